Context: an optimization exercise on an open-source flow, tuned for small area, a short achievable clock period and few clock cycles per item. The choices shown serve that exercise and are no tape-out recipe. RTL that was checked went through simulation tests only; none was proved equivalent to the original. Order is by start time. A run may have started before the one above it ended, and the first run may already hold edits. Some runs may be left out. An edit can pass the tests and still lose a function that they never use. Function not checked in runs 2, 3, 12, 13, 16 to 18, 20, 22, 23, 28 to 33, 38, 39, 47, 53 and 54: the RTL went through the layout flow alone.

`flow/constraint.sdc`:
```
create_clock -name core_clock -period 7.0 [get_ports {clk}]
set_input_delay 1.4000 -clock core_clock [delete_from_list [all_inputs] [get_ports {clk}]]
set_output_delay 1.4000 -clock core_clock [all_outputs]
set_load 0.01 [all_outputs]
```
`flow/config.mk`:
```
export PLATFORM = sky130hd
export DESIGN_NAME = iir_df1_biquad_axis
export DESIGN_NICKNAME = iir_df1_biquad_axis
export VERILOG_FILES = /design/flow/design.v
export SDC_FILE = /design/flow/constraint.sdc
export NUM_CORES = 4
export LEC_CHECK = 0
export CAP_MARGIN = 20
export CORE_MARGIN = 2
export CORE_UTILIZATION = 40
export SLEW_MARGIN = 20
```
`flow/design.v`:
```
package iir_df1_biquad_axis_pkg;
    localparam int unsigned acc_guard_bits = 3;
endpackage
module iir_biquad_sat
#(
    parameter int acc_width    = 32,
    parameter int inout_width  = 16,
    parameter int scale_factor = 14
) (
    input  logic [acc_width-1:scale_factor] acc,
    output logic [inout_width-1:0]          y
);
    localparam int top = scale_factor + inout_width - 1;
    logic hi_ok;
    assign hi_ok = (acc[acc_width-1:top] == '0) || (acc[acc_width-1:top] == '1);
    assign y = hi_ok ? acc[top:scale_factor] : {acc[acc_width-1], {(inout_width-1){~acc[acc_width-1]}}};
endmodule
module iir_sum_r (
    input  logic [15:0] x1,
    input  logic [15:0] x2,
    output logic [17:0] s
);
    logic t1, t2, t3, t4, t5, t6, t7, t8, t9, t10, t11, t12, t13, t14, t15, t16;
    logic t17, t18, t19, t20, t21, t22, t23, t24, t25, t26, t27, t28, t29, t30;
    logic [17:0] ra, rb, sum;
    assign t3 = x1[1] ^ x2[2];
    assign t4 = ~x1[1] & x2[2];
    assign t5 = x1[2] ^ x2[3];
    assign t6 = ~x1[2] & x2[3];
    assign t7 = x1[3] ^ x2[4];
    assign t8 = ~x1[3] & x2[4];
    assign t9 = x1[4] ^ x2[5];
    assign t10 = ~x1[4] & x2[5];
    assign t11 = x1[5] ^ x2[6];
    assign t12 = ~x1[5] & x2[6];
    assign t13 = x1[6] ^ x2[7];
    assign t14 = ~x1[6] & x2[7];
    assign t15 = x1[7] ^ x2[8];
    assign t16 = ~x1[7] & x2[8];
    assign t17 = x1[8] ^ x2[9];
    assign t18 = ~x1[8] & x2[9];
    assign t19 = x1[9] ^ x2[10];
    assign t20 = ~x1[9] & x2[10];
    assign t21 = x1[10] ^ x2[11];
    assign t22 = ~x1[10] & x2[11];
    assign t23 = x1[11] ^ x2[12];
    assign t24 = ~x1[11] & x2[12];
    assign t25 = x1[12] ^ x2[13];
    assign t26 = ~x1[12] & x2[13];
    assign t27 = x1[13] ^ x2[14];
    assign t28 = ~x1[13] & x2[14];
    assign t29 = 1'b0 ^ x1[14] ^ x2[15];
    assign t30 = (1'b0 & x1[14]) | (1'b0 & x2[15]) | (x1[14] & x2[15]);
    assign ra = {1'b1, ~t30, t28, t26, t24, t22, t20, t18, t16, t14, t12, t10, t8, t6, t4, ~x1[0], x1[0], x2[0]};
    assign rb = {1'b0, x1[15], ~t29, ~t27, ~t25, ~t23, ~t21, ~t19, ~t17, ~t15, ~t13, ~t11, ~t9, ~t7, ~t5, ~t3, x2[1], 1'b0};
    assign sum = ra + rb;
    assign s = sum[17:0];
endmodule
module iir_sum_t (
    input  logic [15:0] x0,
    input  logic [17:0] r,
    output logic [17:0] s
);
    logic t1, t2, t3, t4;
    logic [17:0] ra, rb, sum;
    assign ra = {r[16], ~x0[15], x0[15], x0[14], x0[13], x0[12], x0[11], x0[10], x0[9], x0[8], x0[7], x0[6], x0[5], x0[4], x0[3], x0[2], x0[1], x0[0]};
    assign rb = {~r[17], ~r[16], r[15], r[14], r[13], r[12], r[11], r[10], r[9], r[8], r[7], r[6], r[5], r[4], r[3], r[2], r[1], r[0]};
    assign sum = ra + rb;
    assign s = sum[17:0];
endmodule
module iir_sum_f (
    input  logic [17:0] t,
    input  logic [15:0] x1,
    output logic [25:0] s
);
    logic t1, t2, t3, t4, t5, t6, t7, t8, t9, t10, t11, t12, t13, t14, t15, t16;
    logic t17, t18, t19, t20, t21, t22, t23, t24, t25, t26, t27, t28, t29, t30, t31, t32;
    logic t33, t34, t35, t36, t37, t38, t39, t40, t41, t42, t43, t44, t45, t46, t47, t48;
    logic t49, t50, t51, t52, t53, t54, t55, t56, t57, t58, t59, t60, t61, t62, t63, t64;
    logic t65, t66, t67, t68, t69, t70, t71, t72, t73, t74, t75, t76, t77, t78, t79, t80;
    logic t81, t82, t83, t84, t85, t86, t87, t88, t89, t90, t91, t92, t93, t94, t95, t96;
    logic t97, t98, t99, t100, t101, t102, t103, t104, t105, t106, t107, t108, t109, t110, t111, t112;
    logic t113, t114, t115, t116, t117, t118, t119, t120, t121;
    logic [25:0] ra, rb, sum;
    assign t1 = t[7] ^ t[4];
    assign t2 = ~t[7] & t[4];
    assign t3 = ~t[8];
    assign t4 = t3 ^ t[5] ^ t[3];
    assign t5 = (t3 & t[5]) | (t3 & t[3]) | (t[5] & t[3]);
    assign t6 = ~t[9];
    assign t7 = t6 ^ t[6] ^ t[4];
    assign t8 = (t6 & t[6]) | (t6 & t[4]) | (t[6] & t[4]);
    assign t9 = ~t[10];
    assign t10 = t9 ^ t[7] ^ t[5];
    assign t11 = (t9 & t[7]) | (t9 & t[5]) | (t[7] & t[5]);
    assign t12 = ~t[11];
    assign t13 = t12 ^ t[8] ^ t[6];
    assign t14 = (t12 & t[8]) | (t12 & t[6]) | (t[8] & t[6]);
    assign t15 = ~t[12];
    assign t16 = t15 ^ t[9] ^ t[7];
    assign t17 = (t15 & t[9]) | (t15 & t[7]) | (t[9] & t[7]);
    assign t18 = ~t[13];
    assign t19 = t18 ^ t[10] ^ t[8];
    assign t20 = (t18 & t[10]) | (t18 & t[8]) | (t[10] & t[8]);
    assign t21 = ~t[14];
    assign t22 = t21 ^ t[11] ^ t[9];
    assign t23 = (t21 & t[11]) | (t21 & t[9]) | (t[11] & t[9]);
    assign t24 = ~t[15];
    assign t25 = t24 ^ t[12] ^ t[10];
    assign t26 = (t24 & t[12]) | (t24 & t[10]) | (t[12] & t[10]);
    assign t27 = ~t[16];
    assign t28 = t27 ^ t[13] ^ t[11];
    assign t29 = (t27 & t[13]) | (t27 & t[11]) | (t[13] & t[11]);
    assign t30 = 1'b1 ^ t[17] ^ t[14];
    assign t31 = (1'b1 & t[17]) | (1'b1 & t[14]) | (t[17] & t[14]);
    assign t32 = t[12] ^ t[10];
    assign t33 = t[12] & t[10];
    assign t34 = 1'b1 ^ t[15] ^ t[13];
    assign t35 = (1'b1 & t[15]) | (1'b1 & t[13]) | (t[15] & t[13]);
    assign t36 = t[11] ^ x1[13];
    assign t37 = t[11] & x1[13];
    assign t38 = 1'b1 ^ t[16] ^ t[14];
    assign t39 = (1'b1 & t[16]) | (1'b1 & t[14]) | (t[16] & t[14]);
    assign t40 = t[12] ^ x1[14];
    assign t41 = t[12] & x1[14];
    assign t42 = ~t[17];
    assign t43 = 1'b1 ^ t42 ^ t[15];
    assign t44 = (1'b1 & t42) | (1'b1 & t[15]) | (t42 & t[15]);
    assign t45 = t[13] ^ x1[15];
    assign t46 = t[13] & ~x1[15];
    assign t47 = t[5] ^ t[2];
    assign t48 = ~t[5] & t[2];
    assign t49 = ~t[6];
    assign t50 = t49 ^ t[3] ^ t[1];
    assign t51 = (t49 & t[3]) | (t49 & t[1]) | (t[3] & t[1]);
    assign t52 = t[2] ^ t[0] ^ x1[2];
    assign t53 = (t[2] & t[0]) | (t[2] & x1[2]) | (t[0] & x1[2]);
    assign t54 = t[1] ^ x1[3] ^ t2;
    assign t55 = (t[1] & x1[3]) | (t[1] & t2) | (x1[3] & t2);
    assign t56 = t[2] ^ x1[4] ^ t5;
    assign t57 = (t[2] & x1[4]) | (t[2] & t5) | (x1[4] & t5);
    assign t58 = t[3] ^ x1[5] ^ t8;
    assign t59 = (t[3] & x1[5]) | (t[3] & t8) | (x1[5] & t8);
    assign t60 = t[4] ^ x1[6] ^ t11;
    assign t61 = (t[4] & x1[6]) | (t[4] & t11) | (x1[6] & t11);
    assign t62 = t[5] ^ x1[7] ^ t14;
    assign t63 = (t[5] & x1[7]) | (t[5] & t14) | (x1[7] & t14);
    assign t64 = t[6] ^ x1[8] ^ t17;
    assign t65 = (t[6] & x1[8]) | (t[6] & t17) | (x1[8] & t17);
    assign t66 = t[7] ^ x1[9] ^ t20;
    assign t67 = (t[7] & x1[9]) | (t[7] & t20) | (x1[9] & t20);
    assign t68 = t[8] ^ x1[10] ^ t23;
    assign t69 = (t[8] & x1[10]) | (t[8] & t23) | (x1[10] & t23);
    assign t70 = t[9] ^ x1[11] ^ t26;
    assign t71 = (t[9] & x1[11]) | (t[9] & t26) | (x1[11] & t26);
    assign t72 = x1[12] ^ t32 ^ t29;
    assign t73 = (x1[12] & t32) | (x1[12] & t29) | (t32 & t29);
    assign t74 = t33 ^ t36 ^ t31;
    assign t75 = (t33 & t36) | (t33 & t31) | (t36 & t31);
    assign t76 = t37 ^ t40 ^ t35;
    assign t77 = (t37 & t40) | (t37 & t35) | (t40 & t35);
    assign t78 = ~t45;
    assign t79 = t41 ^ t78 ^ t39;
    assign t80 = (t41 & t78) | (t41 & t39) | (t78 & t39);
    assign t81 = t[16] ^ t[14] ^ t46;
    assign t82 = (t[16] & t[14]) | (t[16] & t46) | (t[14] & t46);
    assign t83 = t[0] ^ x1[0];
    assign t84 = t[0] & x1[0];
    assign t85 = x1[1] ^ t48 ^ t50;
    assign t86 = (x1[1] & t48) | (x1[1] & t50) | (t48 & t50);
    assign t87 = ~t1;
    assign t88 = t87 ^ t51 ^ t52;
    assign t89 = (t87 & t51) | (t87 & t52) | (t51 & t52);
    assign t90 = t53 ^ t4 ^ t54;
    assign t91 = (t53 & t4) | (t53 & t54) | (t4 & t54);
    assign t92 = t7 ^ t55 ^ t56;
    assign t93 = (t7 & t55) | (t7 & t56) | (t55 & t56);
    assign t94 = t10 ^ t57 ^ t58;
    assign t95 = (t10 & t57) | (t10 & t58) | (t57 & t58);
    assign t96 = t13 ^ t59 ^ t60;
    assign t97 = (t13 & t59) | (t13 & t60) | (t59 & t60);
    assign t98 = t16 ^ t61 ^ t62;
    assign t99 = (t16 & t61) | (t16 & t62) | (t61 & t62);
    assign t100 = t19 ^ t63 ^ t64;
    assign t101 = (t19 & t63) | (t19 & t64) | (t63 & t64);
    assign t102 = t22 ^ t65 ^ t66;
    assign t103 = (t22 & t65) | (t22 & t66) | (t65 & t66);
    assign t104 = t25 ^ t67 ^ t68;
    assign t105 = (t25 & t67) | (t25 & t68) | (t67 & t68);
    assign t106 = t28 ^ t69 ^ t70;
    assign t107 = (t28 & t69) | (t28 & t70) | (t69 & t70);
    assign t108 = t30 ^ t71 ^ t72;
    assign t109 = (t30 & t71) | (t30 & t72) | (t71 & t72);
    assign t110 = t34 ^ t73 ^ t74;
    assign t111 = (t34 & t73) | (t34 & t74) | (t73 & t74);
    assign t112 = t38 ^ t75 ^ t76;
    assign t113 = (t38 & t75) | (t38 & t76) | (t75 & t76);
    assign t114 = t43 ^ t77 ^ t79;
    assign t115 = (t43 & t77) | (t43 & t79) | (t77 & t79);
    assign t116 = t44 ^ t81 ^ t80;
    assign t117 = (t44 & t81) | (t44 & t80) | (t81 & t80);
    assign t118 = t42 ^ t[15] ^ t82;
    assign t119 = (t42 & t[15]) | (t42 & t82) | (t[15] & t82);
    assign ra = {1'b1, t[16], t119, t117, t115, t113, t111, t109, t107, t105, t103, t101, t99, t97, t95, t93, t91, t89, t86, t84, t83, ~t[4], ~t[3], ~t[2], ~t[1], 1'b1};
    assign rb = {1'b0, ~t[17], ~t[16], t118, t116, t114, t112, t110, t108, t106, t104, t102, t100, t98, t96, t94, t92, t90, t88, t85, ~t47, t[1], t[0], 1'b0, 1'b0, ~t[0]};
    assign sum = ra + rb;
    assign s = sum[25:0];
endmodule
module iir_sum_g (
    input  logic [25:0] f,
    input  logic [15:0] y2,
    output logic [31:0] s
);
    logic t1, t2, t3, t4, t5, t6, t7, t8, t9, t10, t11, t12, t13, t14, t15, t16;
    logic t17, t18, t19, t20, t21, t22, t23, t24, t25, t26, t27, t28, t29, t30, t31, t32;
    logic t33, t34, t35, t36, t37, t38, t39, t40, t41, t42, t43, t44, t45, t46, t47, t48;
    logic t49, t50, t51, t52, t53, t54, t55, t56, t57, t58, t59, t60, t61, t62, t63, t64;
    logic t65, t66, t67, t68, t69, t70, t71, t72, t73, t74, t75, t76, t77, t78, t79, t80;
    logic t81, t82, t83, t84, t85, t86, t87, t88, t89, t90, t91, t92, t93, t94, t95, t96;
    logic t97, t98, t99, t100, t101, t102, t103, t104, t105, t106, t107, t108, t109, t110, t111, t112;
    logic t113, t114, t115, t116, t117, t118, t119, t120, t121, t122, t123, t124, t125, t126, t127, t128;
    logic t129, t130, t131, t132, t133, t134, t135, t136, t137, t138, t139, t140, t141, t142, t143, t144;
    logic t145, t146, t147, t148, t149, t150, t151, t152, t153, t154, t155, t156, t157, t158, t159, t160;
    logic t161, t162, t163, t164, t165, t166, t167, t168, t169, t170, t171, t172, t173, t174, t175, t176;
    logic t177, t178, t179, t180, t181, t182, t183, t184, t185, t186, t187, t188, t189, t190, t191, t192;
    logic t193, t194, t195, t196, t197, t198, t199, t200, t201, t202, t203, t204, t205, t206, t207, t208;
    logic t209, t210, t211, t212, t213, t214, t215, t216, t217, t218, t219, t220, t221, t222, t223, t224;
    logic t225, t226, t227, t228, t229, t230, t231, t232, t233, t234, t235, t236, t237, t238, t239, t240;
    logic t241, t242, t243, t244, t245, t246, t247, t248, t249;
    logic [31:0] ra, rb, sum;
    assign t3 = f[9] ^ y2[9];
    assign t4 = f[9] & y2[9];
    assign t5 = 1'b1 ^ f[10] ^ y2[10];
    assign t6 = (1'b1 & f[10]) | (1'b1 & y2[10]) | (f[10] & y2[10]);
    assign t7 = y2[8] ^ y2[6];
    assign t8 = y2[8] & y2[6];
    assign t9 = f[11] ^ y2[11] ^ y2[9];
    assign t10 = (f[11] & y2[11]) | (f[11] & y2[9]) | (y2[11] & y2[9]);
    assign t11 = y2[7] ^ y2[5];
    assign t12 = y2[7] & y2[5];
    assign t13 = f[12] ^ y2[12] ^ y2[10];
    assign t14 = (f[12] & y2[12]) | (f[12] & y2[10]) | (y2[12] & y2[10]);
    assign t15 = y2[8] ^ y2[6];
    assign t16 = y2[8] & y2[6];
    assign t17 = f[13] ^ y2[13] ^ y2[11];
    assign t18 = (f[13] & y2[13]) | (f[13] & y2[11]) | (y2[13] & y2[11]);
    assign t19 = y2[9] ^ y2[7];
    assign t20 = y2[9] & y2[7];
    assign t21 = 1'b1 ^ f[14] ^ y2[14];
    assign t22 = (1'b1 & f[14]) | (1'b1 & y2[14]) | (f[14] & y2[14]);
    assign t23 = y2[12] ^ y2[10] ^ y2[8];
    assign t24 = (y2[12] & y2[10]) | (y2[12] & y2[8]) | (y2[10] & y2[8]);
    assign t25 = y2[6] ^ y2[4];
    assign t26 = ~y2[6] & y2[4];
    assign t27 = ~y2[15];
    assign t28 = 1'b1 ^ f[15] ^ t27;
    assign t29 = (1'b1 & f[15]) | (1'b1 & t27) | (f[15] & t27);
    assign t30 = y2[13] ^ y2[11] ^ y2[9];
    assign t31 = (y2[13] & y2[11]) | (y2[13] & y2[9]) | (y2[11] & y2[9]);
    assign t32 = ~y2[5];
    assign t33 = y2[7] ^ t32 ^ y2[1];
    assign t34 = (y2[7] & t32) | (y2[7] & y2[1]) | (t32 & y2[1]);
    assign t35 = 1'b1 ^ f[16] ^ y2[14];
    assign t36 = (1'b1 & f[16]) | (1'b1 & y2[14]) | (f[16] & y2[14]);
    assign t37 = ~y2[8];
    assign t38 = y2[12] ^ y2[10] ^ t37;
    assign t39 = (y2[12] & y2[10]) | (y2[12] & t37) | (y2[10] & t37);
    assign t40 = y2[6] ^ y2[2];
    assign t41 = y2[6] & ~y2[2];
    assign t42 = f[17] ^ t27 ^ y2[13];
    assign t43 = (f[17] & t27) | (f[17] & y2[13]) | (t27 & y2[13]);
    assign t44 = ~y2[9];
    assign t45 = y2[11] ^ t44 ^ y2[7];
    assign t46 = (y2[11] & t44) | (y2[11] & y2[7]) | (t44 & y2[7]);
    assign t47 = f[18] ^ y2[14] ^ y2[12];
    assign t48 = (f[18] & y2[14]) | (f[18] & y2[12]) | (y2[14] & y2[12]);
    assign t49 = f[19] ^ y2[15];
    assign t50 = f[19] & ~y2[15];
    assign t53 = f[6] ^ y2[6];
    assign t54 = f[6] & y2[6];
    assign t55 = f[7] ^ y2[7] ^ y2[5];
    assign t56 = (f[7] & y2[7]) | (f[7] & y2[5]) | (y2[7] & y2[5]);
    assign t57 = y2[8] ^ y2[6] ^ y2[4];
    assign t58 = (y2[8] & y2[6]) | (y2[8] & y2[4]) | (y2[6] & y2[4]);
    assign t59 = y2[2] ^ y2[0];
    assign t60 = y2[2] & ~y2[0];
    assign t61 = y2[7] ^ y2[5] ^ y2[3];
    assign t62 = (y2[7] & y2[5]) | (y2[7] & y2[3]) | (y2[5] & y2[3]);
    assign t63 = ~y2[1];
    assign t64 = t63 ^ f[8] ^ t3;
    assign t65 = (t63 & f[8]) | (t63 & t3) | (f[8] & t3);
    assign t66 = ~y2[2];
    assign t67 = y2[4] ^ t66 ^ y2[0];
    assign t68 = (y2[4] & t66) | (y2[4] & y2[0]) | (t66 & y2[0]);
    assign t69 = t4 ^ t7 ^ t5;
    assign t70 = (t4 & t7) | (t4 & t5) | (t7 & t5);
    assign t71 = ~y2[3];
    assign t72 = t71 ^ y2[1] ^ t8;
    assign t73 = (t71 & y2[1]) | (t71 & t8) | (y2[1] & t8);
    assign t74 = t11 ^ t6 ^ t9;
    assign t75 = (t11 & t6) | (t11 & t9) | (t6 & t9);
    assign t76 = ~y2[4];
    assign t77 = t76 ^ y2[2] ^ t12;
    assign t78 = (t76 & y2[2]) | (t76 & t12) | (y2[2] & t12);
    assign t79 = t15 ^ t10 ^ t13;
    assign t80 = (t15 & t10) | (t15 & t13) | (t10 & t13);
    assign t81 = t32 ^ y2[3] ^ t16;
    assign t82 = (t32 & y2[3]) | (t32 & t16) | (y2[3] & t16);
    assign t83 = t19 ^ t14 ^ t17;
    assign t84 = (t19 & t14) | (t19 & t17) | (t14 & t17);
    assign t85 = ~t20;
    assign t86 = y2[0] ^ t85 ^ t25;
    assign t87 = (y2[0] & t85) | (y2[0] & t25) | (t85 & t25);
    assign t88 = t18 ^ t21 ^ t23;
    assign t89 = (t18 & t21) | (t18 & t23) | (t21 & t23);
    assign t90 = t26 ^ t22 ^ t24;
    assign t91 = (t26 & t22) | (t26 & t24) | (t22 & t24);
    assign t92 = ~t33;
    assign t93 = t28 ^ t30 ^ t92;
    assign t94 = (t28 & t30) | (t28 & t92) | (t30 & t92);
    assign t95 = ~t40;
    assign t96 = t95 ^ t29 ^ t31;
    assign t97 = (t95 & t29) | (t95 & t31) | (t29 & t31);
    assign t98 = ~t34;
    assign t99 = t98 ^ t35 ^ t38;
    assign t100 = (t98 & t35) | (t98 & t38) | (t35 & t38);
    assign t101 = t71 ^ t41 ^ t36;
    assign t102 = (t71 & t41) | (t71 & t36) | (t41 & t36);
    assign t103 = t39 ^ t42 ^ t45;
    assign t104 = (t39 & t42) | (t39 & t45) | (t42 & t45);
    assign t105 = y2[10] ^ t37 ^ y2[4];
    assign t106 = (y2[10] & t37) | (y2[10] & y2[4]) | (t37 & y2[4]);
    assign t107 = t43 ^ t46 ^ t47;
    assign t108 = (t43 & t46) | (t43 & t47) | (t46 & t47);
    assign t109 = ~y2[11];
    assign t110 = y2[13] ^ t109 ^ y2[9];
    assign t111 = (y2[13] & t109) | (y2[13] & y2[9]) | (t109 & y2[9]);
    assign t112 = ~t48;
    assign t113 = y2[5] ^ t49 ^ t112;
    assign t114 = (y2[5] & t49) | (y2[5] & t112) | (t49 & t112);
    assign t115 = ~y2[12];
    assign t116 = y2[14] ^ t115 ^ y2[10];
    assign t117 = (y2[14] & t115) | (y2[14] & y2[10]) | (t115 & y2[10]);
    assign t118 = ~t50;
    assign t119 = y2[6] ^ t118 ^ f[20];
    assign t120 = (y2[6] & t118) | (y2[6] & f[20]) | (t118 & f[20]);
    assign t121 = ~f[21];
    assign t122 = t121 ^ y2[15] ^ y2[13];
    assign t123 = (t121 & y2[15]) | (t121 & y2[13]) | (y2[15] & y2[13]);
    assign t124 = ~y2[7];
    assign t125 = y2[11] ^ t124 ^ f[20];
    assign t126 = (y2[11] & t124) | (y2[11] & f[20]) | (t124 & f[20]);
    assign t127 = ~y2[14];
    assign t128 = f[22] ^ t127 ^ y2[12];
    assign t129 = (f[22] & t127) | (f[22] & y2[12]) | (t127 & y2[12]);
    assign t130 = f[23] ^ y2[15];
    assign t131 = f[23] & y2[15];
    assign t134 = f[4] ^ y2[4];
    assign t135 = f[4] & y2[4];
    assign t136 = f[5] ^ y2[5] ^ y2[3];
    assign t137 = (f[5] & y2[5]) | (f[5] & y2[3]) | (y2[5] & y2[3]);
    assign t138 = y2[4] ^ y2[2] ^ y2[0];
    assign t139 = (y2[4] & y2[2]) | (y2[4] & y2[0]) | (y2[2] & y2[0]);
    assign t140 = y2[3] ^ y2[1] ^ t54;
    assign t141 = (y2[3] & y2[1]) | (y2[3] & t54) | (y2[1] & t54);
    assign t142 = ~t56;
    assign t143 = t59 ^ f[8] ^ t142;
    assign t144 = (t59 & f[8]) | (t59 & t142) | (f[8] & t142);
    assign t145 = t60 ^ t58 ^ t61;
    assign t146 = (t60 & t58) | (t60 & t61) | (t58 & t61);
    assign t147 = t62 ^ t67 ^ t65;
    assign t148 = (t62 & t67) | (t62 & t65) | (t67 & t65);
    assign t149 = t68 ^ t72 ^ t70;
    assign t150 = (t68 & t72) | (t68 & t70) | (t72 & t70);
    assign t151 = t73 ^ t77 ^ t75;
    assign t152 = (t73 & t77) | (t73 & t75) | (t77 & t75);
    assign t153 = t78 ^ t81 ^ t80;
    assign t154 = (t78 & t81) | (t78 & t80) | (t81 & t80);
    assign t155 = ~t86;
    assign t156 = t82 ^ t155 ^ t84;
    assign t157 = (t82 & t155) | (t82 & t84) | (t155 & t84);
    assign t158 = ~t87;
    assign t159 = t158 ^ t89 ^ t90;
    assign t160 = (t158 & t89) | (t158 & t90) | (t89 & t90);
    assign t161 = t91 ^ t94 ^ t96;
    assign t162 = (t91 & t94) | (t91 & t96) | (t94 & t96);
    assign t163 = t97 ^ t100 ^ t101;
    assign t164 = (t97 & t100) | (t97 & t101) | (t100 & t101);
    assign t165 = ~t105;
    assign t166 = t165 ^ t102 ^ t104;
    assign t167 = (t165 & t102) | (t165 & t104) | (t102 & t104);
    assign t168 = ~t106;
    assign t169 = t168 ^ t110 ^ t108;
    assign t170 = (t168 & t110) | (t168 & t108) | (t110 & t108);
    assign t171 = ~t119;
    assign t172 = t111 ^ t116 ^ t171;
    assign t173 = (t111 & t116) | (t111 & t171) | (t116 & t171);
    assign t174 = ~t117;
    assign t175 = t174 ^ t122 ^ t120;
    assign t176 = (t174 & t122) | (t174 & t120) | (t122 & t120);
    assign t177 = ~t128;
    assign t178 = y2[8] ^ t123 ^ t177;
    assign t179 = (y2[8] & t123) | (y2[8] & t177) | (t123 & t177);
    assign t180 = y2[13] ^ t44 ^ t130;
    assign t181 = (y2[13] & t44) | (y2[13] & t130) | (t44 & t130);
    assign t182 = ~y2[10];
    assign t183 = y2[14] ^ t182 ^ t131;
    assign t184 = (y2[14] & t182) | (y2[14] & t131) | (t182 & t131);
    assign t185 = f[25] ^ y2[15] ^ y2[11];
    assign t186 = (f[25] & y2[15]) | (f[25] & y2[11]) | (y2[15] & y2[11]);
    assign t187 = f[2] ^ y2[2];
    assign t188 = f[2] & y2[2];
    assign t189 = f[3] ^ y2[3] ^ y2[1];
    assign t190 = (f[3] & y2[3]) | (f[3] & y2[1]) | (y2[3] & y2[1]);
    assign t191 = y2[2] ^ y2[0] ^ t134;
    assign t192 = (y2[2] & y2[0]) | (y2[2] & t134) | (y2[0] & t134);
    assign t193 = y2[1] ^ t135 ^ t136;
    assign t194 = (y2[1] & t135) | (y2[1] & t136) | (t135 & t136);
    assign t195 = t53 ^ t137 ^ t138;
    assign t196 = (t53 & t137) | (t53 & t138) | (t137 & t138);
    assign t197 = t139 ^ t55 ^ t140;
    assign t198 = (t139 & t55) | (t139 & t140) | (t55 & t140);
    assign t199 = ~t143;
    assign t200 = t57 ^ t141 ^ t199;
    assign t201 = (t57 & t141) | (t57 & t199) | (t141 & t199);
    assign t202 = ~t144;
    assign t203 = t64 ^ t202 ^ t145;
    assign t204 = (t64 & t202) | (t64 & t145) | (t202 & t145);
    assign t205 = t146 ^ t69 ^ t147;
    assign t206 = (t146 & t69) | (t146 & t147) | (t69 & t147);
    assign t207 = t74 ^ t148 ^ t149;
    assign t208 = (t74 & t148) | (t74 & t149) | (t148 & t149);
    assign t209 = t79 ^ t150 ^ t151;
    assign t210 = (t79 & t150) | (t79 & t151) | (t150 & t151);
    assign t211 = t83 ^ t152 ^ t153;
    assign t212 = (t83 & t152) | (t83 & t153) | (t152 & t153);
    assign t213 = t88 ^ t154 ^ t156;
    assign t214 = (t88 & t154) | (t88 & t156) | (t154 & t156);
    assign t215 = t93 ^ t157 ^ t159;
    assign t216 = (t93 & t157) | (t93 & t159) | (t157 & t159);
    assign t217 = t99 ^ t160 ^ t161;
    assign t218 = (t99 & t160) | (t99 & t161) | (t160 & t161);
    assign t219 = t103 ^ t162 ^ t163;
    assign t220 = (t103 & t162) | (t103 & t163) | (t162 & t163);
    assign t221 = t107 ^ t164 ^ t166;
    assign t222 = (t107 & t164) | (t107 & t166) | (t164 & t166);
    assign t223 = ~t113;
    assign t224 = t223 ^ t167 ^ t169;
    assign t225 = (t223 & t167) | (t223 & t169) | (t167 & t169);
    assign t226 = ~t114;
    assign t227 = t226 ^ t172 ^ t170;
    assign t228 = (t226 & t172) | (t226 & t170) | (t172 & t170);
    assign t229 = ~t175;
    assign t230 = t125 ^ t173 ^ t229;
    assign t231 = (t125 & t173) | (t125 & t229) | (t173 & t229);
    assign t232 = ~t126;
    assign t233 = t232 ^ t178 ^ t176;
    assign t234 = (t232 & t178) | (t232 & t176) | (t178 & t176);
    assign t235 = ~t179;
    assign t236 = t129 ^ t180 ^ t235;
    assign t237 = (t129 & t180) | (t129 & t235) | (t180 & t235);
    assign t238 = ~f[24];
    assign t239 = t238 ^ t181 ^ t183;
    assign t240 = (t238 & t181) | (t238 & t183) | (t181 & t183);
    assign t241 = ~t185;
    assign t242 = f[24] ^ t241 ^ t184;
    assign t243 = (f[24] & t241) | (f[24] & t184) | (t241 & t184);
    assign t244 = y2[12] ^ t186;
    assign t245 = ~(y2[12] | t186);
    assign ra = {1'b1, 1'b0, ~y2[14], ~y2[13], t245, t243, t240, t237, ~t234, t231, t228, t225, t222, t220, t218, t216, t214, t212, t210, t208, t206, t204, t201, t198, t196, t194, t192, t190, t188, t187, f[1], f[0]};
    assign rb = {1'b0, 1'b0, y2[15], y2[14], y2[13], t244, t242, t239, t236, ~t233, t230, t227, t224, t221, t219, t217, t215, t213, t211, t209, t207, t205, t203, t200, t197, t195, t193, t191, t189, y2[0], y2[1], y2[0]};
    assign sum = ra + rb;
    assign s = sum[31:0];
endmodule
module iir_sum_loop (
    input  logic [31:0] g,
    input  logic [15:0] y1,
    output logic [31:14] s
);
    logic t1, t2, t3, t4, t5, t6, t7, t8, t9, t10, t11, t12, t13, t14, t15, t16;
    logic t17, t18, t19, t20, t21, t22, t23, t24, t25, t26, t27, t28, t29, t30, t31, t32;
    logic t33, t34, t35, t36, t37, t38, t39, t40, t41, t42, t43, t44, t45, t46, t47, t48;
    logic t49, t50, t51, t52, t53, t54, t55, t56, t57, t58, t59, t60, t61, t62, t63, t64;
    logic t65, t66, t67, t68, t69, t70, t71, t72, t73, t74, t75, t76, t77, t78, t79, t80;
    logic t81, t82, t83, t84, t85, t86, t87, t88, t89, t90, t91, t92, t93, t94, t95, t96;
    logic t97, t98, t99, t100, t101, t102, t103, t104, t105, t106, t107, t108, t109, t110, t111, t112;
    logic t113;
    logic [31:0] ra, rb, sum;
    assign t1 = g[15] ^ y1[12];
    assign t2 = g[15] & y1[12];
    assign t3 = g[16] ^ y1[13] ^ y1[9];
    assign t4 = (g[16] & y1[13]) | (g[16] & y1[9]) | (y1[13] & y1[9]);
    assign t5 = g[17] ^ y1[14] ^ y1[10];
    assign t6 = (g[17] & y1[14]) | (g[17] & y1[10]) | (y1[14] & y1[10]);
    assign t7 = ~y1[15];
    assign t8 = g[18] ^ t7 ^ y1[11];
    assign t9 = (g[18] & t7) | (g[18] & y1[11]) | (t7 & y1[11]);
    assign t10 = g[19] ^ y1[12];
    assign t11 = g[19] & y1[12];
    assign t12 = g[20] ^ y1[13];
    assign t13 = g[20] & y1[13];
    assign t14 = g[21] ^ y1[14];
    assign t15 = g[21] & y1[14];
    assign t16 = g[22] ^ y1[15];
    assign t17 = g[22] & ~y1[15];
    assign t18 = g[10] ^ y1[7];
    assign t19 = g[10] & y1[7];
    assign t20 = g[11] ^ y1[8] ^ y1[4];
    assign t21 = (g[11] & y1[8]) | (g[11] & y1[4]) | (y1[8] & y1[4]);
    assign t22 = g[12] ^ y1[9] ^ y1[5];
    assign t23 = (g[12] & y1[9]) | (g[12] & y1[5]) | (y1[9] & y1[5]);
    assign t24 = g[13] ^ y1[10] ^ y1[6];
    assign t25 = (g[13] & y1[10]) | (g[13] & y1[6]) | (y1[10] & y1[6]);
    assign t26 = g[14] ^ y1[11] ^ y1[7];
    assign t27 = (g[14] & y1[11]) | (g[14] & y1[7]) | (y1[11] & y1[7]);
    assign t28 = ~y1[5];
    assign t29 = y1[8] ^ t28 ^ y1[0];
    assign t30 = (y1[8] & t28) | (y1[8] & y1[0]) | (t28 & y1[0]);
    assign t31 = ~y1[6];
    assign t32 = t31 ^ y1[1] ^ t2;
    assign t33 = (t31 & y1[1]) | (t31 & t2) | (y1[1] & t2);
    assign t34 = ~y1[7];
    assign t35 = t34 ^ y1[2] ^ t4;
    assign t36 = (t34 & y1[2]) | (t34 & t4) | (y1[2] & t4);
    assign t37 = ~y1[8];
    assign t38 = t37 ^ y1[3] ^ t6;
    assign t39 = (t37 & y1[3]) | (t37 & t6) | (y1[3] & t6);
    assign t40 = ~y1[9];
    assign t41 = t40 ^ y1[4] ^ t10;
    assign t42 = (t40 & y1[4]) | (t40 & t10) | (y1[4] & t10);
    assign t43 = ~y1[10];
    assign t44 = t43 ^ y1[5] ^ t11;
    assign t45 = (t43 & y1[5]) | (t43 & t11) | (y1[5] & t11);
    assign t46 = ~y1[11];
    assign t47 = t46 ^ y1[6] ^ t13;
    assign t48 = (t46 & y1[6]) | (t46 & t13) | (y1[6] & t13);
    assign t49 = ~y1[12];
    assign t50 = t49 ^ y1[7] ^ t15;
    assign t51 = (t49 & y1[7]) | (t49 & t15) | (y1[7] & t15);
    assign t52 = ~y1[13];
    assign t53 = g[23] ^ t52 ^ y1[8];
    assign t54 = (g[23] & t52) | (g[23] & y1[8]) | (t52 & y1[8]);
    assign t55 = g[24] ^ y1[14];
    assign t56 = g[24] & ~y1[14];
    assign t57 = g[25] ^ y1[15];
    assign t58 = g[25] & y1[15];
    assign t59 = g[7] ^ y1[4];
    assign t60 = g[7] & y1[4];
    assign t61 = g[8] ^ y1[5] ^ y1[1];
    assign t62 = (g[8] & y1[5]) | (g[8] & y1[1]) | (y1[5] & y1[1]);
    assign t63 = g[9] ^ y1[6] ^ y1[2];
    assign t64 = (g[9] & y1[6]) | (g[9] & y1[2]) | (y1[6] & y1[2]);
    assign t65 = ~y1[0];
    assign t66 = y1[3] ^ t65 ^ t18;
    assign t67 = (y1[3] & t65) | (y1[3] & t18) | (t65 & t18);
    assign t68 = ~y1[1];
    assign t69 = t68 ^ t19 ^ t20;
    assign t70 = (t68 & t19) | (t68 & t20) | (t19 & t20);
    assign t71 = ~y1[2];
    assign t72 = t71 ^ t21 ^ t22;
    assign t73 = (t71 & t21) | (t71 & t22) | (t21 & t22);
    assign t74 = ~y1[3];
    assign t75 = t74 ^ t23 ^ t24;
    assign t76 = (t74 & t23) | (t74 & t24) | (t23 & t24);
    assign t77 = ~y1[4];
    assign t78 = t77 ^ t25 ^ t26;
    assign t79 = (t77 & t25) | (t77 & t26) | (t25 & t26);
    assign t80 = t1 ^ t27 ^ t29;
    assign t81 = (t1 & t27) | (t1 & t29) | (t27 & t29);
    assign t82 = t30 ^ t3 ^ t32;
    assign t83 = (t30 & t3) | (t30 & t32) | (t3 & t32);
    assign t84 = t5 ^ t33 ^ t35;
    assign t85 = (t5 & t33) | (t5 & t35) | (t33 & t35);
    assign t86 = t8 ^ t36 ^ t38;
    assign t87 = (t8 & t36) | (t8 & t38) | (t36 & t38);
    assign t88 = t9 ^ t41 ^ t39;
    assign t89 = (t9 & t41) | (t9 & t39) | (t41 & t39);
    assign t90 = t12 ^ t42 ^ t44;
    assign t91 = (t12 & t42) | (t12 & t44) | (t42 & t44);
    assign t92 = t14 ^ t45 ^ t47;
    assign t93 = (t14 & t45) | (t14 & t47) | (t45 & t47);
    assign t94 = ~t16;
    assign t95 = t94 ^ t48 ^ t50;
    assign t96 = (t94 & t48) | (t94 & t50) | (t48 & t50);
    assign t97 = t17 ^ t53 ^ t51;
    assign t98 = (t17 & t53) | (t17 & t51) | (t53 & t51);
    assign t99 = ~t55;
    assign t100 = y1[9] ^ t99 ^ t54;
    assign t101 = (y1[9] & t99) | (y1[9] & t54) | (t99 & t54);
    assign t102 = y1[10] ^ t56 ^ t57;
    assign t103 = (y1[10] & t56) | (y1[10] & t57) | (t56 & t57);
    assign t104 = g[26] ^ y1[11] ^ t58;
    assign t105 = (g[26] & y1[11]) | (g[26] & t58) | (y1[11] & t58);
    assign t106 = g[27] ^ y1[12];
    assign t107 = g[27] & y1[12];
    assign t108 = g[28] ^ y1[13];
    assign t109 = g[28] & y1[13];
    assign t110 = g[29] ^ y1[14];
    assign t111 = g[29] & y1[14];
    assign t112 = g[30] ^ y1[15];
    assign t113 = g[30] & ~y1[15];
    assign ra = {t113, t111, t109, t107, t105, t103, t101, t98, t96, t93, t91, t89, t87, t85, t83, t81, t79, t76, t73, t70, t67, t64, t62, t60, t59, g[6], g[5], g[4], g[3], g[2], g[1], g[0]};
    assign rb = {g[31], ~t112, t110, t108, t106, t104, t102, t100, t97, t95, t92, t90, t88, t86, t84, t82, t80, t78, t75, t72, t69, t66, t63, t61, y1[0], y1[3], y1[2], y1[1], y1[0], 1'b0, 1'b0, 1'b0};
    assign sum = ra + rb;
    assign s = sum[31:14];
endmodule
module iir_df1_biquad_axis
#(
    parameter int unsigned coeff_width  = 16,
    parameter int unsigned inout_width  = 16,
    parameter int unsigned scale_factor = 14,
    parameter int          a1_int_coeff = -31880,
    parameter int          a2_int_coeff = 15531,
    parameter int          bo_int_coeff = 167,
    parameter int          b1_int_coeff = -302,
    parameter int          b2_int_coeff = 167
) (
    input  logic                          clk,
    input  logic                          rst,
    input  logic                          s_axis_tvalid,
    input  logic signed [inout_width-1:0] s_axis_tdata,
    output logic                          m_axis_tready,
    output logic signed [inout_width-1:0] m_axis_tdata,
    output logic                          m_axis_tvalid
);
    logic        v1_q, v2_q, v3_q, v4_q;  
    logic [15:0] hx1_q, hx2_q;            
    logic [15:0] y1_q, y2_q;              
    logic [17:0] r, t_d, t_q;
    logic [25:0] f_d, f_q;
    logic [15:0] y_old;
    logic [31:0] g_d, g_q;
    logic [31:14] acc;
    logic [15:0] y_sat;
    iir_sum_r u_r (.x1(hx1_q), .x2(hx2_q), .s(r));
    iir_sum_t u_t (.x0(s_axis_tdata), .r(r), .s(t_d));
    iir_sum_f u_f (.t(t_q), .x1(hx2_q), .s(f_d));
    assign y_old = v3_q ? y1_q : y2_q;
    iir_sum_g u_g (.f(f_q), .y2(y_old), .s(g_d));
    iir_sum_loop u_loop (.g(g_q), .y1(y1_q), .s(acc));
    iir_biquad_sat #(.acc_width(32), .inout_width(16), .scale_factor(14)) u_sat (
        .acc (acc),
        .y   (y_sat)
    );
    always_ff @(posedge clk) begin
        t_q <= t_d;
        f_q <= f_d;
        g_q <= g_d;
        if (rst) begin
            v1_q  <= 1'b0;
            v2_q  <= 1'b0;
            v3_q  <= 1'b0;
            v4_q  <= 1'b0;
            hx1_q <= '0;
            hx2_q <= '0;
            y1_q  <= '0;
            y2_q  <= '0;
        end else begin
            v1_q <= s_axis_tvalid;
            v2_q <= v1_q;
            v3_q <= v2_q;
            v4_q <= v3_q;
            if (s_axis_tvalid) begin
                hx1_q <= s_axis_tdata;
                hx2_q <= hx1_q;
            end
            if (v3_q) begin
                y1_q <= y_sat;
                y2_q <= y1_q;
            end
        end
    end
    assign m_axis_tready = 1'b1;
    assign m_axis_tdata  = y1_q;
    assign m_axis_tvalid = v4_q;
endmodule
```
`flow/run.sh`:
```
#!/bin/bash
# synth_recipe.tcl (not shown) runs the flow's synth.tcl, then flattens the netlist and writes it again
# the make line also repeats each setting of config.mk as NAME=value (left out here)
make -C /OpenROAD-flow-scripts/flow DESIGN_CONFIG=/design/flow/config.mk WORK_HOME=/design/flow/orfs CLKGATE_MAP_FILE= SYNTH_SCRIPT=/design/flow/synth_recipe.tcl finish
```
==> results of run 1 <==
cells by family after synthesis:
kind of cell    synth area share
simple gates              0.0996
buf+inv                   0.0917
mux                       0.0374
fa+ha+maj                  0.388
other cells             0.000272
flops                      0.203
xor+xnor                  0.0520
compound gates             0.128
worst paths after layout:
kind                            slack [ns]  start  cells past startpoint      end
worst min-delay path                  0.44   v2_q                      1     v3_q
worst max-delay path                  1.39   v3_q                     18  g_q[29]
worst max register to register        1.39   v3_q                     18  g_q[29]
worst min register to register        0.44   v2_q                      1     v3_q
routing by layer:
| metal | wire [um] | share of wire |
|---|---|---|
| met5 | 0 | 0 |
| met4 | 600 | 0.021 |
| met3 | 736 | 0.025 |
| met2 | 14700 | 0.51 |
| met1 | 13000 | 0.45 |
synthesized netlist by cell type (all sizes together), types with 17 or more instances:
| master | n |
|---|---|
| nor3 | 19 |
| nor2 | 128 |
| dfxtp | 140 |
| xnor2 | 54 |
| a21oi | 70 |
| mux2i | 50 |
| fa | 161 |
| nand2 | 35 |
| inv | 306 |
| ha | 169 |
| or3 | 17 |
| xor2 | 27 |
| a21o | 31 |
| o21ai | 39 |
placed cells by master, fill, tap and decap left out, drive strengths merged, types with 4 or more instances in the layout:
cell           instances
a211oi                12
a21o                  31
a21oi                 70
a31o                   4
a31oi                 15
and3                  10
and4                   5
buf                   16
clkbuf                19
clkdlybuf4s50         33
clkinvlp               4
dfxtp                140
fa                   161
ha                   169
inv                  313
mux2i                 50
nand2                 35
nand2b                11
nand3                 16
nand4                 11
nor2                 128
nor2b                 10
nor3                  19
nor4                   4
nor4b                  4
o211ai                10
o21a                  14
o21ai                 39
o21bai                12
o22ai                  4
o32ai                 13
or2                    4
or3                   17
xnor2                 54
xor2                  27
registers in the layout (all words and copies together) (netlist names):
register and flops:
v4_q 1, hx1_q 16, v3_q 1, v2_q 1, y2_q 16, f_q 26
g_q 28, t_q 18, y1_q 16, hx2_q 16, v1_q 1
worst max-delay path, delay by kind of cell (launching register included):
family                     cells  cell delay [ns]
adders and majority gates      5             2.24
AOI/OAI and AO/OA              7             1.37
buffers and inverters          4             0.82
muxes                          1             0.74
DFF                            1             0.30
and+or+nand+nor                1             0.06
layout make-up:
| cell class | count | area (um2) | share of cell area |
|---|---|---|---|
| multi-input cells | 1003 | 9720 | 0.637 |
| flip-flops and latches | 140 | 2800 | 0.184 |
| inverters | 306 | 1150 | 0.0753 |
| well taps | 448 | 561 | 0.0367 |
| clock buffers | 19 | 453 | 0.0297 |
| repair buffers | 49 | 445 | 0.0292 |
| clock inverters | 13 | 129 | 0.00845 |
through the flow:
stage	std cells	hold slack, ns	utilization
floorplan	1473	0.414	-
CTS	1978	0.437	0.453
detailed placement	1946	0.423	0.436
global route	1978	0.461	0.453
finish	1978	0.436	0.453
global placement	1946	0.418	0.436
==> reports/qor.txt, run 1 <==
Ys flop type -> dfxtp_1
Number of cell rows -> 67
First-pass GRT wire length -> 48400 um
Vias post-DR -> 9702
Area Growth Syn to Fin -> 10.7%
Final instance area -> 15300 um2
Post-route minimum period -> 5.61 ns
Worst EP required -> 7.38 ns
Final slew viol count -> 0
Core Box Area -> 33700 um2
Post-Syn Instances -> 1473
Final wirelength -> 29000 um
Final setup fails -> 0
Number of synthesized flops with an enable pin -> 0
First-pass DRT Iterations -> 4
Initial core utilization -> 0.409
Count of cell types in the netlist -> 72
Met3 usage -> 0.0249
Hold buffer count at cts -> 0
Worst-path fanout max -> 36
Mapped Area -> 13800 um2
Final-report hold violation count -> 0
Gr usage total -> 0.170
Max-Cap Viols -> 0
Gp weighted congestion -> 0.873
Num CTS Buffers -> 17
Clk slew on worst S/H paths -> 0.06 ns
Synth Warn # -> 1
Pre-CTS setup slack -> 1.39 ns
Synth area leaders -> fa_1, dfxtp_1, ha_1
Placed cell area -> 14700 um2
Relative slew slack -> 0.329
Tightest Pin Transition -> 1.01 ns
Post-CTS sizing -> 0
Capturing element type of the critical path -> flip-flop
CTS tree -> done
Syn_nets -> 1822
CP cell instances -> buf_4 > mux2i_1 > inv_1 > fa_1 > inv_1 > fa_1 > fa_1 > fa_1 > inv_1 > ha_1 > a21oi_1 > o21bai_1 > a21oi_1 > nor2_1 > a21oi_1 > o2111ai_1 > a2111oi_0 > a211o_1
Final net count -> 1866
Clock skew -> 0.0108 ns
CP Class -> flip-flop to flip-flop
FILL cells -> 3257
Post-route ant nets -> 0
CP max stage cell -> mux2i_1
Post-synth ARST share -> 0
Crit path arrival time -> 6.00 ns
Vias per cell -> 4.90
Post-route setup TNS -> 0 ns
Fmax -> 0.178 GHz
Initial DRC count -> 397
Die Area -> 36000 um2
Largest net degree at the start of global routing -> 82
Outcome -> complete, no violations
Root Driver -> clkbuf_16
Die width -> 190 um
Initial antenna violation count -> 0
RSZ-0062 raised after global routing -> false
Most frequent CP cell -> fa_1
Met2 GRT Util -> 0.313
H-tree lvl count -> 4
#FFs+latches synth -> 140
Period utilisation layout -> 0.802
Die Height -> 190 um
Synth top area share -> 0.234
Clk buf depth -> 2
GR peak layer -> met2
Skew-Pair Late Insertion Delay -> 0.44 ns
Register area share after synthesis -> 0.203
Tightest Hold Check Type -> flip-flop to flip-flop
Residual DRC -> 0
Worst setup SP type -> flip-flop
Vias in the first global route -> 10100
Share of cells above drive strength 1 -> 0.0471
Top Ports -> 37
Final WS setup -> 1.39 ns
Routing usage on met1 -> 0.201
CTS sink cnt -> 140
Post-CTS Setup Bufs -> 0
CP peak stage delay -> 0.74 ns
Wirelength per Cell -> 14.7 um
Post-synth top area cell -> fa_1
Total gr overflow -> 0
Mean Syn Cell Area -> 9.36 um2
Port buffer count -> 35
Antenna Cells -> 0
HPWL after DPL -> 23600 um
Testbench counts, summed over its fixed seeds: cycles 24,032, items 24,000.
Power of run 1 is left out: the tool's default activity adds up to more than one toggle a clock period on the data nets, which glitch-free logic cannot reach.
==> run 2: changes to the inputs <==
--- a/flow/design.v
+++ b/flow/design.v
@@ -628,5 +628,5 @@
     logic [15:0] y1_q, y2_q;              
+    logic [15:0] yb_q;                    
     logic [17:0] r, t_d, t_q;
     logic [25:0] f_d, f_q;
-    logic [15:0] y_old;
     logic [31:0] g_d, g_q;
@@ -637,4 +637,3 @@
     iir_sum_f u_f (.t(t_q), .x1(hx2_q), .s(f_d));
-    assign y_old = v3_q ? y1_q : y2_q;
-    iir_sum_g u_g (.f(f_q), .y2(y_old), .s(g_d));
+    iir_sum_g u_g (.f(f_q), .y2(yb_q), .s(g_d));
     iir_sum_loop u_loop (.g(g_q), .y1(y1_q), .s(acc));
@@ -657,2 +656,3 @@
             y2_q  <= '0;
+            yb_q  <= '0;
         end else begin
@@ -670,2 +670,9 @@
             end
+            if (v2_q && v3_q) begin
+                yb_q <= y_sat;
+            end else if (v2_q || v3_q) begin
+                yb_q <= y1_q;
+            end else begin
+                yb_q <= y2_q;
+            end
         end
==> run 2 against run 1 <==
Critical path type unchanged. Global-route usage grew 0.85 points. Setup slack gained 0.60 ns. Critical endpoint is now y1_q[5]. Highest routed layer unchanged. Sequential share of layout area grew 1.6 points. Design area grew 2.5%. Clock skew grew 0.0016 ns. Non-clock buffer count shrank 9. Synthesized cell count grew 2.6%. Area after synthesis grew 3.1%. Count of clock-buffer cells in the layout is the same. Worst hold slack gained 0.028 ns. Register-to-register slack gained 0.60 ns. Routed wire length grew 6.6%.
==> reports/qor.txt, run 2 <==
Max-Cap Viols -> 0 (unchanged)
Vias post-DR -> 9912 (+2.2%)
Skew-Pair Late Insertion Delay -> 0.44 ns (about the same)
CP Class -> flip-flop to flip-flop
Final-report hold violation count -> 0 (unchanged)
Final net count -> 1889 (+1.2%)
Largest net degree at the start of global routing -> 62 (-24%)
Vias per cell -> 4.92 (+0.39%)
Post-synthesis mux area share -> 0.0417 (+0.00432)
Antenna Cells -> 0 (unchanged)
Core Box Area -> 35300 um2 (+4.8%)
Post-Syn Instances -> 1512 (+2.6%)
Max reg flops -> 28 (unchanged)
Num CTS Buffers -> 17 (unchanged)
Synth Warn # -> 1 (unchanged)
HPWL after DPL -> 25100 um (+6.2%)
Mapped Area -> 14200 um2 (+3.1%)
Post-CTS sizing -> 0 (unchanged)
FILL cells -> 3425 (+5.2%)
Simple-Gate Fraction of Synth Area -> 0.0881 (-0.0116)
Number of synthesized flops with an enable pin -> 0 (unchanged)
CTS tree -> done
Clock skew -> 0.0124 ns (+0.00162 ns)
Post-route ant nets -> 0 (unchanged)
Gr usage total -> 0.178 (+0.00848)
Final slew viol count -> 0 (unchanged)
Post-synth ARST share -> 0 (unchanged)
Port buffer count -> 35 (unchanged)
Clk buf depth -> 2 (unchanged)
Tightest Hold Check Type -> flip-flop to flip-flop
Compound-gate portion of the synthesized area -> 0.131 (+0.00323)
Vias in the first global route -> 10200 (+1.2%)
Initial antenna violation count -> 0 (unchanged)
CP max stage cell -> dfxtp_1
Mean Syn Cell Area -> 9.40 um2 (+0.48%)
Largest Register -> g_q
RSZ-0062 raised after global routing -> false
Final setup fails -> 0 (unchanged)
Worst setup SP type -> flip-flop
Crit path arrival time -> 5.33 ns (-0.67 ns)
Register area share after synthesis -> 0.220 (+0.0163)
Clk slew on worst S/H paths -> 0.07 ns (about the same)
Sequential cell area -> 3120 um2 (+11%)
Post-synth top area cell -> fa_1
Relative slew slack -> 0.336 (+0.00680)
Share of cells above drive strength 1 -> 0.0425 (-0.00453)
Ys flop type -> dfxtp_1
Final wirelength -> 30900 um (+6.6%)
Outcome -> complete, no violations
Top Ports -> 37 (unchanged)
Hold buffer count at cts -> 0 (unchanged)
Worst EP required -> 7.32 ns (-0.06 ns)
Hold slack -> 0.464 ns (+0.0284 ns)
Period utilisation layout -> 0.716 (-0.0860)
Total gr overflow -> 0 (unchanged)
CP cell instances -> ha_1 > inv_1 > fa_1 > inv_1 > fa_1 > ha_1 > a211oi_1 > o21ai_0 > a211oi_1 > o32ai_1 > o211a_1 > or3_1 > a311oi_2 > o211a_4 > nor2_2 > a221o_1
Capturing element type of the critical path -> flip-flop
First-pass GRT wire length -> 51600 um (+6.6%)
First-pass DRT Iterations -> 5 (+1)
Gp weighted congestion -> 0.930 (+6.5%)
Tightest Pin Transition -> 0.996 ns (-0.0102 ns)
Worst-path fanout max -> 16 (-56%)
Initial core utilization -> 0.403 (-0.00640)
Most common cell after layout, fill and taps aside -> inv_1
Die Height -> 193 um (+1.5%)
#FFs+latches synth -> 156 (+11%)
Highest-count cells in the layout ignoring fill and taps -> inv_1, ha_1, fa_1
Residual DRC -> 0 (unchanged)
Wirelength per Cell -> 15.4 um (+4.7%)
Most frequently used cell type in the post-synthesis netlist -> inv_1
Post-synthesis xor/xnor area fraction -> 0.0511 (-0.000879)
Count of cell types in the netlist -> 67 (-6.9%)
Synth area leaders -> fa_1, dfxtp_1, ha_1
H-tree lvl count -> 4 (unchanged)
CTS sink cnt -> 156 (+11%)
Post-route minimum period -> 5.01 ns (-0.602 ns)
Die Area -> 37100 um2 (+3.1%)
Fmax -> 0.200 GHz (+12%)
Area Growth Syn to Fin -> 9.94%
Die width -> 193 um (+1.5%)
Top flop regs -> g_q (28), f_q (26), t_q (18)
Root Driver -> clkbuf_16
CP delay by family, top -> compound AO/OA/AOI/OAI gates
Largest family of logic cells by synthesized area -> adder cells
CP peak stage delay -> 0.61 ns (-0.13 ns)
Multi-input gate area -> 9800 um2 (+0.80%)
Synth top area share -> 0.228 (-0.00571)
Buf/Inv on CP -> 2 (-2)
Post-route setup TNS -> 0 ns (unchanged)
Initial DRC count -> 483 (+22%)
Number of cell rows -> 69 (+3.0%)
Post-CTS Setup Bufs -> 0 (unchanged)
Syn_nets -> 1862 (+2.2%)
Post-synthesis adder-cell area fraction -> 0.377 (-0.0111)
Commonest cells in the netlist -> inv_1, ha_1, fa_1
## run 2: kinds of logic after synthesis
logic type / count (synthesis)
adders and majority gates: 331
xor gates and xnor gates: 83
AOI/OAI and AO/OA: 273
DFF: 156
other: 1
and+or+nand+nor: 270
buffers and inverters: 340
muxes: 58
## run 2: metal layers
layer  vias up  global-route usage  wire length, um
met5         -                   0                0
met2       151               0.310            15100
li1       5004                   -                -
met3        43              0.0255              934
met1      4714               0.228            14200
met4         0              0.0543              639
## run 2: worst paths after layout
check | from | to | slack (ns) | depth (start not counted)
min | t_q[0] | f_q[0] | 0.46 | 0
min reg2reg | t_q[0] | f_q[0] | 0.46 | 0
max reg2reg | y1_q[12] | y1_q[5] | 1.99 | 16
max | y1_q[12] | y1_q[5] | 1.99 | 16
## run 2: cell type report
class | instances | area share
repair buffers | 40 | 0.0242
clock inverters | 13 | 0.0101
inverters | 308 | 0.0739
clock buffers | 19 | 0.0283
flip-flops and latches | 156 | 0.200
multi-input cells | 1016 | 0.627
well taps | 461 | 0.0369
## run 2: stage by stage
step	util	cell area, um2	worst slack, ns	cells
after floorplan	-	14200	2.45	1512
after global placement	0.426	15000	2.10	1981
after detailed placement	0.426	15000	2.04	1981
after CTS	0.443	15600	2.00	2013
after global routing	0.443	15600	1.68	2013
final	0.443	15600	1.99	2013
Power of run 2 is left out for the same reason.
==> run 3: changes to the inputs <==
--- a/flow/config.mk
+++ b/flow/config.mk
@@ -10,2 +10,3 @@
 export CORE_UTILIZATION = 40
+export SETUP_SLACK_MARGIN = 2.8
 export SLEW_MARGIN = 20
==> run 3 against run 2 <==
Routed wire length is 7.6% higher. Count of clock-buffer cells in the layout rose by 3. Cell count is 3.0% higher. Worst hold slack lost 0.016 ns. Largest cell class unchanged. Global-route usage up 1.1 points. Sequential share of layout area fell by 1.2 points. Fmax grew 12%.
==> reports/qor.txt, run 3 <==
Hold buffer count at cts -> 0 (unchanged)
Root Driver -> clkbuf_16
Largest net degree at the start of global routing -> 70 (+13%)
Buf/Inv on CP -> 0 (-2)
Largest Register -> g_q
Post-synth ARST share -> 0 (unchanged)
CP max stage cell -> fa_1
Synth area leaders -> fa_1, dfxtp_1, ha_1
Initial antenna violation count -> 0 (unchanged)
Worst-path fanout max -> 7 (-9)
First-pass GRT wire length -> 54400 um (+5.5%)
Most common cell after layout, fill and taps aside -> inv_1
Syn_nets -> 1862 (unchanged)
Final slew viol count -> 0 (unchanged)
Synth Warn # -> 1 (unchanged)
CP Class -> flip-flop to flip-flop
HPWL after DPL -> 24700 um (-1.4%)
Number of cell rows -> 69 (unchanged)
Post-route minimum period -> 4.49 ns (-0.521 ns)
H-tree lvl count -> 4 (unchanged)
Commonest cells in the netlist -> inv_1, ha_1, fa_1
Critical path depth -> 13 (-3)
Clock skew -> 0.0144 ns (+0.00194 ns)
CP delay by family, top -> compound AO/OA/AOI/OAI gates
Hold path depth -> 1 (+1)
Initial core utilization -> 0.403 (unchanged)
Post-route setup TNS -> 0 ns (unchanged)
Top Ports -> 37 (unchanged)
R2R cell count -> 13 (-3)
Highest-count cells in the layout ignoring fill and taps -> inv_1, ha_1, fa_1
Antenna Cells -> 0 (unchanged)
Port buffer count -> 35 (unchanged)
Vias post-DR -> 10400 (+5.2%)
Most frequent CP cell -> fa_1
Final net count -> 1951 (+3.3%)
Die Height -> 193 um (unchanged)
Capturing element type of the critical path -> flip-flop
Total gr overflow -> 0 (unchanged)
Area Growth Syn to Fin -> 20.4%
CP cell instances -> fa_1 > fa_1 > ha_1 > o21a_1 > o211ai_1 > o22ai_4 > o41a_1 > or4_4 > a21o_4 > o32a_1 > nand2_4 > and3_4 > a21oi_4
CTS sink cnt -> 156 (unchanged)
Synth top area share -> 0.228 (unchanged)
Top flop regs -> g_q (28), f_q (26), t_q (18)
Die Area -> 37100 um2 (unchanged)
Worst EP required -> 7.29 ns (-0.03 ns)
Post-CTS sizing -> 132 (+132)
Period utilisation layout -> 0.642 (-0.0744)
Post-Syn Instances -> 1512 (unchanged)
Relative slew slack -> 0.334 (-0.00218)
Worst setup SP type -> flip-flop
Number of synthesized flops with an enable pin -> 0 (unchanged)
Share of cells above drive strength 1 -> 0.198 (+0.155)
Mean Syn Cell Area -> 9.40 um2 (unchanged)
Post-synth top area cell -> fa_1
RSZ-0062 raised after global routing -> true
Outcome -> complete, no violations
First-pass DRT Iterations -> 5 (unchanged)
Post-CTS Setup Bufs -> 41 (+41)
Wirelength per Cell -> 16.0 um (+4.5%)
Vias in the first global route -> 10900 (+6.9%)
Num CTS Buffers -> 17 (unchanged)
Crit path arrival time -> 4.79 ns (-0.54 ns)
Most frequently used cell type in the post-synthesis netlist -> inv_1
Vias per cell -> 5.03 (+2.1%)
CTS tree -> done
FILL cells -> 3256 (-4.9%)
Die width -> 193 um (unchanged)
Fmax -> 0.223 GHz (+12%)
Count of cell types in the netlist -> 67 (unchanged)
Tightest Hold Check Type -> flip-flop to flip-flop
Ys flop type -> dfxtp_1
Tightest Pin Transition -> 1.00 ns (+0.00326 ns)
Max reg flops -> 28 (unchanged)
Initial DRC count -> 514 (+6.4%)
Clk slew on worst S/H paths -> 0.06 ns (about the same)
Skew-Pair Late Insertion Delay -> 0.44 ns (about the same)
Max-Cap Viols -> 0 (unchanged)
Gp weighted congestion -> 0.904 (-2.7%)
Clk buf depth -> 2 (unchanged)
Gr usage total -> 0.189 (+0.0110)
Register area share after synthesis -> 0.220 (unchanged)
Post-route ant nets -> 0 (unchanged)
Final setup fails -> 0 (unchanged)
Mapped Area -> 14200 um2 (unchanged)
CP peak stage delay -> 0.55 ns (-0.06 ns)
Final wirelength -> 33300 um (+7.6%)
Core Box Area -> 35300 um2 (unchanged)
Final-report hold violation count -> 0 (unchanged)
#FFs+latches synth -> 156 (unchanged)
Residual DRC -> 0 (unchanged)
[run 3: cell count changes in the layout (fill, tap and decap cells not counted), moves of 20 or more]
cell	before	now
a21oi_2	0	20
inv_2	0	29
inv_1	308	273
ha_4	0	22
dfxtp_1	155	120
ha_1	169	145
a21oi_1	76	52
buf_4	5	53
[run 3: worst reg2reg max path: stages, from the launching register on]
cell	delay (ns)
dfxtp_4	0.35
fa_1	0.55
fa_1	0.42
ha_1	0.31
o21a_1	0.21
o211ai_1	0.31
o22ai_4	0.15
o41a_1	0.39
or4_4	0.52
a21o_4	0.26
o32a_1	0.32
nand2_4	0.16
and3_4	0.31
a21oi_4	0.10
[run 3: final timing paths]
path / start / end / slack, ns
worst max-delay path: y1_q[4] / yb_q[7] / 2.51
worst min-delay path: v1_q / v2_q / 0.45
worst max register to register: y1_q[4] / yb_q[7] / 2.51
worst min register to register: v1_q / v2_q / 0.45
[run 3: final cells by class]
cell class / instances / area, um2 / share of cell area
inverter: 308 / 1180 / 0.0688
timing repair buffer: 99 / 908 / 0.0531
clock inverter: 9 / 113 / 0.00658
clock buffer: 22 / 474 / 0.0277
multi-input combinational: 1019 / 10700 / 0.622
sequential: 156 / 3220 / 0.188
tap: 461 / 577 / 0.0337
[run 3: metal layers]
metal / track usage / vias to the layer above / wire, um
met5: 0 / - / 0
met4: 0.0872 / 0 / 1230
met3: 0.0322 / 77 / 1140
met2: 0.325 / 193 / 16000
met1: 0.231 / 5020 / 14900
li1: - / 5133 / -
[run 3: cell families after synthesis]
family,count (synthesis),share of synthesized area
buf+inv,340,0.0913
fa+ha+maj,331,0.377
compound gates,273,0.131
simple gates,270,0.0881
flops,156,0.220
xor+xnor,83,0.0511
mux,58,0.0417
other cells,1,0.000264
[run 3: through the flow]
step / hold WS, ns / std cells / setup WS, ns / instance area [um2] / util
2_1_floorplan: 0.414 / 1512 / 2.67 / 14300 / -
3_3_place_gp: 0.436 / 1980 / 2.15 / 15100 / 0.429
3_5_place_dp: 0.436 / 1980 / 2.06 / 15100 / 0.429
4_1_cts: 0.452 / 2056 / 2.53 / 16600 / 0.470
5_1_grt: 0.473 / 2074 / 2.43 / 17100 / 0.485
6_report: 0.448 / 2074 / 2.51 / 17100 / 0.485
Power of run 3 is left out for the same reason.
--- run 4: outline of the changes from run 3 ---
flow/design.v: 683 -> 689 lines; modules unchanged: 1
  iir_sum_g: edited, 266 -> 429 lines, shown in part
  iir_sum_loop: edited, 132 -> 171 lines, not shown
  iir_df1_biquad_axis: edited, 77 -> 72 lines, not shown
  removed: iir_sum_r, iir_sum_t, iir_sum_f
==> module iir_sum_g, changes in run 4, first 41 of 664 lines <==
@@ -1,5 +1,8 @@
 module iir_sum_g (
-    input  logic [25:0] f,
+    input  logic [17:0] t,
+    input  logic [15:0] x1,
     input  logic [15:0] y2,
-    output logic [31:0] s
+    output logic [31:0] sa,
+    output logic [31:14] sb,
+    output logic [0:0] c
 );
@@ -20,247 +23,407 @@
     logic t225, t226, t227, t228, t229, t230, t231, t232, t233, t234, t235, t236, t237, t238, t239, t240;
-    logic t241, t242, t243, t244, t245, t246, t247, t248, t249;
-    logic [31:0] ra, rb, sum;
-    assign t3 = f[9] ^ y2[9];
-    assign t4 = f[9] & y2[9];
-    assign t5 = 1'b1 ^ f[10] ^ y2[10];
-    assign t6 = (1'b1 & f[10]) | (1'b1 & y2[10]) | (f[10] & y2[10]);
-    assign t7 = y2[8] ^ y2[6];
-    assign t8 = y2[8] & y2[6];
-    assign t9 = f[11] ^ y2[11] ^ y2[9];
-    assign t10 = (f[11] & y2[11]) | (f[11] & y2[9]) | (y2[11] & y2[9]);
-    assign t11 = y2[7] ^ y2[5];
-    assign t12 = y2[7] & y2[5];
-    assign t13 = f[12] ^ y2[12] ^ y2[10];
-    assign t14 = (f[12] & y2[12]) | (f[12] & y2[10]) | (y2[12] & y2[10]);
-    assign t15 = y2[8] ^ y2[6];
-    assign t16 = y2[8] & y2[6];
-    assign t17 = f[13] ^ y2[13] ^ y2[11];
-    assign t18 = (f[13] & y2[13]) | (f[13] & y2[11]) | (y2[13] & y2[11]);
-    assign t19 = y2[9] ^ y2[7];
-    assign t20 = y2[9] & y2[7];
-    assign t21 = 1'b1 ^ f[14] ^ y2[14];
-    assign t22 = (1'b1 & f[14]) | (1'b1 & y2[14]) | (f[14] & y2[14]);
-    assign t23 = y2[12] ^ y2[10] ^ y2[8];
-    assign t24 = (y2[12] & y2[10]) | (y2[12] & y2[8]) | (y2[10] & y2[8]);
-    assign t25 = y2[6] ^ y2[4];
-    assign t26 = ~y2[6] & y2[4];
-    assign t27 = ~y2[15];
-    assign t28 = 1'b1 ^ f[15] ^ t27;
==> run 4 against run 3 <==
Still clean on timing, DRC and antenna. Cell count decreased by 15%. Worst hold slack improved by 0.052 ns. Setup slack improved by 0.053 ns. Synthesized cell count decreased by 15%. Die area decreased by 13%. Sequential share of layout area decreased by 0.57 points. Design area decreased by 15%.
==> reports/qor.txt, run 4 <==
Outcome -> complete, no violations
#FFs+latches synth -> 129 (-17%)
Tightest Hold Check Type -> flip-flop to flip-flop
RSZ-0062 raised after global routing -> true
Largest Register -> ga_q
Port buffer count -> 35 (unchanged)
Fmax -> 0.225 GHz (+1.2%)
Initial DRC count -> 340 (-34%)
Vias per cell -> 4.77 (-5.2%)
Met3 usage -> 0.0331 (+0.000891)
Antenna Cells -> 0 (unchanged)
Placed cell area -> 13100 um2 (-13%)
Post-route ant nets -> 0 (unchanged)
CP delay by family, top -> adder cells
Root Driver -> clkbuf_16
Post-synth ARST share -> 0 (unchanged)
Syn_nets -> 1607 (-14%)
Post-synth top area cell -> fa_1
Number of synthesized flops with an enable pin -> 0 (unchanged)
Share of cells above drive strength 1 -> 0.141 (-0.0571)
CP cell instances -> fa_1 > inv_1 > fa_1 > inv_1 > fa_1 > inv_2 > ha_4 > a21oi_2 > o21ai_2 > a221o_1 > a21oi_2 > a32o_2 > xor2_4 > buf_6 > a21oi_4 > buf_12 > buf_8 > o211ai_1 > a31oi_1
Register area share after synthesis -> 0.210 (-0.00946)
Worst-path fanout max -> 5 (-2)
Gp weighted congestion -> 0.923 (+2.1%)
Capturing element type of the critical path -> flip-flop
Area Growth Syn to Fin -> 18.0%
Final net count -> 1676 (-14%)
Most frequent CP cell -> fa_1
Worst EP required -> 7.30 ns (about the same)
Crit path arrival time -> 4.74 ns (-0.05 ns)
Most frequently used cell type in the post-synthesis netlist -> inv_1
CP max stage cell -> fa_1
Top Ports -> 37 (unchanged)
Post-route minimum period -> 4.44 ns (-0.0529 ns)
H-tree lvl count -> 4 (unchanged)
Die Area -> 32100 um2 (-13%)
HPWL after DPL -> 23700 um (-4.3%)
Dpl cells -> 1687 (-15%)
Fin cells -> 1761 (-15%)
Total gr overflow -> 0 (unchanged)
CTS sink cnt -> 129 (-17%)
Most common cell after layout, fill and taps aside -> inv_1
CTS tree -> done
Clock skew -> 0.00965 ns (-0.00472 ns)
Synth Warn # -> 1 (unchanged)
Worst setup SP type -> flip-flop
Number of cell rows -> 64 (-7.2%)
Period utilisation layout -> 0.634 (-0.00755)
Count of cell types in the netlist -> 63 (-6.0%)
Wirelength per Cell -> 16.7 um (+3.9%)
CP Class -> flip-flop to flip-flop
Residual DRC -> 0 (unchanged)
Buf/Inv on CP -> 6 (+6)
Highest-count cells in the layout ignoring fill and taps -> inv_1, fa_1, dfxtp_1
Post-route setup TNS -> 0 ns (unchanged)
Vias post-DR -> 8394 (-19%)
CP peak stage delay -> 0.53 ns (-0.02 ns)
Final setup fails -> 0 (unchanged)
Core Box Area -> 30400 um2 (-14%)
Num CTS Buffers -> 17 (unchanged)
Initial antenna violation count -> 0 (unchanged)
Synth area leaders -> fa_1, dfxtp_1, inv_1
Final instance area -> 14500 um2 (-15%)
First-pass GRT wire length -> 47600 um (-13%)
Final slew viol count -> 0 (unchanged)
Max-Cap Viols -> 0 (unchanged)
Clk buf depth -> 2 (unchanged)
Met2 GRT Util -> 0.314 (-0.0110)
Ys flop type -> dfxtp_1
Commonest cells in the netlist -> inv_1, fa_1, dfxtp_1
Relative slew slack -> 0.332 (-0.00113)
GR peak layer -> met2
Clk slew on worst S/H paths -> 0.06 ns (about the same)
Mapped Area -> 12300 um2 (-14%)
Top flop regs -> ga_q (27), t_q (18)
Tightest Pin Transition -> 0.998 ns (-0.00199 ns)
Die width -> 179 um (-6.9%)
First-pass DRT Iterations -> 4 (-1)
Hold buffer count at cts -> 0 (unchanged)
Synth top area share -> 0.336 (+0.108)
Post-Syn Instances -> 1283 (-15%)
Final-report hold violation count -> 0 (unchanged)
Vias in the first global route -> 8907 (-18%)
Mean Syn Cell Area -> 9.58 um2 (+1.8%)
Gr usage total -> 0.195 (+0.00631)
Die Height -> 179 um (-6.9%)
Largest net degree at the start of global routing -> 59 (-16%)
Max reg flops -> 27 (-3.6%)
Skew-Pair Late Insertion Delay -> 0.43 ns (about the same)
Routing usage on met1 -> 0.270 (+0.0386)
Final wirelength -> 29300 um (-12%)
Initial core utilization -> 0.404 (+0.00111)
==> run 4: layout make-up <==
cell class,count,area [um2]
Fill cell,2861,15900
Timing Repair Buffer,80,751
Clock inverter,10,124
Tap cell,396,495
Multi-Input combinational cell,764,8640
Clock buffer,22,475
Inverter,360,1370
Sequential cell,129,2640
==> run 4: what timing repair did <==
action	4_1_cts	5_1_grt
setup endpoints to repair	38	40
setup buffers	24	18
endpoints found under the hold margin	0	0
pin swaps	46	16
resized for setup	106	29
==> run 4: per-stage QoR <==
stage               hold WS, ns  utilization  setup slack, ns
detailed placement        0.485        0.431             2.00
finish                    0.500        0.476             2.56
CTS                       0.499        0.469             2.56
global route              0.513        0.476             2.44
floorplan                 0.399            -             2.79
global placement          0.475        0.431             2.10
==> run 4: worst register-to-register path, stage by stage, from the launching register on <==
cell	delay, ns
dfxtp_4	0.37
fa_1	0.53
inv_1	0.05
fa_1	0.48
inv_1	0.05
fa_1	0.49
inv_2	0.05
ha_4	0.23
a21oi_2	0.13
o21ai_2	0.07
a221o_1	0.37
a21oi_2	0.25
a32o_2	0.26
xor2_4	0.20
buf_6	0.14
a21oi_4	0.05
buf_12	0.14
buf_8	0.12
o211ai_1	0.20
a31oi_1	0.11
==> run 4: cells by family (layout without fill, tap and decap cells) <==
group | after synthesis | in the layout | synth area share
buffers and inverters | 390 | 472 | 0.120
AND/OR/NAND/NOR | 201 | 201 | 0.0736
adder cells (fa/ha/maj) | 305 | 305 | 0.436
flip-flops | 129 | 129 | 0.210
other | 1 | 1 | 0.000305
XOR/XNOR | 38 | 38 | 0.0292
multiplexers | 38 | 38 | 0.0310
AO/OA/AOI/OAI | 181 | 181 | 0.0991
==> run 4: final timing paths <==
| path | from | endpoint | slack [ns] | cells past startpoint |
|---|---|---|---|---|
| worst min register to register | hx2_q[6] | hx2_q[6] | 0.50 | 2 |
| worst max-delay path | y1_q[15] | yb_q[5] | 2.56 | 19 |
| worst min-delay path | hx2_q[6] | hx2_q[6] | 0.50 | 2 |
| worst max register to register | y1_q[15] | yb_q[5] | 2.56 | 19 |
==> run 4: layer usage <==
metal,vias up,share of wire
li1,4106,-
met1,4090,0.48
met2,153,0.46
met3,45,0.037
met4,0,0.023
met5,-,0
Testbench counts for the RTL of run 4, summed over its fixed seeds: cycles 24,024, items 24,000.
Power of run 4 is left out for the same reason.
==> run 5: changes to the inputs <==
--- a/flow/config.mk
+++ b/flow/config.mk
@@ -10,3 +10,2 @@
 export CORE_UTILIZATION = 40
-export SETUP_SLACK_MARGIN = 2.8
 export SLEW_MARGIN = 20
==> run 5 against run 4 <==
Largest cell class unchanged. Non-clock buffer count is 42 lower. Cell count is 2.4% lower. Count of clock-buffer cells in the layout is 5 lower. Setup slack worse by 0.77 ns. Fmax is 15% lower. Highest routed layer unchanged. Still clean on timing, DRC and antenna. Critical path depth is 3 lower. Die area stayed put. Sequential share of layout area is 0.77 points higher. Design area is 6.1% lower. Routed wire length is 5.3% lower. Via count is 1.5% lower.
==> reports/qor.txt, run 5 <==
Outcome -> complete, no violations
Number of synthesized flops with an enable pin -> 0 (unchanged)
Share of cells above drive strength 1 -> 0.0348 (-0.106)
Mapped Area -> 12300 um2 (unchanged)
Top flop regs -> ga_q (27), t_q (18)
Placed cell area -> 13000 um2 (-0.67%)
Die width -> 179 um (unchanged)
Ys flop type -> dfxtp_1
HPWL after DPL -> 23200 um (-2.0%)
CP peak stage delay -> 0.58 ns (+0.05 ns)
H-tree lvl count -> 4 (unchanged)
CTS tree -> done
Hold slack -> 0.490 ns (-0.0104 ns)
Routed wl met3 -> 1180 um (+9.7%)
Post-CTS Setup Bufs -> 0 (-100%)
CP max stage cell -> a21oi_2
#FFs+latches synth -> 129 (unchanged)
Final instance area -> 13600 um2 (-6.1%)
Die Height -> 179 um (unchanged)
Clk slew on worst S/H paths -> 0.06 ns (about the same)
Crit path arrival time -> 5.52 ns (+0.78 ns)
Clock skew -> 0.0157 ns (+0.00602 ns)
Mean Syn Cell Area -> 9.58 um2 (unchanged)
Clk buf depth -> 2 (unchanged)
Post-route setup TNS -> 0 ns (unchanged)
Tightest Hold Check Type -> flip-flop to flip-flop
Num CTS Buffers -> 17 (unchanged)
Residual DRC -> 0 (unchanged)
Worst setup SP type -> flip-flop
Total gr overflow -> 0 (unchanged)
Synth top area share -> 0.336 (unchanged)
Highest-count cells in the layout ignoring fill and taps -> inv_1, fa_1, dfxtp_1
Die Area -> 32100 um2 (unchanged)
Vias per cell -> 4.81 (+0.94%)
Gp weighted congestion -> 0.906 (-1.9%)
Fmax -> 0.192 GHz (-15%)
Post-synth top area cell -> fa_1
Initial core utilization -> 0.404 (unchanged)
Hold buffer count at cts -> 0 (unchanged)
Worst-path fanout max -> 14 (+9)
Count of cell types in the netlist -> 63 (unchanged)
RSZ-0062 raised after global routing -> false
Final slew viol count -> 0 (unchanged)
First-pass GRT wire length -> 45200 um (-4.9%)
Relative slew slack -> 0.352 (+0.0194)
Gr usage total -> 0.185 (-0.0103)
Initial antenna violation count -> 0 (unchanged)
FILL cells -> 2951 (+3.1%)
Most common cell after layout, fill and taps aside -> inv_1
Top Ports -> 37 (unchanged)
Final-report hold violation count -> 0 (unchanged)
Commonest cells in the netlist -> inv_1, fa_1, dfxtp_1
Post-route ant nets -> 0 (unchanged)
Port buffer count -> 35 (unchanged)
Largest net degree at the start of global routing -> 59 (unchanged)
Post-route minimum period -> 5.20 ns (+0.765 ns)
Final net count -> 1634 (-2.5%)
Initial DRC count -> 423 (+24%)
Core Box Area -> 30400 um2 (unchanged)
Vias in the first global route -> 8480 (-4.8%)
First-pass DRT Iterations -> 5 (+1)
Final wirelength -> 27800 um (-5.3%)
Register area share after synthesis -> 0.210 (unchanged)
Pre-CTS setup slack -> 1.82 ns (-0.186 ns)
CTS sink cnt -> 129 (unchanged)
Post-CTS sizing -> 0 (-100%)
Top Layer Used -> met4
Synth Warn # -> 1 (unchanged)
CP Class -> flip-flop to flip-flop
Wirelength per Cell -> 16.2 um (-3.0%)
Met2 WL -> 12800 um (-4.7%)
Syn_nets -> 1607 (unchanged)
Vias post-DR -> 8266 (-1.5%)
Post-synth ARST share -> 0 (unchanged)
Capturing element type of the critical path -> flip-flop
Largest Register -> ga_q
Antenna Cells -> 0 (unchanged)
Most frequently used cell type in the post-synthesis netlist -> inv_1
Max reg flops -> 27 (unchanged)
CP cell instances -> inv_1 > fa_1 > fa_1 > inv_1 > fa_1 > inv_1 > ha_1 > a21oi_1 > o21ai_1 > a221o_1 > a21oi_1 > a41oi_1 > a21o_1 > a21oi_2 > nor2_1 > a2111oi_1
Tightest Pin Transition -> 0.972 ns (-0.0255 ns)
Max-Cap Viols -> 0 (unchanged)
Number of cell rows -> 64 (unchanged)
Worst EP required -> 7.32 ns (+0.02 ns)
M1 wire length -> 13300 um (-6.1%)
Final setup fails -> 0 (unchanged)
Skew-Pair Late Insertion Delay -> 0.43 ns (about the same)
Root Driver -> clkbuf_16
Synth area leaders -> fa_1, dfxtp_1, inv_1
Period utilisation layout -> 0.743 (+0.109)
Post-Syn Instances -> 1283 (unchanged)
Final WS setup -> 1.80 ns (-0.765 ns)
Area Growth Syn to Fin -> 10.7%
-- run 5: cell counts after synthesis --
No cell type changed its count.
-- run 5: kinds of logic (layout without fill, tap and decap cells) --
kind of cell               after synthesis  count (layout)  synth area share
AOI/OAI and AO/OA                      181             181            0.0991
xor gates and xnor gates                38              38            0.0292
adders and majority gates              305             305             0.436
buffers and inverters                  390             429             0.120
DFF                                    129             129             0.210
muxes                                   38              38            0.0310
other                                    1               1          0.000305
and+or+nand+nor                        201             201            0.0736
-- run 5: path summary, 6_finish.rpt --
kind,start,to,slack [ns],cells past startpoint
setup / recovery,y1_q[7],yb_q[12],1.80,16
hold / removal,yb_q[15],gb_q[15],0.49,0
setup reg to reg,y1_q[7],yb_q[12],1.80,16
hold reg to reg,yb_q[15],gb_q[15],0.49,0
-- run 5: area by class of cell --
cell class | count | area (um2) | area share
clock buffers | 17 | 425 | 0.0313
multi-input cells | 764 | 8230 | 0.605
inverters | 360 | 1350 | 0.0993
clock inverters | 14 | 158 | 0.0116
flip-flops and latches | 129 | 2580 | 0.190
repair buffers | 38 | 363 | 0.0267
well taps | 396 | 495 | 0.0364
-- run 5: worst max-delay path: cells and delay by family, from the launching register on --
family | cells | cell delay [ns]
AOI/OAI and AO/OA | 8 | 2.26
adders and majority gates | 4 | 1.81
buffers and inverters | 3 | 0.25
DFF | 1 | 0.52
and+or+nand+nor | 1 | 0.26
-- run 5: per-layer routing --
layer	GRT usage	vias to the layer above
li1	-	4006
met1	0.260	4032
met2	0.298	197
met3	0.0263	31
met4	0.0524	0
met5	0	-
-- run 5: through the flow --
step,cells,util
after floorplan,1283,-
after global routing,1718,0.447
after detailed placement,1687,0.428
after global placement,1687,0.428
final,1718,0.447
after CTS,1718,0.447
Power of run 5 is left out for the same reason.
==> run 6: changes to the inputs <==
--- a/flow/config.mk
+++ b/flow/config.mk
@@ -7,2 +7,3 @@
 export LEC_CHECK = 0
+export ABC_AREA = 1
 export CAP_MARGIN = 20
@@ -10,2 +11,3 @@
 export CORE_UTILIZATION = 40
+export SETUP_SLACK_MARGIN = 2.8
 export SLEW_MARGIN = 20
==> run 6 against run 5 <==
Die area rose by 4.5%. Design area rose by 6.5%. Global-route usage rose by 0.65 points. Routed wire length rose by 9.1%. Synthesized cell count rose by 18%. Highest routed layer unchanged.
==> reports/qor.txt, run 6 <==
Post-layout util -> 0.459 (+0.0121)
Reg2reg end -> ga_q[13]
R2R cell count -> 12 (-4)
Num CTS Buffers -> 17 (unchanged)
Mapped Area -> 12800 um2 (+4.6%)
Hold slack -> 0.455 ns (-0.0349 ns)
#FFs+latches synth -> 129 (unchanged)
Final slew viol count -> 0 (unchanged)
Hold Crit Start -> yb_q[15]
Wirelength per Cell -> 15.4 um (-4.8%)
Final-report hold violation count -> 0 (unchanged)
Fin cells -> 1969 (+15%)
Syn_nets -> 1836 (+14%)
Buf/Inv on CP -> 4 (+1)
Final WS setup -> 2.96 ns (+1.16 ns)
Post-route minimum period -> 4.04 ns (-1.16 ns)
FILL cells -> 3106 (+5.3%)
Clk slew on worst S/H paths -> 0.06 ns (about the same)
Outcome -> complete, no violations
Vias in the first global route -> 9531 (+12%)
Number of cell rows -> 65 (+1.6%)
Final wirelength -> 30300 um (+9.1%)
Gr usage total -> 0.192 (+0.00654)
Top Ports -> 37 (unchanged)
Vias per cell -> 4.63 (-3.8%)
Worst-path fanout max -> 5 (-9)
First-pass DRT Iterations -> 5 (unchanged)
Vias post-DR -> 9118 (+10%)
Placed cell area -> 13600 um2 (+4.4%)
Register area share after synthesis -> 0.201 (-0.00919)
Die Height -> 183 um (+2.2%)
Initial DRC count -> 418 (-1.2%)
Post-route ant nets -> 0 (unchanged)
Crit path arrival time -> 4.40 ns (-1.12 ns)
Count of cell types in the netlist -> 44 (-30%)
Area Growth Syn to Fin -> 12.8%
Largest net degree at the start of global routing -> 36 (-39%)
Port buffer count -> 35 (unchanged)
Max-Cap Viols -> 0 (unchanged)
Dpl cells -> 1928 (+14%)
CP cell instances -> inv_1 > fa_1 > fa_1 > inv_1 > fa_1 > fa_1 > inv_1 > fa_1 > inv_1 > ha_1 > a21oi_2 > xnor2_1
R2R setup slack -> 2.96 ns (+1.16 ns)
Pre-CTS setup slack -> 2.62 ns (+0.808 ns)
Synth area leaders -> fa_1, dfxtp_1, inv_1
Critical path depth -> 12 (-4)
Hold buffer count at cts -> 0 (unchanged)
Fmax -> 0.247 GHz (+29%)
Residual DRC -> 0 (unchanged)
Capturing element type of the critical path -> flip-flop
Ys flop type -> dfxtp_1
Synth top area share -> 0.321 (-0.0147)
Total gr overflow -> 0 (unchanged)
Worst EP required -> 7.35 ns (+0.03 ns)
CP max stage cell -> fa_1
CP peak stage delay -> 0.54 ns (-0.04 ns)
H-tree lvl count -> 4 (unchanged)
CP Class -> flip-flop to flip-flop
Number of synthesized flops with an enable pin -> 0 (unchanged)
Tightest Hold Check Type -> flip-flop to flip-flop
Largest Register -> ga_q
Die width -> 183 um (+2.2%)
Share of cells above drive strength 1 -> 0.0893 (+0.0545)
CTS tree -> done
Tightest Pin Transition -> 0.989 ns (+0.0164 ns)
Initial antenna violation count -> 0 (unchanged)
Synth Warn # -> 1 (unchanged)
Core Box Area -> 31600 um2 (+3.7%)
Final net count -> 1880 (+15%)
Most frequently used cell type in the post-synthesis netlist -> inv_1
Skew-Pair Late Insertion Delay -> 0.43 ns (about the same)
RSZ-0062 raised after global routing -> true
## run 6: changes by cell type in the layout (fill, tap and decap cells not counted), moves of 20 or more
| cell | previous run | this run |
|---|---|---|
| a21oi_1 | 46 | 91 |
| xor2_1 | 13 | 33 |
| nor2_1 | 81 | 57 |
| mux2i_1 | 38 | 0 |
| nand2_1 | 46 | 195 |
| inv_1 | 360 | 450 |
## run 6: what timing repair did
item / in CTS / in global routing
pin swaps: 2 / 18
endpoints found under the setup margin: 28 / 33
gates cloned: 1 / 1
setup buffers: 0 / 9
gates resized for setup: 5 / 57
## run 6: cell type report
| type | instances | area [um2] | area share |
|---|---|---|---|
| clock buffer | 17 | 425 | 0.0294 |
| clock inverter | 13 | 164 | 0.0113 |
| inverter | 466 | 1760 | 0.122 |
| multi-input combinational | 897 | 8600 | 0.594 |
| sequential | 129 | 2600 | 0.180 |
| tap | 402 | 503 | 0.0347 |
| timing repair buffer | 45 | 429 | 0.0296 |
## run 6: metal layers
metal  share of wire  global-route usage  vias to the layer above
met1            0.48               0.263                     4348
met5               0                   0                        -
li1                -                   -                     4581
met3           0.027              0.0266                       34
met2            0.48               0.323                      155
met4           0.013              0.0422                        0
## run 6: kinds of logic (layout without fill, tap and decap cells)
kind of cell,count (synthesis),in the layout,share of synthesized area
AND/OR/NAND/NOR,339,341,0.118
flip-flops,129,129,0.201
buffers and inverters,488,541,0.145
XOR/XNOR,39,39,0.0266
other,1,1,0.000292
AO/OA/AOI/OAI,211,211,0.0922
adder cells (fa/ha/maj),305,305,0.417
## run 6: worst max-delay path by stage
stage	from	to	slack, ns
after floorplan	t_q[5]	ga_q[13]	3.06
after global placement	yb_q[6]	ga_q[13]	2.70
after detailed placement	yb_q[6]	ga_q[13]	2.62
after CTS	t_q[5]	ga_q[13]	2.79
final	yb_q[11]	ga_q[13]	2.96
after global routing	y1_q[13]	yb_q[0]	2.78
## run 6: worst register-to-register path: cells and delay by family (launching register included)
kind	cells	cell delay, ns
xor+xnor	1	0.13
buf+inv	4	0.39
fa+ha+maj	6	2.83
compound gates	1	0.17
flops	1	0.45
Power of run 6 is left out for the same reason.
==> run 7: changes to the inputs <==
--- a/flow/config.mk
+++ b/flow/config.mk
@@ -7,3 +7,2 @@
 export LEC_CHECK = 0
-export ABC_AREA = 1
 export CAP_MARGIN = 20
@@ -11,3 +10,3 @@
 export CORE_UTILIZATION = 40
-export SETUP_SLACK_MARGIN = 2.8
+export SETUP_SLACK_MARGIN = 3.3
 export SLEW_MARGIN = 20
==> run 7 against run 6 <==
Critical path type unchanged. Core utilization rose by 1.6 points. Fmax fell by 9.6%. Die area fell by 4.3%. Cell count fell by 11%. Critical path depth rose by 4. Routed wire length fell by 1.6%. Worst hold slack improved by 0.027 ns. Area after synthesis fell by 4.4%. Setup slack got worse by 0.43 ns. Design area fell by 0.26%. Flip-flop and latch count did not move. Largest cell class unchanged. Synthesized cell count fell by 15%. Still clean on timing, DRC and antenna.
==> reports/qor.txt, run 7 <==
Worst-path fanout max -> 7 (+2)
Post-route minimum period -> 4.47 ns (+0.428 ns)
Max reg flops -> 27
Post-synth top area cell -> fa_1
FILL cells -> 2854 (-8.1%)
Final wirelength -> 29800 um (-1.6%)
Mapped Area -> 12300 um2 (-4.4%)
Capturing element type of the critical path -> flip-flop
Max-Cap Viols -> 0 (unchanged)
Final instance area -> 14500 um2
Post-Syn Instances -> 1283
Synth Warn # -> 1 (unchanged)
Worst EP required -> 7.32 ns (-0.03 ns)
Post-CTS sizing -> 71 (+66)
Outcome -> complete, no violations
Area Growth Syn to Fin -> 17.6%
Mean Syn Cell Area -> 9.58 um2
Top Ports -> 37 (unchanged)
Placed cell area -> 13200 um2 (-3.0%)
Residual DRC -> 0 (unchanged)
Skew-Pair Late Insertion Delay -> 0.43 ns (about the same)
Largest Register -> ga_q
Post-CTS Setup Bufs -> 28 (+28)
Commonest cells in the netlist -> inv_1, fa_1, dfxtp_1
Gp weighted congestion -> 0.904
Crit path launch -> y1_q[15]
Clk buf depth -> 2
Pre-CTS setup slack -> 2.13 ns (-0.492 ns)
Gr usage total -> 0.199 (+0.00705)
Fin cells -> 1755 (-11%)
Count of cell types in the netlist -> 63 (+43%)
Port buffer count -> 35 (unchanged)
Clk slew on worst S/H paths -> 0.06 ns (about the same)
Num CTS Buffers -> 17 (unchanged)
Final-report hold violation count -> 0 (unchanged)
Wirelength per Cell -> 17.0 um (+10%)
Tightest Hold Check Type -> flip-flop to flip-flop
Post-route setup TNS -> 0 ns
Critical Path End -> yb_q[12]
Final net count -> 1670 (-11%)
HPWL after DPL -> 24100 um
Crit path arrival time -> 4.79 ns (+0.39 ns)
Share of cells above drive strength 1 -> 0.142 (+0.0527)
Post-route ant nets -> 0 (unchanged)
Root Driver -> clkbuf_16
Final setup fails -> 0
First-pass GRT wire length -> 48300 um
RSZ-0062 raised after global routing -> true
Sequential cell area -> 2650 um2 (+1.9%)
Number of cell rows -> 64 (-1.5%)
Post-synth ARST share -> 0
Ys flop type -> dfxtp_1
R2R cell count -> 16 (+4)
Multi-input gate area -> 8710 um2 (+1.2%)
H-tree lvl count -> 4 (unchanged)
Highest-count cells in the layout ignoring fill and taps -> inv_1, fa_1, dfxtp_1
CTS sink cnt -> 129
Reg-to-Reg Start -> y1_q[15]
Initial antenna violation count -> 0 (unchanged)
Relative slew slack -> 0.367
Reg2reg end -> yb_q[12]
Die width -> 179 um (-2.2%)
Synth area leaders -> fa_1, dfxtp_1, inv_1
Clock skew -> 0.0164 ns
Hold path depth -> 0
Period utilisation layout -> 0.638
Register area share after synthesis -> 0.210 (+0.00919)
Hold buffer count at cts -> 0 (unchanged)
Vias per cell -> 4.82 (+4.1%)
Dpl cells -> 1687 (-13%)
Final WS setup -> 2.53 ns (-0.428 ns)
First-pass DRT Iterations -> 5 (unchanged)
Total gr overflow -> 0 (unchanged)
Worst setup SP type -> flip-flop
Synth top area share -> 0.336 (+0.0147)
Top flop regs -> ga_q (27), t_q (18)
R2R setup slack -> 2.53 ns (-0.43 ns)
Core Box Area -> 30400 um2 (-3.6%)
Vias post-DR -> 8462 (-7.2%)
Antenna Cells -> 0
Number of synthesized flops with an enable pin -> 0 (unchanged)
Most frequently used cell type in the post-synthesis netlist -> inv_1
Fmax -> 0.224 GHz (-9.6%)
Syn_nets -> 1607 (-12%)
Initial core utilization -> 0.404
#FFs+latches synth -> 129 (unchanged)
Final slew viol count -> 0 (unchanged)
Initial DRC count -> 357 (-15%)
Vias in the first global route -> 9024 (-5.3%)
Die Height -> 179 um (-2.2%)
CTS tree -> done
Die Area -> 32100 um2
Largest net degree at the start of global routing -> 59 (+64%)
Most common cell after layout, fill and taps aside -> inv_1
Tightest Pin Transition -> 0.949 ns (-0.0397 ns)
CP Class -> flip-flop to flip-flop
[run 7: changes by cell type in the layout (fill, tap and decap cells not counted), moves of 13 or more]
cell     previous run  this run
nand2_1           195        44
inv_1             450       342
a21oi_1            91        38
mux2i_1             0        38
o21ai_0            54        29
nor2_1             57        78
buf_4               9        29
xor2_1             33        13
nand3_1            31        13
xnor2_1             6        23
nand2_4            14         0
o22ai_1            16         2
dfxtp_1           113       100
dfxtp_4             0        13
[run 7: cells by family after synthesis]
family                     share of synthesized area
other                                       0.000305
muxes                                         0.0310
adders and majority gates                      0.436
DFF                                            0.210
buffers and inverters                          0.120
xor gates and xnor gates                      0.0292
AOI/OAI and AO/OA                             0.0991
and+or+nand+nor                               0.0736
[run 7: layout make-up]
cell class                 count  area share
tap                          396      0.0343
clock buffer                  18      0.0297
sequential                   129       0.183
multi-input combinational    765       0.602
inverter                     360      0.0946
clock inverter                14     0.00840
timing repair buffer          73      0.0471
[run 7: per-layer routing]
metal	global-route usage	part of all wire	vias to the layer above
met5	0	0	-
met4	0.0554	0.022	0
met3	0.0399	0.047	44
met2	0.328	0.48	170
met1	0.265	0.45	4161
li1	-	-	4087
[run 7: worst min-delay path by stage]
stage,from,endpoint
after CTS,yb_q[14],gb_q[14]
after floorplan,yb_q[13],gb_q[13]
after global routing,yb_q[13],gb_q[13]
after global placement,hx2_q[6],hx2_q[6]
after detailed placement,hx2_q[3],hx2_q[3]
final,yb_q[13],gb_q[13]
[run 7: stage by stage]
step | hold WS [ns] | util
after detailed placement | 0.486 | 0.434
after floorplan | 0.399 | -
after global placement | 0.473 | 0.434
final | 0.482 | 0.475
after CTS | 0.496 | 0.467
after global routing | 0.499 | 0.475
[run 7: critical path, stage by stage, from the launching register on]
cell and delay (ns):
dfxtp_4 0.36, fa_1 0.55, inv_2 0.04, fa_1 0.47, inv_1 0.06, fa_1 0.49, inv_2 0.05, ha_4 0.24
a21oi_2 0.14, o21ai_2 0.07, a221o_1 0.37, a21oi_2 0.26, a41oi_2 0.19, a21o_4 0.28, o21ai_4 0.31, nand2_2 0.12
a2111oi_2 0.36
Power of run 7 is left out for the same reason.
==> run 8: changes to the inputs <==
--- a/flow/config.mk
+++ b/flow/config.mk
@@ -7,2 +7,3 @@
 export LEC_CHECK = 0
+export ABC_AREA = 1
 export CAP_MARGIN = 20
@@ -10,3 +11,3 @@
 export CORE_UTILIZATION = 40
-export SETUP_SLACK_MARGIN = 3.3
+export SETUP_SLACK_MARGIN = 2.2
 export SLEW_MARGIN = 20
==> run 8 against run 7 <==
Flip-flop and latch count unchanged. Still clean. Global-route usage decreased by 0.80 points. Area after synthesis up 4.6%. Count of clock-buffer cells in the layout decreased by 1. Register-to-register slack improved by 0.14 ns. Via count increased by 6.2%. Die area grew 4.5%. Routed wire length decreased by 0.52%. Core utilization decreased by 2.5 points.
==> reports/qor.txt, run 8 <==
Outcome -> complete, no violations
Vias post-DR -> 8988 (+6.2%)
Tightest Pin Transition -> 0.987 ns (+0.0380 ns)
Post-layout util -> 0.450 (-0.0253)
Wirelength per Cell -> 15.2 um (-11%)
Compound-gate portion of the synthesized area -> 0.0922 (-0.00686)
Post-route setup TNS -> 0 ns (unchanged)
Gr usage total -> 0.191 (-0.00800)
Synth top area share -> 0.321 (-0.0147)
Die Height -> 183 um (+2.2%)
RSZ-0062 raised after global routing -> false
Period utilisation layout -> 0.618 (-0.0203)
Max-Cap Viols -> 0 (unchanged)
Post-Syn Instances -> 1512 (+18%)
Number of synthesized flops with an enable pin -> 0 (unchanged)
Number of cell rows -> 65 (+1.6%)
Post-synthesis adder-cell area fraction -> 0.417 (-0.0191)
Initial DRC count -> 458 (+28%)
Top Ports -> 37 (unchanged)
Count of cell types in the netlist -> 44 (-30%)
Clk buf depth -> 2 (unchanged)
Final setup fails -> 0 (unchanged)
Post-synthesis xor/xnor area fraction -> 0.0266 (-0.00264)
Relative slew slack -> 0.340 (-0.0274)
Post-CTS Setup Bufs -> 0 (-100%)
Post-route ant nets -> 0 (unchanged)
Crit path arrival time -> 4.64 ns (-0.15 ns)
Worst EP required -> 7.32 ns (about the same)
Register area share after synthesis -> 0.201 (-0.00919)
Largest family of logic cells by synthesized area -> adder cells
Max reg flops -> 27 (unchanged)
First-pass DRT Iterations -> 5 (unchanged)
Post-synth ARST share -> 0 (unchanged)
CTS tree -> done
Core Box Area -> 31600 um2 (+3.7%)
Synth area leaders -> fa_1, dfxtp_1, inv_1
CTS sink cnt -> 129 (unchanged)
CP Class -> flip-flop to flip-flop
Final slew viol count -> 0 (unchanged)
Area Growth Syn to Fin -> 10.4%
Synth Warn # -> 1 (unchanged)
Initial core utilization -> 0.407 (+0.00339)
Top flop regs -> ga_q (27), t_q (18)
Root Driver -> clkbuf_16
Largest net degree at the start of global routing -> 36 (-39%)
Initial antenna violation count -> 0 (unchanged)
Commonest cells in the netlist -> inv_1, fa_1, nand2_1
Post-route minimum period -> 4.33 ns (-0.142 ns)
Most frequently used cell type in the post-synthesis netlist -> inv_1
Final wirelength -> 29700 um (-0.52%)
Most common cell after layout, fill and taps aside -> inv_1
Post-CTS sizing -> 0 (-100%)
Post-synthesis mux area share -> 0 (-0.0310)
Die width -> 183 um (+2.2%)
Worst setup SP type -> flip-flop
Clk slew on worst S/H paths -> 0.06 ns (about the same)
Num CTS Buffers -> 17 (unchanged)
Capturing element type of the critical path -> flip-flop
Total gr overflow -> 0 (unchanged)
Clock skew -> 0.0118 ns (-0.00467 ns)
Mean Syn Cell Area -> 8.50 um2 (-11%)
Antenna Cells -> 0 (unchanged)
Vias per cell -> 4.59 (-4.8%)
Largest Register -> ga_q
Hold buffer count at cts -> 0 (unchanged)
Ys flop type -> dfxtp_1
First-pass GRT wire length -> 49500 um (+2.6%)
Highest-count cells in the layout ignoring fill and taps -> inv_1, nand2_1, fa_1
Tightest Hold Check Type -> flip-flop to flip-flop
#FFs+latches synth -> 129 (unchanged)
Post-synth top area cell -> fa_1
Simple-Gate Fraction of Synth Area -> 0.118 (+0.0440)
Worst-path fanout max -> 5 (-2)
HPWL after DPL -> 25600 um (+6.3%)
Share of cells above drive strength 1 -> 0.0514 (-0.0906)
H-tree lvl count -> 4 (unchanged)
Skew-Pair Late Insertion Delay -> 0.43 ns (about the same)
Port buffer count -> 35 (unchanged)
Gp weighted congestion -> 0.903 (about the same)
Vias in the first global route -> 9470 (+4.9%)
Final net count -> 1869 (+12%)
Final-report hold violation count -> 0 (unchanged)
Fmax -> 0.231 GHz (+3.3%)
Syn_nets -> 1836 (+14%)
Die Area -> 33600 um2 (+4.5%)
Mapped Area -> 12800 um2 (+4.6%)
Residual DRC -> 0 (unchanged)
-- run 8: kinds of logic after synthesis --
logic type	count (synthesis)
adders and majority gates	305
buffers and inverters	488
other	1
and+or+nand+nor	339
AOI/OAI and AO/OA	211
xor gates and xnor gates	39
DFF	129
-- run 8: path summary, 6_finish.rpt --
check / start / to / slack (ns) / depth (start not counted)
max: yb_q[6] / ga_q[13] / 2.67 / 16
min: yb_q[15] / gb_q[15] / 0.45 / 0
max reg2reg: yb_q[6] / ga_q[13] / 2.67 / 16
min reg2reg: yb_q[15] / gb_q[15] / 0.45 / 0
-- run 8: metrics by stage --
stage	instance area [um2]	std cells	setup slack (ns)	hold slack, ns
3_5_place_dp	13600	1928	2.62	0.451
3_3_place_gp	13600	1928	2.70	0.461
5_1_grt	14200	1958	2.33	0.472
2_1_floorplan	12800	1512	3.06	0.395
6_report	14200	1958	2.67	0.455
4_1_cts	14200	1958	2.60	0.459
-- run 8: cell type report --
class | count | area, um2
clock buffers | 17 | 425
multi-input cells | 895 | 8400
inverters | 466 | 1750
fillers | 3136 | 17400
repair buffers | 36 | 358
clock inverters | 13 | 164
well taps | 402 | 503
flip-flops and latches | 129 | 2580
-- run 8: layer usage --
layer	up-vias	wire [um]	track usage
met5	-	0	0
met4	0	298	0.0378
met3	24	788	0.0254
met2	145	14200	0.323
met1	4269	14400	0.263
li1	4550	-	-
-- run 8: critical path, stage by stage, from the launching register on --
cell     delay (ns)
dfxtp_1        0.56
inv_1          0.23
fa_1           0.49
fa_1           0.52
inv_1          0.05
fa_1           0.51
fa_1           0.42
ha_1           0.34
inv_1          0.08
nor3_1         0.24
nand3_1        0.10
nand4_1        0.14
a21o_1         0.16
nand2_1        0.06
nand2_1        0.11
a21oi_1        0.09
xnor2_1        0.12
Power of run 8 is left out for the same reason.
==> run 9: changes to the inputs <==
--- a/flow/config.mk
+++ b/flow/config.mk
@@ -11,3 +11,3 @@
 export CORE_UTILIZATION = 40
-export SETUP_SLACK_MARGIN = 2.2
+export SETUP_SLACK_MARGIN = 3.3
 export SLEW_MARGIN = 20
==> run 9 against run 8 <==
Flip-flop and latch count unchanged. Synthesized cell count unchanged. Via count increased by 3.6%. Count of clock-buffer cells in the layout increased by 2. Routed wire length increased by 6.6%. Worst hold slack improved by 0.022 ns. Core utilization increased by 3.2 points. Fmax increased by 13%. Die area unchanged. First-iteration DRC count decreased by 7.2%.
==> reports/qor.txt, run 9 <==
Total gr overflow -> 0 (unchanged)
Tightest Pin Transition -> 0.930 ns (-0.0573 ns)
Initial core utilization -> 0.407 (unchanged)
Residual DRC -> 0 (unchanged)
Relative slew slack -> 0.378 (+0.0383)
Top Layer Used -> met4
Initial antenna violation count -> 0 (unchanged)
Crit path arrival time -> 4.15 ns (-0.49 ns)
Final WS setup -> 3.16 ns (+0.491 ns)
Gr usage total -> 0.199 (+0.00857)
CP peak stage delay -> 0.51 ns (-0.05 ns)
Post-layout util -> 0.482 (+0.0320)
CTS sink cnt -> 129 (unchanged)
Number of synthesized flops with an enable pin -> 0 (unchanged)
Hold Crit Start -> yb_q[15]
First-pass DRT Iterations -> 5 (unchanged)
Final slew viol count -> 0 (unchanged)
Met2 WL -> 15600 um (+10%)
CP max stage cell -> fa_1
Register area share after synthesis -> 0.201 (unchanged)
Port buffer count -> 35 (unchanged)
Max reg flops -> 27 (unchanged)
Highest-count cells in the layout ignoring fill and taps -> inv_1, fa_1, nand2_1
Synth Warn # -> 1 (unchanged)
CP cell instances -> inv_4 > ha_4 > inv_2 > fa_1 > inv_2 > fa_2 > inv_2 > fa_1 > fa_1 > ha_4 > inv_4 > nor3_4 > nand2_1 > nand4_1 > a21o_1 > nand2_1 > nand2_2 > a21oi_2 > xnor2_1
Max-Cap Viols -> 0 (unchanged)
Post-route minimum period -> 3.84 ns (-0.491 ns)
Worst EP required -> 7.31 ns (about the same)
#FFs+latches synth -> 129 (unchanged)
Post-route setup TNS -> 0 ns (unchanged)
Die width -> 183 um (unchanged)
Reg-to-Reg Start -> t_q[5]
Root Driver -> clkbuf_16
Fmax -> 0.261 GHz (+13%)
Share of cells above drive strength 1 -> 0.170 (+0.118)
Commonest cells in the netlist -> inv_1, fa_1, nand2_1
Mean Syn Cell Area -> 8.50 um2 (unchanged)
RSZ-0062 raised after global routing -> true
Num CTS Buffers -> 17 (unchanged)
Capturing element type of the critical path -> flip-flop
Synth area leaders -> fa_1, dfxtp_1, inv_1
First-pass GRT wire length -> 52000 um (+5.0%)
Crit path launch -> t_q[5]
Period utilisation layout -> 0.548 (-0.0702)
Die Area -> 33600 um2 (unchanged)
Most common cell after layout, fill and taps aside -> inv_1
Routed wl met3 -> 885 um (+12%)
Gp weighted congestion -> 0.897 (-0.71%)
CP delay by family, top -> adder cells
Post-synth top area cell -> fa_1
Final setup fails -> 0 (unchanged)
Vias in the first global route -> 9926 (+4.8%)
Largest Register -> ga_q
Syn_nets -> 1836 (unchanged)
Clock skew -> 0.0107 ns (-0.00103 ns)
Final wirelength -> 31600 um (+6.6%)
R2R cell count -> 19 (+3)
Area Growth Syn to Fin -> 18.3%
M1 wire length -> 14700 um (+1.9%)
H-tree lvl count -> 4 (unchanged)
FILL cells -> 3023 (-3.6%)
HPWL after DPL -> 26100 um (+2.0%)
Top flop regs -> ga_q (27), t_q (18)
Initial DRC count -> 425 (-7.2%)
Hold path depth -> 0 (unchanged)
Outcome -> complete, no violations
Buf/Inv on CP -> 5 (+2)
Wirelength per Cell -> 15.9 um (+4.7%)
Ys flop type -> dfxtp_1
Skew-Pair Late Insertion Delay -> 0.42 ns (about the same)
Critical path depth -> 19 (+3)
-- run 9: area by class of cell --
| class | count | area (um2) | share of cell area |
|---|---|---|---|
| multi-input combinational | 897 | 9020 | 0.594 |
| clock inverter | 13 | 155 | 0.0102 |
| clock buffer | 19 | 433 | 0.0285 |
| tap | 402 | 503 | 0.0331 |
| timing repair buffer | 68 | 629 | 0.0414 |
| inverter | 466 | 1790 | 0.118 |
| sequential | 129 | 2670 | 0.175 |
-- run 9: repair_timing --
action | in CTS | in global routing
gates resized for setup | 151 | 54
hold endpoints to repair | 0 | 0
setup endpoints to repair | 40 | 44
cloned | 2 | 0
pin swaps | 49 | 20
setup buffers | 23 | 8
hold buffers | 0 | 0
-- run 9: worst register-to-register path, delay by kind of cell, from the launching register on --
family	cells	cell delay (ns)
AO/OA/AOI/OAI	2	0.22
XOR/XNOR	1	0.11
adder cells (fa/ha/maj)	6	2.35
buffers and inverters	5	0.23
flip-flops	1	0.35
AND/OR/NAND/NOR	5	0.48
-- run 9: final timing paths --
path	to	slack, ns
worst max-delay path	ga_q[13]	3.16
worst min-delay path	gb_q[15]	0.48
worst max register to register	ga_q[13]	3.16
worst min register to register	gb_q[15]	0.48
-- run 9: metrics by stage --
stage	instance area, um2	std cells	hold slack (ns)
final	15200	1994	0.476
after global routing	15200	1994	0.484
after CTS	14900	1985	0.480
after detailed placement	13600	1928	0.464
after global placement	13600	1928	0.472
after floorplan	12900	1512	0.395
-- run 9: metal layers --
metal / GRT usage / up-vias
li1: - / 4618
met4: 0.0445 / 0
met2: 0.349 / 150
met3: 0.0244 / 30
met1: 0.264 / 4514
met5: 0 / -
-- run 9: logic make-up (layout without fill, tap and decap cells) --
logic type / count (synthesis) / count (layout) / share of synthesized area
AO/OA/AOI/OAI: 211 / 211 / 0.0922
XOR/XNOR: 39 / 39 / 0.0266
adder cells (fa/ha/maj): 305 / 305 / 0.417
buffers and inverters: 488 / 566 / 0.145
flip-flops: 129 / 129 / 0.201
other: 1 / 1 / 0.000292
AND/OR/NAND/NOR: 339 / 341 / 0.118
Power of run 9 is left out for the same reason.
==> run 10: changes to the inputs <==
--- a/flow/config.mk
+++ b/flow/config.mk
@@ -10,4 +10,4 @@
 export CORE_MARGIN = 2
-export CORE_UTILIZATION = 40
-export SETUP_SLACK_MARGIN = 3.3
+export CORE_UTILIZATION = 60
+export SETUP_SLACK_MARGIN = 3.0
 export SLEW_MARGIN = 20
==> run 10 against run 9 <==
Critical path depth grew 5. Design area shrank 2.4%. Die area shrank 33%. Fmax shrank 3.1%. Cell count shrank 7.1%. Core utilization grew 22 points. Via count grew 0.24%. Setup slack lost 0.12 ns. Clock skew grew 0.0022 ns. Flip-flop and latch count is the same. Area after synthesis is the same. Critical endpoint is now y1_q[11].
==> reports/qor.txt, run 10 <==
Outcome -> complete, no violations
Clk slew on worst S/H paths -> 0.06 ns
Reg-to-Reg Start -> y1_q[13]
Initial DRC count -> 451 (+6.1%)
Placed cell area -> 13400 um2 (-1.5%)
Post-route ant nets -> 0
Top flop regs -> ga_q (27), t_q (18)
Reg2reg end -> y1_q[11]
Post-layout util -> 0.706 (+0.224)
Highest-count cells in the layout ignoring fill and taps -> inv_1, fa_1, nand2_1
Final slew viol count -> 0 (unchanged)
Post-route minimum period -> 3.96 ns (+0.122 ns)
Relative slew slack -> 0.222 (-0.156)
Root Driver -> clkbuf_16
Hold Crit Start -> v1_q
Final instance area -> 14800 um2 (-2.4%)
Wirelength per Cell -> 16.8 um (+6.0%)
Fmax -> 0.253 GHz (-3.1%)
Gp weighted congestion -> 0.899 (+0.22%)
Clk buf depth -> 2
H-tree lvl count -> 4 (unchanged)
Total gr overflow -> 0 (unchanged)
Final WS setup -> 3.04 ns (-0.122 ns)
Core Box Area -> 21000 um2
R2R setup slack -> 3.04 ns (-0.12 ns)
Register area share after synthesis -> 0.201 (unchanged)
Pre-CTS setup slack -> 2.71 ns
Vias per cell -> 5.04
Antenna Cells -> 0
Synth top area share -> 0.321
Die Height -> 150 um
Count of cell types in the netlist -> 44
Hold path depth -> 2 (+2)
Ys flop type -> dfxtp_1
Most frequently used cell type in the post-synthesis netlist -> inv_1
Number of cell rows -> 53
Vias post-DR -> 9334
Final setup fails -> 0 (unchanged)
Max-Cap Viols -> 0 (unchanged)
#FFs+latches synth -> 129 (unchanged)
Syn_nets -> 1836 (unchanged)
Worst setup SP type -> flip-flop
Final wirelength -> 31200 um (-1.5%)
Post-synth top area cell -> fa_1
Share of cells above drive strength 1 -> 0.150 (-0.0200)
HPWL after DPL -> 25600 um (-1.9%)
Gr usage total -> 0.291 (+0.0915)
Vias in the first global route -> 9720 (-2.1%)
Top Ports -> 37
Area Growth Syn to Fin -> 15.4%
Crit path arrival time -> 4.27 ns (+0.12 ns)
Post-synth ARST share -> 0
CTS sink cnt -> 129 (unchanged)
Post-route setup TNS -> 0 ns (unchanged)
Clock skew -> 0.0129 ns (+0.00221 ns)
Initial antenna violation count -> 0 (unchanged)
Largest Register -> ga_q
Fin cells -> 1853 (-7.1%)
Largest net degree at the start of global routing -> 36
Commonest cells in the netlist -> inv_1, fa_1, nand2_1
Mapped Area -> 12800 um2
Synth area leaders -> fa_1, dfxtp_1, inv_1
First-pass DRT Iterations -> 5 (unchanged)
Mean Syn Cell Area -> 8.50 um2 (unchanged)
Final net count -> 1889
Final-report hold violation count -> 0
Residual DRC -> 0 (unchanged)
Die Area -> 22600 um2 (-33%)
Capturing element type of the critical path -> flip-flop
Period utilisation layout -> 0.565 (+0.0174)
Port buffer count -> 35 (unchanged)
Num CTS Buffers -> 17 (unchanged)
R2R cell count -> 24 (+5)
Hold Crit Endpoint -> v2_q
Number of synthesized flops with an enable pin -> 0 (unchanged)
Worst-path fanout max -> 7
Post-Syn Instances -> 1512
Worst EP required -> 7.31 ns (about the same)
Most common cell after layout, fill and taps aside -> inv_1
Initial core utilization -> 0.611 (+0.204)
Tightest Pin Transition -> 1.16 ns (+0.230 ns)
Synth Warn # -> 1 (unchanged)
Dpl cells -> 1801 (-6.6%)
CTS tree -> done
Skew-Pair Late Insertion Delay -> 0.43 ns (about the same)
Max reg flops -> 27 (unchanged)
Hold slack -> 0.448 ns (-0.0283 ns)
First-pass GRT wire length -> 49400 um (-5.1%)
RSZ-0062 raised after global routing -> true
Hold buffer count at cts -> 0 (unchanged)
CP Class -> flip-flop to flip-flop
Tightest Hold Check Type -> flip-flop to flip-flop
Die width -> 150 um (-18%)
-- run 10: worst max path at each step --
| stage | slack (ns) | end | from |
|---|---|---|---|
| after floorplan | 3.06 | ga_q[13] | t_q[5] |
| after global placement | 2.74 | t_q[12] | s_axis_tdata[3] |
| after detailed placement | 2.71 | t_q[12] | s_axis_tdata[3] |
| after CTS | 3.00 | ga_q[13] | yb_q[9] |
| after global routing | 2.83 | y1_q[14] | y1_q[13] |
| final | 3.04 | y1_q[11] | y1_q[13] |
-- run 10: cell families (layout without fill, tap and decap cells) --
group	after synthesis	in the layout	share of synthesized area
AOI/OAI and AO/OA	211	211	0.0922
xor gates and xnor gates	39	39	0.0266
adders and majority gates	305	305	0.417
buffers and inverters	488	553	0.145
DFF	129	129	0.201
other	1	1	0.000292
and+or+nand+nor	339	340	0.118
-- run 10: critical path, cell delays in order, from the launching register on --
cell	delay (ns)
dfxtp_2	0.35
clkinvlp_4	0.13
fa_1	0.54
fa_2	0.46
fa_1	0.53
inv_2	0.05
ha_4	0.29
nand2_2	0.05
nand2_2	0.08
nand2_2	0.05
nand2_2	0.06
nand2_1	0.05
nand2_1	0.07
inv_2	0.05
nor2_4	0.12
nor2_4	0.06
nand2_2	0.06
nand2_2	0.06
nand2_4	0.16
inv_6	0.06
nand2_8	0.11
buf_12	0.18
nand2_8	0.08
o21ai_2	0.12
inv_1	0.06
-- run 10: layer usage --
layer	GRT usage	vias up	share of wire
met4	0.0920	0	0.024
met5	0	-	0
met2	0.500	183	0.50
li1	-	4605	-
met3	0.0585	52	0.042
met1	0.370	4494	0.44
-- run 10: final cells by class --
class | count | area, um2
Sequential cell | 129 | 2640
Clock buffer | 20 | 467
Inverter | 466 | 1770
Multi-Input combinational cell | 896 | 8940
Tap cell | 275 | 344
Clock inverter | 12 | 124
Fill cell | 1682 | 6190
Timing Repair Buffer | 55 | 549
-- run 10: repair_timing --
item / in CTS / in global routing
gates cloned: 0 / 1
pin swaps: 9 / 38
resized for setup: 32 / 154
setup endpoints to repair: 34 / 36
setup buffers: 11 / 8
Power of run 10 is left out for the same reason.
==> run 11: changes to the inputs <==
--- a/flow/config.mk
+++ b/flow/config.mk
@@ -10,3 +10,3 @@
 export CORE_MARGIN = 2
-export CORE_UTILIZATION = 60
+export CORE_UTILIZATION = 40
 export SETUP_SLACK_MARGIN = 3.0
==> run 11 against run 10 <==
Flip-flop and latch count unchanged. Area after synthesis unchanged. Count of clock-buffer cells in the layout down 3.
==> reports/qor.txt, run 11 <==
Synth area leaders -> fa_1, dfxtp_1, inv_1
Hold Crit Start -> yb_q[15]
Final-report hold violation count -> 0 (unchanged)
Initial DRC count -> 414 (-8.2%)
Core Box Area -> 31600 um2 (+50%)
Count of cell types in the netlist -> 44 (unchanged)
Reg2reg end -> ga_q[13]
Num CTS Buffers -> 17 (unchanged)
Worst setup SP type -> flip-flop
#FFs+latches synth -> 129 (unchanged)
Syn_nets -> 1836 (unchanged)
R2R cell count -> 12 (-50%)
Max-Cap Viols -> 0 (unchanged)
First-pass GRT wire length -> 50200 um (+1.6%)
H-tree lvl count -> 4 (unchanged)
CTS sink cnt -> 129 (unchanged)
CP Class -> flip-flop to flip-flop
Mean Syn Cell Area -> 8.50 um2 (unchanged)
RSZ-0062 raised after global routing -> true
FILL cells -> 3063 (+82%)
Tightest Hold Check Type -> flip-flop to flip-flop
Total gr overflow -> 0 (unchanged)
Port buffer count -> 35 (unchanged)
Initial antenna violation count -> 0 (unchanged)
Register area share after synthesis -> 0.201 (unchanged)
Vias post-DR -> 9154 (-1.9%)
Reg-to-Reg Start -> yb_q[11]
Initial core utilization -> 0.407 (-0.204)
Routed wl met3 -> 873 um (-33%)
Outcome -> complete, no violations
Largest Register -> ga_q
Residual DRC -> 0 (unchanged)
Hold path depth -> 0 (-2)
Die width -> 183 um (+22%)
Wirelength per Cell -> 15.6 um (-7.5%)
Skew-Pair Late Insertion Delay -> 0.43 ns (about the same)
Highest-count cells in the layout ignoring fill and taps -> inv_1, fa_1, nand2_1
Top Ports -> 37 (unchanged)
Die Height -> 183 um (+22%)
Clock skew -> 0.0128 ns (-0.000159 ns)
Commonest cells in the netlist -> inv_1, fa_1, nand2_1
Antenna Cells -> 0 (unchanged)
Root Driver -> clkbuf_16
Most common cell after layout, fill and taps aside -> inv_1
First-pass DRT Iterations -> 5 (unchanged)
Crit path arrival time -> 4.27 ns (about the same)
Met2 WL -> 14900 um (-4.0%)
Post-layout util -> 0.471 (-0.235)
Share of cells above drive strength 1 -> 0.139 (-0.0107)
Gr usage total -> 0.193 (-0.0976)
Vias per cell -> 4.63 (-8.2%)
Final slew viol count -> 0 (unchanged)
Hold Crit Endpoint -> gb_q[15]
Number of synthesized flops with an enable pin -> 0 (unchanged)
Area Growth Syn to Fin -> 15.6%
Post-route minimum period -> 3.91 ns (-0.0485 ns)
Final wirelength -> 30800 um (-1.2%)
Fmax -> 0.256 GHz (+1.2%)
HPWL after DPL -> 25600 um (about the same)
Final net count -> 1890 (+0.053%)
Post-synth top area cell -> fa_1
Tightest Pin Transition -> 1.07 ns (-0.0941 ns)
CTS tree -> done
Relative slew slack -> 0.285 (+0.0631)
Final setup fails -> 0 (unchanged)
Capturing element type of the critical path -> flip-flop
Period utilisation layout -> 0.558 (-0.00693)
Post-synth ARST share -> 0 (unchanged)
Synth top area share -> 0.321 (unchanged)
Vias in the first global route -> 9608 (-1.2%)
R2R setup slack -> 3.09 ns (+0.05 ns)
Mapped Area -> 12800 um2 (unchanged)
Post-Syn Instances -> 1512 (unchanged)
Hold buffer count at cts -> 0 (unchanged)
Synth Warn # -> 1 (unchanged)
Gp weighted congestion -> 0.903 (+0.49%)
Number of cell rows -> 65 (+23%)
Max reg flops -> 27 (unchanged)
Ys flop type -> dfxtp_1
M1 wire length -> 14500 um (+7.2%)
Worst EP required -> 7.36 ns (+0.05 ns)
Largest net degree at the start of global routing -> 36 (unchanged)
Top Layer Used -> met4
Worst-path fanout max -> 3 (-4)
Top flop regs -> ga_q (27), t_q (18)
Post-route setup TNS -> 0 ns (unchanged)
Post-route ant nets -> 0 (unchanged)
Clk buf depth -> 2 (unchanged)
Die Area -> 33600 um2 (+49%)
Most frequently used cell type in the post-synthesis netlist -> inv_1
Clk slew on worst S/H paths -> 0.06 ns (about the same)
[run 11: area by class of cell]
class / instances / area, um2 / share of cell area
clock buffer: 17 / 425 / 0.0286
clock inverter: 13 / 164 / 0.0110
inverter: 466 / 1780 / 0.120
multi-input combinational: 897 / 8840 / 0.595
sequential: 129 / 2640 / 0.178
tap: 402 / 503 / 0.0339
timing repair buffer: 55 / 500 / 0.0337
[run 11: repair_timing]
item / 4_1_cts / 5_1_grt
pin swaps: 8 / 23
endpoints found under the setup margin: 35 / 35
gates cloned: 1 / 1
gates resized for setup: 40 / 123
setup buffers: 5 / 14
[run 11: metrics by stage]
step           worst slack [ns]  hold WS, ns  instance area [um2]  instances
3_5_place_dp               2.62        0.451                13600       1928
4_1_cts                    3.00        0.459                14400       1964
2_1_floorplan              3.06        0.395                12800       1512
5_1_grt                    2.89        0.472                14900       1979
6_report                   3.09        0.461                14900       1979
3_3_place_gp               2.70        0.461                13600       1928
[run 11: worst max path at each step]
stage | startpoint | endpoint | depth (start not counted)
floorplan | t_q[5] | ga_q[13] | 19
global placement | yb_q[6] | ga_q[13] | 16
detailed placement | yb_q[6] | ga_q[13] | 16
CTS | yb_q[3] | ga_q[13] | 12
global route | y1_q[14] | y1_q[5] | 22
finish | yb_q[11] | ga_q[13] | 12
[run 11: worst max-delay path, cell delays in order (launching register included)]
cell        delay (ns)
dfxtp_2           0.42
clkinvlp_4        0.17
fa_1              0.48
fa_1              0.55
inv_1             0.06
fa_1              0.45
fa_1              0.51
inv_1             0.05
fa_1              0.47
inv_1             0.04
ha_1              0.36
a21oi_4           0.15
xnor2_1           0.12
[run 11: cell families after synthesis]
kind of cell / after synthesis / share of synthesized area
buf+inv: 488 / 0.145
simple gates: 339 / 0.118
fa+ha+maj: 305 / 0.417
compound gates: 211 / 0.0922
flops: 129 / 0.201
xor+xnor: 39 / 0.0266
other cells: 1 / 0.000292
[run 11: routing by layer]
| layer | track usage | vias up |
|---|---|---|
| met2 | 0.326 | 154 |
| met3 | 0.0274 | 33 |
| met1 | 0.263 | 4366 |
| li1 | - | 4601 |
| met5 | 0 | - |
| met4 | 0.0458 | 0 |
Power of run 11 is left out for the same reason.
## Run 12: large edit since run 11, in outline
flow/design.v: 689 -> 465 lines; modules unchanged: 0
  iir_fa: new, 10 lines
  iir_ha: new, 9 lines
  iir_df1_biquad_axis: edited, 72 -> 443 lines, shown in part
  removed: iir_biquad_sat, iir_sum_g, iir_sum_loop
==> module iir_fa as of run 12 <==
module iir_fa (
    input  logic a,
    input  logic b,
    input  logic c,
    output logic s,
    output logic co
);
    assign s  = a ^ b ^ c;
    assign co = (a & b) | (a & c) | (b & c);
endmodule
==> module iir_ha as of run 12 <==
module iir_ha (
    input  logic a,
    input  logic b,
    output logic s,
    output logic co
);
    assign s  = a ^ b;
    assign co = a & b;
endmodule
==> module iir_df1_biquad_axis, changes in run 12, first 21 of 389 lines <==
@@ -28,2 +28,3 @@
     logic [31:14] acc;
+    logic         hi_ok;
     logic [15:0]  y_sat;
@@ -31,8 +32,378 @@
     assign t_d = 18'(signed'(s_axis_tdata)) + r;
-    iir_sum_g u_g (.t(t_q), .x1(hx2_q), .y2(yb_q), .sa(ga_d), .sb(gb_d), .c(gc_d));
-    iir_sum_loop u_loop (.ga(ga_q), .gb(gb_q), .c(gc_q), .y1(y1_q), .s(acc));
-    iir_biquad_sat #(.acc_width(32), .inout_width(16), .scale_factor(14)) u_sat (
-        .acc (acc),
-        .y   (y_sat)
-    );
+    logic gt1, gt2, gt3, gt4, gt5, gt6, gt7, gt8, gt9, gt10, gt11, gt12;
+    logic gt13, gt14, gt15, gt16, gt17, gt18, gt19, gt20, gt21, gt22, gt23, gt24;
+    logic gt25, gt26, gt27, gt28, gt29, gt30, gt31, gt32, gt33, gt34, gt35, gt36;
+    logic gt37, gt38, gt39, gt40, gt41, gt42, gt43, gt44, gt45, gt46, gt47, gt48;
+    logic gt49, gt50, gt51, gt52, gt53, gt54, gt55, gt56, gt57, gt58, gt59, gt60;
+    logic gt61, gt62, gt63, gt64, gt65, gt66, gt67, gt68, gt69, gt70, gt71, gt72;
+    logic gt73, gt74, gt75, gt76, gt77, gt78, gt79, gt80, gt81, gt82, gt83, gt84;
+    logic gt85, gt86, gt87, gt88, gt89, gt90, gt91, gt92, gt93, gt94, gt95, gt96;
+    logic gt97, gt98, gt99, gt100, gt101, gt102, gt103, gt104, gt105, gt106, gt107, gt108;
--- a/flow/config.mk
+++ b/flow/config.mk
@@ -13 +13,3 @@
 export SLEW_MARGIN = 20
+export SYNTH_HIERARCHICAL = 1
+export SYNTH_MINIMUM_KEEP_SIZE = 0
==> run 12 against run 11 <==
Still clean. Register-to-register slack worse by 0.26 ns. Critical path depth up 3. Sequential share of layout area up 1.4 points. Synthesized cell count down 11%. Critical endpoint unchanged. Largest cell class unchanged.
==> reports/qor.txt, run 12 <==
Most frequent CP cell -> fa_1
CP peak stage delay -> 0.54 ns (about the same)
Worst EP required -> 7.31 ns (-0.05 ns)
Die Height -> 178 um (-2.6%)
Reg2reg end -> ga_q[13]
Post-route setup TNS -> 0 ns (unchanged)
First-pass GRT wire length -> 46700 um (-6.8%)
Outcome -> complete, no violations
Gr usage total -> 0.190 (-0.00305)
Sequential cell area -> 2630 um2 (-0.19%)
CTS sink cnt -> 129 (unchanged)
First-pass DRT Iterations -> 5 (unchanged)
Antenna Cells -> 0 (unchanged)
R2R cell count -> 15 (+3)
Area Growth Syn to Fin -> 12.9%
FILL cells -> 2903 (-5.2%)
Vias post-DR -> 8618 (-5.9%)
Syn_nets -> 1670 (-9.0%)
Final net count -> 1712 (-9.4%)
Top flop regs -> ga_q (27), t_q (18)
Wirelength per Cell -> 15.7 um (+1.1%)
Commonest cells in the netlist -> inv_1, nand2_1, fa_1
Max-Cap Viols -> 0 (unchanged)
Post-Syn Instances -> 1345 (-11%)
Number of cell rows -> 63 (-3.1%)
CP Class -> flip-flop to flip-flop
Clk slew on worst S/H paths -> 0.06 ns (about the same)
Synth top area share -> 0.345 (+0.0245)
Share of cells above drive strength 1 -> 0.0936 (-0.0452)
Hold Crit Start -> hx2_q[14]
Mean Syn Cell Area -> 9.05 um2 (+6.5%)
Num CTS Buffers -> 17 (unchanged)
Gp weighted congestion -> 0.866 (-4.1%)
Post-CTS sizing -> 10 (-75%)
Largest Register -> ga_q
Total gr overflow -> 0 (unchanged)
Vias per cell -> 4.82 (+4.1%)
RSZ-0062 raised after global routing -> true
Initial DRC count -> 406 (-1.9%)
Tightest Pin Transition -> 0.946 ns (-0.120 ns)
Residual DRC -> 0 (unchanged)
CP max stage cell -> fa_1
HPWL after DPL -> 23400 um (-8.4%)
Highest-count cells in the layout ignoring fill and taps -> inv_1, nand2_1, fa_1
Root Driver -> clkbuf_16
CTS tree -> done
Mapped Area -> 12200 um2 (-5.3%)
Post-CTS Setup Bufs -> 3 (-2)
Vias in the first global route -> 9100 (-5.3%)
CP cell instances -> fa_1 > inv_2 > fa_1 > inv_2 > fa_2 > fa_1 > fa_1 > ha_4 > nand2_4 > inv_4 > a221oi_4 > nand3_2 > a21o_1 > a21o_1 > xor2_1
Final setup fails -> 0 (unchanged)
Capturing element type of the critical path -> flip-flop
Final-report hold violation count -> 0 (unchanged)
Initial core utilization -> 0.408 (+0.00120)
Skew-Pair Late Insertion Delay -> 0.42 ns (about the same)
Worst setup SP type -> flip-flop
Tightest Hold Check Type -> flip-flop to flip-flop
Period utilisation layout -> 0.596 (+0.0375)
Most common cell after layout, fill and taps aside -> inv_1
Post-synth top area cell -> fa_1
Number of synthesized flops with an enable pin -> 0 (unchanged)
Register area share after synthesis -> 0.212 (+0.0112)
Hold slack -> 0.526 ns (+0.0649 ns)
Final slew viol count -> 0 (unchanged)
Core Box Area -> 29800 um2 (-5.6%)
Post-synth ARST share -> 0 (unchanged)
Hold Crit Endpoint -> hx2_q[14]
Relative slew slack -> 0.368 (+0.0825)
Final wirelength -> 28100 um (-8.6%)
Fmax -> 0.240 GHz (-6.3%)
Top Ports -> 37 (unchanged)
run 12: cell types whose count changed after synthesis, moves of 11 or more:
cell     before  now
inv_1       458  274
nand2_4      15    3
nand2_1     206  219
nand3_1      33   44
nand2_2       5   20
o22ai_1      16    5
run 12: worst max-delay path: cells and delay by family, from the launching register on:
kind | cells | cell delay (ns)
AO/OA/AOI/OAI | 3 | 0.62
flip-flops | 1 | 0.35
adder cells (fa/ha/maj) | 6 | 2.61
XOR/XNOR | 1 | 0.16
buffers and inverters | 3 | 0.12
AND/OR/NAND/NOR | 2 | 0.21
run 12: cell type report:
class / instances / area share
flip-flops and latches: 129 / 0.192
multi-input cells: 916 / 0.622
inverters: 278 / 0.0763
clock buffers: 18 / 0.0320
clock inverters: 13 / 0.0118
repair buffers: 45 / 0.0312
well taps: 390 / 0.0355
run 12: per-layer routing:
layer  vias up  routed length (um)  track usage
li1       4233                   -            -
met1      4184               13800        0.266
met2       166               12800        0.306
met5         -                   0            0
met4         0                 625       0.0566
met3        35                 954       0.0277
run 12: kinds of logic after synthesis:
logic type | count (synthesis) | synth area share
AOI/OAI and AO/OA | 200 | 0.0887
xor gates and xnor gates | 36 | 0.0259
adders and majority gates | 306 | 0.444
buffers and inverters | 301 | 0.0977
DFF | 129 | 0.212
other | 1 | 0.000308
and+or+nand+nor | 372 | 0.131
run 12: modules after synthesis, one instance, submodules excluded:
module	times used	flip-flops and latches
iir_ha	39	0
iir_df1_biquad_axis	1	129
iir_fa	194	0
run 12: how the worst max path moves through the flow:
stage            start        to  slack, ns  cells after the start
4_1_cts         t_q[6]      gc_q       2.86                     15
3_5_place_dp   yb_q[0]      gc_q       2.70                     14
5_1_grt         t_q[6]  ga_q[13]       2.64                     15
3_3_place_gp   yb_q[7]      gc_q       2.79                     12
2_1_floorplan   t_q[6]      gc_q       2.93                     15
6_report        t_q[6]  ga_q[13]       2.83                     15
run 12: per-stage QoR:
step	utilization	instances	area, um2	worst slack [ns]
after detailed placement	0.433	1750	12900	2.70
after CTS	0.455	1784	13500	2.86
after global routing	0.461	1789	13700	2.64
final	0.461	1789	13700	2.83
after floorplan	-	1345	12200	2.93
after global placement	0.433	1750	12900	2.79
Power of run 12 is left out for the same reason.
==> run 13: changes to the inputs <==
--- a/flow/config.mk
+++ b/flow/config.mk
@@ -7,3 +7,2 @@
 export LEC_CHECK = 0
-export ABC_AREA = 1
 export CAP_MARGIN = 20
==> run 13 against run 12 <==
Die area fell by 4.0%. Still clean. Flip-flop and latch count did not move. Largest cell class unchanged. Critical path type unchanged. Critical path depth rose by 1. Via count decreased by 8.7%. Sequential share of layout area fell by 0.24 points. Area after synthesis decreased by 4.1%. Cell count shrank 13%. Routed wire length decreased by 4.7%.
==> reports/qor.txt, run 13 <==
Worst EP required -> 7.33 ns (+0.02 ns)
Ys flop type -> dfxtp_1
Gp weighted congestion -> 0.827 (-4.5%)
Initial core utilization -> 0.407 (-0.00175)
Die Area -> 30600 um2
Outcome -> complete, no violations
Worst setup SP type -> flip-flop
Post-synth ARST share -> 0 (unchanged)
Die Height -> 175 um (-2.0%)
Final slew viol count -> 0 (unchanged)
Hold slack -> 0.551 ns (+0.0247 ns)
Synth area leaders -> fa_1, dfxtp_1, ha_1
Register area share after synthesis -> 0.221 (+0.00903)
Final instance area -> 14100 um2 (+2.4%)
Initial antenna violation count -> 0
Buf/Inv on CP -> 4 (+1)
Crit path arrival time -> 4.51 ns
#FFs+latches synth -> 129
Post-Syn Instances -> 1077 (-20%)
Final setup fails -> 0 (unchanged)
Share of cells above drive strength 1 -> 0.205 (+0.111)
CP peak stage delay -> 0.57 ns (+0.03 ns)
Largest Register -> ga_q
Most frequently used cell type in the post-synthesis netlist -> fa_1
Clk slew on worst S/H paths -> 0.06 ns (about the same)
Tightest Pin Transition -> 1.02 ns (+0.0780 ns)
Antenna Cells -> 0 (unchanged)
CP delay by family, top -> adder cells
Synth Warn # -> 7
Root Driver -> clkbuf_16
HPWL after DPL -> 19600 um (-16%)
Synth top area share -> 0.360 (+0.0147)
Most common cell after layout, fill and taps aside -> fa_1
Crit path launch -> y1_q[8]
First-pass GRT wire length -> 45300 um (-3.2%)
Count of cell types in the netlist -> 66
Post-route setup TNS -> 0 ns (unchanged)
Final net count -> 1488 (-13%)
Initial DRC count -> 416 (+2.5%)
Post-route ant nets -> 0
Gr usage total -> 0.189 (-0.00103)
CTS sink cnt -> 129 (unchanged)
Clk buf depth -> 2
Commonest cells in the netlist -> fa_1, inv_1, dfxtp_1
Hold buffer count at cts -> 0
Vias per cell -> 5.05 (+4.8%)
Fmax -> 0.239 GHz (-0.20%)
Area Growth Syn to Fin -> 20.5%
Num CTS Buffers -> 17 (unchanged)
RSZ-0062 raised after global routing -> true
Syn_nets -> 1402 (-16%)
Max reg flops -> 27
Residual DRC -> 0 (unchanged)
Die width -> 175 um
Top Ports -> 37 (unchanged)
CP max stage cell -> fa_1
Largest net degree at the start of global routing -> 68
H-tree lvl count -> 4
Max-Cap Viols -> 0 (unchanged)
Capturing element type of the critical path -> flip-flop
Mean Syn Cell Area -> 10.8 um2 (+20%)
Skew-Pair Late Insertion Delay -> 0.43 ns (about the same)
Most frequent CP cell -> buf_4
Post-synth top area cell -> fa_1
First-pass DRT Iterations -> 5 (unchanged)
Vias post-DR -> 7870 (-8.7%)
Core Box Area -> 28700 um2 (-3.7%)
Reg-to-Reg Start -> y1_q[8]
CTS tree -> done
Relative slew slack -> 0.317 (-0.0500)
Top flop regs -> ga_q (27), t_q (18)
Final-report hold violation count -> 0 (unchanged)
Highest-count cells in the layout ignoring fill and taps -> fa_1, inv_1, dfxtp_1
Post-layout util -> 0.490 (+0.0289)
Hold Crit Start -> hx1_q[12]
Post-route minimum period -> 4.18 ns
Port buffer count -> 35
Number of synthesized flops with an enable pin -> 0 (unchanged)
Mapped Area -> 11700 um2 (-4.1%)
Tightest Hold Check Type -> flip-flop to flip-flop
Number of cell rows -> 62 (-1.6%)
Final wirelength -> 26800 um (-4.7%)
CP Class -> flip-flop to flip-flop
Worst-path fanout max -> 4
Vias in the first global route -> 8647 (-5.0%)
Wirelength per Cell -> 17.2 um (+9.4%)
Period utilisation layout -> 0.597 (+0.00117)
CP cell instances -> buf_4 > buf_4 > ha_4 > fa_1 > fa_1 > ha_4 > a211o_1 > o221a_4 > o21ai_2 > nand2b_1 > a41o_4 > a31oi_4 > buf_4 > o2111ai_2 > buf_4 > a211oi_2
Clock skew -> 0.0139 ns
Total gr overflow -> 0 (unchanged)
Placed cell area -> 12500 um2 (-3.4%)
==> run 13: worst min-delay path, stage by stage, from the launching register on <==
cell and delay [ns]:
dfxtp_1 0.33, mux2i_1 0.13, nor2_1 0.05
==> run 13: metal layers <==
| layer | track usage | vias up | wire length, um |
|---|---|---|---|
| met1 | 0.246 | 4006 | 12300 |
| met5 | 0 | - | 0 |
| li1 | - | 3694 | - |
| met2 | 0.328 | 135 | 13200 |
| met4 | 0.0556 | 0 | 573 |
| met3 | 0.0274 | 35 | 749 |
==> run 13: timing repair <==
item                                    in CTS  in global routing
setup buffers                               42                 10
pin swaps                                   45                 48
hold endpoints to repair                     0                  0
resized for setup                           96                 54
cloned                                       0                  1
endpoints found under the setup margin      40                 39
==> run 13: kinds of logic after synthesis <==
group | count (synthesis) | share of synthesized area
AO/OA/AOI/OAI | 172 | 0.109
XOR/XNOR | 32 | 0.0240
adder cells (fa/ha/maj) | 306 | 0.463
buffers and inverters | 193 | 0.0632
flip-flops | 129 | 0.221
multiplexers | 43 | 0.0381
other | 1 | 0.000321
AND/OR/NAND/NOR | 201 | 0.0806
==> run 13: cell type report <==
type / instances / area (um2)
clock buffers: 21 / 470
clock inverters: 10 / 110
fillers: 2585 / 14600
inverters: 168 / 631
multi-input cells: 755 / 8870
flip-flops and latches: 129 / 2660
well taps: 384 / 480
repair buffers: 92 / 845
==> run 13: metrics by stage <==
| step | worst slack (ns) | std cells |
|---|---|---|
| after floorplan | 2.99 | 1077 |
| after global placement | 2.30 | 1475 |
| after detailed placement | 2.31 | 1475 |
| after CTS | 2.83 | 1548 |
| after global routing | 2.70 | 1559 |
| final | 2.82 | 1559 |
==> run 13: final timing paths <==
| kind | to | depth (start not counted) | slack, ns |
|---|---|---|---|
| setup / recovery | y1_q[13] | 16 | 2.82 |
| hold / removal | hx1_q[12] | 2 | 0.55 |
| setup reg to reg | y1_q[13] | 16 | 2.82 |
| hold reg to reg | hx1_q[12] | 2 | 0.55 |
==> run 13: Yosys stat by module (local to each module, per instance) <==
module,area (um2),cells,flip-flops and latches,copies in the design
iir_df1_biquad_axis,7300,844,129,1
iir_fa,20.0,1,0,194
iir_ha,12.5,1,0,39
Power of run 13 is left out for the same reason.
==> run 14: too many edits to list; what changed since run 13 <==
flow/design.v: 465 -> 476 lines; modules unchanged: 2
  iir_df1_biquad_axis: edited, 443 -> 454 lines, shown in part
==> module iir_df1_biquad_axis, changes in run 14, first 17 of 205 lines <==
@@ -25,3 +25,3 @@
     logic [31:0]  ga_d, ga_q;
-    logic [31:14] gb_d, gb_q;
+    logic [31:7] gb_d, gb_q;
     logic         gc_d, gc_q;
@@ -301,7 +301,7 @@
     assign gt404 = ~yb_q[12] & gt334;
-    logic [14:0] g_lo;
-    assign g_lo = {1'b0, gt362, gt359, gt357, gt355, gt353, gt351, gt349, gt347, gt345, gt343, gt340, gt337, ~t_q[0], t_q[0]} + {1'b0, gt364, gt361, gt358, gt356, gt354, gt352, gt350, gt348, gt346, gt344, gt342, gt339, ~gt335, yb_q[0]};
-    assign ga_d = {1'b1, 1'b0, ~yb_q[14], ~yb_q[13], gt404, gt401, ~gt398, ~gt395, ~gt392, ~gt389, ~gt386, gt383, gt380, ~gt377, gt374, gt371, gt368, gt365, g_lo[13:0]};
-    assign gb_d = {1'b0, 1'b0, yb_q[15], yb_q[14], yb_q[13], ~gt402, gt400, ~gt397, ~gt394, ~gt391, ~gt388, ~gt385, gt382, gt379, ~gt376, gt373, gt370, gt367};
-    assign gc_d = g_lo[14];
+    logic [7:0] g_lo;
+    assign g_lo = {1'b0, gt347, gt345, gt343, gt340, gt337, ~t_q[0], t_q[0]} + {1'b0, gt348, gt346, gt344, gt342, gt339, ~gt335, yb_q[0]};
+    assign ga_d = {1'b1, 1'b0, ~yb_q[14], ~yb_q[13], gt404, gt401, ~gt398, ~gt395, ~gt392, ~gt389, ~gt386, gt383, gt380, ~gt377, gt374, gt371, gt368, gt365, gt362, gt359, gt357, gt355, gt353, gt351, gt349, g_lo[6:0]};
+    assign gb_d = {1'b0, 1'b0, yb_q[15], yb_q[14], yb_q[13], ~gt402, gt400, ~gt397, ~gt394, ~gt391, ~gt388, ~gt385, gt382, gt379, ~gt376, gt373, gt370, gt367, gt364, gt361, gt358, gt356, gt354, gt352, gt350};
+    assign gc_d = g_lo[7];
--- a/flow/config.mk
+++ b/flow/config.mk
@@ -7,2 +7,3 @@
 export LEC_CHECK = 0
+export ABC_AREA = 1
 export CAP_MARGIN = 20
@@ -10,3 +11,3 @@
 export CORE_UTILIZATION = 40
-export SETUP_SLACK_MARGIN = 3.0
+export SETUP_SLACK_MARGIN = 3.5
 export SLEW_MARGIN = 20
==> run 14 against run 13 <==
Fmax grew 14%. Synthesized cell count grew 22%. Global-route usage grew 0.95 points. Area after synthesis grew 3.8%. Flip-flop and latch count grew 7. Worst hold slack lost 0.023 ns. Core utilization grew 1.4 points. Count of clock-buffer cells in the layout shrank 3. Die area grew 3.7%. Clock skew is essentially flat. Critical path type unchanged. Critical endpoint is now yb_q[10].
==> reports/qor.txt, run 14 <==
Clk buf depth -> 2 (unchanged)
CTS sink cnt -> 136 (+5.4%)
Final net count -> 1727 (+16%)
Top Ports -> 37 (unchanged)
Buf/Inv on CP -> 3 (-1)
Share of cells above drive strength 1 -> 0.209 (+0.00382)
R2R cell count -> 19 (+3)
Synth Warn # -> 7 (unchanged)
Commonest cells in the netlist -> inv_1, fa_1, nand2_1
Largest family of logic cells by synthesized area -> adder cells
Area Growth Syn to Fin -> 23.8%
Vias in the first global route -> 9339 (+8.0%)
Mean Syn Cell Area -> 9.18 um2 (-15%)
Max reg flops -> 27 (unchanged)
Final slew viol count -> 0 (unchanged)
CP peak stage delay -> 0.55 ns (-0.02 ns)
Register area share after synthesis -> 0.225 (+0.00357)
Initial DRC count -> 403 (-3.1%)
Number of cell rows -> 63 (+1.6%)
Root Driver -> clkbuf_16
CP delay by family, top -> adder cells
Crit path arrival time -> 4.03 ns (-0.48 ns)
H-tree lvl count -> 4 (unchanged)
Relative slew slack -> 0.194 (-0.124)
Post-synth ARST share -> 0 (unchanged)
Final-report hold violation count -> 0 (unchanged)
CTS tree -> done
Wirelength per Cell -> 16.6 um (-3.3%)
First-pass DRT Iterations -> 5 (unchanged)
Post-synthesis xor/xnor area fraction -> 0.0210 (-0.00304)
Gp weighted congestion -> 0.910 (+10%)
Critical path depth -> 19 (+3)
Skew-Pair Late Insertion Delay -> 0.42 ns (about the same)
Vias post-DR -> 8765 (+11%)
Hold Crit Start -> hx2_q[12]
Most frequently used cell type in the post-synthesis netlist -> inv_1
Port buffer count -> 35 (unchanged)
Post-synthesis mux area share -> 0 (-0.0381)
Tightest Pin Transition -> 1.21 ns (+0.183 ns)
Final wirelength -> 30000 um (+12%)
Count of cell types in the netlist -> 36 (-45%)
Total gr overflow -> 0 (unchanged)
Residual DRC -> 0 (unchanged)
HPWL after DPL -> 23000 um (+17%)
Die Area -> 31700 um2 (+3.7%)
Synth top area share -> 0.359 (-0.00145)
Number of synthesized flops with an enable pin -> 0 (unchanged)
Most common cell after layout, fill and taps aside -> inv_1
RSZ-0062 raised after global routing -> true
Initial core utilization -> 0.408 (+0.000850)
Num CTS Buffers -> 17 (unchanged)
Outcome -> complete, no violations
Clk slew on worst S/H paths -> 0.07 ns (about the same)
Vias per cell -> 4.86 (-3.6%)
Antenna Cells -> 0 (unchanged)
Final WS setup -> 3.32 ns (+0.498 ns)
#FFs+latches synth -> 136 (+5.4%)
Die Height -> 178 um (+1.8%)
Hold Crit Endpoint -> hx2_q[12]
Largest Register -> ga_q
Largest net degree at the start of global routing -> 45 (-34%)
Syn_nets -> 1647 (+17%)
Post-synthesis adder-cell area fraction -> 0.454 (-0.00931)
Simple-Gate Fraction of Synth Area -> 0.122 (+0.0418)
Clock skew -> 0.0136 ns (-0.000285 ns)
Period utilisation layout -> 0.526 (-0.0712)
FILL cells -> 2645 (+2.3%)
Reg-to-Reg Start -> y1_q[14]
Hold path depth -> 2 (unchanged)
First-pass GRT wire length -> 48400 um (+7.0%)
Core Box Area -> 29700 um2 (+3.5%)
[run 14: layer usage]
| layer | up-vias | GRT usage | part of all wire |
|---|---|---|---|
| met1 | 4307 | 0.260 | 0.45 |
| met3 | 51 | 0.0296 | 0.040 |
| li1 | 4220 | - | - |
| met2 | 187 | 0.335 | 0.48 |
| met4 | 0 | 0.0710 | 0.029 |
| met5 | - | 0 | 0 |
[run 14: timing repair]
item                                   4_1_cts  5_1_grt
setup endpoints to repair                   37       53
pin swaps                                   30       45
setup buffers                               32       11
cloned                                       2        1
endpoints found under the hold margin        0        0
resized for setup                          160       95
[run 14: area by class of cell]
class	instances	area, um2	area share
Clock inverter	14	211	0.0141
Timing Repair inverter	1	7.51	0.000501
Inverter	276	1050	0.0702
Multi-Input combinational cell	886	9290	0.620
Timing Repair Buffer	81	729	0.0487
Sequential cell	136	2770	0.185
Tap cell	390	488	0.0326
Clock buffer	18	439	0.0293
[run 14: Yosys stat by module, one instance, submodules excluded]
module / cells inside / times used / flip-flops and latches / cell area (um2)
iir_fa: 1 / 201 / 0 / 20.0
iir_ha: 1 / 42 / 0 / 12.5
iir_df1_biquad_axis: 1076 / 1 / 136 / 7560
[run 14: worst max-delay path by stage]
stage	startpoint	end	slack, ns
2_1_floorplan	y1_q[7]	y1_q[10]	3.50
3_3_place_gp	s_axis_tdata[3]	t_q[14]	2.91
3_5_place_dp	s_axis_tdata[3]	t_q[14]	2.87
4_1_cts	y1_q[9]	yb_q[10]	3.34
5_1_grt	y1_q[13]	yb_q[11]	3.18
6_report	y1_q[14]	yb_q[10]	3.32
[run 14: metrics by stage]
stage                     std cells   util  cell area [um2]  hold WS [ns]
after floorplan                1319      -            12200         0.472
after global placement         1724  0.435            12900         0.512
after detailed placement       1724  0.435            12900         0.524
after CTS                      1790  0.488            14500         0.533
after global routing           1802  0.504            15000         0.560
final                          1802  0.504            15000         0.528
[run 14: cells by family after synthesis]
family,Yosys count
xor+xnor,29
fa+ha+maj,309
compound gates,192
buf+inv,299
other cells,1
simple gates,353
flops,136
Testbench counts for the RTL of run 14, summed over its fixed seeds: cycles 24,024, items 24,000.
Power of run 14 is left out for the same reason.
==> run 15: changes to the inputs <==
--- a/flow/config.mk
+++ b/flow/config.mk
@@ -11,3 +11,3 @@
 export CORE_UTILIZATION = 40
-export SETUP_SLACK_MARGIN = 3.5
+export SETUP_SLACK_MARGIN = 3.0
 export SLEW_MARGIN = 20
==> run 15 against run 14 <==
Clock skew grew 0.0036 ns. Non-clock buffer count shrank 28. Die area is the same. Core utilization shrank 3.6 points. Register-to-register slack lost 0.21 ns. Setup slack lost 0.21 ns. First-iteration DRC count grew 21%. Fmax shrank 5.3%. Critical endpoint unchanged. Largest cell class unchanged.
==> reports/qor.txt, run 15 <==
Outcome -> complete, no violations
Number of cell rows -> 63 (unchanged)
Ys flop type -> dfxtp_1
Synth top area share -> 0.359 (unchanged)
HPWL after DPL -> 23000 um (+0.35%)
Relative slew slack -> 0.331 (+0.137)
Final-report hold violation count -> 0 (unchanged)
Post-synthesis adder-cell area fraction -> 0.454 (unchanged)
Residual DRC -> 0 (unchanged)
Crit path arrival time -> 4.23 ns (+0.20 ns)
Num CTS Buffers -> 17 (unchanged)
Buf/Inv on CP -> 4 (+1)
Period utilisation layout -> 0.556 (+0.0295)
Vias post-DR -> 8474 (-3.3%)
Register area share after synthesis -> 0.225 (unchanged)
R2R setup slack -> 3.11 ns
Die width -> 178 um
Post-route minimum period -> 3.89 ns
Top flop regs -> ga_q (27), gb_q (23), t_q (18)
Tightest Hold Check Type -> flip-flop to flip-flop
Commonest cells in the netlist -> inv_1, fa_1, nand2_1
Syn_nets -> 1647 (unchanged)
Reg2reg end -> yb_q[10]
Post-route setup TNS -> 0 ns
Fmax -> 0.257 GHz
Root Driver -> clkbuf_16
Routed wl met3 -> 945 um (-21%)
Top Layer Used -> met4
Final wirelength -> 28400 um (-5.2%)
Mapped Area -> 12100 um2
CTS tree -> done
Number of synthesized flops with an enable pin -> 0 (unchanged)
Largest net degree at the start of global routing -> 45 (unchanged)
Mean Syn Cell Area -> 9.18 um2 (unchanged)
Hold path depth -> 2 (unchanged)
Count of cell types in the netlist -> 36 (unchanged)
Die Area -> 31700 um2 (unchanged)
Gr usage total -> 0.192
Initial antenna violation count -> 0
Core Box Area -> 29700 um2 (unchanged)
Post-synth ARST share -> 0 (unchanged)
Capturing element type of the critical path -> flip-flop
Post-route ant nets -> 0
Hold Crit Endpoint -> hx2_q[12]
Tightest Pin Transition -> 1.00 ns (-0.207 ns)
Final net count -> 1696 (-1.8%)
Clk slew on worst S/H paths -> 0.07 ns (about the same)
Worst-path fanout max -> 6
RSZ-0062 raised after global routing -> true
CP cell instances -> buf_6 > fa_1 > fa_2 > fa_1 > ha_4 > nand2_4 > inv_1 > nand2_1 > nand3_1 > a21oi_1 > nand2_2 > nand2_2 > nand2_2 > nand2_2 > nand2_4 > inv_2 > nand2_4 > clkbuf_16 > nand2_4 > nand2_2 > a21oi_2
Clk buf depth -> 2 (unchanged)
H-tree lvl count -> 4 (unchanged)
Vias in the first global route -> 8879 (-4.9%)
Post-synth top area cell -> fa_1
Max reg flops -> 27 (unchanged)
CP Class -> flip-flop to flip-flop
Post-synthesis mux area share -> 0 (unchanged)
CP peak stage delay -> 0.59 ns (+0.04 ns)
Most frequently used cell type in the post-synthesis netlist -> inv_1
R2R cell count -> 21 (+2)
CTS sink cnt -> 136 (unchanged)
#FFs+latches synth -> 136 (unchanged)
Max-Cap Viols -> 0
Worst setup SP type -> flip-flop
Highest-count cells in the layout ignoring fill and taps -> inv_1, fa_1, nand2_1
Skew-Pair Late Insertion Delay -> 0.43 ns (about the same)
Final slew viol count -> 0 (unchanged)
Antenna Cells -> 0 (unchanged)
Die Height -> 178 um (unchanged)
M1 wire length -> 13500 um (-0.22%)
Final setup fails -> 0
First-pass DRT Iterations -> 5 (unchanged)
Initial core utilization -> 0.408 (unchanged)
Vias per cell -> 4.78 (-1.6%)
Reg-to-Reg Start -> y1_q[11]
Area Growth Syn to Fin -> 15.1%
Worst EP required -> 7.35 ns
Most frequent CP cell -> nand2_2
Largest family of logic cells by synthesized area -> adder cells
Top Ports -> 37 (unchanged)
Post-synthesis xor/xnor area fraction -> 0.0210 (unchanged)
Compound-gate portion of the synthesized area -> 0.0834
Hold buffer count at cts -> 0
Total gr overflow -> 0 (unchanged)
Clock skew -> 0.0172 ns (+0.00357 ns)
Synth Warn # -> 7 (unchanged)
Initial DRC count -> 486 (+21%)
Port buffer count -> 35 (unchanged)
First-pass GRT wire length -> 46500 um (-3.9%)
Gp weighted congestion -> 0.896 (-1.5%)
Largest Register -> ga_q
CP delay by family, top -> adder cells
Most common cell after layout, fill and taps aside -> inv_1
Synth area leaders -> fa_1, dfxtp_1, ha_1
Simple-Gate Fraction of Synth Area -> 0.122 (unchanged)
Wirelength per Cell -> 16.0 um (-3.5%)
CP max stage cell -> fa_1
Share of cells above drive strength 1 -> 0.102 (-0.107)
Hold Crit Start -> hx2_q[12]
Post-Syn Instances -> 1319
Met2 WL -> 13600 um (-5.5%)
-- run 15: routing by layer --
metal  GRT usage  vias up
met5           0        -
met4      0.0492        0
met3      0.0288       29
met2       0.320      170
met1       0.261     4129
li1            -     4146
-- run 15: how the worst max path moves through the flow --
stage	start	endpoint	slack [ns]	cells past startpoint
after floorplan	y1_q[6]	y1_q[10]	3.34	22
after global placement	s_axis_tdata[3]	t_q[14]	2.75	14
after detailed placement	s_axis_tdata[3]	t_q[14]	2.72	14
after CTS	y1_q[15]	yb_q[10]	3.00	18
after global routing	y1_q[11]	yb_q[10]	2.96	20
final	y1_q[11]	yb_q[10]	3.11	21
-- run 15: Yosys stat by module, one instance, submodules excluded --
module | flip-flops and latches | cell area [um2] | times used
iir_df1_biquad_axis | 136 | 7560 | 1
iir_fa | 0 | 20.0 | 201
iir_ha | 0 | 12.5 | 42
-- run 15: layout make-up --
| cell class | count | area, um2 |
|---|---|---|
| inverter | 276 | 1040 |
| multi-input combinational | 884 | 8520 |
| fill | 2822 | 15800 |
| sequential | 136 | 2760 |
| tap | 390 | 488 |
| clock inverter | 14 | 161 |
| clock buffer | 18 | 439 |
| timing repair buffer | 53 | 531 |
-- run 15: tightest hold or removal path: stages, from the launching register on --
cell	delay, ns
dfxtp_1	0.33
inv_1	0.08
a21oi_1	0.06
-- run 15: stage by stage --
step	utilization	cells	hold WS, ns	setup slack, ns	instance area (um2)
2_1_floorplan	-	1319	0.472	3.34	12100
3_3_place_gp	0.433	1723	0.512	2.75	12900
3_5_place_dp	0.433	1723	0.522	2.72	12900
4_1_cts	0.454	1757	0.532	3.00	13500
5_1_grt	0.469	1771	0.551	2.96	13900
6_report	0.469	1771	0.522	3.11	13900
-- run 15: what timing repair did --
action | in CTS | in global routing
gates cloned | 0 | 1
pin swaps | 1 | 22
setup buffers | 2 | 13
setup endpoints to repair | 30 | 31
resized for setup | 13 | 87
Power of run 15 is left out for the same reason.
==> run 16: too many edits to list; what changed since run 15 <==
flow/design.v: 476 -> 615 lines; modules unchanged: 2
  iir_x2: new, 7 lines
  iir_mj: new, 8 lines
  iir_mjn: new, 8 lines
  iir_df1_biquad_axis: edited, 454 -> 570 lines, not shown
==> module iir_x2 as of run 16 <==
module iir_x2 (
    input  logic a,
    input  logic b,
    output logic s
);
    assign s = a ^ b;
endmodule
==> module iir_mj as of run 16 <==
module iir_mj (
    input  logic a,
    input  logic b,
    input  logic c,
    output logic co
);
    assign co = (a & b) | (a & c) | (b & c);
endmodule
==> module iir_mjn as of run 16 <==
module iir_mjn (
    input  logic a,
    input  logic b,
    input  logic cn,
    output logic co
);
    assign co = (a & b) | (a & ~cn) | (b & ~cn);
endmodule
--- a/flow/config.mk
+++ b/flow/config.mk
@@ -11,3 +11,3 @@
 export CORE_UTILIZATION = 40
-export SETUP_SLACK_MARGIN = 3.0
+export SETUP_SLACK_MARGIN = 3.2
 export SLEW_MARGIN = 20
==> run 16 against run 15 <==
Register-to-register slack gained 0.40 ns. Via count grew 47%. Sequential share of layout area shrank 2.8 points. Still clean. Critical path type is now primary input to flip-flop.
==> reports/qor.txt, run 16 <==
Outcome -> complete, no violations
Met3 usage -> 0.0283 (-0.000448)
CP Class -> primary input to flip-flop
Antenna Cells -> 0 (unchanged)
Commonest cells in the netlist -> nand2_1, inv_1, fa_1
CTS tree -> done
M1 wire length -> 17100 um (+27%)
Top Layer Used -> met4
Post-route minimum period -> 3.58 ns (-0.312 ns)
Post-route ant nets -> 0 (unchanged)
Synth Warn # -> 7 (unchanged)
Worst-path fanout max -> 3 (-3)
Final setup fails -> 0 (unchanged)
Vias in the first global route -> 12100 (+36%)
CP delay by family, top -> simple AND/OR/NAND/NOR gates
Initial antenna violation count -> 0 (unchanged)
Crit path launch -> s_axis_tdata[2]
Total gr overflow -> 0 (unchanged)
Routing usage on met1 -> 0.256 (-0.00483)
Clk buf depth -> 2 (unchanged)
Final net count -> 2468 (+46%)
Hold buffer count at cts -> 0 (unchanged)
Worst setup SP type -> primary input
Synth area leaders -> fa_1, nand2_1, dfxtp_1
Post-route setup TNS -> 0 ns (unchanged)
First-pass DRT Iterations -> 7 (+2)
Wirelength per Cell -> 13.4 um (-17%)
Buf/Inv on CP -> 3 (-1)
Initial core utilization -> 0.404 (-0.00373)
Clk slew on worst S/H paths -> 0.07 ns (about the same)
Met2 WL -> 17200 um (+26%)
Largest Register -> ga_q
Mean Syn Cell Area -> 6.78 um2 (-26%)
Synth top area share -> 0.217 (-0.142)
CTS sink cnt -> 136 (unchanged)
Gp weighted congestion -> 0.909 (+1.5%)
Core Box Area -> 36300 um2 (+22%)
Mapped Area -> 14700 um2 (+21%)
Area Growth Syn to Fin -> 11.3%
Tightest Hold Check Type -> flip-flop to flip-flop
Max-Cap Viols -> 0 (unchanged)
RSZ-0062 raised after global routing -> true
Tightest Pin Transition -> 1.05 ns (+0.0520 ns)
Most frequently used cell type in the post-synthesis netlist -> nand2_1
Top Ports -> 37 (unchanged)
Die Area -> 38200 um2 (+21%)
Final-report hold violation count -> 0 (unchanged)
Max reg flops -> 27 (unchanged)
Most common cell after layout, fill and taps aside -> nand2_1
R2R setup slack -> 3.51 ns (+0.40 ns)
Final slew viol count -> 0 (unchanged)
Root Driver -> clkbuf_16
Fmax -> 0.280 GHz (+8.7%)
Post-synth top area cell -> fa_1
CP peak stage delay -> 0.53 ns (-0.06 ns)
Register area share after synthesis -> 0.186 (-0.0393)
Num CTS Buffers -> 17 (unchanged)
Top flop regs -> ga_q (27), gb_q (23), t_q (18)
Met2 GRT Util -> 0.340 (+0.0196)
Highest-count cells in the layout ignoring fill and taps -> nand2_1, inv_1, fa_1
Crit path arrival time -> 3.89 ns (-0.34 ns)
Post-synth ARST share -> 0 (unchanged)
Ys flop type -> dfxtp_1
Syn_nets -> 2419 (+47%)
Residual DRC -> 0 (unchanged)
H-tree lvl count -> 4 (unchanged)
GR peak layer -> met2
Critical Path End -> t_q[17]
Final wirelength -> 36100 um (+27%)
Gr usage total -> 0.196 (+0.00489)
Period utilisation layout -> 0.511 (-0.0446)
-- run 16: cell families (layout without fill, tap and decap cells) --
kind of cell | after synthesis | after routing | synth area share
AO/OA/AOI/OAI | 174 | 174 | 0.0709
XOR/XNOR | 29 | 29 | 0.0173
adder cells (fa/ha/maj) | 235 | 235 | 0.282
buffers and inverters | 587 | 649 | 0.152
flip-flops | 136 | 136 | 0.186
other | 1 | 1 | 0.000256
AND/OR/NAND/NOR | 1003 | 1003 | 0.292
-- run 16: worst register-to-register path: cells and delay by family, from the launching register on --
| kind | cells | cell delay (ns) |
|---|---|---|
| simple gates | 21 | 1.95 |
| flops | 1 | 0.47 |
| compound gates | 2 | 0.35 |
| buf+inv | 6 | 0.33 |
| fa+ha+maj | 1 | 0.33 |
-- run 16: metrics by stage --
stage           util  cells  setup WS (ns)  hold slack, ns  cell area [um2]
2_1_floorplan      -   2165           3.42           0.416            14700
3_3_place_gp   0.427   2647           2.68           0.425            15500
3_5_place_dp   0.427   2647           2.67           0.433            15500
4_1_cts        0.442   2680           3.25           0.457            16100
5_1_grt        0.450   2695           3.17           0.468            16300
6_report       0.450   2695           3.42           0.456            16300
-- run 16: per-module statistics from Yosys (local to each module, per instance) --
module	cell area, um2	cells inside	flops+latches	copies in the design
iir_mjn	25.0	5	0	16
iir_ha	12.5	1	0	26
iir_x2	18.8	5	0	132
iir_mj	21.3	4	0	42
iir_fa	20.0	1	0	143
iir_df1_biquad_axis	7720	1088	136	1
-- run 16: final cells by class --
class                   instances  area [um2]
inverters                     564        2120
multi-input cells            1442        9810
flip-flops and latches        136        2780
clock inverters                15         106
well taps                     468         586
repair buffers                 53         518
fillers                      3672       20000
clock buffers                  17         425
-- run 16: timing repair --
item	4_1_cts	5_1_grt
resized for setup	13	39
setup endpoints to repair	33	36
pin swaps	1	3
setup buffers	1	15
endpoints found under the hold margin	0	0
-- run 16: worst min-delay path by stage --
stage                     from  endpoint  depth (start not counted)
final                     v1_q      v2_q                          2
after global routing      v1_q      v2_q                          2
after CTS                 v1_q      v2_q                          2
after detailed placement  v1_q      v2_q                          2
after global placement    v1_q      v2_q                          2
after floorplan           v1_q      v2_q                          2
Power of run 16 is left out for the same reason.
==> run 17: changes to the inputs <==
--- a/flow/config.mk
+++ b/flow/config.mk
@@ -11,3 +11,3 @@
 export CORE_UTILIZATION = 40
-export SETUP_SLACK_MARGIN = 3.2
+export SETUP_SLACK_MARGIN = 3.6
 export SLEW_MARGIN = 20
==> run 17 against run 16 <==
Still clean on timing, DRC and antenna. Core utilization rose by 4.9 points. Global-route usage rose by 1.6 points. Area after synthesis did not move. Fmax rose by 7.1%.
==> reports/qor.txt, run 17 <==
Die Height -> 196 um
Routed wl met3 -> 1660 um
Num CTS Buffers -> 17 (unchanged)
Multi-input gate area -> 10800 um2 (+10%)
Post-synth top area cell -> fa_1
Final-report hold violation count -> 0 (unchanged)
Fmax -> 0.299 GHz (+7.1%)
Met2 WL -> 19200 um (+12%)
Placed cell area -> 15600 um2 (+0.28%)
Antenna Cells -> 0 (unchanged)
Max reg flops -> 27 (unchanged)
Most common cell after layout, fill and taps aside -> nand2_1
Final wirelength -> 40300 um (+12%)
Largest net degree at the start of global routing -> 68
Crit path arrival time -> 3.61 ns (-0.28 ns)
Met3 usage -> 0.0306 (+0.00225)
Wirelength per Cell -> 14.6 um (+9.0%)
GR peak layer -> met2
Synth area leaders -> fa_1, nand2_1, dfxtp_1
FILL cells -> 3474 (-5.4%)
Skew-Pair Late Insertion Delay -> 0.43 ns
Top Ports -> 37 (unchanged)
H-tree lvl count -> 4 (unchanged)
Crit path launch -> y1_q[8]
Post-layout util -> 0.499 (+0.0492)
Routing usage on met1 -> 0.280 (+0.0233)
Pre-CTS setup slack -> 2.80 ns (+0.136 ns)
Dpl cells -> 2647 (unchanged)
Initial antenna violation count -> 0 (unchanged)
Sequential cell area -> 2800 um2 (+0.72%)
Tightest Hold Check Type -> flip-flop to flip-flop
CTS tree -> done
Number of cell rows -> 70
Post-Syn Instances -> 2165
Final slew viol count -> 0 (unchanged)
Vias post-DR -> 13100
#FFs+latches synth -> 136
Met2 GRT Util -> 0.362 (+0.0220)
Highest-count cells in the layout ignoring fill and taps -> nand2_1, inv_1, fa_1
Capturing element type of the critical path -> flip-flop
Clock skew -> 0.0133 ns
Syn_nets -> 2419 (unchanged)
R2R cell count -> 25
Final setup fails -> 0 (unchanged)
Number of synthesized flops with an enable pin -> 0
Outcome -> complete, no violations
Tightest Pin Transition -> 1.15 ns (+0.101 ns)
Worst EP required -> 7.27 ns
Die width -> 196 um
Worst setup SP type -> flip-flop
Mapped Area -> 14700 um2 (unchanged)
R2R setup slack -> 3.66 ns (+0.15 ns)
Initial DRC count -> 692
Fin cells -> 2764 (+2.6%)
Share of cells above drive strength 1 -> 0.197
Post-route ant nets -> 0 (unchanged)
Final WS setup -> 3.66 ns (+0.236 ns)
Gp weighted congestion -> 0.911 (+0.14%)
Top Layer Used -> met4
Register area share after synthesis -> 0.186 (unchanged)
Clk slew on worst S/H paths -> 0.07 ns (about the same)
Largest Register -> ga_q
Final net count -> 2537 (+2.8%)
Most frequently used cell type in the post-synthesis netlist -> nand2_1
M1 wire length -> 18400 um (+7.4%)
Post-synth ARST share -> 0 (unchanged)
Residual DRC -> 0 (unchanged)
Reg-to-Reg Start -> y1_q[8]
Worst-path fanout max -> 7 (+4)
Synth top area share -> 0.217 (unchanged)
Hold slack -> 0.445 ns (-0.0107 ns)
Commonest cells in the netlist -> nand2_1, inv_1, fa_1
Initial core utilization -> 0.404 (unchanged)
Die Area -> 38200 um2 (unchanged)
First-pass GRT wire length -> 64000 um
Vias per cell -> 4.73
Max-Cap Viols -> 0 (unchanged)
Count of cell types in the netlist -> 42
Hold buffer count at cts -> 0 (unchanged)
Hold Crit Start -> v1_q
First-pass DRT Iterations -> 5 (-2)
Clk buf depth -> 2 (unchanged)
Port buffer count -> 35
Post-route minimum period -> 3.34 ns (-0.236 ns)
Post-route setup TNS -> 0 ns (unchanged)
Vias in the first global route -> 12700 (+4.9%)
Gr usage total -> 0.213 (+0.0162)
Root Driver -> clkbuf_16
Synth Warn # -> 7 (unchanged)
CP Class -> flip-flop to flip-flop
HPWL after DPL -> 30100 um
Final instance area -> 18100 um2 (+11%)
Core Box Area -> 36300 um2 (unchanged)
CTS sink cnt -> 136 (unchanged)
Top flop regs -> ga_q (27), gb_q (23), t_q (18)
Total gr overflow -> 0 (unchanged)
Mean Syn Cell Area -> 6.78 um2 (unchanged)
Period utilisation layout -> 0.477 (-0.0338)
RSZ-0062 raised after global routing -> true
Hold path depth -> 2 (unchanged)
Relative slew slack -> 0.230
Ys flop type -> dfxtp_1
Area Growth Syn to Fin -> 23.5%
==> run 17: critical path: stages (launching register included) <==
cell and delay [ns]:
dfxtp_4 0.39, buf_12 0.14, buf_6 0.12, nand2_1 0.06
nand3_2 0.12, nand2_1 0.10, nand3_2 0.11, inv_1 0.07
nand2_1 0.05, nand2_1 0.08, inv_1 0.04, nand2_1 0.05
nand2_1 0.09, ha_4 0.34, nand2_2 0.09, nor2_2 0.16
nand2_1 0.09, nor2_2 0.09, nand2_2 0.06, nand4_1 0.08
nand2_2 0.12, o21ai_4 0.25, clkbuf_16 0.23, nand2_4 0.05
nand2_1 0.07, a21oi_1 0.11
==> run 17: logic make-up (layout without fill, tap and decap cells) <==
| logic type | Yosys count | count (layout) | synth area share |
|---|---|---|---|
| adder cells (fa/ha/maj) | 235 | 235 | 0.282 |
| buffers and inverters | 587 | 717 | 0.152 |
| AND/OR/NAND/NOR | 1003 | 1004 | 0.292 |
| XOR/XNOR | 29 | 29 | 0.0173 |
| AO/OA/AOI/OAI | 174 | 174 | 0.0709 |
| other | 1 | 1 | 0.000256 |
| flip-flops | 136 | 136 | 0.186 |
==> run 17: per-module statistics from Yosys (local to each module, per instance) <==
module | area, um2 | flip-flops and latches
iir_x2 | 18.8 | 0
iir_mjn | 25.0 | 0
iir_df1_biquad_axis | 7720 | 136
iir_ha | 12.5 | 0
iir_mj | 21.3 | 0
iir_fa | 20.0 | 0
==> run 17: area by class of cell <==
type / instances / area share
multi-input combinational: 1443 / 0.596
sequential: 136 / 0.154
inverter: 564 / 0.117
timing repair buffer: 121 / 0.0644
tap: 468 / 0.0323
clock buffer: 17 / 0.0235
clock inverter: 15 / 0.0124
==> run 17: what timing repair did <==
action | in CTS | in global routing
cloned | 0 | 2
endpoints found under the hold margin | 0 | 0
pin swaps | 9 | 114
endpoints found under the setup margin | 38 | 46
resized for setup | 62 | 273
setup buffers | 31 | 51
==> run 17: final timing paths <==
| kind | to |
|---|---|
| worst max-delay path | yb_q[10] |
| worst max register to register | yb_q[10] |
| worst min register to register | v2_q |
| worst min-delay path | v2_q |
Power of run 17 is left out for the same reason.
==> run 18: changes to the inputs <==
--- a/flow/config.mk
+++ b/flow/config.mk
@@ -7,3 +7,2 @@
 export LEC_CHECK = 0
-export ABC_AREA = 1
 export CAP_MARGIN = 20
@@ -11,3 +10,3 @@
 export CORE_UTILIZATION = 40
-export SETUP_SLACK_MARGIN = 3.6
+export SETUP_SLACK_MARGIN = 3.4
 export SLEW_MARGIN = 20
==> run 18 against run 17 <==
Core utilization increased by 1.6 points. Fmax decreased by 17%. Setup slack got worse by 0.68 ns. Routed wire length decreased by 24%. Design area decreased by 13%. Clock skew about the same.
==> reports/qor.txt, run 18 <==
Most frequently used cell type in the post-synthesis netlist -> inv_1
Largest Register -> ga_q
Initial DRC count -> 403 (-42%)
Final slew viol count -> 0 (unchanged)
CTS sink cnt -> 136 (unchanged)
Buf/Inv on CP -> 3 (-2)
Largest family of logic cells by synthesized area -> adder cells
Number of cell rows -> 64 (-8.6%)
Post-route minimum period -> 4.02 ns (+0.678 ns)
Skew-Pair Late Insertion Delay -> 0.44 ns (about the same)
Crit path arrival time -> 4.36 ns (+0.75 ns)
Die width -> 181 um (-7.6%)
Antenna Cells -> 0 (unchanged)
Tightest Pin Transition -> 0.997 ns (-0.156 ns)
Synth Warn # -> 7 (unchanged)
Clock skew -> 0.0137 ns (+0.000430 ns)
Share of cells above drive strength 1 -> 0.266 (+0.0688)
First-pass DRT Iterations -> 6 (+1)
Post-Syn Instances -> 1235 (-43%)
Post-route setup TNS -> 0 ns (unchanged)
Core Box Area -> 30700 um2 (-16%)
Relative slew slack -> 0.335 (+0.105)
Vias post-DR -> 8947 (-32%)
Post-synth top area cell -> fa_1
Initial antenna violation count -> 0 (unchanged)
Mapped Area -> 12500 um2 (-15%)
Tightest Hold Check Type -> flip-flop to flip-flop
Worst setup SP type -> flip-flop
Wirelength per Cell -> 17.2 um (+18%)
CTS tree -> done
Max-Cap Viols -> 0 (unchanged)
Period utilisation layout -> 0.574 (+0.0969)
RSZ-0062 raised after global routing -> true
Residual DRC -> 0 (unchanged)
Top Ports -> 37 (unchanged)
CP Class -> flip-flop to flip-flop
Synth top area share -> 0.255 (+0.0382)
Post-synthesis adder-cell area fraction -> 0.384 (+0.102)
CP delay by family, top -> compound AO/OA/AOI/OAI gates
Hold buffer count at cts -> 0 (unchanged)
Gp weighted congestion -> 0.868 (-4.7%)
Initial core utilization -> 0.407 (+0.00312)
Most common cell after layout, fill and taps aside -> inv_1
Num CTS Buffers -> 17 (unchanged)
Post-synthesis mux area share -> 0.0417 (+0.0417)
Vias in the first global route -> 9426 (-26%)
Highest-count cells in the layout ignoring fill and taps -> inv_1, fa_1, xor2_1
First-pass GRT wire length -> 50400 um (-21%)
Max reg flops -> 27 (unchanged)
Final-report hold violation count -> 0 (unchanged)
Final setup fails -> 0 (unchanged)
Final net count -> 1626 (-36%)
Root Driver -> clkbuf_16
Post-synth ARST share -> 0 (unchanged)
Die Area -> 32600 um2 (-15%)
Mean Syn Cell Area -> 10.1 um2 (+49%)
Largest net degree at the start of global routing -> 65 (-4.4%)
Area Growth Syn to Fin -> 26.4%
CP peak stage delay -> 0.45 ns (+0.06 ns)
Outcome -> complete, no violations
Final wirelength -> 30700 um (-24%)
Top flop regs -> ga_q (27), gb_q (23), t_q (18)
Post-route ant nets -> 0 (unchanged)
H-tree lvl count -> 4 (unchanged)
#FFs+latches synth -> 136 (unchanged)
Die Height -> 181 um (-7.6%)
Clk slew on worst S/H paths -> 0.06 ns (about the same)
Simple-Gate Fraction of Synth Area -> 0.0814 (-0.211)
HPWL after DPL -> 22100 um (-27%)
Clk buf depth -> 2 (unchanged)
Post-synthesis xor/xnor area fraction -> 0.110 (+0.0929)
Compound-gate portion of the synthesized area -> 0.102 (+0.0313)
CP max stage cell -> a2111oi_4
Most frequent CP cell -> xor2_1
Worst EP required -> 7.34 ns (+0.07 ns)
Fmax -> 0.249 GHz (-17%)
Count of cell types in the netlist -> 64 (+52%)
Ys flop type -> dfxtp_1
Commonest cells in the netlist -> inv_1, fa_1, xor2_1
Total gr overflow -> 0 (unchanged)
Gr usage total -> 0.196 (-0.0171)
Syn_nets -> 1489 (-38%)
Vias per cell -> 5.02 (+6.2%)
Synth area leaders -> fa_1, dfxtp_1, xor2_1
Hold slack -> 0.548 ns (+0.104 ns)
Register area share after synthesis -> 0.218 (+0.0327)
Capturing element type of the critical path -> flip-flop
Number of synthesized flops with an enable pin -> 0 (unchanged)
CP cell instances -> maj3_2 > xor2_1 > xor2_1 > xor2_1 > xor2_1 > inv_1 > ha_4 > nand2_4 > o21ai_2 > a21oi_4 > buf_4 > a21oi_4 > nor2_4 > o211a_4 > buf_6 > a2111oi_4 > a211oi_4 > a211oi_2
Worst-path fanout max -> 5 (-2)
Port buffer count -> 35 (unchanged)
run 18: cell count changes after synthesis, sizes merged, moves of 11 or more:
cell,delta
mux2,+13
mux2i,+37
maj3,+58
nand2,-781
xor2,+119
inv,-387
nor2b,+19
and2,+11
a21oi,-35
nand3,-66
run 18: final timing paths:
kind	slack, ns	start	to	cells after the start
hold reg to reg	0.55	hx1_q[13]	hx1_q[13]	2
setup reg to reg	2.98	y1_q[11]	y1_q[4]	18
hold / removal	0.55	hx1_q[13]	hx1_q[13]	2
setup / recovery	2.98	y1_q[11]	y1_q[4]	18
run 18: stage by stage:
step,cell area (um2),instances,setup WS (ns),util
finish,15800,1781,2.98,0.515
global route,15800,1781,2.88,0.515
CTS,15300,1756,3.07,0.500
detailed placement,13500,1640,2.37,0.440
global placement,13500,1640,2.44,0.440
floorplan,12800,1235,3.30,-
run 18: area by class of cell:
class,count,area [um2]
clock buffer,17,425
sequential,136,2780
clock inverter,15,165
tap,396,495
multi-input combinational,896,9930
fill,2720,14900
timing repair buffer,145,1310
inverter,176,668
run 18: per-module statistics from Yosys (local to each module, per instance):
| module | flip-flops and latches | cell area, um2 | copies in the design |
|---|---|---|---|
| iir_ha | 0 | 12.5 | 26 |
| iir_mj | 0 | 11.3 | 42 |
| iir_mjn | 0 | 15.0 | 16 |
| iir_x2 | 0 | 8.76 | 132 |
| iir_df1_biquad_axis | 136 | 7420 | 1 |
| iir_fa | 0 | 20.0 | 143 |
run 18: worst min-delay path, cell delays in order, from the launching register on:
cell and delay (ns):
dfxtp_1 0.33, mux2i_1 0.12, nor2_1 0.05
run 18: repair_timing:
| item | in CTS | in global routing |
|---|---|---|
| endpoints found under the setup margin | 40 | 36 |
| pin swaps | 97 | 80 |
| setup buffers | 81 | 25 |
| resized for setup | 125 | 59 |
| gates cloned | 3 | 0 |
run 18: routing by layer:
layer  vias up  share of wire  GRT usage
met5         -              0          0
met1      4395           0.45      0.253
met4         0          0.025     0.0668
li1       4333              -          -
met3        52          0.029     0.0253
met2       167           0.50      0.336
Power of run 18 is left out for the same reason.
==> run 19: changes to the inputs <==
==> flow/design.v: back to that of run 14 <==
--- a/flow/config.mk
+++ b/flow/config.mk
@@ -7,2 +7,3 @@
 export LEC_CHECK = 0
+export ABC_AREA = 1
 export CAP_MARGIN = 20
@@ -10,3 +11,3 @@
 export CORE_UTILIZATION = 40
-export SETUP_SLACK_MARGIN = 3.4
+export SETUP_SLACK_MARGIN = 3.2
 export SLEW_MARGIN = 20
==> run 19 against run 18 <==
Register-to-register slack better by 0.24 ns. First-iteration DRC count grew 14%. Via count fell by 4.2%. Global-route usage shrank 0.21 points. Synthesized cell count grew 6.8%. Worst hold slack got worse by 0.026 ns. Critical endpoint is now yb_q[10]. Cell count stayed put. Still clean on timing, DRC and antenna. Count of clock-buffer cells in the layout up 1. Core utilization is 3.8 points lower.
==> reports/qor.txt, run 19 <==
H-tree lvl count -> 4 (unchanged)
Outcome -> complete, no violations
Most frequently used cell type in the post-synthesis netlist -> inv_1
Hold buffer count at cts -> 0 (unchanged)
Commonest cells in the netlist -> inv_1, fa_1, nand2_1
Gp weighted congestion -> 0.896 (+3.2%)
HPWL after DPL -> 23000 um (+4.4%)
Post-synthesis xor/xnor area fraction -> 0.0210 (-0.0892)
Num CTS Buffers -> 17 (unchanged)
Largest Register -> ga_q
Most frequent CP cell -> nand2_4
Compound-gate portion of the synthesized area -> 0.0834 (-0.0189)
Tightest Pin Transition -> 1.19 ns (+0.197 ns)
CP peak stage delay -> 0.61 ns (+0.16 ns)
Post-synth ARST share -> 0 (unchanged)
Final net count -> 1706 (+4.9%)
Synth top area share -> 0.359 (+0.104)
Register area share after synthesis -> 0.225 (+0.00665)
Skew-Pair Late Insertion Delay -> 0.43 ns (about the same)
Share of cells above drive strength 1 -> 0.131 (-0.135)
Vias post-DR -> 8570 (-4.2%)
Area Growth Syn to Fin -> 17.0%
Period utilisation layout -> 0.540 (-0.0342)
Most common cell after layout, fill and taps aside -> inv_1
Die Area -> 31700 um2 (-2.9%)
Worst-path fanout max -> 5 (unchanged)
Vias in the first global route -> 8970 (-4.8%)
Routed wl met3 -> 1000 um (+13%)
Post-route setup TNS -> 0 ns (unchanged)
Clk buf depth -> 2 (unchanged)
Final wirelength -> 28800 um (-6.1%)
Synth Warn # -> 7 (unchanged)
Post-synthesis mux area share -> 0 (-0.0417)
Synth area leaders -> fa_1, dfxtp_1, ha_1
Relative slew slack -> 0.201 (-0.134)
Tightest Hold Check Type -> flip-flop to flip-flop
Clk slew on worst S/H paths -> 0.07 ns (about the same)
Port buffer count -> 35 (unchanged)
GR peak layer -> met2
CP cell instances -> fa_1 > fa_1 > fa_1 > ha_4 > nand2_4 > inv_2 > nand2_2 > nand2_2 > nand2_1 > nand2_1 > inv_2 > nor2_2 > nor2_1 > nand3_1 > nand2_4 > inv_2 > nand2_4 > clkbuf_16 > nand2_4 > nand2_1 > a21oi_2
Max-Cap Viols -> 0 (unchanged)
Post-route ant nets -> 0 (unchanged)
Mean Syn Cell Area -> 9.18 um2 (-9.1%)
Clock skew -> 0.0148 ns (+0.00107 ns)
Top Layer Used -> met4
Final-report hold violation count -> 0 (unchanged)
Number of synthesized flops with an enable pin -> 0 (unchanged)
Root Driver -> clkbuf_16
Antenna Cells -> 0 (unchanged)
Largest net degree at the start of global routing -> 45 (-31%)
Residual DRC -> 0 (unchanged)
M1 wire length -> 13500 um (-1.9%)
Gr usage total -> 0.193 (-0.00208)
Top flop regs -> ga_q (27), gb_q (23), t_q (18)
Largest family of logic cells by synthesized area -> adder cells
Met2 WL -> 13900 um (-9.0%)
Die width -> 178 um (-1.5%)
Worst EP required -> 7.28 ns (-0.06 ns)
Wirelength per Cell -> 16.2 um (-6.1%)
Vias per cell -> 4.81 (-4.2%)
#FFs+latches synth -> 136 (unchanged)
Buf/Inv on CP -> 4 (+1)
Top Ports -> 37 (unchanged)
Post-synth top area cell -> fa_1
First-pass DRT Iterations -> 5 (-1)
Total gr overflow -> 0 (unchanged)
Post-route minimum period -> 3.78 ns (-0.240 ns)
Syn_nets -> 1647 (+11%)
Final slew viol count -> 0 (unchanged)
Simple-Gate Fraction of Synth Area -> 0.122 (+0.0410)
CTS tree -> done
## run 19: changes by cell type after synthesis, sizes merged, moves of 24 or more
cell / previous run / this run
a211oi: 33 / 0
a21oi: 41 / 99
fa: 159 / 217
inv: 176 / 275
maj3: 58 / 0
mux2i: 37 / 0
nand2: 28 / 224
nand3: 17 / 43
nor2: 92 / 68
o21ai: 42 / 71
xor2: 140 / 23
## run 19: final timing paths
path / from / end / slack, ns / cells past startpoint
worst max-delay path: y1_q[11] / yb_q[10] / 3.22 / 21
worst min-delay path: hx2_q[12] / hx2_q[12] / 0.52 / 2
worst max register to register: y1_q[11] / yb_q[10] / 3.22 / 21
worst min register to register: hx2_q[12] / hx2_q[12] / 0.52 / 2
## run 19: final cells by class
class / instances / area (um2) / share of cell area
timing repair buffer: 62 / 591 / 0.0417
multi-input combinational: 884 / 8680 / 0.613
clock inverter: 14 / 161 / 0.0114
timing repair inverter: 1 / 7.51 / 0.000530
clock buffer: 18 / 439 / 0.0310
tap: 390 / 488 / 0.0344
sequential: 136 / 2760 / 0.195
inverter: 276 / 1040 / 0.0734
## run 19: through the flow
stage / instance area (um2) / hold slack [ns] / utilization / setup WS, ns / instances
detailed placement: 12900 / 0.522 / 0.433 / 2.72 / 1723
global placement: 12900 / 0.512 / 0.433 / 2.75 / 1723
global route: 14200 / 0.551 / 0.477 / 3.03 / 1781
floorplan: 12100 / 0.472 / - / 3.34 / 1319
CTS: 13700 / 0.532 / 0.460 / 3.19 / 1763
finish: 14200 / 0.522 / 0.477 / 3.22 / 1781
## run 19: kinds of logic after synthesis
group | after synthesis
buffers and inverters | 299
AND/OR/NAND/NOR | 353
adder cells (fa/ha/maj) | 309
flip-flops | 136
AO/OA/AOI/OAI | 192
XOR/XNOR | 29
other | 1
## run 19: Yosys stat by module (local to each module, per instance)
module / flip-flops and latches / copies in the design
iir_ha: 0 / 42
iir_fa: 0 / 201
iir_df1_biquad_axis: 136 / 1
## run 19: timing repair
action / 4_1_cts / 5_1_grt
setup buffers: 8 / 16
gates resized for setup: 41 / 100
pin swaps: 4 / 26
endpoints found under the setup margin: 33 / 37
cloned: 0 / 2
Testbench counts for the RTL of run 19, summed over its fixed seeds: cycles 24,024, items 24,000.
Power of run 19 is left out for the same reason.
==> run 20: too many edits to list; what changed since run 19 <==
flow/design.v: 476 -> 467 lines; modules unchanged: 2
  iir_df1_biquad_axis: edited, 454 -> 445 lines, not shown
--- a/flow/config.mk
+++ b/flow/config.mk
@@ -11,3 +11,3 @@
 export CORE_UTILIZATION = 40
-export SETUP_SLACK_MARGIN = 3.2
+export SETUP_SLACK_MARGIN = 3.0
 export SLEW_MARGIN = 20
==> run 20 against run 19 <==
Via count decreased by 0.86%. Non-clock buffer count is 21 lower. Critical path type unchanged. Core utilization is 1.7 points lower. Routed wire length down 3.6%. Global-route usage fell by 0.37 points. Still clean. Highest routed layer unchanged. Area after synthesis about the same.
==> reports/qor.txt, run 20 <==
Gp weighted congestion -> 0.911 (+1.7%)
Largest net degree at the start of global routing -> 46 (+2.2%)
CP cell instances -> inv_1 > fa_1 > fa_1 > fa_1 > ha_4 > nand2_1 > nor2_1 > nand2_1 > nor2_2 > nand2_2 > nand3_1 > nand4_1 > buf_4 > nand2_8 > nand2_1 > o21ai_0 > inv_1
Count of cell types in the netlist -> 40
Fmax -> 0.265 GHz
Root Driver -> clkbuf_16
Final slew viol count -> 0 (unchanged)
Worst-path fanout max -> 8 (+3)
Post-Syn Instances -> 1335
Hold Crit Start -> hx2_q[12]
CP Class -> flip-flop to flip-flop
Max reg flops -> 27
CP delay by family, top -> adder cells
Final-report hold violation count -> 0 (unchanged)
Worst EP required -> 7.30 ns (+0.02 ns)
Clk buf depth -> 2 (unchanged)
Post-route ant nets -> 0 (unchanged)
Num CTS Buffers -> 17 (unchanged)
Synth Warn # -> 7 (unchanged)
Gr usage total -> 0.190 (-0.00366)
Die width -> 178 um (about the same)
Commonest cells in the netlist -> inv_1, nand2_1, fa_1
Reg2reg end -> y1_q[4]
Vias post-DR -> 8496 (-0.86%)
Wirelength per Cell -> 15.7 um (-3.3%)
Final net count -> 1698 (-0.47%)
Top Ports -> 37 (unchanged)
Top flop regs -> ga_q (27), gb_q (18), t_q (18)
Tightest Hold Check Type -> flip-flop to flip-flop
Fin cells -> 1774 (-0.39%)
Ys flop type -> dfxtp_1
First-pass DRT Iterations -> 5 (unchanged)
R2R cell count -> 17 (-19%)
Relative slew slack -> 0.325 (+0.124)
Post-route minimum period -> 3.78 ns (-0.00133 ns)
Initial core utilization -> 0.407
Register area share after synthesis -> 0.217 (-0.00824)
Die Area -> 31700 um2 (about the same)
Vias in the first global route -> 9049 (+0.88%)
Post-route setup TNS -> 0 ns (unchanged)
Synth area leaders -> fa_1, dfxtp_1, ha_1
Final wirelength -> 27800 um (-3.6%)
Number of synthesized flops with an enable pin -> 0 (unchanged)
Dpl cells -> 1740 (+0.99%)
Mapped Area -> 12100 um2
R2R setup slack -> 3.22 ns (about the same)
Die Height -> 178 um
Synth top area share -> 0.350 (-0.00823)
Mean Syn Cell Area -> 9.07 um2 (-1.2%)
Highest-count cells in the layout ignoring fill and taps -> inv_1, nand2_1, fa_1
Buf/Inv on CP -> 3 (-1)
Number of cell rows -> 63
Reg-to-Reg Start -> y1_q[6]
Total gr overflow -> 0 (unchanged)
Post-synth ARST share -> 0 (unchanged)
Crit path arrival time -> 4.08 ns
H-tree lvl count -> 4 (unchanged)
RSZ-0062 raised after global routing -> false
FILL cells -> 2844
Vias per cell -> 4.79 (-0.47%)
Hold buffer count at cts -> 0 (unchanged)
Clk slew on worst S/H paths -> 0.05 ns (-0.02 ns)
Post-synth top area cell -> fa_1
Initial antenna violation count -> 0
Outcome -> complete, no violations
Hold Crit Endpoint -> hx2_q[12]
First-pass GRT wire length -> 46400 um
Most common cell after layout, fill and taps aside -> inv_1
Area Growth Syn to Fin -> 12.9%
Hold path depth -> 2 (unchanged)
Skew-Pair Late Insertion Delay -> 0.42 ns (about the same)
Capturing element type of the critical path -> flip-flop
Period utilisation layout -> 0.540 (about the same)
Syn_nets -> 1660 (+0.79%)
Residual DRC -> 0 (unchanged)
Worst setup SP type -> flip-flop
#FFs+latches synth -> 131 (-3.7%)
Port buffer count -> 35 (unchanged)
CP peak stage delay -> 0.53 ns (-0.08 ns)
Max-Cap Viols -> 0 (unchanged)
CTS tree -> done
CTS sink cnt -> 131
Core Box Area -> 29700 um2
Tightest Pin Transition -> 1.01 ns (-0.186 ns)
Most frequently used cell type in the post-synthesis netlist -> inv_1
Clock skew -> 0.0122 ns (-0.00258 ns)
Largest Register -> ga_q
HPWL after DPL -> 23300 um (+1.2%)
Share of cells above drive strength 1 -> 0.0766 (-0.0543)
CP max stage cell -> fa_1
Final setup fails -> 0
Antenna Cells -> 0 (unchanged)
Initial DRC count -> 378
Hold slack -> 0.531 ns (+0.00849 ns)
-- run 20: changes by cell type after synthesis, moves of 3 or more --
cell,before,now
fa_1,217,212
nor2_1,66,59
a21oi_1,99,104
inv_1,273,276
nor2_2,2,5
nand3_1,42,39
nand2_1,208,214
dfxtp_1,136,131
nand2_2,14,20
xnor2_1,6,9
-- run 20: how the worst max path moves through the flow --
| stage | endpoint | from | depth (start not counted) |
|---|---|---|---|
| after floorplan | y1_q[10] | y1_q[6] | 18 |
| final | y1_q[4] | y1_q[6] | 17 |
| after CTS | yb_q[4] | y1_q[3] | 19 |
| after global routing | yb_q[8] | y1_q[4] | 22 |
| after detailed placement | t_q[14] | s_axis_tdata[3] | 14 |
| after global placement | t_q[14] | s_axis_tdata[3] | 14 |
-- run 20: final cells by class --
type | instances | area [um2] | area share
Clock inverter | 12 | 205 | 0.0150
Sequential cell | 131 | 2660 | 0.194
Tap cell | 390 | 488 | 0.0357
Timing Repair Buffer | 41 | 395 | 0.0289
Clock buffer | 18 | 439 | 0.0321
Multi-Input combinational cell | 903 | 8440 | 0.617
Inverter | 279 | 1050 | 0.0768
-- run 20: metrics by stage --
stage | util | worst slack (ns) | cell area [um2]
global placement | 0.433 | 2.78 | 12900
global route | 0.460 | 3.00 | 13700
floorplan | - | 3.38 | 12100
CTS | 0.455 | 3.02 | 13500
detailed placement | 0.433 | 2.72 | 12900
finish | 0.460 | 3.22 | 13700
-- run 20: metal layers --
layer	global-route usage	vias up	part of all wire
li1	-	4193	-
met1	0.255	4135	0.47
met3	0.0307	24	0.034
met5	0	-	0
met2	0.321	144	0.48
met4	0.0478	0	0.013
-- run 20: repair_timing --
action,in CTS,in global routing
gates resized for setup,8,37
endpoints found under the setup margin,30,36
pin swaps,2,0
setup buffers,1,2
cloned,1,0
-- run 20: cell families (layout without fill, tap and decap cells) --
group | after synthesis | count (layout) | synth area share
AOI/OAI and AO/OA | 198 | 198 | 0.0864
xor gates and xnor gates | 33 | 33 | 0.0239
adders and majority gates | 306 | 306 | 0.448
buffers and inverters | 302 | 350 | 0.0960
DFF | 131 | 131 | 0.217
other | 1 | 1 | 0.000310
and+or+nand+nor | 364 | 365 | 0.129
Power of run 20 is left out for the same reason.
==> run 21: changes to the inputs <==
--- a/flow/design.v
+++ b/flow/design.v
@@ -47,3 +47,3 @@
     logic [31:0]  ga_d, ga_q;
-    logic [31:12] gb_d, gb_q;
+    logic [31:10] gb_d, gb_q;
     logic         gc_d, gc_q;
@@ -323,7 +323,7 @@
     assign gt404 = ~yb_q[12] & gt334;
-    logic [12:0] g_lo;
-    assign g_lo = {1'b0, gt357, gt355, gt353, gt351, gt349, gt347, gt345, gt343, gt340, gt337, ~t_q[0], t_q[0]} + {1'b0, gt358, gt356, gt354, gt352, gt350, gt348, gt346, gt344, gt342, gt339, ~gt335, yb_q[0]};
-    assign ga_d = {1'b1, 1'b0, ~yb_q[14], ~yb_q[13], gt404, gt401, ~gt398, ~gt395, ~gt392, ~gt389, ~gt386, gt383, gt380, ~gt377, gt374, gt371, gt368, gt365, gt362, gt359, g_lo[11:0]};
-    assign gb_d = {1'b0, 1'b0, yb_q[15], yb_q[14], yb_q[13], ~gt402, gt400, ~gt397, ~gt394, ~gt391, ~gt388, ~gt385, gt382, gt379, ~gt376, gt373, gt370, gt367, gt364, gt361};
-    assign gc_d = g_lo[12];
+    logic [10:0] g_lo;
+    assign g_lo = {1'b0, gt353, gt351, gt349, gt347, gt345, gt343, gt340, gt337, ~t_q[0], t_q[0]} + {1'b0, gt354, gt352, gt350, gt348, gt346, gt344, gt342, gt339, ~gt335, yb_q[0]};
+    assign ga_d = {1'b1, 1'b0, ~yb_q[14], ~yb_q[13], gt404, gt401, ~gt398, ~gt395, ~gt392, ~gt389, ~gt386, gt383, gt380, ~gt377, gt374, gt371, gt368, gt365, gt362, gt359, gt357, gt355, g_lo[9:0]};
+    assign gb_d = {1'b0, 1'b0, yb_q[15], yb_q[14], yb_q[13], ~gt402, gt400, ~gt397, ~gt394, ~gt391, ~gt388, ~gt385, gt382, gt379, ~gt376, gt373, gt370, gt367, gt364, gt361, gt358, gt356};
+    assign gc_d = g_lo[10];
     logic lt1, lt2, lt3, lt4, lt5, lt6, lt7, lt8, lt9, lt10, lt11, lt12;
@@ -340,91 +340,93 @@
     logic lt133, lt134, lt135, lt136, lt137, lt138, lt139, lt140, lt141, lt142, lt143, lt144;
-    logic lt145, lt146, lt147, lt148, lt149, lt150, lt151, lt152;
-    iir_fa u_lt1 (.a(ga_q[12]), .b(gb_q[12]), .c(gc_q), .s(lt1), .co(lt2));
-    iir_fa u_lt3 (.a(ga_q[13]), .b(gb_q[13]), .c(y1_q[10]), .s(lt3), .co(lt4));
-    iir_fa u_lt5 (.a(ga_q[14]), .b(gb_q[14]), .c(y1_q[11]), .s(lt5), .co(lt6));
-    iir_fa u_lt7 (.a(ga_q[15]), .b(gb_q[15]), .c(y1_q[12]), .s(lt7), .co(lt8));
-    iir_ha u_lt9 (.a(y1_q[8]), .b(y1_q[0]), .s(lt9), .co(lt10));
-    iir_fa u_lt11 (.a(ga_q[16]), .b(gb_q[16]), .c(y1_q[13]), .s(lt11), .co(lt12));
-    assign lt13 = ~y1_q[6];
-    iir_fa u_lt14 (.a(y1_q[9]), .b(lt13), .c(y1_q[1]), .s(lt14), .co(lt15));
-    iir_fa u_lt16 (.a(ga_q[17]), .b(gb_q[17]), .c(y1_q[14]), .s(lt16), .co(lt17));
-    assign lt18 = ~y1_q[7];
-    iir_fa u_lt19 (.a(y1_q[10]), .b(lt18), .c(y1_q[2]), .s(lt19), .co(lt20));
-    iir_fa u_lt21 (.a(ga_q[18]), .b(gb_q[18]), .c(y1_q[11]), .s(lt21), .co(lt22));
-    assign lt23 = ~y1_q[3];
-    iir_fa u_lt24 (.a(y1_q[15]), .b(y1_q[8]), .c(lt23), .s(lt24), .co(lt25));
-    iir_fa u_lt26 (.a(ga_q[19]), .b(gb_q[19]), .c(y1_q[12]), .s(lt26), .co(lt27));
-    iir_ha u_lt28 (.a(y1_q[9]), .b(y1_q[4]), .s(lt28), .co(lt29));
-    assign lt30 = ~y1_q[9] & y1_q[4];
-    iir_fa u_lt31 (.a(ga_q[20]), .b(gb_q[20]), .c(y1_q[13]), .s(lt31), .co(lt32));
-    iir_ha u_lt33 (.a(y1_q[10]), .b(y1_q[5]), .s(lt33), .co(lt34));
-    assign lt35 = ~y1_q[10] & y1_q[5];
-    iir_fa u_lt36 (.a(ga_q[21]), .b(gb_q[21]), .c(y1_q[14]), .s(lt36), .co(lt37));
-    iir_ha u_lt38 (.a(y1_q[11]), .b(y1_q[6]), .s(lt38), .co(lt39));
-    assign lt40 = ~y1_q[11] & y1_q[6];
-    iir_fa u_lt41 (.a(ga_q[22]), .b(gb_q[22]), .c(y1_q[7]), .s(lt41), .co(lt42));
-    iir_ha u_lt43 (.a(y1_q[15]), .b(y1_q[12]), .s(lt43), .co(lt44));
-    assign lt45 = ~(y1_q[15] | y1_q[12]);
-    iir_fa u_lt46 (.a(ga_q[23]), .b(gb_q[23]), .c(y1_q[8]), .s(lt46), .co(lt47));
-    iir_ha u_lt48 (.a(ga_q[24]), .b(gb_q[24]), .s(lt48), .co(lt49));
-    iir_ha u_lt50 (.a(ga_q[25]), .b(gb_q[25]), .s(lt50), .co(lt51));
-    iir_ha u_lt52 (.a(ga_q[10]), .b(y1_q[7]), .s(lt52), .co(lt53));
-    iir_fa u_lt54 (.a(ga_q[11]), .b(y1_q[8]), .c(y1_q[4]), .s(lt54), .co(lt55));
-    assign lt56 = ~y1_q[2];
-    iir_fa u_lt57 (.a(y1_q[9]), .b(y1_q[5]), .c(lt56), .s(lt57), .co(lt58));
-    iir_fa u_lt59 (.a(y1_q[6]), .b(lt2), .c(lt3), .s(lt59), .co(lt60));
-    iir_fa u_lt61 (.a(y1_q[7]), .b(lt4), .c(lt5), .s(lt61), .co(lt62));
-    iir_fa u_lt63 (.a(lt9), .b(lt6), .c(lt7), .s(lt63), .co(lt64));
-    iir_fa u_lt65 (.a(lt10), .b(lt8), .c(lt11), .s(lt65), .co(lt66));
-    iir_fa u_lt67 (.a(lt12), .b(lt15), .c(lt16), .s(lt67), .co(lt68));
-    iir_fa u_lt69 (.a(lt17), .b(lt20), .c(lt21), .s(lt69), .co(lt70));
-    assign lt71 = ~lt22;
-    iir_fa u_lt72 (.a(lt28), .b(lt71), .c(lt25), .s(lt72), .co(lt73));
-    iir_fa u_lt74 (.a(lt30), .b(lt27), .c(lt31), .s(lt74), .co(lt75));
-    iir_fa u_lt76 (.a(lt35), .b(lt32), .c(lt36), .s(lt76), .co(lt77));
-    iir_fa u_lt78 (.a(lt40), .b(lt43), .c(lt37), .s(lt78), .co(lt79));
-    iir_fa u_lt80 (.a(lt45), .b(lt42), .c(lt46), .s(lt80), .co(lt81));
-    assign lt82 = ~y1_q[14];
-    iir_fa u_lt83 (.a(lt82), .b(y1_q[9]), .c(lt48), .s(lt83), .co(lt84));
-    iir_fa u_lt85 (.a(y1_q[15]), .b(y1_q[10]), .c(lt49), .s(lt85), .co(lt86));
-    iir_fa u_lt87 (.a(ga_q[26]), .b(gb_q[26]), .c(y1_q[11]), .s(lt87), .co(lt88));
-    iir_ha u_lt89 (.a(ga_q[27]), .b(gb_q[27]), .s(lt89), .co(lt90));
-    iir_ha u_lt91 (.a(ga_q[28]), .b(gb_q[28]), .s(lt91), .co(lt92));
-    iir_ha u_lt93 (.a(ga_q[29]), .b(gb_q[29]), .s(lt93), .co(lt94));
-    iir_ha u_lt95 (.a(ga_q[7]), .b(y1_q[4]), .s(lt95), .co(lt96));
-    iir_fa u_lt97 (.a(ga_q[8]), .b(y1_q[5]), .c(y1_q[1]), .s(lt97), .co(lt98));
-    iir_fa u_lt99 (.a(ga_q[9]), .b(y1_q[6]), .c(y1_q[2]), .s(lt99), .co(lt100));
-    assign lt101 = ~y1_q[0];
-    iir_fa u_lt102 (.a(y1_q[3]), .b(lt101), .c(lt52), .s(lt102), .co(lt103));
-    assign lt104 = ~y1_q[1];
-    iir_fa u_lt105 (.a(lt104), .b(lt53), .c(lt54), .s(lt105), .co(lt106));
-    iir_fa u_lt107 (.a(lt55), .b(lt57), .c(lt1), .s(lt107), .co(lt108));
-    iir_fa u_lt109 (.a(lt23), .b(lt58), .c(lt59), .s(lt109), .co(lt110));
-    assign lt111 = ~y1_q[4];
-    iir_fa u_lt112 (.a(lt111), .b(lt60), .c(lt61), .s(lt112), .co(lt113));
-    assign lt114 = ~y1_q[5];
-    iir_fa u_lt115 (.a(lt114), .b(lt62), .c(lt63), .s(lt115), .co(lt116));
-    iir_fa u_lt117 (.a(lt14), .b(lt64), .c(lt65), .s(lt117), .co(lt118));
-    iir_fa u_lt119 (.a(lt19), .b(lt66), .c(lt67), .s(lt119), .co(lt120));
-    assign lt121 = ~lt24;
-    iir_fa u_lt122 (.a(lt121), .b(lt68), .c(lt69), .s(lt122), .co(lt123));
-    assign lt124 = ~lt72;
-    iir_fa u_lt125 (.a(lt26), .b(lt70), .c(lt124), .s(lt125), .co(lt126));
-    assign lt127 = ~lt74;
-    iir_fa u_lt128 (.a(lt33), .b(lt73), .c(lt127), .s(lt128), .co(lt129));
-    assign lt130 = ~lt38;
-    iir_fa u_lt131 (.a(lt130), .b(lt75), .c(lt76), .s(lt131), .co(lt132));
-    iir_fa u_lt133 (.a(lt41), .b(lt77), .c(lt78), .s(lt133), .co(lt134));
-    assign lt135 = ~y1_q[13];
-    iir_fa u_lt136 (.a(lt135), .b(lt79), .c(lt80), .s(lt136), .co(lt137));
-    iir_fa u_lt138 (.a(lt47), .b(lt83), .c(lt81), .s(lt138), .co(lt139));
-    iir_fa u_lt140 (.a(lt50), .b(lt84), .c(lt85), .s(lt140), .co(lt141));
-    iir_fa u_lt142 (.a(lt51), .b(lt87), .c(lt86), .s(lt142), .co(lt143));
-    iir_fa u_lt144 (.a(y1_q[12]), .b(lt89), .c(lt88), .s(lt144), .co(lt145));
-    iir_fa u_lt146 (.a(y1_q[13]), .b(lt90), .c(lt91), .s(lt146), .co(lt147));
-    iir_fa u_lt148 (.a(y1_q[14]), .b(lt92), .c(lt93), .s(lt148), .co(lt149));
-    iir_ha u_lt150 (.a(y1_q[15]), .b(lt94), .s(lt150), .co(lt151));
-    assign lt152 = ~y1_q[15] & lt94;
+    logic lt145, lt146, lt147, lt148, lt149, lt150, lt151, lt152, lt153, lt154, lt155, lt156;
+    iir_fa u_lt1 (.a(ga_q[10]), .b(gb_q[10]), .c(gc_q), .s(lt1), .co(lt2));
+    iir_fa u_lt3 (.a(ga_q[11]), .b(gb_q[11]), .c(y1_q[8]), .s(lt3), .co(lt4));
+    iir_fa u_lt5 (.a(ga_q[12]), .b(gb_q[12]), .c(y1_q[9]), .s(lt5), .co(lt6));
+    iir_fa u_lt7 (.a(ga_q[13]), .b(gb_q[13]), .c(y1_q[10]), .s(lt7), .co(lt8));
+    iir_fa u_lt9 (.a(ga_q[14]), .b(gb_q[14]), .c(y1_q[11]), .s(lt9), .co(lt10));
+    iir_fa u_lt11 (.a(ga_q[15]), .b(gb_q[15]), .c(y1_q[12]), .s(lt11), .co(lt12));
+    iir_ha u_lt13 (.a(y1_q[8]), .b(y1_q[0]), .s(lt13), .co(lt14));
+    iir_fa u_lt15 (.a(ga_q[16]), .b(gb_q[16]), .c(y1_q[13]), .s(lt15), .co(lt16));
+    assign lt17 = ~y1_q[6];
+    iir_fa u_lt18 (.a(y1_q[9]), .b(lt17), .c(y1_q[1]), .s(lt18), .co(lt19));
+    iir_fa u_lt20 (.a(ga_q[17]), .b(gb_q[17]), .c(y1_q[14]), .s(lt20), .co(lt21));
+    assign lt22 = ~y1_q[7];
+    iir_fa u_lt23 (.a(y1_q[10]), .b(lt22), .c(y1_q[2]), .s(lt23), .co(lt24));
+    iir_fa u_lt25 (.a(ga_q[18]), .b(gb_q[18]), .c(y1_q[11]), .s(lt25), .co(lt26));
+    assign lt27 = ~y1_q[3];
+    iir_fa u_lt28 (.a(y1_q[15]), .b(y1_q[8]), .c(lt27), .s(lt28), .co(lt29));
+    iir_fa u_lt30 (.a(ga_q[19]), .b(gb_q[19]), .c(y1_q[12]), .s(lt30), .co(lt31));
+    iir_ha u_lt32 (.a(y1_q[9]), .b(y1_q[4]), .s(lt32), .co(lt33));
+    assign lt34 = ~y1_q[9] & y1_q[4];
+    iir_fa u_lt35 (.a(ga_q[20]), .b(gb_q[20]), .c(y1_q[13]), .s(lt35), .co(lt36));
+    iir_ha u_lt37 (.a(y1_q[10]), .b(y1_q[5]), .s(lt37), .co(lt38));
+    assign lt39 = ~y1_q[10] & y1_q[5];
+    iir_fa u_lt40 (.a(ga_q[21]), .b(gb_q[21]), .c(y1_q[14]), .s(lt40), .co(lt41));
+    iir_ha u_lt42 (.a(y1_q[11]), .b(y1_q[6]), .s(lt42), .co(lt43));
+    assign lt44 = ~y1_q[11] & y1_q[6];
+    iir_fa u_lt45 (.a(ga_q[22]), .b(gb_q[22]), .c(y1_q[7]), .s(lt45), .co(lt46));
+    iir_ha u_lt47 (.a(y1_q[15]), .b(y1_q[12]), .s(lt47), .co(lt48));
+    assign lt49 = ~(y1_q[15] | y1_q[12]);
+    iir_fa u_lt50 (.a(ga_q[23]), .b(gb_q[23]), .c(y1_q[8]), .s(lt50), .co(lt51));
+    iir_ha u_lt52 (.a(ga_q[24]), .b(gb_q[24]), .s(lt52), .co(lt53));
+    iir_ha u_lt54 (.a(ga_q[25]), .b(gb_q[25]), .s(lt54), .co(lt55));
+    iir_ha u_lt56 (.a(y1_q[7]), .b(y1_q[3]), .s(lt56), .co(lt57));
+    iir_fa u_lt58 (.a(y1_q[4]), .b(lt2), .c(lt3), .s(lt58), .co(lt59));
+    iir_fa u_lt60 (.a(y1_q[5]), .b(lt4), .c(lt5), .s(lt60), .co(lt61));
+    iir_fa u_lt62 (.a(y1_q[6]), .b(lt6), .c(lt7), .s(lt62), .co(lt63));
+    iir_fa u_lt64 (.a(y1_q[7]), .b(lt8), .c(lt9), .s(lt64), .co(lt65));
+    iir_fa u_lt66 (.a(lt13), .b(lt10), .c(lt11), .s(lt66), .co(lt67));
+    iir_fa u_lt68 (.a(lt14), .b(lt12), .c(lt15), .s(lt68), .co(lt69));
+    iir_fa u_lt70 (.a(lt16), .b(lt19), .c(lt20), .s(lt70), .co(lt71));
+    iir_fa u_lt72 (.a(lt21), .b(lt24), .c(lt25), .s(lt72), .co(lt73));
+    assign lt74 = ~lt26;
+    iir_fa u_lt75 (.a(lt32), .b(lt74), .c(lt29), .s(lt75), .co(lt76));
+    iir_fa u_lt77 (.a(lt34), .b(lt31), .c(lt35), .s(lt77), .co(lt78));
+    iir_fa u_lt79 (.a(lt39), .b(lt36), .c(lt40), .s(lt79), .co(lt80));
+    iir_fa u_lt81 (.a(lt44), .b(lt47), .c(lt41), .s(lt81), .co(lt82));
+    iir_fa u_lt83 (.a(lt49), .b(lt46), .c(lt50), .s(lt83), .co(lt84));
+    assign lt85 = ~y1_q[14];
+    iir_fa u_lt86 (.a(lt85), .b(y1_q[9]), .c(lt52), .s(lt86), .co(lt87));
+    iir_fa u_lt88 (.a(y1_q[15]), .b(y1_q[10]), .c(lt53), .s(lt88), .co(lt89));
+    iir_fa u_lt90 (.a(ga_q[26]), .b(gb_q[26]), .c(y1_q[11]), .s(lt90), .co(lt91));
+    iir_ha u_lt92 (.a(ga_q[27]), .b(gb_q[27]), .s(lt92), .co(lt93));
+    iir_ha u_lt94 (.a(ga_q[28]), .b(gb_q[28]), .s(lt94), .co(lt95));
+    iir_ha u_lt96 (.a(ga_q[29]), .b(gb_q[29]), .s(lt96), .co(lt97));
+    iir_ha u_lt98 (.a(ga_q[7]), .b(y1_q[4]), .s(lt98), .co(lt99));
+    iir_fa u_lt100 (.a(ga_q[8]), .b(y1_q[5]), .c(y1_q[1]), .s(lt100), .co(lt101));
+    iir_fa u_lt102 (.a(ga_q[9]), .b(y1_q[6]), .c(y1_q[2]), .s(lt102), .co(lt103));
+    assign lt104 = ~y1_q[0];
+    iir_fa u_lt105 (.a(lt104), .b(lt56), .c(lt1), .s(lt105), .co(lt106));
+    assign lt107 = ~y1_q[1];
+    iir_fa u_lt108 (.a(lt107), .b(lt57), .c(lt58), .s(lt108), .co(lt109));
+    assign lt110 = ~y1_q[2];
+    iir_fa u_lt111 (.a(lt110), .b(lt59), .c(lt60), .s(lt111), .co(lt112));
+    iir_fa u_lt113 (.a(lt27), .b(lt61), .c(lt62), .s(lt113), .co(lt114));
+    assign lt115 = ~y1_q[4];
+    iir_fa u_lt116 (.a(lt115), .b(lt63), .c(lt64), .s(lt116), .co(lt117));
+    assign lt118 = ~y1_q[5];
+    iir_fa u_lt119 (.a(lt118), .b(lt65), .c(lt66), .s(lt119), .co(lt120));
+    iir_fa u_lt121 (.a(lt18), .b(lt67), .c(lt68), .s(lt121), .co(lt122));
+    iir_fa u_lt123 (.a(lt23), .b(lt69), .c(lt70), .s(lt123), .co(lt124));
+    assign lt125 = ~lt28;
+    iir_fa u_lt126 (.a(lt125), .b(lt71), .c(lt72), .s(lt126), .co(lt127));
+    assign lt128 = ~lt75;
+    iir_fa u_lt129 (.a(lt30), .b(lt73), .c(lt128), .s(lt129), .co(lt130));
+    assign lt131 = ~lt77;
+    iir_fa u_lt132 (.a(lt37), .b(lt76), .c(lt131), .s(lt132), .co(lt133));
+    assign lt134 = ~lt42;
+    iir_fa u_lt135 (.a(lt134), .b(lt78), .c(lt79), .s(lt135), .co(lt136));
+    iir_fa u_lt137 (.a(lt45), .b(lt80), .c(lt81), .s(lt137), .co(lt138));
+    assign lt139 = ~y1_q[13];
+    iir_fa u_lt140 (.a(lt139), .b(lt82), .c(lt83), .s(lt140), .co(lt141));
+    iir_fa u_lt142 (.a(lt51), .b(lt86), .c(lt84), .s(lt142), .co(lt143));
+    iir_fa u_lt144 (.a(lt54), .b(lt87), .c(lt88), .s(lt144), .co(lt145));
+    iir_fa u_lt146 (.a(lt55), .b(lt90), .c(lt89), .s(lt146), .co(lt147));
+    iir_fa u_lt148 (.a(y1_q[12]), .b(lt92), .c(lt91), .s(lt148), .co(lt149));
+    iir_fa u_lt150 (.a(y1_q[13]), .b(lt93), .c(lt94), .s(lt150), .co(lt151));
+    iir_fa u_lt152 (.a(y1_q[14]), .b(lt95), .c(lt96), .s(lt152), .co(lt153));
+    iir_ha u_lt154 (.a(y1_q[15]), .b(lt97), .s(lt154), .co(lt155));
+    assign lt156 = ~y1_q[15] & lt97;
     logic [31:0] l_sum;
-    assign l_sum = {lt152, lt149, lt147, lt145, lt143, lt141, lt139, lt137, lt134, lt132, ~lt129, lt126, lt123, lt120, lt118, lt116, lt113, lt110, lt108, lt106, lt103, lt100, lt98, lt96, lt95, ga_q[6], ga_q[5], ga_q[4], ga_q[3], ga_q[2], ga_q[1], ga_q[0]} + {1'b1, ~lt150, lt148, lt146, lt144, lt142, lt140, lt138, lt136, lt133, lt131, ~lt128, lt125, lt122, lt119, lt117, lt115, lt112, lt109, lt107, lt105, lt102, lt99, lt97, y1_q[0], y1_q[3], y1_q[2], y1_q[1], y1_q[0], 1'b0, 1'b0, 1'b0};
+    assign l_sum = {lt156, lt153, lt151, lt149, lt147, lt145, lt143, lt141, lt138, lt136, ~lt133, lt130, lt127, lt124, lt122, lt120, lt117, lt114, lt112, lt109, lt106, lt103, lt101, lt99, lt98, ga_q[6], ga_q[5], ga_q[4], ga_q[3], ga_q[2], ga_q[1], ga_q[0]} + {1'b1, ~lt154, lt152, lt150, lt148, lt146, lt144, lt142, lt140, lt137, lt135, ~lt132, lt129, lt126, lt123, lt121, lt119, lt116, lt113, lt111, lt108, lt105, lt102, lt100, y1_q[0], y1_q[3], y1_q[2], y1_q[1], y1_q[0], 1'b0, 1'b0, 1'b0};
     assign acc = l_sum[31:14];
--- a/flow/config.mk
+++ b/flow/config.mk
@@ -11,3 +11,3 @@
 export CORE_UTILIZATION = 40
-export SETUP_SLACK_MARGIN = 3.0
+export SETUP_SLACK_MARGIN = 3.2
 export SLEW_MARGIN = 20
==> run 21 against run 20 <==
Core utilization is 2.1 points higher. Synthesized cell count shrank 0.90%. Sequential share of layout area decreased by 0.46 points. First-iteration DRC count rose by 15%. Largest cell class unchanged. Highest routed layer unchanged.
==> reports/qor.txt, run 21 <==
Initial DRC count -> 435 (+15%)
First-pass GRT wire length -> 46700 um (+0.53%)
Largest Register -> ga_q
Final net count -> 1708 (+0.59%)
First-pass DRT Iterations -> 5 (unchanged)
Number of synthesized flops with an enable pin -> 0 (unchanged)
Buf/Inv on CP -> 1 (-2)
CP max stage cell -> fa_1
RSZ-0062 raised after global routing -> true
Clk slew on worst S/H paths -> 0.06 ns (about the same)
Post-synth ARST share -> 0 (unchanged)
Crit path arrival time -> 4.12 ns (+0.04 ns)
CP delay by family, top -> adder cells
Top flop regs -> ga_q (27), gb_q (20), t_q (18)
Antenna Cells -> 0 (unchanged)
Fmax -> 0.265 GHz (+0.22%)
Residual DRC -> 0 (unchanged)
Register area share after synthesis -> 0.220 (+0.00312)
Die Area -> 31700 um2 (about the same)
Synth Warn # -> 7 (unchanged)
Sequential cell area -> 2710 um2 (+2.1%)
CP Class -> flip-flop to flip-flop
Skew-Pair Late Insertion Delay -> 0.43 ns (about the same)
Most frequently used cell type in the post-synthesis netlist -> inv_1
CP cell instances -> fa_1 > fa_1 > fa_1 > ha_4 > nand2_2 > nor2_2 > inv_1 > nor2_1 > nand2_1 > nand3_2 > nand2_4 > nand2_2 > nand2_2 > nand2_2 > nand2_4 > nand2_8 > nand2_1 > nand2_2 > nand2_1 > a21oi_2
Worst setup SP type -> flip-flop
Capturing element type of the critical path -> flip-flop
Initial core utilization -> 0.408 (about the same)
Most common cell after layout, fill and taps aside -> inv_1
Worst EP required -> 7.35 ns (+0.05 ns)
Share of cells above drive strength 1 -> 0.158 (+0.0812)
HPWL after DPL -> 22800 um (-2.2%)
Gr usage total -> 0.191 (+0.00128)
Most frequent CP cell -> nand2_2
#FFs+latches synth -> 133 (+1.5%)
Hold buffer count at cts -> 0 (unchanged)
Final-report hold violation count -> 0 (unchanged)
Die Height -> 178 um (about the same)
Root Driver -> clkbuf_16
Vias post-DR -> 8552 (+0.66%)
Gp weighted congestion -> 0.887 (-2.7%)
Vias per cell -> 4.79 (about the same)
H-tree lvl count -> 4 (unchanged)
Ys flop type -> dfxtp_1
Post-route setup TNS -> 0 ns (unchanged)
Outcome -> complete, no violations
Synth area leaders -> fa_1, dfxtp_1, ha_1
Num CTS Buffers -> 17 (unchanged)
Final wirelength -> 28300 um (+2.0%)
Tightest Hold Check Type -> flip-flop to flip-flop
Synth top area share -> 0.353 (+0.00301)
Post-Syn Instances -> 1323 (-0.90%)
Syn_nets -> 1648 (-0.72%)
Clk buf depth -> 2 (unchanged)
Vias in the first global route -> 9038 (-0.12%)
Commonest cells in the netlist -> inv_1, fa_1, nand2_1
Final setup fails -> 0 (unchanged)
Relative slew slack -> 0.363 (+0.0379)
Port buffer count -> 35 (unchanged)
CTS tree -> done
Max reg flops -> 27 (unchanged)
Initial antenna violation count -> 0 (unchanged)
Worst-path fanout max -> 8 (unchanged)
Wirelength per Cell -> 15.9 um (+1.4%)
Number of cell rows -> 63 (unchanged)
Final slew viol count -> 0 (unchanged)
CTS sink cnt -> 133 (+1.5%)
Tightest Pin Transition -> 0.952 ns (-0.0567 ns)
FILL cells -> 2767 (-2.7%)
Multi-input gate area -> 8910 um2 (+5.5%)
CP peak stage delay -> 0.57 ns (+0.04 ns)
Post-route minimum period -> 3.77 ns (-0.00844 ns)
Post-CTS Setup Bufs -> 2 (+1)
Clock skew -> 0.0141 ns (+0.00189 ns)
Period utilisation layout -> 0.538 (-0.00121)
Highest-count cells in the layout ignoring fill and taps -> inv_1, fa_1, nand2_1
Count of cell types in the netlist -> 40 (unchanged)
Top Ports -> 37 (unchanged)
Total gr overflow -> 0 (unchanged)
Max-Cap Viols -> 0 (unchanged)
Core Box Area -> 29700 um2 (unchanged)
Die width -> 178 um (about the same)
Post-CTS sizing -> 37 (+29)
Area Growth Syn to Fin -> 18.0%
Mapped Area -> 12100 um2 (about the same)
Largest net degree at the start of global routing -> 46 (unchanged)
Mean Syn Cell Area -> 9.16 um2 (+0.99%)
Post-synth top area cell -> fa_1
Post-route ant nets -> 0 (unchanged)
[run 21: cell types whose count changed after synthesis, sizes merged, moves of 2 or more]
cell and delta:
xnor2 -3, nand2 -7, fa +2, dfxtp +2, ha -2, nor3 -2
a21oi -4, nand4 -2
[run 21: kinds of logic after synthesis]
| group | share of synthesized area |
|---|---|
| other cells | 0.000309 |
| fa+ha+maj | 0.448 |
| buf+inv | 0.0959 |
| simple gates | 0.124 |
| compound gates | 0.0889 |
| flops | 0.220 |
| xor+xnor | 0.0224 |
[run 21: layer usage]
layer	part of all wire	global-route usage	vias to the layer above
met5	0	0	-
met4	0.019	0.0611	0
met3	0.039	0.0324	36
met2	0.47	0.308	186
met1	0.47	0.263	4140
li1	-	-	4190
[run 21: area by class of cell]
| cell class | instances | area share |
|---|---|---|
| multi-input combinational | 890 | 0.623 |
| clock buffer | 18 | 0.0307 |
| sequential | 133 | 0.190 |
| clock inverter | 12 | 0.00928 |
| tap | 390 | 0.0341 |
| inverter | 279 | 0.0741 |
| timing repair buffer | 62 | 0.0389 |
[run 21: through the flow]
| step | util | hold slack (ns) | setup WS [ns] | cells | instance area [um2] |
|---|---|---|---|---|---|
| 2_1_floorplan | - | 0.472 | 3.37 | 1323 | 12100 |
| 3_3_place_gp | 0.433 | 0.516 | 2.75 | 1727 | 12900 |
| 3_5_place_dp | 0.433 | 0.535 | 2.70 | 1727 | 12900 |
| 4_1_cts | 0.458 | 0.543 | 3.19 | 1761 | 13600 |
| 5_1_grt | 0.481 | 0.554 | 3.05 | 1784 | 14300 |
| 6_report | 0.481 | 0.528 | 3.23 | 1784 | 14300 |
[run 21: path summary, 6_finish.rpt]
kind	depth (start not counted)	start	slack (ns)	end
worst max register to register	20	y1_q[8]	3.23	yb_q[10]
worst min-delay path	2	hx2_q[14]	0.53	hx2_q[14]
worst min register to register	2	hx2_q[14]	0.53	hx2_q[14]
worst max-delay path	20	y1_q[8]	3.23	yb_q[10]
[run 21: Yosys stat by module, one instance, submodules excluded]
module	area, um2	cells inside	copies in the design	flops+latches
iir_ha	12.5	1	39	0
iir_df1_biquad_axis	7670	1086	1	133
iir_fa	20.0	1	198	0
Testbench counts for the RTL of run 21, summed over its fixed seeds: cycles 24,024, items 24,000.
Power of run 21 is left out for the same reason.
==> run 22: changes to the inputs <==
--- a/flow/design.v
+++ b/flow/design.v
@@ -22,2 +22,122 @@
 endmodule
+module iir_r (
+    input  logic [15:0] x1,
+    input  logic [15:0] x2,
+    output logic [17:0] s
+);
+    logic [17:0] a, b, p, g, c;
+    assign a = {{2{x2[15]}}, x2};
+    assign b = ~{x1[15], x1, 1'b0};
+    assign p = a ^ b;
+    assign g = a & b;
+    logic G1, P1;
+    assign G1 = g[0] | (p[0] & 1'b1);
+    assign P1 = p[0] & 1'b0;
+    logic G2, P2;
+    assign G2 = g[2] | (p[2] & g[1]);
+    assign P2 = p[2] & p[1];
+    logic G3, P3;
+    assign G3 = g[4] | (p[4] & g[3]);
+    assign P3 = p[4] & p[3];
+    logic G4, P4;
+    assign G4 = g[6] | (p[6] & g[5]);
+    assign P4 = p[6] & p[5];
+    logic G5, P5;
+    assign G5 = g[8] | (p[8] & g[7]);
+    assign P5 = p[8] & p[7];
+    logic G6, P6;
+    assign G6 = g[10] | (p[10] & g[9]);
+    assign P6 = p[10] & p[9];
+    logic G7, P7;
+    assign G7 = g[12] | (p[12] & g[11]);
+    assign P7 = p[12] & p[11];
+    logic G8, P8;
+    assign G8 = g[14] | (p[14] & g[13]);
+    assign P8 = p[14] & p[13];
+    logic G9, P9;
+    assign G9 = g[16] | (p[16] & g[15]);
+    assign P9 = p[16] & p[15];
+    logic G10, P10;
+    assign G10 = G2 | (P2 & G1);
+    assign P10 = P2 & P1;
+    logic G11, P11;
+    assign G11 = G4 | (P4 & G3);
+    assign P11 = P4 & P3;
+    logic G12, P12;
+    assign G12 = G6 | (P6 & G5);
+    assign P12 = P6 & P5;
+    logic G13, P13;
+    assign G13 = G8 | (P8 & G7);
+    assign P13 = P8 & P7;
+    logic G14, P14;
+    assign G14 = G11 | (P11 & G10);
+    assign P14 = P11 & P10;
+    logic G15, P15;
+    assign G15 = G13 | (P13 & G12);
+    assign P15 = P13 & P12;
+    logic G16, P16;
+    assign G16 = G15 | (P15 & G14);
+    assign P16 = P15 & P14;
+    logic G17, P17;
+    assign G17 = G12 | (P12 & G14);
+    assign P17 = P12 & P14;
+    logic G18, P18;
+    assign G18 = G3 | (P3 & G10);
+    assign P18 = P3 & P10;
+    logic G19, P19;
+    assign G19 = G5 | (P5 & G14);
+    assign P19 = P5 & P14;
+    logic G20, P20;
+    assign G20 = G7 | (P7 & G17);
+    assign P20 = P7 & P17;
+    logic G21, P21;
+    assign G21 = G9 | (P9 & G16);
+    assign P21 = P9 & P16;
+    logic G22, P22;
+    assign G22 = g[1] | (p[1] & G1);
+    assign P22 = p[1] & P1;
+    logic G23, P23;
+    assign G23 = g[3] | (p[3] & G10);
+    assign P23 = p[3] & P10;
+    logic G24, P24;
+    assign G24 = g[5] | (p[5] & G18);
+    assign P24 = p[5] & P18;
+    logic G25, P25;
+    assign G25 = g[7] | (p[7] & G14);
+    assign P25 = p[7] & P14;
+    logic G26, P26;
+    assign G26 = g[9] | (p[9] & G19);
+    assign P26 = p[9] & P19;
+    logic G27, P27;
+    assign G27 = g[11] | (p[11] & G17);
+    assign P27 = p[11] & P17;
+    logic G28, P28;
+    assign G28 = g[13] | (p[13] & G20);
+    assign P28 = p[13] & P20;
+    logic G29, P29;
+    assign G29 = g[15] | (p[15] & G16);
+    assign P29 = p[15] & P16;
+    logic G30, P30;
+    assign G30 = g[17] | (p[17] & G21);
+    assign P30 = p[17] & P21;
+    assign c[0] = 1'b1;
+    assign c[1] = G1;
+    assign c[2] = G22;
+    assign c[3] = G10;
+    assign c[4] = G23;
+    assign c[5] = G18;
+    assign c[6] = G24;
+    assign c[7] = G14;
+    assign c[8] = G25;
+    assign c[9] = G19;
+    assign c[10] = G26;
+    assign c[11] = G17;
+    assign c[12] = G27;
+    assign c[13] = G20;
+    assign c[14] = G28;
+    assign c[15] = G16;
+    assign c[16] = G29;
+    assign c[17] = G21;
+    assign s = p ^ c;
+endmodule
 module iir_df1_biquad_axis
@@ -49,6 +169,7 @@
     logic         gc_d, gc_q;
-    logic [31:14] acc;
-    logic         hi_ok;
+    logic [29:0]  acc_lo;
+    logic [2:0]   top0, top1;
+    logic         ok0, ok1, hi_ok, sgn;
     logic [15:0]  y_sat;
-    assign r   = 18'(signed'(hx2_q)) - 18'(signed'(hx1_q)) * 18'sd2;
+    iir_r u_r (.x1(hx1_q), .x2(hx2_q), .s(r));
     assign t_d = 18'(signed'(s_axis_tdata)) + r;
@@ -429,7 +550,13 @@
     assign lt156 = ~y1_q[15] & lt97;
-    logic [31:0] l_sum;
-    assign l_sum = {lt156, lt153, lt151, lt149, lt147, lt145, lt143, lt141, lt138, lt136, ~lt133, lt130, lt127, lt124, lt122, lt120, lt117, lt114, lt112, lt109, lt106, lt103, lt101, lt99, lt98, ga_q[6], ga_q[5], ga_q[4], ga_q[3], ga_q[2], ga_q[1], ga_q[0]} + {1'b1, ~lt154, lt152, lt150, lt148, lt146, lt144, lt142, lt140, lt137, lt135, ~lt132, lt129, lt126, lt123, lt121, lt119, lt116, lt113, lt111, lt108, lt105, lt102, lt100, y1_q[0], y1_q[3], y1_q[2], y1_q[1], y1_q[0], 1'b0, 1'b0, 1'b0};
-    assign acc = l_sum[31:14];
-    assign hi_ok = (acc[31:29] == 3'b000) || (acc[31:29] == 3'b111);
-    assign y_sat = hi_ok ? acc[29:14] : {acc[31], {15{~acc[31]}}};
+    logic [31:0] la, lb;
+    assign la = {lt156, lt153, lt151, lt149, lt147, lt145, lt143, lt141, lt138, lt136, ~lt133, lt130, lt127, lt124, lt122, lt120, lt117, lt114, lt112, lt109, lt106, lt103, lt101, lt99, lt98, ga_q[6], ga_q[5], ga_q[4], ga_q[3], ga_q[2], ga_q[1], ga_q[0]};
+    assign lb = {1'b1, ~lt154, lt152, lt150, lt148, lt146, lt144, lt142, lt140, lt137, lt135, ~lt132, lt129, lt126, lt123, lt121, lt119, lt116, lt113, lt111, lt108, lt105, lt102, lt100, y1_q[0], y1_q[3], y1_q[2], y1_q[1], y1_q[0], 1'b0, 1'b0, 1'b0};
+    assign acc_lo = {1'b0, la[28:0]} + {1'b0, lb[28:0]};
+    assign top0   = la[31:29] + lb[31:29];
+    assign top1   = la[31:29] + lb[31:29] + 3'd1;
+    assign ok0    = (top0 == 3'b000) || (top0 == 3'b111);
+    assign ok1    = (top1 == 3'b000) || (top1 == 3'b111);
+    assign hi_ok  = acc_lo[29] ? ok1 : ok0;
+    assign sgn    = acc_lo[29] ? top1[2] : top0[2];
+    assign y_sat  = {sgn, hi_ok ? acc_lo[28:14] : {15{~sgn}}};
     always_ff @(posedge clk) begin
--- a/flow/config.mk
+++ b/flow/config.mk
@@ -11,3 +11,3 @@
 export CORE_UTILIZATION = 40
-export SETUP_SLACK_MARGIN = 3.2
+export SETUP_SLACK_MARGIN = 3.0
 export SLEW_MARGIN = 20
==> run 22 against run 21 <==
Non-clock buffer count fell by 23. Fmax fell by 1.2%. Sequential share of layout area rose by 0.17 points. Clock skew fell by 0.0052 ns. First-iteration DRC count rose by 4.4%. Area after synthesis rose by 4.6%. Count of clock-buffer cells in the layout did not move. Via count rose by 8.3%. Core utilization fell by 3.3 points. Cell count rose by 6.4%. Routed wire length rose by 8.7%. Critical path type unchanged. Critical endpoint is now y1_q[1]. Largest cell class unchanged.
==> reports/qor.txt, run 22 <==
HPWL after DPL -> 25600 um (+12%)
Top flop regs -> ga_q (27), gb_q (20), t_q (18)
Die Area -> 33100 um2 (+4.5%)
Clock skew -> 0.00886 ns (-0.00524 ns)
Outcome -> complete, no violations
Die width -> 182 um (+2.2%)
Worst setup SP type -> flip-flop
Final net count -> 1817 (+6.4%)
Mapped Area -> 12700 um2 (+4.6%)
Post-synth top area cell -> fa_1
Crit path arrival time -> 4.13 ns (about the same)
H-tree lvl count -> 4 (unchanged)
CTS tree -> done
CP max stage cell -> dfxtp_2
Hold buffer count at cts -> 0 (unchanged)
FILL cells -> 3096 (+12%)
Post-route setup TNS -> 0 ns (unchanged)
Total gr overflow -> 0 (unchanged)
CP cell instances -> fa_1 > fa_1 > fa_1 > ha_1 > nand2_2 > inv_2 > nand2_1 > nand2_1 > nand2_1 > nand2_2 > nand2_1 > nand3_2 > nand2_1 > nand2_2 > nand2_8 > nand2_1 > o21ai_0 > inv_1
Period utilisation layout -> 0.545 (+0.00661)
Initial core utilization -> 0.404 (-0.00383)
First-pass GRT wire length -> 49800 um (+6.7%)
Post-Syn Instances -> 1448 (+9.4%)
Vias post-DR -> 9259 (+8.3%)
Most frequently used cell type in the post-synthesis netlist -> nand2_1
CP peak stage delay -> 0.53 ns (-0.04 ns)
Share of cells above drive strength 1 -> 0.0695 (-0.0883)
Wirelength per Cell -> 16.2 um (+2.2%)
CP delay by family, top -> adder cells
Ys flop type -> dfxtp_1
Final slew viol count -> 0 (unchanged)
Most common cell after layout, fill and taps aside -> nand2_1
Buf/Inv on CP -> 2 (+1)
Count of cell types in the netlist -> 38 (-5.0%)
Post-route ant nets -> 0 (unchanged)
Core Box Area -> 31400 um2 (+5.6%)
CP Class -> flip-flop to flip-flop
Root Driver -> clkbuf_16
Register area share after synthesis -> 0.210 (-0.00975)
Capturing element type of the critical path -> flip-flop
Tightest Hold Check Type -> flip-flop to flip-flop
Relative slew slack -> 0.321 (-0.0426)
Fmax -> 0.262 GHz (-1.2%)
Worst EP required -> 7.31 ns (-0.04 ns)
Post-CTS Setup Bufs -> 0 (-2)
Syn_nets -> 1782 (+8.1%)
Clk slew on worst S/H paths -> 0.06 ns (about the same)
Top Ports -> 37 (unchanged)
Final wirelength -> 30800 um (+8.7%)
Residual DRC -> 0 (unchanged)
Most frequent CP cell -> nand2_1
Gp weighted congestion -> 0.898 (+1.2%)
Die Height -> 182 um (+2.2%)
Worst-path fanout max -> 8 (unchanged)
Antenna Cells -> 0 (unchanged)
Max reg flops -> 27 (unchanged)
RSZ-0062 raised after global routing -> true
Initial DRC count -> 454 (+4.4%)
Largest net degree at the start of global routing -> 43 (-6.5%)
Largest Register -> ga_q
Gr usage total -> 0.195 (+0.00365)
Vias in the first global route -> 9521 (+5.3%)
Mean Syn Cell Area -> 8.76 um2 (-4.4%)
Synth area leaders -> fa_1, dfxtp_1, ha_1
Initial antenna violation count -> 0 (unchanged)
#FFs+latches synth -> 133 (unchanged)
Port buffer count -> 35 (unchanged)
First-pass DRT Iterations -> 5 (unchanged)
Commonest cells in the netlist -> nand2_1, inv_1, fa_1
Post-route minimum period -> 3.82 ns (+0.0463 ns)
Clk buf depth -> 2 (unchanged)
Num CTS Buffers -> 17 (unchanged)
Tightest Pin Transition -> 1.01 ns (+0.0607 ns)
Skew-Pair Late Insertion Delay -> 0.43 ns (about the same)
Final setup fails -> 0 (unchanged)
Synth top area share -> 0.327 (-0.0267)
Area Growth Syn to Fin -> 10.9%
Vias per cell -> 4.88 (+1.8%)
R2R setup slack -> 3.18 ns (-0.05 ns)
Max-Cap Viols -> 0 (unchanged)
Highest-count cells in the layout ignoring fill and taps -> nand2_1, inv_1, fa_1
Number of cell rows -> 65 (+3.2%)
Number of synthesized flops with an enable pin -> 0 (unchanged)
Synth Warn # -> 7 (unchanged)
Final-report hold violation count -> 0 (unchanged)
Post-synth ARST share -> 0 (unchanged)
CTS sink cnt -> 133 (unchanged)
-- run 22: cell types whose count changed after synthesis, sizes merged, moves of 3 or more --
cell | before | now
xnor2 | 6 | 12
ha | 92 | 108
fa | 214 | 207
nand4 | 5 | 9
inv | 278 | 274
nand3 | 42 | 53
a21oi | 102 | 74
nand2 | 230 | 300
and2 | 1 | 4
o21bai | 7 | 3
nor2 | 64 | 121
-- run 22: per-stage QoR --
stage	utilization	setup slack [ns]	std cells	cell area (um2)	hold WS [ns]
finish	0.448	3.18	1898	14100	0.499
floorplan	-	3.46	1448	12700	0.472
global placement	0.427	2.88	1865	13400	0.488
detailed placement	0.427	2.86	1865	13400	0.490
global route	0.448	2.98	1898	14100	0.522
CTS	0.446	3.02	1897	14000	0.502
-- run 22: final timing paths --
| kind | depth (start not counted) | to | from |
|---|---|---|---|
| min reg2reg | 2 | hx2_q[12] | hx1_q[12] |
| min | 2 | hx2_q[12] | hx1_q[12] |
| max reg2reg | 18 | y1_q[1] | y1_q[12] |
| max | 18 | y1_q[1] | y1_q[12] |
-- run 22: layer usage --
metal / vias up / part of all wire / track usage
li1: 4520 / - / -
met1: 4521 / 0.48 / 0.264
met2: 181 / 0.47 / 0.332
met3: 37 / 0.036 / 0.0227
met4: 0 / 0.017 / 0.0513
met5: - / 0 / 0
-- run 22: cell type report --
cell class | count | area, um2 | share of cell area
clock inverters | 14 | 149 | 0.0106
repair buffers | 39 | 375 | 0.0267
multi-input cells | 1018 | 8880 | 0.631
clock buffers | 18 | 439 | 0.0312
flip-flops and latches | 133 | 2690 | 0.191
inverters | 274 | 1030 | 0.0732
well taps | 402 | 503 | 0.0358
-- run 22: logic make-up (layout without fill, tap and decap cells) --
kind of cell	count (synthesis)	count (layout)	synth area share
AOI/OAI and AO/OA	165	165	0.0730
DFF	133	133	0.210
buffers and inverters	298	345	0.0929
and+or+nand+nor	500	501	0.166
adders and majority gates	315	315	0.433
other	1	1	0.000296
xor gates and xnor gates	36	36	0.0249
-- run 22: repair_timing --
action                     in CTS  in global routing
resized for setup               5                 20
pin swaps                       0                  2
gates cloned                    0                  1
setup endpoints to repair      30                 30
Power of run 22 is left out for the same reason.
==> run 23: changes to the inputs <==
--- a/flow/config.mk
+++ b/flow/config.mk
@@ -11,3 +11,3 @@
 export CORE_UTILIZATION = 40
-export SETUP_SLACK_MARGIN = 3.0
+export SETUP_SLACK_MARGIN = 3.3
 export SLEW_MARGIN = 20
==> run 23 against run 22 <==
Worst hold slack improved by 0.0013 ns. Critical path depth decreased by 2. Count of clock-buffer cells in the layout unchanged. Fmax increased by 5.3%. Setup slack improved by 0.19 ns.
==> reports/qor.txt, run 23 <==
Outcome -> complete, no violations
FILL cells -> 3019 (-2.5%)
Buf/Inv on CP -> 2 (unchanged)
Final WS setup -> 3.38 ns (+0.192 ns)
Top flop regs -> ga_q (27), gb_q (20), t_q (18)
Post-route minimum period -> 3.62 ns (-0.192 ns)
Port buffer count -> 35 (unchanged)
Tightest Pin Transition -> 1.03 ns (+0.0147 ns)
Period utilisation layout -> 0.518 (-0.0275)
RSZ-0062 raised after global routing -> true
Placed cell area -> 13400 um2 (unchanged)
Post-Syn Instances -> 1448 (unchanged)
Vias post-DR -> 9343 (+0.91%)
Core Box Area -> 31400 um2 (unchanged)
Multi-input gate area -> 9280 um2 (+4.5%)
Met3 usage -> 0.0247 (+0.00200)
Dpl cells -> 1865 (unchanged)
Sequential cell area -> 2710 um2 (+0.88%)
CP peak stage delay -> 0.54 ns (about the same)
Capturing element type of the critical path -> flip-flop
Top Ports -> 37 (unchanged)
Max reg flops -> 27 (unchanged)
Max-Cap Viols -> 0 (unchanged)
CP max stage cell -> fa_1
Die Area -> 33100 um2 (unchanged)
Gp weighted congestion -> 0.898 (unchanged)
Met2 WL -> 15000 um (+3.6%)
Total gr overflow -> 0 (unchanged)
Gr usage total -> 0.196 (+0.00126)
GR peak layer -> met2
Synth Warn # -> 7 (unchanged)
Final wirelength -> 31400 um (+2.0%)
Top Layer Used -> met4
Initial antenna violation count -> 0 (unchanged)
Highest-count cells in the layout ignoring fill and taps -> inv_1, nand2_1, fa_1
Count of cell types in the netlist -> 38 (unchanged)
R2R cell count -> 16 (-2)
Die Height -> 182 um (unchanged)
CTS sink cnt -> 133 (unchanged)
Final slew viol count -> 0 (unchanged)
Largest Register -> ga_q
Routing usage on met1 -> 0.264 (-0.000387)
Post-layout util -> 0.465 (+0.0167)
Syn_nets -> 1782 (unchanged)
Hold slack -> 0.500 ns (+0.00130 ns)
Number of cell rows -> 65 (unchanged)
Post-synth ARST share -> 0 (unchanged)
Clk buf depth -> 2 (unchanged)
Hold path depth -> 2 (unchanged)
Worst setup SP type -> flip-flop
Antenna Cells -> 0 (unchanged)
Die width -> 182 um (unchanged)
Post-synth top area cell -> fa_1
Initial core utilization -> 0.404 (unchanged)
Number of synthesized flops with an enable pin -> 0 (unchanged)
Final instance area -> 14600 um2 (+3.7%)
Final setup fails -> 0 (unchanged)
CTS tree -> done
Mapped Area -> 12700 um2 (unchanged)
Pre-CTS setup slack -> 2.86 ns (unchanged)
H-tree lvl count -> 4 (unchanged)
Critical path depth -> 16 (-2)
Wirelength per Cell -> 16.4 um (+1.3%)
#FFs+latches synth -> 133 (unchanged)
Skew-Pair Late Insertion Delay -> 0.42 ns (about the same)
Tightest Hold Check Type -> flip-flop to flip-flop
CP delay by family, top -> adder cells
Hold buffer count at cts -> 0 (unchanged)
Most frequently used cell type in the post-synthesis netlist -> nand2_1
Vias per cell -> 4.89 (+0.17%)
Fin cells -> 1912 (+0.74%)
-- run 23: cell types whose count changed in the layout (fill, tap and decap cells not counted), moves of 7 or more --
| cell | previous run | this run |
|---|---|---|
| nand2_2 | 16 | 23 |
| nor2_1 | 114 | 106 |
| ha_4 | 0 | 14 |
| nand2_1 | 282 | 268 |
| ha_1 | 107 | 93 |
| dfxtp_4 | 4 | 11 |
| buf_4 | 4 | 17 |
-- run 23: timing repair --
item,CTS,global route
resized for setup,33,87
endpoints found under the setup margin,33,35
endpoints found under the hold margin,0,0
gates cloned,1,1
pin swaps,3,15
setup buffers,3,10
-- run 23: worst register-to-register path, cell delays in order (launching register included) --
cell,delay [ns]
dfxtp_4,0.37
fa_1,0.49
fa_1,0.52
fa_1,0.54
ha_4,0.33
nand2_4,0.08
nor2_4,0.15
nand2_2,0.08
nor2_4,0.11
nand2_4,0.05
buf_4,0.15
nand3_2,0.09
nand2_4,0.11
nand2_8,0.15
nand2_1,0.09
o21ai_1,0.14
inv_1,0.05
-- run 23: path summary, 6_finish.rpt --
| kind | end | from |
|---|---|---|
| min | hx2_q[12] | hx1_q[12] |
| min reg2reg | hx2_q[12] | hx1_q[12] |
| max | y1_q[6] | y1_q[14] |
| max reg2reg | y1_q[6] | y1_q[14] |
-- run 23: cell type report --
type	instances	area share
tap	402	0.0345
clock buffer	18	0.0301
multi-input combinational	1019	0.636
sequential	133	0.186
inverter	274	0.0705
timing repair buffer	52	0.0324
clock inverter	14	0.0102
-- run 23: Yosys stat by module (local to each module, per instance) --
module,flops+latches,cells
iir_df1_biquad_axis,133,1095
iir_fa,0,1
iir_ha,0,1
iir_r,0,116
-- run 23: cell families (layout without fill, tap and decap cells) --
| kind of cell | after synthesis | in the layout | share of synthesized area |
|---|---|---|---|
| adder cells (fa/ha/maj) | 315 | 315 | 0.433 |
| other | 1 | 1 | 0.000296 |
| AND/OR/NAND/NOR | 500 | 502 | 0.166 |
| AO/OA/AOI/OAI | 165 | 165 | 0.0730 |
| XOR/XNOR | 36 | 36 | 0.0249 |
| flip-flops | 133 | 133 | 0.210 |
| buffers and inverters | 298 | 358 | 0.0929 |
Power of run 23 is left out for the same reason.
==> run 24: changes to the inputs <==
==> flow/design.v: back to that of run 21 <==
--- a/flow/config.mk
+++ b/flow/config.mk
@@ -11,3 +11,3 @@
 export CORE_UTILIZATION = 40
-export SETUP_SLACK_MARGIN = 3.3
+export SETUP_SLACK_MARGIN = 3.0
 export SLEW_MARGIN = 20
==> run 24 against run 23 <==
Global-route usage decreased by 0.68 points. Flip-flop and latch count unchanged. Routed wire length decreased by 11%. Highest routed layer unchanged. Still clean. First-iteration DRC count increased by 5.3%. Largest cell class unchanged.
==> reports/qor.txt, run 24 <==
Clock skew -> 0.0141 ns
Initial antenna violation count -> 0 (unchanged)
Tightest Hold Check Type -> flip-flop to flip-flop
Dpl cells -> 1727 (-7.4%)
Pre-CTS setup slack -> 2.70 ns (-0.168 ns)
Max-Cap Viols -> 0 (unchanged)
Final net count -> 1688
Worst EP required -> 7.32 ns
Hold path depth -> 2 (unchanged)
Antenna Cells -> 0 (unchanged)
Commonest cells in the netlist -> inv_1, fa_1, nand2_1
Register area share after synthesis -> 0.220
Post-synth ARST share -> 0 (unchanged)
Ys flop type -> dfxtp_1
CP cell instances -> fa_1 > fa_1 > fa_1 > ha_1 > a21oi_1 > inv_1 > a21oi_2 > nand3_2 > nand2_1 > nand2_1 > nand2_1 > nand2_1 > nand2_4 > nand2_8 > nand2_1 > nand2_1 > o21ai_1 > inv_1
Clk buf depth -> 2 (unchanged)
Final instance area -> 13700 um2 (-5.8%)
Port buffer count -> 35 (unchanged)
Worst-path fanout max -> 8
Crit path arrival time -> 4.10 ns
CP peak stage delay -> 0.52 ns (-0.02 ns)
Synth top area share -> 0.353
Max reg flops -> 27 (unchanged)
Area Growth Syn to Fin -> 13.4%
Routing usage on met1 -> 0.260 (-0.00418)
Gr usage total -> 0.189 (-0.00684)
H-tree lvl count -> 4 (unchanged)
#FFs+latches synth -> 133 (unchanged)
Reg-to-Reg Start -> y1_q[10]
Core Box Area -> 29700 um2 (-5.3%)
HPWL after DPL -> 22800 um
Fin cells -> 1764 (-7.7%)
Final-report hold violation count -> 0
Worst setup SP type -> flip-flop
Wirelength per Cell -> 15.8 um (-3.8%)
Root Driver -> clkbuf_16
Count of cell types in the netlist -> 40 (+5.3%)
GR peak layer -> met2
CTS sink cnt -> 133 (unchanged)
Num CTS Buffers -> 17
CP max stage cell -> fa_1
Clk slew on worst S/H paths -> 0.06 ns
Post-route setup TNS -> 0 ns
Post-layout util -> 0.462 (-0.00211)
Hold Crit Start -> hx2_q[14]
Die Height -> 178 um (-2.2%)
Fmax -> 0.264 GHz
RSZ-0062 raised after global routing -> false
Met3 usage -> 0.0320 (+0.00722)
Post-synth top area cell -> fa_1
Final setup fails -> 0 (unchanged)
Residual DRC -> 0
Hold buffer count at cts -> 0 (unchanged)
Number of cell rows -> 63 (-3.1%)
Skew-Pair Late Insertion Delay -> 0.42 ns (about the same)
Hold slack -> 0.528 ns (+0.0280 ns)
Syn_nets -> 1648 (-7.5%)
Total gr overflow -> 0 (unchanged)
Share of cells above drive strength 1 -> 0.0917
Final slew viol count -> 0 (unchanged)
Capturing element type of the critical path -> flip-flop
Largest net degree at the start of global routing -> 46
Final wirelength -> 27900 um (-11%)
Hold Crit Endpoint -> hx2_q[14]
Vias in the first global route -> 8980
Period utilisation layout -> 0.541 (+0.0234)
Initial core utilization -> 0.408 (+0.00383)
Most frequent CP cell -> nand2_1
Placed cell area -> 12900 um2 (-4.2%)
Initial DRC count -> 434
Highest-count cells in the layout ignoring fill and taps -> inv_1, fa_1, nand2_1
Gp weighted congestion -> 0.887 (-1.2%)
Outcome -> complete, no violations
Number of synthesized flops with an enable pin -> 0 (unchanged)
First-pass DRT Iterations -> 5
Tightest Pin Transition -> 0.949 ns (-0.0779 ns)
Relative slew slack -> 0.365
Die Area -> 31700 um2 (-4.3%)
First-pass GRT wire length -> 46200 um
Most frequently used cell type in the post-synthesis netlist -> inv_1
Final WS setup -> 3.21 ns (-0.164 ns)
Vias post-DR -> 8458 (-9.5%)
Met2 GRT Util -> 0.304
CP Class -> flip-flop to flip-flop
Largest Register -> ga_q
Post-route minimum period -> 3.79 ns (+0.164 ns)
Mapped Area -> 12100 um2 (-4.4%)
Most common cell after layout, fill and taps aside -> inv_1
CTS tree -> done
Mean Syn Cell Area -> 9.16 um2
Vias per cell -> 4.79 (-1.9%)
Synth Warn # -> 7 (unchanged)
Top Ports -> 37 (unchanged)
Synth area leaders -> fa_1, dfxtp_1, ha_1
R2R cell count -> 18 (+2)
FILL cells -> 2823 (-6.5%)
Die width -> 178 um (-2.2%)
Reg2reg end -> y1_q[1]
Post-Syn Instances -> 1323 (-8.6%)
R2R setup slack -> 3.21 ns
Top flop regs -> ga_q (27), gb_q (20), t_q (18)
Post-route ant nets -> 0
run 24: cell families after synthesis:
| group | count (synthesis) | share of synthesized area |
|---|---|---|
| and+or+nand+nor | 354 | 0.124 |
| xor gates and xnor gates | 31 | 0.0224 |
| DFF | 133 | 0.220 |
| adders and majority gates | 306 | 0.448 |
| AOI/OAI and AO/OA | 196 | 0.0889 |
| buffers and inverters | 302 | 0.0959 |
| other | 1 | 0.000309 |
run 24: Yosys stat by module, one instance, submodules excluded:
module / cells inside / flops+latches
iir_df1_biquad_axis: 1086 / 133
iir_fa: 1 / 0
iir_ha: 1 / 0
run 24: what timing repair did:
| item | 4_1_cts | 5_1_grt |
|---|---|---|
| pin swaps | 1 | 9 |
| endpoints found under the setup margin | 30 | 32 |
| gates cloned | 1 | 1 |
| setup buffers | 1 | 4 |
| resized for setup | 10 | 58 |
run 24: final cells by class:
type / count / area, um2 / area share
Multi-Input combinational cell: 890 / 8520 / 0.620
Sequential cell: 133 / 2700 / 0.197
Inverter: 279 / 1050 / 0.0768
Tap cell: 390 / 488 / 0.0355
Clock buffer: 18 / 439 / 0.0320
Timing Repair Buffer: 42 / 407 / 0.0296
Clock inverter: 12 / 133 / 0.00965
run 24: worst max-delay path: cells and delay by family, from the launching register on:
family          cells  cell delay [ns]
flops               1             0.42
compound gates      3             0.46
simple gates        9             0.92
buf+inv             2             0.12
fa+ha+maj           4             1.74
run 24: how the worst max path moves through the flow:
stage | from | to | slack, ns | depth (start not counted)
after global placement | s_axis_tdata[3] | t_q[14] | 2.75 | 14
final | y1_q[10] | y1_q[1] | 3.21 | 18
after detailed placement | s_axis_tdata[3] | t_q[14] | 2.70 | 14
after floorplan | y1_q[6] | y1_q[5] | 3.37 | 22
after global routing | y1_q[9] | y1_q[1] | 2.98 | 18
after CTS | y1_q[3] | yb_q[1] | 3.01 | 20
run 24: layer usage:
| layer | up-vias | wire, um |
|---|---|---|
| met4 | 0 | 601 |
| met5 | - | 0 |
| li1 | 4153 | - |
| met2 | 178 | 12800 |
| met1 | 4093 | 13300 |
| met3 | 34 | 1140 |
Testbench counts for the RTL of run 24, summed over its fixed seeds: cycles 24,024, items 24,000.
Power of run 24 is left out for the same reason.
==> run 25: changes to the inputs <==
--- a/flow/config.mk
+++ b/flow/config.mk
@@ -11,2 +11,4 @@
 export CORE_UTILIZATION = 40
+export CTS_CLUSTER_DIAMETER = 120
+export CTS_CLUSTER_SIZE = 40
 export SETUP_SLACK_MARGIN = 3.0
==> run 25 against run 24 <==
Setup slack did not move. Critical path depth stayed put. Count of clock-buffer cells in the layout unchanged. Synthesized cell count unchanged. Via count is the same. Area after synthesis did not move. Core utilization did not move. Still clean on timing, DRC and antenna. Routed wire length is the same.
==> reports/qor.txt, run 25 <==
Gp weighted congestion -> 0.887 (unchanged)
Tightest Pin Transition -> 0.949 ns (unchanged)
Worst-path fanout max -> 8 (unchanged)
CP max stage cell -> fa_1
Post-Syn Instances -> 1323 (unchanged)
Wirelength per Cell -> 15.8 um (unchanged)
Synth top area share -> 0.353 (unchanged)
Initial core utilization -> 0.408 (unchanged)
Vias in the first global route -> 8980 (unchanged)
Count of cell types in the netlist -> 40 (unchanged)
Skew-Pair Late Insertion Delay -> 0.42 ns (about the same)
Post-synth top area cell -> fa_1
Commonest cells in the netlist -> inv_1, fa_1, nand2_1
Top Ports -> 37 (unchanged)
R2R setup slack -> 3.21 ns (about the same)
Crit path arrival time -> 4.10 ns (about the same)
Total gr overflow -> 0 (unchanged)
CTS sink cnt -> 133 (unchanged)
FILL cells -> 2823 (unchanged)
Critical Path End -> y1_q[1]
Antenna Cells -> 0 (unchanged)
#FFs+latches synth -> 133 (unchanged)
CP peak stage delay -> 0.52 ns (about the same)
Post-route ant nets -> 0 (unchanged)
Max reg flops -> 27 (unchanged)
Largest net degree at the start of global routing -> 46 (unchanged)
Highest-count cells in the layout ignoring fill and taps -> inv_1, fa_1, nand2_1
Synth Warn # -> 7 (unchanged)
Num CTS Buffers -> 17 (unchanged)
Syn_nets -> 1648 (unchanged)
Gr usage total -> 0.189 (unchanged)
Share of cells above drive strength 1 -> 0.0917 (unchanged)
Final wirelength -> 27900 um (unchanged)
CP cell instances -> fa_1 > fa_1 > fa_1 > ha_1 > a21oi_1 > inv_1 > a21oi_2 > nand3_2 > nand2_1 > nand2_1 > nand2_1 > nand2_1 > nand2_4 > nand2_8 > nand2_1 > nand2_1 > o21ai_1 > inv_1
Mapped Area -> 12100 um2 (unchanged)
CP delay by family, top -> adder cells
Clk slew on worst S/H paths -> 0.06 ns (about the same)
Die Height -> 178 um (unchanged)
First-pass DRT Iterations -> 5 (unchanged)
Post-synth ARST share -> 0 (unchanged)
Die width -> 178 um (unchanged)
Largest Register -> ga_q
First-pass GRT wire length -> 46200 um (unchanged)
Most frequent CP cell -> nand2_1
Buf/Inv on CP -> 2 (unchanged)
Final setup fails -> 0 (unchanged)
Worst setup SP type -> flip-flop
Initial antenna violation count -> 0 (unchanged)
Worst EP required -> 7.32 ns (about the same)
Register area share after synthesis -> 0.220 (unchanged)
Mean Syn Cell Area -> 9.16 um2 (unchanged)
Final slew viol count -> 0 (unchanged)
RSZ-0062 raised after global routing -> false
Top flop regs -> ga_q (27), gb_q (20), t_q (18)
Tightest Hold Check Type -> flip-flop to flip-flop
Synth area leaders -> fa_1, dfxtp_1, ha_1
Fmax -> 0.264 GHz (unchanged)
Post-route minimum period -> 3.79 ns (unchanged)
Area Growth Syn to Fin -> 13.4% (unchanged)
Ys flop type -> dfxtp_1
Final net count -> 1688 (unchanged)
Final WS setup -> 3.21 ns (unchanged)
Outcome -> complete, no violations
Number of synthesized flops with an enable pin -> 0 (unchanged)
Vias post-DR -> 8458 (unchanged)
Vias per cell -> 4.79 (unchanged)
Reg-to-Reg Start -> y1_q[10]
Port buffer count -> 35 (unchanged)
Final-report hold violation count -> 0 (unchanged)
Most common cell after layout, fill and taps aside -> inv_1
Residual DRC -> 0 (unchanged)
HPWL after DPL -> 22800 um (unchanged)
Period utilisation layout -> 0.541 (unchanged)
Crit path launch -> y1_q[10]
H-tree lvl count -> 4 (unchanged)
CP Class -> flip-flop to flip-flop
Clk buf depth -> 2 (unchanged)
Post-route setup TNS -> 0 ns (unchanged)
Clock skew -> 0.0141 ns (unchanged)
Relative slew slack -> 0.365 (unchanged)
Pre-CTS setup slack -> 2.70 ns (unchanged)
Initial DRC count -> 434 (unchanged)
Root Driver -> clkbuf_16
Capturing element type of the critical path -> flip-flop
Hold Crit Start -> hx2_q[14]
CTS tree -> done
Critical path depth -> 18 (unchanged)
Reg2reg end -> y1_q[1]
Core Box Area -> 29700 um2 (unchanged)
Max-Cap Viols -> 0 (unchanged)
Die Area -> 31700 um2 (unchanged)
R2R cell count -> 18 (unchanged)
Most frequently used cell type in the post-synthesis netlist -> inv_1
Number of cell rows -> 63 (unchanged)
[run 25: cell counts in the layout (fill, tap and decap cells not counted)]
Identical to the previous run, type by type.
[run 25: repair_timing]
item,in CTS,in global routing
setup buffers,1,4
gates cloned,1,1
gates resized for setup,10,58
pin swaps,1,9
hold buffers,0,0
setup endpoints to repair,30,32
[run 25: layer usage]
metal,up-vias,track usage,share of wire
met1,4093,0.260,0.48
li1,4153,-,-
met2,178,0.304,0.46
met4,0,0.0632,0.022
met3,34,0.0320,0.041
met5,-,0,0
[run 25: final cells by class]
type / instances / area, um2 / area share
Sequential cell: 133 / 2700 / 0.197
Clock inverter: 12 / 133 / 0.00965
Multi-Input combinational cell: 890 / 8520 / 0.620
Clock buffer: 18 / 439 / 0.0320
Timing Repair Buffer: 42 / 407 / 0.0296
Inverter: 279 / 1050 / 0.0768
Tap cell: 390 / 488 / 0.0355
[run 25: cell families (layout without fill, tap and decap cells)]
family,after synthesis,count (layout),synth area share
AO/OA/AOI/OAI,196,196,0.0889
other,1,1,0.000309
adder cells (fa/ha/maj),306,306,0.448
XOR/XNOR,31,31,0.0224
flip-flops,133,133,0.220
buffers and inverters,302,351,0.0959
AND/OR/NAND/NOR,354,356,0.124
[run 25: worst min-delay path by stage]
stage | to | slack [ns] | depth (start not counted)
after global routing | hx2_q[14] | 0.55 | 2
after detailed placement | hx2_q[13] | 0.53 | 2
after floorplan | gb_q[17] | 0.47 | 0
after global placement | hx2_q[12] | 0.52 | 2
final | hx2_q[14] | 0.53 | 2
after CTS | hx2_q[13] | 0.54 | 2
[run 25: through the flow]
stage           util  hold slack, ns  instances  area (um2)
3_3_place_gp   0.433           0.516       1727       12900
6_report       0.462           0.528       1764       13700
4_1_cts        0.453           0.543       1759       13500
5_1_grt        0.462           0.554       1764       13700
2_1_floorplan      -           0.472       1323       12100
3_5_place_dp   0.433           0.535       1727       12900
[run 25: Yosys stat by module (local to each module, per instance)]
module | cell area [um2] | flip-flops and latches | cells inside
iir_fa | 20.0 | 0 | 1
iir_ha | 12.5 | 0 | 1
iir_df1_biquad_axis | 7670 | 133 | 1086
Power of run 25 is left out for the same reason.
==> run 26: changes to the inputs <==
--- a/flow/config.mk
+++ b/flow/config.mk
@@ -10,5 +10,4 @@
 export CORE_MARGIN = 2
-export CORE_UTILIZATION = 40
-export CTS_CLUSTER_DIAMETER = 120
-export CTS_CLUSTER_SIZE = 40
+export CORE_UTILIZATION = 55
+export PLACE_DENSITY = 0.75
 export SETUP_SLACK_MARGIN = 3.0
==> run 26 against run 25 <==
Clock skew down 0.0027 ns. Critical path depth did not move. Critical path type unchanged. Still clean on timing, DRC and antenna. Flip-flop and latch count unchanged.
==> reports/qor.txt, run 26 <==
Final net count -> 1686 (-0.12%)
Hold path depth -> 2 (unchanged)
Gp weighted congestion -> 0.920 (+3.7%)
Final slew viol count -> 0 (unchanged)
Die Height -> 152 um (-14%)
H-tree lvl count -> 4 (unchanged)
Post-synth top area cell -> fa_1
CTS tree -> done
Crit path arrival time -> 4.18 ns (+0.08 ns)
Initial core utilization -> 0.557 (+0.149)
Register area share after synthesis -> 0.220 (unchanged)
CTS sink cnt -> 133 (unchanged)
Met2 GRT Util -> 0.422 (+0.118)
Area Growth Syn to Fin -> 11.7%
Mapped Area -> 12100 um2 (unchanged)
Tightest Pin Transition -> 0.962 ns (+0.0130 ns)
Highest-count cells in the layout ignoring fill and taps -> inv_1, fa_1, nand2_1
Top Ports -> 37 (unchanged)
Worst-path fanout max -> 8 (unchanged)
RSZ-0062 raised after global routing -> false
Post-synth ARST share -> 0 (unchanged)
Mean Syn Cell Area -> 9.16 um2 (unchanged)
Sequential cell area -> 2700 um2 (about the same)
Relative slew slack -> 0.356 (-0.00871)
Synth area leaders -> fa_1, dfxtp_1, ha_1
Initial DRC count -> 559 (+29%)
Port buffer count -> 35 (unchanged)
Routing usage on met1 -> 0.324 (+0.0645)
Worst EP required -> 7.35 ns (+0.03 ns)
GR peak layer -> met2
Syn_nets -> 1648 (unchanged)
Fmax -> 0.262 GHz (-0.95%)
First-pass DRT Iterations -> 7 (+2)
Clock skew -> 0.0114 ns (-0.00270 ns)
#FFs+latches synth -> 133 (unchanged)
Most frequently used cell type in the post-synthesis netlist -> inv_1
Commonest cells in the netlist -> inv_1, fa_1, nand2_1
Clk slew on worst S/H paths -> 0.06 ns (about the same)
CP Class -> flip-flop to flip-flop
Multi-input gate area -> 8430 um2 (-1.0%)
Final setup fails -> 0 (unchanged)
Vias per cell -> 5.26 (+9.8%)
Number of cell rows -> 54 (-14%)
Period utilisation layout -> 0.546 (+0.00518)
Post-Syn Instances -> 1323 (unchanged)
Core Box Area -> 21800 um2 (-27%)
First-pass GRT wire length -> 45700 um (-1.1%)
Clk buf depth -> 2 (unchanged)
Max-Cap Viols -> 0 (unchanged)
Met3 usage -> 0.0447 (+0.0127)
Synth top area share -> 0.353 (unchanged)
Skew-Pair Late Insertion Delay -> 0.43 ns (about the same)
Final wirelength -> 27900 um (about the same)
HPWL after DPL -> 21800 um (-4.2%)
Largest net degree at the start of global routing -> 45 (-2.2%)
Max reg flops -> 27 (unchanged)
FILL cells -> 1769 (-37%)
Initial antenna violation count -> 0 (unchanged)
Die Area -> 23200 um2 (-27%)
Wirelength per Cell -> 16.8 um (+6.6%)
Synth Warn # -> 7 (unchanged)
Root Driver -> clkbuf_16
Post-route setup TNS -> 0 ns (unchanged)
Vias in the first global route -> 9208 (+2.5%)
Ys flop type -> dfxtp_1
Gr usage total -> 0.250 (+0.0611)
Largest Register -> ga_q
Num CTS Buffers -> 17 (unchanged)
Antenna Cells -> 0 (unchanged)
Share of cells above drive strength 1 -> 0.0852 (-0.00655)
Worst setup SP type -> flip-flop
Tightest Hold Check Type -> flip-flop to flip-flop
Total gr overflow -> 0 (unchanged)
Number of synthesized flops with an enable pin -> 0 (unchanged)
Post-route minimum period -> 3.82 ns (+0.0362 ns)
Outcome -> complete, no violations
Top flop regs -> ga_q (27), gb_q (20), t_q (18)
R2R cell count -> 18 (unchanged)
Most common cell after layout, fill and taps aside -> inv_1
Die width -> 152 um (-14%)
Capturing element type of the critical path -> flip-flop
Post-route ant nets -> 0 (unchanged)
Residual DRC -> 0 (unchanged)
Final-report hold violation count -> 0 (unchanged)
Vias post-DR -> 8708 (+3.0%)
Count of cell types in the netlist -> 40 (unchanged)
==> run 26: stage by stage <==
stage / utilization / cell area, um2 / setup WS [ns] / instances / hold slack (ns)
floorplan: - / 12100 / 3.37 / 1323 / 0.472
global placement: 0.585 / 12700 / 2.77 / 1617 / 0.507
detailed placement: 0.585 / 12700 / 2.69 / 1617 / 0.514
CTS: 0.614 / 13400 / 3.04 / 1651 / 0.523
global route: 0.622 / 13500 / 2.99 / 1654 / 0.550
finish: 0.622 / 13500 / 3.18 / 1654 / 0.528
==> run 26: path summary, 6_finish.rpt <==
path,slack (ns),start,end
worst max-delay path,3.18,y1_q[8],yb_q[8]
worst min-delay path,0.53,hx2_q[1],hx2_q[1]
worst max register to register,3.18,y1_q[8],yb_q[8]
worst min register to register,0.53,hx2_q[1],hx2_q[1]
==> run 26: area by class of cell <==
class	instances	area share
Multi-Input combinational cell	890	0.623
Sequential cell	133	0.200
Inverter	279	0.0777
Clock buffer	21	0.0340
Timing Repair Buffer	40	0.0287
Tap cell	280	0.0259
Clock inverter	11	0.0110
==> run 26: worst max-delay path: stages (launching register included) <==
cell     delay, ns
dfxtp_4       0.44
fa_1          0.46
fa_1          0.51
fa_1          0.42
ha_2          0.39
nand2_1       0.10
nor2_1        0.20
nand2_1       0.10
nor2_1        0.10
nand2_1       0.09
nand3_1       0.08
nand2_1       0.07
nand2_1       0.07
nand2_2       0.11
nand2_4       0.17
nand2_1       0.10
nand2_2       0.08
nand2_1       0.07
a21oi_2       0.16
==> run 26: repair_timing <==
item	in CTS	in global routing
gates cloned	1	1
setup buffers	1	2
resized for setup	10	40
hold buffers	0	0
setup endpoints to repair	30	31
pin swaps	1	2
==> run 26: per-layer routing <==
metal	share of wire	up-vias
met5	0	-
met4	0.029	0
met3	0.052	62
met2	0.49	264
met1	0.43	4242
li1	-	4140
==> run 26: logic make-up after synthesis <==
family,count (synthesis),share of synthesized area
AO/OA/AOI/OAI,196,0.0889
XOR/XNOR,31,0.0224
adder cells (fa/ha/maj),306,0.448
buffers and inverters,302,0.0959
flip-flops,133,0.220
other,1,0.000309
AND/OR/NAND/NOR,354,0.124
Power of run 26 is left out for the same reason.
==> run 27: changes to the inputs <==
==> flow/flow/run.sh (new file) <==
#!/bin/bash
# The standard layout (standard.sh: the ORFS flow, standard synthesis included), with
# one change: the buffers placed on the input and output ports are buf_2 cells instead of
# the delay buffers buffer_ports picks by default. Every port still gets its buffer.
set -euo pipefail
export BUFFER_PORTS_ARGS="-buffer_cell sky130_fd_sc_hd__buf_2"
bash standard.sh finish > standard_flow.log 2>&1
==> flow/standard.sh (new file) <==
#!/bin/bash
# synth_recipe.tcl (not shown) runs the flow's synth.tcl, then flattens the netlist and writes it again
# the make line also repeats each setting of config.mk as NAME=value (left out here)
make -C /OpenROAD-flow-scripts/flow DESIGN_CONFIG=/design/flow/config.mk WORK_HOME=/design/flow/orfs CLKGATE_MAP_FILE= SYNTH_SCRIPT=/design/flow/synth_recipe.tcl "${@:-finish}"
--- a/flow/config.mk
+++ b/flow/config.mk
@@ -10,4 +10,3 @@
 export CORE_MARGIN = 2
-export CORE_UTILIZATION = 55
-export PLACE_DENSITY = 0.75
+export CORE_UTILIZATION = 40
 export SETUP_SLACK_MARGIN = 3.0
removed: flow/run.sh
==> run 27 against run 26 <==
Still clean. Area after synthesis is the same. Routed wire length grew 0.93%. Global-route usage shrank 5.8 points. Count of clock-buffer cells in the layout fell by 3. Setup slack better by 0.051 ns. Fmax increased by 1.4%. Critical path depth up 3. Non-clock buffer count grew 3. Via count decreased by 3.5%. Register-to-register slack better by 0.05 ns. Flip-flop and latch count unchanged. Die area rose by 36%.
==> reports/qor.txt, run 27 <==
Outcome -> complete, no violations
Ys flop type -> dfxtp_1
CTS sink cnt -> 133 (unchanged)
Most common cell after layout, fill and taps aside -> inv_1
Tightest Hold Check Type -> flip-flop to flip-flop
Multi-input combinational area share -> 0.621 (-0.00161)
#FFs+latches synth -> 133 (unchanged)
R2R setup slack -> 3.23 ns (+0.05 ns)
Clk slew on worst S/H paths -> 0.07 ns (about the same)
Relative slew slack -> 0.360 (+0.00332)
Top Ports -> 37 (unchanged)
CTS tree -> done
Synth top area share -> 0.353 (unchanged)
Seq_cells -> 133 (unchanged)
Vias post-DR -> 8405 (-3.5%)
Die Height -> 178 um (+17%)
Skew-Pair Late Insertion Delay -> 0.42 ns (about the same)
Layout buffer count excluding clock buffers -> 43 (+7.5%)
Max reg flops -> 27 (unchanged)
Multi-input gates -> 890 (unchanged)
Fin cells -> 1766 (+6.8%)
Final-report hold violation count -> 0 (unchanged)
Clock skew -> 0.0125 ns (+0.00103 ns)
R2R cell count -> 21 (+3)
Tightest Pin Transition -> 0.959 ns (-0.00302 ns)
HPWL after DPL -> 23200 um (+6.1%)
Mapped Area -> 12100 um2 (unchanged)
Wirelength per Cell -> 15.9 um (-5.5%)
Gp weighted congestion -> 0.902 (-2.0%)
Final net count -> 1689 (+0.18%)
Num CTS Buffers -> 17 (unchanged)
Count of cell types in the netlist -> 40 (unchanged)
Worst setup SP type -> flip-flop
Signal buffers share of area -> 0.0174 (-0.0113)
Critical Path End -> yb_q[9]
Crit path launch -> y1_q[12]
Port buffer count -> 35 (unchanged)
Number of cell rows -> 63 (+17%)
Synth Warn # -> 7 (unchanged)
Initial DRC count -> 563 (+0.72%)
Capturing element type of the critical path -> flip-flop
Mean Syn Cell Area -> 9.16 um2 (unchanged)
Final setup fails -> 0 (unchanged)
CLK BUF -> 18 (-14%)
Seq area share -> 0.199 (-0.000498)
Largest net degree at the start of global routing -> 46 (+2.2%)
Dominant kind of cell -> multi-input combinational cells
CP Class -> flip-flop to flip-flop
Post-route ant nets -> 0 (unchanged)
First-pass DRT Iterations -> 5 (-2)
Synth area leaders -> fa_1, dfxtp_1, ha_1
Crit path arrival time -> 4.11 ns (-0.07 ns)
First-pass GRT wire length -> 47100 um (+3.1%)
Final WS setup -> 3.23 ns (+0.0512 ns)
Worst EP required -> 7.34 ns (about the same)
Post-route minimum period -> 3.77 ns (-0.0512 ns)
Placed cell area -> 12700 um2 (-0.35%)
Vias in the first global route -> 8902 (-3.3%)
RSZ-0062 raised after global routing -> false
Post-Syn Instances -> 1323 (unchanged)
Core Box Area -> 29700 um2 (+37%)
Number of synthesized flops with an enable pin -> 0 (unchanged)
Total gr overflow -> 0 (unchanged)
Register area share after synthesis -> 0.220 (unchanged)
Top flop regs -> ga_q (27), gb_q (20), t_q (18)
Die width -> 178 um (+17%)
Initial antenna violation count -> 0 (unchanged)
Most frequently used cell type in the post-synthesis netlist -> inv_1
Post-synth ARST share -> 0 (unchanged)
Largest Register -> ga_q
Post-synth top area cell -> fa_1
[run 27: cell types whose count changed in the layout (fill, tap and decap cells not counted), moves of 2 or more]
cell	previous run	this run
buf_2	0	35
clkdlybuf4s50_1	35	0
buf_4	5	8
inv_6	2	5
bufinv_16	3	5
clkbuf_1	2	0
clkinv_2	2	0
clkinvlp_4	3	1
ha_2	3	5
nand2_4	3	5
o21ai_1	19	21
[run 27: logic make-up (layout without fill, tap and decap cells)]
logic type | count (synthesis) | count (layout) | synth area share
and+or+nand+nor | 354 | 356 | 0.124
AOI/OAI and AO/OA | 196 | 196 | 0.0889
other | 1 | 1 | 0.000309
buffers and inverters | 302 | 353 | 0.0959
adders and majority gates | 306 | 306 | 0.448
xor gates and xnor gates | 31 | 31 | 0.0224
DFF | 133 | 133 | 0.220
[run 27: repair_timing]
action | 4_1_cts | 5_1_grt
cloned | 1 | 1
gates resized for setup | 10 | 36
pin swaps | 1 | 1
setup endpoints to repair | 30 | 30
setup buffers | 1 | 6
[run 27: critical path: stages (launching register included)]
cell and delay, ns:
dfxtp_4 0.40, fa_1 0.44, fa_1 0.52, inv_1 0.05, fa_1 0.47, inv_1 0.04, ha_1 0.33, nand2_1 0.09
nand2_1 0.08, a21oi_1 0.19, nand2_1 0.08, inv_1 0.07, nor2_1 0.06, nor2_2 0.12, nand2_2 0.06, nand2_2 0.07
nand2_4 0.10, inv_4 0.11, nand2_8 0.09, nand2_2 0.09, nand2_1 0.07, a21oi_2 0.17
[run 27: layer usage]
layer,global-route usage,share of wire,vias to the layer above,wire (um)
li1,-,-,4153,-
met5,0,0,-,0
met2,0.316,0.47,144,13200
met4,0.0417,0.014,0,397
met3,0.0311,0.034,26,943
met1,0.269,0.48,4082,13600
[run 27: worst min path at each step]
stage	start	end	depth (start not counted)
after CTS	hx1_q[0]	hx2_q[0]	2
after detailed placement	hx1_q[0]	hx2_q[0]	2
after floorplan	yb_q[13]	gb_q[17]	0
final	hx2_q[12]	hx2_q[12]	2
after global placement	hx2_q[12]	hx2_q[12]	2
after global routing	hx2_q[12]	hx2_q[12]	2
Power of run 27 is left out for the same reason.
--- run 28: outline of the changes from run 27 ---
flow/design.v: 469 -> 725 lines; modules unchanged: 2
  iir_x2: new, 7 lines
  iir_mj: new, 8 lines
  iir_mjn: new, 8 lines
  iir_r: new, 120 lines, not shown
  iir_df1_biquad_axis: edited, 447 -> 560 lines, shown in part
==> module iir_x2 as of run 28 <==
module iir_x2 (
    input  logic a,
    input  logic b,
    output logic s
);
    assign s = a ^ b;
endmodule
==> module iir_mj as of run 28 <==
module iir_mj (
    input  logic a,
    input  logic b,
    input  logic c,
    output logic co
);
    assign co = (a & b) | (a & c) | (b & c);
endmodule
==> module iir_mjn as of run 28 <==
module iir_mjn (
    input  logic a,
    input  logic b,
    input  logic cn,
    output logic co
);
    assign co = (a & b) | (a & ~cn) | (b & ~cn);
endmodule
==> module iir_df1_biquad_axis, changes in run 28, first 14 of 312 lines <==
@@ -27,6 +27,7 @@
     logic         gc_d, gc_q;
-    logic [31:14] acc;
-    logic         hi_ok;
+    logic [29:0]  acc_lo;
+    logic [2:0]   top0, top1;
+    logic         ok0, ok1, hi_ok, sgn;
     logic [15:0]  y_sat;
-    assign r   = 18'(signed'(hx2_q)) - 18'(signed'(hx1_q)) * 18'sd2;
+    iir_r u_r (.x1(hx1_q), .x2(hx2_q), .s(r));
     assign t_d = 18'(signed'(s_axis_tdata)) + r;
@@ -319,95 +320,207 @@
     logic lt145, lt146, lt147, lt148, lt149, lt150, lt151, lt152, lt153, lt154, lt155, lt156;
-    iir_fa u_lt1 (.a(ga_q[10]), .b(gb_q[10]), .c(gc_q), .s(lt1), .co(lt2));
removed: flow/flow/run.sh
removed: flow/standard.sh
==> flow/run.sh (new file) <==
#!/bin/bash
# synth_recipe.tcl (not shown) runs the flow's synth.tcl, then flattens the netlist and writes it again
# the make line also repeats each setting of config.mk as NAME=value (left out here)
make -C /OpenROAD-flow-scripts/flow DESIGN_CONFIG=/design/flow/config.mk WORK_HOME=/design/flow/orfs CLKGATE_MAP_FILE= SYNTH_SCRIPT=/design/flow/synth_recipe.tcl finish
--- a/flow/config.mk
+++ b/flow/config.mk
@@ -7,3 +7,2 @@
 export LEC_CHECK = 0
-export ABC_AREA = 1
 export CAP_MARGIN = 20
@@ -11,3 +10,3 @@
 export CORE_UTILIZATION = 40
-export SETUP_SLACK_MARGIN = 3.0
+export SETUP_SLACK_MARGIN = 3.4
 export SLEW_MARGIN = 20
==> run 28 against run 27 <==
Largest cell class unchanged. Clock skew fell by 0.00051 ns. Cell count fell by 1.8%. Fmax fell by 5.2%. Core utilization rose by 4.9 points. Highest routed layer unchanged. Still clean on timing, DRC and antenna.
==> reports/qor.txt, run 28 <==
Total gr overflow -> 0 (unchanged)
FILL cells -> 2707
Final wirelength -> 30400 um
CP cell instances -> maj3_2 > xor2_1 > xor2_1 > buf_4 > buf_4 > maj3_2 > ha_4 > nand4_1 > o21ai_2 > o21bai_1 > a221oi_2 > or2_4 > a31oi_4 > mux2_4 > or3_4 > a211oi_2
Outcome -> complete, no violations
Initial antenna violation count -> 0 (unchanged)
Dpl cells -> 1608
CTS tree -> done
Synth area leaders -> fa_1, dfxtp_1, xor2_1
HPWL after DPL -> 22100 um (-4.7%)
Share of cells above drive strength 1 -> 0.274
Num CTS Buffers -> 17 (unchanged)
Root Driver -> clkbuf_16
CP peak stage delay -> 0.41 ns (-0.11 ns)
Post-route setup TNS -> 0 ns
Port buffer count -> 35 (unchanged)
Ys flop type -> dfxtp_1
Period utilisation layout -> 0.568
Most frequently used cell type in the post-synthesis netlist -> fa_1
Final net count -> 1591 (-5.8%)
Largest net degree at the start of global routing -> 54 (+17%)
Largest Register -> ga_q
CP max stage cell -> or3_4
Vias in the first global route -> 8860 (-0.47%)
Initial core utilization -> 0.404
Clk slew on worst S/H paths -> 0.06 ns (about the same)
Top Ports -> 37 (unchanged)
Mean Syn Cell Area -> 10.2 um2 (+12%)
Compound-gate portion of the synthesized area -> 0.100 (+0.0115)
Number of synthesized flops with an enable pin -> 0 (unchanged)
Count of cell types in the netlist -> 70 (+75%)
Core Box Area -> 30300 um2 (+2.1%)
First-pass DRT Iterations -> 5 (unchanged)
Syn_nets -> 1464
Antenna Cells -> 0
Post-Syn Instances -> 1198 (-9.4%)
Final-report hold violation count -> 0 (unchanged)
Die Area -> 32100 um2
Mapped Area -> 12300 um2 (+1.2%)
Skew-Pair Late Insertion Delay -> 0.43 ns (about the same)
Tightest Pin Transition -> 1.01 ns (+0.0456 ns)
Post-synthesis mux area share -> 0.0395 (+0.0395)
Post-synthesis xor/xnor area fraction -> 0.115 (+0.0926)
Highest-count cells in the layout ignoring fill and taps -> fa_1, inv_1, xor2_1
Final setup fails -> 0 (unchanged)
Worst-path fanout max -> 6
Buf/Inv on CP -> 2 (-2)
Synth Warn # -> 7 (unchanged)
Post-synthesis adder-cell area fraction -> 0.396 (-0.0528)
Final WS setup -> 3.02 ns (-0.207 ns)
RSZ-0062 raised after global routing -> true
Residual DRC -> 0
CP delay by family, top -> adder cells
Worst EP required -> 7.34 ns (about the same)
Capturing element type of the critical path -> flip-flop
Wirelength per Cell -> 17.6 um (+10%)
Pre-CTS setup slack -> 2.33 ns
Max reg flops -> 27 (unchanged)
Clock skew -> 0.0119 ns (-0.000507 ns)
#FFs+latches synth -> 133 (unchanged)
Tightest Hold Check Type -> flip-flop to flip-flop
H-tree lvl count -> 4
Post-route minimum period -> 3.98 ns (+0.207 ns)
Post-route ant nets -> 0 (unchanged)
Clk buf depth -> 2
Synth top area share -> 0.248 (-0.105)
Vias per cell -> 5.02
CP Class -> flip-flop to flip-flop
Post-layout util -> 0.505
First-pass GRT wire length -> 48500 um (+2.9%)
Final slew viol count -> 0
Commonest cells in the netlist -> fa_1, inv_1, xor2_1
Fin cells -> 1734 (-1.8%)
Initial DRC count -> 328 (-42%)
Crit path arrival time -> 4.32 ns (+0.21 ns)
Number of cell rows -> 64 (+1.6%)
Fmax -> 0.251 GHz
Gr usage total -> 0.198
Top flop regs -> ga_q (27), gb_q (20), t_q (18)
Largest family of logic cells by synthesized area -> adder cells
Vias post-DR -> 8706 (+3.6%)
Most common cell after layout, fill and taps aside -> fa_1
Area Growth Syn to Fin -> 24.9%
CTS sink cnt -> 133 (unchanged)
Simple-Gate Fraction of Synth Area -> 0.0791 (-0.0452)
Die width -> 179 um (+0.57%)
Register area share after synthesis -> 0.217 (-0.00253)
Die Height -> 179 um (+0.57%)
Worst setup SP type -> flip-flop
Post-synth top area cell -> fa_1
Relative slew slack -> 0.330 (-0.0297)
Gp weighted congestion -> 0.920 (+2.0%)
Post-synth ARST share -> 0 (unchanged)
Max-Cap Viols -> 0
run 28: changes by cell type after synthesis, sizes merged, moves of 28 or more:
cell,delta
nand3,-29
mux2i,+39
a21oi,-45
nand2,-202
nor2,+28
inv,-136
xor2,+113
maj3,+55
fa,-62
run 28: repair_timing:
item | in CTS | in global routing
setup endpoints to repair | 38 | 40
pin swaps | 48 | 81
hold buffers | 0 | 0
gates resized for setup | 78 | 75
setup buffers | 57 | 36
cloned | 1 | 0
run 28: path summary, 6_finish.rpt:
| check | from | to | slack [ns] | cells after the start |
|---|---|---|---|---|
| max reg2reg | y1_q[11] | y1_q[12] | 3.02 | 16 |
| min | hx1_q[7] | hx1_q[7] | 0.50 | 2 |
| min reg2reg | hx1_q[7] | hx1_q[7] | 0.50 | 2 |
| max | y1_q[11] | y1_q[12] | 3.02 | 16 |
run 28: cell type report:
class / instances / area, um2 / area share
multi-input combinational: 897 / 9740 / 0.636
sequential: 133 / 2750 / 0.180
timing repair buffer: 134 / 1150 / 0.0753
inverter: 142 / 533 / 0.0348
tap: 396 / 495 / 0.0324
clock buffer: 19 / 443 / 0.0289
clock inverter: 13 / 195 / 0.0127
run 28: worst min-delay path, stage by stage, from the launching register on:
cell and delay, ns:
dfxtp_2 0.34, mux2i_1 0.06, nor2_1 0.07
run 28: Yosys stat by module (local to each module, per instance):
module / cells / times used / area, um2
iir_fa: 1 / 143 / 20.0
iir_r: 97 / 1 / 764
iir_mj: 1 / 39 / 11.3
iir_x2: 1 / 123 / 8.76
iir_mjn: 2 / 16 / 15.0
iir_ha: 1 / 26 / 12.5
iir_df1_biquad_axis: 738 / 1 / 6550
run 28: metal layers:
metal / share of wire / global-route usage / up-vias
li1: - / - / 4211
met5: 0 / 0 / -
met3: 0.026 / 0.0246 / 48
met4: 0.026 / 0.0664 / 0
met1: 0.47 / 0.272 / 4282
met2: 0.48 / 0.322 / 165
run 28: per-stage QoR:
step	hold WS (ns)	area (um2)
after floorplan	0.472	12500
after global placement	0.504	13200
after detailed placement	0.512	13200
after CTS	0.509	14700
after global routing	0.534	15300
final	0.502	15300
Power of run 28 is left out for the same reason.
==> run 29: changes to the inputs <==
--- a/flow/config.mk
+++ b/flow/config.mk
@@ -10,3 +10,3 @@
 export CORE_UTILIZATION = 40
-export SETUP_SLACK_MARGIN = 3.4
+export SETUP_SLACK_MARGIN = 3.0
 export SLEW_MARGIN = 20
==> run 29 against run 28 <==
Flip-flop and latch count is the same. Die area is the same. Design area shrank 5.2%. Non-clock buffer count shrank 45. Area after synthesis is the same. Register-to-register slack lost 0.17 ns. Count of clock-buffer cells in the layout grew 1. Routed wire length shrank 3.9%. Setup slack lost 0.17 ns. Sequential share of layout area grew 0.73 points. Critical endpoint is now yb_q[13]. Highest routed layer unchanged.
==> reports/qor.txt, run 29 <==
Core Box Area -> 30300 um2 (unchanged)
Antenna Cells -> 0 (unchanged)
Clk buf depth -> 2 (unchanged)
Largest Register -> ga_q
Critical Path End -> yb_q[13]
Initial core utilization -> 0.404 (unchanged)
CP peak stage delay -> 0.37 ns (-0.04 ns)
Simple-Gate Fraction of Synth Area -> 0.0791 (unchanged)
R2R setup slack -> 2.85 ns (-0.17 ns)
Clock skew -> 0.0117 ns (-0.000237 ns)
Post-synthesis xor/xnor area fraction -> 0.115 (unchanged)
Post-synthesis mux area share -> 0.0395 (unchanged)
Crit path launch -> y1_q[12]
Ys flop type -> dfxtp_1
Commonest cells in the netlist -> fa_1, inv_1, xor2_1
#FFs+latches synth -> 133 (unchanged)
Final-report hold violation count -> 0 (unchanged)
Post-synth top area cell -> fa_1
R2R cell count -> 16 (unchanged)
Post-synthesis adder-cell area fraction -> 0.396 (unchanged)
CTS tree -> done
Most frequently used cell type in the post-synthesis netlist -> fa_1
Hold Crit Start -> hx1_q[4]
Gr usage total -> 0.196 (-0.00122)
Largest family of logic cells by synthesized area -> adder cells
Worst EP required -> 7.33 ns (about the same)
Hold path depth -> 2 (unchanged)
Count of cell types in the netlist -> 70 (unchanged)
CP cell instances -> buf_4 > maj3_2 > maj3_2 > maj3_2 > ha_4 > a21o_1 > a211oi_2 > o211a_1 > a221oi_2 > buf_4 > or2_4 > a31oi_4 > mux2i_4 > buf_6 > nand3_1 > a2111oi_4
Num CTS Buffers -> 17 (unchanged)
Fmax -> 0.241 GHz (-4.1%)
Max-Cap Viols -> 0 (unchanged)
Outcome -> complete, no violations
CTS sink cnt -> 133 (unchanged)
Mapped Area -> 12300 um2 (unchanged)
Post-Syn Instances -> 1198 (unchanged)
Capturing element type of the critical path -> flip-flop
Worst-path fanout max -> 6 (unchanged)
Highest-count cells in the layout ignoring fill and taps -> fa_1, inv_1, xor2_1
Die Area -> 32100 um2 (unchanged)
Vias post-DR -> 8486 (-2.5%)
HPWL after DPL -> 22200 um (+0.45%)
Synth Warn # -> 7 (unchanged)
RSZ-0062 raised after global routing -> true
Hold Crit Endpoint -> hx2_q[4]
H-tree lvl count -> 4 (unchanged)
Mean Syn Cell Area -> 10.2 um2 (unchanged)
Tightest Pin Transition -> 1.02 ns (+0.0129 ns)
Root Driver -> clkbuf_16
Initial DRC count -> 445 (+36%)
CP Class -> flip-flop to flip-flop
Wirelength per Cell -> 17.3 um (-1.3%)
Top Ports -> 37 (unchanged)
Relative slew slack -> 0.321 (-0.00860)
Reg-to-Reg Start -> y1_q[12]
Crit path arrival time -> 4.48 ns (+0.16 ns)
Largest net degree at the start of global routing -> 66 (+22%)
Post-route ant nets -> 0 (unchanged)
Residual DRC -> 0 (unchanged)
Most common cell after layout, fill and taps aside -> fa_1
Compound-gate portion of the synthesized area -> 0.100 (unchanged)
Sequential cell area -> 2720 um2 (-1.4%)
Die width -> 179 um (unchanged)
Register area share after synthesis -> 0.217 (unchanged)
Initial antenna violation count -> 0 (unchanged)
Max reg flops -> 27 (unchanged)
Clk slew on worst S/H paths -> 0.06 ns (about the same)
Post-route minimum period -> 4.15 ns (+0.172 ns)
Gp weighted congestion -> 0.859 (-6.6%)
Number of cell rows -> 64 (unchanged)
Multi-input gate area -> 9410 um2 (-3.4%)
## run 29: cell counts after synthesis
Identical to the previous run, type by type.
## run 29: cell families after synthesis
group / after synthesis
adders and majority gates: 302
other: 1
buffers and inverters: 169
DFF: 133
muxes: 47
AOI/OAI and AO/OA: 180
and+or+nand+nor: 205
xor gates and xnor gates: 161
## run 29: layout make-up
type | instances | area share
tap | 396 | 0.0341
sequential | 133 | 0.187
timing repair buffer | 89 | 0.0533
clock buffer | 20 | 0.0322
clock inverter | 12 | 0.00819
multi-input combinational | 897 | 0.648
inverter | 142 | 0.0367
## run 29: what timing repair did
action / CTS / global route
pin swaps: 30 / 30
hold buffers: 0 / 0
gates cloned: 1 / 0
setup buffers: 35 / 11
endpoints found under the setup margin: 33 / 32
resized for setup: 59 / 49
## run 29: per-layer routing
layer / part of all wire / GRT usage
met1: 0.47 / 0.262
met2: 0.49 / 0.331
met3: 0.023 / 0.0244
met4: 0.018 / 0.0633
met5: 0 / 0
## run 29: stage by stage
step,std cells,instance area (um2),utilization,setup WS [ns]
after floorplan,1198,12300,-,3.01
after global placement,1609,13000,0.430,1.67
after detailed placement,1610,13100,0.430,2.17
after CTS,1678,14200,0.467,2.95
after global routing,1689,14500,0.478,2.72
final,1689,14500,0.478,2.85
## run 29: per-module statistics from Yosys (local to each module, per instance)
module,flops+latches,cells inside,times used,cell area [um2]
iir_r,0,97,1,764
iir_mj,0,1,39,11.3
iir_df1_biquad_axis,133,738,1,6550
iir_ha,0,1,26,12.5
iir_mjn,0,2,16,15.0
iir_fa,0,1,143,20.0
iir_x2,0,1,123,8.76
## run 29: worst register-to-register path: stages (launching register included)
cell and delay [ns]:
dfxtp_4 0.37, buf_4 0.15, maj3_2 0.34, maj3_2 0.35, maj3_2 0.34, ha_4 0.22, a21o_1 0.16, a211oi_2 0.30
o211a_1 0.21, a221oi_2 0.05, buf_4 0.16, or2_4 0.25, a31oi_4 0.24, mux2i_4 0.30, buf_6 0.17, nand3_1 0.14
a2111oi_4 0.30
Power of run 29 is left out for the same reason.
## Run 30: large edit since run 29, in outline
flow/design.v: 725 -> 717 lines; modules unchanged: 3
  iir_df1_biquad_axis: edited, 560 -> 688 lines, shown in part
  removed: iir_mj, iir_mjn, iir_r
==> module iir_df1_biquad_axis as of run 30, first 36 of 688 lines <==
module iir_df1_biquad_axis
#(
    parameter int unsigned coeff_width  = 16,
    parameter int unsigned inout_width  = 16,
    parameter int unsigned scale_factor = 14,
    parameter int          a1_int_coeff = -31880,
    parameter int          a2_int_coeff = 15531,
    parameter int          bo_int_coeff = 167,
    parameter int          b1_int_coeff = -302,
    parameter int          b2_int_coeff = 167
) (
    input  logic                          clk,
    input  logic                          rst,
    input  logic                          s_axis_tvalid,
    input  logic signed [inout_width-1:0] s_axis_tdata,
    output logic                          m_axis_tready,
    output logic signed [inout_width-1:0] m_axis_tdata,
    output logic                          m_axis_tvalid
);
    logic        v1_q, v2_q, v3_q;        
    logic [15:0] hx1_q, hx2_q;            
    logic [15:0] y1_q;                    
    logic [15:0] yb_q;                    
    logic signed [17:0] r, t_d, t_q;
    logic [31:0]  ga_d, ga_q;
    logic [31:10] gb_d, gb_q;
    logic         gc_d, gc_q;
    logic         c29;
    logic [2:0]   top0, top1;
    logic         ok0, ok1, hi_ok, sgn;
    logic [15:0]  y_sat;
    assign r   = 18'(signed'(hx2_q)) - 18'(signed'(hx1_q)) * 18'sd2;
    assign t_d = 18'(signed'(s_axis_tdata)) + r;
    logic gt1, gt2, gt3, gt4, gt5, gt6, gt7, gt8, gt9, gt10, gt11, gt12;
    logic gt13, gt14, gt15, gt16, gt17, gt18, gt19, gt20, gt21, gt22, gt23, gt24;
    logic gt25, gt26, gt27, gt28, gt29, gt30, gt31, gt32, gt33, gt34, gt35, gt36;
--- a/flow/config.mk
+++ b/flow/config.mk
@@ -7,2 +7,3 @@
 export LEC_CHECK = 0
+export ABC_AREA = 1
 export CAP_MARGIN = 20
==> run 30 against run 29 <==
Still clean. Sequential share of layout area up 1.5 points. Clock skew up 0.0032 ns. Fmax up 10%. Setup slack better by 0.38 ns. Critical path depth down 1. Via count down 2.0%. Routed wire length down 10%. Flip-flop and latch count unchanged.
==> reports/qor.txt, run 30 <==
Wirelength per Cell -> 15.1 um (-13%)
Worst-path fanout max -> 4 (-2)
Vias post-DR -> 8317 (-2.0%)
Largest net degree at the start of global routing -> 44 (-33%)
Die width -> 177 um (-1.4%)
Largest Register -> ga_q
Count of cell types in the netlist -> 45 (-36%)
Hold Crit Endpoint -> hx2_q[15]
Final-report hold violation count -> 0 (unchanged)
Area Growth Syn to Fin -> 11.4%
CTS sink cnt -> 133 (unchanged)
M1 wire length -> 12700 um (-7.2%)
Core Box Area -> 29500 um2 (-2.9%)
Gr usage total -> 0.181 (-0.0156)
Ys flop type -> dfxtp_1
Port buffer count -> 35
Max reg flops -> 27 (unchanged)
Post-CTS Setup Bufs -> 0 (-100%)
Most frequently used cell type in the post-synthesis netlist -> inv_1
Worst setup SP type -> primary input
Final setup fails -> 0
GR peak layer -> met2
Highest-count cells in the layout ignoring fill and taps -> inv_1, fa_1, nand2_1
Initial core utilization -> 0.404 (about the same)
Final net count -> 1638
Root Driver -> clkbuf_16
Skew-Pair Late Insertion Delay -> 0.43 ns
Commonest cells in the netlist -> inv_1, fa_1, nand2_1
Routing usage on met1 -> 0.254 (-0.00791)
Residual DRC -> 0 (unchanged)
Final slew viol count -> 0
Die Area -> 31200 um2 (-2.8%)
Syn_nets -> 1610
Outcome -> complete, no violations
Post-Syn Instances -> 1310 (+9.3%)
HPWL after DPL -> 21200 um (-4.3%)
Synth top area share -> 0.361
First-pass GRT wire length -> 43600 um
Relative slew slack -> 0.354 (+0.0331)
Mapped Area -> 11900 um2 (-2.8%)
R2R setup slack -> 3.23 ns (+0.38 ns)
Capturing element type of the critical path -> flip-flop
Clk slew on worst S/H paths -> 0.06 ns (about the same)
Max-Cap Viols -> 0 (unchanged)
Number of cell rows -> 63 (-1.6%)
Top flop regs -> ga_q (27), gb_q (20), t_q (18)
Worst EP required -> 7.32 ns (about the same)
Crit path arrival time -> 4.09 ns (-0.39 ns)
Met2 WL -> 12300 um (-15%)
Synth Warn # -> 7 (unchanged)
Initial antenna violation count -> 0 (unchanged)
Fmax -> 0.265 GHz (+10%)
Post-route minimum period -> 3.77 ns (-0.380 ns)
Post-synth top area cell -> fa_1
Post-CTS sizing -> 6 (-90%)
Reg2reg end -> ga_q[9]
Hold path depth -> 2 (unchanged)
Tightest Hold Check Type -> flip-flop to flip-flop
R2R cell count -> 10 (-6)
Met3 usage -> 0.0269 (+0.00253)
Hold buffer count at cts -> 0 (unchanged)
Hold Crit Start -> hx1_q[15]
Post-synth ARST share -> 0
Tightest Pin Transition -> 0.967 ns (-0.0508 ns)
Initial DRC count -> 421 (-5.4%)
Routed wl met3 -> 1100 um (+65%)
First-pass DRT Iterations -> 5
Post-route setup TNS -> 0 ns
Clk buf depth -> 2 (unchanged)
Vias per cell -> 4.78
H-tree lvl count -> 4 (unchanged)
Period utilisation layout -> 0.539
Share of cells above drive strength 1 -> 0.0837
Clock skew -> 0.0149 ns (+0.00319 ns)
Post-route ant nets -> 0 (unchanged)
Register area share after synthesis -> 0.224 (+0.00634)
Die Height -> 177 um
Synth area leaders -> fa_1, dfxtp_1, inv_1
Top Ports -> 37 (unchanged)
#FFs+latches synth -> 133 (unchanged)
Number of synthesized flops with an enable pin -> 0
Final wirelength -> 26300 um
Mean Syn Cell Area -> 9.09 um2 (-11%)
Num CTS Buffers -> 17 (unchanged)
Met2 GRT Util -> 0.297 (-0.0341)
Most common cell after layout, fill and taps aside -> inv_1
CP Class -> primary input to flip-flop
Top Layer Used -> met4
Reg-to-Reg Start -> yb_q[5]
CTS tree -> done
Antenna Cells -> 0 (unchanged)
RSZ-0062 raised after global routing -> true
Gp weighted congestion -> 0.841 (-2.1%)
Vias in the first global route -> 8295
Total gr overflow -> 0
[run 30: changes by cell type in the layout (fill, tap and decap cells not counted), sizes merged, moves of 31 or more]
cell	delta
nor2	-31
maj3	-55
a21oi	+43
inv	+127
xor2	-120
buf	-52
mux2i	-39
fa	+63
nand2	+218
[run 30: kinds of logic after synthesis]
family / synth area share
simple gates: 0.137
buf+inv: 0.0996
fa+ha+maj: 0.431
compound gates: 0.0895
flops: 0.224
xor+xnor: 0.0199
other cells: 0.000315
[run 30: stage by stage]
stage / area, um2 / cells / util / hold WS [ns] / worst slack, ns
final: 13300 / 1740 / 0.450 / 0.515 / 3.23
after floorplan: 11900 / 1310 / - / 0.472 / 3.39
after CTS: 13200 / 1740 / 0.449 / 0.514 / 3.05
after detailed placement: 12600 / 1709 / 0.428 / 0.505 / 2.68
after global placement: 12600 / 1709 / 0.428 / 0.492 / 2.72
after global routing: 13300 / 1740 / 0.450 / 0.542 / 2.99
[run 30: how the worst max path moves through the flow]
stage	to	start	cells after the start	slack [ns]
2_1_floorplan	t_q[14]	s_axis_tdata[2]	13	3.39
3_3_place_gp	t_q[14]	s_axis_tdata[2]	14	2.72
3_5_place_dp	t_q[14]	s_axis_tdata[2]	14	2.68
4_1_cts	y1_q[1]	y1_q[7]	18	3.05
5_1_grt	y1_q[1]	y1_q[6]	17	2.99
6_report	t_q[14]	s_axis_tdata[3]	15	3.23
[run 30: modules after synthesis, one instance, submodules excluded]
module	area [um2]	cells	copies in the design
iir_x2	18.8	5	15
iir_ha	12.5	1	39
iir_df1_biquad_axis	7180	998	1
iir_fa	20.0	1	198
[run 30: area by class of cell]
type	instances	area, um2
flip-flops and latches	133	2680
fillers	2852	16200
multi-input cells	874	8090
clock inverters	8	123
well taps	390	488
clock buffers	23	488
inverters	274	1030
repair buffers	38	368
[run 30: worst max-delay path, cell delays in order]
cell and delay (ns):
clkdlybuf4s50_1 0.45, inv_1 0.06, fa_1 0.53, inv_1 0.04, ha_1 0.34, a21oi_1 0.16
o21ai_1 0.11, a21oi_1 0.29, o21ai_2 0.11, a21boi_1 0.21, o21ai_1 0.12, nand3_1 0.10
nand2_1 0.06, nand2_1 0.06, nand2_1 0.06
Power of run 30 is left out for the same reason.
==> run 31: changes to the inputs <==
--- a/flow/config.mk
+++ b/flow/config.mk
@@ -11,3 +11,3 @@
 export CORE_UTILIZATION = 40
-export SETUP_SLACK_MARGIN = 3.0
+export SETUP_SLACK_MARGIN = 3.3
 export SLEW_MARGIN = 20
==> run 31 against run 30 <==
Still clean. Non-clock buffer count rose by 33. Via count increased by 2.0%. Global-route usage rose by 0.19 points. Routed wire length rose by 4.1%. First-iteration DRC count fell by 14%. Register-to-register slack improved by 0.19 ns. Fmax up 4.7%. Die area did not move. Count of clock-buffer cells in the layout stayed put. Critical path depth did not move. Clock skew rose by 0.00070 ns. Highest routed layer unchanged.
==> reports/qor.txt, run 31 <==
Clk buf depth -> 2 (unchanged)
Relative slew slack -> 0.355 (+0.000933)
Max-Cap Viols -> 0 (unchanged)
#FFs+latches synth -> 133 (unchanged)
Worst setup SP type -> primary input
Number of cell rows -> 63 (unchanged)
Number of synthesized flops with an enable pin -> 0 (unchanged)
Post-route minimum period -> 3.60 ns (-0.170 ns)
Syn_nets -> 1610 (unchanged)
Skew-Pair Late Insertion Delay -> 0.43 ns (about the same)
Total gr overflow -> 0 (unchanged)
Highest-count cells in the layout ignoring fill and taps -> inv_1, fa_1, nand2_1
CP Class -> primary input to flip-flop
Area Growth Syn to Fin -> 15.8%
CP cell instances -> clkdlybuf4s50_1 > inv_1 > fa_1 > inv_1 > ha_1 > a21oi_2 > o21ai_2 > a21oi_2 > o21ai_2 > a21boi_2 > o21ai_2 > nand3_1 > nand2_1 > nand2_1 > nand2_1
Core Box Area -> 29500 um2 (unchanged)
Capturing element type of the critical path -> flip-flop
Mean Syn Cell Area -> 9.09 um2 (unchanged)
Synth Warn # -> 7 (unchanged)
Vias post-DR -> 8481 (+2.0%)
Root Driver -> clkbuf_16
Die width -> 177 um (unchanged)
Outcome -> complete, no violations
Fmax -> 0.278 GHz (+4.7%)
Share of cells above drive strength 1 -> 0.144 (+0.0606)
Final setup fails -> 0 (unchanged)
Buf/Inv on CP -> 3 (unchanged)
Final slew viol count -> 0 (unchanged)
Post-Syn Instances -> 1310 (unchanged)
Vias per cell -> 4.78 (about the same)
Max reg flops -> 27 (unchanged)
Post-route ant nets -> 0 (unchanged)
Antenna Cells -> 0 (unchanged)
Port buffer count -> 35 (unchanged)
Crit path arrival time -> 3.92 ns (-0.17 ns)
Post-synth ARST share -> 0 (unchanged)
Clock skew -> 0.0156 ns (+0.000699 ns)
Final net count -> 1674 (+2.2%)
Tightest Hold Check Type -> flip-flop to flip-flop
Final wirelength -> 27400 um (+4.1%)
HPWL after DPL -> 21200 um (unchanged)
Final-report hold violation count -> 0 (unchanged)
Residual DRC -> 0 (unchanged)
CTS sink cnt -> 133 (unchanged)
Hold buffer count at cts -> 0 (unchanged)
First-pass DRT Iterations -> 5 (unchanged)
CP max stage cell -> fa_1
Gr usage total -> 0.183 (+0.00186)
Mapped Area -> 11900 um2 (unchanged)
Top flop regs -> ga_q (27), gb_q (20), t_q (18)
Num CTS Buffers -> 17 (unchanged)
Commonest cells in the netlist -> inv_1, fa_1, nand2_1
Worst-path fanout max -> 4 (unchanged)
Initial antenna violation count -> 0 (unchanged)
CP peak stage delay -> 0.53 ns (about the same)
Vias in the first global route -> 8348 (+0.64%)
Worst EP required -> 7.32 ns (about the same)
Die Height -> 177 um (unchanged)
Post-synth top area cell -> fa_1
Synth area leaders -> fa_1, dfxtp_1, inv_1
Largest net degree at the start of global routing -> 44 (unchanged)
Period utilisation layout -> 0.514 (-0.0242)
Most frequently used cell type in the post-synthesis netlist -> inv_1
Register area share after synthesis -> 0.224 (unchanged)
Gp weighted congestion -> 0.841 (unchanged)
Most common cell after layout, fill and taps aside -> inv_1
CTS tree -> done
Wirelength per Cell -> 15.4 um (+2.0%)
Post-route setup TNS -> 0 ns (unchanged)
RSZ-0062 raised after global routing -> true
Initial core utilization -> 0.404 (unchanged)
Synth top area share -> 0.361 (unchanged)
CP delay by family, top -> adder cells
Clk slew on worst S/H paths -> 0.06 ns (about the same)
First-pass GRT wire length -> 44000 um (+0.85%)
Tightest Pin Transition -> 0.966 ns (-0.00140 ns)
Initial DRC count -> 364 (-14%)
Count of cell types in the netlist -> 45 (unchanged)
H-tree lvl count -> 4 (unchanged)
Largest Register -> ga_q
Die Area -> 31200 um2 (unchanged)
Top Ports -> 37 (unchanged)
Ys flop type -> dfxtp_1
==> run 31: path summary, 6_finish.rpt <==
check                  startpoint   endpoint  slack, ns  depth (start not counted)
setup / recovery  s_axis_tdata[3]    t_q[14]       3.40                         15
hold / removal          hx1_q[15]  hx2_q[15]       0.51                          2
setup reg to reg         ga_q[16]    y1_q[4]       3.42                         16
hold reg to reg         hx1_q[15]  hx2_q[15]       0.51                          2
==> run 31: kinds of logic (layout without fill, tap and decap cells) <==
group	count (synthesis)	in the layout	synth area share
adder cells (fa/ha/maj)	281	281	0.431
flip-flops	133	133	0.224
AO/OA/AOI/OAI	194	194	0.0895
other	1	1	0.000315
AND/OR/NAND/NOR	371	374	0.137
XOR/XNOR	27	27	0.0199
buffers and inverters	303	376	0.0996
==> run 31: stage by stage <==
step           hold WS (ns)  cells  area (um2)  utilization  setup slack, ns
2_1_floorplan         0.472   1310       11900            -             3.39
3_3_place_gp          0.492   1709       12600        0.428             2.72
3_5_place_dp          0.505   1709       12600        0.428             2.68
4_1_cts               0.514   1744       13300        0.453             3.32
5_1_grt               0.542   1776       13800        0.468             3.21
6_report              0.515   1776       13800        0.468             3.40
==> run 31: per-layer routing <==
layer	global-route usage	share of wire	up-vias
li1	-	-	4128
met1	0.253	0.47	4146
met2	0.300	0.47	184
met3	0.0293	0.042	23
met4	0.0455	0.015	0
met5	0	0	-
==> run 31: repair_timing <==
item / in CTS / in global routing
pin swaps: 2 / 23
resized for setup: 34 / 64
setup endpoints to repair: 35 / 38
setup buffers: 3 / 30
cloned: 1 / 2
==> run 31: Yosys stat by module (local to each module, per instance) <==
| module | copies in the design | flops+latches | cell area (um2) |
|---|---|---|---|
| iir_fa | 198 | 0 | 20.0 |
| iir_x2 | 15 | 0 | 18.8 |
| iir_df1_biquad_axis | 1 | 133 | 7180 |
| iir_ha | 39 | 0 | 12.5 |
==> run 31: cell type report <==
cell class	instances	area [um2]
sequential	133	2710
clock inverter	8	123
tap	390	488
fill	2821	15700
clock buffer	23	488
inverter	274	1030
timing repair buffer	71	636
multi-input combinational	877	8320
Power of run 31 is left out for the same reason.
--- run 32: outline of the changes from run 31 ---
flow/design.v: 717 -> 1101 lines; modules unchanged: 3
  iir_df1_biquad_axis: edited, 688 -> 1072 lines, not shown
==> run 32 against run 31 <==
Worst hold slack lost 0.00094 ns. Clock skew shrank 0.0026 ns. Die area grew 3.0%. First-iteration DRC count grew 15%. Still clean. Via count grew 2.6%. Highest routed layer unchanged. Setup slack lost 0.036 ns. Synthesized cell count grew 9.3%.
==> reports/qor.txt, run 32 <==
FILL cells -> 2941 (+4.3%)
Register area share after synthesis -> 0.217 (-0.00669)
Reg-to-Reg Start -> y1_q[14]
Wirelength per Cell -> 14.7 um (-5.0%)
Die Area -> 32100 um2 (+3.0%)
Most common cell after layout, fill and taps aside -> inv_1
Count of cell types in the netlist -> 42 (-6.7%)
Clk buf depth -> 2 (unchanged)
CP cell instances -> fa_2 > fa_1 > fa_2 > nor2_4 > nor2_2 > nand2_2 > inv_2 > nand2_4 > nor3_4 > nand2_4 > nand3b_1 > buf_6 > nand2_8 > nand2_1 > nand2_2 > o21ai_0 > inv_1
Num CTS Buffers -> 17 (unchanged)
First-pass DRT Iterations -> 5 (unchanged)
Die width -> 179 um (+1.5%)
Tightest Pin Transition -> 0.964 ns (-0.00141 ns)
CTS sink cnt -> 133 (unchanged)
Skew-Pair Late Insertion Delay -> 0.43 ns (about the same)
Total gr overflow -> 0 (unchanged)
Relative slew slack -> 0.356 (+0.000941)
CP max stage cell -> fa_2
Post-synthesis xor/xnor area fraction -> 0.0193 (-0.000595)
Highest-count cells in the layout ignoring fill and taps -> inv_1, nand2_1, fa_1
Compound-gate portion of the synthesized area -> 0.0786 (-0.0109)
Area Growth Syn to Fin -> 13.7%
Post-route minimum period -> 3.64 ns (+0.0358 ns)
Buf/Inv on CP -> 3 (unchanged)
#FFs+latches synth -> 133 (unchanged)
Largest net degree at the start of global routing -> 42 (-4.5%)
Worst EP required -> 7.31 ns (about the same)
Top flop regs -> ga_q (27), gb_q (20), t_q (18)
Worst setup SP type -> flip-flop
Number of cell rows -> 64 (+1.6%)
Vias in the first global route -> 8881 (+6.4%)
Gp weighted congestion -> 0.819 (-2.6%)
Initial antenna violation count -> 0 (unchanged)
Crit path launch -> y1_q[14]
Outcome -> complete, no violations
Synth area leaders -> fa_1, dfxtp_1, nand2_1
Max-Cap Viols -> 0 (unchanged)
Syn_nets -> 1720 (+6.8%)
Final setup fails -> 0 (unchanged)
Post-layout util -> 0.459 (-0.00916)
Post-route setup TNS -> 0 ns (unchanged)
Largest Register -> ga_q
Commonest cells in the netlist -> nand2_1, inv_1, fa_1
Hold buffer count at cts -> 0 (unchanged)
Clock skew -> 0.0130 ns (-0.00260 ns)
Synth top area share -> 0.347 (-0.0141)
Most frequently used cell type in the post-synthesis netlist -> nand2_1
Post-synth ARST share -> 0 (unchanged)
Largest family of logic cells by synthesized area -> adder cells
Initial core utilization -> 0.404 (-0.000506)
R2R cell count -> 17 (+1)
Critical path depth -> 17 (+2)
Top Ports -> 37 (unchanged)
Critical Path End -> y1_q[1]
Mapped Area -> 12300 um2 (+3.1%)
CP Class -> flip-flop to flip-flop
Crit path arrival time -> 3.95 ns (+0.03 ns)
Final net count -> 1763 (+5.3%)
HPWL after DPL -> 22300 um (+4.9%)
First-pass GRT wire length -> 46000 um (+4.7%)
Vias post-DR -> 8703 (+2.6%)
Number of synthesized flops with an enable pin -> 0 (unchanged)
CTS tree -> done
Post-Syn Instances -> 1432 (+9.3%)
Max reg flops -> 27 (unchanged)
Tightest Hold Check Type -> flip-flop to flip-flop
Reg2reg end -> y1_q[1]
Gr usage total -> 0.186 (+0.00347)
Die Height -> 179 um (+1.5%)
Core Box Area -> 30400 um2 (+3.2%)
Worst-path fanout max -> 8 (+4)
-- run 32: cell count changes after synthesis, sizes merged, moves of 10 or more --
| cell | previous run | this run |
|---|---|---|
| ha | 66 | 56 |
| nand2 | 246 | 325 |
| a21oi | 100 | 72 |
| nor2 | 61 | 128 |
| inv | 273 | 286 |
-- run 32: how the worst min path moves through the flow --
stage               startpoint        end  cells after the start
floorplan             yb_q[13]   gb_q[17]                      0
global placement     hx1_q[15]  hx2_q[15]                      2
detailed placement   hx1_q[15]  hx2_q[15]                      2
CTS                  hx1_q[15]  hx2_q[15]                      2
global route         hx1_q[15]  hx2_q[15]                      2
finish               hx1_q[15]  hx2_q[15]                      2
-- run 32: metrics by stage --
stage               hold WS, ns  std cells  area, um2  setup slack [ns]
floorplan                 0.472       1432      12300              3.56
global placement          0.509       1839      13000              3.05
detailed placement        0.501       1839      13000              2.99
CTS                       0.517       1871      13700              3.30
global route              0.537       1884      14000              3.18
finish                    0.514       1884      14000              3.36
-- run 32: routing by layer --
metal / wire (um) / GRT usage / vias up
met1: 13700 / 0.272 / 4167
met4: 248 / 0.0373 / 0
met3: 1040 / 0.0301 / 15
li1: - / - / 4386
met2: 12700 / 0.292 / 135
met5: 0 / 0 / -
-- run 32: modules after synthesis, one instance, submodules excluded --
module               flops+latches  copies in the design
iir_fa                           0                   212
iir_x2                           0                    39
iir_df1_biquad_axis            133                     1
iir_ha                           0                    55
-- run 32: cell type report --
class                           instances  area [um2]  area share
Clock buffer                           17         425      0.0305
Sequential cell                       133        2700       0.194
Multi-Input combinational cell        985        8600       0.616
Timing Repair Buffer                   50         470      0.0337
Tap cell                              396         495      0.0355
Inverter                              288        1080      0.0774
Clock inverter                         15         193      0.0138
-- run 32: kinds of logic (layout without fill, tap and decap cells) --
group | Yosys count | in the layout
AND/OR/NAND/NOR | 517 | 519
buffers and inverters | 316 | 370
adder cells (fa/ha/maj) | 269 | 269
AO/OA/AOI/OAI | 169 | 169
flip-flops | 133 | 133
XOR/XNOR | 27 | 27
other | 1 | 1
-- run 32: timing repair --
item / in CTS / in global routing
setup endpoints to repair: 30 / 33
gates cloned: 0 / 2
setup buffers: 0 / 11
pin swaps: 0 / 20
resized for setup: 15 / 71
Power of run 32 is left out for the same reason.
==> run 33: changes to the inputs <==
--- a/flow/config.mk
+++ b/flow/config.mk
@@ -11,3 +11,3 @@
 export CORE_UTILIZATION = 40
-export SETUP_SLACK_MARGIN = 3.3
+export SETUP_SLACK_MARGIN = 3.6
 export SLEW_MARGIN = 20
==> run 33 against run 32 <==
Still clean. Non-clock buffer count is 20 higher. Routed wire length is 2.8% higher. Cell count is 1.2% higher. Die area stayed put. Via count is 2.5% higher.
==> reports/qor.txt, run 33 <==
Outcome -> complete, no violations
Gp weighted congestion -> 0.826 (+0.81%)
Clk buf depth -> 2 (unchanged)
Synth Warn # -> 7
Mapped Area -> 12300 um2 (unchanged)
Initial DRC count -> 377
Syn_nets -> 1720 (unchanged)
Count of cell types in the netlist -> 42 (unchanged)
First-pass GRT wire length -> 46700 um (+1.5%)
Total gr overflow -> 0 (unchanged)
Fmax -> 0.274 GHz
Worst setup SP type -> flip-flop
Post-route minimum period -> 3.65 ns (+0.0133 ns)
Final net count -> 1785 (+1.2%)
Ys flop type -> dfxtp_1
Post-route ant nets -> 0
Hold buffer count at cts -> 0 (unchanged)
Final slew viol count -> 0
Capturing element type of the critical path -> flip-flop
Synth area leaders -> fa_1, dfxtp_1, nand2_1
Top Ports -> 37 (unchanged)
Multi-input gate area -> 8620 um2 (+0.28%)
Tightest Hold Check Type -> flip-flop to flip-flop
Worst-path fanout max -> 7 (-1)
Period utilisation layout -> 0.521
CTS tree -> done
Largest Register -> ga_q
CP cell instances -> fa_1 > fa_1 > fa_1 > inv_1 > nand2_2 > nand2_4 > nor3_4 > nand2_4 > nor3_4 > nand2_4 > nand3b_1 > nand2_4 > nand2_2 > nand2_2 > o21ai_0 > inv_1
Post-synth top area cell -> fa_1
Crit path arrival time -> 3.96 ns (about the same)
Post-synth ARST share -> 0 (unchanged)
Die Height -> 179 um (unchanged)
Largest net degree at the start of global routing -> 42 (unchanged)
Root Driver -> clkbuf_16
Synth top area share -> 0.347 (unchanged)
Final setup fails -> 0 (unchanged)
Relative slew slack -> 0.449 (+0.0923)
Final-report hold violation count -> 0
Vias post-DR -> 8922 (+2.5%)
Max reg flops -> 27 (unchanged)
Buf/Inv on CP -> 2 (-1)
Clk slew on worst S/H paths -> 0.07 ns
FILL cells -> 2953 (+0.41%)
CTS sink cnt -> 133 (unchanged)
Register area share after synthesis -> 0.217 (unchanged)
Worst EP required -> 7.31 ns (about the same)
Residual DRC -> 0
Clock skew -> 0.0137 ns (+0.000721 ns)
Area Growth Syn to Fin -> 15.2%
Share of cells above drive strength 1 -> 0.139
First-pass DRT Iterations -> 5 (unchanged)
Num CTS Buffers -> 17 (unchanged)
Core Box Area -> 30400 um2 (unchanged)
Number of synthesized flops with an enable pin -> 0 (unchanged)
HPWL after DPL -> 22200 um (-0.35%)
Post-Syn Instances -> 1432 (unchanged)
Number of cell rows -> 64 (unchanged)
Vias per cell -> 4.68
CP delay by family, top -> adder cells
Antenna Cells -> 0
Initial antenna violation count -> 0 (unchanged)
Wirelength per Cell -> 14.9 um (+1.6%)
Post-route setup TNS -> 0 ns (unchanged)
#FFs+latches synth -> 133 (unchanged)
Final instance area -> 14200 um2 (+1.3%)
Commonest cells in the netlist -> nand2_1, inv_1, fa_1
Vias in the first global route -> 8943 (+0.70%)
Mean Syn Cell Area -> 8.58 um2
Top flop regs -> ga_q (27), gb_q (20), t_q (18)
Port buffer count -> 35
RSZ-0062 raised after global routing -> true
H-tree lvl count -> 4
Most common cell after layout, fill and taps aside -> inv_1
CP max stage cell -> fa_1
Most frequently used cell type in the post-synthesis netlist -> nand2_1
Die width -> 179 um (unchanged)
Placed cell area -> 13000 um2 (about the same)
Most frequent CP cell -> nand2_4
CP peak stage delay -> 0.56 ns
Skew-Pair Late Insertion Delay -> 0.43 ns (about the same)
Sequential cell area -> 2720 um2 (+0.69%)
Final wirelength -> 28400 um
Max-Cap Viols -> 0 (unchanged)
CP Class -> flip-flop to flip-flop
Gr usage total -> 0.189 (+0.00297)
Tightest Pin Transition -> 0.826 ns (-0.139 ns)
Die Area -> 32100 um2 (unchanged)
Initial core utilization -> 0.404 (unchanged)
Highest-count cells in the layout ignoring fill and taps -> inv_1, nand2_1, fa_1
-- run 33: what timing repair did --
action | 4_1_cts | 5_1_grt
gates resized for setup | 56 | 43
setup buffers | 12 | 19
pin swaps | 16 | 12
cloned | 2 | 2
endpoints found under the setup margin | 36 | 54
-- run 33: cell families after synthesis --
family / after synthesis / synth area share
AOI/OAI and AO/OA: 169 / 0.0786
xor gates and xnor gates: 27 / 0.0193
adders and majority gates: 269 / 0.404
buffers and inverters: 316 / 0.101
DFF: 133 / 0.217
other: 1 / 0.000305
and+or+nand+nor: 517 / 0.180
-- run 33: per-stage QoR --
stage          utilization  worst slack (ns)  hold WS [ns]  std cells
2_1_floorplan            -              3.62         0.472       1432
3_3_place_gp         0.427              3.15         0.514       1838
3_5_place_dp         0.427              3.10         0.516       1838
4_1_cts              0.455              3.40         0.528       1884
5_1_grt              0.465              3.21         0.542       1906
6_report             0.465              3.35         0.513       1906
-- run 33: per-layer routing --
metal	part of all wire	global-route usage	up-vias
met5	0	0	-
met4	0.021	0.0511	0
met3	0.036	0.0282	37
met2	0.46	0.298	179
met1	0.48	0.272	4274
li1	-	-	4432
-- run 33: modules after synthesis, one instance, submodules excluded --
module | area, um2 | times used | cells inside
iir_df1_biquad_axis | 6620 | 1 | 970
iir_fa | 20.0 | 212 | 1
iir_ha | 12.5 | 55 | 1
iir_x2 | 18.8 | 39 | 5
-- run 33: area by class of cell --
type	count	share of cell area
Clock inverter	14	0.0124
Multi-Input combinational cell	987	0.609
Tap cell	396	0.0350
Inverter	288	0.0764
Sequential cell	133	0.192
Timing Repair Buffer	70	0.0443
Clock buffer	18	0.0303
-- run 33: final timing paths --
| kind | startpoint | endpoint | slack (ns) | cells after the start |
|---|---|---|---|---|
| hold / removal | yb_q[14] | gb_q[18] | 0.51 | 0 |
| setup reg to reg | y1_q[14] | y1_q[0] | 3.35 | 16 |
| hold reg to reg | yb_q[14] | gb_q[18] | 0.51 | 0 |
| setup / recovery | y1_q[14] | y1_q[0] | 3.35 | 16 |
-- run 33: worst reg2reg max path, delay by kind of cell (launching register included) --
family          cells  cell delay [ns]
buf+inv             2             0.11
compound gates      1             0.13
flops               1             0.37
simple gates       10             1.36
fa+ha+maj           3             1.55
Power of run 33 is left out for the same reason.
==> run 34: changes to the inputs <==
--- a/flow/design.v
+++ b/flow/design.v
@@ -684,18 +684,18 @@
     assign lt17 = ~y1_q[6];
-    iir_fa u_lt18 (.a(y1_q[9]), .b(lt17), .c(y1_q[1]), .s(lt18), .co(lt19));
+    iir_fa u_lt18 (.a(y1_q[9]), .b(y1_q[1]), .c(lt17), .s(lt18), .co(lt19));
     iir_fa u_lt20 (.a(ga_q[17]), .b(gb_q[17]), .c(y1_q[14]), .s(lt20), .co(lt21));
     assign lt22 = ~y1_q[7];
-    iir_fa u_lt23 (.a(y1_q[10]), .b(lt22), .c(y1_q[2]), .s(lt23), .co(lt24));
+    iir_fa u_lt23 (.a(y1_q[10]), .b(y1_q[2]), .c(lt22), .s(lt23), .co(lt24));
     iir_fa u_lt25 (.a(ga_q[18]), .b(gb_q[18]), .c(y1_q[11]), .s(lt25), .co(lt26));
     assign lt27 = ~y1_q[3];
-    iir_fa u_lt28 (.a(y1_q[15]), .b(y1_q[8]), .c(lt27), .s(lt28), .co(lt29));
+    iir_fa u_lt28 (.a(lt27), .b(y1_q[15]), .c(y1_q[8]), .s(lt28), .co(lt29));
     iir_fa u_lt30 (.a(ga_q[19]), .b(gb_q[19]), .c(y1_q[12]), .s(lt30), .co(lt31));
-    iir_ha u_lt32 (.a(y1_q[9]), .b(y1_q[4]), .s(lt32), .co(lt33));
-    assign lt34 = ~y1_q[9] & y1_q[4];
+    iir_ha u_lt32 (.a(y1_q[4]), .b(y1_q[9]), .s(lt32), .co(lt33));
+    assign lt34 = y1_q[4] & ~y1_q[9];
     iir_fa u_lt35 (.a(ga_q[20]), .b(gb_q[20]), .c(y1_q[13]), .s(lt35), .co(lt36));
-    iir_ha u_lt37 (.a(y1_q[10]), .b(y1_q[5]), .s(lt37), .co(lt38));
-    assign lt39 = ~y1_q[10] & y1_q[5];
+    iir_ha u_lt37 (.a(y1_q[5]), .b(y1_q[10]), .s(lt37), .co(lt38));
+    assign lt39 = y1_q[5] & ~y1_q[10];
     iir_fa u_lt40 (.a(ga_q[21]), .b(gb_q[21]), .c(y1_q[14]), .s(lt40), .co(lt41));
-    iir_ha u_lt42 (.a(y1_q[11]), .b(y1_q[6]), .s(lt42), .co(lt43));
-    assign lt44 = ~y1_q[11] & y1_q[6];
+    iir_ha u_lt42 (.a(y1_q[6]), .b(y1_q[11]), .s(lt42), .co(lt43));
+    assign lt44 = y1_q[6] & ~y1_q[11];
     iir_fa u_lt45 (.a(ga_q[22]), .b(gb_q[22]), .c(y1_q[7]), .s(lt45), .co(lt46));
@@ -713,6 +713,6 @@
     iir_fa u_lt68 (.a(lt14), .b(lt12), .c(lt15), .s(lt68), .co(lt69));
-    iir_fa u_lt70 (.a(lt16), .b(lt19), .c(lt20), .s(lt70), .co(lt71));
-    iir_fa u_lt72 (.a(lt21), .b(lt24), .c(lt25), .s(lt72), .co(lt73));
-    assign lt74 = ~lt26;
-    iir_fa u_lt75 (.a(lt32), .b(lt74), .c(lt29), .s(lt75), .co(lt76));
+    iir_fa u_lt70 (.a(lt16), .b(lt20), .c(lt19), .s(lt70), .co(lt71));
+    iir_fa u_lt72 (.a(lt21), .b(lt25), .c(lt24), .s(lt72), .co(lt73));
+    assign lt74 = ~lt32;
+    iir_fa u_lt75 (.a(lt74), .b(lt26), .c(lt30), .s(lt75), .co(lt76));
     iir_fa u_lt77 (.a(lt34), .b(lt31), .c(lt35), .s(lt77), .co(lt78));
@@ -722,3 +722,3 @@
     assign lt85 = ~y1_q[14];
-    iir_fa u_lt86 (.a(lt85), .b(y1_q[9]), .c(lt52), .s(lt86), .co(lt87));
+    iir_fa u_lt86 (.a(y1_q[9]), .b(lt85), .c(lt52), .s(lt86), .co(lt87));
     iir_fa u_lt88 (.a(y1_q[15]), .b(y1_q[10]), .c(lt53), .s(lt88), .co(lt89));
@@ -746,6 +746,6 @@
     iir_fa u_lt126 (.a(lt125), .b(lt71), .c(lt72), .s(lt126), .co(lt127));
-    assign lt128 = ~lt75;
-    iir_fa u_lt129 (.a(lt30), .b(lt73), .c(lt128), .s(lt129), .co(lt130));
-    assign lt131 = ~lt77;
-    iir_fa u_lt132 (.a(lt37), .b(lt76), .c(lt131), .s(lt132), .co(lt133));
+    assign lt128 = ~lt29;
+    iir_fa u_lt129 (.a(lt128), .b(lt75), .c(lt73), .s(lt129), .co(lt130));
+    assign lt131 = ~lt37;
+    iir_fa u_lt132 (.a(lt131), .b(lt76), .c(lt77), .s(lt132), .co(lt133));
     assign lt134 = ~lt42;
@@ -764,4 +764,4 @@
     logic [31:0] la, lb;
-    assign la = {lt156, lt153, lt151, lt149, lt147, lt145, lt143, lt141, lt138, lt136, ~lt133, lt130, lt127, lt124, lt122, lt120, lt117, lt114, lt112, lt109, lt106, lt103, lt101, lt99, lt98, ga_q[6], ga_q[5], ga_q[4], ga_q[3], ga_q[2], ga_q[1], ga_q[0]};
-    assign lb = {1'b1, ~lt154, lt152, lt150, lt148, lt146, lt144, lt142, lt140, lt137, lt135, ~lt132, lt129, lt126, lt123, lt121, lt119, lt116, lt113, lt111, lt108, lt105, lt102, lt100, y1_q[0], y1_q[3], y1_q[2], y1_q[1], y1_q[0], 1'b0, 1'b0, 1'b0};
+    assign la = {lt156, lt153, lt151, lt149, lt147, lt145, lt143, lt141, lt138, lt136, lt133, lt130, lt127, lt124, lt122, lt120, lt117, lt114, lt112, lt109, lt106, lt103, lt101, lt99, lt98, ga_q[6], ga_q[5], ga_q[4], ga_q[3], ga_q[2], ga_q[1], ga_q[0]};
+    assign lb = {1'b1, ~lt154, lt152, lt150, lt148, lt146, lt144, lt142, lt140, lt137, lt135, lt132, lt129, lt126, lt123, lt121, lt119, lt116, lt113, lt111, lt108, lt105, lt102, lt100, y1_q[0], y1_q[3], y1_q[2], y1_q[1], y1_q[0], 1'b0, 1'b0, 1'b0};
     logic [28:14] cs;
--- a/flow/config.mk
+++ b/flow/config.mk
@@ -11,3 +11,3 @@
 export CORE_UTILIZATION = 40
-export SETUP_SLACK_MARGIN = 3.6
+export SETUP_SLACK_MARGIN = 3.45
 export SLEW_MARGIN = 20
==> run 34 against run 33 <==
Still clean. Routed wire length is essentially flat. Core utilization grew 1.1 points. Flip-flop and latch count is the same. Die area shrank 1.5%. Setup slack gained 0.056 ns. Fmax grew 1.6%. Sequential share of layout area shrank 0.065 points. Synthesized cell count shrank 0.49%. Register-to-register slack gained 0.06 ns. Count of clock-buffer cells in the layout shrank 1. Worst hold slack gained 0.0085 ns.
==> reports/qor.txt, run 34 <==
Outcome -> complete, no violations
Root Driver -> clkbuf_16
Share of cells above drive strength 1 -> 0.147 (+0.00834)
Clk slew on worst S/H paths -> 0.06 ns (about the same)
First-pass GRT wire length -> 45600 um (-2.5%)
Area Growth Syn to Fin -> 17.0%
Tightest Pin Transition -> 0.975 ns (+0.150 ns)
CTS sink cnt -> 133 (unchanged)
Fmax -> 0.278 GHz (+1.6%)
Total gr overflow -> 0 (unchanged)
Final slew viol count -> 0 (unchanged)
Gp weighted congestion -> 0.835 (+1.2%)
Hold buffer count at cts -> 0 (unchanged)
H-tree lvl count -> 4 (unchanged)
Die width -> 178 um (-0.73%)
Highest-count cells in the layout ignoring fill and taps -> inv_1, nand2_1, fa_1
Post-synth top area cell -> fa_1
Period utilisation layout -> 0.513 (-0.00799)
Skew-Pair Late Insertion Delay -> 0.43 ns (about the same)
HPWL after DPL -> 22300 um (+0.40%)
Largest net degree at the start of global routing -> 46 (+9.5%)
Post-CTS Setup Bufs -> 2 (-10)
Gr usage total -> 0.187 (-0.00253)
Max reg flops -> 27 (unchanged)
Compound-gate portion of the synthesized area -> 0.0786 (about the same)
Num CTS Buffers -> 17 (unchanged)
Final-report hold violation count -> 0 (unchanged)
Post-route setup TNS -> 0 ns (unchanged)
Port buffer count -> 35 (unchanged)
Worst-path fanout max -> 8 (+1)
Synth area leaders -> fa_1, dfxtp_1, nand2_1
Most common cell after layout, fill and taps aside -> inv_1
Die Height -> 178 um (-0.73%)
Max-Cap Viols -> 0 (unchanged)
Final setup fails -> 0 (unchanged)
Post-Syn Instances -> 1425 (-0.49%)
Post-route minimum period -> 3.59 ns (-0.0560 ns)
Post-synth ARST share -> 0 (unchanged)
Vias in the first global route -> 8828 (-1.3%)
Post-synthesis xor/xnor area fraction -> 0.0195 (+0.000291)
Top Ports -> 37 (unchanged)
Number of synthesized flops with an enable pin -> 0 (unchanged)
Crit path arrival time -> 3.95 ns (about the same)
GR peak layer -> met2
Ys flop type -> dfxtp_1
Antenna Cells -> 0 (unchanged)
Core Box Area -> 29700 um2 (-2.3%)
Wirelength per Cell -> 15.0 um (+0.60%)
Mapped Area -> 12100 um2 (-1.5%)
Met3 usage -> 0.0330 (+0.00479)
Top flop regs -> ga_q (27), gb_q (20), t_q (18)
Synth top area share -> 0.352 (+0.00524)
R2R setup slack -> 3.41 ns (+0.06 ns)
Capturing element type of the critical path -> flip-flop
Routing usage on met1 -> 0.269 (-0.00346)
Initial DRC count -> 511 (+36%)
Initial core utilization -> 0.407 (+0.00352)
Post-synthesis mux area share -> 0 (unchanged)
Count of cell types in the netlist -> 39 (-7.1%)
Clk buf depth -> 2 (unchanged)
Mean Syn Cell Area -> 8.49 um2 (-1.0%)
Number of cell rows -> 63 (-1.6%)
RSZ-0062 raised after global routing -> true
Initial antenna violation count -> 0 (unchanged)
Worst setup SP type -> flip-flop
Vias per cell -> 4.68 (about the same)
Post-route ant nets -> 0 (unchanged)
Worst EP required -> 7.35 ns (+0.04 ns)
First-pass DRT Iterations -> 7 (+2)
Post-synthesis adder-cell area fraction -> 0.410 (+0.00610)
Tightest Hold Check Type -> flip-flop to flip-flop
Simple-Gate Fraction of Synth Area -> 0.173 (-0.00752)
Met2 GRT Util -> 0.294 (-0.00399)
Synth Warn # -> 7 (unchanged)
#FFs+latches synth -> 133 (unchanged)
Final net count -> 1781 (-0.22%)
CTS tree -> done
Vias post-DR -> 8870 (-0.58%)
Residual DRC -> 0 (unchanged)
Die Area -> 31700 um2 (-1.5%)
Largest family of logic cells by synthesized area -> adder cells
Commonest cells in the netlist -> nand2_1, inv_1, fa_1
Most frequently used cell type in the post-synthesis netlist -> nand2_1
Largest Register -> ga_q
Register area share after synthesis -> 0.220 (+0.00327)
Clock skew -> 0.0138 ns (+0.0000787 ns)
CP Class -> flip-flop to flip-flop
Post-CTS sizing -> 31 (-45%)
Final wirelength -> 28400 um (about the same)
Syn_nets -> 1713 (-0.41%)
Relative slew slack -> 0.349 (-0.0997)
## run 34: changes by cell type after synthesis, sizes merged, moves of 2 or more
| cell | previous run | this run |
|---|---|---|
| a21oi | 72 | 75 |
| buf | 10 | 7 |
| nor3 | 7 | 5 |
| o21a | 5 | 3 |
| nand3 | 44 | 41 |
| nor2 | 128 | 131 |
## run 34: per-layer routing
metal  part of all wire  vias up
met4              0.014        0
li1                   -     4416
met5                  0        -
met2               0.46      189
met1               0.48     4232
met3              0.051       33
## run 34: final cells by class
cell class | count | area, um2
Timing Repair Buffer | 70 | 633
Clock inverter | 15 | 173
Clock buffer | 17 | 425
Tap cell | 390 | 488
Fill cell | 2759 | 15600
Inverter | 288 | 1080
Sequential cell | 133 | 2710
Multi-Input combinational cell | 983 | 8640
## run 34: Yosys stat by module, one instance, submodules excluded
module,cell area [um2],cells inside,flops+latches
iir_df1_biquad_axis,6430,963,133
iir_fa,20.0,1,0
iir_x2,18.8,5,0
iir_ha,12.5,1,0
## run 34: path summary, 6_finish.rpt
kind | start | endpoint | cells after the start
setup reg to reg | y1_q[13] | yb_q[6] | 19
hold / removal | hx2_q[13] | hx2_q[13] | 2
hold reg to reg | hx2_q[13] | hx2_q[13] | 2
setup / recovery | y1_q[13] | yb_q[6] | 19
## run 34: stage by stage
step,setup slack [ns],cells,instance area (um2),hold slack (ns),utilization
6_report,3.41,1896,14200,0.522,0.476
5_1_grt,3.24,1896,14200,0.551,0.476
4_1_cts,3.43,1864,13600,0.526,0.456
3_5_place_dp,3.06,1830,12900,0.514,0.433
3_3_place_gp,3.08,1829,12800,0.510,0.432
2_1_floorplan,3.63,1425,12100,0.472,-
## run 34: critical path, cell delays in order, from the launching register on
cell     delay [ns]
dfxtp_4        0.37
fa_2           0.57
fa_1           0.47
fa_2           0.67
nor2_4         0.05
inv_2          0.06
nand2_2        0.06
inv_2          0.07
nand2_4        0.07
inv_4          0.06
nand2_4        0.07
nor2_4         0.11
nand2_4        0.07
nand2_2        0.10
nand2_1        0.10
nand2_4        0.16
nand2_8        0.12
nand2_2        0.12
nand2_2        0.05
a21oi_2        0.16
Testbench counts for the RTL of run 34, summed over its fixed seeds: cycles 24,024, items 24,000.
Power of run 34 is left out for the same reason.
==> run 35: changes to the inputs <==
--- a/flow/config.mk
+++ b/flow/config.mk
@@ -11,3 +11,3 @@
 export CORE_UTILIZATION = 40
-export SETUP_SLACK_MARGIN = 3.45
+export SETUP_SLACK_MARGIN = 3.2
 export SLEW_MARGIN = 20
==> run 35 against run 34 <==
Still clean on timing, DRC and antenna. Setup slack got worse by 0.029 ns. Clock skew hardly changed. Critical path type unchanged. First-iteration DRC count decreased by 8.6%.
==> reports/qor.txt, run 35 <==
Post-route setup TNS -> 0 ns (unchanged)
Period utilisation layout -> 0.518 (+0.00419)
Tightest Hold Check Type -> flip-flop to flip-flop
Mapped Area -> 12100 um2 (unchanged)
Skew-Pair Late Insertion Delay -> 0.43 ns (about the same)
Hold Crit Endpoint -> hx2_q[13]
Vias in the first global route -> 8842 (+0.16%)
Clk buf depth -> 2 (unchanged)
CP max stage cell -> fa_1
Initial DRC count -> 467 (-8.6%)
Initial antenna violation count -> 0 (unchanged)
H-tree lvl count -> 4 (unchanged)
Top Ports -> 37 (unchanged)
Final-report hold violation count -> 0 (unchanged)
Fin cells -> 1872 (-1.3%)
Synth area leaders -> fa_1, dfxtp_1, nand2_1
Port buffer count -> 35 (unchanged)
Antenna Cells -> 0 (unchanged)
Dpl cells -> 1830 (unchanged)
Clk slew on worst S/H paths -> 0.07 ns (about the same)
Pre-CTS setup slack -> 3.06 ns (unchanged)
First-pass DRT Iterations -> 5 (-2)
Reg2reg end -> yb_q[11]
Post-synth ARST share -> 0 (unchanged)
First-pass GRT wire length -> 45600 um (about the same)
CTS sink cnt -> 133 (unchanged)
Post-Syn Instances -> 1425 (unchanged)
Reg-to-Reg Start -> y1_q[14]
Synth Warn # -> 7 (unchanged)
Num CTS Buffers -> 17 (unchanged)
Top flop regs -> ga_q (27), gb_q (20), t_q (18)
R2R setup slack -> 3.38 ns (-0.03 ns)
Syn_nets -> 1713 (unchanged)
Count of cell types in the netlist -> 39 (unchanged)
CP cell instances -> fa_1 > fa_1 > fa_1 > nor2_2 > a21oi_1 > a21oi_2 > nand2_4 > a21oi_4 > nand3b_1 > buf_4 > nand2_4 > nand2_1 > nand2_1 > nand2_1 > a21oi_2
Die Height -> 178 um (unchanged)
R2R cell count -> 15 (-4)
Largest net degree at the start of global routing -> 46 (unchanged)
Hold Crit Start -> hx2_q[13]
Core Box Area -> 29700 um2 (unchanged)
Max-Cap Viols -> 0 (unchanged)
Worst-path fanout max -> 7 (-1)
Register area share after synthesis -> 0.220 (unchanged)
Final WS setup -> 3.38 ns (-0.0293 ns)
Final slew viol count -> 0 (unchanged)
Initial core utilization -> 0.407 (unchanged)
HPWL after DPL -> 22300 um (unchanged)
Most common cell after layout, fill and taps aside -> nand2_1
Highest-count cells in the layout ignoring fill and taps -> nand2_1, inv_1, fa_1
Final net count -> 1757 (-1.3%)
Largest Register -> ga_q
Vias per cell -> 4.65 (-0.54%)
Gp weighted congestion -> 0.835 (unchanged)
Worst setup SP type -> flip-flop
Fmax -> 0.276 GHz (-0.81%)
Total gr overflow -> 0 (unchanged)
Commonest cells in the netlist -> nand2_1, inv_1, fa_1
Residual DRC -> 0 (unchanged)
Max reg flops -> 27 (unchanged)
Number of synthesized flops with an enable pin -> 0 (unchanged)
Clock skew -> 0.0136 ns (-0.000146 ns)
Ys flop type -> dfxtp_1
#FFs+latches synth -> 133 (unchanged)
Area Growth Syn to Fin -> 12.9%
Number of cell rows -> 63 (unchanged)
Root Driver -> clkbuf_16
Capturing element type of the critical path -> flip-flop
CTS tree -> done
Crit path arrival time -> 3.99 ns (+0.04 ns)
Hold path depth -> 2 (unchanged)
Final wirelength -> 27500 um (-3.1%)
CP peak stage delay -> 0.51 ns (-0.16 ns)
Die Area -> 31700 um2 (unchanged)
Most frequently used cell type in the post-synthesis netlist -> nand2_1
Tightest Pin Transition -> 0.959 ns (-0.0165 ns)
Post-layout util -> 0.459 (-0.0168)
Die width -> 178 um (unchanged)
CP Class -> flip-flop to flip-flop
Gr usage total -> 0.186 (about the same)
Synth top area share -> 0.352 (unchanged)
RSZ-0062 raised after global routing -> false
Final setup fails -> 0 (unchanged)
Post-synth top area cell -> fa_1
Worst EP required -> 7.37 ns (+0.02 ns)
Post-route minimum period -> 3.62 ns (+0.0293 ns)
Outcome -> complete, no violations
Post-route ant nets -> 0 (unchanged)
Relative slew slack -> 0.360 (+0.0110)
Wirelength per Cell -> 14.7 um (-1.9%)
Mean Syn Cell Area -> 8.49 um2 (unchanged)
Vias post-DR -> 8710 (-1.8%)
Hold buffer count at cts -> 0 (unchanged)
Share of cells above drive strength 1 -> 0.0803 (-0.0671)
==> run 35: cell counts after synthesis <==
No cell type changed its count.
==> run 35: routing by layer <==
metal	wire, um	vias up	GRT usage
li1	-	4368	-
met2	12300	171	0.294
met1	13400	4141	0.269
met4	400	0	0.0406
met5	0	-	0
met3	1350	30	0.0328
==> run 35: worst max-delay path by stage <==
stage,from,endpoint,slack (ns),cells past startpoint
final,y1_q[14],yb_q[11],3.38,15
after global routing,y1_q[13],yb_q[4],3.16,19
after CTS,y1_q[6],y1_q[2],3.22,18
after detailed placement,y1_q[10],yb_q[12],3.06,17
after global placement,s_axis_tdata[2],t_q[17],3.08,13
after floorplan,y1_q[12],y1_q[10],3.63,18
==> run 35: modules after synthesis, one instance, submodules excluded <==
module / flip-flops and latches / cells inside
iir_df1_biquad_axis: 133 / 963
iir_fa: 0 / 1
iir_x2: 0 / 5
iir_ha: 0 / 1
==> run 35: area by class of cell <==
class,count,area (um2)
clock buffer,17,425
fill,2821,16100
sequential,133,2700
tap,390,488
multi-input combinational,982,8340
timing repair buffer,47,448
inverter,288,1080
clock inverter,15,173
==> run 35: critical path: cells and delay by family, from the launching register on <==
kind            cells  cell delay (ns)
fa+ha+maj           3             1.46
flops               1             0.42
simple gates        7             0.84
compound gates      4             0.64
buf+inv             1             0.19
==> run 35: metrics by stage <==
step / hold slack [ns] / area, um2
2_1_floorplan: 0.472 / 12100
3_3_place_gp: 0.510 / 12800
3_5_place_dp: 0.514 / 12900
4_1_cts: 0.526 / 13500
5_1_grt: 0.551 / 13700
6_report: 0.522 / 13700
==> run 35: cell families (layout without fill, tap and decap cells) <==
kind of cell,count (synthesis),in the layout,share of synthesized area
XOR/XNOR,27,27,0.0195
adder cells (fa/ha/maj),269,269,0.410
flip-flops,133,133,0.220
buffers and inverters,312,367,0.0986
AO/OA/AOI/OAI,170,170,0.0786
AND/OR/NAND/NOR,513,515,0.173
other,1,1,0.000310
==> run 35: timing repair <==
action | 4_1_cts | 5_1_grt
setup buffers | 0 | 8
cloned | 0 | 2
pin swaps | 0 | 7
setup endpoints to repair | 30 | 33
resized for setup | 9 | 41
Power of run 35 is left out for the same reason.
==> run 36: changes to the inputs <==
==> flow/flow/run.sh (new file) <==
#!/bin/bash
# The standard layout (standard.sh: the ORFS flow, standard synthesis included), with
# one change: the buffers placed on the input and output ports are buf_2 cells instead of
# the delay buffers buffer_ports picks by default. Every port still gets its buffer.
set -euo pipefail
export BUFFER_PORTS_ARGS="-buffer_cell sky130_fd_sc_hd__buf_2"
bash standard.sh finish > standard_flow.log 2>&1
==> flow/standard.sh (new file) <==
#!/bin/bash
# synth_recipe.tcl (not shown) runs the flow's synth.tcl, then flattens the netlist and writes it again
# the make line also repeats each setting of config.mk as NAME=value (left out here)
make -C /OpenROAD-flow-scripts/flow DESIGN_CONFIG=/design/flow/config.mk WORK_HOME=/design/flow/orfs CLKGATE_MAP_FILE= SYNTH_SCRIPT=/design/flow/synth_recipe.tcl "${@:-finish}"
removed: flow/run.sh
==> run 36 against run 35 <==
Cell count decreased by 0.11%. Setup slack worse by 0.017 ns. Non-clock buffer count decreased by 2. Critical path depth increased by 1. Sequential share of layout area grew 0.29 points. Register-to-register slack worse by 0.02 ns. Design area shrank 1.5%. Worst hold slack got worse by 0.0066 ns. Via count down 0.36%. Area after synthesis unchanged. Die area unchanged.
==> reports/qor.txt, run 36 <==
Outcome -> complete, no violations
Mean Syn Cell Area -> 8.49 um2 (unchanged)
Crit path arrival time -> 3.95 ns (-0.04 ns)
Residual DRC -> 0 (unchanged)
Num CTS Buffers -> 17 (unchanged)
Max-Cap Viols -> 0 (unchanged)
Post-synth ARST share -> 0 (unchanged)
Initial antenna violation count -> 0 (unchanged)
#FFs+latches synth -> 133 (unchanged)
Most frequently used cell type in the post-synthesis netlist -> nand2_1
Post-route setup TNS -> 0 ns (unchanged)
Register area share after synthesis -> 0.220 (unchanged)
Max reg flops -> 27 (unchanged)
R2R setup slack -> 3.36 ns (-0.02 ns)
Largest net degree at the start of global routing -> 46 (unchanged)
Share of cells above drive strength 1 -> 0.102 (+0.0217)
Commonest cells in the netlist -> nand2_1, inv_1, fa_1
Met2 WL -> 12100 um (-2.2%)
Worst-path fanout max -> 12 (+5)
Worst EP required -> 7.31 ns (-0.06 ns)
Count of cell types in the netlist -> 39 (unchanged)
R2R cell count -> 16 (+1)
Final wirelength -> 27100 um (-1.5%)
Port buffer count -> 35 (unchanged)
Initial DRC count -> 465 (-0.43%)
Tightest Hold Check Type -> flip-flop to flip-flop
Area Growth Syn to Fin -> 11.2%
Routing usage on met1 -> 0.267 (-0.00189)
Final-report hold violation count -> 0 (unchanged)
Highest-count cells in the layout ignoring fill and taps -> nand2_1, inv_1, fa_1
RSZ-0062 raised after global routing -> true
GR peak layer -> met2
Root Driver -> clkbuf_16
CP max stage cell -> fa_2
Clk slew on worst S/H paths -> 0.06 ns (about the same)
Vias post-DR -> 8679 (-0.36%)
H-tree lvl count -> 4 (unchanged)
Met2 GRT Util -> 0.281 (-0.0126)
Vias in the first global route -> 8655 (-2.1%)
Final net count -> 1755 (-0.11%)
Post-route minimum period -> 3.64 ns (+0.0170 ns)
Met3 usage -> 0.0298 (-0.00300)
Number of cell rows -> 63 (unchanged)
Post-route ant nets -> 0 (unchanged)
Core Box Area -> 29700 um2 (unchanged)
Reg2reg end -> y1_q[0]
Clock skew -> 0.0151 ns (+0.00150 ns)
Syn_nets -> 1713 (unchanged)
CTS tree -> done
Skew-Pair Late Insertion Delay -> 0.43 ns (about the same)
Synth Warn # -> 7 (unchanged)
Post-synth top area cell -> fa_1
Post-Syn Instances -> 1425 (unchanged)
Vias per cell -> 4.64 (-0.25%)
Synth area leaders -> fa_1, dfxtp_1, nand2_1
Period utilisation layout -> 0.520 (+0.00243)
FILL cells -> 2844 (+0.82%)
Die width -> 178 um (unchanged)
M1 wire length -> 13700 um (+1.9%)
HPWL after DPL -> 21800 um (-2.1%)
Antenna Cells -> 0 (unchanged)
Capturing element type of the critical path -> flip-flop
Final setup fails -> 0 (unchanged)
CTS sink cnt -> 133 (unchanged)
Top flop regs -> ga_q (27), gb_q (20), t_q (18)
Worst setup SP type -> flip-flop
Top Ports -> 37 (unchanged)
Initial core utilization -> 0.407 (unchanged)
Final slew viol count -> 0 (unchanged)
Largest Register -> ga_q
Critical Path End -> y1_q[0]
[run 36: cell counts after synthesis]
Identical to the previous run, type by type.
[run 36: what timing repair did]
item | 4_1_cts | 5_1_grt
setup buffers | 0 | 8
hold buffers | 0 | 0
gates resized for setup | 8 | 37
gates cloned | 0 | 2
hold endpoints to repair | 0 | 0
pin swaps | 0 | 6
endpoints found under the setup margin | 30 | 32
[run 36: worst min path at each step]
stage	depth (start not counted)	to	slack, ns
finish	2	hx2_q[15]	0.52
global route	2	hx2_q[15]	0.53
CTS	2	hx2_q[15]	0.52
detailed placement	2	hx2_q[15]	0.51
global placement	2	hx2_q[15]	0.50
floorplan	0	gb_q[17]	0.47
[run 36: critical path, delay by kind of cell, from the launching register on]
| family | cells | cell delay [ns] |
|---|---|---|
| compound gates | 1 | 0.17 |
| buf+inv | 1 | 0.06 |
| flops | 1 | 0.43 |
| simple gates | 11 | 1.36 |
| fa+ha+maj | 3 | 1.49 |
[run 36: kinds of logic after synthesis]
kind of cell,after synthesis,share of synthesized area
fa+ha+maj,269,0.410
buf+inv,312,0.0986
compound gates,170,0.0786
other cells,1,0.000310
simple gates,513,0.173
xor+xnor,27,0.0195
flops,133,0.220
[run 36: stage by stage]
stage	hold WS, ns	utilization	instance area [um2]	instances	worst slack [ns]
2_1_floorplan	0.472	-	12100	1425	3.63
3_3_place_gp	0.503	0.426	12700	1828	3.02
3_5_place_dp	0.509	0.426	12700	1828	3.01
4_1_cts	0.519	0.447	13300	1860	3.22
5_1_grt	0.529	0.453	13400	1870	3.19
6_report	0.515	0.453	13400	1870	3.36
[run 36: cell type report]
cell class	instances	area, um2	share of cell area
multi-input combinational	982	8330	0.619
inverter	288	1080	0.0804
clock inverter	15	173	0.0128
timing repair buffer	45	250	0.0186
tap	390	488	0.0363
sequential	133	2700	0.201
clock buffer	17	425	0.0316
[run 36: modules after synthesis, one instance, submodules excluded]
module / cells inside / cell area (um2) / flip-flops and latches / copies in the design
iir_df1_biquad_axis: 963 / 6430 / 133 / 1
iir_fa: 1 / 20.0 / 0 / 212
iir_x2: 5 / 18.8 / 0 / 39
iir_ha: 1 / 12.5 / 0 / 55
Power of run 36 is left out for the same reason.
==> run 37: changes to the inputs <==
==> flow/run.sh (new file) <==
#!/bin/bash
# synth_recipe.tcl (not shown) runs the flow's synth.tcl, then flattens the netlist and writes it again
# the make line also repeats each setting of config.mk as NAME=value (left out here)
make -C /OpenROAD-flow-scripts/flow DESIGN_CONFIG=/design/flow/config.mk WORK_HOME=/design/flow/orfs CLKGATE_MAP_FILE= SYNTH_SCRIPT=/design/flow/synth_recipe.tcl finish
--- a/flow/config.mk
+++ b/flow/config.mk
@@ -11,2 +11,3 @@
 export CORE_UTILIZATION = 40
+export CTS_BUF_LIST = sky130_fd_sc_hd__clkbuf_4 sky130_fd_sc_hd__clkbuf_8
 export SETUP_SLACK_MARGIN = 3.2
removed: flow/flow/run.sh
removed: flow/standard.sh
==> run 37 against run 36 <==
Setup slack worse by 0.026 ns. Count of clock-buffer cells in the layout unchanged. Non-clock buffer count up 10. Highest routed layer unchanged. Routed wire length up 1.6%. Flip-flop and latch count unchanged. Still clean. Via count up 1.1%. First-iteration DRC count up 11%. Register-to-register slack worse by 0.03 ns.
==> reports/qor.txt, run 37 <==
Outcome -> complete, no violations
Buf/Inv on CP -> 5 (+4)
Antenna Cells -> 0 (unchanged)
Clock skew -> 0.0206 ns (+0.00549 ns)
Post-synth ARST share -> 0 (unchanged)
Relative slew slack -> 0.351
Tightest Hold Check Type -> flip-flop to flip-flop
Residual DRC -> 0 (unchanged)
CP Class -> flip-flop to flip-flop
Mapped Area -> 12100 um2
CP max stage cell -> fa_2
CP delay by family, top -> adder cells
First-pass DRT Iterations -> 5
Synth Warn # -> 7 (unchanged)
Syn_nets -> 1713 (unchanged)
Initial core utilization -> 0.407 (unchanged)
HPWL after DPL -> 22300 um (+2.1%)
Total gr overflow -> 0
Period utilisation layout -> 0.524 (+0.00373)
Tightest Pin Transition -> 0.972 ns
Max reg flops -> 27 (unchanged)
Gp weighted congestion -> 0.835
Die width -> 178 um (unchanged)
Highest-count cells in the layout ignoring fill and taps -> nand2_1, inv_1, fa_1
Number of synthesized flops with an enable pin -> 0
Vias per cell -> 4.67 (+0.52%)
Reg-to-Reg Start -> y1_q[13]
Hold Crit Start -> hx2_q[13]
Final slew viol count -> 0 (unchanged)
Vias in the first global route -> 8835 (+2.1%)
Mean Syn Cell Area -> 8.49 um2 (unchanged)
Post-layout util -> 0.455 (+0.00278)
Skew-Pair Late Insertion Delay -> 0.46 ns (+0.03 ns)
Top flop regs -> ga_q (27), gb_q (20), t_q (18)
Count of cell types in the netlist -> 39 (unchanged)
CP cell instances -> fa_1 > fa_1 > fa_2 > nor2_1 > inv_1 > nand2_1 > inv_2 > nand2_2 > inv_2 > nand2_2 > nor2_2 > nand2_2 > nand2_2 > nand2_1 > nand2_4 > buf_4 > buf_4 > nor2_1 > o21a_1
Largest Register -> ga_q
Commonest cells in the netlist -> nand2_1, inv_1, fa_1
Wirelength per Cell -> 14.7 um
Number of cell rows -> 63 (unchanged)
Vias post-DR -> 8771 (+1.1%)
Crit path launch -> y1_q[13]
Clk slew on worst S/H paths -> 0.10 ns (+0.04 ns)
Die Area -> 31700 um2
Synth top area share -> 0.352
Final wirelength -> 27500 um (+1.6%)
Clk buf depth -> 2
Area Growth Syn to Fin -> 11.8%
Num CTS Buffers -> 17 (unchanged)
FILL cells -> 2845 (+0.035%)
Port buffer count -> 35 (unchanged)
Most frequently used cell type in the post-synthesis netlist -> nand2_1
Share of cells above drive strength 1 -> 0.0893 (-0.0128)
Crit path arrival time -> 4.03 ns (+0.08 ns)
Final-report hold violation count -> 0 (unchanged)
CTS sink cnt -> 133 (unchanged)
Post-route minimum period -> 3.67 ns (+0.0261 ns)
Final net count -> 1765 (+0.57%)
H-tree lvl count -> 4 (unchanged)
Capturing element type of the critical path -> flip-flop
Worst-path fanout max -> 6 (-6)
Post-Syn Instances -> 1425 (unchanged)
Final WS setup -> 3.33 ns (-0.0261 ns)
Most frequent CP cell -> nand2_2
Gr usage total -> 0.185
RSZ-0062 raised after global routing -> true
Post-route setup TNS -> 0 ns (unchanged)
Pre-CTS setup slack -> 3.06 ns (+0.0457 ns)
Root Driver -> clkbuf_8
Ys flop type -> dfxtp_1
Worst EP required -> 7.36 ns (+0.05 ns)
Post-synth top area cell -> fa_1
Top Ports -> 37 (unchanged)
#FFs+latches synth -> 133 (unchanged)
Largest net degree at the start of global routing -> 46 (unchanged)
Register area share after synthesis -> 0.220 (unchanged)
Most common cell after layout, fill and taps aside -> nand2_1
Final setup fails -> 0 (unchanged)
Die Height -> 178 um
CP peak stage delay -> 0.63 ns
CTS tree -> done
Synth area leaders -> fa_1, dfxtp_1, nand2_1
Initial antenna violation count -> 0 (unchanged)
Max-Cap Viols -> 0 (unchanged)
Initial DRC count -> 514 (+11%)
Fmax -> 0.273 GHz
Post-route ant nets -> 0 (unchanged)
Core Box Area -> 29700 um2 (unchanged)
First-pass GRT wire length -> 45300 um
Worst setup SP type -> flip-flop
## run 37: changes by cell type in the layout (fill, tap and decap cells not counted), moves of 4 or more
| cell | before | now |
|---|---|---|
| clkdlybuf4s50_1 | 0 | 35 |
| buf_4 | 10 | 19 |
| clkbuf_16 | 17 | 0 |
| nand2_2 | 14 | 18 |
| buf_2 | 35 | 0 |
| clkbuf_8 | 0 | 17 |
## run 37: logic make-up (layout without fill, tap and decap cells)
kind of cell | after synthesis | after routing | synth area share
buf+inv | 312 | 375 | 0.0986
other cells | 1 | 1 | 0.000310
flops | 133 | 133 | 0.220
simple gates | 513 | 515 | 0.173
xor+xnor | 27 | 27 | 0.0195
compound gates | 170 | 170 | 0.0786
fa+ha+maj | 269 | 269 | 0.410
## run 37: layout make-up
type,count,area (um2),share of cell area
Tap cell,390,488,0.0361
Inverter,288,1080,0.0799
Timing Repair Buffer,55,508,0.0375
Multi-Input combinational cell,982,8340,0.617
Clock buffer,17,234,0.0173
Sequential cell,133,2700,0.200
Clock inverter,15,173,0.0128
## run 37: worst paths after layout
path	to	slack (ns)	depth (start not counted)
max	yb_q[15]	3.33	19
min	hx2_q[13]	0.53	2
max reg2reg	yb_q[15]	3.33	19
min reg2reg	hx2_q[13]	0.53	2
## run 37: through the flow
step	hold WS (ns)	std cells	instance area (um2)
global placement	0.510	1829	12800
global route	0.554	1880	13500
detailed placement	0.514	1830	12900
floorplan	0.472	1425	12100
CTS	0.529	1862	13300
finish	0.527	1880	13500
## run 37: modules after synthesis, one instance, submodules excluded
module	flops+latches	copies in the design	area, um2	cells inside
iir_df1_biquad_axis	133	1	6430	963
iir_x2	0	39	18.8	5
iir_ha	0	55	12.5	1
iir_fa	0	212	20.0	1
## run 37: routing by layer
metal,GRT usage,vias up,part of all wire
li1,-,4373,-
met4,0.0458,0,0.012
met5,0,-,0
met3,0.0291,22,0.052
met2,0.290,191,0.44
met1,0.269,4185,0.49
## run 37: what timing repair did
item | 4_1_cts | 5_1_grt
pin swaps | 0 | 9
endpoints found under the setup margin | 30 | 33
setup buffers | 0 | 16
gates cloned | 0 | 2
resized for setup | 10 | 45
hold buffers | 0 | 0
Power of run 37 is left out for the same reason.
--- run 38: outline of the changes from run 37 ---
flow/design.v: 1101 -> 1089 lines; modules unchanged: 3
  iir_df1_biquad_axis: edited, 1072 -> 1060 lines, shown in part
==> module iir_df1_biquad_axis, changes in run 38, first 46 of 270 lines <==
@@ -25,3 +25,3 @@
     logic [31:0]  ga_d, ga_q;
-    logic [31:10] gb_d, gb_q;
+    logic [31:8] gb_d, gb_q;
     logic         gc_d, gc_q;
@@ -544,3 +544,3 @@
     assign gt404 = ~yb_q[12] & gt334;
-    logic [9:0] glg, glp;
+    logic [7:0] glg, glp;
     assign glg[0] = t_q[0] & yb_q[0];
@@ -561,6 +561,2 @@
     assign glp[7] = gt349 | gt350;
-    assign glg[8] = gt351 & gt352;
-    assign glp[8] = gt351 | gt352;
-    assign glg[9] = gt353 & gt354;
-    assign glp[9] = gt353 | gt354;
     logic glG1, glP1;
@@ -578,34 +574,25 @@
     logic glG5, glP5;
-    assign glG5 = glg[9] | (glp[9] & glg[8]);
-    assign glP5 = glp[9] & glp[8];
+    assign glG5 = glg[2] | (glp[2] & glG1);
+    assign glP5 = glp[2] & glP1;
     logic glG6, glP6;
-    assign glG6 = glg[2] | (glp[2] & glG1);
-    assign glP6 = glp[2] & glP1;
+    assign glG6 = glG2 | (glP2 & glG1);
+    assign glP6 = glP2 & glP1;
     logic glG7, glP7;
-    assign glG7 = glG2 | (glP2 & glG1);
-    assign glP7 = glP2 & glP1;
+    assign glG7 = glg[6] | (glp[6] & glG3);
+    assign glP7 = glp[6] & glP3;
     logic glG8, glP8;
-    assign glG8 = glg[6] | (glp[6] & glG3);
-    assign glP8 = glp[6] & glP3;
+    assign glG8 = glG4 | (glP4 & glG3);
+    assign glP8 = glP4 & glP3;
     logic glG9, glP9;
-    assign glG9 = glG4 | (glP4 & glG3);
-    assign glP9 = glP4 & glP3;
+    assign glG9 = glg[4] | (glp[4] & glG6);
+    assign glP9 = glp[4] & glP6;
     logic glG10, glP10;
-    assign glG10 = glg[4] | (glp[4] & glG7);
-    assign glP10 = glp[4] & glP7;
--- a/flow/config.mk
+++ b/flow/config.mk
@@ -11,3 +11,2 @@
 export CORE_UTILIZATION = 40
-export CTS_BUF_LIST = sky130_fd_sc_hd__clkbuf_4 sky130_fd_sc_hd__clkbuf_8
 export SETUP_SLACK_MARGIN = 3.2
==> run 38 against run 37 <==
Flip-flop and latch count up 2. Die area is 0.83% higher. Critical path depth down 2. Routed wire length is 3.1% lower. Register-to-register slack improved by 0.05 ns. Synthesized cell count fell by 1.3%. Non-clock buffer count fell by 12. Clock skew fell by 0.011 ns. Design area grew 0.98%. Core utilization is 0.20 points higher. Critical path type unchanged. Critical endpoint is now yb_q[13]. Highest routed layer unchanged.
==> reports/qor.txt, run 38 <==
R2R setup slack -> 3.39 ns (+0.05 ns)
Initial core utilization -> 0.408 (+0.00129)
CP max stage cell -> fa_1
Area Growth Syn to Fin -> 12.0%
Dpl cells -> 1810 (-1.1%)
Port buffer count -> 35 (unchanged)
Synth area leaders -> fa_1, dfxtp_1, nand2_1
Max-Cap Viols -> 0 (unchanged)
Syn_nets -> 1699 (-0.82%)
Post-route setup TNS -> 0 ns (unchanged)
Worst-path fanout max -> 7 (+1)
CTS tree -> done
Reg-to-Reg Start -> y1_q[6]
Residual DRC -> 0 (unchanged)
Crit path launch -> y1_q[6]
Ys flop type -> dfxtp_1
Post-synth ARST share -> 0 (unchanged)
Initial DRC count -> 475 (-7.6%)
CP Class -> flip-flop to flip-flop
Die Area -> 31900 um2 (+0.83%)
Post-synth top area cell -> fa_1
Outcome -> complete, no violations
Number of synthesized flops with an enable pin -> 0 (unchanged)
Highest-count cells in the layout ignoring fill and taps -> nand2_1, inv_1, fa_1
Fmax -> 0.277 GHz (+1.5%)
Core Box Area -> 29900 um2 (+0.53%)
Clk slew on worst S/H paths -> 0.06 ns (-0.04 ns)
Vias per cell -> 4.61 (-1.2%)
Synth top area share -> 0.353 (about the same)
Number of cell rows -> 63 (unchanged)
Final net count -> 1738 (-1.5%)
Top flop regs -> ga_q (27), gb_q (22), t_q (18)
Skew-Pair Late Insertion Delay -> 0.42 ns (-0.04 ns)
Post-route minimum period -> 3.61 ns (-0.0537 ns)
Num CTS Buffers -> 17 (unchanged)
Share of cells above drive strength 1 -> 0.0912 (+0.00190)
Fin cells -> 1849 (-1.6%)
CP cell instances -> inv_1 > fa_1 > fa_1 > fa_1 > nor2_1 > inv_1 > nand3_1 > nand2_1 > nand2_2 > nand2_2 > a21oi_4 > nand3b_1 > nand2_4 > nand2_4 > nand2_2 > nand2_1 > a21oi_2
Multi-input gate area -> 8370 um2 (+0.34%)
CP delay by family, top -> adder cells
Critical Path End -> yb_q[13]
#FFs+latches synth -> 135 (+1.5%)
Die Height -> 179 um (+0.41%)
Critical path depth -> 17 (-2)
Largest Register -> ga_q
Relative slew slack -> 0.375 (+0.0243)
CTS sink cnt -> 135 (+1.5%)
FILL cells -> 2832 (-0.46%)
Most common cell after layout, fill and taps aside -> nand2_1
Final-report hold violation count -> 0 (unchanged)
Antenna Cells -> 0 (unchanged)
First-pass DRT Iterations -> 7 (+2)
Final wirelength -> 26700 um (-3.1%)
R2R cell count -> 17 (-2)
Clk buf depth -> 2 (unchanged)
Largest net degree at the start of global routing -> 43 (-6.5%)
Buf/Inv on CP -> 2 (-3)
Tightest Hold Check Type -> flip-flop to flip-flop
Die width -> 179 um (+0.41%)
RSZ-0062 raised after global routing -> true
Top Ports -> 37 (unchanged)
Wirelength per Cell -> 14.4 um (-1.5%)
Post-route ant nets -> 0 (unchanged)
First-pass GRT wire length -> 44300 um (-2.3%)
Worst EP required -> 7.34 ns (-0.02 ns)
Hold buffer count at cts -> 0 (unchanged)
Vias in the first global route -> 8462 (-4.2%)
Final slew viol count -> 0 (unchanged)
Crit path arrival time -> 3.96 ns (-0.07 ns)
Mapped Area -> 12200 um2 (+0.85%)
Tightest Pin Transition -> 0.936 ns (-0.0364 ns)
==> run 38: cell types whose count changed after synthesis, sizes merged, moves of 2 or more <==
cell	delta
nand3	-2
fa	+2
ha	+2
xor2	-3
dfxtp	+2
a21oi	-7
nor2	-7
inv	-4
nand2	-6
o21ai	+4
o21bai	+2
==> run 38: cell type report <==
class                      instances  share of cell area
clock buffer                      17              0.0311
timing repair buffer              43              0.0300
sequential                       135               0.200
tap                              390              0.0357
inverter                         283              0.0777
clock inverter                    15              0.0124
multi-input combinational        966               0.613
==> run 38: worst min path at each step <==
stage                     startpoint        end  slack (ns)  cells after the start
after floorplan             yb_q[13]   gb_q[19]        0.47                      0
after global placement     hx1_q[15]  hx2_q[15]        0.50                      2
after detailed placement   hx2_q[12]  hx2_q[12]        0.51                      2
after CTS                  hx1_q[15]  hx2_q[15]        0.52                      2
after global routing       hx1_q[15]  hx2_q[15]        0.52                      2
final                      hx1_q[15]  hx2_q[15]        0.51                      2
==> run 38: cells by family after synthesis <==
family	share of synthesized area
AOI/OAI and AO/OA	0.0773
xor gates and xnor gates	0.0172
adders and majority gates	0.412
buffers and inverters	0.0970
DFF	0.222
other	0.000307
and+or+nand+nor	0.174
==> run 38: layer usage <==
| metal | global-route usage | up-vias | share of wire |
|---|---|---|---|
| met5 | 0 | - | 0 |
| met2 | 0.280 | 150 | 0.45 |
| li1 | - | 4307 | - |
| met3 | 0.0256 | 9 | 0.038 |
| met1 | 0.266 | 4055 | 0.51 |
| met4 | 0.0322 | 0 | 0.0063 |
==> run 38: repair_timing <==
action,in CTS,in global routing
setup buffers,0,6
pin swaps,0,4
cloned,0,1
gates resized for setup,7,23
setup endpoints to repair,30,31
==> run 38: stage by stage <==
stage	util	cell area [um2]	hold slack (ns)	setup WS (ns)
finish	0.457	13700	0.513	3.39
CTS	0.453	13500	0.517	3.21
detailed placement	0.433	12900	0.508	3.00
floorplan	-	12200	0.472	3.59
global placement	0.433	12900	0.504	3.03
global route	0.457	13700	0.521	3.18
Power of run 38 is left out for the same reason.
## Run 39: large edit since run 38, in outline
flow/design.v: 1089 -> 1122 lines; modules unchanged: 3
  iir_df1_biquad_axis: edited, 1060 -> 1093 lines, shown in part
==> module iir_df1_biquad_axis, changes in run 39, first 51 of 293 lines <==
@@ -25,3 +25,3 @@
     logic [31:0]  ga_d, ga_q;
-    logic [31:8] gb_d, gb_q;
+    logic [31:12] gb_d, gb_q;
     logic         gc_d, gc_q;
@@ -544,3 +544,3 @@
     assign gt404 = ~yb_q[12] & gt334;
-    logic [7:0] glg, glp;
+    logic [11:0] glg, glp;
     assign glg[0] = t_q[0] & yb_q[0];
@@ -561,2 +561,10 @@
     assign glp[7] = gt349 | gt350;
+    assign glg[8] = gt351 & gt352;
+    assign glp[8] = gt351 | gt352;
+    assign glg[9] = gt353 & gt354;
+    assign glp[9] = gt353 | gt354;
+    assign glg[10] = gt355 & gt356;
+    assign glp[10] = gt355 | gt356;
+    assign glg[11] = gt357 & gt358;
+    assign glp[11] = gt357 | gt358;
     logic glG1, glP1;
@@ -574,25 +582,49 @@
     logic glG5, glP5;
-    assign glG5 = glg[2] | (glp[2] & glG1);
-    assign glP5 = glp[2] & glP1;
+    assign glG5 = glg[9] | (glp[9] & glg[8]);
+    assign glP5 = glp[9] & glp[8];
     logic glG6, glP6;
-    assign glG6 = glG2 | (glP2 & glG1);
-    assign glP6 = glP2 & glP1;
+    assign glG6 = glg[11] | (glp[11] & glg[10]);
+    assign glP6 = glp[11] & glp[10];
     logic glG7, glP7;
-    assign glG7 = glg[6] | (glp[6] & glG3);
-    assign glP7 = glp[6] & glP3;
+    assign glG7 = glg[2] | (glp[2] & glG1);
+    assign glP7 = glp[2] & glP1;
     logic glG8, glP8;
-    assign glG8 = glG4 | (glP4 & glG3);
-    assign glP8 = glP4 & glP3;
+    assign glG8 = glG2 | (glP2 & glG1);
+    assign glP8 = glP2 & glP1;
     logic glG9, glP9;
-    assign glG9 = glg[4] | (glp[4] & glG6);
-    assign glP9 = glp[4] & glP6;
+    assign glG9 = glg[6] | (glp[6] & glG3);
+    assign glP9 = glp[6] & glP3;
     logic glG10, glP10;
-    assign glG10 = glG3 | (glP3 & glG6);
-    assign glP10 = glP3 & glP6;
+    assign glG10 = glG4 | (glP4 & glG3);
==> run 39 against run 38 <==
Worst hold slack improved by 0.0038 ns. Fmax up 0.11%. Critical path depth fell by 5. Sequential share of layout area is 0.57 points lower. Design area barely moved. Die area grew 0.50%. Global-route usage rose by 0.58 points. Highest routed layer unchanged.
==> reports/qor.txt, run 39 <==
Gp weighted congestion -> 0.816
Post-layout util -> 0.450 (-0.00748)
Synth area leaders -> fa_1, dfxtp_1, nand2_1
Vias post-DR -> 8770
Final slew viol count -> 0 (unchanged)
Initial DRC count -> 458 (-3.6%)
Tightest Pin Transition -> 0.926 ns (-0.00962 ns)
Worst-path fanout max -> 7 (unchanged)
M1 wire length -> 13600 um (+0.33%)
Final instance area -> 13700 um2 (about the same)
Met2 WL -> 12300 um (+3.2%)
Ys flop type -> dfxtp_1
Vias per cell -> 4.64 (+0.64%)
Post-route ant nets -> 0 (unchanged)
Met2 GRT Util -> 0.297 (+0.0169)
Num CTS Buffers -> 17 (unchanged)
Max reg flops -> 27
Die width -> 179 um (+0.25%)
Skew-Pair Late Insertion Delay -> 0.43 ns (about the same)
Final wirelength -> 27300 um (+2.4%)
Mapped Area -> 12300 um2 (+0.51%)
RSZ-0062 raised after global routing -> true
Clock skew -> 0.00997 ns
Max-Cap Viols -> 0 (unchanged)
Routed wl met3 -> 1040 um (+3.7%)
Mean Syn Cell Area -> 8.47 um2
Vias in the first global route -> 9010 (+6.5%)
Post-route minimum period -> 3.61 ns (-0.00404 ns)
Core Box Area -> 30300 um2 (+1.6%)
Highest-count cells in the layout ignoring fill and taps -> nand2_1, inv_1, fa_1
Crit path arrival time -> 3.96 ns (about the same)
CTS tree -> done
Placed cell area -> 13000 um2 (+0.54%)
Routing usage on met1 -> 0.263 (-0.00281)
Register area share after synthesis -> 0.214
First-pass GRT wire length -> 45700 um (+3.2%)
Post-synth top area cell -> fa_1
Most common cell after layout, fill and taps aside -> nand2_1
Largest Register -> ga_q
Wirelength per Cell -> 14.4 um (about the same)
GR peak layer -> met2
Worst setup SP type -> flip-flop
Crit path launch -> yb_q[0]
H-tree lvl count -> 4
Residual DRC -> 0 (unchanged)
First-pass DRT Iterations -> 5 (-2)
Initial core utilization -> 0.404 (-0.00432)
Most frequently used cell type in the post-synthesis netlist -> nand2_1
Die Area -> 32100 um2 (+0.50%)
Share of cells above drive strength 1 -> 0.0896 (-0.00153)
Area Growth Syn to Fin -> 11.3%
Final setup fails -> 0
Number of cell rows -> 64 (+1.6%)
Count of cell types in the netlist -> 42
Number of synthesized flops with an enable pin -> 0 (unchanged)
Antenna Cells -> 0 (unchanged)
Commonest cells in the netlist -> nand2_1, inv_1, fa_1
HPWL after DPL -> 22300 um
Hold Crit Start -> hx2_q[12]
Met3 usage -> 0.0242 (-0.00140)
CP Class -> flip-flop to flip-flop
Gr usage total -> 0.185
FILL cells -> 2913 (+2.9%)
Clk buf depth -> 2 (unchanged)
Outcome -> complete, no violations
Synth top area share -> 0.344 (-0.00833)
Period utilisation layout -> 0.516
Capturing element type of the critical path -> flip-flop
Syn_nets -> 1733 (+2.0%)
Reg-to-Reg Start -> yb_q[0]
Post-Syn Instances -> 1447
#FFs+latches synth -> 131 (-3.0%)
Initial antenna violation count -> 0
Top flop regs -> ga_q (27), gb_q (18), t_q (18)
Post-route setup TNS -> 0 ns (unchanged)
Clk slew on worst S/H paths -> 0.06 ns (about the same)
Port buffer count -> 35 (unchanged)
Final net count -> 1768 (+1.7%)
Tightest Hold Check Type -> flip-flop to flip-flop
Worst EP required -> 7.35 ns (about the same)
Largest net degree at the start of global routing -> 42 (-2.3%)
Total gr overflow -> 0
Top Layer Used -> met4
Root Driver -> clkbuf_16
Top Ports -> 37 (unchanged)
Fmax -> 0.277 GHz (+0.11%)
Final-report hold violation count -> 0 (unchanged)
Post-synth ARST share -> 0 (unchanged)
Die Height -> 179 um (+0.25%)
CTS sink cnt -> 131 (-3.0%)
Relative slew slack -> 0.382 (+0.00642)
Synth Warn # -> 7
-- run 39: changes by cell type after synthesis, sizes merged, moves of 2 or more --
cell,previous run,this run
nand3,39,42
fa,215,211
o21ai,78,80
nand2,320,332
a21oi,68,71
ha,58,56
dfxtp,135,131
nor2,124,134
inv,282,297
xor2,14,19
-- run 39: area by class of cell --
class,count,area (um2),share of cell area
clock buffer,20,457,0.0334
clock inverter,12,108,0.00788
inverter,298,1120,0.0819
multi-input combinational,995,8440,0.618
sequential,131,2660,0.194
tap,396,495,0.0363
timing repair buffer,39,380,0.0279
-- run 39: worst paths after layout --
check                    to  slack, ns  cells past startpoint
hold reg to reg   hx2_q[12]       0.52                      2
hold / removal    hx2_q[12]       0.52                      2
setup reg to reg   ga_q[11]       3.39                     12
setup / recovery   ga_q[11]       3.39                     12
-- run 39: kinds of logic after synthesis --
logic type               Yosys count  share of synthesized area
AND/OR/NAND/NOR                  526                      0.182
buffers and inverters            322                      0.102
adder cells (fa/ha/maj)          267                      0.402
AO/OA/AOI/OAI                    171                     0.0796
flip-flops                       131                      0.214
XOR/XNOR                          29                     0.0207
other                              1                   0.000306
-- run 39: what timing repair did --
item | in CTS | in global routing
pin swaps | 0 | 2
resized for setup | 10 | 19
setup endpoints to repair | 32 | 33
setup buffers | 0 | 1
gates cloned | 0 | 1
hold buffers | 0 | 0
-- run 39: worst max-delay path: stages, from the launching register on --
cell     delay (ns)
dfxtp_1        0.66
ha_1           0.33
inv_1          0.07
fa_1           0.42
fa_1           0.39
fa_1           0.51
fa_1           0.48
inv_1          0.10
a21oi_1        0.06
a21oi_1        0.15
nand3_1        0.09
o21ai_1        0.13
xnor2_1        0.14
-- run 39: through the flow --
step | cells | hold slack (ns) | worst slack (ns)
after global routing | 1891 | 0.559 | 3.18
after CTS | 1889 | 0.522 | 3.21
after global placement | 1857 | 0.506 | 3.12
final | 1891 | 0.517 | 3.39
after detailed placement | 1857 | 0.510 | 3.06
after floorplan | 1447 | 0.472 | 3.63
Power of run 39 is left out for the same reason.
--- run 40: outline of the changes from run 39 ---
flow/design.v: 1122 -> 1094 lines; modules unchanged: 2
  iir_df1_biquad_axis: edited, 1093 -> 1072 lines, not shown
  removed: iir_x2
==> run 40 against run 39 <==
Fmax is 0.12% lower. Register-to-register slack hardly changed. Via count is 7.6% lower. Still clean on timing, DRC and antenna. Highest routed layer unchanged. Critical endpoint is now yb_q[10].
==> reports/qor.txt, run 40 <==
Final wirelength -> 26500 um (-3.0%)
Final instance area -> 13400 um2 (-1.8%)
Clk buf depth -> 2 (unchanged)
Final net count -> 1640 (-7.2%)
Largest net degree at the start of global routing -> 42 (unchanged)
Most frequently used cell type in the post-synthesis netlist -> fa_1
Die Area -> 31000 um2 (-3.3%)
#FFs+latches synth -> 133 (+1.5%)
Mapped Area -> 11900 um2 (-3.3%)
Fmax -> 0.277 GHz (-0.12%)
Post-route ant nets -> 0 (unchanged)
Relative slew slack -> 0.379 (-0.00236)
First-pass GRT wire length -> 44000 um (-3.7%)
Number of cell rows -> 63 (-1.6%)
Port buffer count -> 35 (unchanged)
Commonest cells in the netlist -> fa_1, inv_1, nand2_1
CP peak stage delay -> 0.53 ns (-0.13 ns)
Largest Register -> ga_q
Top flop regs -> ga_q (27), gb_q (20), t_q (18)
Worst EP required -> 7.35 ns (about the same)
Met2 GRT Util -> 0.284 (-0.0128)
Synth Warn # -> 7 (unchanged)
Worst setup SP type -> flip-flop
CP cell instances -> fa_1 > fa_1 > fa_1 > buf_4 > nand2_1 > o21a_1 > nand2_2 > nand2_2 > nand2_4 > a21oi_4 > nand3b_1 > nand2_4 > nand2_1 > nand2_1 > nand2_1 > a21oi_2
Ys flop type -> dfxtp_1
CP Class -> flip-flop to flip-flop
Most frequent CP cell -> nand2_1
CTS tree -> done
CTS sink cnt -> 133 (+1.5%)
Met2 WL -> 11900 um (-3.9%)
Clk slew on worst S/H paths -> 0.06 ns (about the same)
Final slew viol count -> 0 (unchanged)
Mean Syn Cell Area -> 9.34 um2 (+10%)
Buf/Inv on CP -> 1 (-1)
Post-route minimum period -> 3.61 ns (+0.00420 ns)
Core Box Area -> 29400 um2 (-3.1%)
Worst-path fanout max -> 8 (+1)
Reg2reg end -> yb_q[10]
Post-synth ARST share -> 0 (unchanged)
Num CTS Buffers -> 17 (unchanged)
Post-Syn Instances -> 1269 (-12%)
HPWL after DPL -> 21100 um (-5.3%)
Die width -> 176 um (-1.6%)
Post-synth top area cell -> fa_1
Gp weighted congestion -> 0.825 (+1.1%)
Capturing element type of the critical path -> flip-flop
Tightest Hold Check Type -> flip-flop to flip-flop
RSZ-0062 raised after global routing -> false
First-pass DRT Iterations -> 5 (unchanged)
Root Driver -> clkbuf_16
Wirelength per Cell -> 15.4 um (+6.9%)
Initial antenna violation count -> 0 (unchanged)
Area Growth Syn to Fin -> 13.1%
Outcome -> complete, no violations
Crit path arrival time -> 3.97 ns (about the same)
Max reg flops -> 27 (unchanged)
Highest-count cells in the layout ignoring fill and taps -> fa_1, inv_1, nand2_1
Residual DRC -> 0 (unchanged)
Gr usage total -> 0.181 (-0.00315)
Number of synthesized flops with an enable pin -> 0 (unchanged)
Synth top area share -> 0.360 (+0.0153)
Share of cells above drive strength 1 -> 0.0867 (-0.00291)
Skew-Pair Late Insertion Delay -> 0.43 ns (about the same)
Hold Crit Start -> hx1_q[15]
Hold buffer count at cts -> 0 (unchanged)
FILL cells -> 2814 (-3.4%)
CP delay by family, top -> adder cells
Vias post-DR -> 8107 (-7.6%)
Max-Cap Viols -> 0 (unchanged)
Clock skew -> 0.0113 ns (+0.00132 ns)
Total gr overflow -> 0 (unchanged)
==> run 40: cell count changes in the layout (fill, tap and decap cells not counted), sizes merged, moves of 3 or more <==
cell      delta
clkinv       +3
ha          +39
nor2         -3
o21ai        -6
a21oi        +4
buf          +8
inv         -88
nand2      -122
clkinvlp     -3
==> run 40: final cells by class <==
cell class / instances / area, um2 / area share
Sequential cell: 133 / 2700 / 0.202
Tap cell: 390 / 488 / 0.0364
Clock buffer: 18 / 439 / 0.0327
Multi-Input combinational cell: 904 / 8380 / 0.624
Inverter: 210 / 788 / 0.0588
Timing Repair Buffer: 47 / 440 / 0.0328
Clock inverter: 14 / 178 / 0.0132
==> run 40: metrics by stage <==
stage | worst slack (ns) | utilization | cells | hold slack [ns]
after floorplan | 3.65 | - | 1269 | 0.472
after global placement | 3.09 | 0.429 | 1674 | 0.503
after detailed placement | 3.06 | 0.429 | 1674 | 0.503
after CTS | 3.21 | 0.450 | 1706 | 0.516
after global routing | 3.19 | 0.456 | 1716 | 0.555
final | 3.39 | 0.456 | 1716 | 0.516
==> run 40: logic make-up after synthesis <==
kind of cell,share of synthesized area
other cells,0.000316
compound gates,0.0802
simple gates,0.139
xor+xnor,0.0199
buf+inv,0.0759
flops,0.225
fa+ha+maj,0.460
==> run 40: modules after synthesis, one instance, submodules excluded <==
module / cell area (um2) / flip-flops and latches
iir_df1_biquad_axis: 6430 / 133
iir_fa: 20.0 / 0
iir_ha: 12.5 / 0
==> run 40: repair_timing <==
item,CTS,global route
gates cloned,0,2
resized for setup,9,34
setup buffers,0,8
setup endpoints to repair,30,31
pin swaps,0,9
==> run 40: how the worst max path moves through the flow <==
stage | slack (ns) | from | cells after the start | end
2_1_floorplan | 3.65 | y1_q[11] | 18 | y1_q[10]
3_3_place_gp | 3.09 | s_axis_tdata[2] | 13 | t_q[17]
3_5_place_dp | 3.06 | s_axis_tdata[2] | 13 | t_q[17]
4_1_cts | 3.21 | y1_q[12] | 17 | yb_q[10]
5_1_grt | 3.19 | y1_q[6] | 19 | y1_q[10]
6_report | 3.39 | y1_q[11] | 16 | yb_q[10]
Testbench counts for the RTL of run 40, summed over its fixed seeds: cycles 24,024, items 24,000.
Power of run 40 is left out for the same reason.
==> run 41: changes to the inputs <==
--- a/flow/config.mk
+++ b/flow/config.mk
@@ -11,3 +11,3 @@
 export CORE_UTILIZATION = 40
-export SETUP_SLACK_MARGIN = 3.2
+export SETUP_SLACK_MARGIN = 3.4
 export SLEW_MARGIN = 20
==> run 41 against run 40 <==
Fmax up 0.63%. Die area unchanged. Critical path depth down 2. Cell count up 0.17%. Critical path type unchanged. Design area up 0.93%. Core utilization up 0.43 points. Register-to-register slack better by 0.02 ns. Sequential share of layout area down 0.15 points. Highest routed layer unchanged. First-iteration DRC count down 0.23%. Clock skew about the same. Worst hold slack about the same. Global-route usage up 0.35 points.
==> reports/qor.txt, run 41 <==
Clk buf depth -> 2 (unchanged)
Number of cell rows -> 63 (unchanged)
Most frequently used cell type in the post-synthesis netlist -> fa_1
Final slew viol count -> 0 (unchanged)
Largest net degree at the start of global routing -> 42 (unchanged)
Pre-CTS setup slack -> 3.06 ns (unchanged)
Ys flop type -> dfxtp_1
Number of synthesized flops with an enable pin -> 0 (unchanged)
Area Growth Syn to Fin -> 14.2%
Syn_nets -> 1596
CP delay by family, top -> adder cells
Skew-Pair Late Insertion Delay -> 0.43 ns (about the same)
Core Box Area -> 29400 um2 (unchanged)
Share of cells above drive strength 1 -> 0.108 (+0.0209)
Post-Syn Instances -> 1269 (unchanged)
Die Area -> 31000 um2 (unchanged)
CTS tree -> done
Total gr overflow -> 0 (unchanged)
Highest-count cells in the layout ignoring fill and taps -> inv_1, fa_1, nand2_1
Post-route setup TNS -> 0 ns
Relative slew slack -> 0.379 (-0.000452)
Clk slew on worst S/H paths -> 0.06 ns (about the same)
RSZ-0062 raised after global routing -> true
Final setup fails -> 0
Commonest cells in the netlist -> fa_1, inv_1, nand2_1
Final WS setup -> 3.41 ns (+0.0226 ns)
Final net count -> 1643 (+0.18%)
R2R setup slack -> 3.41 ns
FILL cells -> 2807 (-0.25%)
Hold Crit Endpoint -> hx2_q[15]
CP max stage cell -> fa_2
R2R cell count -> 14
Vias post-DR -> 8172 (+0.80%)
Crit path arrival time -> 3.94 ns (-0.03 ns)
Tightest Hold Check Type -> flip-flop to flip-flop
Top flop regs -> ga_q (27), gb_q (20), t_q (18)
Post-synth top area cell -> fa_1
Count of cell types in the netlist -> 39
Clock skew -> 0.0113 ns (-0.00000210 ns)
Tightest Pin Transition -> 0.931 ns
Port buffer count -> 35 (unchanged)
Mapped Area -> 11900 um2 (unchanged)
Mean Syn Cell Area -> 9.34 um2 (unchanged)
Post-route minimum period -> 3.59 ns (-0.0226 ns)
Reg2reg end -> yb_q[10]
Worst setup SP type -> flip-flop
Register area share after synthesis -> 0.225
Buf/Inv on CP -> 0 (-1)
H-tree lvl count -> 4
Synth top area share -> 0.360 (unchanged)
Period utilisation layout -> 0.513
Worst-path fanout max -> 8 (unchanged)
Initial core utilization -> 0.403
Final-report hold violation count -> 0
Antenna Cells -> 0
Die Height -> 176 um
Die width -> 176 um (unchanged)
Initial antenna violation count -> 0 (unchanged)
Fmax -> 0.279 GHz (+0.63%)
Vias in the first global route -> 8598
Gr usage total -> 0.185 (+0.00345)
CP Class -> flip-flop to flip-flop
Hold Crit Start -> hx1_q[15]
Num CTS Buffers -> 17 (unchanged)
Worst EP required -> 7.35 ns (about the same)
Final wirelength -> 26700 um (+0.88%)
Initial DRC count -> 441
First-pass GRT wire length -> 44600 um (+1.4%)
Wirelength per Cell -> 15.5 um (+0.71%)
HPWL after DPL -> 21100 um (unchanged)
Residual DRC -> 0 (unchanged)
CTS sink cnt -> 133 (unchanged)
Hold buffer count at cts -> 0 (unchanged)
Gp weighted congestion -> 0.825 (unchanged)
Hold path depth -> 2
Largest Register -> ga_q
Post-route ant nets -> 0 (unchanged)
Reg-to-Reg Start -> y1_q[8]
Max-Cap Viols -> 0 (unchanged)
Post-layout util -> 0.460 (+0.00426)
#FFs+latches synth -> 133 (unchanged)
Outcome -> complete, no violations
CP peak stage delay -> 0.57 ns (+0.04 ns)
Vias per cell -> 4.75
Synth Warn # -> 7 (unchanged)
CP cell instances -> fa_1 > fa_2 > fa_2 > nor2_4 > nor2_2 > a21oi_2 > nand2_4 > a21oi_4 > nand3b_1 > nand2_4 > nand2_2 > nand2_2 > nand2_1 > a21oi_2
Post-synth ARST share -> 0 (unchanged)
Capturing element type of the critical path -> flip-flop
Top Ports -> 37
Root Driver -> clkbuf_16
Synth area leaders -> fa_1, dfxtp_1, ha_1
First-pass DRT Iterations -> 5 (unchanged)
Max reg flops -> 27 (unchanged)
==> run 41: logic make-up after synthesis <==
| logic type | count (synthesis) | share of synthesized area |
|---|---|---|
| buffers and inverters | 234 | 0.0759 |
| and+or+nand+nor | 396 | 0.139 |
| xor gates and xnor gates | 27 | 0.0199 |
| adders and majority gates | 308 | 0.460 |
| other | 1 | 0.000316 |
| AOI/OAI and AO/OA | 170 | 0.0802 |
| DFF | 133 | 0.225 |
==> run 41: worst min-delay path, cell delays in order (launching register included) <==
cell and delay, ns:
dfxtp_1 0.32, nor2_1 0.10, nor2_1 0.05
==> run 41: routing by layer <==
layer,part of all wire,vias up,GRT usage
met2,0.45,186,0.292
met4,0.019,0,0.0610
met1,0.48,3963,0.262
li1,-,3989,-
met3,0.047,34,0.0289
met5,0,-,0
==> run 41: area by class of cell <==
type                       count  area (um2)  area share
multi-input combinational    903        8450       0.624
sequential                   133        2710       0.200
inverter                     210         788      0.0582
tap                          390         488      0.0360
timing repair buffer          51         487      0.0360
clock buffer                  18         439      0.0324
clock inverter                14         178      0.0131
==> run 41: how the worst max path moves through the flow <==
stage	from	to	slack [ns]	depth (start not counted)
final	y1_q[8]	yb_q[10]	3.41	14
after global routing	y1_q[8]	yb_q[7]	3.28	14
after CTS	ga_q[19]	yb_q[10]	3.40	16
after detailed placement	s_axis_tdata[2]	t_q[17]	3.06	13
after global placement	s_axis_tdata[2]	t_q[17]	3.09	13
after floorplan	y1_q[11]	y1_q[10]	3.65	18
==> run 41: modules after synthesis, one instance, submodules excluded <==
module,flip-flops and latches,times used,area (um2),cells inside
iir_fa,0,212,20.0,1
iir_df1_biquad_axis,133,1,6430,963
iir_ha,0,94,12.5,1
==> run 41: timing repair <==
item,in CTS,in global routing
resized for setup,37,39
cloned,1,0
pin swaps,8,23
setup buffers,5,7
setup endpoints to repair,31,34
==> run 41: per-stage QoR <==
stage,cell area [um2],hold WS (ns),std cells
after detailed placement,12600,0.503,1674
after global routing,13500,0.555,1719
after global placement,12600,0.503,1674
after CTS,13400,0.516,1712
after floorplan,11900,0.472,1269
final,13500,0.516,1719
Power of run 41 is left out for the same reason.
==> run 42: changes to the inputs <==
--- a/flow/config.mk
+++ b/flow/config.mk
@@ -11,3 +11,3 @@
 export CORE_UTILIZATION = 40
-export SETUP_SLACK_MARGIN = 3.4
+export SETUP_SLACK_MARGIN = 3.0
 export SLEW_MARGIN = 20
==> run 42 against run 41 <==
Flip-flop and latch count unchanged. Still clean. Highest routed layer unchanged. Largest cell class unchanged. Synthesized cell count is the same. Critical path type unchanged. Design area down 2.0%. Core utilization down 0.91 points.
==> reports/qor.txt, run 42 <==
Final instance area -> 13300 um2 (-2.0%)
#FFs+latches synth -> 133 (unchanged)
Post-synth top area cell -> fa_1
Multi-input gate area -> 8310 um2 (-1.6%)
CP Class -> flip-flop to flip-flop
Commonest cells in the netlist -> fa_1, inv_1, nand2_1
Ys flop type -> dfxtp_1
Post-CTS sizing -> 0 (-100%)
Synth Warn # -> 7 (unchanged)
First-pass DRT Iterations -> 5 (unchanged)
Worst-path fanout max -> 15 (+7)
Core Box Area -> 29400 um2 (unchanged)
Sequential cell area -> 2680 um2 (-0.88%)
Antenna Cells -> 0 (unchanged)
Post-route ant nets -> 0 (unchanged)
Final-report hold violation count -> 0 (unchanged)
Die Area -> 31000 um2 (unchanged)
Most frequent CP cell -> nand2_2
Residual DRC -> 0 (unchanged)
FILL cells -> 2816 (+0.32%)
Final net count -> 1630 (-0.79%)
Fmax -> 0.275 GHz (-1.3%)
Relative slew slack -> 0.380 (+0.00110)
Hold buffer count at cts -> 0 (unchanged)
Gp weighted congestion -> 0.825 (unchanged)
Reg-to-Reg Start -> y1_q[14]
RSZ-0062 raised after global routing -> false
Tightest Pin Transition -> 0.929 ns (-0.00166 ns)
Vias post-DR -> 8045 (-1.6%)
Synth area leaders -> fa_1, dfxtp_1, ha_1
Outcome -> complete, no violations
Post-synth ARST share -> 0 (unchanged)
Die Height -> 176 um (unchanged)
Syn_nets -> 1596 (unchanged)
CP max stage cell -> fa_1
Top Ports -> 37 (unchanged)
Register area share after synthesis -> 0.225 (unchanged)
Worst setup SP type -> flip-flop
Largest net degree at the start of global routing -> 42 (unchanged)
Post-Syn Instances -> 1269 (unchanged)
Hold slack -> 0.516 ns (-0.000188 ns)
Most common cell after layout, fill and taps aside -> fa_1
Initial core utilization -> 0.403 (unchanged)
Vias in the first global route -> 8533 (-0.76%)
Final setup fails -> 0 (unchanged)
Skew-Pair Late Insertion Delay -> 0.43 ns (about the same)
Capturing element type of the critical path -> flip-flop
Synth top area share -> 0.360 (unchanged)
Post-route minimum period -> 3.64 ns (+0.0485 ns)
Number of cell rows -> 63 (unchanged)
First-pass GRT wire length -> 44000 um (-1.4%)
Clock skew -> 0.0118 ns (+0.000532 ns)
Final wirelength -> 26000 um (-2.5%)
Largest Register -> ga_q
Hold Crit Start -> hx1_q[15]
Pre-CTS setup slack -> 3.06 ns (unchanged)
Highest-count cells in the layout ignoring fill and taps -> fa_1, inv_1, nand2_1
Final WS setup -> 3.36 ns (-0.0485 ns)
Mean Syn Cell Area -> 9.34 um2 (unchanged)
Gr usage total -> 0.181 (-0.00345)
Final slew viol count -> 0 (unchanged)
CTS tree -> done
Root Driver -> clkbuf_16
CP peak stage delay -> 0.56 ns (about the same)
Area Growth Syn to Fin -> 11.9%
R2R setup slack -> 3.36 ns (-0.05 ns)
Post-CTS Setup Bufs -> 0 (-5)
Crit path launch -> y1_q[14]
Max reg flops -> 27 (unchanged)
CP cell instances -> fa_1 > fa_1 > fa_1 > nor2_1 > inv_1 > nand2_1 > inv_2 > nand2_2 > inv_2 > nand2_2 > nor2_1 > nand2_2 > nand2_2 > nand2_1 > nand2_2 > nand2_8 > nand2_1 > nand2_1 > a21oi_2
Period utilisation layout -> 0.520 (+0.00692)
Vias per cell -> 4.72 (-0.80%)
Clk buf depth -> 2 (unchanged)
Crit path arrival time -> 3.99 ns (+0.05 ns)
Total gr overflow -> 0 (unchanged)
CTS sink cnt -> 133 (unchanged)
Wirelength per Cell -> 15.3 um (-1.8%)
Mapped Area -> 11900 um2 (unchanged)
Max-Cap Viols -> 0 (unchanged)
Port buffer count -> 35 (unchanged)
Worst EP required -> 7.35 ns (about the same)
Num CTS Buffers -> 17 (unchanged)
Initial DRC count -> 466 (+5.7%)
Count of cell types in the netlist -> 39 (unchanged)
Top flop regs -> ga_q (27), gb_q (20), t_q (18)
Post-route setup TNS -> 0 ns (unchanged)
Number of synthesized flops with an enable pin -> 0 (unchanged)
Clk slew on worst S/H paths -> 0.06 ns (about the same)
Most frequently used cell type in the post-synthesis netlist -> fa_1
Initial antenna violation count -> 0 (unchanged)
Placed cell area -> 12600 um2 (unchanged)
Die width -> 176 um (unchanged)
Tightest Hold Check Type -> flip-flop to flip-flop
H-tree lvl count -> 4 (unchanged)
HPWL after DPL -> 21100 um (unchanged)
Share of cells above drive strength 1 -> 0.0676 (-0.0400)
[run 42: per-module statistics from Yosys (local to each module, per instance)]
module	area, um2	cells inside	flops+latches	copies in the design
iir_df1_biquad_axis	6430	963	133	1
iir_ha	12.5	1	0	94
iir_fa	20.0	1	0	212
[run 42: worst max-delay path: cells and delay by family (launching register included)]
family | cells | cell delay, ns
adder cells (fa/ha/maj) | 3 | 1.56
AND/OR/NAND/NOR | 12 | 1.20
flip-flops | 1 | 0.44
buffers and inverters | 3 | 0.22
AO/OA/AOI/OAI | 1 | 0.15
[run 42: layout make-up]
cell class	instances	area share
flip-flops and latches	133	0.202
clock buffers	18	0.0331
well taps	390	0.0368
repair buffers	39	0.0287
inverters	210	0.0594
clock inverters	14	0.0134
multi-input cells	902	0.626
[run 42: final timing paths]
kind	endpoint	cells after the start
worst min-delay path	hx2_q[15]	2
worst max-delay path	yb_q[10]	19
worst min register to register	hx2_q[15]	2
worst max register to register	yb_q[10]	19
[run 42: stage by stage]
stage                util  instances
finish              0.451       1706
global placement    0.429       1674
global route        0.451       1706
floorplan               -       1269
CTS                 0.450       1706
detailed placement  0.429       1674
[run 42: layer usage]
| layer | GRT usage | vias up | wire length (um) |
|---|---|---|---|
| li1 | - | 3956 | - |
| met1 | 0.259 | 3896 | 12700 |
| met2 | 0.284 | 166 | 11600 |
| met3 | 0.0286 | 27 | 1310 |
| met4 | 0.0565 | 0 | 367 |
| met5 | 0 | - | 0 |
[run 42: cells by family after synthesis]
| logic type | Yosys count | share of synthesized area |
|---|---|---|
| AO/OA/AOI/OAI | 170 | 0.0802 |
| XOR/XNOR | 27 | 0.0199 |
| adder cells (fa/ha/maj) | 308 | 0.460 |
| buffers and inverters | 234 | 0.0759 |
| flip-flops | 133 | 0.225 |
| other | 1 | 0.000316 |
| AND/OR/NAND/NOR | 396 | 0.139 |
Power of run 42 is left out for the same reason.
==> run 43: changes to the inputs <==
--- a/flow/config.mk
+++ b/flow/config.mk
@@ -11,2 +11,5 @@
 export CORE_UTILIZATION = 40
+export CTS_BUF_LIST = sky130_fd_sc_hd__clkbuf_8
+export CTS_CLUSTER_DIAMETER = 80
+export CTS_CLUSTER_SIZE = 25
 export SETUP_SLACK_MARGIN = 3.0
==> run 43 against run 42 <==
Flip-flop and latch count unchanged. Die area unchanged. Synthesized cell count unchanged. Setup slack worse by 0.015 ns. Area after synthesis unchanged. Critical path type unchanged. Critical endpoint is now ga_q[9].
==> reports/qor.txt, run 43 <==
Outcome -> complete, no violations
Top flop regs -> ga_q (27), gb_q (20), t_q (18)
FILL cells -> 2830 (+0.50%)
Post-route ant nets -> 0 (unchanged)
Hold buffer count at cts -> 0 (unchanged)
Hold Crit Endpoint -> hx2_q[15]
CTS sink cnt -> 133 (unchanged)
Relative slew slack -> 0.374 (-0.00572)
Crit path launch -> yb_q[3]
Most common cell after layout, fill and taps aside -> fa_1
Final WS setup -> 3.35 ns (-0.0153 ns)
Fmax -> 0.274 GHz (-0.42%)
Clock skew -> 0.0110 ns (-0.000862 ns)
Register area share after synthesis -> 0.225 (unchanged)
CP Class -> flip-flop to flip-flop
Reg-to-Reg Start -> yb_q[3]
RSZ-0062 raised after global routing -> false
Core Box Area -> 29400 um2 (unchanged)
Total gr overflow -> 0 (unchanged)
R2R setup slack -> 3.35 ns (-0.02 ns)
Area Growth Syn to Fin -> 10.3%
Residual DRC -> 0 (unchanged)
Number of cell rows -> 63 (unchanged)
Synth Warn # -> 7 (unchanged)
Post-Syn Instances -> 1269 (unchanged)
H-tree lvl count -> 4 (unchanged)
Post-layout util -> 0.445 (-0.00643)
Post-synth top area cell -> fa_1
Tightest Pin Transition -> 0.938 ns (+0.00857 ns)
Worst EP required -> 7.38 ns (+0.03 ns)
R2R cell count -> 10 (-9)
Post-route minimum period -> 3.65 ns (+0.0153 ns)
Skew-Pair Late Insertion Delay -> 0.46 ns (+0.03 ns)
Hold path depth -> 2 (unchanged)
Port buffer count -> 35 (unchanged)
Sequential cell area -> 2690 um2 (about the same)
Gp weighted congestion -> 0.825 (unchanged)
Capturing element type of the critical path -> flip-flop
Tightest Hold Check Type -> flip-flop to flip-flop
Top Ports -> 37 (unchanged)
Commonest cells in the netlist -> fa_1, inv_1, nand2_1
CTS tree -> done
Vias post-DR -> 8058 (+0.16%)
Mean Syn Cell Area -> 9.34 um2 (unchanged)
Highest-count cells in the layout ignoring fill and taps -> fa_1, inv_1, nand2_1
Most frequently used cell type in the post-synthesis netlist -> fa_1
Syn_nets -> 1596 (unchanged)
Reg2reg end -> ga_q[9]
Root Driver -> clkbuf_8
Final wirelength -> 26100 um (about the same)
Crit path arrival time -> 4.03 ns (+0.04 ns)
First-pass DRT Iterations -> 5 (unchanged)
Ys flop type -> dfxtp_1
Period utilisation layout -> 0.522 (+0.00219)
Initial core utilization -> 0.403 (unchanged)
Max-Cap Viols -> 0 (unchanged)
Multi-input gate area -> 8310 um2 (unchanged)
Largest Register -> ga_q
Num CTS Buffers -> 17 (unchanged)
Synth area leaders -> fa_1, dfxtp_1, ha_1
Share of cells above drive strength 1 -> 0.0676 (unchanged)
Final-report hold violation count -> 0 (unchanged)
Worst-path fanout max -> 8 (-7)
Mapped Area -> 11900 um2 (unchanged)
Pre-CTS setup slack -> 3.06 ns (unchanged)
#FFs+latches synth -> 133 (unchanged)
Final slew viol count -> 0 (unchanged)
Vias per cell -> 4.72 (+0.16%)
Final net count -> 1630 (unchanged)
Antenna Cells -> 0 (unchanged)
Worst setup SP type -> flip-flop
Dpl cells -> 1674 (unchanged)
Number of synthesized flops with an enable pin -> 0 (unchanged)
Clk buf depth -> 2 (unchanged)
Die Area -> 31000 um2 (unchanged)
Fin cells -> 1706 (unchanged)
Final setup fails -> 0 (unchanged)
Post-synth ARST share -> 0 (unchanged)
Post-route setup TNS -> 0 ns (unchanged)
Synth top area share -> 0.360 (unchanged)
Count of cell types in the netlist -> 39 (unchanged)
Initial antenna violation count -> 0 (unchanged)
Clk slew on worst S/H paths -> 0.08 ns (+0.02 ns)
Initial DRC count -> 472 (+1.3%)
Die width -> 176 um (unchanged)
Hold Crit Start -> hx1_q[15]
Vias in the first global route -> 8466 (-0.79%)
HPWL after DPL -> 21100 um (unchanged)
First-pass GRT wire length -> 44000 um (unchanged)
Max reg flops -> 27 (unchanged)
Die Height -> 176 um (unchanged)
Largest net degree at the start of global routing -> 42 (unchanged)
Wirelength per Cell -> 15.3 um (about the same)
Gr usage total -> 0.181 (-0.000411)
==> run 43: routing by layer <==
layer / vias up / GRT usage / part of all wire
met3: 23 / 0.0254 / 0.045
met5: - / 0 / 0
met4: 0 / 0.0458 / 0.012
met2: 160 / 0.287 / 0.45
met1: 3923 / 0.262 / 0.49
li1: 3952 / - / -
==> run 43: kinds of logic after synthesis <==
logic type               after synthesis  share of synthesized area
other                                  1                   0.000316
flip-flops                           133                      0.225
adder cells (fa/ha/maj)              308                      0.460
XOR/XNOR                              27                     0.0199
AND/OR/NAND/NOR                      396                      0.139
buffers and inverters                234                     0.0759
AO/OA/AOI/OAI                        170                     0.0802
==> run 43: per-stage QoR <==
| stage | hold slack [ns] | instance area, um2 |
|---|---|---|
| 6_report | 0.516 | 13100 |
| 5_1_grt | 0.559 | 13100 |
| 4_1_cts | 0.518 | 13000 |
| 3_5_place_dp | 0.503 | 12600 |
| 3_3_place_gp | 0.503 | 12600 |
| 2_1_floorplan | 0.472 | 11900 |
==> run 43: cell type report <==
cell class,instances,area share
inverter,210,0.0603
sequential,133,0.205
clock buffer,18,0.0189
timing repair buffer,39,0.0291
clock inverter,14,0.0136
multi-input combinational,902,0.635
tap,390,0.0373
==> run 43: critical path, cell delays in order (launching register included) <==
cell and delay, ns:
dfxtp_1 0.78, ha_1 0.36, fa_1 0.46, fa_1 0.53, fa_1 0.46, nor2_1 0.16
nor2_1 0.08, a221oi_1 0.34, nand3_1 0.11, o21ai_0 0.14, xnor2_1 0.16
==> run 43: repair_timing <==
item | 4_1_cts | 5_1_grt
gates resized for setup | 0 | 17
setup endpoints to repair | 0 | 30
setup buffers | 0 | 0
==> run 43: worst max-delay path by stage <==
stage               depth (start not counted)       end
floorplan                                  18  y1_q[10]
CTS                                        17  yb_q[10]
finish                                     10   ga_q[9]
global route                               17   y1_q[4]
global placement                           13   t_q[17]
detailed placement                         13   t_q[17]
==> run 43: per-module statistics from Yosys, one instance, submodules excluded <==
module	cells	area [um2]
iir_df1_biquad_axis	963	6430
iir_fa	1	20.0
iir_ha	1	12.5
Power of run 43 is left out for the same reason.
==> run 44: changes to the inputs <==
--- a/flow/config.mk
+++ b/flow/config.mk
@@ -12,4 +12,3 @@
 export CTS_BUF_LIST = sky130_fd_sc_hd__clkbuf_8
-export CTS_CLUSTER_DIAMETER = 80
-export CTS_CLUSTER_SIZE = 25
+export GPL_ROUTABILITY_DRIVEN = 0
 export SETUP_SLACK_MARGIN = 3.0
==> run 44 against run 43 <==
Highest routed layer unchanged. Core utilization stayed put. Non-clock buffer count unchanged. Critical endpoint unchanged. Still clean on timing, DRC and antenna. Setup slack is the same. Largest cell class unchanged. Design area stayed put. Area after synthesis is the same.
==> reports/qor.txt, run 44 <==
Initial core utilization -> 0.403 (unchanged)
Clk buf depth -> 2 (unchanged)
Post-synth ARST share -> 0 (unchanged)
Register area share after synthesis -> 0.225 (unchanged)
Period utilisation layout -> 0.522 (unchanged)
Total gr overflow -> 0 (unchanged)
Largest Register -> ga_q
Synth Warn # -> 7 (unchanged)
Area Growth Syn to Fin -> 10.3% (unchanged)
Outcome -> complete, no violations
Top flop regs -> ga_q (27), gb_q (20), t_q (18)
Root Driver -> clkbuf_8
CTS sink cnt -> 133 (unchanged)
Commonest cells in the netlist -> fa_1, inv_1, nand2_1
RSZ-0062 raised after global routing -> false
Number of synthesized flops with an enable pin -> 0 (unchanged)
Initial DRC count -> 472 (unchanged)
Largest net degree at the start of global routing -> 42 (unchanged)
Fmax -> 0.274 GHz (unchanged)
HPWL after DPL -> 21100 um (unchanged)
Initial antenna violation count -> 0 (unchanged)
Final slew viol count -> 0 (unchanged)
Clk slew on worst S/H paths -> 0.08 ns (about the same)
Hold path depth -> 2 (unchanged)
Number of cell rows -> 63 (unchanged)
Antenna Cells -> 0 (unchanged)
Reg2reg end -> ga_q[9]
H-tree lvl count -> 4 (unchanged)
Post-route minimum period -> 3.65 ns (unchanged)
Final-report hold violation count -> 0 (unchanged)
First-pass GRT wire length -> 44000 um (unchanged)
Tightest Pin Transition -> 0.938 ns (unchanged)
Final setup fails -> 0 (unchanged)
R2R setup slack -> 3.35 ns (about the same)
Crit path arrival time -> 4.03 ns (about the same)
Synth area leaders -> fa_1, dfxtp_1, ha_1
CP Class -> flip-flop to flip-flop
Relative slew slack -> 0.374 (unchanged)
Buf/Inv on CP -> 0 (unchanged)
Hold Crit Endpoint -> hx2_q[15]
Ys flop type -> dfxtp_1
Synth top area share -> 0.360 (unchanged)
Core Box Area -> 29400 um2 (unchanged)
First-pass DRT Iterations -> 5 (unchanged)
Final net count -> 1630 (unchanged)
Count of cell types in the netlist -> 39 (unchanged)
Wirelength per Cell -> 15.3 um (unchanged)
Num CTS Buffers -> 17 (unchanged)
Vias in the first global route -> 8466 (unchanged)
#FFs+latches synth -> 133 (unchanged)
Most frequent CP cell -> fa_1
Highest-count cells in the layout ignoring fill and taps -> fa_1, inv_1, nand2_1
Tightest Hold Check Type -> flip-flop to flip-flop
Worst setup SP type -> flip-flop
Mean Syn Cell Area -> 9.34 um2 (unchanged)
Sequential cell area -> 2690 um2 (unchanged)
Most common cell after layout, fill and taps aside -> fa_1
Multi-input gate area -> 8310 um2 (unchanged)
Hold Crit Start -> hx1_q[15]
Gr usage total -> 0.181 (unchanged)
Hold slack -> 0.516 ns (unchanged)
Post-synth top area cell -> fa_1
CP delay by family, top -> adder cells
Port buffer count -> 35 (unchanged)
Vias per cell -> 4.72 (unchanged)
Capturing element type of the critical path -> flip-flop
Worst EP required -> 7.38 ns (about the same)
CP cell instances -> ha_1 > fa_1 > fa_1 > fa_1 > nor2_1 > nor2_1 > a221oi_1 > nand3_1 > o21ai_0 > xnor2_1
Max reg flops -> 27 (unchanged)
Clock skew -> 0.0110 ns (unchanged)
CP max stage cell -> dfxtp_1
Mapped Area -> 11900 um2 (unchanged)
Top Ports -> 37 (unchanged)
Vias post-DR -> 8058 (unchanged)
CP peak stage delay -> 0.78 ns (about the same)
Syn_nets -> 1596 (unchanged)
R2R cell count -> 10 (unchanged)
Worst-path fanout max -> 8 (unchanged)
Die Area -> 31000 um2 (unchanged)
Die width -> 176 um (unchanged)
Post-route setup TNS -> 0 ns (unchanged)
Post-route ant nets -> 0 (unchanged)
FILL cells -> 2830 (unchanged)
CTS tree -> done
Final WS setup -> 3.35 ns (unchanged)
Skew-Pair Late Insertion Delay -> 0.46 ns (about the same)
Most frequently used cell type in the post-synthesis netlist -> fa_1
Residual DRC -> 0 (unchanged)
Max-Cap Viols -> 0 (unchanged)
Die Height -> 176 um (unchanged)
Share of cells above drive strength 1 -> 0.0676 (unchanged)
Reg-to-Reg Start -> yb_q[3]
Pre-CTS setup slack -> 3.06 ns (unchanged)
Post-Syn Instances -> 1269 (unchanged)
Post-CTS Setup Bufs -> 0 (unchanged)
Final wirelength -> 26100 um (unchanged)
==> run 44: cell counts after synthesis <==
Identical to the previous run, type by type.
==> run 44: worst max path at each step <==
stage                    startpoint       end  slack (ns)  cells after the start
floorplan                  y1_q[11]  y1_q[10]        3.65                     18
global placement    s_axis_tdata[2]   t_q[17]        3.09                     13
detailed placement  s_axis_tdata[2]   t_q[17]        3.06                     13
CTS                        y1_q[12]  yb_q[10]        3.04                     17
global route               y1_q[15]   y1_q[4]        3.01                     17
finish                      yb_q[3]   ga_q[9]        3.35                     10
==> run 44: layout make-up <==
class	instances	area share
multi-input cells	902	0.635
clock inverters	14	0.0136
repair buffers	39	0.0291
clock buffers	18	0.0189
flip-flops and latches	133	0.205
inverters	210	0.0603
well taps	390	0.0373
==> run 44: Yosys stat by module, one instance, submodules excluded <==
module	area [um2]	cells	flip-flops and latches
iir_ha	12.5	1	0
iir_fa	20.0	1	0
iir_df1_biquad_axis	6430	963	133
==> run 44: tightest hold or removal path: stages (launching register included) <==
cell and delay [ns]:
dfxtp_1 0.33, nor2_1 0.10, nor2_1 0.05
==> run 44: stage by stage <==
stage	std cells	util	area [um2]
6_report	1706	0.445	13100
5_1_grt	1706	0.445	13100
4_1_cts	1706	0.443	13000
3_5_place_dp	1674	0.429	12600
3_3_place_gp	1674	0.429	12600
2_1_floorplan	1269	-	11900
==> run 44: repair_timing <==
action | CTS | global route
hold buffers | 0 | 0
resized for setup | 0 | 17
setup endpoints to repair | 0 | 30
==> run 44: per-layer routing <==
metal  track usage  vias up  wire [um]  share of wire
met5             0        -          0              0
li1              -     3952          -              -
met3        0.0254       23       1180          0.045
met1         0.262     3923      12800           0.49
met4        0.0458        0        307          0.012
met2         0.287      160      11700           0.45
==> run 44: cells by family after synthesis <==
kind of cell | Yosys count | share of synthesized area
xor+xnor | 27 | 0.0199
simple gates | 396 | 0.139
buf+inv | 234 | 0.0759
compound gates | 170 | 0.0802
other cells | 1 | 0.000316
flops | 133 | 0.225
fa+ha+maj | 308 | 0.460
Power of run 44 is left out for the same reason.
==> run 45: changes to the inputs <==
--- a/flow/config.mk
+++ b/flow/config.mk
@@ -12,3 +12,2 @@
 export CTS_BUF_LIST = sky130_fd_sc_hd__clkbuf_8
-export GPL_ROUTABILITY_DRIVEN = 0
 export SETUP_SLACK_MARGIN = 3.0
==> run 45 against run 44 <==
Critical path type unchanged. Cell count is the same. Fmax unchanged. First-iteration DRC count did not move. Flip-flop and latch count unchanged. Non-clock buffer count unchanged. Worst hold slack is the same. Largest cell class unchanged. Still clean on timing, DRC and antenna.
==> reports/qor.txt, run 45 <==
Antenna Cells -> 0 (unchanged)
Tightest Pin Transition -> 0.938 ns (unchanged)
CTS sink cnt -> 133 (unchanged)
Largest Register -> ga_q
Clock skew -> 0.0110 ns (unchanged)
Final setup fails -> 0 (unchanged)
Vias per cell -> 4.72 (unchanged)
Syn_nets -> 1596 (unchanged)
Relative slew slack -> 0.374 (unchanged)
Count of cell types in the netlist -> 39 (unchanged)
H-tree lvl count -> 4 (unchanged)
Area Growth Syn to Fin -> 10.3% (unchanged)
Synth Warn # -> 7 (unchanged)
Wirelength per Cell -> 15.3 um (unchanged)
Commonest cells in the netlist -> fa_1, inv_1, nand2_1
Top flop regs -> ga_q (27), gb_q (20), t_q (18)
Synth area leaders -> fa_1, dfxtp_1, ha_1
#FFs+latches synth -> 133 (unchanged)
Outcome -> complete, no violations
Num CTS Buffers -> 17 (unchanged)
Post-Syn Instances -> 1269 (unchanged)
Port buffer count -> 35 (unchanged)
Reg-to-Reg Start -> yb_q[3]
Crit path arrival time -> 4.03 ns (about the same)
Gr usage total -> 0.181 (unchanged)
CTS tree -> done
Die Area -> 31000 um2 (unchanged)
First-pass DRT Iterations -> 5 (unchanged)
Largest net degree at the start of global routing -> 42 (unchanged)
Tightest Hold Check Type -> flip-flop to flip-flop
Hold buffer count at cts -> 0 (unchanged)
Most frequently used cell type in the post-synthesis netlist -> fa_1
RSZ-0062 raised after global routing -> false
Ys flop type -> dfxtp_1
R2R cell count -> 10 (unchanged)
Initial DRC count -> 472 (unchanged)
Vias in the first global route -> 8466 (unchanged)
Max-Cap Viols -> 0 (unchanged)
Clk buf depth -> 2 (unchanged)
Mapped Area -> 11900 um2 (unchanged)
Most common cell after layout, fill and taps aside -> fa_1
Synth top area share -> 0.360 (unchanged)
Root Driver -> clkbuf_8
Core Box Area -> 29400 um2 (unchanged)
Placed cell area -> 12600 um2 (unchanged)
Register area share after synthesis -> 0.225 (unchanged)
Clk slew on worst S/H paths -> 0.08 ns (about the same)
Highest-count cells in the layout ignoring fill and taps -> fa_1, inv_1, nand2_1
Capturing element type of the critical path -> flip-flop
Final wirelength -> 26100 um (unchanged)
Crit path launch -> yb_q[3]
Hold slack -> 0.516 ns (unchanged)
Die width -> 176 um (unchanged)
Post-layout util -> 0.445 (unchanged)
Worst EP required -> 7.38 ns (about the same)
CP Class -> flip-flop to flip-flop
Number of cell rows -> 63 (unchanged)
Total gr overflow -> 0 (unchanged)
Mean Syn Cell Area -> 9.34 um2 (unchanged)
Post-synth top area cell -> fa_1
Hold path depth -> 2 (unchanged)
Gp weighted congestion -> 0.825
Initial core utilization -> 0.403 (unchanged)
Skew-Pair Late Insertion Delay -> 0.46 ns (about the same)
Post-route minimum period -> 3.65 ns (unchanged)
Worst setup SP type -> flip-flop
Die Height -> 176 um (unchanged)
Final instance area -> 13100 um2 (unchanged)
Initial antenna violation count -> 0 (unchanged)
First-pass GRT wire length -> 44000 um (unchanged)
Fmax -> 0.274 GHz (unchanged)
Number of synthesized flops with an enable pin -> 0 (unchanged)
Post-synth ARST share -> 0 (unchanged)
Vias post-DR -> 8058 (unchanged)
Final-report hold violation count -> 0 (unchanged)
Top Ports -> 37 (unchanged)
Worst-path fanout max -> 8 (unchanged)
Share of cells above drive strength 1 -> 0.0676 (unchanged)
Final net count -> 1630 (unchanged)
HPWL after DPL -> 21100 um (unchanged)
Period utilisation layout -> 0.522 (unchanged)
Post-route ant nets -> 0 (unchanged)
Max reg flops -> 27 (unchanged)
Hold Crit Start -> hx1_q[15]
Final slew viol count -> 0 (unchanged)
Residual DRC -> 0 (unchanged)
Post-route setup TNS -> 0 ns (unchanged)
-- run 45: cell counts after synthesis --
No cell type changed its count.
-- run 45: area by class of cell --
| type | instances | area, um2 |
|---|---|---|
| Multi-Input combinational cell | 902 | 8310 |
| Fill cell | 2830 | 16300 |
| Tap cell | 390 | 488 |
| Timing Repair Buffer | 39 | 380 |
| Clock buffer | 18 | 248 |
| Clock inverter | 14 | 178 |
| Sequential cell | 133 | 2690 |
| Inverter | 210 | 788 |
-- run 45: per-module statistics from Yosys (local to each module, per instance) --
module	cells inside	area, um2	flip-flops and latches	copies in the design
iir_df1_biquad_axis	963	6430	133	1
iir_fa	1	20.0	0	212
iir_ha	1	12.5	0	94
-- run 45: metrics by stage --
step           setup WS (ns)  cells
2_1_floorplan           3.65   1269
3_3_place_gp            3.09   1674
3_5_place_dp            3.06   1674
4_1_cts                 3.04   1706
5_1_grt                 3.01   1706
6_report                3.35   1706
-- run 45: final timing paths --
| path | to | slack [ns] |
|---|---|---|
| hold / removal | hx2_q[15] | 0.52 |
| hold reg to reg | hx2_q[15] | 0.52 |
| setup reg to reg | ga_q[9] | 3.35 |
| setup / recovery | ga_q[9] | 3.35 |
-- run 45: worst max-delay path, stage by stage, from the launching register on --
cell and delay, ns:
dfxtp_1 0.78, ha_1 0.36, fa_1 0.46, fa_1 0.53
fa_1 0.46, nor2_1 0.16, nor2_1 0.08, a221oi_1 0.34
nand3_1 0.11, o21ai_0 0.14, xnor2_1 0.16
-- run 45: routing by layer --
metal | vias up | wire length, um | global-route usage | share of wire
li1 | 3952 | - | - | -
met1 | 3923 | 12800 | 0.262 | 0.49
met2 | 160 | 11700 | 0.287 | 0.45
met3 | 23 | 1180 | 0.0254 | 0.045
met4 | 0 | 307 | 0.0458 | 0.012
met5 | - | 0 | 0 | 0
-- run 45: cell families after synthesis --
family | synth area share
simple gates | 0.139
fa+ha+maj | 0.460
buf+inv | 0.0759
compound gates | 0.0802
flops | 0.225
xor+xnor | 0.0199
other cells | 0.000316
-- run 45: repair_timing --
action	4_1_cts	5_1_grt
endpoints found under the setup margin	0	30
gates resized for setup	0	17
hold endpoints to repair	0	0
setup buffers	0	0
Power of run 45 is left out for the same reason.
==> run 46: changes to the inputs <==
==> flow/flow/run.sh (new file) <==
#!/bin/bash
# The standard layout (standard.sh: the ORFS flow, standard synthesis included), with
# one change: the buffers placed on the input and output ports are buf_2 cells instead of
# the delay buffers buffer_ports picks by default. Every port still gets its buffer.
set -euo pipefail
export BUFFER_PORTS_ARGS="-buffer_cell sky130_fd_sc_hd__buf_2"
bash standard.sh finish > standard_flow.log 2>&1
==> flow/standard.sh (new file) <==
#!/bin/bash
# synth_recipe.tcl (not shown) runs the flow's synth.tcl, then flattens the netlist and writes it again
# the make line also repeats each setting of config.mk as NAME=value (left out here)
make -C /OpenROAD-flow-scripts/flow DESIGN_CONFIG=/design/flow/config.mk WORK_HOME=/design/flow/orfs CLKGATE_MAP_FILE= SYNTH_SCRIPT=/design/flow/synth_recipe.tcl "${@:-finish}"
removed: flow/run.sh
==> run 46 against run 45 <==
Cell count about the same. Critical endpoint unchanged. Area after synthesis unchanged. Core utilization decreased by 0.70 points. Worst hold slack improved by 0.0022 ns. Sequential share of layout area increased by 0.26 points. Still clean. Global-route usage decreased by 0.20 points. Setup slack got worse by 0.056 ns. Largest cell class unchanged. Fmax decreased by 1.5%.
==> reports/qor.txt, run 46 <==
Total gr overflow -> 0 (unchanged)
Multi-input gate area -> 8300 um2 (-0.11%)
Fmax -> 0.270 GHz (-1.5%)
Wirelength per Cell -> 15.1 um (-0.98%)
Met3 usage -> 0.0235 (-0.00194)
Post-route setup TNS -> 0 ns (unchanged)
Most common cell after layout, fill and taps aside -> fa_1
Sequential cell area -> 2680 um2 (-0.33%)
First-pass DRT Iterations -> 5 (unchanged)
Root Driver -> clkbuf_8
R2R setup slack -> 3.29 ns (-0.06 ns)
Final wirelength -> 25800 um (-1.0%)
Synth top area share -> 0.360 (unchanged)
Commonest cells in the netlist -> fa_1, inv_1, nand2_1
Gr usage total -> 0.179 (-0.00198)
Final-report hold violation count -> 0 (unchanged)
Final setup fails -> 0 (unchanged)
Reg-to-Reg Start -> yb_q[1]
R2R cell count -> 10 (unchanged)
Tightest Pin Transition -> 1.02 ns (+0.0789 ns)
Residual DRC -> 0 (unchanged)
CP max stage cell -> dfxtp_1
Num CTS Buffers -> 17 (unchanged)
Initial core utilization -> 0.403 (unchanged)
CP Class -> flip-flop to flip-flop
FILL cells -> 2863 (+1.2%)
Outcome -> complete, no violations
Relative slew slack -> 0.322 (-0.0527)
Mapped Area -> 11900 um2 (unchanged)
Skew-Pair Late Insertion Delay -> 0.46 ns (about the same)
Vias per cell -> 4.72 (about the same)
Largest net degree at the start of global routing -> 43 (+2.4%)
Area Growth Syn to Fin -> 8.59%
Gp weighted congestion -> 0.807 (-2.2%)
Final WS setup -> 3.29 ns (-0.0562 ns)
Post-Syn Instances -> 1269 (unchanged)
Count of cell types in the netlist -> 39 (unchanged)
Top flop regs -> ga_q (27), gb_q (20), t_q (18)
Number of cell rows -> 63 (unchanged)
Post-synth top area cell -> fa_1
Die width -> 176 um (unchanged)
Die Area -> 31000 um2 (unchanged)
Capturing element type of the critical path -> flip-flop
Max-Cap Viols -> 0 (unchanged)
Mean Syn Cell Area -> 9.34 um2 (unchanged)
Core Box Area -> 29400 um2 (unchanged)
Port buffer count -> 35 (unchanged)
RSZ-0062 raised after global routing -> false
Post-route ant nets -> 0 (unchanged)
Post-route minimum period -> 3.71 ns (+0.0562 ns)
Crit path arrival time -> 4.09 ns (+0.06 ns)
Most frequently used cell type in the post-synthesis netlist -> fa_1
Met2 GRT Util -> 0.283 (-0.00392)
Vias in the first global route -> 8261 (-2.4%)
Ys flop type -> dfxtp_1
Pre-CTS setup slack -> 2.98 ns (-0.0800 ns)
Most frequent CP cell -> fa_1
Number of synthesized flops with an enable pin -> 0 (unchanged)
CP cell instances -> ha_1 > fa_1 > fa_1 > fa_1 > nor2_1 > nor2_1 > a221oi_1 > nand3_1 > o21ai_0 > xnor2_1
Max reg flops -> 27 (unchanged)
Synth Warn # -> 7 (unchanged)
Syn_nets -> 1596 (unchanged)
Routing usage on met1 -> 0.260 (-0.00213)
Die Height -> 176 um (unchanged)
GR peak layer -> met2
Tightest Hold Check Type -> flip-flop to flip-flop
H-tree lvl count -> 4 (unchanged)
Highest-count cells in the layout ignoring fill and taps -> fa_1, inv_1, nand2_1
Share of cells above drive strength 1 -> 0.0928 (+0.0251)
Period utilisation layout -> 0.530 (+0.00803)
HPWL after DPL -> 21200 um (+0.16%)
run 46: cell counts after synthesis:
No cell type changed its count.
run 46: per-layer routing:
metal  wire (um)  vias up  share of wire
li1            -     3950              -
met1       12700     3919           0.49
met2       11800      162           0.46
met3        1020       22          0.040
met4         306        0          0.012
met5           0        -              0
run 46: cells by family after synthesis:
group                    share of synthesized area
AO/OA/AOI/OAI                               0.0802
XOR/XNOR                                    0.0199
adder cells (fa/ha/maj)                      0.460
buffers and inverters                       0.0759
flip-flops                                   0.225
other                                     0.000316
AND/OR/NAND/NOR                              0.139
run 46: Yosys stat by module, one instance, submodules excluded:
module | flops+latches | area [um2]
iir_df1_biquad_axis | 133 | 6430
iir_fa | 0 | 20.0
iir_ha | 0 | 12.5
run 46: worst max path at each step:
stage / to / cells past startpoint / slack (ns) / startpoint
3_3_place_gp: y1_q[3] / 17 / 3.03 / y1_q[10]
4_1_cts: y1_q[0] / 17 / 3.04 / y1_q[12]
5_1_grt: y1_q[3] / 17 / 3.01 / y1_q[12]
3_5_place_dp: y1_q[0] / 17 / 2.98 / y1_q[10]
2_1_floorplan: y1_q[10] / 18 / 3.65 / y1_q[11]
6_report: ga_q[9] / 10 / 3.29 / yb_q[1]
run 46: worst max-delay path, delay by kind of cell (launching register included):
family	cells	cell delay, ns
adder cells (fa/ha/maj)	4	1.88
flip-flops	1	0.75
XOR/XNOR	1	0.16
AO/OA/AOI/OAI	2	0.48
AND/OR/NAND/NOR	3	0.35
run 46: stage by stage:
step	cell area, um2	hold slack, ns	cells	util
floorplan	11900	0.472	1269	-
global placement	12400	0.505	1673	0.423
detailed placement	12400	0.503	1673	0.423
CTS	12800	0.516	1705	0.437
global route	12900	0.562	1705	0.438
finish	12900	0.518	1705	0.438
run 46: repair_timing:
action / 4_1_cts / 5_1_grt
gates resized for setup: 1 / 11
endpoints found under the hold margin: 0 / 0
setup endpoints to repair: 8 / 30
setup buffers: 0 / 0
run 46: area by class of cell:
type / instances / area share
Multi-Input combinational cell: 902 / 0.645
Inverter: 210 / 0.0612
Clock inverter: 14 / 0.0133
Clock buffer: 18 / 0.0192
Timing Repair Buffer: 38 / 0.0154
Sequential cell: 133 / 0.208
Tap cell: 390 / 0.0379
Power of run 46 is left out for the same reason.
## Run 47: large edit since run 46, in outline
flow/design.v: 1094 -> 1071 lines; modules unchanged: 2
  iir_df1_biquad_axis: edited, 1072 -> 1049 lines, shown in part
==> module iir_df1_biquad_axis, changes in run 47, first 43 of 275 lines <==
@@ -25,3 +25,3 @@
     logic [31:0]  ga_d, ga_q;
-    logic [31:10] gb_d, gb_q;
+    logic [31:7] gb_d, gb_q;
     logic         gc_d, gc_q;
@@ -544,3 +544,3 @@
     assign gt404 = ~yb_q[12] & gt334;
-    logic [9:0] glg, glp;
+    logic [6:0] glg, glp;
     assign glg[0] = t_q[0] & yb_q[0];
@@ -559,8 +559,2 @@
     assign glp[6] = gt347 | gt348;
-    assign glg[7] = gt349 & gt350;
-    assign glp[7] = gt349 | gt350;
-    assign glg[8] = gt351 & gt352;
-    assign glp[8] = gt351 | gt352;
-    assign glg[9] = gt353 & gt354;
-    assign glp[9] = gt353 | gt354;
     logic glG1, glP1;
@@ -575,37 +569,19 @@
     logic glG4, glP4;
-    assign glG4 = glg[7] | (glp[7] & glg[6]);
-    assign glP4 = glp[7] & glp[6];
+    assign glG4 = glg[2] | (glp[2] & glG1);
+    assign glP4 = glp[2] & glP1;
     logic glG5, glP5;
-    assign glG5 = glg[9] | (glp[9] & glg[8]);
-    assign glP5 = glp[9] & glp[8];
+    assign glG5 = glG2 | (glP2 & glG1);
+    assign glP5 = glP2 & glP1;
     logic glG6, glP6;
-    assign glG6 = glg[2] | (glp[2] & glG1);
-    assign glP6 = glp[2] & glP1;
+    assign glG6 = glg[6] | (glp[6] & glG3);
+    assign glP6 = glp[6] & glP3;
     logic glG7, glP7;
-    assign glG7 = glG2 | (glP2 & glG1);
-    assign glP7 = glP2 & glP1;
+    assign glG7 = glg[4] | (glp[4] & glG5);
+    assign glP7 = glp[4] & glP5;
     logic glG8, glP8;
-    assign glG8 = glg[6] | (glp[6] & glG3);
-    assign glP8 = glp[6] & glP3;
removed: flow/flow/run.sh
removed: flow/standard.sh
==> flow/run.sh (new file) <==
#!/bin/bash
# synth_recipe.tcl (not shown) runs the flow's synth.tcl, then flattens the netlist and writes it again
# the make line also repeats each setting of config.mk as NAME=value (left out here)
make -C /OpenROAD-flow-scripts/flow DESIGN_CONFIG=/design/flow/config.mk WORK_HOME=/design/flow/orfs CLKGATE_MAP_FILE= SYNTH_SCRIPT=/design/flow/synth_recipe.tcl finish
==> run 47 against run 46 <==
Core utilization up 0.78 points. First-iteration DRC count down 25%. Worst hold slack better by 0.0097 ns. Largest cell class unchanged.
==> reports/qor.txt, run 47 <==
Worst setup SP type -> flip-flop
Die width -> 177 um (+0.66%)
Core Box Area -> 29600 um2 (+0.80%)
Worst-path fanout max -> 15
Hold path depth -> 2
CP Class -> flip-flop to flip-flop
Synth top area share -> 0.360 (about the same)
Max reg flops -> 27 (unchanged)
Antenna Cells -> 0
Relative slew slack -> 0.311 (-0.0103)
Fin cells -> 1688 (-1.0%)
Met3 usage -> 0.0304 (+0.00695)
Buf/Inv on CP -> 1 (+1)
Post-synth ARST share -> 0
Initial antenna violation count -> 0
Post-Syn Instances -> 1252 (-1.3%)
Period utilisation layout -> 0.525 (-0.00518)
Synth Warn # -> 7 (unchanged)
CP max stage cell -> fa_1
Die Height -> 177 um (+0.66%)
Post-route ant nets -> 0 (unchanged)
Top Ports -> 37
Vias per cell -> 4.67 (-1.2%)
CP delay by family, top -> adder cells
Final-report hold violation count -> 0 (unchanged)
H-tree lvl count -> 4 (unchanged)
Gr usage total -> 0.180 (+0.000451)
Wirelength per Cell -> 15.5 um (+2.2%)
#FFs+latches synth -> 136
Tightest Pin Transition -> 1.03 ns (+0.0102 ns)
Number of cell rows -> 63 (unchanged)
Mean Syn Cell Area -> 9.60 um2 (+2.7%)
Met2 WL -> 11800 um (+0.35%)
Routed wl met3 -> 963 um (-5.7%)
Hold buffer count at cts -> 0
Syn_nets -> 1582 (-0.88%)
Count of cell types in the netlist -> 40 (+2.6%)
R2R setup slack -> 3.33 ns (+0.04 ns)
Clock skew -> 0.0181 ns
Largest Register -> ga_q
Most common cell after layout, fill and taps aside -> fa_1
Root Driver -> clkbuf_8
Outcome -> complete, no violations
Worst EP required -> 7.36 ns
Most frequently used cell type in the post-synthesis netlist -> fa_1
Synth area leaders -> fa_1, dfxtp_1, ha_1
Dpl cells -> 1656 (-1.0%)
Initial core utilization -> 0.405 (+0.00219)
CP cell instances -> fa_1 > fa_1 > fa_1 > nor2_1 > nor2_1 > nand2_1 > nor2_1 > nand2_1 > nand2_2 > nand2_4 > nand3_1 > nand2_2 > nand2_8 > nand2_1 > o21ai_0 > inv_1
Post-route setup TNS -> 0 ns (unchanged)
Mapped Area -> 12000 um2 (+1.4%)
R2R cell count -> 16 (+6)
Port buffer count -> 35 (unchanged)
Vias in the first global route -> 8248 (-0.16%)
M1 wire length -> 13100 um (+3.4%)
Commonest cells in the netlist -> fa_1, inv_1, nand2_1
Ys flop type -> dfxtp_1
GR peak layer -> met2
Final wirelength -> 26100 um (+1.2%)
Total gr overflow -> 0 (unchanged)
Capturing element type of the critical path -> flip-flop
Max-Cap Viols -> 0 (unchanged)
Clk buf depth -> 2
CTS sink cnt -> 136
Crit path arrival time -> 4.03 ns (-0.06 ns)
Reg2reg end -> y1_q[13]
Hold Crit Start -> hx2_q[11]
Vias post-DR -> 7877
Share of cells above drive strength 1 -> 0.0924 (-0.000326)
Hold Crit Endpoint -> hx2_q[11]
Final slew viol count -> 0
Highest-count cells in the layout ignoring fill and taps -> fa_1, inv_1, nand2_1
Die Area -> 31400 um2 (+1.3%)
Final net count -> 1615
Post-synth top area cell -> fa_1
HPWL after DPL -> 21400 um (+1.3%)
Final setup fails -> 0 (unchanged)
Clk slew on worst S/H paths -> 0.09 ns
Gp weighted congestion -> 0.813 (+0.78%)
Number of synthesized flops with an enable pin -> 0 (unchanged)
Initial DRC count -> 313
Post-layout util -> 0.446 (+0.00778)
Post-route minimum period -> 3.67 ns (-0.0362 ns)
Residual DRC -> 0 (unchanged)
Skew-Pair Late Insertion Delay -> 0.46 ns (about the same)
CTS tree -> done
Met2 GRT Util -> 0.282 (-0.00139)
Num CTS Buffers -> 17 (unchanged)
Post-CTS Setup Bufs -> 0 (unchanged)
Register area share after synthesis -> 0.227
Fmax -> 0.272 GHz (+0.99%)
Reg-to-Reg Start -> y1_q[11]
Largest net degree at the start of global routing -> 46 (+7.0%)
Top flop regs -> ga_q (27), gb_q (23), t_q (18)
Routing usage on met1 -> 0.264 (+0.00388)
Area Growth Syn to Fin -> 9.92%
CP peak stage delay -> 0.57 ns
First-pass DRT Iterations -> 4 (-1)
RSZ-0062 raised after global routing -> false
Top Layer Used -> met4
Tightest Hold Check Type -> flip-flop to flip-flop
First-pass GRT wire length -> 43700 um
## run 47: cell count changes after synthesis, sizes merged, moves of 2 or more
cell   delta
a21oi     -6
nand2     -4
o21ai     +2
dfxtp     +3
nor2      -4
xor2      -3
nand3     -2
inv       -4
fa        +3
## run 47: worst max-delay path by stage
stage / from / end / slack, ns / depth (start not counted)
2_1_floorplan: y1_q[12] / y1_q[0] / 3.63 / 17
3_3_place_gp: s_axis_tdata[2] / t_q[17] / 3.17 / 13
3_5_place_dp: s_axis_tdata[2] / t_q[17] / 3.13 / 13
4_1_cts: y1_q[11] / yb_q[2] / 3.12 / 17
5_1_grt: y1_q[11] / y1_q[11] / 3.07 / 17
6_report: y1_q[11] / y1_q[13] / 3.33 / 16
## run 47: cell families (layout without fill, tap and decap cells)
group,count (synthesis),in the layout,synth area share
and+or+nand+nor,387,387,0.145
adders and majority gates,312,312,0.460
buffers and inverters,229,275,0.0745
AOI/OAI and AO/OA,164,164,0.0769
DFF,136,136,0.227
xor gates and xnor gates,23,23,0.0168
other,1,1,0.000312
## run 47: worst min-delay path, stage by stage, from the launching register on
cell	delay [ns]
dfxtp_1	0.35
inv_1	0.08
a21oi_1	0.06
## run 47: cell type report
class | instances | area (um2)
Tap cell | 390 | 488
Clock buffer | 18 | 248
Sequential cell | 136 | 2730
Multi-Input combinational cell | 887 | 8410
Clock inverter | 14 | 184
Inverter | 205 | 769
Fill cell | 2835 | 16400
Timing Repair Buffer | 38 | 373
## run 47: repair_timing
action,CTS,global route
endpoints found under the hold margin,0,0
endpoints found under the setup margin,0,30
gates resized for setup,0,11
## run 47: per-module statistics from Yosys (local to each module, per instance)
module / flops+latches / cell area (um2) / cells / copies in the design
iir_df1_biquad_axis: 136 / 6530 / 943 / 1
iir_ha: 0 / 12.5 / 1 / 94
iir_fa: 0 / 20.0 / 1 / 215
## run 47: stage by stage
stage / hold slack, ns / area, um2 / setup WS [ns]
finish: 0.528 / 13200 / 3.33
global route: 0.563 / 13200 / 3.07
CTS: 0.528 / 13200 / 3.12
detailed placement: 0.512 / 12700 / 3.13
global placement: 0.515 / 12700 / 3.17
floorplan: 0.472 / 12000 / 3.63
Power of run 47 is left out for the same reason.
==> run 48: changes to the inputs <==
==> flow/design.v: back to that of run 40 <==
--- a/flow/config.mk
+++ b/flow/config.mk
@@ -12,3 +12,3 @@
 export CTS_BUF_LIST = sky130_fd_sc_hd__clkbuf_8
-export SETUP_SLACK_MARGIN = 3.0
+export SETUP_SLACK_MARGIN = 2.8
 export SLEW_MARGIN = 20
==> run 48 against run 47 <==
Still clean on timing, DRC and antenna. Worst hold slack got worse by 0.012 ns. Clock skew decreased by 0.0076 ns. Sequential share of layout area decreased by 0.24 points. First-iteration DRC count increased by 53%. Design area fell by 1.2%. Count of clock-buffer cells in the layout unchanged. Routed wire length down 0.33%. Register-to-register slack lost 0.28 ns. Highest routed layer unchanged.
==> reports/qor.txt, run 48 <==
CP peak stage delay -> 0.57 ns (about the same)
Initial core utilization -> 0.403 (-0.00219)
Largest Register -> ga_q
Vias per cell -> 4.72 (+1.1%)
Number of synthesized flops with an enable pin -> 0 (unchanged)
R2R setup slack -> 3.05 ns (-0.28 ns)
Final instance area -> 13000 um2 (-1.2%)
Post-route ant nets -> 0 (unchanged)
#FFs+latches synth -> 133 (-2.2%)
Total gr overflow -> 0 (unchanged)
Top Ports -> 37 (unchanged)
Residual DRC -> 0 (unchanged)
Register area share after synthesis -> 0.225 (-0.00200)
CTS sink cnt -> 133 (-2.2%)
Mean Syn Cell Area -> 9.34 um2 (-2.7%)
Reg-to-Reg Start -> y1_q[11]
FILL cells -> 2837 (+0.071%)
Final net count -> 1630 (+0.93%)
Worst EP required -> 7.38 ns (+0.02 ns)
Core Box Area -> 29400 um2 (-0.80%)
First-pass GRT wire length -> 44000 um (+0.61%)
Clk slew on worst S/H paths -> 0.08 ns (about the same)
Number of cell rows -> 63 (unchanged)
Post-CTS sizing -> 0 (unchanged)
Commonest cells in the netlist -> fa_1, inv_1, nand2_1
Reg2reg end -> yb_q[10]
Sequential cell area -> 2670 um2 (-2.4%)
Crit path arrival time -> 4.33 ns (+0.30 ns)
Share of cells above drive strength 1 -> 0.0646 (-0.0279)
Mapped Area -> 11900 um2 (-1.3%)
Post-Syn Instances -> 1269 (+1.4%)
Dpl cells -> 1674 (+1.1%)
Buf/Inv on CP -> 0 (-1)
Post-synthesis xor/xnor area fraction -> 0.0199 (+0.00318)
Post-synth ARST share -> 0 (unchanged)
Synth top area share -> 0.360 (about the same)
CP max stage cell -> dfxtp_1
Vias post-DR -> 8047 (+2.2%)
First-pass DRT Iterations -> 5 (+1)
CP Class -> flip-flop to flip-flop
Area Growth Syn to Fin -> 10.0% (about the same)
Max-Cap Viols -> 0 (unchanged)
Top flop regs -> ga_q (27), gb_q (20), t_q (18)
CP cell instances -> fa_1 > fa_1 > fa_1 > nor2_1 > nor2_1 > nand2_1 > nor2_1 > nand2_1 > nand2_2 > nand2_2 > nand2_2 > nand2_1 > nand2_2 > nand2_1 > nand2_1 > nand2_1 > a21oi_2
Vias in the first global route -> 8466 (+2.6%)
Most frequently used cell type in the post-synthesis netlist -> fa_1
Skew-Pair Late Insertion Delay -> 0.45 ns (about the same)
Outcome -> complete, no violations
Highest-count cells in the layout ignoring fill and taps -> fa_1, inv_1, nand2_1
Simple-Gate Fraction of Synth Area -> 0.139 (-0.00627)
Post-synth top area cell -> fa_1
Critical Path End -> yb_q[10]
Clock skew -> 0.0106 ns (-0.00756 ns)
Final-report hold violation count -> 0 (unchanged)
Capturing element type of the critical path -> flip-flop
Final wirelength -> 26000 um (-0.33%)
Initial DRC count -> 479 (+53%)
Root Driver -> clkbuf_8
Die Height -> 176 um (-0.65%)
Antenna Cells -> 0 (unchanged)
Post-route setup TNS -> 0 ns (unchanged)
Num CTS Buffers -> 17 (unchanged)
CTS tree -> done
Compound-gate portion of the synthesized area -> 0.0802 (+0.00336)
Largest net degree at the start of global routing -> 42 (-8.7%)
Most common cell after layout, fill and taps aside -> fa_1
CP delay by family, top -> simple AND/OR/NAND/NOR gates
Hold buffer count at cts -> 0 (unchanged)
Final setup fails -> 0 (unchanged)
Synth Warn # -> 7 (unchanged)
HPWL after DPL -> 21100 um (-1.4%)
==> run 48: Yosys stat by module, one instance, submodules excluded <==
module	cells inside	copies in the design	cell area (um2)	flip-flops and latches
iir_ha	1	94	12.5	0
iir_df1_biquad_axis	963	1	6430	133
iir_fa	1	212	20.0	0
==> run 48: cell type report <==
cell class              instances  area share
well taps                     390      0.0374
clock inverters                14      0.0136
multi-input cells             902       0.636
inverters                     210      0.0604
repair buffers                 39      0.0292
clock buffers                  18      0.0190
flip-flops and latches        133       0.205
==> run 48: how the worst min path moves through the flow <==
stage / cells after the start / to / start
2_1_floorplan: 0 / gb_q[17] / yb_q[13]
3_3_place_gp: 2 / hx2_q[15] / hx1_q[15]
3_5_place_dp: 2 / hx2_q[15] / hx1_q[15]
4_1_cts: 2 / hx2_q[15] / hx1_q[15]
5_1_grt: 2 / hx2_q[15] / hx1_q[15]
6_report: 2 / hx2_q[15] / hx1_q[15]
==> run 48: worst reg2reg max path, delay by kind of cell, from the launching register on <==
family                   cells  cell delay, ns
AND/OR/NAND/NOR             13            1.62
flip-flops                   1            0.57
adder cells (fa/ha/maj)      3            1.53
AO/OA/AOI/OAI                1            0.15
==> run 48: logic make-up (layout without fill, tap and decap cells) <==
kind of cell | Yosys count | in the layout
flip-flops | 133 | 133
AND/OR/NAND/NOR | 396 | 396
other | 1 | 1
adder cells (fa/ha/maj) | 308 | 308
AO/OA/AOI/OAI | 170 | 170
buffers and inverters | 234 | 281
XOR/XNOR | 27 | 27
==> run 48: stage by stage <==
| stage | setup slack, ns | utilization |
|---|---|---|
| after global placement | 3.09 | 0.429 |
| final | 3.05 | 0.444 |
| after floorplan | 3.65 | - |
| after CTS | 3.04 | 0.443 |
| after detailed placement | 3.06 | 0.429 |
| after global routing | 2.78 | 0.444 |
==> run 48: layer usage <==
layer  vias to the layer above  share of wire  track usage
li1                       3947              -            -
met2                       173           0.45        0.287
met5                         -              0            0
met1                      3904           0.49        0.262
met4                         0          0.012       0.0458
met3                        23          0.046       0.0254
Testbench counts for the RTL of run 48, summed over its fixed seeds: cycles 24,024, items 24,000.
Power of run 48 is left out for the same reason.
==> run 49: changes to the inputs <==
--- a/flow/config.mk
+++ b/flow/config.mk
@@ -12,3 +12,3 @@
 export CTS_BUF_LIST = sky130_fd_sc_hd__clkbuf_8
-export SETUP_SLACK_MARGIN = 2.8
+export SETUP_SLACK_MARGIN = 3.15
 export SLEW_MARGIN = 20
==> run 49 against run 48 <==
Count of clock-buffer cells in the layout unchanged. Critical endpoint unchanged. Still clean. Critical path type unchanged. Register-to-register slack better by 0.30 ns. Critical path depth shrank 1.
==> reports/qor.txt, run 49 <==
Synth Warn # -> 7 (unchanged)
Final wirelength -> 26600 um (+2.2%)
Clk buf depth -> 2
Worst EP required -> 7.38 ns (about the same)
Highest-count cells in the layout ignoring fill and taps -> fa_1, inv_1, nand2_1
Most frequent CP cell -> nand2_1
FILL cells -> 2839 (+0.070%)
Hold path depth -> 2 (unchanged)
CP max stage cell -> fa_1
Ys flop type -> dfxtp_1
Crit path launch -> ga_q[18]
First-pass DRT Iterations -> 5 (unchanged)
Total gr overflow -> 0 (unchanged)
Die Area -> 31000 um2
Post-route setup TNS -> 0 ns (unchanged)
Wirelength per Cell -> 15.5 um
Clk slew on worst S/H paths -> 0.08 ns (about the same)
Top flop regs -> ga_q (27), gb_q (20), t_q (18)
Period utilisation layout -> 0.522
Top Ports -> 37 (unchanged)
Area Growth Syn to Fin -> 11.5%
Share of cells above drive strength 1 -> 0.0860 (+0.0214)
Critical Path End -> yb_q[10]
Root Driver -> clkbuf_8
Post-synth ARST share -> 0 (unchanged)
Die width -> 176 um
Antenna Cells -> 0 (unchanged)
Largest net degree at the start of global routing -> 42 (unchanged)
Gr usage total -> 0.181
Outcome -> complete, no violations
Post-synth top area cell -> fa_1
Vias post-DR -> 8139 (+1.1%)
Synth top area share -> 0.360 (unchanged)
Post-route minimum period -> 3.65 ns
H-tree lvl count -> 4
Multi-input gate area -> 8370 um2
Die Height -> 176 um (unchanged)
Post-Syn Instances -> 1269 (unchanged)
Most common cell after layout, fill and taps aside -> fa_1
HPWL after DPL -> 21100 um (unchanged)
Worst-path fanout max -> 8
Relative slew slack -> 0.373
CTS sink cnt -> 133 (unchanged)
Number of cell rows -> 63 (unchanged)
Core Box Area -> 29400 um2 (unchanged)
Residual DRC -> 0 (unchanged)
Mapped Area -> 11900 um2 (unchanged)
Number of synthesized flops with an enable pin -> 0 (unchanged)
Most frequently used cell type in the post-synthesis netlist -> fa_1
Count of cell types in the netlist -> 39
First-pass GRT wire length -> 44000 um (unchanged)
Capturing element type of the critical path -> flip-flop
RSZ-0062 raised after global routing -> false
Mean Syn Cell Area -> 9.34 um2 (unchanged)
Fmax -> 0.274 GHz
Tightest Pin Transition -> 0.940 ns
R2R setup slack -> 3.35 ns (+0.30 ns)
Clock skew -> 0.0106 ns (-0.0000115 ns)
Vias in the first global route -> 8466 (unchanged)
Sequential cell area -> 2700 um2 (+1.3%)
R2R cell count -> 16
Synth area leaders -> fa_1, dfxtp_1, ha_1
Max reg flops -> 27
Register area share after synthesis -> 0.225 (unchanged)
Num CTS Buffers -> 17 (unchanged)
Worst setup SP type -> flip-flop
CP cell instances -> fa_1 > fa_1 > fa_1 > buf_4 > nand2_1 > o21a_1 > nand2_2 > nand2_2 > nand2_4 > a21oi_4 > nand3b_1 > nand2_4 > nand2_1 > nand2_1 > nand2_1 > a21oi_2
#FFs+latches synth -> 133 (unchanged)
Post-route ant nets -> 0 (unchanged)
Initial antenna violation count -> 0
Final setup fails -> 0 (unchanged)
Hold Crit Start -> hx1_q[15]
CP Class -> flip-flop to flip-flop
Reg2reg end -> yb_q[10]
Max-Cap Viols -> 0 (unchanged)
Commonest cells in the netlist -> fa_1, inv_1, nand2_1
Skew-Pair Late Insertion Delay -> 0.46 ns (about the same)
Crit path arrival time -> 4.03 ns (-0.30 ns)
Hold Crit Endpoint -> hx2_q[15]
CP peak stage delay -> 0.57 ns (about the same)
Final net count -> 1640 (+0.61%)
Reg-to-Reg Start -> ga_q[18]
Port buffer count -> 35
Initial DRC count -> 567 (+18%)
Gp weighted congestion -> 0.825
Largest Register -> ga_q
Syn_nets -> 1596
Vias per cell -> 4.74 (+0.55%)
Final-report hold violation count -> 0 (unchanged)
Tightest Hold Check Type -> flip-flop to flip-flop
Initial core utilization -> 0.403 (unchanged)
CTS tree -> done
Final slew viol count -> 0
==> run 49: layout make-up <==
type / instances / area share
Sequential cell: 133 / 0.204
Inverter: 210 / 0.0596
Clock inverter: 14 / 0.0134
Clock buffer: 18 / 0.0187
Tap cell: 390 / 0.0369
Multi-Input combinational cell: 904 / 0.633
Timing Repair Buffer: 47 / 0.0333
==> run 49: stage by stage <==
stage | hold WS [ns] | setup slack (ns) | instance area (um2) | cells | util
global placement | 0.503 | 3.09 | 12600 | 1674 | 0.429
global route | 0.559 | 3.13 | 13200 | 1716 | 0.450
floorplan | 0.472 | 3.65 | 11900 | 1269 | -
CTS | 0.518 | 3.15 | 13000 | 1706 | 0.444
detailed placement | 0.503 | 3.06 | 12600 | 1674 | 0.429
finish | 0.516 | 3.35 | 13200 | 1716 | 0.450
==> run 49: per-module statistics from Yosys (local to each module, per instance) <==
module               flip-flops and latches  cells  times used
iir_ha                                    0      1          94
iir_df1_biquad_axis                     133    963           1
iir_fa                                    0      1         212
==> run 49: cells by family (layout without fill, tap and decap cells) <==
kind of cell / after synthesis / in the layout / synth area share
DFF: 133 / 133 / 0.225
other: 1 / 1 / 0.000316
adders and majority gates: 308 / 308 / 0.460
AOI/OAI and AO/OA: 170 / 170 / 0.0802
xor gates and xnor gates: 27 / 27 / 0.0199
buffers and inverters: 234 / 289 / 0.0759
and+or+nand+nor: 396 / 398 / 0.139
==> run 49: timing repair <==
action | CTS | global route
resized for setup | 8 | 33
gates cloned | 0 | 2
setup buffers | 0 | 8
pin swaps | 0 | 9
setup endpoints to repair | 29 | 31
hold buffers | 0 | 0
hold endpoints to repair | 0 | 0
==> run 49: layer usage <==
layer	up-vias	global-route usage	routed length [um]
li1	3970	-	-
met1	3960	0.262	12900
met2	182	0.287	12000
met3	27	0.0254	1300
met4	0	0.0458	352
met5	-	0	0
==> run 49: critical path, delay by kind of cell, from the launching register on <==
kind,cells,cell delay (ns)
AOI/OAI and AO/OA,3,0.49
and+or+nand+nor,9,1.01
DFF,1,0.34
adders and majority gates,3,1.55
buffers and inverters,1,0.17
Power of run 49 is left out for the same reason.
==> run 50: changes to the inputs <==
--- a/flow/config.mk
+++ b/flow/config.mk
@@ -12,3 +12,3 @@
 export CTS_BUF_LIST = sky130_fd_sc_hd__clkbuf_8
-export SETUP_SLACK_MARGIN = 3.15
+export SETUP_SLACK_MARGIN = 3.35
 export SLEW_MARGIN = 20
==> run 50 against run 49 <==
Area after synthesis did not move. Core utilization rose by 0.82 points. Clock skew rose by 0.0014 ns. Routed wire length rose by 0.87%. Still clean on timing, DRC and antenna.
==> reports/qor.txt, run 50 <==
Outcome -> complete, no violations
Post-Syn Instances -> 1269 (unchanged)
Dpl cells -> 1674 (unchanged)
Synth Warn # -> 7 (unchanged)
Mean Syn Cell Area -> 9.34 um2 (unchanged)
First-pass GRT wire length -> 44000 um (about the same)
Register area share after synthesis -> 0.225 (unchanged)
Reg2reg end -> yb_q[10]
Final-report hold violation count -> 0 (unchanged)
Crit path arrival time -> 4.06 ns (+0.03 ns)
Capturing element type of the critical path -> flip-flop
Hold path depth -> 2 (unchanged)
Post-CTS sizing -> 12 (+4)
Die Area -> 31000 um2 (unchanged)
Post-route setup TNS -> 0 ns (unchanged)
Antenna Cells -> 0 (unchanged)
Die width -> 176 um (unchanged)
Multi-input gate area -> 8540 um2 (+1.9%)
Gr usage total -> 0.181 (about the same)
Final setup fails -> 0 (unchanged)
Vias post-DR -> 8193 (+0.66%)
Hold Crit Endpoint -> hx2_q[15]
Number of cell rows -> 63 (unchanged)
Largest net degree at the start of global routing -> 42 (unchanged)
#FFs+latches synth -> 133 (unchanged)
Root Driver -> clkbuf_8
Die Height -> 176 um (unchanged)
Count of cell types in the netlist -> 39 (unchanged)
Synth top area share -> 0.360 (unchanged)
Ys flop type -> dfxtp_1
Final net count -> 1650 (+0.61%)
Mapped Area -> 11900 um2 (unchanged)
Final wirelength -> 26800 um (+0.87%)
R2R cell count -> 15 (-1)
Wirelength per Cell -> 15.5 um (+0.29%)
RSZ-0062 raised after global routing -> true
CP delay by family, top -> adder cells
Num CTS Buffers -> 17 (unchanged)
Skew-Pair Late Insertion Delay -> 0.46 ns (about the same)
CP cell instances -> fa_1 > fa_1 > fa_1 > nor2_2 > o21a_1 > nand2_2 > nand2_2 > nand2_4 > a21oi_4 > nand3b_1 > nand2_4 > nand2_2 > nand2_2 > nand2_2 > a21oi_2
CTS sink cnt -> 133 (unchanged)
Initial DRC count -> 469 (-17%)
Area Growth Syn to Fin -> 13.5%
Vias in the first global route -> 8468 (+0.024%)
Gp weighted congestion -> 0.825 (unchanged)
Initial antenna violation count -> 0 (unchanged)
Fin cells -> 1726 (+0.58%)
Largest Register -> ga_q
Post-synth top area cell -> fa_1
Most common cell after layout, fill and taps aside -> fa_1
Number of synthesized flops with an enable pin -> 0 (unchanged)
Residual DRC -> 0 (unchanged)
Clk buf depth -> 2 (unchanged)
Most frequent CP cell -> nand2_2
Worst EP required -> 7.38 ns (about the same)
Top Ports -> 37 (unchanged)
Highest-count cells in the layout ignoring fill and taps -> fa_1, inv_1, nand2_1
Commonest cells in the netlist -> fa_1, inv_1, nand2_1
Initial core utilization -> 0.403 (unchanged)
Post-route ant nets -> 0 (unchanged)
Most frequently used cell type in the post-synthesis netlist -> fa_1
Reg-to-Reg Start -> y1_q[12]
FILL cells -> 2820 (-0.67%)
Vias per cell -> 4.75 (about the same)
Clk slew on worst S/H paths -> 0.09 ns (about the same)
Top flop regs -> ga_q (27), gb_q (20), t_q (18)
Final slew viol count -> 0 (unchanged)
Fmax -> 0.272 GHz (-0.60%)
Post-route minimum period -> 3.67 ns (+0.0221 ns)
Clock skew -> 0.0120 ns (+0.00141 ns)
Buf/Inv on CP -> 0 (-1)
run 50: cell counts after synthesis:
Identical to the previous run, type by type.
run 50: per-layer routing:
layer | up-vias | share of wire | track usage
met2 | 186 | 0.46 | 0.288
met4 | 0 | 0.011 | 0.0458
li1 | 3998 | - | -
met5 | - | 0 | 0
met3 | 18 | 0.045 | 0.0254
met1 | 3991 | 0.49 | 0.262
run 50: how the worst max path moves through the flow:
stage / end / slack [ns] / depth (start not counted) / from
finish: yb_q[10] / 3.33 / 15 / y1_q[12]
detailed placement: t_q[17] / 3.06 / 13 / s_axis_tdata[2]
floorplan: y1_q[10] / 3.65 / 18 / y1_q[11]
global placement: t_q[17] / 3.09 / 13 / s_axis_tdata[2]
global route: yb_q[7] / 3.22 / 18 / y1_q[8]
CTS: yb_q[10] / 3.33 / 17 / y1_q[6]
run 50: through the flow:
step	hold slack [ns]	setup slack [ns]
after floorplan	0.472	3.65
after global placement	0.503	3.09
after detailed placement	0.503	3.06
after CTS	0.518	3.33
after global routing	0.559	3.22
final	0.516	3.33
run 50: logic make-up (layout without fill, tap and decap cells):
kind of cell	Yosys count	in the layout	share of synthesized area
AO/OA/AOI/OAI	170	170	0.0802
other	1	1	0.000316
AND/OR/NAND/NOR	396	398	0.139
buffers and inverters	234	299	0.0759
flip-flops	133	133	0.225
adder cells (fa/ha/maj)	308	308	0.460
XOR/XNOR	27	27	0.0199
run 50: worst register-to-register path: cells and delay by family, from the launching register on:
family,cells,cell delay [ns]
AND/OR/NAND/NOR,9,1.10
adder cells (fa/ha/maj),3,1.59
flip-flops,1,0.39
AO/OA/AOI/OAI,3,0.52
run 50: final cells by class:
class,count,share of cell area
clock inverter,14,0.0132
tap,390,0.0363
inverter,210,0.0586
clock buffer,18,0.0184
multi-input combinational,904,0.634
sequential,133,0.201
timing repair buffer,57,0.0383
run 50: modules after synthesis (local to each module, per instance):
| module | cell area [um2] | cells | flops+latches | copies in the design |
|---|---|---|---|---|
| iir_ha | 12.5 | 1 | 0 | 94 |
| iir_fa | 20.0 | 1 | 0 | 212 |
| iir_df1_biquad_axis | 6430 | 963 | 133 | 1 |
Power of run 50 is left out for the same reason.
==> run 51: changes to the inputs <==
--- a/flow/config.mk
+++ b/flow/config.mk
@@ -8,3 +8,3 @@
 export ABC_AREA = 1
-export CAP_MARGIN = 20
+export CAP_MARGIN = 5
 export CORE_MARGIN = 2
@@ -12,4 +12,4 @@
 export CTS_BUF_LIST = sky130_fd_sc_hd__clkbuf_8
-export SETUP_SLACK_MARGIN = 3.35
-export SLEW_MARGIN = 20
+export SETUP_SLACK_MARGIN = 3.0
+export SLEW_MARGIN = 5
 export SYNTH_HIERARCHICAL = 1
==> run 51 against run 50 <==
Non-clock buffer count shrank 18. Synthesized cell count is the same. Cell count shrank 1.2%. Highest routed layer unchanged. Still clean. Fmax grew 0.54%. Routed wire length shrank 2.8%. Area after synthesis is the same. Design area shrank 2.8%. Sequential share of layout area grew 0.43 points.
==> reports/qor.txt, run 51 <==
Syn_nets -> 1596
HPWL after DPL -> 21100 um
Worst EP required -> 7.38 ns (about the same)
FILL cells -> 2830 (+0.35%)
Simple-Gate Fraction of Synth Area -> 0.139 (unchanged)
Clk slew on worst S/H paths -> 0.08 ns (about the same)
Num CTS Buffers -> 17 (unchanged)
Post-route ant nets -> 0 (unchanged)
First-pass DRT Iterations -> 5
Register area share after synthesis -> 0.225 (unchanged)
Post-Syn Instances -> 1269 (unchanged)
Fmax -> 0.274 GHz (+0.54%)
Total gr overflow -> 0
R2R cell count -> 10 (-5)
Hold path depth -> 2 (unchanged)
Number of cell rows -> 63 (unchanged)
Final WS setup -> 3.35 ns (+0.0199 ns)
Final instance area -> 13100 um2
Largest Register -> ga_q
Antenna Cells -> 0 (unchanged)
Die Area -> 31000 um2 (unchanged)
Count of cell types in the netlist -> 39 (unchanged)
Skew-Pair Late Insertion Delay -> 0.46 ns (about the same)
Worst-path fanout max -> 8
Final wirelength -> 26100 um (-2.8%)
Core Box Area -> 29400 um2
Clk buf depth -> 2 (unchanged)
Max reg flops -> 27
CTS sink cnt -> 133 (unchanged)
Max-Cap Viols -> 0
Largest net degree at the start of global routing -> 42 (unchanged)
Die Height -> 176 um (unchanged)
Tightest Hold Check Type -> flip-flop to flip-flop
Post-route minimum period -> 3.65 ns (-0.0199 ns)
Post-synthesis mux area share -> 0 (unchanged)
Post-CTS Setup Bufs -> 0
Gr usage total -> 0.181 (about the same)
Synth Warn # -> 7 (unchanged)
Relative slew slack -> 0.374
Final net count -> 1630 (-1.2%)
Synth top area share -> 0.360 (unchanged)
Synth area leaders -> fa_1, dfxtp_1, ha_1
Hold buffer count at cts -> 0
Die width -> 176 um (unchanged)
CP Class -> flip-flop to flip-flop
First-pass GRT wire length -> 44000 um (about the same)
CP max stage cell -> dfxtp_1
#FFs+latches synth -> 133 (unchanged)
Capturing element type of the critical path -> flip-flop
Post-synthesis xor/xnor area fraction -> 0.0199 (unchanged)
Post-synthesis adder-cell area fraction -> 0.460 (unchanged)
Most frequent CP cell -> fa_1
CTS tree -> done
Root Driver -> clkbuf_8
Share of cells above drive strength 1 -> 0.0676
Worst setup SP type -> flip-flop
Compound-gate portion of the synthesized area -> 0.0802 (unchanged)
CP cell instances -> ha_1 > fa_1 > fa_1 > fa_1 > nor2_1 > nor2_1 > a221oi_1 > nand3_1 > o21ai_0 > xnor2_1
Clock skew -> 0.0110 ns (-0.00101 ns)
Commonest cells in the netlist -> fa_1, inv_1, nand2_1
Vias per cell -> 4.72 (-0.49%)
Largest family of logic cells by synthesized area -> adder cells
Post-synth top area cell -> fa_1
Final setup fails -> 0 (unchanged)
Vias post-DR -> 8058 (-1.6%)
Top flop regs -> ga_q (27), gb_q (20), t_q (18)
Initial antenna violation count -> 0 (unchanged)
Mean Syn Cell Area -> 9.34 um2 (unchanged)
Highest-count cells in the layout ignoring fill and taps -> fa_1, inv_1, nand2_1
Vias in the first global route -> 8466 (-0.024%)
Post-synth ARST share -> 0
Gp weighted congestion -> 0.825 (unchanged)
H-tree lvl count -> 4
Tightest Pin Transition -> 0.938 ns
Multi-input gate area -> 8310 um2 (-2.6%)
Initial core utilization -> 0.403 (unchanged)
Sequential cell area -> 2690 um2
Most frequently used cell type in the post-synthesis netlist -> fa_1
Mapped Area -> 11900 um2 (unchanged)
Port buffer count -> 35
CP peak stage delay -> 0.78 ns
Initial DRC count -> 472 (+0.64%)
Number of synthesized flops with an enable pin -> 0 (unchanged)
Placed cell area -> 12600 um2
Wirelength per Cell -> 15.3 um (-1.6%)
Area Growth Syn to Fin -> 10.3%
Final-report hold violation count -> 0 (unchanged)
Top Ports -> 37 (unchanged)
Pre-CTS setup slack -> 3.06 ns (unchanged)
Period utilisation layout -> 0.522
Crit path arrival time -> 4.03 ns (-0.03 ns)
Final slew viol count -> 0 (unchanged)
RSZ-0062 raised after global routing -> false
Outcome -> complete, no violations
Most common cell after layout, fill and taps aside -> fa_1
Residual DRC -> 0 (unchanged)
Post-route setup TNS -> 0 ns (unchanged)
Ys flop type -> dfxtp_1
-- run 51: what timing repair did --
item                                    4_1_cts  5_1_grt
hold endpoints to repair                      0        0
gates resized for setup                       0       17
endpoints found under the setup margin        0       30
-- run 51: per-layer routing --
metal | GRT usage | wire, um | part of all wire
met1 | 0.262 | 12800 | 0.49
met2 | 0.287 | 11700 | 0.45
met3 | 0.0254 | 1180 | 0.045
met4 | 0.0458 | 307 | 0.012
met5 | 0 | 0 | 0
-- run 51: cell families (layout without fill, tap and decap cells) --
group                    count (synthesis)  after routing
other                                    1              1
flip-flops                             133            133
buffers and inverters                  234            281
adder cells (fa/ha/maj)                308            308
AND/OR/NAND/NOR                        396            396
AO/OA/AOI/OAI                          170            170
XOR/XNOR                                27             27
-- run 51: cell type report --
class,count,share of cell area
timing repair buffer,39,0.0291
sequential,133,0.205
clock inverter,14,0.0136
clock buffer,18,0.0189
multi-input combinational,902,0.635
tap,390,0.0373
inverter,210,0.0603
-- run 51: Yosys stat by module (local to each module, per instance) --
module / times used / cells / cell area [um2] / flip-flops and latches
iir_df1_biquad_axis: 1 / 963 / 6430 / 133
iir_fa: 212 / 1 / 20.0 / 0
iir_ha: 94 / 1 / 12.5 / 0
-- run 51: path summary, 6_finish.rpt --
| kind | from | endpoint | slack [ns] |
|---|---|---|---|
| max | yb_q[3] | ga_q[9] | 3.35 |
| min | hx1_q[15] | hx2_q[15] | 0.52 |
| min reg2reg | hx1_q[15] | hx2_q[15] | 0.52 |
| max reg2reg | yb_q[3] | ga_q[9] | 3.35 |
-- run 51: critical path: cells and delay by family (launching register included) --
kind	cells	cell delay (ns)
compound gates	2	0.48
xor+xnor	1	0.16
fa+ha+maj	4	1.81
flops	1	0.78
simple gates	3	0.35
-- run 51: through the flow --
stage                     hold WS [ns]   util  cells
final                            0.516  0.445   1706
after detailed placement         0.503  0.429   1674
after global routing             0.559  0.445   1706
after floorplan                  0.472      -   1269
after CTS                        0.518  0.443   1706
after global placement           0.503  0.429   1674
Power of run 51 is left out for the same reason.
==> run 52: changes to the inputs <==
--- a/flow/config.mk
+++ b/flow/config.mk
@@ -8,3 +8,3 @@
 export ABC_AREA = 1
-export CAP_MARGIN = 5
+export CAP_MARGIN = 20
 export CORE_MARGIN = 2
@@ -12,4 +12,5 @@
 export CTS_BUF_LIST = sky130_fd_sc_hd__clkbuf_8
+export PLACE_DENSITY = 0.8
 export SETUP_SLACK_MARGIN = 3.0
-export SLEW_MARGIN = 5
+export SLEW_MARGIN = 20
 export SYNTH_HIERARCHICAL = 1
==> run 52 against run 51 <==
First-iteration DRC count rose by 34%. Design area grew 0.38%. Sequential share of layout area down 0.069 points. Critical path depth unchanged. Setup slack got worse by 0.092 ns. Critical endpoint unchanged. Critical path type unchanged. Core utilization rose by 0.17 points.
==> reports/qor.txt, run 52 <==
Reg-to-Reg Start -> yb_q[3]
Max reg flops -> 27 (unchanged)
Area Growth Syn to Fin -> 10.8%
Post-route setup TNS -> 0 ns (unchanged)
Worst EP required -> 7.38 ns (about the same)
Residual DRC -> 0 (unchanged)
Compound-gate portion of the synthesized area -> 0.0802 (unchanged)
Post-CTS Setup Bufs -> 0 (unchanged)
Die Area -> 31000 um2 (unchanged)
Most common cell after layout, fill and taps aside -> fa_1
Clk slew on worst S/H paths -> 0.08 ns (about the same)
Die Height -> 176 um (unchanged)
Most frequently used cell type in the post-synthesis netlist -> fa_1
Clk buf depth -> 2 (unchanged)
Crit path arrival time -> 4.12 ns (+0.09 ns)
Multi-input gate area -> 8310 um2 (unchanged)
#FFs+latches synth -> 133 (unchanged)
Post-synth ARST share -> 0 (unchanged)
Die width -> 176 um (unchanged)
Total gr overflow -> 0 (unchanged)
Period utilisation layout -> 0.535 (+0.0132)
Initial DRC count -> 634 (+34%)
Synth area leaders -> fa_1, dfxtp_1, ha_1
Final slew viol count -> 0 (unchanged)
Mapped Area -> 11900 um2 (unchanged)
Share of cells above drive strength 1 -> 0.0677 (+0.000103)
Syn_nets -> 1596 (unchanged)
Final wirelength -> 27100 um (+4.0%)
Sequential cell area -> 2690 um2 (about the same)
Vias in the first global route -> 9147 (+8.0%)
Post-route minimum period -> 3.75 ns (+0.0922 ns)
Post-synth top area cell -> fa_1
Max-Cap Viols -> 0 (unchanged)
Core Box Area -> 29400 um2 (unchanged)
RSZ-0062 raised after global routing -> true
Worst-path fanout max -> 8 (unchanged)
Post-Syn Instances -> 1269 (unchanged)
Initial antenna violation count -> 0 (unchanged)
Skew-Pair Late Insertion Delay -> 0.45 ns (about the same)
Mean Syn Cell Area -> 9.34 um2 (unchanged)
Ys flop type -> dfxtp_1
Worst setup SP type -> flip-flop
Final setup fails -> 0 (unchanged)
Post-route ant nets -> 0 (unchanged)
Synth Warn # -> 7 (unchanged)
Final net count -> 1628 (-0.12%)
HPWL after DPL -> 21400 um (+1.4%)
Post-synthesis mux area share -> 0 (unchanged)
Port buffer count -> 35 (unchanged)
CTS tree -> done
Count of cell types in the netlist -> 39 (unchanged)
Simple-Gate Fraction of Synth Area -> 0.139 (unchanged)
Largest Register -> ga_q
First-pass GRT wire length -> 45100 um (+2.4%)
Top flop regs -> ga_q (27), gb_q (20), t_q (18)
Wirelength per Cell -> 15.9 um (+4.1%)
Post-synthesis xor/xnor area fraction -> 0.0199 (unchanged)
Tightest Hold Check Type -> flip-flop to flip-flop
Largest net degree at the start of global routing -> 46 (+9.5%)
Post-synthesis adder-cell area fraction -> 0.460 (unchanged)
Pre-CTS setup slack -> 2.87 ns (-0.195 ns)
Outcome -> complete, no violations
Num CTS Buffers -> 17 (unchanged)
H-tree lvl count -> 4 (unchanged)
Hold buffer count at cts -> 0 (unchanged)
Final WS setup -> 3.25 ns (-0.0922 ns)
Largest family of logic cells by synthesized area -> adder cells
Hold Crit Start -> hx1_q[15]
Commonest cells in the netlist -> fa_1, inv_1, nand2_1
Fmax -> 0.267 GHz (-2.5%)
Top Ports -> 37 (unchanged)
CTS sink cnt -> 133 (unchanged)
Gr usage total -> 0.187 (+0.00610)
Number of cell rows -> 63 (unchanged)
Register area share after synthesis -> 0.225 (unchanged)
Tightest Pin Transition -> 0.845 ns (-0.0927 ns)
Highest-count cells in the layout ignoring fill and taps -> fa_1, inv_1, nand2_1
Final-report hold violation count -> 0 (unchanged)
Clock skew -> 0.0107 ns (-0.000265 ns)
CP Class -> flip-flop to flip-flop
Crit path launch -> yb_q[3]
Vias per cell -> 4.98 (+5.4%)
Synth top area share -> 0.360 (unchanged)
Root Driver -> clkbuf_8
Vias post-DR -> 8485 (+5.3%)
Initial core utilization -> 0.403 (unchanged)
Number of synthesized flops with an enable pin -> 0 (unchanged)
FILL cells -> 2610 (-7.8%)
First-pass DRT Iterations -> 5 (unchanged)
Relative slew slack -> 0.436 (+0.0618)
Antenna Cells -> 0 (unchanged)
Capturing element type of the critical path -> flip-flop
Gp weighted congestion -> 0.872 (+5.7%)
## run 52: cell count changes in the layout (fill, tap and decap cells not counted), sizes merged
cell      delta
buf          -2
bufinv       +3
clkbuf       +1
clkinv       -2
clkinvlp     -1
inv          -1
## run 52: worst max-delay path, cell delays in order (launching register included)
cell	delay [ns]
dfxtp_1	0.75
ha_1	0.37
fa_1	0.46
fa_1	0.54
fa_1	0.47
nor2_1	0.17
nor2_1	0.08
a221oi_1	0.39
nand3_1	0.11
o21ai_0	0.16
xnor2_1	0.17
## run 52: Yosys stat by module, one instance, submodules excluded
module               flops+latches  cells  times used  area [um2]
iir_ha                           0      1          94        12.5
iir_fa                           0      1         212        20.0
iir_df1_biquad_axis            133    963           1        6430
## run 52: through the flow
stage          std cells  utilization  area (um2)  hold WS (ns)
2_1_floorplan       1269            -       11900         0.472
3_3_place_gp        1672        0.428       12600         0.511
3_5_place_dp        1672        0.428       12600         0.510
4_1_cts             1704        0.445       13100         0.524
5_1_grt             1704        0.447       13100         0.540
6_report            1704        0.447       13100         0.527
## run 52: timing repair
item / in CTS / in global routing
pin swaps: 0 / 0
resized for setup: 7 / 13
setup endpoints to repair: 23 / 30
## run 52: kinds of logic (layout without fill, tap and decap cells)
logic type | Yosys count | count (layout)
compound gates | 170 | 170
simple gates | 396 | 396
fa+ha+maj | 308 | 308
xor+xnor | 27 | 27
flops | 133 | 133
other cells | 1 | 1
buf+inv | 234 | 279
## run 52: final cells by class
class                   count  area share
clock inverters            13      0.0173
well taps                 390      0.0372
multi-input cells         902       0.633
clock buffers              19      0.0199
flip-flops and latches    133       0.205
inverters                 210      0.0600
repair buffers             37      0.0278
## run 52: path summary, 6_finish.rpt
check | end | depth (start not counted) | slack, ns
max reg2reg | ga_q[9] | 10 | 3.25
max | ga_q[9] | 10 | 3.25
min reg2reg | hx2_q[15] | 2 | 0.53
min | hx2_q[15] | 2 | 0.53
## run 52: per-layer routing
layer  part of all wire  wire (um)  vias to the layer above  global-route usage
met5                  0          0                        -                   0
met4              0.031        839                        0              0.0778
met2               0.50      13400                      316               0.322
li1                   -          -                     3940                   -
met3              0.061       1650                       59              0.0411
met1               0.41      11200                     4170               0.227
Power of run 52 is left out for the same reason.
==> run 53: changes to the inputs <==
--- a/flow/design.v
+++ b/flow/design.v
@@ -47,3 +47,3 @@
     logic [31:0]  ga_d, ga_q;
-    logic [31:10] gb_d, gb_q;
+    logic [31:4] gb_d, gb_q;
     logic         gc_d, gc_q;
@@ -566,3 +566,3 @@
     assign gt404 = ~yb_q[12] & gt334;
-    logic [9:0] glg, glp;
+    logic [3:0] glg, glp;
     assign glg[0] = t_q[0] & yb_q[0];
@@ -575,14 +575,2 @@
     assign glp[3] = gt340 | gt342;
-    assign glg[4] = gt343 & gt344;
-    assign glp[4] = gt343 | gt344;
-    assign glg[5] = gt345 & gt346;
-    assign glp[5] = gt345 | gt346;
-    assign glg[6] = gt347 & gt348;
-    assign glp[6] = gt347 | gt348;
-    assign glg[7] = gt349 & gt350;
-    assign glp[7] = gt349 | gt350;
-    assign glg[8] = gt351 & gt352;
-    assign glp[8] = gt351 | gt352;
-    assign glg[9] = gt353 & gt354;
-    assign glp[9] = gt353 | gt354;
     logic glG1, glP1;
@@ -594,40 +582,7 @@
     logic glG3, glP3;
-    assign glG3 = glg[5] | (glp[5] & glg[4]);
-    assign glP3 = glp[5] & glp[4];
+    assign glG3 = glg[2] | (glp[2] & glG1);
+    assign glP3 = glp[2] & glP1;
     logic glG4, glP4;
-    assign glG4 = glg[7] | (glp[7] & glg[6]);
-    assign glP4 = glp[7] & glp[6];
-    logic glG5, glP5;
-    assign glG5 = glg[9] | (glp[9] & glg[8]);
-    assign glP5 = glp[9] & glp[8];
-    logic glG6, glP6;
-    assign glG6 = glg[2] | (glp[2] & glG1);
-    assign glP6 = glp[2] & glP1;
-    logic glG7, glP7;
-    assign glG7 = glG2 | (glP2 & glG1);
-    assign glP7 = glP2 & glP1;
-    logic glG8, glP8;
-    assign glG8 = glg[6] | (glp[6] & glG3);
-    assign glP8 = glp[6] & glP3;
-    logic glG9, glP9;
-    assign glG9 = glG4 | (glP4 & glG3);
-    assign glP9 = glP4 & glP3;
-    logic glG10, glP10;
-    assign glG10 = glg[4] | (glp[4] & glG7);
-    assign glP10 = glp[4] & glP7;
-    logic glG11, glP11;
-    assign glG11 = glG3 | (glP3 & glG7);
-    assign glP11 = glP3 & glP7;
-    logic glG12, glP12;
-    assign glG12 = glG8 | (glP8 & glG7);
-    assign glP12 = glP8 & glP7;
-    logic glG13, glP13;
-    assign glG13 = glG9 | (glP9 & glG7);
-    assign glP13 = glP9 & glP7;
-    logic glG14, glP14;
-    assign glG14 = glg[8] | (glp[8] & glG13);
-    assign glP14 = glp[8] & glP13;
-    logic glG15, glP15;
-    assign glG15 = glG5 | (glP5 & glG13);
-    assign glP15 = glP5 & glP13;
+    assign glG4 = glG2 | (glP2 & glG1);
+    assign glP4 = glP2 & glP1;
     logic glx0;
@@ -640,17 +595,5 @@
     iir_ha u_glx3 (.a(gt340), .b(gt342), .s(glx3), .co());
-    logic glx4;
-    iir_ha u_glx4 (.a(gt343), .b(gt344), .s(glx4), .co());
-    logic glx5;
-    iir_ha u_glx5 (.a(gt345), .b(gt346), .s(glx5), .co());
-    logic glx6;
-    iir_ha u_glx6 (.a(gt347), .b(gt348), .s(glx6), .co());
-    logic glx7;
-    iir_ha u_glx7 (.a(gt349), .b(gt350), .s(glx7), .co());
-    logic glx8;
-    iir_ha u_glx8 (.a(gt351), .b(gt352), .s(glx8), .co());
-    logic glx9;
-    iir_ha u_glx9 (.a(gt353), .b(gt354), .s(glx9), .co());
-    assign ga_d = {1'b1, 1'b0, ~yb_q[14], ~yb_q[13], gt404, gt401, ~gt398, ~gt395, ~gt392, ~gt389, ~gt386, gt383, gt380, ~gt377, gt374, gt371, gt368, gt365, gt362, gt359, gt357, gt355, (glx9 ^ glG14), (glx8 ^ glG13), (glx7 ^ glG12), (glx6 ^ glG11), (glx5 ^ glG10), (glx4 ^ glG7), (glx3 ^ glG6), (glx2 ^ glG1), (glx1 ^ glg[0]), (glx0 ^ 1'b0)};
-    assign gb_d = {1'b0, 1'b0, yb_q[15], yb_q[14], yb_q[13], ~gt402, gt400, ~gt397, ~gt394, ~gt391, ~gt388, ~gt385, gt382, gt379, ~gt376, gt373, gt370, gt367, gt364, gt361, gt358, gt356};
-    assign gc_d = glG15;
+    assign ga_d = {1'b1, 1'b0, ~yb_q[14], ~yb_q[13], gt404, gt401, ~gt398, ~gt395, ~gt392, ~gt389, ~gt386, gt383, gt380, ~gt377, gt374, gt371, gt368, gt365, gt362, gt359, gt357, gt355, gt353, gt351, gt349, gt347, gt345, gt343, (glx3 ^ glG3), (glx2 ^ glG1), (glx1 ^ glg[0]), (glx0 ^ 1'b0)};
+    assign gb_d = {1'b0, 1'b0, yb_q[15], yb_q[14], yb_q[13], ~gt402, gt400, ~gt397, ~gt394, ~gt391, ~gt388, ~gt385, gt382, gt379, ~gt376, gt373, gt370, gt367, gt364, gt361, gt358, gt356, gt354, gt352, gt350, gt348, gt346, gt344};
+    assign gc_d = glG4;
     logic lt1, lt2, lt3, lt4, lt5, lt6, lt7, lt8, lt9, lt10, lt11, lt12;
@@ -668,3 +611,5 @@
     logic lt145, lt146, lt147, lt148, lt149, lt150, lt151, lt152, lt153, lt154, lt155, lt156;
-    iir_fa u_lt1 (.a(ga_q[10]), .b(gb_q[10]), .c(gc_q), .s(lt1), .co(lt2));
+    logic lt157, lt158, lt159, lt160, lt161, lt162, lt163, lt164, lt165, lt166, lt167, lt168;
+    logic lt169, lt170, lt171, lt172, lt173, lt174;
+    iir_ha u_lt1 (.a(ga_q[10]), .b(gb_q[10]), .s(lt1), .co(lt2));
     iir_fa u_lt3 (.a(ga_q[11]), .b(gb_q[11]), .c(y1_q[8]), .s(lt3), .co(lt4));
@@ -699,62 +644,71 @@
     iir_ha u_lt54 (.a(ga_q[25]), .b(gb_q[25]), .s(lt54), .co(lt55));
-    iir_ha u_lt56 (.a(y1_q[7]), .b(y1_q[3]), .s(lt56), .co(lt57));
-    iir_fa u_lt58 (.a(y1_q[4]), .b(lt2), .c(lt3), .s(lt58), .co(lt59));
-    iir_fa u_lt60 (.a(y1_q[5]), .b(lt4), .c(lt5), .s(lt60), .co(lt61));
-    iir_fa u_lt62 (.a(y1_q[6]), .b(lt6), .c(lt7), .s(lt62), .co(lt63));
-    iir_fa u_lt64 (.a(y1_q[7]), .b(lt8), .c(lt9), .s(lt64), .co(lt65));
-    iir_fa u_lt66 (.a(lt13), .b(lt10), .c(lt11), .s(lt66), .co(lt67));
-    iir_fa u_lt68 (.a(lt14), .b(lt12), .c(lt15), .s(lt68), .co(lt69));
-    iir_fa u_lt70 (.a(lt16), .b(lt20), .c(lt19), .s(lt70), .co(lt71));
-    iir_fa u_lt72 (.a(lt21), .b(lt25), .c(lt24), .s(lt72), .co(lt73));
-    assign lt74 = ~lt32;
-    iir_fa u_lt75 (.a(lt74), .b(lt26), .c(lt30), .s(lt75), .co(lt76));
-    iir_fa u_lt77 (.a(lt34), .b(lt31), .c(lt35), .s(lt77), .co(lt78));
-    iir_fa u_lt79 (.a(lt39), .b(lt36), .c(lt40), .s(lt79), .co(lt80));
-    iir_fa u_lt81 (.a(lt44), .b(lt47), .c(lt41), .s(lt81), .co(lt82));
-    iir_fa u_lt83 (.a(lt49), .b(lt46), .c(lt50), .s(lt83), .co(lt84));
-    assign lt85 = ~y1_q[14];
-    iir_fa u_lt86 (.a(y1_q[9]), .b(lt85), .c(lt52), .s(lt86), .co(lt87));
-    iir_fa u_lt88 (.a(y1_q[15]), .b(y1_q[10]), .c(lt53), .s(lt88), .co(lt89));
-    iir_fa u_lt90 (.a(ga_q[26]), .b(gb_q[26]), .c(y1_q[11]), .s(lt90), .co(lt91));
-    iir_ha u_lt92 (.a(ga_q[27]), .b(gb_q[27]), .s(lt92), .co(lt93));
-    iir_ha u_lt94 (.a(ga_q[28]), .b(gb_q[28]), .s(lt94), .co(lt95));
-    iir_ha u_lt96 (.a(ga_q[29]), .b(gb_q[29]), .s(lt96), .co(lt97));
-    iir_ha u_lt98 (.a(ga_q[7]), .b(y1_q[4]), .s(lt98), .co(lt99));
-    iir_fa u_lt100 (.a(ga_q[8]), .b(y1_q[5]), .c(y1_q[1]), .s(lt100), .co(lt101));
-    iir_fa u_lt102 (.a(ga_q[9]), .b(y1_q[6]), .c(y1_q[2]), .s(lt102), .co(lt103));
-    assign lt104 = ~y1_q[0];
-    iir_fa u_lt105 (.a(lt104), .b(lt56), .c(lt1), .s(lt105), .co(lt106));
-    assign lt107 = ~y1_q[1];
-    iir_fa u_lt108 (.a(lt107), .b(lt57), .c(lt58), .s(lt108), .co(lt109));
-    assign lt110 = ~y1_q[2];
-    iir_fa u_lt111 (.a(lt110), .b(lt59), .c(lt60), .s(lt111), .co(lt112));
-    iir_fa u_lt113 (.a(lt27), .b(lt61), .c(lt62), .s(lt113), .co(lt114));
-    assign lt115 = ~y1_q[4];
-    iir_fa u_lt116 (.a(lt115), .b(lt63), .c(lt64), .s(lt116), .co(lt117));
-    assign lt118 = ~y1_q[5];
-    iir_fa u_lt119 (.a(lt118), .b(lt65), .c(lt66), .s(lt119), .co(lt120));
-    iir_fa u_lt121 (.a(lt18), .b(lt67), .c(lt68), .s(lt121), .co(lt122));
-    iir_fa u_lt123 (.a(lt23), .b(lt69), .c(lt70), .s(lt123), .co(lt124));
-    assign lt125 = ~lt28;
-    iir_fa u_lt126 (.a(lt125), .b(lt71), .c(lt72), .s(lt126), .co(lt127));
-    assign lt128 = ~lt29;
-    iir_fa u_lt129 (.a(lt128), .b(lt75), .c(lt73), .s(lt129), .co(lt130));
-    assign lt131 = ~lt37;
-    iir_fa u_lt132 (.a(lt131), .b(lt76), .c(lt77), .s(lt132), .co(lt133));
-    assign lt134 = ~lt42;
-    iir_fa u_lt135 (.a(lt134), .b(lt78), .c(lt79), .s(lt135), .co(lt136));
-    iir_fa u_lt137 (.a(lt45), .b(lt80), .c(lt81), .s(lt137), .co(lt138));
-    assign lt139 = ~y1_q[13];
-    iir_fa u_lt140 (.a(lt139), .b(lt82), .c(lt83), .s(lt140), .co(lt141));
-    iir_fa u_lt142 (.a(lt51), .b(lt86), .c(lt84), .s(lt142), .co(lt143));
-    iir_fa u_lt144 (.a(lt54), .b(lt87), .c(lt88), .s(lt144), .co(lt145));
-    iir_fa u_lt146 (.a(lt55), .b(lt90), .c(lt89), .s(lt146), .co(lt147));
-    iir_fa u_lt148 (.a(y1_q[12]), .b(lt92), .c(lt91), .s(lt148), .co(lt149));
-    iir_fa u_lt150 (.a(y1_q[13]), .b(lt93), .c(lt94), .s(lt150), .co(lt151));
-    iir_fa u_lt152 (.a(y1_q[14]), .b(lt95), .c(lt96), .s(lt152), .co(lt153));
-    iir_ha u_lt154 (.a(y1_q[15]), .b(lt97), .s(lt154), .co(lt155));
-    assign lt156 = ~y1_q[15] & lt97;
+    iir_ha u_lt56 (.a(ga_q[4]), .b(gb_q[4]), .s(lt56), .co(lt57));
+    iir_ha u_lt58 (.a(ga_q[5]), .b(gb_q[5]), .s(lt58), .co(lt59));
+    iir_ha u_lt60 (.a(ga_q[6]), .b(gb_q[6]), .s(lt60), .co(lt61));
+    iir_fa u_lt62 (.a(ga_q[7]), .b(gb_q[7]), .c(y1_q[4]), .s(lt62), .co(lt63));
+    iir_fa u_lt64 (.a(ga_q[8]), .b(gb_q[8]), .c(y1_q[5]), .s(lt64), .co(lt65));
+    iir_fa u_lt66 (.a(ga_q[9]), .b(gb_q[9]), .c(y1_q[6]), .s(lt66), .co(lt67));
+    iir_fa u_lt68 (.a(y1_q[7]), .b(y1_q[3]), .c(lt1), .s(lt68), .co(lt69));
+    assign lt70 = ~y1_q[1];
+    iir_fa u_lt71 (.a(y1_q[4]), .b(lt70), .c(lt2), .s(lt71), .co(lt72));
+    iir_fa u_lt73 (.a(y1_q[5]), .b(lt4), .c(lt5), .s(lt73), .co(lt74));
+    iir_fa u_lt75 (.a(y1_q[6]), .b(lt6), .c(lt7), .s(lt75), .co(lt76));
+    iir_fa u_lt77 (.a(y1_q[7]), .b(lt8), .c(lt9), .s(lt77), .co(lt78));
+    iir_fa u_lt79 (.a(lt13), .b(lt10), .c(lt11), .s(lt79), .co(lt80));
+    iir_fa u_lt81 (.a(lt14), .b(lt12), .c(lt15), .s(lt81), .co(lt82));
+    iir_fa u_lt83 (.a(lt16), .b(lt20), .c(lt19), .s(lt83), .co(lt84));
+    iir_fa u_lt85 (.a(lt21), .b(lt25), .c(lt24), .s(lt85), .co(lt86));
+    assign lt87 = ~lt32;
+    iir_fa u_lt88 (.a(lt87), .b(lt26), .c(lt30), .s(lt88), .co(lt89));
+    iir_fa u_lt90 (.a(lt34), .b(lt31), .c(lt35), .s(lt90), .co(lt91));
+    iir_fa u_lt92 (.a(lt39), .b(lt36), .c(lt40), .s(lt92), .co(lt93));
+    iir_fa u_lt94 (.a(lt44), .b(lt47), .c(lt41), .s(lt94), .co(lt95));
+    iir_fa u_lt96 (.a(lt49), .b(lt46), .c(lt50), .s(lt96), .co(lt97));
+    assign lt98 = ~y1_q[14];
+    iir_fa u_lt99 (.a(y1_q[9]), .b(lt98), .c(lt52), .s(lt99), .co(lt100));
+    iir_fa u_lt101 (.a(y1_q[15]), .b(y1_q[10]), .c(lt53), .s(lt101), .co(lt102));
+    iir_fa u_lt103 (.a(ga_q[26]), .b(gb_q[26]), .c(y1_q[11]), .s(lt103), .co(lt104));
+    iir_ha u_lt105 (.a(ga_q[27]), .b(gb_q[27]), .s(lt105), .co(lt106));
+    iir_ha u_lt107 (.a(ga_q[28]), .b(gb_q[28]), .s(lt107), .co(lt108));
+    iir_ha u_lt109 (.a(ga_q[29]), .b(gb_q[29]), .s(lt109), .co(lt110));
+    iir_ha u_lt111 (.a(gc_q), .b(y1_q[1]), .s(lt111), .co(lt112));
+    iir_fa u_lt113 (.a(y1_q[2]), .b(lt57), .c(lt58), .s(lt113), .co(lt114));
+    iir_fa u_lt115 (.a(y1_q[3]), .b(lt59), .c(lt60), .s(lt115), .co(lt116));
+    iir_fa u_lt117 (.a(y1_q[0]), .b(lt61), .c(lt62), .s(lt117), .co(lt118));
+    iir_fa u_lt119 (.a(y1_q[1]), .b(lt63), .c(lt64), .s(lt119), .co(lt120));
+    iir_fa u_lt121 (.a(y1_q[2]), .b(lt65), .c(lt66), .s(lt121), .co(lt122));
+    assign lt123 = ~y1_q[0];
+    iir_fa u_lt124 (.a(lt123), .b(lt67), .c(lt68), .s(lt124), .co(lt125));
+    iir_fa u_lt126 (.a(lt3), .b(lt69), .c(lt71), .s(lt126), .co(lt127));
+    assign lt128 = ~y1_q[2];
+    iir_fa u_lt129 (.a(lt128), .b(lt72), .c(lt73), .s(lt129), .co(lt130));
+    iir_fa u_lt131 (.a(lt27), .b(lt74), .c(lt75), .s(lt131), .co(lt132));
+    assign lt133 = ~y1_q[4];
+    iir_fa u_lt134 (.a(lt133), .b(lt76), .c(lt77), .s(lt134), .co(lt135));
+    assign lt136 = ~y1_q[5];
+    iir_fa u_lt137 (.a(lt136), .b(lt78), .c(lt79), .s(lt137), .co(lt138));
+    iir_fa u_lt139 (.a(lt18), .b(lt80), .c(lt81), .s(lt139), .co(lt140));
+    iir_fa u_lt141 (.a(lt23), .b(lt82), .c(lt83), .s(lt141), .co(lt142));
+    assign lt143 = ~lt28;
+    iir_fa u_lt144 (.a(lt143), .b(lt84), .c(lt85), .s(lt144), .co(lt145));
+    assign lt146 = ~lt29;
+    iir_fa u_lt147 (.a(lt146), .b(lt88), .c(lt86), .s(lt147), .co(lt148));
+    assign lt149 = ~lt37;
+    iir_fa u_lt150 (.a(lt149), .b(lt89), .c(lt90), .s(lt150), .co(lt151));
+    assign lt152 = ~lt42;
+    iir_fa u_lt153 (.a(lt152), .b(lt91), .c(lt92), .s(lt153), .co(lt154));
+    iir_fa u_lt155 (.a(lt45), .b(lt93), .c(lt94), .s(lt155), .co(lt156));
+    assign lt157 = ~y1_q[13];
+    iir_fa u_lt158 (.a(lt157), .b(lt95), .c(lt96), .s(lt158), .co(lt159));
+    iir_fa u_lt160 (.a(lt51), .b(lt99), .c(lt97), .s(lt160), .co(lt161));
+    iir_fa u_lt162 (.a(lt54), .b(lt100), .c(lt101), .s(lt162), .co(lt163));
+    iir_fa u_lt164 (.a(lt55), .b(lt103), .c(lt102), .s(lt164), .co(lt165));
+    iir_fa u_lt166 (.a(y1_q[12]), .b(lt105), .c(lt104), .s(lt166), .co(lt167));
+    iir_fa u_lt168 (.a(y1_q[13]), .b(lt106), .c(lt107), .s(lt168), .co(lt169));
+    iir_fa u_lt170 (.a(y1_q[14]), .b(lt108), .c(lt109), .s(lt170), .co(lt171));
+    iir_ha u_lt172 (.a(y1_q[15]), .b(lt110), .s(lt172), .co(lt173));
+    assign lt174 = ~y1_q[15] & lt110;
     logic [31:0] la, lb;
-    assign la = {lt156, lt153, lt151, lt149, lt147, lt145, lt143, lt141, lt138, lt136, lt133, lt130, lt127, lt124, lt122, lt120, lt117, lt114, lt112, lt109, lt106, lt103, lt101, lt99, lt98, ga_q[6], ga_q[5], ga_q[4], ga_q[3], ga_q[2], ga_q[1], ga_q[0]};
-    assign lb = {1'b1, ~lt154, lt152, lt150, lt148, lt146, lt144, lt142, lt140, lt137, lt135, lt132, lt129, lt126, lt123, lt121, lt119, lt116, lt113, lt111, lt108, lt105, lt102, lt100, y1_q[0], y1_q[3], y1_q[2], y1_q[1], y1_q[0], 1'b0, 1'b0, 1'b0};
+    assign la = {lt174, lt171, lt169, lt167, lt165, lt163, lt161, lt159, lt156, lt154, lt151, lt148, lt145, lt142, lt140, lt138, lt135, lt132, lt130, lt127, lt125, lt122, lt120, lt118, lt116, lt114, lt112, lt111, ga_q[3], ga_q[2], ga_q[1], ga_q[0]};
+    assign lb = {1'b1, ~lt172, lt170, lt168, lt166, lt164, lt162, lt160, lt158, lt155, lt153, lt150, lt147, lt144, lt141, lt139, lt137, lt134, lt131, lt129, lt126, lt124, lt121, lt119, lt117, lt115, lt113, lt56, y1_q[0], 1'b0, 1'b0, 1'b0};
     logic [28:14] cs;
--- a/flow/config.mk
+++ b/flow/config.mk
@@ -12,3 +12,2 @@
 export CTS_BUF_LIST = sky130_fd_sc_hd__clkbuf_8
-export PLACE_DENSITY = 0.8
 export SETUP_SLACK_MARGIN = 3.0
==> run 53 against run 52 <==
Still clean on timing, DRC and antenna. Clock skew up 0.0051 ns. Setup slack better by 0.017 ns. Flip-flop and latch count up 6. Critical path depth up 8. Count of clock-buffer cells in the layout unchanged. Register-to-register slack better by 0.02 ns. Area after synthesis up 2.2%. Critical endpoint is now yb_q[0].
==> reports/qor.txt, run 53 <==
Post-Syn Instances -> 1271 (+0.16%)
Met2 WL -> 12900 um (-3.6%)
Placed cell area -> 12800 um2 (+1.9%)
Highest-count cells in the layout ignoring fill and taps -> nand2_1, fa_1, inv_1
Reg-to-Reg Start -> y1_q[12]
Final setup fails -> 0 (unchanged)
Largest net degree at the start of global routing -> 68 (+48%)
Gr usage total -> 0.180 (-0.00692)
Outcome -> complete, no violations
Reg2reg end -> yb_q[0]
M1 wire length -> 12400 um (+11%)
Top Layer Used -> met4
R2R setup slack -> 3.27 ns (+0.02 ns)
Most common cell after layout, fill and taps aside -> nand2_1
Crit path arrival time -> 4.09 ns (-0.03 ns)
CP Class -> flip-flop to flip-flop
Post-synth top area cell -> fa_1
Ys flop type -> dfxtp_1
Top flop regs -> ga_q (27), gb_q (26), t_q (18)
Worst-path fanout max -> 15 (+7)
Core Box Area -> 29700 um2 (+1.1%)
Number of cell rows -> 63 (unchanged)
Clk slew on worst S/H paths -> 0.08 ns (about the same)
R2R cell count -> 18 (+8)
Period utilisation layout -> 0.533 (-0.00242)
Final-report hold violation count -> 0 (unchanged)
Synth Warn # -> 7 (unchanged)
Max reg flops -> 27 (unchanged)
Tightest Pin Transition -> 0.988 ns (+0.143 ns)
Post-route ant nets -> 0 (unchanged)
Post-route minimum period -> 3.73 ns (-0.0170 ns)
Commonest cells in the netlist -> nand2_1, fa_1, inv_1
Register area share after synthesis -> 0.230 (+0.00502)
Initial antenna violation count -> 0 (unchanged)
Number of synthesized flops with an enable pin -> 0 (unchanged)
GR peak layer -> met2
Clock skew -> 0.0158 ns (+0.00512 ns)
Clk buf depth -> 2 (unchanged)
Max-Cap Viols -> 0 (unchanged)
Die Height -> 178 um (+1.1%)
Vias post-DR -> 8125 (-4.2%)
Met2 GRT Util -> 0.298 (-0.0241)
Total gr overflow -> 0 (unchanged)
First-pass GRT wire length -> 43800 um (-2.7%)
Count of cell types in the netlist -> 37 (-5.1%)
Worst setup SP type -> flip-flop
#FFs+latches synth -> 139 (+4.5%)
Syn_nets -> 1601 (+0.31%)
Critical Path End -> yb_q[0]
Residual DRC -> 0 (unchanged)
FILL cells -> 2838 (+8.7%)
Synth top area share -> 0.362 (+0.00208)
Antenna Cells -> 0 (unchanged)
H-tree lvl count -> 4 (unchanged)
Routing usage on met1 -> 0.248 (+0.0205)
Top Ports -> 37 (unchanged)
Area Growth Syn to Fin -> 9.51%
Final net count -> 1632 (+0.25%)
Routed wl met3 -> 825 um (-50%)
Worst EP required -> 7.36 ns (-0.02 ns)
Relative slew slack -> 0.341 (-0.0954)
Vias per cell -> 4.77 (-4.3%)
HPWL after DPL -> 21400 um (-0.20%)
Mapped Area -> 12100 um2 (+2.2%)
CTS sink cnt -> 139 (+4.5%)
Multi-input gate area -> 8440 um2 (+1.5%)
CTS tree -> done
Post-route setup TNS -> 0 ns (unchanged)
Final wirelength -> 26500 um (-2.1%)
Met3 usage -> 0.0286 (-0.0126)
Share of cells above drive strength 1 -> 0.0776 (+0.00983)
[run 53: changes by cell type after synthesis, sizes merged, moves of 4 or more]
cell / previous run / this run
a21oi: 75 / 86
a211oi: 0 / 14
nand2: 209 / 254
buf: 7 / 13
fa: 213 / 219
xnor2: 10 / 5
nand3: 41 / 56
o22ai: 7 / 3
nor2: 131 / 105
o21ai: 74 / 24
dfxtp: 133 / 139
[run 53: repair_timing]
item | in CTS | in global routing
gates resized for setup | 3 | 8
setup buffers | 0 | 0
endpoints found under the setup margin | 30 | 30
pin swaps | 0 | 0
[run 53: critical path, stage by stage (launching register included)]
cell and delay, ns:
dfxtp_2 0.49, fa_1 0.50, fa_1 0.49, fa_1 0.58, inv_1 0.05, nand2_1 0.07, o21ai_2 0.08, nor2_4 0.15
inv_2 0.04, nor2_2 0.10, nand2_2 0.09, nand2_4 0.18, nand2_4 0.10, nand3_2 0.14, nand2_8 0.16, nand2_1 0.17
nand3_1 0.09, nand2_1 0.09, inv_1 0.04
[run 53: worst min path at each step]
stage | slack [ns] | cells past startpoint | start | endpoint
after floorplan | 0.42 | 2 | v1_q | v2_q
after global placement | 0.42 | 2 | v1_q | v2_q
after detailed placement | 0.43 | 2 | v1_q | v2_q
after CTS | 0.44 | 2 | v1_q | v2_q
after global routing | 0.47 | 2 | v1_q | v2_q
final | 0.44 | 2 | v1_q | v2_q
[run 53: cell type report]
class | count | share of cell area
clock inverter | 13 | 0.0107
multi-input combinational | 899 | 0.636
timing repair buffer | 39 | 0.0283
clock buffer | 19 | 0.0197
inverter | 206 | 0.0583
sequential | 139 | 0.210
tap | 390 | 0.0368
[run 53: through the flow]
step,hold WS (ns),instances
finish,0.442,1705
global route,0.469,1705
CTS,0.441,1705
detailed placement,0.427,1673
global placement,0.422,1673
floorplan,0.416,1271
[run 53: cells by family (layout without fill, tap and decap cells)]
family / Yosys count / after routing / synth area share
buffers and inverters: 233 / 277 / 0.0759
AND/OR/NAND/NOR: 432 / 432 / 0.159
other: 1 / 1 / 0.000309
flip-flops: 139 / 139 / 0.230
adder cells (fa/ha/maj): 311 / 311 / 0.457
XOR/XNOR: 21 / 21 / 0.0152
AO/OA/AOI/OAI: 134 / 134 / 0.0629
Power of run 53 is left out for the same reason.
==> run 54: changes to the inputs <==
--- a/flow/config.mk
+++ b/flow/config.mk
@@ -12,3 +12,3 @@
 export CTS_BUF_LIST = sky130_fd_sc_hd__clkbuf_8
-export SETUP_SLACK_MARGIN = 3.0
+export SETUP_SLACK_MARGIN = 3.3
 export SLEW_MARGIN = 20
==> run 54 against run 53 <==
Still clean. First-iteration DRC count up 19%. Design area up 2.0%. Sequential share of layout area down 0.18 points. Non-clock buffer count up 13. Flip-flop and latch count unchanged. Die area unchanged. Routed wire length up 3.5%. Via count up 2.2%. Fmax up 5.0%. Worst hold slack about the same. Highest routed layer unchanged.
==> reports/qor.txt, run 54 <==
Hold buffer count at cts -> 0
Final wirelength -> 27500 um (+3.5%)
First-pass DRT Iterations -> 5
Dpl cells -> 1673 (unchanged)
Post-route ant nets -> 0 (unchanged)
Clk slew on worst S/H paths -> 0.09 ns (about the same)
Post-Syn Instances -> 1271 (unchanged)
FILL cells -> 2818 (-0.70%)
Final slew viol count -> 0
Core Box Area -> 29700 um2 (unchanged)
CP Class -> flip-flop to flip-flop
Largest net degree at the start of global routing -> 68 (unchanged)
Antenna Cells -> 0 (unchanged)
Crit path arrival time -> 3.91 ns (-0.18 ns)
H-tree lvl count -> 4 (unchanged)
Total gr overflow -> 0 (unchanged)
Port buffer count -> 35
Worst setup SP type -> flip-flop
Post-route minimum period -> 3.55 ns (-0.178 ns)
Worst EP required -> 7.36 ns (about the same)
CTS sink cnt -> 139 (unchanged)
Synth Warn # -> 7 (unchanged)
Die Area -> 31700 um2
Share of cells above drive strength 1 -> 0.101 (+0.0238)
Syn_nets -> 1601 (unchanged)
Capturing element type of the critical path -> flip-flop
Skew-Pair Late Insertion Delay -> 0.46 ns
Num CTS Buffers -> 17
Post-route setup TNS -> 0 ns (unchanged)
#FFs+latches synth -> 139 (unchanged)
Final-report hold violation count -> 0 (unchanged)
Placed cell area -> 12800 um2 (unchanged)
Outcome -> complete, no violations
Most common cell after layout, fill and taps aside -> nand2_1
Final net count -> 1649 (+1.0%)
Ys flop type -> dfxtp_1
Vias post-DR -> 8307 (+2.2%)
Root Driver -> clkbuf_8
Tightest Pin Transition -> 0.988 ns (+0.000510 ns)
Synth top area share -> 0.362 (unchanged)
Highest-count cells in the layout ignoring fill and taps -> nand2_1, fa_1, inv_1
Initial DRC count -> 536
Area Growth Syn to Fin -> 11.7%
Clk buf depth -> 2 (unchanged)
Tightest Hold Check Type -> flip-flop to flip-flop
Final setup fails -> 0 (unchanged)
First-pass GRT wire length -> 43900 um (about the same)
Fmax -> 0.282 GHz
Fin cells -> 1722 (+1.0%)
Commonest cells in the netlist -> nand2_1, fa_1, inv_1
Max reg flops -> 27 (unchanged)
Max-Cap Viols -> 0 (unchanged)
Register area share after synthesis -> 0.230 (unchanged)
Top Ports -> 37 (unchanged)
Synth area leaders -> fa_1, dfxtp_1, ha_1
Die width -> 178 um
Period utilisation layout -> 0.507 (-0.0254)
Mean Syn Cell Area -> 9.53 um2
Residual DRC -> 0 (unchanged)
Met3 usage -> 0.0286 (unchanged)
Pre-CTS setup slack -> 2.90 ns
HPWL after DPL -> 21400 um (unchanged)
Final instance area -> 13500 um2
GR peak layer -> met2
Vias in the first global route -> 8328
Mapped Area -> 12100 um2 (unchanged)
Die Height -> 178 um (unchanged)
Number of cell rows -> 63 (unchanged)
Wirelength per Cell -> 15.9 um
Vias per cell -> 4.82 (+1.2%)
Initial antenna violation count -> 0 (unchanged)
Most frequently used cell type in the post-synthesis netlist -> nand2_1
Clock skew -> 0.0162 ns (+0.000359 ns)
Gr usage total -> 0.180 (about the same)
Number of synthesized flops with an enable pin -> 0 (unchanged)
Relative slew slack -> 0.340 (about the same)
Gp weighted congestion -> 0.835
Largest Register -> ga_q
Count of cell types in the netlist -> 37 (unchanged)
Worst-path fanout max -> 7 (-8)
CTS tree -> done
Post-synth ARST share -> 0
Final WS setup -> 3.45 ns
RSZ-0062 raised after global routing -> true
Routing usage on met1 -> 0.248 (+0.000552)
Post-synth top area cell -> fa_1
Initial core utilization -> 0.408
Met2 GRT Util -> 0.298 (about the same)
Top flop regs -> ga_q (27), gb_q (26), t_q (18)
-- run 54: kinds of logic after synthesis --
kind of cell,share of synthesized area
adder cells (fa/ha/maj),0.457
other,0.000309
AND/OR/NAND/NOR,0.159
AO/OA/AOI/OAI,0.0629
buffers and inverters,0.0759
flip-flops,0.230
XOR/XNOR,0.0152
-- run 54: worst paths after layout --
check / start / endpoint / slack [ns] / cells past startpoint
max: y1_q[13] / yb_q[11] / 3.45 / 17
min: v1_q / v2_q / 0.44 / 2
max reg2reg: y1_q[13] / yb_q[11] / 3.45 / 17
min reg2reg: v1_q / v2_q / 0.44 / 2
-- run 54: per-stage QoR --
stage               utilization  hold slack (ns)
floorplan                     -            0.416
global placement          0.432            0.422
detailed placement        0.432            0.427
CTS                       0.447            0.441
global route              0.455            0.469
finish                    0.455            0.443
-- run 54: critical path, stage by stage, from the launching register on --
cell	delay, ns
dfxtp_4	0.37
fa_1	0.48
fa_1	0.53
fa_2	0.51
nor2_4	0.17
nor2_2	0.07
nand2_2	0.09
nor2_4	0.04
nand2_1	0.11
nand2_4	0.09
a21oi_4	0.25
nand2_4	0.10
nand2_1	0.12
nand2_4	0.13
nand2_4	0.16
nand3_1	0.09
nand2_1	0.09
inv_1	0.05
-- run 54: layer usage --
layer / routed length (um) / up-vias
li1: - / 3981
met1: 12800 / 4131
met2: 13300 / 165
met3: 1010 / 30
met4: 373 / 0
met5: 0 / -
-- run 54: cell type report --
| class | instances | area [um2] | area share |
|---|---|---|---|
| Tap cell | 390 | 488 | 0.0361 |
| Clock buffer | 19 | 262 | 0.0193 |
| Multi-Input combinational cell | 903 | 8570 | 0.633 |
| Clock inverter | 13 | 141 | 0.0104 |
| Sequential cell | 139 | 2820 | 0.209 |
| Inverter | 206 | 773 | 0.0571 |
| Timing Repair Buffer | 52 | 473 | 0.0350 |
-- run 54: what timing repair did --
action                                  4_1_cts  5_1_grt
endpoints found under the setup margin       30       32
endpoints found under the hold margin         0        0
cloned                                        0        4
gates resized for setup                      12       34
pin swaps                                     0        8
setup buffers                                 0       13
Power of run 54 is left out for the same reason.

[re-timing with driven ports]
No port has a modelled driver above. Below, the same layouts with a new extraction and two added sets of constraints.
Step 1 sets driving cells, clkbuf_16 on the clock port and buf_2 on the other inputs (assumed; they add their load-dependent delay and slew).
Step 2 times the ports against the registers' clock, not the clock port: input delays grow and output delays shrink by t, the midpoint of the rising clock arrivals with the driver on.
a / b / c = no drivers / after step 1 / after step 2; a / b = the first two.
run | t, ns | setup WS [ns] | clock arrival spread, ns | worst slew at a driven data input, ns
run 1 | 0.486 | 1.386 / 1.386 / 1.386 | 0.011 / 0.011 | 0.03
run 2 | 0.480 | 1.988 / 1.988 / 1.988 | 0.013 / 0.013 | 0.04
run 3 | 0.480 | 2.509 / 2.509 / 2.509 | 0.015 / 0.015 | 0.03
run 4 | 0.473 | 2.562 / 2.562 / 2.547 | 0.010 / 0.010 | 0.03
run 5 | 0.469 | 1.797 / 1.797 / 1.797 | 0.016 / 0.016 | 0.04
run 6 | 0.471 | 2.959 / 2.959 / 2.734 | 0.015 / 0.015 | 0.03
run 7 | 0.469 | 2.531 / 2.531 / 2.531 | 0.017 / 0.017 | 0.03
run 8 | 0.472 | 2.673 / 2.673 / 2.673 | 0.014 / 0.014 | 0.03
run 9 | 0.468 | 3.164 / 3.164 / 2.980 | 0.012 / 0.012 | 0.03
run 10 | 0.472 | 3.042 / 3.042 / 2.862 | 0.013 / 0.013 | 0.03
run 11 | 0.472 | 3.091 / 3.091 / 2.764 | 0.015 / 0.015 | 0.03
run 12 | 0.461 | 2.828 / 2.828 / 2.746 | 0.013 / 0.014 | 0.03
run 13 | 0.469 | 2.820 / 2.820 / 2.639 | 0.015 / 0.014 | 0.03
run 14 | 0.462 | 3.318 / 3.318 / 3.126 | 0.014 / 0.014 | 0.03
run 15 | 0.468 | 3.111 / 3.111 / 2.843 | 0.017 / 0.017 | 0.03
run 16 | 0.479 | 3.424 / 3.457 / 2.978 | 0.011 / 0.012 | 0.03
run 17 | 0.478 | 3.660 / 3.660 / 3.231 | 0.013 / 0.013 | 0.03
run 18 | 0.476 | 2.982 / 2.982 / 2.982 | 0.015 / 0.015 | 0.03
run 19 | 0.466 | 3.221 / 3.221 / 2.927 | 0.014 / 0.015 | 0.03
run 20 | 0.458 | 3.222 / 3.222 / 2.816 | 0.013 / 0.013 | 0.03
run 21 | 0.463 | 3.231 / 3.231 / 2.940 | 0.014 / 0.014 | 0.03
run 22 | 0.469 | 3.185 / 3.185 / 3.181 | 0.009 / 0.009 | 0.03
run 23 | 0.468 | 3.377 / 3.377 / 3.173 | 0.010 / 0.009 | 0.04
run 24 | 0.462 | 3.213 / 3.213 / 2.861 | 0.014 / 0.015 | 0.03
run 25 | 0.462 | 3.213 / 3.213 / 2.861 | 0.014 / 0.015 | 0.03
run 26 | 0.464 | 3.177 / 3.177 / 2.779 | 0.012 / 0.012 | 0.03
run 27 | 0.457 | 3.228 / 3.228 / 2.986 | 0.013 / 0.013 | 0.03
run 28 | 0.475 | 3.021 / 3.021 / 3.021 | 0.013 / 0.013 | 0.03
run 29 | 0.474 | 2.849 / 2.849 / 2.731 | 0.012 / 0.012 | 0.04
run 30 | 0.465 | 3.229 / 3.235 / 2.785 | 0.015 / 0.016 | 0.03
run 31 | 0.464 | 3.399 / 3.419 / 2.955 | 0.016 / 0.016 | 0.03
run 32 | 0.465 | 3.363 / 3.363 / 3.142 | 0.013 / 0.013 | 0.03
run 33 | 0.469 | 3.350 / 3.350 / 3.201 | 0.014 / 0.014 | 0.03
run 34 | 0.473 | 3.406 / 3.406 / 3.150 | 0.016 / 0.015 | 0.03
run 35 | 0.472 | 3.377 / 3.377 / 3.079 | 0.015 / 0.015 | 0.03
run 36 | 0.466 | 3.360 / 3.360 / 3.360 | 0.015 / 0.015 | 0.05
run 37 | 0.492 | 3.333 / 3.333 / 3.053 | 0.021 / 0.020 | 0.03
run 38 | 0.460 | 3.387 / 3.387 / 3.097 | 0.010 / 0.010 | 0.03
run 39 | 0.466 | 3.391 / 3.391 / 3.084 | 0.011 / 0.010 | 0.03
run 40 | 0.472 | 3.387 / 3.387 / 3.101 | 0.011 / 0.011 | 0.04
run 41 | 0.471 | 3.410 / 3.410 / 3.181 | 0.012 / 0.012 | 0.04
run 42 | 0.469 | 3.361 / 3.361 / 3.099 | 0.012 / 0.012 | 0.04
run 43 | 0.487 | 3.346 / 3.346 / 3.094 | 0.012 / 0.013 | 0.04
run 44 | 0.487 | 3.346 / 3.346 / 3.094 | 0.012 / 0.013 | 0.04
run 45 | 0.487 | 3.346 / 3.346 / 3.094 | 0.012 / 0.013 | 0.04
run 46 | 0.489 | 3.290 / 3.290 / 3.290 | 0.020 / 0.020 | 0.05
run 47 | 0.488 | 3.326 / 3.326 / 3.142 | 0.018 / 0.019 | 0.03
run 48 | 0.486 | 3.050 / 3.050 / 3.050 | 0.011 / 0.011 | 0.04
run 49 | 0.486 | 3.348 / 3.348 / 3.087 | 0.012 / 0.012 | 0.04
run 50 | 0.489 | 3.326 / 3.326 / 3.178 | 0.012 / 0.012 | 0.04
run 51 | 0.487 | 3.346 / 3.346 / 3.094 | 0.012 / 0.013 | 0.04
run 52 | 0.490 | 3.254 / 3.254 / 3.125 | 0.011 / 0.011 | 0.03
run 53 | 0.493 | 3.270 / 3.270 / 3.213 | 0.017 / 0.017 | 0.03
run 54 | 0.490 | 3.448 / 3.448 / 3.212 | 0.017 / 0.017 | 0.03
After both steps every run listed still meets setup and hold. For run 16, which loses most, drivers alone change the setup slack by +0.033 ns; drivers and shift together by -0.446 ns.
